This is an optimization exercise on Yosys and OpenROAD, whose aim is small area, a short achievable clock period and few clock cycles per item, not a production implementation. Where RTL was checked, it was by simulation tests only, not by an equivalence proof against the original. The runs stand in the order in which they began. Some may have run side by side, so a run need not build on the results above it, and the first need not be the original design. The series may have gaps, and a smaller design here may also do less where the tests do not look. Only the layout flow was run in runs 1 to 6, 8 to 16, 20, 23 and 29 to 31; the RTL was not checked for function there.

--- design/flow/design.v ---
package sidu_pkg;
  localparam int unsigned IdW  = 64;
  localparam int unsigned CidW = 16;
  localparam int unsigned ThrW = 14;
  localparam int unsigned GenW = 48;
  localparam logic [CidW-1:0] IdSpan   = 16'hFFFF;
  localparam logic [ThrW-1:0] GapReset = 14'd1500;
endpackage
module sidu_core (
  input  logic                          clk_i,
  input  logic                          rst_ni,
  input  logic                          step_i,
  input  logic [sidu_pkg::CidW-1:0]     cid_i,
  input  logic                          cfg_we_i,
  input  logic [sidu_pkg::ThrW-1:0]     cfg_data_i,
  input  logic                          ld_we_i,
  input  logic [sidu_pkg::GenW-1:0]     ld_gen_i,
  output logic                          acc_o,
  output logic [sidu_pkg::IdW-1:0]      id_o
);
  logic [13:0] thr_q;
  logic [15:0] head_q;
  logic [63:0] lid_q;
  logic [16:0] blo_q;
  logic        db_q;
  logic [16:0] r_q;
  logic        fix_q;
  logic        acc_q;
  logic [15:0] t16, twot;
  logic        hw, wrap, adv, ok, raise, gt, cv, cr, cb, bones;
  logic [16:0] v, rp, blo_n, r_n;
  logic [17:0] rm, sv, sr;
  logic [46:0] hi, hi_inc, hi_dec, hi_n;
  logic [47:0] g, gt_hi;
  logic [15:0] t_lo;
  logic        bw;
  always_comb begin
    t16  = {2'b00, thr_q};
    twot = {1'b0, thr_q, 1'b0};
    hw   = head_q > ~t16;                     
    wrap = hw && (cid_i < twot);
    adv  = wrap && (cid_i > t16);
    v    = {1'b0, cid_i} + (wrap ? 17'h0FFFF : 17'h00000);
    rp   = r_q + {3'b000, thr_q};
    rm   = {1'b0, r_q} - {4'b0000, thr_q};
    ok   = (v <= rp) && (rm[17] || (v >= rm[16:0]));
    sv    = {1'b0, blo_q} + {1'b0, v};
    sr    = {1'b0, blo_q} + {1'b0, r_q};
    cv    = sv[17];
    cr    = sr[17];
    hi    = lid_q[63:17];
    bones = db_q ? (hi == '0) : (&hi);
    gt    = v > r_q;
    raise = gt ^ (bones & (cv ^ cr));
    hi_inc = hi + 47'd1;
    hi_dec = hi - 47'd1;
    case ({db_q, cv})
      2'b01:   hi_n = hi_inc;
      2'b10:   hi_n = hi_dec;
      default: hi_n = hi;
    endcase
    {cb, blo_n} = {1'b0, blo_q} + (adv ? 18'h0FFFF : 18'h00000);
    r_n = (raise ? v : r_q) - (adv ? 17'h0FFFF : 17'h00000);
    g     = lid_q[63:16];
    bw    = |g[15:0];
    t_lo  = 16'h0000 - g[15:0];
    gt_hi = g - {16'h0000, g[47:16]} - {47'd0, bw};
  end
  always_ff @(posedge clk_i or negedge rst_ni) begin
    if (!rst_ni) begin
      thr_q  <= sidu_pkg::GapReset;
      head_q <= '0;
      lid_q  <= '0;
      blo_q  <= '1;
      db_q   <= 1'b1;
      r_q    <= 17'd1;
      fix_q  <= 1'b0;
    end else begin
      fix_q <= ld_we_i;
      if (cfg_we_i) thr_q <= cfg_data_i;
      if (ld_we_i) begin
        head_q       <= '0;
        r_q          <= 17'd1;
        lid_q[63:16] <= ld_gen_i;
      end else if (fix_q) begin
        lid_q <= {gt_hi, t_lo};
        blo_q <= {gt_hi[0], t_lo} - 17'd1;
        db_q  <= ({gt_hi[0], t_lo} == 17'd0);
      end else if (step_i && ok) begin
        if (adv || (cid_i > head_q)) head_q <= cid_i;
        lid_q <= {hi_n, sv[16:0]};
        blo_q <= blo_n;
        db_q  <= cv & ~cb;
        r_q   <= r_n;
      end
    end
  end
  always_ff @(posedge clk_i) begin
    if (step_i) acc_q <= ok;
  end
  assign acc_o = acc_q;
  assign id_o  = acc_q ? lid_q : '0;
endmodule
module sequence_id_unwrapper (
  input  logic                          clk_i,
  input  logic                          rst_ni,
  input  logic                          cfg_valid_i,
  output logic                          cfg_ready_o,
  input  logic [sidu_pkg::ThrW-1:0]     gap_threshold_i,
  input  logic                          gen_load_i,
  input  logic [sidu_pkg::GenW-1:0]     gen_value_i,
  input  logic                          in_valid_i,
  output logic                          in_ready_o,
  input  logic [sidu_pkg::CidW-1:0]     compressed_id_i,
  output logic                          out_valid_o,
  input  logic                          out_ready_i,
  output logic                          accepted_o,
  output logic [sidu_pkg::IdW-1:0]      full_id_o
);
  logic                      a_vld_q, b_free_q, out_vld_q;
  logic [sidu_pkg::CidW-1:0] a_cid_q, b_cid_q;
  logic                      step, a_free, take;
  assign take        = in_valid_i && b_free_q;
  assign step        = a_vld_q && (!out_vld_q || out_ready_i);
  assign a_free      = !a_vld_q || step;
  assign in_ready_o  = b_free_q;
  assign cfg_ready_o = 1'b1;
  sidu_core u_core (
    .clk_i      (clk_i),
    .rst_ni     (rst_ni),
    .step_i     (step),
    .cid_i      (a_cid_q),
    .cfg_we_i   (cfg_valid_i),
    .cfg_data_i (gap_threshold_i),
    .ld_we_i    (gen_load_i),
    .ld_gen_i   (gen_value_i),
    .acc_o      (accepted_o),
    .id_o       (full_id_o)
  );
  always_ff @(posedge clk_i or negedge rst_ni) begin
    if (!rst_ni) begin
      a_vld_q   <= 1'b0;
      b_free_q  <= 1'b1;
      out_vld_q <= 1'b0;
    end else begin
      if (a_free) begin
        a_vld_q  <= !b_free_q || take;
        b_free_q <= 1'b1;
      end else if (take) begin
        b_free_q <= 1'b0;
      end
      if (step) begin
        out_vld_q <= 1'b1;
      end else if (out_ready_i) begin
        out_vld_q <= 1'b0;
      end
    end
  end
  always_ff @(posedge clk_i) begin
    if (a_free) a_cid_q <= b_free_q ? compressed_id_i : b_cid_q;
    if (!a_free && take) b_cid_q <= compressed_id_i;
  end
  assign out_valid_o = out_vld_q;
endmodule
--- design/flow/run.sh ---
#!/bin/bash
# synth_recipe.tcl (not shown) runs the flow's synth.tcl, then flattens the netlist and writes it again
# the make line also repeats each setting of config.mk as NAME=value (left out here)
make -C /OpenROAD-flow-scripts/flow DESIGN_CONFIG=/design/flow/config.mk WORK_HOME=/design/flow/orfs CLKGATE_MAP_FILE= SYNTH_SCRIPT=/design/flow/synth_recipe.tcl finish
--- design/flow/config.mk ---
export PLATFORM = sky130hd
export DESIGN_NAME = sequence_id_unwrapper
export DESIGN_NICKNAME = sequence_id_unwrapper
export VERILOG_FILES = /design/flow/design.v
export SDC_FILE = /design/flow/constraint.sdc
export NUM_CORES = 4
export LEC_CHECK = 0
export CAP_MARGIN = 20
export CORE_MARGIN = 2
export CORE_UTILIZATION = 40
export SLEW_MARGIN = 20
--- design/flow/constraint.sdc ---
create_clock -name core_clock -period 10.0 [get_ports {clk_i}]
set_input_delay 2.0000 -clock core_clock [delete_from_list [all_inputs] [get_ports {clk_i}]]
set_output_delay 2.0000 -clock core_clock [all_outputs]
set_load 0.01 [all_outputs]
==> metrics.md, run 1 <==
| Metric | Value |
|---|---|
| Final wirelength | `between 70000 and 80000 um` |
| EDFF count, synth | `33` |
| CTS root buffer | `clkbuf_16` |
| Cells after Synth | `around 2600` |
| Most frequent cells in the layout | `ha_1 (326), a21oi_1 (245), nor2_1 (210), inv_1 (191), nand2_1 (166)` |
| Final ANT Viol Nets | `0` |
| Setup WS pre-CTS | `around 930 ps` |
| Die height | `between 200 and 250 um` |
| Clk slew on worst S/H paths | `about 70 ps` |
| Synth area leader | `ha_1` |
| Critical Path RT | `10370 ps` |
| Synth warn | `2` |
| Worst path max stage delay | `between 400 and 500 ps` |
| Mapped cell area | `between 20000 and 25000 um^2` |
| Hold Path Depth | `2` |
| Worst min-delay path class | `reg2reg` |
| # setup viols final | `0` |
| Most common cell on crit path | `a21oi_1` |
| Hold_buf cts | `0` |
| Endpoint type of the worst setup path | `flop` |
| Share of layout cells above drive strength 1 | `0.05244` |
| Net Count, Synth | `between 3000 and 4000` |
| Area contributors post-synth | `ha_1 (19%), dfrtp_1 (13%), a21oi_1 (5.9%)` |
| CP top delay family | `compound AO/OA/AOI/OAI gates` |
| Global-route wire length before repair | `about 110000 um` |
| CP max-delay cell | `buf_4` |
| Slew headroom | `0.2417` |
| Pin count of the biggest net entering global routing | `a little over 70` |
| IO buf count | `150` |
| # H-tree levels | `4` |
| DR WL/cell | `roughly 21 um` |
| Final Wtd Congestion | `just under 1` |
| Worst-path fanout max | `38` |
| Hold Fails Final Rpt | `0` |
| Ports | `between 150 and 200` |
| Core Region | `just over 50000 um^2` |
| Worst setup SP type | `flop` |
| Global Route Usage Sum | `0.2636` |
| Vias in the first global route | `19450` |
| Resized cells post-CTS | `0` |
| Row Count | `between 80 and 90` |
| Via count | `~20000` |
| Commonest non-fill, non-tap cell in the layout | `ha_1` |
| Buf+Inv Stages, Crit Path | `3` |
| Mapped Avg Cell Area | `around 8 um^2` |
| Main synth FF type | `dfrtp_1` |
| Fin area | `approximately 24000 um^2` |
| Clock Latency Late Sink | `480 ps` |
| Sequential element share of the synthesized area | `0.2073` |
| Top cell type's share of synthesized area | `0.1943` |
| Area grow syn2layout | `13.02%` |
| RSZ-0062 raised after global routing | `false` |
| Total Neg Setup Slack | `0 ps` |
| DP Area | `about 23000 um^2` |
| CTS tree | `built` |
| Setup Buffers After CTS | `0` |
| Final period utilization | `0.9197` |
| Final worst setup slack | `around 800 ps` |
| Count of state elements after synthesis | `around 170` |
| Initial core utilization | `0.4068` |
| Number of cells on the critical path | `38` |
| Worst slew pin tran | `approximately 1100 ps` |
| Final Critical Period | `between 9000 and 10000 ps` |
| Total gr overflow | `0` |
| Maximum buffer depth of the clock tree | `2` |
| Vias/cell | `roughly 6` |
| MaxCap Viol Count | `0` |
| Sinks on Clock Net | `between 150 and 200` |
| Number of buffers created by CTS | `17` |
| Initial DRC count | `~1500` |
| Fmax | `~110 MHz` |
| Placed wire-length estimate | `about 56000 um` |
| DP Cell Count | `between 3000 and 4000` |
| Die ar. | `54340 um^2` |
| Async S/R FF share, synth | `0.8012` |
| Final #Nets | `3133` |
| Final-report max-slew violation count | `0` |
| Outcome | `timing/DRC/antenna clean` |
| Number of cells on the worst reg-to-reg path | `38` |
| Die Width | `233.1 um` |
| Post-route insts no fill | `between 3000 and 4000` |
| Initial antenna violation count | `1` |
| Skew final | `18.83 ps` |
| Unique masters post-synth | `between 90 and 100` |
| Router iterations before antenna repair | `6` |
| WS Path Type | `reg2reg` |
| Arrival time worst endpoint | `between 9000 and 10000 ps` |
| DRC viols | `0` |
==> tightest hold or removal path: stages (launching register included) <==
cell,delay [ps]
dfrtp_1,340
inv_1,50
nand2_1,40
==> metrics by stage <==
stage | hold slack (ps) | util
floorplan | 431.2 | -
global placement | 440.6 | 0.4483
detailed placement | 456.7 | 0.4483
CTS | 464.1 | 0.4597
global route | 486.1 | 0.4597
finish | 464.5 | 0.4597
==> synthesized netlist by cell type, drive strengths merged, types with 8 or more instances <==
master and number:
inv 194, nand3 45, mux2 35, a22o 22, buf 15, edfxtp 33, nor3 65, ha 326
or3 25, a211oi 46, xor2 69, clkbuf 91, nor4 26, xnor2 110, nor2 211, o21a 35
a2111oi 8, mux2i 14, a21o 80, a31oi 26, o31ai 19, o21bai 21, a21boi 10, or2 15
o21ai 154, nand4 52, nand2 166, dfrtp 106, nor2b 33, dfstp 27, o22ai 13, o211ai 27
fa 9, a21oi 247, and3 14, nand2b 34, and2 84
==> routing by layer <==
layer / routed length, um / track usage / part of all wire / vias up
li1: - / - / - / 9736
met1: 33660 / 0.3654 / 0.47 / 9789
met2: 32510 / 0.4275 / 0.45 / 685
met3: 4176 / 0.03711 / 0.058 / 95
met4: 1474 / 0.07006 / 0.021 / 0
met5: 0 / 0 / 0 / -
==> sequential cells by signal, indices dropped and copies added, names as in the netlist <==
register / count
u_core.thr_q: 14
a_vld_q: 1
b_cid_q: 16
b_free_q: 1
u_core.acc_q: 1
u_core.lid_q: 64
u_core.blo_q: 17
u_core.r_q: 17
a_cid_q: 16
out_vld_q: 1
u_core.db_q: 1
u_core.head_q: 16
u_core.fix_q: 1
==> kinds of logic (layout without fill, tap and decap cells) <==
kind of cell / after synthesis / in the layout / share of synthesized area
muxes: 49 / 49 / 0.02545
xor gates and xnor gates: 179 / 179 / 0.07467
and+or+nand+nor: 800 / 800 / 0.1914
AOI/OAI and AO/OA: 795 / 795 / 0.2429
DFF: 166 / 166 / 0.2073
adders and majority gates: 335 / 335 / 0.2029
buffers and inverters: 301 / 402 / 0.05524
other: 1 / 2 / 0.0001786
==> path summary, 6_finish.rpt <==
path / slack (ps) / from / to
setup reg to reg: 800 / u_core.thr_q[1] / u_core.lid_q[63]
min in group asynchronous: 1500 / rst_ni / u_core.thr_q[12]
max in group asynchronous: 7140 / rst_ni / u_core.lid_q[20]
hold / removal: 460 / a_vld_q / out_vld_q
hold reg to reg: 460 / a_vld_q / out_vld_q
setup / recovery: 800 / u_core.thr_q[1] / u_core.lid_q[63]
==> layout make-up <==
type                    instances  area, um^2
clock buffers                  18       429.2
diodes                          1       2.502
inverters                     195       732.0
flip-flops and latches        166        4357
fillers                      5071       27890
clock inverters                14       156.4
repair buffers                175        1685
multi-input cells            2159       15510
well taps                     680       850.8
Power of run 1 is not shown: the default activity estimate is doubtful for this run.
==> run 2: changes to the inputs <==
==> design/flow/design.v (replaced) <==
package sidu_pkg;
  localparam int unsigned IdW  = 64;
  localparam int unsigned CidW = 16;
  localparam int unsigned ThrW = 14;
  localparam int unsigned GenW = 48;
  localparam logic [CidW-1:0] IdSpan   = 16'hFFFF;
  localparam logic [ThrW-1:0] GapReset = 14'd1500;
endpackage
module sidu_step (
  input  logic [13:0] thr_i,
  input  logic [15:0] head_i,
  input  logic        hw_i,        
  input  logic [63:0] lid_i,
  input  logic [16:0] blo_i,
  input  logic        db_i,
  input  logic [16:0] r_i,
  input  logic [15:0] cid_i,
  output logic        ok_o,
  output logic        head_we_o,
  output logic        hw_o,        
  output logic [63:0] lid_o,
  output logic [16:0] blo_o,
  output logic        db_o,
  output logic [16:0] r_o
);
  logic [15:0] t16, twot;
  logic        wrap, adv, raise, gt, cv, cr, cb, bones, inc, dec;
  logic [16:0] v, v1, rp, blo_n;
  logic [17:0] rm, sv, sv0, sv1, sr;
  logic [46:0] hi, ones, zeros;
  always_comb begin
    t16  = {2'b00, thr_i};
    twot = {1'b0, thr_i, 1'b0};
    wrap = hw_i && (cid_i < twot);
    adv  = wrap && (cid_i > t16);
    hw_o = cid_i > ~t16;
    v1   = {1'b0, cid_i} + 17'h0FFFF;
    v    = wrap ? v1 : {1'b0, cid_i};
    rp   = r_i + {3'b000, thr_i};
    rm   = {1'b0, r_i} - {4'b0000, thr_i};
    ok_o = (v <= rp) && (rm[17] || (v >= rm[16:0]));
    sv0   = {1'b0, blo_i} + {2'b00, cid_i};
    sv1   = {1'b0, blo_i} + {2'b00, cid_i} + 18'h0FFFF;
    sv    = wrap ? sv1 : sv0;
    sr    = {1'b0, blo_i} + {1'b0, r_i};
    cv    = sv[17];
    cr    = sr[17];
    hi    = lid_i[63:17];
    bones = db_i ? (hi == '0) : (&hi);
    gt    = v > r_i;
    raise = gt ^ (bones & (cv ^ cr));
    ones[0]  = 1'b1;
    zeros[0] = 1'b1;
    for (int i = 1; i < 47; i++) begin
      ones[i]  = ones[i-1] & hi[i-1];
      zeros[i] = zeros[i-1] & ~hi[i-1];
    end
    inc   = cv & ~db_i;
    dec   = db_i & ~cv;
    lid_o = {hi ^ ({47{inc}} & ones) ^ ({47{dec}} & zeros), sv[16:0]};
    {cb, blo_n} = {1'b0, blo_i} + 18'h0FFFF;       
    blo_o       = adv ? blo_n : blo_i;
    db_o        = cv & ~(adv & cb);
    if (raise) r_o = adv ? {1'b0, cid_i} : v;
    else       r_o = adv ? r_i + 17'h10001 : r_i;      
    head_we_o   = adv || (cid_i > head_i);
  end
endmodule
module sidu_core (
  input  logic                          clk_i,
  input  logic                          rst_ni,
  input  logic                          step_i,
  output logic                          busy_o,
  input  logic [sidu_pkg::CidW-1:0]     cid_i,
  input  logic                          cfg_we_i,
  input  logic [sidu_pkg::ThrW-1:0]     cfg_data_i,
  input  logic                          ld_we_i,
  input  logic [sidu_pkg::GenW-1:0]     ld_gen_i,
  output logic                          acc_o,
  output logic [sidu_pkg::IdW-1:0]      id_o
);
  logic [13:0] thr_q;
  logic [15:0] head_q;
  logic        hw_q, hw_s;
  logic [63:0] lid_q, lid_s;
  logic [16:0] blo_q, blo_s;
  logic        db_q, db_s;
  logic [16:0] r_q, r_s;
  logic        acc_q, ok, head_we, cfix_q;
  logic        busy_q, zero_q, cy_q;
  logic [3:0]  cnt_q, fa, fb;
  logic [4:0]  fs;
  sidu_step u_step (
    .thr_i     (thr_q),
    .head_i    (head_q),
    .hw_i      (hw_q),
    .lid_i     (lid_q),
    .blo_i     (blo_q),
    .db_i      (db_q),
    .r_i       (r_q),
    .cid_i     (cid_i),
    .ok_o      (ok),
    .head_we_o (head_we),
    .hw_o      (hw_s),
    .lid_o     (lid_s),
    .blo_o     (blo_s),
    .db_o      (db_s),
    .r_o       (r_s)
  );
  always_comb begin
    fa = (zero_q || cnt_q < 4'd4)  ? 4'h0 : lid_q[3:0];
    fb = (zero_q || cnt_q >= 4'd12) ? 4'hF : ~lid_q[19:16];
    fs = {1'b0, fa} + {1'b0, fb} + {4'd0, cy_q};
  end
  always_ff @(posedge clk_i or negedge rst_ni) begin
    if (!rst_ni) begin
      thr_q  <= sidu_pkg::GapReset;
      head_q <= '0;
      hw_q   <= 1'b0;
      r_q    <= 17'd1;
      cfix_q <= 1'b0;
      busy_q <= 1'b1;
      zero_q <= 1'b1;
      cnt_q  <= '0;
      cy_q   <= 1'b0;
    end else begin
      cfix_q <= cfg_we_i;
      if (cfg_we_i) thr_q <= cfg_data_i;
      if (ld_we_i) begin
        head_q <= '0;
        hw_q   <= 1'b0;
        r_q    <= 17'd1;
        busy_q <= 1'b1;
        zero_q <= 1'b0;
        cnt_q  <= '0;
        cy_q   <= 1'b0;
      end else if (busy_q) begin
        cnt_q  <= cnt_q + 4'd1;
        cy_q   <= fs[4];
        busy_q <= (cnt_q != 4'd15);
      end else if (cfix_q) begin
        hw_q <= head_q > ~{2'b00, thr_q};
      end else if (step_i && ok) begin
        if (head_we) begin
          head_q <= cid_i;
          hw_q   <= hw_s;
        end
        r_q <= r_s;
      end
    end
  end
  always_ff @(posedge clk_i) begin
    if (ld_we_i) begin
      lid_q[63:16] <= ld_gen_i;
    end else if (busy_q) begin
      lid_q <= {fs[3:0], lid_q[63:4]};
      if (cnt_q == 4'd15) begin
        blo_q <= lid_q[20:4];
        db_q  <= 1'b0;
      end
    end else if (step_i && ok) begin
      lid_q <= lid_s;
      blo_q <= blo_s;
      db_q  <= db_s;
    end
    if (step_i) acc_q <= ok;
  end
  assign busy_o = busy_q;
  assign acc_o  = acc_q;
  assign id_o   = acc_q ? lid_q : '0;
endmodule
module sequence_id_unwrapper (
  input  logic                          clk_i,
  input  logic                          rst_ni,
  input  logic                          cfg_valid_i,
  output logic                          cfg_ready_o,
  input  logic [sidu_pkg::ThrW-1:0]     gap_threshold_i,
  input  logic                          gen_load_i,
  input  logic [sidu_pkg::GenW-1:0]     gen_value_i,
  input  logic                          in_valid_i,
  output logic                          in_ready_o,
  input  logic [sidu_pkg::CidW-1:0]     compressed_id_i,
  output logic                          out_valid_o,
  input  logic                          out_ready_i,
  output logic                          accepted_o,
  output logic [sidu_pkg::IdW-1:0]      full_id_o
);
  logic                      a_vld_q, b_free_q, out_vld_q;
  logic [sidu_pkg::CidW-1:0] a_cid_q, b_cid_q;
  logic                      step, a_free, take, busy;
  assign take        = in_valid_i && b_free_q;
  assign step        = a_vld_q && !busy && (!out_vld_q || out_ready_i);
  assign a_free      = !a_vld_q || step;
  assign in_ready_o  = b_free_q;
  assign cfg_ready_o = 1'b1;
  sidu_core u_core (
    .clk_i      (clk_i),
    .rst_ni     (rst_ni),
    .step_i     (step),
    .busy_o     (busy),
    .cid_i      (a_cid_q),
    .cfg_we_i   (cfg_valid_i),
    .cfg_data_i (gap_threshold_i),
    .ld_we_i    (gen_load_i),
    .ld_gen_i   (gen_value_i),
    .acc_o      (accepted_o),
    .id_o       (full_id_o)
  );
  always_ff @(posedge clk_i or negedge rst_ni) begin
    if (!rst_ni) begin
      a_vld_q   <= 1'b0;
      b_free_q  <= 1'b1;
      out_vld_q <= 1'b0;
    end else begin
      if (a_free) begin
        a_vld_q  <= !b_free_q || take;
        b_free_q <= 1'b1;
      end else if (take) begin
        b_free_q <= 1'b0;
      end
      if (step) begin
        out_vld_q <= 1'b1;
      end else if (out_ready_i) begin
        out_vld_q <= 1'b0;
      end
    end
  end
  always_ff @(posedge clk_i) begin
    if (a_free) a_cid_q <= b_free_q ? compressed_id_i : b_cid_q;
    if (!a_free && take) b_cid_q <= compressed_id_i;
  end
  assign out_valid_o = out_vld_q;
endmodule
==> run 2 against run 1 <==
  * Critical endpoint is now u_core.head_q[2]
  * Critical path type unchanged
  * Maximum frequency is 39% higher
  * Global-route usage fell by 1.1 points
  * Worst setup slack improved by 2600 ps
  * Cell area is 20% lower
  * Non-clock buffer count increased by 1
  * Synthesized cell count shrank 29%
  * Largest cell class unchanged
  * Clock skew down 3.6 ps
  * Die area shrank 22%
  * Register-to-register slack better by 2600 ps
==> metrics.md, run 2 <==
| Metric | Value |
|---|---|
| Die Width | `206.4 um (-11%)` |
| Number of cells on the worst reg-to-reg path | `21 (-45%)` |
| Die height | `206.4 um (-11%)` |
| DP Area | `18390 um^2 (-21%)` |
| CTS tree | `built` |
| CP top delay family | `compound AO/OA/AOI/OAI gates` |
| Share of layout cells above drive strength 1 | `0.06647 (+0.01403)` |
| Met3 WL | `3305 um (-21%)` |
| EDFF count, synth | `115 (+250%)` |
| Die ar. | `42600 um^2 (-22%)` |
| Worst setup SP type | `flop` |
| Unique masters post-synth | `86 (-8.5%)` |
| # setup viols final | `0 (unchanged)` |
| Pin count of the biggest net entering global routing | `71 (-1.4%)` |
| Clock Latency Late Sink | `480 ps (about the same)` |
| Sequential element share of the synthesized area | `0.3017 (+0.09437)` |
| Resized cells post-CTS | `0 (unchanged)` |
| Slew headroom | `0.3124 (+0.07069)` |
| Synth area leader | `edfxtp_1` |
| Hold_buf cts | `0 (unchanged)` |
| Clk slew on worst S/H paths | `80 ps (about the same)` |
| Final Wtd Congestion | `0.9250 (-6.6%)` |
| Area grow syn2layout | `16.01%` |
| Post-layout util | `0.4677 (+0.007956)` |
| Critical Path RT | `10400 ps (+30 ps)` |
| Main synth FF type | `edfxtp_1` |
| Row Count | `74 (-11%)` |
| Most frequent cells in the layout | `ha_1 (191), nand2_1 (150), clkdlybuf4s50_1 (148), a21oi_1 (134), o21ai_0 (125)` |
| Worst slew pin tran | `1031 ps (-99.21 ps)` |
| Vias/cell | `5.853 (-1.8%)` |
| Count of state elements after synthesis | `174 (+4.8%)` |
| Cells after Synth | `1865 (-29%)` |
| Final Critical Period | `6639 ps (-2558 ps)` |
| Ant. Diodes | `0 (-1)` |
| Initial antenna violation count | `0 (-1)` |
| Mapped Avg Cell Area | `8.786 um^2 (+9.9%)` |
| CP max-delay cell | `nor2_1` |
| Initial DRC count | `1256 (-17%)` |
| Skew final | `15.25 ps (-3.582 ps)` |
| Outcome | `timing/DRC/antenna clean` |
| Total Neg Setup Slack | `0 ps (unchanged)` |
| Area contributors post-synth | `edfxtp_1 (21%), ha_1 (15%), dfrtp_1 (7.3%)` |
| Crit path from | `a_cid_q[2]` |
| Hold Path Depth | `1 (-1)` |
| Ports | `152 (unchanged)` |
| RSZ-0062 raised after global routing | `false` |
| Worst path max stage delay | `730 ps (+270 ps)` |
| Fmax | `150.6 MHz (+39%)` |
| DRC viols | `0 (unchanged)` |
| Final-report max-slew violation count | `0 (unchanged)` |
| Number of cells on the critical path | `21 (-45%)` |
| Max FFs per register | `64 (unchanged)` |
| Count leader, synth | `ha_1` |
| Endpoint type of the worst setup path | `flop` |
| Synth warn | `3 (+1)` |
| HP Start | `a_vld_q` |
| Final #Nets | `2253 (-28%)` |
| DR WL/cell | `21.06 um (about the same)` |
| Worst min-delay path class | `reg2reg` |
| M1 wire length | `24200 um (-28%)` |
| Final ANT Viol Nets | `0 (unchanged)` |
| Router iterations before antenna repair | `5 (-1)` |
| Async S/R FF share, synth | `0.3391 (-0.4621)` |
| Worst-path fanout max | `29 (-24%)` |
| Buf+Inv Stages, Crit Path | `2 (-1)` |
| Global-route wire length before repair | `82280 um (-26%)` |
| Final period utilization | `0.6639 (-0.2558)` |
| IO buf count | `150 (unchanged)` |
| # H-tree levels | `4 (unchanged)` |
| CTS root buffer | `clkbuf_16` |
| Number of buffers created by CTS | `17 (unchanged)` |
| Total gr overflow | `0 (unchanged)` |
| Mapped cell area | `16390 um^2 (-22%)` |
| Sinks on Clock Net | `174 (+4.8%)` |
| Arrival time worst endpoint | `7040 ps (-2520 ps)` |
| DR WL met2 | `24190 um (-26%)` |
| Vias in the first global route | `14120 (-27%)` |
| Placed wire-length estimate | `39390 um (-30%)` |
| Setup WS pre-CTS | `3470 ps (+2538 ps)` |
| Final wirelength | `53020 um (-26%)` |
| Setup Buffers After CTS | `0 (unchanged)` |
| Final worst setup slack | `3361 ps (+2558 ps)` |
| R2R Path Start | `a_cid_q[2]` |
| Uppermost routed layer | `met4` |
| Maximum buffer depth of the clock tree | `2 (unchanged)` |
| WS Path Type | `reg2reg` |
| Core Region | `40650 um^2 (-21%)` |
| MaxCap Viol Count | `0 (unchanged)` |
| Via count | `14740 (-27%)` |
| Hold Fails Final Rpt | `0 (unchanged)` |
| Worst path cell trace | `ha_1, a21o_1, a211oi_1, o21ai_1, a311oi_1, nor2_1, buf_4, nor3_1, nand2b_1, o31ai_1, ha_1, a21o_1, a21oi_1, o21ai_0, o22a_1, a21oi_1, or3b_2, buf_4, nor2_1, a22oi_1, o21ai_0` |
| Initial core utilization | `0.4031 (-0.003651)` |
| Synth cell count leaders | `ha_1 (191), nand2_1 (151), a21oi_1 (136)` |
| Top cell type's share of synthesized area | `0.2108 (+0.01647)` |
| Fin area | `19010 um^2 (-20%)` |
| Net Count, Synth | `2145 (-30%)` |
| Regs by FF count | `u_core.lid_q: 64 flops, u_core.blo_q: 17 flops, u_core.r_q: 17 flops` |
| Register with the most flip-flops | `u_core.lid_q` |
| Commonest non-fill, non-tap cell in the layout | `ha_1` |
| Global Route Usage Sum | `0.2528 (-0.01082)` |
## run 2: cell count changes in the layout (fill, tap and decap cells not counted), moves of 57 or more
cell,before,now
inv_1,191,106
nor2_1,210,116
ha_1,326,191
a21oi_1,245,134
dfrtp_1,105,48
edfxtp_1,33,115
## run 2: cell type report
cell class                      instances  area (um^2)
Clock inverter                         15        187.7
Clock buffer                           17        425.4
Multi-Input combinational cell       1497        10700
Timing Repair Buffer                  176         1687
Tap cell                              532        665.6
Inverter                              107        401.6
Fill cell                            3847        21640
Sequential cell                       174         4947
## run 2: routing by layer
metal / vias to the layer above / GRT usage
li1: 7056 / -
met1: 7062 / 0.3507
met2: 536 / 0.3979
met3: 84 / 0.04131
met4: 0 / 0.08520
met5: - / 0
## run 2: final timing paths
| path | end | slack (ps) |
|---|---|---|
| worst max-delay path | u_core.head_q[2] | 3360 |
| worst min-delay path | b_free_q | 470 |
| worst max register to register | u_core.head_q[2] | 3360 |
| worst min register to register | b_free_q | 470 |
| max in group asynchronous | u_core.r_q[11] | 7700 |
| min in group asynchronous | u_core.head_q[13] | 1710 |
## run 2: metrics by stage
step                hold WS [ps]  cells
floorplan                  433.9   1865
global placement           457.7   2486
detailed placement         461.8   2486
CTS                        473.3   2518
global route               492.4   2518
finish                     466.8   2518
## run 2: cell families (layout without fill, tap and decap cells)
logic type,count (synthesis),after routing,synth area share
AND/OR/NAND/NOR,592,592,0.1885
XOR/XNOR,144,144,0.07781
flip-flops,174,174,0.3017
multiplexers,37,37,0.02474
buffers and inverters,194,315,0.04719
adder cells (fa/ha/maj),196,196,0.1520
AO/OA/AOI/OAI,527,527,0.2078
other,1,1,0.0002289
Power of run 2 is not shown: the default activity estimate is doubtful for this run.
==> run 3: changes to the inputs <==
--- a/design/flow/design.v
+++ b/design/flow/design.v
@@ -6,6 +6,13 @@
   localparam logic [CidW-1:0] IdSpan   = 16'hFFFF;
   localparam logic [ThrW-1:0] GapReset = 14'd1500;
 endpackage
+module sidu_flags (
+  input  logic [13:0] thr_i,
+  input  logic [15:0] cid_i,
+  output logic [2:0]  flags_o      
+);
+  assign flags_o = {cid_i > ~{2'b00, thr_i}, cid_i > {2'b00, thr_i}, cid_i < {1'b0, thr_i, 1'b0}};
+endmodule
 module sidu_step (
   input  logic [13:0] thr_i,
   input  logic [15:0] head_i,
@@ -14,41 +21,39 @@
   input  logic [16:0] blo_i,
   input  logic        db_i,
   input  logic [16:0] r_i,
+  input  logic        cr_i,
   input  logic [15:0] cid_i,
+  input  logic [2:0]  flags_i,
   output logic        ok_o,
   output logic        head_we_o,
-  output logic        hw_o,        
   output logic [63:0] lid_o,
   output logic [16:0] blo_o,
   output logic        db_o,
-  output logic [16:0] r_o
-);
-  logic [15:0] t16, twot;
-  logic        wrap, adv, raise, gt, cv, cr, cb, bones, inc, dec;
-  logic [16:0] v, v1, rp, blo_n;
-  logic [17:0] rm, sv, sv0, sv1, sr;
+  output logic [16:0] r_o,
+  output logic        cr_o
+);
+  logic        wrap, adv, raise, gt, cv, cb, bones, inc, dec, neg;
+  logic [16:0] v, v1;
+  logic [17:0] d, y, sv, blo65;
+  logic [16:0] r65;
   logic [46:0] hi, ones, zeros;
   always_comb begin
-    t16  = {2'b00, thr_i};
-    twot = {1'b0, thr_i, 1'b0};
-    wrap = hw_i && (cid_i < twot);
-    adv  = wrap && (cid_i > t16);
-    hw_o = cid_i > ~t16;
+    wrap = hw_i && flags_i[0];
+    adv  = wrap && flags_i[1];
     v1   = {1'b0, cid_i} + 17'h0FFFF;
     v    = wrap ? v1 : {1'b0, cid_i};
-    rp   = r_i + {3'b000, thr_i};
-    rm   = {1'b0, r_i} - {4'b0000, thr_i};
-    ok_o = (v <= rp) && (rm[17] || (v >= rm[16:0]));
-    sv0   = {1'b0, blo_i} + {2'b00, cid_i};
-    sv1   = {1'b0, blo_i} + {2'b00, cid_i} + 18'h0FFFF;
-    sv    = wrap ? sv1 : sv0;
-    sr    = {1'b0, blo_i} + {1'b0, r_i};
+    d    = {1'b0, v} - {1'b0, r_i};
+    neg  = d[17];
+    y    = neg ? ~d : d;                       
+    ok_o = (y[17:14] == 4'd0) && ((y[13:0] < thr_i) || (!neg && y[13:0] == thr_i));
+    gt   = !neg && (d != 18'd0);
+    blo65 = {1'b0, blo_i} + 18'h0FFFF;
+    cb    = blo65[17];
+    sv    = {1'b0, blo_i} + {1'b0, v};
     cv    = sv[17];
-    cr    = sr[17];
     hi    = lid_i[63:17];
     bones = db_i ? (hi == '0) : (&hi);
-    gt    = v > r_i;
-    raise = gt ^ (bones & (cv ^ cr));
+    raise = gt ^ (bones & (cv ^ cr_i));
     ones[0]  = 1'b1;
     zeros[0] = 1'b1;
     for (int i = 1; i < 47; i++) begin
@@ -58,12 +63,13 @@
     inc   = cv & ~db_i;
     dec   = db_i & ~cv;
     lid_o = {hi ^ ({47{inc}} & ones) ^ ({47{dec}} & zeros), sv[16:0]};
-    {cb, blo_n} = {1'b0, blo_i} + 18'h0FFFF;       
-    blo_o       = adv ? blo_n : blo_i;
-    db_o        = cv & ~(adv & cb);
-    if (raise) r_o = adv ? {1'b0, cid_i} : v;
-    else       r_o = adv ? r_i + 17'h10001 : r_i;      
-    head_we_o   = adv || (cid_i > head_i);
+    blo_o = adv ? blo65[16:0] : blo_i;        
+    db_o  = cv & ~(adv & cb);
+    r65   = r_i + 17'h10001;                   
+    if (raise) r_o = (wrap && !adv) ? v1 : {1'b0, cid_i};
+    else       r_o = adv ? r65 : r_i;
+    cr_o      = (raise ? cv : cr_i) & ~(adv & cb);
+    head_we_o = adv || (cid_i > head_i);
   end
 endmodule
 module sidu_core (
@@ -72,6 +78,8 @@
   input  logic                          step_i,
   output logic                          busy_o,
   input  logic [sidu_pkg::CidW-1:0]     cid_i,
+  input  logic [2:0]                    flags_i,
+  output logic [sidu_pkg::ThrW-1:0]     thr_o,
   input  logic                          cfg_we_i,
   input  logic [sidu_pkg::ThrW-1:0]     cfg_data_i,
   input  logic                          ld_we_i,
@@ -81,11 +89,12 @@
 );
   logic [13:0] thr_q;
   logic [15:0] head_q;
-  logic        hw_q, hw_s;
+  logic        hw_q;
   logic [63:0] lid_q, lid_s;
   logic [16:0] blo_q, blo_s;
   logic        db_q, db_s;
   logic [16:0] r_q, r_s;
+  logic        cr_q, cr_s;
   logic        acc_q, ok, head_we, cfix_q;
   logic        busy_q, zero_q, cy_q;
   logic [3:0]  cnt_q, fa, fb;
@@ -98,14 +107,16 @@
     .blo_i     (blo_q),
     .db_i      (db_q),
     .r_i       (r_q),
+    .cr_i      (cr_q),
     .cid_i     (cid_i),
+    .flags_i   (flags_i),
     .ok_o      (ok),
     .head_we_o (head_we),
-    .hw_o      (hw_s),
     .lid_o     (lid_s),
     .blo_o     (blo_s),
     .db_o      (db_s),
-    .r_o       (r_s)
+    .r_o       (r_s),
+    .cr_o      (cr_s)
   );
   always_comb begin
     fa = (zero_q || cnt_q < 4'd4)  ? 4'h0 : lid_q[3:0];
@@ -143,7 +154,7 @@
       end else if (step_i && ok) begin
         if (head_we) begin
           head_q <= cid_i;
-          hw_q   <= hw_s;
+          hw_q   <= flags_i[2];
         end
         r_q <= r_s;
       end
@@ -157,15 +168,18 @@
       if (cnt_q == 4'd15) begin
         blo_q <= lid_q[20:4];
         db_q  <= 1'b0;
+        cr_q  <= &lid_q[20:4];                 
       end
     end else if (step_i && ok) begin
       lid_q <= lid_s;
       blo_q <= blo_s;
       db_q  <= db_s;
+      cr_q  <= cr_s;
     end
     if (step_i) acc_q <= ok;
   end
   assign busy_o = busy_q;
+  assign thr_o  = thr_q;
   assign acc_o  = acc_q;
   assign id_o   = acc_q ? lid_q : '0;
 endmodule
@@ -186,19 +200,29 @@
   output logic [sidu_pkg::IdW-1:0]      full_id_o
 );
   logic                      a_vld_q, b_free_q, out_vld_q;
-  logic [sidu_pkg::CidW-1:0] a_cid_q, b_cid_q;
+  logic [sidu_pkg::CidW-1:0] a_cid_q, b_cid_q, a_cid_d;
+  logic [2:0]                a_flg_q, a_flg_d;
+  logic [sidu_pkg::ThrW-1:0] thr;
   logic                      step, a_free, take, busy;
   assign take        = in_valid_i && b_free_q;
   assign step        = a_vld_q && !busy && (!out_vld_q || out_ready_i);
   assign a_free      = !a_vld_q || step;
   assign in_ready_o  = b_free_q;
   assign cfg_ready_o = 1'b1;
+  assign a_cid_d     = b_free_q ? compressed_id_i : b_cid_q;
+  sidu_flags u_flags (
+    .thr_i   (thr),
+    .cid_i   (a_cid_d),
+    .flags_o (a_flg_d)
+  );
   sidu_core u_core (
     .clk_i      (clk_i),
     .rst_ni     (rst_ni),
     .step_i     (step),
     .busy_o     (busy),
     .cid_i      (a_cid_q),
+    .flags_i    (a_flg_q),
+    .thr_o      (thr),
     .cfg_we_i   (cfg_valid_i),
     .cfg_data_i (gap_threshold_i),
     .ld_we_i    (gen_load_i),
@@ -226,7 +250,10 @@
     end
   end
   always_ff @(posedge clk_i) begin
-    if (a_free) a_cid_q <= b_free_q ? compressed_id_i : b_cid_q;
+    if (a_free) begin
+      a_cid_q <= a_cid_d;
+      a_flg_q <= a_flg_d;
+    end
     if (!a_free && take) b_cid_q <= compressed_id_i;
   end
   assign out_valid_o = out_vld_q;
==> run 3 against run 2 <==
  * Sequential cell count is 4 higher
  * Sequential share of layout area up 2.7 points
  * Worst setup slack worse by 1600 ps
  * Area after synthesis decreased by 7.3%
  * First-iteration DRC count decreased by 22%
  * Cell area is 7.1% lower
  * Wire length shrank 15%
  * Register-to-register slack got worse by 1600 ps
  * Cell count shrank 7.4%
  * Synthesized cell count is 8.2% lower
==> metrics.md, run 3 <==
| Metric | Value |
|---|---|
| Setup Buffers After CTS | `0 (unchanged)` |
| Buf+Inv Stages, Crit Path | `1 (-1)` |
| Max FFs per register | `64 (unchanged)` |
| Clock Latency Late Sink | `460 ps (-20 ps)` |
| CP top delay family | `compound AO/OA/AOI/OAI gates` |
| Endpoint type of the worst setup path | `flop` |
| Worst slew pin tran | `1059 ps (+27.40 ps)` |
| Register with the most flip-flops | `u_core.lid_q` |
| Regs by FF count | `u_core.lid_q: 64 flops, u_core.blo_q: 17 flops, u_core.r_q: 17 flops` |
| Final wirelength | `45040 um (-15%)` |
| Hold_buf cts | `0 (unchanged)` |
| Synth cell count leaders | `nand2_1 (151), ha_1 (132), o21ai_0 (132)` |
| HP Start | `a_vld_q` |
| Net Count, Synth | `1932 (-9.9%)` |
| Global Route Usage Sum | `0.2290 (-0.02380)` |
| Worst-path fanout max | `28 (-3.4%)` |
| EDFF count, synth | `119 (+3.5%)` |
| Sinks on Clock Net | `178 (+2.3%)` |
| Placed wire-length estimate | `34140 um (-13%)` |
| DR WL/cell | `19.32 um (-8.2%)` |
| Most frequent cells in the layout | `nand2_1 (151), clkdlybuf4s50_1 (148), ha_1 (132), o21ai_0 (131), edfxtp_1 (119)` |
| Worst setup SP type | `flop` |
| Synth warn | `3 (unchanged)` |
| Commonest non-fill, non-tap cell in the layout | `nand2_1` |
| Vias in the first global route | `12660 (-10%)` |
| MaxCap Viol Count | `0 (unchanged)` |
| Pin count of the biggest net entering global routing | `85 (+20%)` |
| Initial core utilization | `0.4044 (+0.001228)` |
| Number of cells on the worst reg-to-reg path | `25 (+19%)` |
| Worst path max stage delay | `880 ps (+150 ps)` |
| Count leader, synth | `nand2_1` |
| Final #Nets | `2027 (-10%)` |
| Top cell type's share of synthesized area | `0.2352 (+0.02443)` |
| Die ar. | `39560 um^2 (-7.1%)` |
| WS Path Type | `reg2reg` |
| Outcome | `timing/DRC/antenna clean` |
| Fin area | `17650 um^2 (-7.1%)` |
| Total gr overflow | `0 (unchanged)` |
| Skew final | `16.50 ps (+1.249 ps)` |
| Ant. Diodes | `0 (unchanged)` |
| Fmax | `122.0 MHz (-19%)` |
| Final period utilization | `0.8199 (+0.1560)` |
| Final ANT Viol Nets | `0 (unchanged)` |
| Row Count | `71 (-4.1%)` |
| Critical Path RT | `10360 ps (-40 ps)` |
| Total Neg Setup Slack | `0 ps (unchanged)` |
| IO buf count | `150 (unchanged)` |
| Die height | `198.9 um (-3.6%)` |
| Final Critical Period | `8199 ps (+1560 ps)` |
| R2R Path Start | `a_cid_q[2]` |
| Number of buffers created by CTS | `17 (unchanged)` |
| Filler Cell Count | `3660 (-4.9%)` |
| DP Area | `17070 um^2 (-7.2%)` |
| Async S/R FF share, synth | `0.3315 (-0.007620)` |
| Slew headroom | `0.2918 (-0.02068)` |
| Resized cells post-CTS | `0 (unchanged)` |
| Final-report max-slew violation count | `0 (unchanged)` |
| Vias/cell | `5.685 (-2.9%)` |
| Initial DRC count | `981 (-22%)` |
| Router iterations before antenna repair | `5 (unchanged)` |
| Hold Fails Final Rpt | `0 (unchanged)` |
| Worst min-delay path class | `reg2reg` |
| Number of cells on the critical path | `25 (+19%)` |
| Die Width | `198.9 um (-3.6%)` |
| Share of layout cells above drive strength 1 | `0.06264 (-0.003828)` |
| Cells after Synth | `1712 (-8.2%)` |
| Area contributors post-synth | `edfxtp_1 (24%), ha_1 (11%), dfrtp_1 (7.9%)` |
| Main synth FF type | `edfxtp_1` |
| CP max-delay cell | `o41ai_4` |
| Crit path from | `a_cid_q[2]` |
| DRC viols | `0 (unchanged)` |
| Core Region | `37580 um^2 (-7.6%)` |
| Via count | `13250 (-10%)` |
| Crit Reg-Reg Endpoint | `u_core.head_q[0]` |
| Mapped Avg Cell Area | `8.875 um^2 (+1.0%)` |
| Global-route wire length before repair | `70100 um (-15%)` |
| CTS tree | `built` |
| CTS root buffer | `clkbuf_16` |
| # setup viols final | `0 (unchanged)` |
| Unique masters post-synth | `95 (+10%)` |
| Initial antenna violation count | `0 (unchanged)` |
| Mapped cell area | `15190 um^2 (-7.3%)` |
| Final Wtd Congestion | `0.9040 (-2.3%)` |
| R2R setup slack | `1800 ps (-1560 ps)` |
| FF/Latch Area | `5067 um^2 (+2.4%)` |
| Synth area leader | `edfxtp_1` |
| CP Capture Point | `u_core.head_q[0]` |
| Count of state elements after synthesis | `178 (+2.3%)` |
| Area grow syn2layout | `16.17%` |
| Min Hold Slack | `496.5 ps (+29.64 ps)` |
| Arrival time worst endpoint | `8550 ps (+1510 ps)` |
| RSZ-0062 raised after global routing | `false` |
| Clk slew on worst S/H paths | `70 ps (about the same)` |
| Sequential element share of the synthesized area | `0.3333 (+0.03156)` |
| Ports | `152 (unchanged)` |
| Maximum buffer depth of the clock tree | `2 (unchanged)` |
| # H-tree levels | `4 (unchanged)` |
| Multi-input logic area | `9408 um^2 (-12%)` |
run 3: cell types whose count changed after synthesis, moves of 15 or more:
cell,change
a21oi_1,-27
a22oi_1,-18
and3_1,+18
ha_1,-59
inv_1,-16
nand3_1,+15
nor2_1,-25
xor2_1,-15
run 3: cell type report:
type                       count  share of cell area
clock buffer                  18             0.02488
clock inverter                14            0.008222
inverter                      91             0.01935
multi-input combinational   1354              0.5330
sequential                   178              0.2871
tap                          511             0.03622
timing repair buffer         165             0.09130
run 3: cell families (layout without fill, tap and decap cells):
| group | after synthesis | count (layout) | synth area share |
|---|---|---|---|
| muxes | 38 | 38 | 0.02726 |
| DFF | 178 | 178 | 0.3333 |
| adders and majority gates | 136 | 136 | 0.1140 |
| AOI/OAI and AO/OA | 452 | 452 | 0.1940 |
| other | 1 | 1 | 0.0002468 |
| xor gates and xnor gates | 128 | 128 | 0.07477 |
| buffers and inverters | 180 | 288 | 0.04776 |
| and+or+nand+nor | 599 | 599 | 0.2087 |
run 3: worst min-delay path by stage:
| stage | slack, ps | cells after the start | to |
|---|---|---|---|
| after floorplan | 430 | 1 | b_free_q |
| after CTS | 490 | 1 | b_free_q |
| after detailed placement | 470 | 1 | b_free_q |
| after global routing | 520 | 1 | b_free_q |
| final | 500 | 1 | b_free_q |
| after global placement | 450 | 1 | b_free_q |
run 3: stage by stage:
stage	setup WS, ps	cells	util
4_1_cts	1815	2331	0.4698
3_5_place_dp	1819	2299	0.4542
3_3_place_gp	1932	2298	0.4538
6_report	1801	2331	0.4698
2_1_floorplan	2206	1712	-
5_1_grt	1181	2331	0.4698
run 3: worst reg2reg max path, cell delays in order (launching register included):
cell	delay, ps
edfxtp_1	500
or3_1	430
nor3_1	270
nor3b_1	400
nand2_1	170
or3_1	380
nor2_1	130
xor2_1	230
ha_1	300
o21a_1	140
o21a_1	190
a21oi_1	270
o21ai_1	210
o41ai_4	880
buf_4	310
xnor2_1	140
ha_1	260
a21o_1	180
a2111oi_0	390
o31ai_1	150
a21oi_1	130
or4b_4	520
a21oi_4	320
a21oi_4	260
nand2b_1	560
o31ai_1	360
run 3: layer usage:
metal | track usage | share of wire | vias to the layer above
met5 | 0 | 0 | -
met4 | 0.07131 | 0.024 | 0
met3 | 0.02950 | 0.047 | 61
met2 | 0.3800 | 0.47 | 377
met1 | 0.3101 | 0.46 | 6397
li1 | - | - | 6417
Power of run 3 is not shown: the default activity estimate is doubtful for this run.
==> run 4: changes to the inputs <==
==> design/flow/design.v: back to that of run 2 <==
--- a/design/flow/config.mk
+++ b/design/flow/config.mk
@@ -8,4 +8,5 @@
 export CAP_MARGIN = 20
 export CORE_MARGIN = 2
 export CORE_UTILIZATION = 40
+export SETUP_SLACK_MARGIN = 5
 export SLEW_MARGIN = 20
==> run 4 against run 3 <==
  * Cell count is 14% higher
  * Sequential cell count is 4 lower
  * Cell area is 19% higher
  * Core utilization is 4.6 points higher
  * Critical path depth stayed put
  * Die area is 7.7% higher
  * Hold slack worse by 20 ps
  * Critical path type unchanged
==> metrics.md, run 4 <==
| Metric | Value |
|---|---|
| Ant. Diodes | `0 (unchanged)` |
| Initial DRC count | `1498 (+53%)` |
| Clock Latency Late Sink | `470 ps (about the same)` |
| Router iterations before antenna repair | `5 (unchanged)` |
| Final period utilization | `0.5344 (-0.2854)` |
| Hold Path End | `b_free_q` |
| Final Critical Period | `5344 ps (-2854 ps)` |
| Skew final | `13.13 ps (-3.365 ps)` |
| Global-route wire length before repair | `86650 um (+24%)` |
| Async S/R FF share, synth | `0.3391 (+0.007620)` |
| Ports | `152 (unchanged)` |
| Clk slew on worst S/H paths | `80 ps (about the same)` |
| Critical Path RT | `10360 ps (about the same)` |
| Worst slew pin tran | `947.5 ps (-111.3 ps)` |
| Maximum buffer depth of the clock tree | `2 (unchanged)` |
| Synthesized-area fraction occupied by adder cells | `0.1520 (+0.03799)` |
| R2R Path Start | `u_core.thr_q[6]` |
| Pin count of the biggest net entering global routing | `71 (-16%)` |
| Unique masters post-synth | `86 (-9.5%)` |
| Placed wire-length estimate | `39460 um (+16%)` |
| Synth area leader | `edfxtp_1` |
| Mux contribution to synthesized area | `0.02474 (-0.002516)` |
| Total gr overflow | `0 (unchanged)` |
| Cells after Synth | `1865 (+8.9%)` |
| Xor/xnor share of the synthesized area | `0.07781 (+0.003041)` |
| MaxCap Viol Count | `0 (unchanged)` |
| Max FFs per register | `64 (unchanged)` |
| Endpoint type of the worst setup path | `flop` |
| Crit Reg-Reg Endpoint | `u_core.head_q[0]` |
| Area grow syn2layout | `27.84%` |
| Regs by FF count | `u_core.lid_q: 64 flops, u_core.blo_q: 17 flops, u_core.r_q: 17 flops` |
| # H-tree levels | `4 (unchanged)` |
| HP Start | `a_vld_q` |
| Worst min-delay path class | `reg2reg` |
| Die ar. | `42600 um^2 (+7.7%)` |
| Global Route Usage Sum | `0.2670 (+0.03801)` |
| Arrival time worst endpoint | `5710 ps (-2840 ps)` |
| # setup viols final | `0 (unchanged)` |
| DRC viols | `0 (unchanged)` |
| R2R setup slack | `4660 ps (+2850 ps)` |
| Count leader, synth | `ha_1` |
| Core Region | `40650 um^2 (+8.2%)` |
| Final wirelength | `57440 um (+28%)` |
| Number of buffers created by CTS | `17 (unchanged)` |
| Outcome | `timing/DRC/antenna clean` |
| DR WL/cell | `21.66 um (+12%)` |
| Synth cell count leaders | `ha_1 (191), nand2_1 (151), a21oi_1 (136)` |
| WS Path Type | `reg2reg` |
| Row Count | `74 (+4.2%)` |
| Vias/cell | `5.901 (+3.8%)` |
| Hold Path Depth | `1 (unchanged)` |
| Slew headroom | `0.3664 (+0.07462)` |
| Initial antenna violation count | `0 (unchanged)` |
| Commonest non-fill, non-tap cell in the layout | `ha_1` |
| Top cell type's share of synthesized area | `0.2108 (-0.02443)` |
| Main synth FF type | `edfxtp_1` |
| RSZ-0062 raised after global routing | `true` |
| Largest family of logic cells by synthesized area | `compound AO/OA/AOI/OAI gates` |
| Share of layout cells above drive strength 1 | `0.1741 (+0.1114)` |
| Count of state elements after synthesis | `174 (-2.2%)` |
| Total Neg Setup Slack | `0 ps (unchanged)` |
| Complex-gate fraction of the synthesized area | `0.2078 (+0.01384)` |
| Net Count, Synth | `2145 (+11%)` |
| Final-report max-slew violation count | `0 (unchanged)` |
| Register with the most flip-flops | `u_core.lid_q` |
| Post-layout util | `0.5154 (+0.04561)` |
| Vias in the first global route | `14900 (+18%)` |
| Sinks on Clock Net | `174 (-2.2%)` |
| Die Width | `206.4 um (+3.8%)` |
| Min Hold Slack | `476.6 ps (-19.90 ps)` |
| Area contributors post-synth | `edfxtp_1 (21%), ha_1 (15%), dfrtp_1 (7.3%)` |
| Hold Fails Final Rpt | `0 (unchanged)` |
| Synth warn | `3 (unchanged)` |
| EDFF count, synth | `115 (-3.4%)` |
| Via count | `15650 (+18%)` |
| Simple-Gate Fraction of Synth Area | `0.1885 (-0.02021)` |
| Mapped cell area | `16390 um^2 (+7.8%)` |
| Fmax | `187.1 MHz (+53%)` |
| Worst setup SP type | `flop` |
| Hold_buf cts | `0 (unchanged)` |
| IO buf count | `150 (unchanged)` |
| Worst-path fanout max | `7 (-75%)` |
| Die height | `206.4 um (+3.8%)` |
| Final Wtd Congestion | `0.9212 (+1.9%)` |
| CTS root buffer | `clkbuf_16` |
| Most frequent cells in the layout | `ha_1 (184), nand2_1 (149), clkdlybuf4s50_1 (148), a21oi_1 (121), buf_4 (120)` |
| Final #Nets | `2387 (+18%)` |
| Mapped Avg Cell Area | `8.786 um^2 (-1.0%)` |
| Number of cells on the worst reg-to-reg path | `25 (unchanged)` |
| Sequential element share of the synthesized area | `0.3017 (-0.03156)` |
| CTS tree | `built` |
| Initial core utilization | `0.4031 (-0.001228)` |
| Final ANT Viol Nets | `0 (unchanged)` |
-- run 4: what timing repair did --
action,in CTS,in global routing
gates cloned,10,5
setup buffers,88,34
pin swaps,32,60
gates resized for setup,117,73
setup endpoints to repair,160,158
-- run 4: metrics by stage --
stage | area (um^2) | cells | worst slack [ps]
floorplan | 16490 | 1865 | 5003
global placement | 18440 | 2483 | 3738
detailed placement | 18440 | 2483 | 3522
CTS | 20280 | 2613 | 4741
global route | 20950 | 2652 | 4438
finish | 20950 | 2652 | 4656
-- run 4: final cells by class --
type / count / area (um^2)
clock inverters: 15 / 176.4
flip-flops and latches: 174 / 4955
repair buffers: 299 / 2805
clock buffers: 17 / 425.4
multi-input cells: 1508 / 11520
inverters: 107 / 401.6
well taps: 532 / 665.6
fillers: 3718 / 19700
-- run 4: worst max-delay path by stage --
| stage | from | to | slack (ps) |
|---|---|---|---|
| floorplan | u_core.thr_q[6] | u_core.r_q[1] | 5000 |
| global placement | a_cid_q[7] | u_core.head_q[1] | 3740 |
| detailed placement | a_cid_q[7] | u_core.head_q[1] | 3520 |
| CTS | u_core.r_q[0] | u_core.r_q[1] | 4740 |
| global route | u_core.thr_q[0] | u_core.r_q[9] | 4440 |
| finish | u_core.thr_q[6] | u_core.head_q[0] | 4660 |
-- run 4: kinds of logic (layout without fill, tap and decap cells) --
kind of cell	after synthesis	in the layout
AO/OA/AOI/OAI	527	527
XOR/XNOR	144	144
adder cells (fa/ha/maj)	196	196
buffers and inverters	194	438
flip-flops	174	174
multiplexers	37	37
other	1	1
AND/OR/NAND/NOR	592	603
-- run 4: worst max-delay path, cell delays in order, from the launching register on --
cell and delay [ps]:
dfstp_2 550, inv_2 60, ha_2 170, or3_4 370, nor3_2 110, o21ai_1 100, a311oi_2 320, nor2_2 90
buf_6 160, or2_4 260, or3_4 370, xnor2_4 180, ha_4 270, nand4_1 110, nor2_2 190, buf_4 130
o21ai_0 90, a21oi_1 160, o21a_1 190, a311oi_4 60, buf_4 210, buf_6 120, or3b_4 430, buf_6 150
a21o_1 210, a22o_1 200
-- run 4: layer usage --
| metal | share of wire | GRT usage | vias to the layer above |
|---|---|---|---|
| li1 | - | - | 7343 |
| met1 | 0.44 | 0.3628 | 7579 |
| met2 | 0.46 | 0.4224 | 617 |
| met3 | 0.070 | 0.05109 | 111 |
| met4 | 0.032 | 0.09388 | 0 |
| met5 | 0 | 0 | - |
Power of run 4 is not shown: the default activity estimate is doubtful for this run.
==> run 5: changes to the inputs <==
--- a/design/flow/design.v
+++ b/design/flow/design.v
@@ -6,6 +6,15 @@
   localparam logic [CidW-1:0] IdSpan   = 16'hFFFF;
   localparam logic [ThrW-1:0] GapReset = 14'd1500;
 endpackage
+module sidu_flags (
+  input  logic [13:0] thr_i,
+  input  logic [15:0] cid_i,
+  output logic [2:0]  flags_o,     
+  output logic [16:0] v1_o
+);
+  assign flags_o = {cid_i > ~{2'b00, thr_i}, cid_i > {2'b00, thr_i}, cid_i < {1'b0, thr_i, 1'b0}};
+  assign v1_o    = {1'b0, cid_i} + 17'h0FFFF;
+endmodule
 module sidu_step (
   input  logic [13:0] thr_i,
   input  logic [15:0] head_i,
@@ -14,41 +23,38 @@
   input  logic [16:0] blo_i,
   input  logic        db_i,
   input  logic [16:0] r_i,
+  input  logic        cr_i,
   input  logic [15:0] cid_i,
+  input  logic [2:0]  flags_i,
+  input  logic [16:0] v1_i,        
   output logic        ok_o,
   output logic        head_we_o,
-  output logic        hw_o,        
   output logic [63:0] lid_o,
   output logic [16:0] blo_o,
   output logic        db_o,
-  output logic [16:0] r_o
-);
-  logic [15:0] t16, twot;
-  logic        wrap, adv, raise, gt, cv, cr, cb, bones, inc, dec;
-  logic [16:0] v, v1, rp, blo_n;
-  logic [17:0] rm, sv, sv0, sv1, sr;
+  output logic [16:0] r_o,
+  output logic        cr_o
+);
+  logic        wrap, adv, raise, gt, cv, cb, bones, inc, dec;
+  logic [16:0] v, r65;
+  logic [17:0] sv, blo65;
+  logic [18:0] lo, hi_d;
   logic [46:0] hi, ones, zeros;
   always_comb begin
-    t16  = {2'b00, thr_i};
-    twot = {1'b0, thr_i, 1'b0};
-    wrap = hw_i && (cid_i < twot);
-    adv  = wrap && (cid_i > t16);
-    hw_o = cid_i > ~t16;
-    v1   = {1'b0, cid_i} + 17'h0FFFF;
-    v    = wrap ? v1 : {1'b0, cid_i};
-    rp   = r_i + {3'b000, thr_i};
-    rm   = {1'b0, r_i} - {4'b0000, thr_i};
-    ok_o = (v <= rp) && (rm[17] || (v >= rm[16:0]));
-    sv0   = {1'b0, blo_i} + {2'b00, cid_i};
-    sv1   = {1'b0, blo_i} + {2'b00, cid_i} + 18'h0FFFF;
-    sv    = wrap ? sv1 : sv0;
-    sr    = {1'b0, blo_i} + {1'b0, r_i};
+    wrap = hw_i && flags_i[0];
+    adv  = wrap && flags_i[1];
+    v    = wrap ? v1_i : {1'b0, cid_i};
+    lo   = {2'b00, v} + {5'b00000, thr_i} - {2'b00, r_i};
+    hi_d = {2'b00, r_i} + {5'b00000, thr_i} - {2'b00, v};
+    ok_o = !lo[18] && !hi_d[18];
+    gt   = v > r_i;
+    blo65 = {1'b0, blo_i} + 18'h0FFFF;         
+    cb    = blo65[17];
+    sv    = {1'b0, blo_i} + {1'b0, v};
     cv    = sv[17];
-    cr    = sr[17];
     hi    = lid_i[63:17];
     bones = db_i ? (hi == '0) : (&hi);
-    gt    = v > r_i;
-    raise = gt ^ (bones & (cv ^ cr));
+    raise = gt ^ (bones & (cv ^ cr_i));
     ones[0]  = 1'b1;
     zeros[0] = 1'b1;
     for (int i = 1; i < 47; i++) begin
@@ -58,12 +64,13 @@
     inc   = cv & ~db_i;
     dec   = db_i & ~cv;
     lid_o = {hi ^ ({47{inc}} & ones) ^ ({47{dec}} & zeros), sv[16:0]};
-    {cb, blo_n} = {1'b0, blo_i} + 18'h0FFFF;       
-    blo_o       = adv ? blo_n : blo_i;
-    db_o        = cv & ~(adv & cb);
-    if (raise) r_o = adv ? {1'b0, cid_i} : v;
-    else       r_o = adv ? r_i + 17'h10001 : r_i;      
-    head_we_o   = adv || (cid_i > head_i);
+    blo_o = adv ? blo65[16:0] : blo_i;
+    db_o  = cv & ~(adv & cb);
+    r65   = r_i + 17'h10001;                   
+    if (raise) r_o = (wrap && !adv) ? v1_i : {1'b0, cid_i};
+    else       r_o = adv ? r65 : r_i;
+    cr_o      = (raise ? cv : cr_i) & ~(adv & cb);
+    head_we_o = adv || (cid_i > head_i);
   end
 endmodule
 module sidu_core (
@@ -72,6 +79,9 @@
   input  logic                          step_i,
   output logic                          busy_o,
   input  logic [sidu_pkg::CidW-1:0]     cid_i,
+  input  logic [2:0]                    flags_i,
+  input  logic [16:0]                   v1_i,
+  output logic [sidu_pkg::ThrW-1:0]     thr_o,
   input  logic                          cfg_we_i,
   input  logic [sidu_pkg::ThrW-1:0]     cfg_data_i,
   input  logic                          ld_we_i,
@@ -81,11 +91,12 @@
 );
   logic [13:0] thr_q;
   logic [15:0] head_q;
-  logic        hw_q, hw_s;
+  logic        hw_q;
   logic [63:0] lid_q, lid_s;
   logic [16:0] blo_q, blo_s;
   logic        db_q, db_s;
   logic [16:0] r_q, r_s;
+  logic        cr_q, cr_s;
   logic        acc_q, ok, head_we, cfix_q;
   logic        busy_q, zero_q, cy_q;
   logic [3:0]  cnt_q, fa, fb;
@@ -98,14 +109,17 @@
     .blo_i     (blo_q),
     .db_i      (db_q),
     .r_i       (r_q),
+    .cr_i      (cr_q),
     .cid_i     (cid_i),
+    .flags_i   (flags_i),
+    .v1_i      (v1_i),
     .ok_o      (ok),
     .head_we_o (head_we),
-    .hw_o      (hw_s),
     .lid_o     (lid_s),
     .blo_o     (blo_s),
     .db_o      (db_s),
-    .r_o       (r_s)
+    .r_o       (r_s),
+    .cr_o      (cr_s)
   );
   always_comb begin
     fa = (zero_q || cnt_q < 4'd4)  ? 4'h0 : lid_q[3:0];
@@ -143,7 +157,7 @@
       end else if (step_i && ok) begin
         if (head_we) begin
           head_q <= cid_i;
-          hw_q   <= hw_s;
+          hw_q   <= flags_i[2];
         end
         r_q <= r_s;
       end
@@ -157,15 +171,18 @@
       if (cnt_q == 4'd15) begin
         blo_q <= lid_q[20:4];
         db_q  <= 1'b0;
+        cr_q  <= &lid_q[20:4];                 
       end
     end else if (step_i && ok) begin
       lid_q <= lid_s;
       blo_q <= blo_s;
       db_q  <= db_s;
+      cr_q  <= cr_s;
     end
     if (step_i) acc_q <= ok;
   end
   assign busy_o = busy_q;
+  assign thr_o  = thr_q;
   assign acc_o  = acc_q;
   assign id_o   = acc_q ? lid_q : '0;
 endmodule
@@ -186,19 +203,32 @@
   output logic [sidu_pkg::IdW-1:0]      full_id_o
 );
   logic                      a_vld_q, b_free_q, out_vld_q;
-  logic [sidu_pkg::CidW-1:0] a_cid_q, b_cid_q;
+  logic [sidu_pkg::CidW-1:0] a_cid_q, b_cid_q, a_cid_d;
+  logic [2:0]                a_flg_q, a_flg_d;
+  logic [16:0]               a_v1_q, a_v1_d;
+  logic [sidu_pkg::ThrW-1:0] thr;
   logic                      step, a_free, take, busy;
   assign take        = in_valid_i && b_free_q;
   assign step        = a_vld_q && !busy && (!out_vld_q || out_ready_i);
   assign a_free      = !a_vld_q || step;
   assign in_ready_o  = b_free_q;
   assign cfg_ready_o = 1'b1;
+  assign a_cid_d     = b_free_q ? compressed_id_i : b_cid_q;
+  sidu_flags u_flags (
+    .thr_i   (thr),
+    .cid_i   (a_cid_d),
+    .flags_o (a_flg_d),
+    .v1_o    (a_v1_d)
+  );
   sidu_core u_core (
     .clk_i      (clk_i),
     .rst_ni     (rst_ni),
     .step_i     (step),
     .busy_o     (busy),
     .cid_i      (a_cid_q),
+    .flags_i    (a_flg_q),
+    .v1_i       (a_v1_q),
+    .thr_o      (thr),
     .cfg_we_i   (cfg_valid_i),
     .cfg_data_i (gap_threshold_i),
     .ld_we_i    (gen_load_i),
@@ -226,7 +256,11 @@
     end
   end
   always_ff @(posedge clk_i) begin
-    if (a_free) a_cid_q <= b_free_q ? compressed_id_i : b_cid_q;
+    if (a_free) begin
+      a_cid_q <= a_cid_d;
+      a_flg_q <= a_flg_d;
+      a_v1_q  <= a_v1_d;
+    end
     if (!a_free && take) b_cid_q <= compressed_id_i;
   end
   assign out_valid_o = out_vld_q;
--- a/design/flow/config.mk
+++ b/design/flow/config.mk
@@ -8,5 +8,4 @@
 export CAP_MARGIN = 20
 export CORE_MARGIN = 2
 export CORE_UTILIZATION = 40
-export SETUP_SLACK_MARGIN = 5
 export SLEW_MARGIN = 20
==> run 5 against run 4 <==
  * Clock skew grew 2.5 ps
  * Critical endpoint is now u_core.lid_q[58]
  * Via count shrank 15%
  * Still clean on timing, DRC and antenna
  * Wire length shrank 20%
  * Highest routed layer unchanged
  * Core utilization shrank 4.9 points
  * Register-to-register slack lost 50 ps
  * Global-route usage shrank 4.1 points
==> metrics.md, run 5 <==
| Metric | Value |
|---|---|
| Outcome | `timing/DRC/antenna clean` |
| Mapped Avg Cell Area | `9.426 um^2 (+7.3%)` |
| IO buf count | `150 (unchanged)` |
| Count leader, synth | `ha_1` |
| Endpoint type of the worst setup path | `flop` |
| Synth cell count leaders | `ha_1 (152), edfxtp_1 (136), nand2_1 (130)` |
| Pin count of the biggest net entering global routing | `102 (+44%)` |
| Number of buffers created by CTS | `17 (unchanged)` |
| DR WL/cell | `19.86 um (-8.3%)` |
| Register with the most flip-flops | `u_core.lid_q` |
| CTS tree | `built` |
| Main synth FF type | `edfxtp_1` |
| Most frequent cells in the layout | `ha_1 (152), clkdlybuf4s50_1 (148), edfxtp_1 (136), nand2_1 (129), o21ai_0 (109)` |
| Worst setup SP type | `flop` |
| Async S/R FF share, synth | `0.3026 (-0.03652)` |
| Vias in the first global route | `13080 (-12%)` |
| Mapped cell area | `15950 um^2 (-2.7%)` |
| Final period utilization | `0.5393 (+0.004833)` |
| Resized cells post-CTS | `0 (-100%)` |
| Critical Path RT | `10310 ps (-50 ps)` |
| Ports | `152 (unchanged)` |
| DP Cell Count | `2293 (-7.7%)` |
| Initial antenna violation count | `0 (unchanged)` |
| Initial DRC count | `944 (-37%)` |
| EDFF count, synth | `136 (+18%)` |
| Final-report max-slew violation count | `0 (unchanged)` |
| Global Route Usage Sum | `0.2259 (-0.04110)` |
| Unique masters post-synth | `84 (-2.3%)` |
| Placed wire-length estimate | `35060 um (-11%)` |
| Min Hold Slack | `482.7 ps (+6.142 ps)` |
| Final Wtd Congestion | `0.9006 (-2.2%)` |
| DRC viols | `0 (unchanged)` |
| CTS root buffer | `clkbuf_16` |
| Maximum buffer depth of the clock tree | `2 (unchanged)` |
| Net Count, Synth | `1959 (-8.7%)` |
| # setup viols final | `0 (unchanged)` |
| Count of state elements after synthesis | `195 (+12%)` |
| Area grow syn2layout | `15.60%` |
| Slew headroom | `0.3107 (-0.05568)` |
| MaxCap Viol Count | `0 (unchanged)` |
| Via count | `13320 (-15%)` |
| # H-tree levels | `4 (unchanged)` |
| Final wirelength | `46180 um (-20%)` |
| Setup Buffers After CTS | `0 (-100%)` |
| Total gr overflow | `0 (unchanged)` |
| WS Path Type | `reg2reg` |
| Final Critical Period | `5393 ps (+48.33 ps)` |
| Core Region | `39550 um^2 (-2.7%)` |
| Worst min-delay path class | `reg2reg` |
| Global-route wire length before repair | `73200 um (-16%)` |
| Commonest non-fill, non-tap cell in the layout | `ha_1` |
| Top cell type's share of synthesized area | `0.2561 (+0.04531)` |
| Fmax | `185.4 MHz (-0.90%)` |
| Initial core utilization | `0.4033 (about the same)` |
| Sinks on Clock Net | `195 (+12%)` |
| Ant. Diodes | `0 (unchanged)` |
| Final #Nets | `2054 (-14%)` |
| Cells after Synth | `1692 (-9.3%)` |
| Die ar. | `41490 um^2 (-2.6%)` |
| Skew final | `15.58 ps (+2.452 ps)` |
| Final ANT Viol Nets | `0 (unchanged)` |
| Total Neg Setup Slack | `0 ps (unchanged)` |
| Synth warn | `3 (unchanged)` |
| Share of layout cells above drive strength 1 | `0.06611 (-0.1079)` |
| Worst-path fanout max | `17 (+10)` |
| Max FFs per register | `64 (unchanged)` |
| Die height | `203.7 um (-1.3%)` |
| Sequential element share of the synthesized area | `0.3495 (+0.04780)` |
| Area contributors post-synth | `edfxtp_1 (26%), ha_1 (12%), dfrtp_1 (7.5%)` |
| Clock Latency Late Sink | `470 ps (about the same)` |
| Hold Fails Final Rpt | `0 (unchanged)` |
| RSZ-0062 raised after global routing | `false` |
| Worst slew pin tran | `1034 ps (+86.50 ps)` |
| Router iterations before antenna repair | `6 (+1)` |
| Hold_buf cts | `0 (unchanged)` |
| Row Count | `73 (-1.4%)` |
| Clk slew on worst S/H paths | `80 ps (about the same)` |
| Vias/cell | `5.731 (-2.9%)` |
| Die Width | `203.7 um (-1.3%)` |
| Post-route insts no fill | `2325 (-12%)` |
| Synth area leader | `edfxtp_1` |
| Arrival time worst endpoint | `5700 ps (about the same)` |
## run 5: changes by cell type after synthesis, sizes merged, moves of 24 or more
cell | previous run | this run
mux2i | 12 | 38
a21oi | 136 | 67
nor2 | 116 | 92
xnor2 | 86 | 44
nor3 | 44 | 81
ha | 191 | 152
o21a | 53 | 23
xor2 | 57 | 27
fa | 5 | 31
## run 5: path summary, 6_finish.rpt
kind / slack, ps / startpoint / depth (start not counted) / end
worst max-delay path: 4610 / u_core.hw_q / 12 / u_core.lid_q[58]
worst min-delay path: 480 / a_vld_q / 1 / b_free_q
worst max register to register: 4610 / u_core.hw_q / 12 / u_core.lid_q[58]
worst min register to register: 480 / a_vld_q / 1 / b_free_q
max in group asynchronous: 7720 / rst_ni / 2 / u_core.thr_q[0]
min in group asynchronous: 1710 / rst_ni / 2 / u_core.thr_q[12]
## run 5: metal layers
| metal | up-vias | global-route usage | wire length [um] |
|---|---|---|---|
| met5 | - | 0 | 0 |
| met2 | 396 | 0.3658 | 21550 |
| met1 | 6464 | 0.3203 | 21560 |
| met4 | 0 | 0.05344 | 675 |
| met3 | 44 | 0.02956 | 2398 |
| li1 | 6420 | - | - |
## run 5: worst max-delay path, cell delays in order, from the launching register on
cell and delay, ps:
dfrtp_1 430, nand2_1 700, mux2_2 470, ha_1 350
a21oi_1 230, o21ai_0 130, a221oi_1 500, nand3_1 400
a21boi_1 730, nand3_1 390, o32ai_1 360, mux2_2 370
nor3_1 160
## run 5: cell type report
type                       count  area [um^2]
inverter                     103        386.6
sequential                   195         5578
tap                          525        656.9
multi-input combinational   1303         9588
clock buffer                  19        432.9
clock inverter                13        173.9
fill                        3707        21110
timing repair buffer         167         1622
## run 5: cell families (layout without fill, tap and decap cells)
logic type,Yosys count,count (layout),share of synthesized area
adders and majority gates,183,183,0.1582
muxes,72,72,0.04785
other,1,1,0.0002351
xor gates and xnor gates,71,71,0.03899
and+or+nand+nor,596,596,0.1979
AOI/OAI and AO/OA,380,380,0.1578
DFF,195,195,0.3495
buffers and inverters,194,302,0.04950
## run 5: per-stage QoR
step	utilization	setup slack (ps)	area (um^2)
2_1_floorplan	-	5300	15950
3_3_place_gp	0.4509	4663	17830
3_5_place_dp	0.4509	4515	17830
4_1_cts	0.4662	4503	18440
5_1_grt	0.4662	4156	18440
6_report	0.4662	4607	18440
Power of run 5 is not shown: the default activity estimate is doubtful for this run.
==> run 6: changes to the inputs <==
--- a/design/flow/design.v
+++ b/design/flow/design.v
@@ -18,14 +18,14 @@
 module sidu_step (
   input  logic [13:0] thr_i,
   input  logic [15:0] head_i,
-  input  logic        hw_i,        
   input  logic [63:0] lid_i,
   input  logic [16:0] blo_i,
   input  logic        db_i,
   input  logic [16:0] r_i,
   input  logic        cr_i,
   input  logic [15:0] cid_i,
-  input  logic [2:0]  flags_i,
+  input  logic        wrap_i,      
+  input  logic        adv_i,       
   input  logic [16:0] v1_i,        
   output logic        ok_o,
   output logic        head_we_o,
@@ -35,14 +35,15 @@
   output logic [16:0] r_o,
   output logic        cr_o
 );
-  logic        wrap, adv, raise, gt, cv, cb, bones, inc, dec;
+  logic        wrap, adv, raise, gt, cv, cb, bones;
   logic [16:0] v, r65;
   logic [17:0] sv, blo65;
   logic [18:0] lo, hi_d;
-  logic [46:0] hi, ones, zeros;
+  logic [46:0] hi, x;
+  logic [47:0] pre;
   always_comb begin
-    wrap = hw_i && flags_i[0];
-    adv  = wrap && flags_i[1];
+    wrap = wrap_i;
+    adv  = adv_i;
     v    = wrap ? v1_i : {1'b0, cid_i};
     lo   = {2'b00, v} + {5'b00000, thr_i} - {2'b00, r_i};
     hi_d = {2'b00, r_i} + {5'b00000, thr_i} - {2'b00, v};
@@ -53,17 +54,12 @@
     sv    = {1'b0, blo_i} + {1'b0, v};
     cv    = sv[17];
     hi    = lid_i[63:17];
-    bones = db_i ? (hi == '0) : (&hi);
+    x     = hi ^ {47{db_i}};
+    pre[0] = 1'b1;
+    for (int i = 1; i <= 47; i++) pre[i] = pre[i-1] & x[i-1];
+    bones = pre[47];                           
     raise = gt ^ (bones & (cv ^ cr_i));
-    ones[0]  = 1'b1;
-    zeros[0] = 1'b1;
-    for (int i = 1; i < 47; i++) begin
-      ones[i]  = ones[i-1] & hi[i-1];
-      zeros[i] = zeros[i-1] & ~hi[i-1];
-    end
-    inc   = cv & ~db_i;
-    dec   = db_i & ~cv;
-    lid_o = {hi ^ ({47{inc}} & ones) ^ ({47{dec}} & zeros), sv[16:0]};
+    lid_o = {hi ^ ({47{db_i ^ cv}} & pre[46:0]), sv[16:0]};
     blo_o = adv ? blo65[16:0] : blo_i;
     db_o  = cv & ~(adv & cb);
     r65   = r_i + 17'h10001;                   
@@ -79,8 +75,11 @@
   input  logic                          step_i,
   output logic                          busy_o,
   input  logic [sidu_pkg::CidW-1:0]     cid_i,
-  input  logic [2:0]                    flags_i,
+  input  logic                          wrap_i,
+  input  logic                          adv_i,
+  input  logic                          hwc_i,
   input  logic [16:0]                   v1_i,
+  output logic                          hw_d_o,
   output logic [sidu_pkg::ThrW-1:0]     thr_o,
   input  logic                          cfg_we_i,
   input  logic [sidu_pkg::ThrW-1:0]     cfg_data_i,
@@ -91,7 +90,7 @@
 );
   logic [13:0] thr_q;
   logic [15:0] head_q;
-  logic        hw_q;
+  logic        hw_q, hw_d;
   logic [63:0] lid_q, lid_s;
   logic [16:0] blo_q, blo_s;
   logic        db_q, db_s;
@@ -104,14 +103,14 @@
   sidu_step u_step (
     .thr_i     (thr_q),
     .head_i    (head_q),
-    .hw_i      (hw_q),
     .lid_i     (lid_q),
     .blo_i     (blo_q),
     .db_i      (db_q),
     .r_i       (r_q),
     .cr_i      (cr_q),
     .cid_i     (cid_i),
-    .flags_i   (flags_i),
+    .wrap_i    (wrap_i),
+    .adv_i     (adv_i),
     .v1_i      (v1_i),
     .ok_o      (ok),
     .head_we_o (head_we),
@@ -121,6 +120,13 @@
     .r_o       (r_s),
     .cr_o      (cr_s)
   );
+  always_comb begin
+    if (ld_we_i)                          hw_d = 1'b0;
+    else if (busy_q)                      hw_d = hw_q;
+    else if (cfix_q)                      hw_d = head_q > ~{2'b00, thr_q};
+    else if (step_i && ok && head_we)     hw_d = hwc_i;
+    else                                  hw_d = hw_q;
+  end
   always_comb begin
     fa = (zero_q || cnt_q < 4'd4)  ? 4'h0 : lid_q[3:0];
     fb = (zero_q || cnt_q >= 4'd12) ? 4'hF : ~lid_q[19:16];
@@ -139,10 +145,10 @@
       cy_q   <= 1'b0;
     end else begin
       cfix_q <= cfg_we_i;
+      hw_q   <= hw_d;
       if (cfg_we_i) thr_q <= cfg_data_i;
       if (ld_we_i) begin
         head_q <= '0;
-        hw_q   <= 1'b0;
         r_q    <= 17'd1;
         busy_q <= 1'b1;
         zero_q <= 1'b0;
@@ -152,13 +158,8 @@
         cnt_q  <= cnt_q + 4'd1;
         cy_q   <= fs[4];
         busy_q <= (cnt_q != 4'd15);
-      end else if (cfix_q) begin
-        hw_q <= head_q > ~{2'b00, thr_q};
       end else if (step_i && ok) begin
-        if (head_we) begin
-          head_q <= cid_i;
-          hw_q   <= flags_i[2];
-        end
+        if (head_we) head_q <= cid_i;
         r_q <= r_s;
       end
     end
@@ -182,6 +183,7 @@
     if (step_i) acc_q <= ok;
   end
   assign busy_o = busy_q;
+  assign hw_d_o = hw_d;
   assign thr_o  = thr_q;
   assign acc_o  = acc_q;
   assign id_o   = acc_q ? lid_q : '0;
@@ -204,7 +206,8 @@
 );
   logic                      a_vld_q, b_free_q, out_vld_q;
   logic [sidu_pkg::CidW-1:0] a_cid_q, b_cid_q, a_cid_d;
-  logic [2:0]                a_flg_q, a_flg_d;
+  logic [2:0]                a_flg_q, a_flg_d, flg;
+  logic                      wrap_q, adv_q, wrap_d, hw_d;
   logic [16:0]               a_v1_q, a_v1_d;
   logic [sidu_pkg::ThrW-1:0] thr;
   logic                      step, a_free, take, busy;
@@ -214,6 +217,8 @@
   assign in_ready_o  = b_free_q;
   assign cfg_ready_o = 1'b1;
   assign a_cid_d     = b_free_q ? compressed_id_i : b_cid_q;
+  assign flg         = a_free ? a_flg_d : a_flg_q;
+  assign wrap_d      = hw_d && flg[0];
   sidu_flags u_flags (
     .thr_i   (thr),
     .cid_i   (a_cid_d),
@@ -226,8 +231,11 @@
     .step_i     (step),
     .busy_o     (busy),
     .cid_i      (a_cid_q),
-    .flags_i    (a_flg_q),
+    .wrap_i     (wrap_q),
+    .adv_i      (adv_q),
+    .hwc_i      (a_flg_q[2]),
     .v1_i       (a_v1_q),
+    .hw_d_o     (hw_d),
     .thr_o      (thr),
     .cfg_we_i   (cfg_valid_i),
     .cfg_data_i (gap_threshold_i),
@@ -256,6 +264,8 @@
     end
   end
   always_ff @(posedge clk_i) begin
+    wrap_q <= wrap_d;
+    adv_q  <= wrap_d && flg[1];
     if (a_free) begin
       a_cid_q <= a_cid_d;
       a_flg_q <= a_flg_d;
==> design/flow/flow/run.sh (new file) <==
#!/bin/bash
# Layout flow: the standard layout (standard.sh, unchanged synthesis and steps), with the
# port buffers that placement inserts on every input and output made plain buf_1 cells
# instead of the resizer's default choice.
set -euo pipefail
export BUFFER_PORTS_ARGS="-buffer_cell sky130_fd_sc_hd__buf_1"
bash standard.sh "BUFFER_PORTS_ARGS=$BUFFER_PORTS_ARGS" finish > standard.log 2>&1
==> design/flow/standard.sh (new file) <==
#!/bin/bash
# synth_recipe.tcl (not shown) runs the flow's synth.tcl, then flattens the netlist and writes it again
# the make line also repeats each setting of config.mk as NAME=value (left out here)
make -C /OpenROAD-flow-scripts/flow DESIGN_CONFIG=/design/flow/config.mk WORK_HOME=/design/flow/orfs CLKGATE_MAP_FILE= SYNTH_SCRIPT=/design/flow/synth_recipe.tcl "${@:-finish}"
--- a/design/flow/config.mk
+++ b/design/flow/config.mk
@@ -8,4 +8,5 @@
 export CAP_MARGIN = 20
 export CORE_MARGIN = 2
 export CORE_UTILIZATION = 40
+export SETUP_SLACK_MARGIN = 5
 export SLEW_MARGIN = 20
removed: design/flow/run.sh
==> run 6 against run 5 <==
  * Still clean
  * Wire length increased by 1.8%
  * Die area increased by 1.1%
  * Non-clock buffer count decreased by 1
  * Cell area decreased by 3.7%
  * Cell count increased by 1.9%
  * Hold slack improved by 15 ps
  * Maximum frequency increased by 14%
  * Critical path type unchanged
  * Critical endpoint is now u_core.lid_q[45]
==> metrics.md, run 6 <==
| Metric | Value |
|---|---|
| Outcome | `timing/DRC/antenna clean` |
| Ant. Diodes | `0 (unchanged)` |
| Placed wire-length estimate | `35400 um (+0.98%)` |
| Sequential element share of the synthesized area | `0.3467 (-0.002770)` |
| Max FFs per register | `64 (unchanged)` |
| Critical Path RT | `10200 ps (-110 ps)` |
| Commonest non-fill, non-tap cell in the layout | `inv_1` |
| Endpoint type of the worst setup path | `flop` |
| Filler Cell Count | `3903 (+5.3%)` |
| Global Route Usage Sum | `0.2276 (+0.001726)` |
| Final wirelength | `47010 um (+1.8%)` |
| Count leader, synth | `inv_1` |
| Initial DRC count | `932 (-1.3%)` |
| Total gr overflow | `0 (unchanged)` |
| Net Count, Synth | `1996 (+1.9%)` |
| Total Neg Setup Slack | `0 ps (unchanged)` |
| Synth cell count leaders | `inv_1 (156), ha_1 (151), nand2_1 (145)` |
| Top cell type's share of synthesized area | `0.2494 (-0.006661)` |
| IO buf count | `150 (unchanged)` |
| Pin count of the biggest net entering global routing | `79 (-23%)` |
| Synth area leader | `edfxtp_1` |
| Synth warn | `3 (unchanged)` |
| Worst-path fanout max | `18 (+1)` |
| Async S/R FF share, synth | `0.2995 (-0.003072)` |
| FF/Latch Area | `5598 um^2 (+0.36%)` |
| Die height | `204.8 um (+0.57%)` |
| Via count | `13330 (+0.060%)` |
| DRC viols | `0 (unchanged)` |
| Final period utilization | `0.4736 (-0.06569)` |
| CTS tree | `built` |
| Hold Fails Final Rpt | `0 (unchanged)` |
| Final Wtd Congestion | `0.8843 (-1.8%)` |
| Core Region | `39730 um^2 (+0.46%)` |
| Fmax | `211.2 MHz (+14%)` |
| MaxCap Viol Count | `0 (unchanged)` |
| Vias in the first global route | `13330 (+1.9%)` |
| Setup Buffers After CTS | `0 (unchanged)` |
| RSZ-0062 raised after global routing | `false` |
| Register with the most flip-flops | `u_core.lid_q` |
| Hold_buf cts | `0 (unchanged)` |
| # setup viols final | `0 (unchanged)` |
| Die ar. | `41960 um^2 (+1.1%)` |
| Die Width | `204.8 um (+0.57%)` |
| # H-tree levels | `4 (unchanged)` |
| Clk slew on worst S/H paths | `90 ps (about the same)` |
| Initial antenna violation count | `0 (unchanged)` |
| Clock Latency Late Sink | `480 ps (about the same)` |
| Most frequent cells in the layout | `inv_1 (155), ha_1 (151), buf_1 (147), nand2_1 (143), edfxtp_1 (134)` |
| Worst setup SP type | `flop` |
| Number of buffers created by CTS | `17 (unchanged)` |
| Maximum buffer depth of the clock tree | `2 (unchanged)` |
| Area grow syn2layout | `10.02%` |
| Post-route insts no fill | `2369 (+1.9%)` |
| Worst min-delay path class | `reg2reg` |
| WS Path Type | `reg2reg` |
| Sinks on Clock Net | `197 (+1.0%)` |
| Mapped cell area | `16130 um^2 (+1.2%)` |
| EDFF count, synth | `134 (-1.5%)` |
| Final-report max-slew violation count | `0 (unchanged)` |
| Final #Nets | `2097 (+2.1%)` |
| Share of layout cells above drive strength 1 | `0.05803 (-0.008085)` |
| DR WL/cell | `19.84 um (-0.10%)` |
| Cells after Synth | `1730 (+2.2%)` |
| Count of state elements after synthesis | `197 (+1.0%)` |
| Router iterations before antenna repair | `5 (-1)` |
| Mapped Avg Cell Area | `9.326 um^2 (-1.1%)` |
| CTS root buffer | `clkbuf_16` |
| DP Cell Count | `2337 (+1.9%)` |
| Unique masters post-synth | `73 (-13%)` |
| Global-route wire length before repair | `74260 um (+1.5%)` |
| Area contributors post-synth | `edfxtp_1 (25%), ha_1 (12%), dfrtp_1 (7.4%)` |
| Worst slew pin tran | `966.6 ps (-67.39 ps)` |
| Main synth FF type | `edfxtp_1` |
| Final Critical Period | `4736 ps (-656.9 ps)` |
| Final ANT Viol Nets | `0 (unchanged)` |
| Vias/cell | `5.628 (-1.8%)` |
| Skew final | `20.25 ps (+4.668 ps)` |
| Slew headroom | `0.3389 (+0.02826)` |
| Ports | `152 (unchanged)` |
| Row Count | `73 (unchanged)` |
| Multi-input logic area | `9615 um^2 (+0.29%)` |
| Arrival time worst endpoint | `4940 ps (-760 ps)` |
| Initial core utilization | `0.4061 (+0.002807)` |
run 6: final cells by class:
cell class	instances	area share
Tap cell	525	0.03701
Sequential cell	197	0.3154
Multi-Input combinational cell	1293	0.5417
Timing Repair Buffer	166	0.03884
Clock inverter	15	0.01015
Clock buffer	17	0.02397
Inverter	156	0.03299
run 6: timing repair:
item	CTS	global route
gates resized for setup	0	1
hold endpoints to repair	0	0
endpoints found under the setup margin	0	1
run 6: per-layer routing:
| layer | share of wire | up-vias | global-route usage |
|---|---|---|---|
| li1 | - | 6392 | - |
| met1 | 0.45 | 6532 | 0.3022 |
| met2 | 0.48 | 359 | 0.3868 |
| met3 | 0.048 | 49 | 0.02879 |
| met4 | 0.018 | 0 | 0.06729 |
| met5 | 0 | - | 0 |
run 6: logic make-up (layout without fill, tap and decap cells):
| family | Yosys count | count (layout) | share of synthesized area |
|---|---|---|---|
| flip-flops | 197 | 197 | 0.3467 |
| other | 1 | 1 | 0.0002324 |
| XOR/XNOR | 81 | 81 | 0.04397 |
| adder cells (fa/ha/maj) | 182 | 182 | 0.1556 |
| AO/OA/AOI/OAI | 331 | 331 | 0.1347 |
| multiplexers | 108 | 108 | 0.06948 |
| AND/OR/NAND/NOR | 590 | 590 | 0.1905 |
| buffers and inverters | 240 | 354 | 0.05878 |
run 6: worst paths after layout:
kind	slack (ps)	end	cells past startpoint	from
max	5260	u_core.lid_q[45]	12	wrap_q
min	500	u_core.zero_q	1	u_core.zero_q
max reg2reg	5260	u_core.lid_q[45]	12	wrap_q
min reg2reg	500	u_core.zero_q	1	u_core.zero_q
max in group asynchronous	7690	u_core.cnt_q[0]	2	rst_ni
min in group asynchronous	1730	u_core.r_q[3]	2	rst_ni
run 6: critical path, cell delays in order, from the launching register on:
cell      delay [ps]
dfxtp_1          310
buf_4            300
mux2i_1          450
inv_1            180
ha_1             360
a211oi_1         290
o21bai_1         250
a221o_1          480
o21ai_1          450
nand4_1          590
o31a_1           480
o31ai_1          210
o21ai_0          120
run 6: metrics by stage:
| stage | cell area, um^2 | hold slack, ps | utilization | setup slack (ps) |
|---|---|---|---|---|
| 3_3_place_gp | 17130 | 474.3 | 0.4312 | 5141 |
| 2_1_floorplan | 16140 | 443.7 | - | 5049 |
| 3_5_place_dp | 17130 | 479.4 | 0.4312 | 5128 |
| 5_1_grt | 17750 | 520.6 | 0.4468 | 5033 |
| 4_1_cts | 17740 | 498.9 | 0.4465 | 5140 |
| 6_report | 17750 | 498.1 | 0.4468 | 5264 |
Power of run 6 is not shown: the default activity estimate is doubtful for this run.
==> run 7: changes to the inputs <==
--- a/design/flow/design.v
+++ b/design/flow/design.v
@@ -18,14 +18,14 @@
 module sidu_step (
   input  logic [13:0] thr_i,
   input  logic [15:0] head_i,
+  input  logic        hw_i,        
   input  logic [63:0] lid_i,
   input  logic [16:0] blo_i,
   input  logic        db_i,
   input  logic [16:0] r_i,
   input  logic        cr_i,
   input  logic [15:0] cid_i,
-  input  logic        wrap_i,      
-  input  logic        adv_i,       
+  input  logic [2:0]  flags_i,
   input  logic [16:0] v1_i,        
   output logic        ok_o,
   output logic        head_we_o,
@@ -42,8 +42,8 @@
   logic [46:0] hi, x;
   logic [47:0] pre;
   always_comb begin
-    wrap = wrap_i;
-    adv  = adv_i;
+    wrap = hw_i && flags_i[0];
+    adv  = wrap && flags_i[1];
     v    = wrap ? v1_i : {1'b0, cid_i};
     lo   = {2'b00, v} + {5'b00000, thr_i} - {2'b00, r_i};
     hi_d = {2'b00, r_i} + {5'b00000, thr_i} - {2'b00, v};
@@ -75,11 +75,8 @@
   input  logic                          step_i,
   output logic                          busy_o,
   input  logic [sidu_pkg::CidW-1:0]     cid_i,
-  input  logic                          wrap_i,
-  input  logic                          adv_i,
-  input  logic                          hwc_i,
+  input  logic [2:0]                    flags_i,
   input  logic [16:0]                   v1_i,
-  output logic                          hw_d_o,
   output logic [sidu_pkg::ThrW-1:0]     thr_o,
   input  logic                          cfg_we_i,
   input  logic [sidu_pkg::ThrW-1:0]     cfg_data_i,
@@ -90,7 +87,7 @@
 );
   logic [13:0] thr_q;
   logic [15:0] head_q;
-  logic        hw_q, hw_d;
+  logic        hw_q;
   logic [63:0] lid_q, lid_s;
   logic [16:0] blo_q, blo_s;
   logic        db_q, db_s;
@@ -103,14 +100,14 @@
   sidu_step u_step (
     .thr_i     (thr_q),
     .head_i    (head_q),
+    .hw_i      (hw_q),
     .lid_i     (lid_q),
     .blo_i     (blo_q),
     .db_i      (db_q),
     .r_i       (r_q),
     .cr_i      (cr_q),
     .cid_i     (cid_i),
-    .wrap_i    (wrap_i),
-    .adv_i     (adv_i),
+    .flags_i   (flags_i),
     .v1_i      (v1_i),
     .ok_o      (ok),
     .head_we_o (head_we),
@@ -120,13 +117,6 @@
     .r_o       (r_s),
     .cr_o      (cr_s)
   );
-  always_comb begin
-    if (ld_we_i)                          hw_d = 1'b0;
-    else if (busy_q)                      hw_d = hw_q;
-    else if (cfix_q)                      hw_d = head_q > ~{2'b00, thr_q};
-    else if (step_i && ok && head_we)     hw_d = hwc_i;
-    else                                  hw_d = hw_q;
-  end
   always_comb begin
     fa = (zero_q || cnt_q < 4'd4)  ? 4'h0 : lid_q[3:0];
     fb = (zero_q || cnt_q >= 4'd12) ? 4'hF : ~lid_q[19:16];
@@ -145,10 +135,10 @@
       cy_q   <= 1'b0;
     end else begin
       cfix_q <= cfg_we_i;
-      hw_q   <= hw_d;
       if (cfg_we_i) thr_q <= cfg_data_i;
       if (ld_we_i) begin
         head_q <= '0;
+        hw_q   <= 1'b0;
         r_q    <= 17'd1;
         busy_q <= 1'b1;
         zero_q <= 1'b0;
@@ -158,8 +148,13 @@
         cnt_q  <= cnt_q + 4'd1;
         cy_q   <= fs[4];
         busy_q <= (cnt_q != 4'd15);
+      end else if (cfix_q) begin
+        hw_q <= head_q > ~{2'b00, thr_q};
       end else if (step_i && ok) begin
-        if (head_we) head_q <= cid_i;
+        if (head_we) begin
+          head_q <= cid_i;
+          hw_q   <= flags_i[2];
+        end
         r_q <= r_s;
       end
     end
@@ -183,7 +178,6 @@
     if (step_i) acc_q <= ok;
   end
   assign busy_o = busy_q;
-  assign hw_d_o = hw_d;
   assign thr_o  = thr_q;
   assign acc_o  = acc_q;
   assign id_o   = acc_q ? lid_q : '0;
@@ -206,8 +200,7 @@
 );
   logic                      a_vld_q, b_free_q, out_vld_q;
   logic [sidu_pkg::CidW-1:0] a_cid_q, b_cid_q, a_cid_d;
-  logic [2:0]                a_flg_q, a_flg_d, flg;
-  logic                      wrap_q, adv_q, wrap_d, hw_d;
+  logic [2:0]                a_flg_q, a_flg_d;
   logic [16:0]               a_v1_q, a_v1_d;
   logic [sidu_pkg::ThrW-1:0] thr;
   logic                      step, a_free, take, busy;
@@ -217,8 +210,6 @@
   assign in_ready_o  = b_free_q;
   assign cfg_ready_o = 1'b1;
   assign a_cid_d     = b_free_q ? compressed_id_i : b_cid_q;
-  assign flg         = a_free ? a_flg_d : a_flg_q;
-  assign wrap_d      = hw_d && flg[0];
   sidu_flags u_flags (
     .thr_i   (thr),
     .cid_i   (a_cid_d),
@@ -231,11 +222,8 @@
     .step_i     (step),
     .busy_o     (busy),
     .cid_i      (a_cid_q),
-    .wrap_i     (wrap_q),
-    .adv_i      (adv_q),
-    .hwc_i      (a_flg_q[2]),
+    .flags_i    (a_flg_q),
     .v1_i       (a_v1_q),
-    .hw_d_o     (hw_d),
     .thr_o      (thr),
     .cfg_we_i   (cfg_valid_i),
     .cfg_data_i (gap_threshold_i),
@@ -264,8 +252,6 @@
     end
   end
   always_ff @(posedge clk_i) begin
-    wrap_q <= wrap_d;
-    adv_q  <= wrap_d && flg[1];
     if (a_free) begin
       a_cid_q <= a_cid_d;
       a_flg_q <= a_flg_d;
==> design/flow/run.sh (new file) <==
#!/bin/bash
# synth_recipe.tcl (not shown) runs the flow's synth.tcl, then flattens the netlist and writes it again
# the make line also repeats each setting of config.mk as NAME=value (left out here)
make -C /OpenROAD-flow-scripts/flow DESIGN_CONFIG=/design/flow/config.mk WORK_HOME=/design/flow/orfs CLKGATE_MAP_FILE= SYNTH_SCRIPT=/design/flow/synth_recipe.tcl finish
removed: design/flow/flow/run.sh
removed: design/flow/standard.sh
==> run 7 against run 6 <==
  * Critical path depth is 1 higher
  * Via count is 2.3% lower
  * Sequential cell count is 2 lower
  * Cell count is 1.0% lower
  * Cell area is 5.8% higher
  * Synthesized cell count is 2.0% lower
  * Sequential share of layout area is 1.8 points lower
  * Global-route usage is 0.67 points lower
  * Area after synthesis hardly changed
  * Non-clock buffer count is 9 higher
  * Critical path type unchanged
==> metrics.md, run 7 <==
| Metric | Value |
|---|---|
| Vias in the first global route | `12750 (-4.4%)` |
| Worst-path fanout max | `16 (-2)` |
| Pin count of the biggest net entering global routing | `86 (+8.9%)` |
| Clk slew on worst S/H paths | `80 ps (about the same)` |
| Endpoint type of the worst setup path | `flop` |
| Final-report max-slew violation count | `0 (unchanged)` |
| Uppermost routed layer | `met4` |
| Sinks on Clock Net | `195 (-1.0%)` |
| Final #Nets | `2073 (-1.1%)` |
| Maximum buffer depth of the clock tree | `2 (unchanged)` |
| Skew final | `14.90 ps (-5.354 ps)` |
| Worst setup SP type | `flop` |
| Number of buffers created by CTS | `17 (unchanged)` |
| R2R Path Start | `a_flg_q[0]` |
| Critical Path RT | `10330 ps (+130 ps)` |
| Area grow syn2layout | `16.38%` |
| Worst slew pin tran | `975.1 ps (+8.509 ps)` |
| Global Route Usage Sum | `0.2209 (-0.006749)` |
| Main synth FF type | `edfxtp_1` |
| Cells after Synth | `1695 (-2.0%)` |
| Mapped cell area | `16140 um^2 (about the same)` |
| Final Critical Period | `4775 ps (+39.28 ps)` |
| Placed wire-length estimate | `34630 um (-2.2%)` |
| Count leader, synth | `ha_1` |
| Synth area leader | `edfxtp_1` |
| WS Path Type | `reg2reg` |
| Filler Cell Count | `3792 (-2.8%)` |
| CTS tree | `built` |
| Die ar. | `41970 um^2 (about the same)` |
| Area contributors post-synth | `edfxtp_1 (25%), ha_1 (12%), dfrtp_1 (7.4%)` |
| Top cell type's share of synthesized area | `0.2530 (+0.003644)` |
| Initial DRC count | `876 (-6.0%)` |
| M1 wire length | `21820 um (+3.4%)` |
| Mapped Avg Cell Area | `9.522 um^2 (+2.1%)` |
| Arrival time worst endpoint | `5110 ps (+170 ps)` |
| R2R setup slack | `5230 ps (-40 ps)` |
| DRC viols | `0 (unchanged)` |
| IO buf count | `150 (unchanged)` |
| Final ANT Viol Nets | `0 (unchanged)` |
| Slew headroom | `0.3499 (+0.01099)` |
| Clock Latency Late Sink | `460 ps (-20 ps)` |
| EDFF count, synth | `136 (+1.5%)` |
| Hold Fails Final Rpt | `0 (unchanged)` |
| Async S/R FF share, synth | `0.3026 (+0.003072)` |
| # H-tree levels | `4 (unchanged)` |
| Commonest non-fill, non-tap cell in the layout | `ha_1` |
| Worst min-delay path class | `reg2reg` |
| Final Wtd Congestion | `0.8804 (-0.44%)` |
| Vias/cell | `5.553 (-1.3%)` |
| Most frequent cells in the layout | `ha_1 (151), nand2_1 (148), clkdlybuf4s50_1 (148), edfxtp_1 (136), inv_1 (117)` |
| # setup viols final | `0 (unchanged)` |
| Setup WS pre-CTS | `4296 ps (-832.0 ps)` |
| Synth warn | `3 (unchanged)` |
| Router iterations before antenna repair | `5 (unchanged)` |
| Row Count | `73 (unchanged)` |
| Crit Reg-Reg Endpoint | `u_core.lid_q[44]` |
| Max FFs per register | `64 (unchanged)` |
| Final wirelength | `45740 um (-2.7%)` |
| Final period utilization | `0.4775 (+0.003928)` |
| Net Count, Synth | `1961 (-1.8%)` |
| DR WL/cell | `19.51 um (-1.7%)` |
| Register with the most flip-flops | `u_core.lid_q` |
| CTS root buffer | `clkbuf_16` |
| Min Hold Slack | `500.3 ps (+2.237 ps)` |
| Die Width | `204.9 um (about the same)` |
| Total gr overflow | `0 (unchanged)` |
| MaxCap Viol Count | `0 (unchanged)` |
| Ports | `152 (unchanged)` |
| Fmax | `209.4 MHz (-0.82%)` |
| Met3 WL | `2086 um (-8.0%)` |
| Count of state elements after synthesis | `195 (-1.0%)` |
| Share of layout cells above drive strength 1 | `0.07253 (+0.01450)` |
| Synth cell count leaders | `ha_1 (151), nand2_1 (149), edfxtp_1 (136)` |
| Sequential element share of the synthesized area | `0.3454 (-0.001348)` |
| Total Neg Setup Slack | `0 ps (unchanged)` |
| Initial antenna violation count | `1 (+1)` |
| Die height | `204.9 um (about the same)` |
| CP Capture Point | `u_core.lid_q[44]` |
| RSZ-0062 raised after global routing | `false` |
| Ant. Diodes | `0 (unchanged)` |
| Global-route wire length before repair | `71970 um (-3.1%)` |
| Crit path from | `a_flg_q[0]` |
| Unique masters post-synth | `88 (+21%)` |
| Core Region | `39820 um^2 (+0.23%)` |
| Initial core utilization | `0.4053 (-0.0008057)` |
| DR WL met2 | `21030 um (-7.7%)` |
| Final worst setup slack | `5225 ps (-39.28 ps)` |
| Number of cells on the worst reg-to-reg path | `13 (+1)` |
| Outcome | `timing/DRC/antenna clean` |
| Via count | `13020 (-2.3%)` |
-- run 7: cell count changes after synthesis, moves of 11 or more --
cell / change
o32ai_1: -13
nand2b_1: +20
nor3_1: -13
o21ai_0: -24
a21oi_1: +25
nor3b_1: +13
nor2_1: -12
nor4_1: +11
inv_1: -39
-- run 7: how the worst min path moves through the flow --
stage	start	to	slack (ps)	cells past startpoint
final	u_core.zero_q	u_core.zero_q	500	1
after global routing	u_core.zero_q	u_core.zero_q	510	1
after CTS	u_core.zero_q	u_core.zero_q	500	1
after detailed placement	u_core.zero_q	u_core.zero_q	490	1
after global placement	u_core.zero_q	u_core.zero_q	490	1
after floorplan	u_core.zero_q	u_core.zero_q	470	1
-- run 7: cell families (layout without fill, tap and decap cells) --
group / Yosys count / count (layout) / share of synthesized area
flops: 195 / 195 / 0.3454
xor+xnor: 83 / 84 / 0.04621
simple gates: 606 / 606 / 0.2006
mux: 106 / 106 / 0.06869
compound gates: 322 / 322 / 0.1340
other cells: 1 / 1 / 0.0002324
fa+ha+maj: 182 / 182 / 0.1555
buf+inv: 200 / 324 / 0.04946
-- run 7: worst max-delay path, cell delays in order (launching register included) --
cell      delay, ps
edfxtp_1        470
nand2_2         400
mux2_2          470
ha_1            320
a211oi_1        240
nor2_1          110
o21ai_0         390
a21oi_1         240
o31ai_4         490
mux2i_1         130
buf_4           220
or4b_1          610
or4_1           450
nand3_1         100
-- run 7: routing by layer --
| layer | vias to the layer above | global-route usage |
|---|---|---|
| met4 | 0 | 0.05576 |
| met1 | 6319 | 0.3194 |
| li1 | 6341 | - |
| met3 | 47 | 0.02911 |
| met5 | - | 0 |
| met2 | 315 | 0.3481 |
-- run 7: final cells by class --
class	count	area (um^2)	area share
multi-input cells	1301	9837	0.5237
clock inverters	12	118.9	0.006328
flip-flops and latches	195	5578	0.2970
repair buffers	175	1707	0.09086
clock buffers	20	446.7	0.02378
inverters	117	439.2	0.02338
well taps	525	656.9	0.03497
-- run 7: what timing repair did --
action,in CTS,in global routing
gates cloned,1,0
setup buffers,0,9
gates resized for setup,4,5
setup endpoints to repair,46,40
hold buffers,0,0
-- run 7: per-stage QoR --
step / cell area, um^2 / utilization / cells
6_report: 18780 / 0.4717 / 2345
4_1_cts: 18660 / 0.4686 / 2336
2_1_floorplan: 16140 / - / 1695
5_1_grt: 18780 / 0.4717 / 2345
3_5_place_dp: 18070 / 0.4537 / 2303
3_3_place_gp: 18070 / 0.4537 / 2303
Testbench counts for the RTL of run 7, summed over its fixed seeds: cycles 80,176, items 80,000.
Power of run 7 is not shown: the default activity estimate is doubtful for this run.
==> run 8: changes to the inputs <==
==> design/flow/design.v: back to that of run 6 <==
==> design/flow/flow/run.sh (new file) <==
#!/bin/bash
# Layout flow: the standard layout (standard.sh, unchanged synthesis and steps), with the
# port buffers that placement inserts on every input and output made plain buf_1 cells
# instead of the resizer's default choice.
set -euo pipefail
export BUFFER_PORTS_ARGS="-buffer_cell sky130_fd_sc_hd__buf_1"
bash standard.sh "BUFFER_PORTS_ARGS=$BUFFER_PORTS_ARGS" SETUP_SLACK_MARGIN=6 finish > standard.log 2>&1
==> design/flow/standard.sh (new file) <==
#!/bin/bash
# synth_recipe.tcl (not shown) runs the flow's synth.tcl, then flattens the netlist and writes it again
# the make line also repeats each setting of config.mk as NAME=value (left out here)
make -C /OpenROAD-flow-scripts/flow DESIGN_CONFIG=/design/flow/config.mk WORK_HOME=/design/flow/orfs CLKGATE_MAP_FILE= SYNTH_SCRIPT=/design/flow/synth_recipe.tcl "${@:-finish}"
removed: design/flow/run.sh
==> run 8 against run 7 <==
  * Clock skew increased by 4.8 ps
  * Core utilization decreased by 1.7 points
  * Register-to-register slack improved by 800 ps
  * Cell count increased by 1.3%
  * Via count increased by 2.5%
  * First-iteration DRC count increased by 7.1%
  * Sequential cell count increased by 2
  * Maximum frequency increased by 20%
  * Hold slack got worse by 5.0 ps
==> metrics.md, run 8 <==
| Metric | Value |
|---|---|
| Count leader, synth | `inv_1` |
| Vias/cell | `5.620 (+1.2%)` |
| Final period utilization | `0.3971 (-0.08040)` |
| Number of buffers created by CTS | `17 (unchanged)` |
| Ports | `152 (unchanged)` |
| Final Wtd Congestion | `0.9168 (+4.1%)` |
| Hold_buf cts | `0 (unchanged)` |
| Count of state elements after synthesis | `197 (+1.0%)` |
| Endpoint type of the worst setup path | `flop` |
| MaxCap Viol Count | `0 (unchanged)` |
| CTS root buffer | `clkbuf_16` |
| Hold Fails Final Rpt | `0 (unchanged)` |
| Final ANT Viol Nets | `0 (unchanged)` |
| Skew final | `19.74 ps (+4.845 ps)` |
| Worst min-delay path class | `reg2reg` |
| DRC viols | `0 (unchanged)` |
| Final wirelength | `45300 um (-0.96%)` |
| Global-route wire length before repair | `70820 um (-1.6%)` |
| Via count | `13350 (+2.5%)` |
| Fmax | `251.8 MHz (+20%)` |
| Die Width | `204.8 um (about the same)` |
| Commonest non-fill, non-tap cell in the layout | `inv_1` |
| Ant. Diodes | `0 (unchanged)` |
| Final #Nets | `2104 (+1.5%)` |
| Synth area leader | `edfxtp_1` |
| Share of layout cells above drive strength 1 | `0.07888 (+0.006349)` |
| Mapped cell area | `16130 um^2 (about the same)` |
| EDFF count, synth | `134 (-1.5%)` |
| Worst setup SP type | `flop` |
| Top cell type's share of synthesized area | `0.2494 (-0.003644)` |
| Area contributors post-synth | `edfxtp_1 (25%), ha_1 (12%), dfrtp_1 (7.4%)` |
| Max FFs per register | `64 (unchanged)` |
| Row Count | `73 (unchanged)` |
| RSZ-0062 raised after global routing | `true` |
| Setup WS pre-CTS | `5227 ps (+931.2 ps)` |
| Slew headroom | `0.4435 (+0.09355)` |
| Vias in the first global route | `12940 (+1.5%)` |
| Global Route Usage Sum | `0.2164 (-0.004482)` |
| Unique masters post-synth | `73 (-17%)` |
| IO buf count | `150 (unchanged)` |
| CTS tree | `built` |
| Sequential element share of the synthesized area | `0.3467 (+0.001348)` |
| Most frequent cells in the layout | `inv_1 (154), ha_1 (151), buf_1 (147), nand2_1 (142), edfxtp_1 (134)` |
| Outcome | `timing/DRC/antenna clean` |
| Total Neg Setup Slack | `0 ps (unchanged)` |
| Register with the most flip-flops | `u_core.lid_q` |
| Critical Path RT | `10170 ps (-160 ps)` |
| Final-report max-slew violation count | `0 (unchanged)` |
| Async S/R FF share, synth | `0.2995 (-0.003072)` |
| Cells after Synth | `1730 (+2.1%)` |
| Initial antenna violation count | `0 (-1)` |
| Core Region | `39730 um^2 (-0.23%)` |
| Synth cell count leaders | `inv_1 (156), ha_1 (151), nand2_1 (145)` |
| Synth warn | `3 (unchanged)` |
| Net Count, Synth | `1996 (+1.8%)` |
| Die ar. | `41960 um^2 (about the same)` |
| Pin count of the biggest net entering global routing | `76 (-12%)` |
| Mapped Avg Cell Area | `9.326 um^2 (-2.1%)` |
| Worst slew pin tran | `811.5 ps (-163.5 ps)` |
| # setup viols final | `0 (unchanged)` |
| Main synth FF type | `edfxtp_1` |
| Final worst setup slack | `6029 ps (+804.0 ps)` |
| Router iterations before antenna repair | `5 (unchanged)` |
| # H-tree levels | `4 (unchanged)` |
| DR WL/cell | `19.07 um (-2.3%)` |
| Sinks on Clock Net | `197 (+1.0%)` |
| Clock Latency Late Sink | `470 ps (about the same)` |
| Initial core utilization | `0.4061 (+0.0008057)` |
| Final Critical Period | `3971 ps (-804.0 ps)` |
| Area grow syn2layout | `11.99%` |
| Arrival time worst endpoint | `4140 ps (-970 ps)` |
| Initial DRC count | `938 (+7.1%)` |
| Total gr overflow | `0 (unchanged)` |
| Worst-path fanout max | `17 (+1)` |
| Maximum buffer depth of the clock tree | `2 (unchanged)` |
| Placed wire-length estimate | `33910 um (-2.1%)` |
| Die height | `204.8 um (about the same)` |
| Clk slew on worst S/H paths | `90 ps (about the same)` |
| WS Path Type | `reg2reg` |
## run 8: cell types whose count changed after synthesis, moves of 11 or more
| cell | change |
|---|---|
| o32ai_1 | +13 |
| nand2b_1 | -20 |
| nor3b_1 | -13 |
| nor3_1 | +13 |
| inv_1 | +39 |
| o21ai_0 | +24 |
| a21oi_1 | -25 |
| nor4_1 | -11 |
| nor2_1 | +12 |
## run 8: path summary, 6_finish.rpt
kind	from	cells after the start	to	slack [ps]
hold / removal	u_core.zero_q	1	u_core.zero_q	500
max in group asynchronous	rst_ni	2	a_vld_q	7720
hold reg to reg	u_core.zero_q	1	u_core.zero_q	500
setup / recovery	wrap_q	14	u_core.blo_q[11]	6030
min in group asynchronous	rst_ni	2	u_core.thr_q[11]	1720
setup reg to reg	wrap_q	14	u_core.blo_q[11]	6030
## run 8: per-layer routing
layer / vias to the layer above / routed length, um / global-route usage
met5: - / 0 / 0
met4: 0 / 903 / 0.05952
met3: 53 / 2196 / 0.02911
met2: 385 / 20750 / 0.3454
met1: 6490 / 21450 / 0.3066
li1: 6425 / - / -
## run 8: final cells by class
class	instances	area, um^2
fill	3882	21660
multi-input combinational	1293	9808
sequential	197	5602
timing repair buffer	173	824.5
tap	525	656.9
inverter	156	585.6
clock buffer	17	425.4
clock inverter	15	166.4
## run 8: critical path, cell delays in order (launching register included)
cell	delay, ps
dfxtp_4	390
buf_12	160
mux2i_4	270
inv_1	110
fa_1	490
inv_1	50
ha_1	290
nand3_1	110
or4_1	520
o311ai_2	290
and2_4	220
nand2_4	100
o22a_1	320
nor2_4	150
buf_12	170
## run 8: cell families (layout without fill, tap and decap cells)
group,count (synthesis),count (layout),share of synthesized area
AOI/OAI and AO/OA,331,331,0.1347
xor gates and xnor gates,81,81,0.04397
adders and majority gates,182,182,0.1556
buffers and inverters,240,361,0.05878
DFF,197,197,0.3467
muxes,108,108,0.06948
other,1,1,0.0002324
and+or+nand+nor,590,590,0.1905
## run 8: metrics by stage
| step | util | area, um^2 | hold WS (ps) | instances |
|---|---|---|---|---|
| floorplan | - | 16180 | 443.7 | 1730 |
| global placement | 0.4314 | 17140 | 481.0 | 2334 |
| detailed placement | 0.4314 | 17140 | 481.0 | 2334 |
| CTS | 0.4517 | 17950 | 495.2 | 2374 |
| global route | 0.4548 | 18070 | 500.4 | 2376 |
| finish | 0.4548 | 18070 | 495.3 | 2376 |
## run 8: repair_timing
action / in CTS / in global routing
endpoints found under the setup margin: 160 / 82
cloned: 0 / 1
gates resized for setup: 30 / 22
pin swaps: 8 / 2
setup buffers: 8 / 1
Power of run 8 is not shown: the default activity estimate is doubtful for this run.
==> run 9: changes to the inputs <==
--- a/design/flow/design.v
+++ b/design/flow/design.v
@@ -9,11 +9,9 @@
 module sidu_flags (
   input  logic [13:0] thr_i,
   input  logic [15:0] cid_i,
-  output logic [2:0]  flags_o,     
-  output logic [16:0] v1_o
+  output logic [2:0]  flags_o      
 );
   assign flags_o = {cid_i > ~{2'b00, thr_i}, cid_i > {2'b00, thr_i}, cid_i < {1'b0, thr_i, 1'b0}};
-  assign v1_o    = {1'b0, cid_i} + 17'h0FFFF;
 endmodule
 module sidu_step (
   input  logic [13:0] thr_i,
@@ -26,7 +24,6 @@
   input  logic [15:0] cid_i,
   input  logic        wrap_i,      
   input  logic        adv_i,       
-  input  logic [16:0] v1_i,        
   output logic        ok_o,
   output logic        head_we_o,
   output logic [63:0] lid_o,
@@ -35,35 +32,39 @@
   output logic [16:0] r_o,
   output logic        cr_o
 );
-  logic        wrap, adv, raise, gt, cv, cb, bones;
-  logic [16:0] v, r65;
-  logic [17:0] sv, blo65;
+  logic        wrap, adv, raise, gt, cv, cb;
+  logic [16:0] u, r1, rw, r65, v1;
+  logic [17:0] bd, bm, sv, blo65;
   logic [18:0] lo, hi_d;
   logic [46:0] hi, x;
   logic [47:0] pre;
   always_comb begin
     wrap = wrap_i;
     adv  = adv_i;
-    v    = wrap ? v1_i : {1'b0, cid_i};
-    lo   = {2'b00, v} + {5'b00000, thr_i} - {2'b00, r_i};
-    hi_d = {2'b00, r_i} + {5'b00000, thr_i} - {2'b00, v};
+    u    = {wrap, cid_i};
+    r1   = r_i + 17'd1;
+    rw   = wrap ? r1 : r_i;                    
+    bd   = {1'b0, blo_i} - 18'd1;
+    bm   = wrap ? bd : {1'b0, blo_i};          
+    lo   = {2'b00, u} + {5'b00000, thr_i} - {2'b00, rw};
+    hi_d = {2'b00, rw} + {5'b00000, thr_i} - {2'b00, u};
     ok_o = !lo[18] && !hi_d[18];
-    gt   = v > r_i;
-    blo65 = {1'b0, blo_i} + 18'h0FFFF;         
-    cb    = blo65[17];
-    sv    = {1'b0, blo_i} + {1'b0, v};
+    gt   = u > rw;
+    sv    = bm + {1'b0, u};
     cv    = sv[17];
     hi    = lid_i[63:17];
     x     = hi ^ {47{db_i}};
     pre[0] = 1'b1;
     for (int i = 1; i <= 47; i++) pre[i] = pre[i-1] & x[i-1];
-    bones = pre[47];                           
-    raise = gt ^ (bones & (cv ^ cr_i));
+    raise = gt ^ (pre[47] & (cv ^ cr_i));      
     lid_o = {hi ^ ({47{db_i ^ cv}} & pre[46:0]), sv[16:0]};
+    blo65 = bd + 18'h10000;                    
+    cb    = blo65[17];
     blo_o = adv ? blo65[16:0] : blo_i;
     db_o  = cv & ~(adv & cb);
-    r65   = r_i + 17'h10001;                   
-    if (raise) r_o = (wrap && !adv) ? v1_i : {1'b0, cid_i};
+    r65   = {~r1[16], r1[15:0]};               
+    v1    = {1'b0, cid_i} + 17'h0FFFF;         
+    if (raise) r_o = (wrap && !adv) ? v1 : {1'b0, cid_i};
     else       r_o = adv ? r65 : r_i;
     cr_o      = (raise ? cv : cr_i) & ~(adv & cb);
     head_we_o = adv || (cid_i > head_i);
@@ -78,7 +79,6 @@
   input  logic                          wrap_i,
   input  logic                          adv_i,
   input  logic                          hwc_i,
-  input  logic [16:0]                   v1_i,
   output logic                          hw_d_o,
   output logic [sidu_pkg::ThrW-1:0]     thr_o,
   input  logic                          cfg_we_i,
@@ -111,7 +111,6 @@
     .cid_i     (cid_i),
     .wrap_i    (wrap_i),
     .adv_i     (adv_i),
-    .v1_i      (v1_i),
     .ok_o      (ok),
     .head_we_o (head_we),
     .lid_o     (lid_s),
@@ -208,7 +207,6 @@
   logic [sidu_pkg::CidW-1:0] a_cid_q, b_cid_q, a_cid_d;
   logic [2:0]                a_flg_q, a_flg_d, flg;
   logic                      wrap_q, adv_q, wrap_d, hw_d;
-  logic [16:0]               a_v1_q, a_v1_d;
   logic [sidu_pkg::ThrW-1:0] thr;
   logic                      step, a_free, take, busy;
   assign take        = in_valid_i && b_free_q;
@@ -222,8 +220,7 @@
   sidu_flags u_flags (
     .thr_i   (thr),
     .cid_i   (a_cid_d),
-    .flags_o (a_flg_d),
-    .v1_o    (a_v1_d)
+    .flags_o (a_flg_d)
   );
   sidu_core u_core (
     .clk_i      (clk_i),
@@ -234,7 +231,6 @@
     .wrap_i     (wrap_q),
     .adv_i      (adv_q),
     .hwc_i      (a_flg_q[2]),
-    .v1_i       (a_v1_q),
     .hw_d_o     (hw_d),
     .thr_o      (thr),
     .cfg_we_i   (cfg_valid_i),
@@ -269,7 +265,6 @@
     if (a_free) begin
       a_cid_q <= a_cid_d;
       a_flg_q <= a_flg_d;
-      a_v1_q  <= a_v1_d;
     end
     if (!a_free && take) b_cid_q <= compressed_id_i;
   end
--- a/design/flow/flow/run.sh
+++ b/design/flow/flow/run.sh
@@ -4,4 +4,4 @@
 # instead of the resizer's default choice.
 set -euo pipefail
 export BUFFER_PORTS_ARGS="-buffer_cell sky130_fd_sc_hd__buf_1"
-bash standard.sh "BUFFER_PORTS_ARGS=$BUFFER_PORTS_ARGS" SETUP_SLACK_MARGIN=6 finish > standard.log 2>&1
+bash standard.sh "BUFFER_PORTS_ARGS=$BUFFER_PORTS_ARGS" finish > standard.log 2>&1
==> run 9 against run 8 <==
  * Critical path type unchanged
  * Non-clock buffer count is 37 higher
  * Area after synthesis is 2.4% lower
  * Largest cell class unchanged
  * Maximum frequency is 19% lower
  * Highest routed layer unchanged
  * Synthesized cell count is 0.87% lower
  * Die area is 2.3% lower
  * Wire length is 2.5% higher
  * Core utilization is 1.7 points higher
  * Critical path depth is 4 higher
  * Sequential cell count is 17 lower
  * Register-to-register slack worse by 940 ps
==> metrics.md, run 9 <==
| Metric | Value |
|---|---|
| Count leader, synth | `nand2_1` |
| Global Route Usage Sum | `0.2243 (+0.007935)` |
| Synth area leader | `edfxtp_1` |
| Fin area | `18290 um^2 (+1.2%)` |
| Xor/xnor share of the synthesized area | `0.07656 (+0.03259)` |
| Endpoint type of the worst setup path | `flop` |
| Critical Path RT | `10130 ps (-40 ps)` |
| Cells after Synth | `1715 (-0.87%)` |
| Register with the most flip-flops | `u_core.lid_q` |
| Max FFs per register | `64 (unchanged)` |
| IO buf count | `150 (unchanged)` |
| Synth cell count leaders | `nand2_1 (171), ha_1 (163), edfxtp_1 (117)` |
| Complex-gate fraction of the synthesized area | `0.1479 (+0.01318)` |
| Main synth FF type | `edfxtp_1` |
| Most frequent cells in the layout | `nand2_1 (166), ha_1 (157), buf_1 (147), edfxtp_1 (117), o21ai_0 (110)` |
| Hold Fails Final Rpt | `0 (unchanged)` |
| Final #Nets | `2132 (+1.3%)` |
| Die height | `202.5 um (-1.2%)` |
| Final ANT Viol Nets | `0 (unchanged)` |
| DR WL/cell | `19.45 um (+2.0%)` |
| Regs by FF count | `u_core.lid_q: 64 flops, u_core.blo_q: 17 flops, u_core.r_q: 17 flops` |
| Clock Latency Late Sink | `470 ps (about the same)` |
| Maximum buffer depth of the clock tree | `2 (unchanged)` |
| Commonest non-fill, non-tap cell in the layout | `nand2_1` |
| Count of state elements after synthesis | `180 (-8.6%)` |
| Die Width | `202.5 um (-1.2%)` |
| Total Neg Setup Slack | `0 ps (unchanged)` |
| MaxCap Viol Count | `0 (unchanged)` |
| WS Path Type | `reg2reg` |
| Ports | `152 (unchanged)` |
| Simple-Gate Fraction of Synth Area | `0.1885 (-0.001992)` |
| Worst-path fanout max | `48 (+31)` |
| Total gr overflow | `0 (unchanged)` |
| Worst setup SP type | `flop` |
| Vias in the first global route | `12890 (-0.42%)` |
| Final period utilization | `0.4906 (+0.09352)` |
| Share of layout cells above drive strength 1 | `0.1231 (+0.04418)` |
| EDFF count, synth | `117 (-13%)` |
| Async S/R FF share, synth | `0.3278 (+0.02829)` |
| Top cell type's share of synthesized area | `0.2230 (-0.02638)` |
| Mapped Avg Cell Area | `9.186 um^2 (-1.5%)` |
| Net Count, Synth | `1991 (-0.25%)` |
| # H-tree levels | `4 (unchanged)` |
| Ant. Diodes | `0 (unchanged)` |
| Synth warn | `3 (unchanged)` |
| Hold_buf cts | `0 (unchanged)` |
| Placed wire-length estimate | `33510 um (-1.2%)` |
| DRC viols | `0 (unchanged)` |
| Area contributors post-synth | `edfxtp_1 (22%), ha_1 (13%), dfrtp_1 (7.6%)` |
| Vias/cell | `5.570 (-0.89%)` |
| Clk slew on worst S/H paths | `80 ps (about the same)` |
| Skew final | `17.64 ps (-2.098 ps)` |
| Pin count of the biggest net entering global routing | `72 (-5.3%)` |
| Final Critical Period | `4906 ps (+935.2 ps)` |
| Synthesized-area fraction occupied by adder cells | `0.1663 (+0.01075)` |
| Slew headroom | `0.4169 (-0.02656)` |
| Min Hold Slack | `493.0 ps (-2.263 ps)` |
| Fmax | `203.8 MHz (-19%)` |
| Global-route wire length before repair | `72390 um (+2.2%)` |
| Sinks on Clock Net | `180 (-8.6%)` |
| Initial core utilization | `0.4067 (+0.0006083)` |
| Core Region | `38740 um^2 (-2.5%)` |
| Largest family of logic cells by synthesized area | `simple AND/OR/NAND/NOR gates` |
| Outcome | `timing/DRC/antenna clean` |
| Sequential element share of the synthesized area | `0.3227 (-0.02403)` |
| Final wirelength | `46440 um (+2.5%)` |
| Worst slew pin tran | `874.6 ps (+63.06 ps)` |
| Mapped cell area | `15750 um^2 (-2.4%)` |
| Post-layout util | `0.4721 (+0.01733)` |
| Final Wtd Congestion | `0.9178 (+0.11%)` |
| Final-report max-slew violation count | `0 (unchanged)` |
| Initial antenna violation count | `0 (unchanged)` |
| Initial DRC count | `1158 (+23%)` |
| Number of buffers created by CTS | `17 (unchanged)` |
| DP Area | `16710 um^2 (-2.5%)` |
| Area grow syn2layout | `16.08%` |
| Worst min-delay path class | `reg2reg` |
| CTS tree | `built` |
| Row Count | `72 (-1.4%)` |
| RSZ-0062 raised after global routing | `false` |
| Router iterations before antenna repair | `5 (unchanged)` |
| # setup viols final | `0 (unchanged)` |
| Unique masters post-synth | `85 (+16%)` |
| Mux contribution to synthesized area | `0.05107 (-0.01842)` |
| CTS root buffer | `clkbuf_16` |
| Via count | `13300 (-0.43%)` |
| Filler Cell Count | `3733 (-3.8%)` |
| Arrival time worst endpoint | `5030 ps (+890 ps)` |
| Die ar. | `40990 um^2 (-2.3%)` |
## run 9: cell types whose count changed after synthesis, sizes merged, moves of 18 or more
cell and delta:
mux2i -32, nor3 -18, o21ai +22, xor2 +24, a21oi +27, clkbuf +19, xnor2 +28, inv -61
nand2 +26
## run 9: stage by stage
| step | worst slack [ps] | instances |
|---|---|---|
| 2_1_floorplan | 4982 | 1715 |
| 3_3_place_gp | 3972 | 2305 |
| 3_5_place_dp | 3839 | 2305 |
| 4_1_cts | 5025 | 2355 |
| 5_1_grt | 4933 | 2387 |
| 6_report | 5094 | 2387 |
## run 9: repair_timing
item / in CTS / in global routing
pin swaps: 8 / 28
gates resized for setup: 39 / 65
cloned: 2 / 0
setup buffers: 16 / 32
endpoints found under the setup margin: 163 / 159
## run 9: final timing paths
check | start | end | slack, ps | cells past startpoint
worst max-delay path | u_core.r_q[0] | u_core.lid_q[23] | 5090 | 18
worst min-delay path | a_flg_q[1] | a_flg_q[1] | 490 | 2
worst max register to register | u_core.r_q[0] | u_core.lid_q[23] | 5090 | 18
worst min register to register | a_flg_q[1] | a_flg_q[1] | 490 | 2
max in group asynchronous | rst_ni | u_core.thr_q[1] | 7690 | 2
min in group asynchronous | rst_ni | u_core.head_q[2] | 1740 | 2
## run 9: worst max-delay path: stages (launching register included)
cell and delay, ps:
dfstp_2 600, ha_4 170, and3_4 210, nand3_4 100
nor3_4 260, buf_4 150, nand2_1 80, xnor2_2 280
inv_2 80, fa_1 540, ha_4 300, o2111ai_1 100
a21oi_1 180, a211oi_2 60, o32ai_2 300, or4b_4 570
buf_12 160, nand2_2 80, buf_12 240
## run 9: cell type report
cell class | instances | area (um^2) | area share
Inverter | 96 | 360.3 | 0.01970
Tap cell | 518 | 648.1 | 0.03544
Clock buffer | 18 | 429.2 | 0.02347
Timing Repair Buffer | 210 | 1106 | 0.06048
Clock inverter | 14 | 165.2 | 0.009031
Multi-Input combinational cell | 1351 | 10490 | 0.5737
Sequential cell | 180 | 5087 | 0.2782
## run 9: layer usage
layer,routed length (um),vias to the layer above,global-route usage,share of wire
li1,-,6409,-,-
met3,2169,51,0.02873,0.047
met5,0,-,0,0
met4,1015,0,0.06648,0.022
met1,21210,6453,0.3051,0.46
met2,22040,383,0.3737,0.47
## run 9: cells by family (layout without fill, tap and decap cells)
logic type,count (synthesis),count (layout)
AO/OA/AOI/OAI,372,373
XOR/XNOR,134,135
adder cells (fa/ha/maj),192,192
buffers and inverters,186,338
flip-flops,180,180
multiplexers,76,76
other,1,1
AND/OR/NAND/NOR,574,574
Power of run 9 is not shown: the default activity estimate is doubtful for this run.
==> run 10: changes to the inputs <==
==> design/flow/design.v: back to that of run 6 <==
--- a/design/flow/flow/run.sh
+++ b/design/flow/flow/run.sh
@@ -4,4 +4,4 @@
 # instead of the resizer's default choice.
 set -euo pipefail
 export BUFFER_PORTS_ARGS="-buffer_cell sky130_fd_sc_hd__buf_1"
-bash standard.sh "BUFFER_PORTS_ARGS=$BUFFER_PORTS_ARGS" finish > standard.log 2>&1
+bash standard.sh "BUFFER_PORTS_ARGS=$BUFFER_PORTS_ARGS" SETUP_SLACK_MARGIN=7 finish > standard.log 2>&1
==> run 10 against run 9 <==
  * Still clean on timing, DRC and antenna
  * Clock-buffer cell count grew 1
  * First-iteration DRC count fell by 3.5%
  * Synthesized cell count up 0.87%
  * Cell count up 6.8%
  * Largest cell class unchanged
==> metrics.md, run 10 <==
| Metric | Value |
|---|---|
| Outcome | `timing/DRC/antenna clean` |
| EDFF count, synth | `134 (+15%)` |
| # H-tree levels | `4 (unchanged)` |
| Simple-Gate Fraction of Synth Area | `0.1905 (+0.001992)` |
| Die Width | `204.8 um (+1.2%)` |
| Final-report max-slew violation count | `0 (unchanged)` |
| Slew headroom | `0.4103 (-0.006599)` |
| Pin count of the biggest net entering global routing | `64 (-11%)` |
| Xor/xnor share of the synthesized area | `0.04397 (-0.03259)` |
| DRC viols | `0 (unchanged)` |
| Initial core utilization | `0.4061 (-0.0006083)` |
| WS Path Type | `reg2reg` |
| Number of cells on the worst reg-to-reg path | `15 (-3)` |
| Global-route wire length before repair | `79070 um (+9.2%)` |
| Hold Path Depth | `1 (-1)` |
| Via count | `14420 (+8.5%)` |
| Ant. Diodes | `0 (unchanged)` |
| Endpoint type of the worst setup path | `flop` |
| Sequential element share of the synthesized area | `0.3467 (+0.02403)` |
| Row Count | `73 (+1.4%)` |
| Area contributors post-synth | `edfxtp_1 (25%), ha_1 (12%), dfrtp_1 (7.4%)` |
| Initial DRC count | `1118 (-3.5%)` |
| Synth area leader | `edfxtp_1` |
| Number of buffers created by CTS | `17 (unchanged)` |
| DR WL/cell | `20.95 um (+7.7%)` |
| Arrival time worst endpoint | `3960 ps (-1070 ps)` |
| Most frequent cells in the layout | `nand2_1 (139), edfxtp_1 (134), inv_1 (125), ha_1 (114), buf_6 (108)` |
| MaxCap Viol Count | `0 (unchanged)` |
| Mapped cell area | `16130 um^2 (+2.4%)` |
| Vias/cell | `5.657 (+1.6%)` |
| Mux contribution to synthesized area | `0.06948 (+0.01842)` |
| Final #Nets | `2277 (+6.8%)` |
| Final period utilization | `0.3768 (-0.1138)` |
| Final Critical Period | `3768 ps (-1138 ps)` |
| Share of layout cells above drive strength 1 | `0.3375 (+0.2144)` |
| Count leader, synth | `inv_1` |
| Cells after Synth | `1730 (+0.87%)` |
| Initial antenna violation count | `0 (unchanged)` |
| Top cell type's share of synthesized area | `0.2494 (+0.02638)` |
| IO buf count | `150 (unchanged)` |
| Die height | `204.8 um (+1.2%)` |
| Core Region | `39730 um^2 (+2.6%)` |
| Fin area | `22590 um^2 (+24%)` |
| FF/Latch Area | `5605 um^2 (+10%)` |
| DP Area | `17700 um^2 (+5.9%)` |
| Final wirelength | `53410 um (+15%)` |
| Skew final | `13.47 ps (-4.174 ps)` |
| Final Wtd Congestion | `0.8581 (-6.5%)` |
| Worst setup SP type | `flop` |
| R2R setup slack | `6230 ps (+1140 ps)` |
| Multi-input logic area | `11770 um^2 (+12%)` |
| RSZ-0062 raised after global routing | `true` |
| Max FFs per register | `64 (unchanged)` |
| Sinks on Clock Net | `197 (+9.4%)` |
| Filler Cell Count | `3310 (-11%)` |
| Ports | `152 (unchanged)` |
| CP max-delay cell | `fa_1` |
| Async S/R FF share, synth | `0.2995 (-0.02829)` |
| Maximum buffer depth of the clock tree | `2 (unchanged)` |
| Largest family of logic cells by synthesized area | `simple AND/OR/NAND/NOR gates` |
| Total gr overflow | `0 (unchanged)` |
| Unique masters post-synth | `73 (-14%)` |
| Total Neg Setup Slack | `0 ps (unchanged)` |
| Worst slew pin tran | `884.5 ps (+9.898 ps)` |
| Die ar. | `41960 um^2 (+2.4%)` |
| Final worst setup slack | `6232 ps (+1138 ps)` |
| Net Count, Synth | `1996 (+0.25%)` |
| Setup WS pre-CTS | `5208 ps (+1369 ps)` |
| Vias in the first global route | `14230 (+10%)` |
| Router iterations before antenna repair | `5 (unchanged)` |
| Post-route insts no fill | `2549 (+6.8%)` |
| CTS root buffer | `clkbuf_16` |
| DP Cell Count | `2331 (+1.1%)` |
| CTS tree | `built` |
| Critical Path RT | `10190 ps (+60 ps)` |
| Worst path max stage delay | `530 ps (-70 ps)` |
| Synthesized-area fraction occupied by adder cells | `0.1556 (-0.01075)` |
| Worst min-delay path class | `reg2reg` |
| Hold Fails Final Rpt | `0 (unchanged)` |
| Fmax | `265.4 MHz (+30%)` |
| Global Route Usage Sum | `0.2444 (+0.02009)` |
| Synth warn | `3 (unchanged)` |
| Complex-gate fraction of the synthesized area | `0.1347 (-0.01318)` |
| Synth cell count leaders | `inv_1 (156), ha_1 (151), nand2_1 (145)` |
| Worst-path fanout max | `9 (-81%)` |
| Count of state elements after synthesis | `197 (+9.4%)` |
| Area grow syn2layout | `40.01%` |
| Main synth FF type | `edfxtp_1` |
| Worst path cell trace | `buf_12, mux2i_4, inv_2, fa_1, inv_2, ha_4, nand3_2, or4_4, o311ai_4, and2_4, nand2_8, o22a_1, nor2_4, buf_6, buf_12` |
| Commonest non-fill, non-tap cell in the layout | `nand2_1` |
| Clk slew on worst S/H paths | `80 ps (about the same)` |
| Final ANT Viol Nets | `0 (unchanged)` |
| Placed wire-length estimate | `34510 um (+3.0%)` |
| Clock Latency Late Sink | `480 ps (about the same)` |
| Mapped Avg Cell Area | `9.326 um^2 (+1.5%)` |
| # setup viols final | `0 (unchanged)` |
| Register with the most flip-flops | `u_core.lid_q` |
==> run 10: final cells by class <==
type	count	area share
multi-input combinational	1302	0.5209
sequential	197	0.2481
timing repair buffer	336	0.1474
tap	525	0.02908
inverter	156	0.02664
clock buffer	19	0.02055
clock inverter	13	0.006924
timing repair inverter	1	0.0003323
==> run 10: final timing paths <==
path	from	end
max	wrap_q	u_core.blo_q[13]
min	u_core.zero_q	u_core.zero_q
max reg2reg	wrap_q	u_core.blo_q[13]
min reg2reg	u_core.zero_q	u_core.zero_q
max in group asynchronous	rst_ni	u_core.cy_q
min in group asynchronous	rst_ni	u_core.thr_q[9]
==> run 10: logic make-up (layout without fill, tap and decap cells) <==
logic type      after synthesis  after routing
compound gates              331            332
xor+xnor                     81             81
fa+ha+maj                   182            182
buf+inv                     240            525
flops                       197            197
mux                         108            108
other cells                   1              1
simple gates                590            598
==> run 10: worst max-delay path: cells and delay by family, from the launching register on <==
family | cells | cell delay [ps]
fa+ha+maj | 2 | 790
buf+inv | 5 | 510
mux | 1 | 230
flops | 1 | 420
simple gates | 5 | 1000
compound gates | 2 | 520
==> run 10: routing by layer <==
metal | GRT usage | share of wire | up-vias
met5 | 0 | 0 | -
met4 | 0.07816 | 0.023 | 0
met3 | 0.03102 | 0.050 | 78
met2 | 0.4050 | 0.48 | 469
met1 | 0.3309 | 0.44 | 7090
li1 | - | - | 6783
==> run 10: through the flow <==
| step | utilization | hold WS, ps |
|---|---|---|
| after CTS | 0.5292 | 498.2 |
| final | 0.5685 | 500.5 |
| after global routing | 0.5685 | 514.0 |
| after floorplan | - | 447.3 |
| after global placement | 0.4456 | 480.8 |
| after detailed placement | 0.4456 | 483.2 |
==> run 10: what timing repair did <==
| item | 4_1_cts | 5_1_grt |
|---|---|---|
| gates resized for setup | 348 | 254 |
| cloned | 18 | 7 |
| setup endpoints to repair | 300 | 257 |
| hold buffers | 0 | 0 |
| setup buffers | 97 | 64 |
| pin swaps | 63 | 116 |
Power of run 10 is not shown: the default activity estimate is doubtful for this run.
==> run 11: changes to the inputs <==
==> design/flow/design.v: back to that of run 9 <==
--- a/design/flow/flow/run.sh
+++ b/design/flow/flow/run.sh
@@ -4,4 +4,4 @@
 # instead of the resizer's default choice.
 set -euo pipefail
 export BUFFER_PORTS_ARGS="-buffer_cell sky130_fd_sc_hd__buf_1"
-bash standard.sh "BUFFER_PORTS_ARGS=$BUFFER_PORTS_ARGS" SETUP_SLACK_MARGIN=7 finish > standard.log 2>&1
+bash standard.sh "BUFFER_PORTS_ARGS=$BUFFER_PORTS_ARGS" SETUP_SLACK_MARGIN=6 finish > standard.log 2>&1
==> run 11 against run 10 <==
  * Still clean
  * Die area decreased by 2.3%
  * Global-route usage decreased by 1.4 points
  * Sequential cell count decreased by 17
  * Area after synthesis decreased by 2.4%
  * Maximum frequency decreased by 22%
  * Core utilization decreased by 7.4 points
  * Wire length decreased by 10%
  * Cell count decreased by 4.8%
  * Synthesized cell count decreased by 0.87%
==> metrics.md, run 11 <==
| Metric | Value |
|---|---|
| Main synth FF type | `edfxtp_1` |
| Commonest non-fill, non-tap cell in the layout | `nand2_1` |
| Count leader, synth | `nand2_1` |
| Clk slew on worst S/H paths | `70 ps (about the same)` |
| Hold Path Depth | `1 (unchanged)` |
| EDFF count, synth | `117 (-13%)` |
| Hold Path End | `u_core.zero_q` |
| Most common cell on crit path | `and3_4` |
| Net Count, Synth | `1991 (-0.25%)` |
| Mapped Avg Cell Area | `9.186 um^2 (-1.5%)` |
| Fmax | `207.0 MHz (-22%)` |
| Final wirelength | `47910 um (-10%)` |
| Mapped cell area | `15750 um^2 (-2.4%)` |
| Ports | `152 (unchanged)` |
| IO buf count | `150 (unchanged)` |
| Vias in the first global route | `13190 (-7.3%)` |
| Initial antenna violation count | `0 (unchanged)` |
| Register with the most flip-flops | `u_core.lid_q` |
| Worst slew pin tran | `857.5 ps (-26.99 ps)` |
| Worst path max stage delay | `580 ps (+50 ps)` |
| Via count | `13510 (-6.3%)` |
| Clock Latency Late Sink | `470 ps (about the same)` |
| Regs by FF count | `u_core.lid_q: 64 flops, u_core.blo_q: 17 flops, u_core.r_q: 17 flops` |
| Placed wire-length estimate | `33950 um (-1.6%)` |
| Endpoint type of the worst setup path | `flop` |
| Final Critical Period | `4832 ps (+1064 ps)` |
| HP Start | `u_core.zero_q` |
| MaxCap Viol Count | `0 (unchanged)` |
| Final period utilization | `0.4832 (+0.1064)` |
| Total gr overflow | `0 (unchanged)` |
| Synth cell count leaders | `nand2_1 (171), ha_1 (163), edfxtp_1 (117)` |
| Initial DRC count | `1192 (+6.6%)` |
| Max FFs per register | `64 (unchanged)` |
| Slew headroom | `0.4283 (+0.01799)` |
| Cells after Synth | `1715 (-0.87%)` |
| CTS root buffer | `clkbuf_16` |
| Worst setup SP type | `flop` |
| R2R setup slack | `5170 ps (-1060 ps)` |
| CTS tree | `built` |
| Core Region | `38740 um^2 (-2.5%)` |
| R2R Path Start | `u_core.r_q[0]` |
| Die ar. | `40990 um^2 (-2.3%)` |
| Maximum buffer depth of the clock tree | `2 (unchanged)` |
| Crit path from | `u_core.r_q[0]` |
| Most frequent cells in the layout | `nand2_1 (163), ha_1 (161), buf_1 (147), edfxtp_1 (117), o21ai_0 (100)` |
| Arrival time worst endpoint | `5190 ps (+1230 ps)` |
| Crit Reg-Reg Endpoint | `adv_q` |
| Fin area | `19150 um^2 (-15%)` |
| Worst path cell trace | `and3_4, and3_4, nand2_4, nor2_4, and3_4, and3_4, nand2_4, xnor2_4, inv_2, fa_1, ha_1, o21ai_1, a21oi_1, a211oi_2, o32ai_2, or4b_4, a211o_4, buf_12, mux2i_2, o21ai_2, and3_1` |
| Top cell type's share of synthesized area | `0.2230 (-0.02638)` |
| Final #Nets | `2172 (-4.6%)` |
| Skew final | `18.07 ps (+4.597 ps)` |
| DP Cell Count | `2306 (-1.1%)` |
| Total Neg Setup Slack | `0 ps (unchanged)` |
| Async S/R FF share, synth | `0.3278 (+0.02829)` |
| Hold Fails Final Rpt | `0 (unchanged)` |
| DRC viols | `0 (unchanged)` |
| Pin count of the biggest net entering global routing | `81 (+27%)` |
| # setup viols final | `0 (unchanged)` |
| Initial core utilization | `0.4067 (+0.0006083)` |
| # H-tree levels | `4 (unchanged)` |
| Post-route insts no fill | `2427 (-4.8%)` |
| Synth area leader | `edfxtp_1` |
| Final-report max-slew violation count | `0 (unchanged)` |
| Ant. Diodes | `0 (unchanged)` |
| Final ANT Viol Nets | `0 (unchanged)` |
| Area grow syn2layout | `21.53%` |
| CP max-delay cell | `dfstp_2` |
| Die height | `202.5 um (-1.2%)` |
| DP Area | `17060 um^2 (-3.7%)` |
| Vias/cell | `5.568 (-1.6%)` |
| Critical Path RT | `10360 ps (+170 ps)` |
| Hold_buf cts | `0 (unchanged)` |
| Die Width | `202.5 um (-1.2%)` |
| Sequential element share of the synthesized area | `0.3227 (-0.02403)` |
| WS Path Type | `reg2reg` |
| Area contributors post-synth | `edfxtp_1 (22%), ha_1 (13%), dfrtp_1 (7.6%)` |
| Count of state elements after synthesis | `180 (-8.6%)` |
| Worst-path fanout max | `3 (-6)` |
| DR WL/cell | `19.74 um (-5.8%)` |
| Outcome | `timing/DRC/antenna clean` |
| Min Hold Slack | `495.6 ps (-4.943 ps)` |
| Final Wtd Congestion | `0.8947 (+4.3%)` |
| Worst min-delay path class | `reg2reg` |
| Global-route wire length before repair | `74120 um (-6.3%)` |
| Share of layout cells above drive strength 1 | `0.1718 (-0.1656)` |
| Sinks on Clock Net | `180 (-8.6%)` |
| Synth warn | `3 (unchanged)` |
| Number of cells on the worst reg-to-reg path | `21 (+6)` |
| Global Route Usage Sum | `0.2309 (-0.01351)` |
| RSZ-0062 raised after global routing | `true` |
| Number of buffers created by CTS | `17 (unchanged)` |
| Unique masters post-synth | `85 (+16%)` |
| Row Count | `72 (-1.4%)` |
| Router iterations before antenna repair | `5 (unchanged)` |
## run 11: cell types whose count changed after synthesis, moves of 14 or more
cell and change:
inv_1 -61, mux2i_1 -33, xnor2_1 +27, a21oi_1 +26, nand2_1 +26, xor2_1 +24
nor3_1 -19, clkbuf_1 +17, edfxtp_1 -17, a221oi_1 -14
## run 11: what timing repair did
action                                  CTS  global route
endpoints found under the setup margin  168           169
gates cloned                              5             2
gates resized for setup                  75            70
pin swaps                                23            43
setup buffers                            51            31
## run 11: worst max path at each step
stage | depth (start not counted) | end | slack [ps]
6_report | 21 | adv_q | 5170
3_3_place_gp | 18 | adv_q | 4520
4_1_cts | 21 | adv_q | 5080
3_5_place_dp | 18 | adv_q | 4370
2_1_floorplan | 22 | adv_q | 5350
5_1_grt | 20 | u_core.lid_q[52] | 5000
## run 11: critical path, delay by kind of cell (launching register included)
kind | cells | cell delay (ps)
DFF | 1 | 580
and+or+nand+nor | 9 | 1820
AOI/OAI and AO/OA | 6 | 980
buffers and inverters | 2 | 210
adders and majority gates | 2 | 820
muxes | 1 | 180
xor gates and xnor gates | 1 | 160
## run 11: stage by stage
stage | worst slack [ps] | util
2_1_floorplan | 5345 | -
3_3_place_gp | 4519 | 0.4403
3_5_place_dp | 4375 | 0.4403
4_1_cts | 5082 | 0.4785
5_1_grt | 5002 | 0.4943
6_report | 5168 | 0.4943
## run 11: cells by family after synthesis
family / count (synthesis) / synth area share
and+or+nand+nor: 574 / 0.1885
AOI/OAI and AO/OA: 372 / 0.1479
adders and majority gates: 192 / 0.1663
buffers and inverters: 186 / 0.04670
DFF: 180 / 0.3227
xor gates and xnor gates: 134 / 0.07656
muxes: 76 / 0.05107
other: 1 / 0.0002380
## run 11: layer usage
metal / global-route usage / wire [um] / share of wire
met1: 0.3130 / 20780 / 0.43
met2: 0.3816 / 23180 / 0.48
met3: 0.03307 / 2824 / 0.059
met4: 0.07195 / 1122 / 0.023
met5: 0 / 0 / 0
## run 11: area by class of cell
type,count,area [um^2]
fillers,3631,19590
multi-input cells,1353,10930
repair buffers,248,1556
clock buffers,19,442.9
inverters,96,360.3
clock inverters,13,120.1
flip-flops and latches,180,5087
well taps,518,648.1
Power of run 11 is not shown: the default activity estimate is doubtful for this run.
==> run 12: changes to the inputs <==
--- a/design/flow/design.v
+++ b/design/flow/design.v
@@ -35,7 +35,7 @@
   logic        wrap, adv, raise, gt, cv, cb;
   logic [16:0] u, r1, rw, r65, v1;
   logic [17:0] bd, bm, sv, blo65;
-  logic [18:0] lo, hi_d;
+  logic [18:0] d, lo, hi_d;
   logic [46:0] hi, x;
   logic [47:0] pre;
   always_comb begin
@@ -46,10 +46,11 @@
     rw   = wrap ? r1 : r_i;                    
     bd   = {1'b0, blo_i} - 18'd1;
     bm   = wrap ? bd : {1'b0, blo_i};          
-    lo   = {2'b00, u} + {5'b00000, thr_i} - {2'b00, rw};
-    hi_d = {2'b00, rw} + {5'b00000, thr_i} - {2'b00, u};
+    d    = {2'b00, u} - {2'b00, rw};
+    lo   = d + {5'b00000, thr_i};
+    hi_d = {5'b00000, thr_i} - d;
     ok_o = !lo[18] && !hi_d[18];
-    gt   = u > rw;
+    gt   = !d[18] && (d != 19'd0);
     sv    = bm + {1'b0, u};
     cv    = sv[17];
     hi    = lid_i[63:17];
@@ -91,19 +92,19 @@
   logic [13:0] thr_q;
   logic [15:0] head_q;
   logic        hw_q, hw_d;
-  logic [63:0] lid_q, lid_s;
+  logic [63:0] lidn_q, lid_s, lid;    
   logic [16:0] blo_q, blo_s;
   logic        db_q, db_s;
   logic [16:0] r_q, r_s;
   logic        cr_q, cr_s;
-  logic        acc_q, ok, head_we, cfix_q;
+  logic        accn_q, ok, head_we, cfix_q;    
   logic        busy_q, zero_q, cy_q;
   logic [3:0]  cnt_q, fa, fb;
   logic [4:0]  fs;
   sidu_step u_step (
     .thr_i     (thr_q),
     .head_i    (head_q),
-    .lid_i     (lid_q),
+    .lid_i     (lid),
     .blo_i     (blo_q),
     .db_i      (db_q),
     .r_i       (r_q),
@@ -126,9 +127,10 @@
     else if (step_i && ok && head_we)     hw_d = hwc_i;
     else                                  hw_d = hw_q;
   end
+  assign lid = ~lidn_q;
   always_comb begin
-    fa = (zero_q || cnt_q < 4'd4)  ? 4'h0 : lid_q[3:0];
-    fb = (zero_q || cnt_q >= 4'd12) ? 4'hF : ~lid_q[19:16];
+    fa = (zero_q || cnt_q < 4'd4)  ? 4'h0 : lid[3:0];
+    fb = (zero_q || cnt_q >= 4'd12) ? 4'hF : ~lid[19:16];
     fs = {1'b0, fa} + {1'b0, fb} + {4'd0, cy_q};
   end
   always_ff @(posedge clk_i or negedge rst_ni) begin
@@ -165,27 +167,27 @@
   end
   always_ff @(posedge clk_i) begin
     if (ld_we_i) begin
-      lid_q[63:16] <= ld_gen_i;
+      lidn_q[63:16] <= ~ld_gen_i;
     end else if (busy_q) begin
-      lid_q <= {fs[3:0], lid_q[63:4]};
+      lidn_q <= ~{fs[3:0], lid[63:4]};
       if (cnt_q == 4'd15) begin
-        blo_q <= lid_q[20:4];
+        blo_q <= lid[20:4];
         db_q  <= 1'b0;
-        cr_q  <= &lid_q[20:4];                 
+        cr_q  <= &lid[20:4];                   
       end
     end else if (step_i && ok) begin
-      lid_q <= lid_s;
+      lidn_q <= ~lid_s;
       blo_q <= blo_s;
       db_q  <= db_s;
       cr_q  <= cr_s;
     end
-    if (step_i) acc_q <= ok;
+    if (step_i) accn_q <= !ok;
   end
   assign busy_o = busy_q;
   assign hw_d_o = hw_d;
   assign thr_o  = thr_q;
-  assign acc_o  = acc_q;
-  assign id_o   = acc_q ? lid_q : '0;
+  assign acc_o  = !accn_q;
+  assign id_o   = ~(lidn_q | {64{accn_q}});
 endmodule
 module sequence_id_unwrapper (
   input  logic                          clk_i,
==> run 12 against run 11 <==
  * Still clean
  * Register-to-register slack got worse by 900 ps
  * First-iteration DRC count fell by 9.1%
  * Maximum frequency fell by 16%
  * Critical path depth rose by 3
  * Via count rose by 2.3%
  * Global-route usage rose by 0.60 points
  * Sequential cell count did not move
  * Critical endpoint is now u_core.db_q
  * Largest cell class unchanged
==> metrics.md, run 12 <==
| Metric | Value |
|---|---|
| Ant. Diodes | `0 (unchanged)` |
| Initial DRC count | `1084 (-9.1%)` |
| Final Wtd Congestion | `0.8815 (-1.5%)` |
| Buf+Inv Stages, Crit Path | `3 (+1)` |
| Crit Reg-Reg Endpoint | `u_core.db_q` |
| Area grow syn2layout | `23.01%` |
| Die ar. | `39360 um^2 (-4.0%)` |
| Top cell type's share of synthesized area | `0.2325 (+0.009434)` |
| Global Route Usage Sum | `0.2370 (+0.006049)` |
| Core Region | `37400 um^2 (-3.5%)` |
| Multi-input logic area | `10200 um^2 (-6.6%)` |
| Synth area leader | `edfxtp_1` |
| Router iterations before antenna repair | `6 (+1)` |
| Complex-gate fraction of the synthesized area | `0.1700 (+0.02215)` |
| MaxCap Viol Count | `0 (unchanged)` |
| IO buf count | `150 (unchanged)` |
| CTS root buffer | `clkbuf_16` |
| Uppermost routed layer | `met5` |
| Simple-Gate Fraction of Synth Area | `0.1877 (-0.0007990)` |
| Async S/R FF share, synth | `0.3278 (unchanged)` |
| DP Area | `16380 um^2 (-4.0%)` |
| Largest family of logic cells by synthesized area | `simple AND/OR/NAND/NOR gates` |
| Area contributors post-synth | `edfxtp_1 (23%), ha_1 (12%), dfrtp_1 (7.9%)` |
| Final period utilization | `0.5731 (+0.08997)` |
| Arrival time worst endpoint | `5930 ps (+740 ps)` |
| Vias/cell | `5.685 (+2.1%)` |
| Ports | `152 (unchanged)` |
| Mapped cell area | `15110 um^2 (-4.1%)` |
| Number of cells on the critical path | `24 (+14%)` |
| Worst min-delay path class | `reg2reg` |
| Main synth FF type | `edfxtp_1` |
| Die height | `198.4 um (-2.0%)` |
| EDFF count, synth | `117 (unchanged)` |
| Share of layout cells above drive strength 1 | `0.1598 (-0.01201)` |
| CP max-delay cell | `dfstp_2` |
| Initial antenna violation count | `1 (+1)` |
| WS Path Type | `reg2reg` |
| Initial core utilization | `0.4041 (-0.002551)` |
| # H-tree levels | `4 (unchanged)` |
| DR WL/cell | `19.37 um (-1.9%)` |
| Skew final | `18.57 ps (+0.5075 ps)` |
| DR WL met2 | `22500 um (-3.0%)` |
| CP Capture Point | `u_core.db_q` |
| Synthesized-area fraction occupied by adder cells | `0.1220 (-0.04429)` |
| Count leader, synth | `nor2_1` |
| Cells after Synth | `1707 (-0.47%)` |
| Endpoint type of the worst setup path | `flop` |
| Final worst setup slack | `4269 ps (-899.7 ps)` |
| Net Count, Synth | `1936 (-2.8%)` |
| Fmax | `174.5 MHz (-16%)` |
| Via count | `13830 (+2.3%)` |
| Die Width | `198.4 um (-2.0%)` |
| Vias in the first global route | `13080 (-0.77%)` |
| Maximum buffer depth of the clock tree | `2 (unchanged)` |
| Worst path cell trace | `ha_4, nand3_4, nor4_4, nand2_1, xnor2_2, ha_4, a21o_1, or3_4, o22ai_4, xnor2_2, ha_1, a21o_1, a211o_1, nand2b_4, or3_4, o221ai_2, or4b_1, o32a_1, nand2b_4, buf_6, buf_12, a21oi_4, buf_12, and2_4` |
| Clk slew on worst S/H paths | `90 ps (+20 ps)` |
| Crit path from | `u_core.r_q[0]` |
| Unique masters post-synth | `83 (-2.4%)` |
| R2R setup slack | `4270 ps (-900 ps)` |
| Final #Nets | `2137 (-1.6%)` |
| Outcome | `timing/DRC/antenna clean` |
| FF/Latch Area | `5091 um^2 (about the same)` |
| # setup viols final | `0 (unchanged)` |
| Sequential element share of the synthesized area | `0.3363 (+0.01365)` |
| Mapped Avg Cell Area | `8.854 um^2 (-3.6%)` |
| Final Critical Period | `5731 ps (+899.7 ps)` |
| Hold Fails Final Rpt | `0 (unchanged)` |
| Placed wire-length estimate | `31410 um (-7.5%)` |
| Synth cell count leaders | `nor2_1 (203), ha_1 (141), edfxtp_1 (117)` |
| Count of state elements after synthesis | `180 (unchanged)` |
| DRC viols | `0 (unchanged)` |
| R2R Path Start | `u_core.r_q[0]` |
| M1 wire length | `20340 um (-2.1%)` |
| Worst path max stage delay | `610 ps (+30 ps)` |
| Worst-path fanout max | `5 (+2)` |
| Final wirelength | `47100 um (-1.7%)` |
| Most frequent cells in the layout | `nor2_1 (196), buf_1 (147), ha_1 (128), edfxtp_1 (117), nand2_1 (109)` |
| Synth warn | `3 (unchanged)` |
| Critical Path RT | `10200 ps (-160 ps)` |
| Sinks on Clock Net | `180 (unchanged)` |
| Number of cells on the worst reg-to-reg path | `24 (+14%)` |
| Setup WS pre-CTS | `3799 ps (-576.0 ps)` |
| Final ANT Viol Nets | `0 (unchanged)` |
| Worst slew pin tran | `883.9 ps (+26.36 ps)` |
| Xor/xnor share of the synthesized area | `0.08162 (+0.005060)` |
| Filler Cell Count | `3453 (-4.9%)` |
| Mux contribution to synthesized area | `0.05414 (+0.003071)` |
| Met3 WL | `2898 um (+2.6%)` |
| Number of buffers created by CTS | `17 (unchanged)` |
| Fin area | `18590 um^2 (-2.9%)` |
| Worst setup SP type | `flop` |
| Row Count | `71 (-1.4%)` |
| Max FFs per register | `64 (unchanged)` |
| Regs by FF count | `u_core.lidn_q: 64 flops, u_core.blo_q: 17 flops, u_core.r_q: 17 flops` |
| Global-route wire length before repair | `72370 um (-2.4%)` |
| Slew headroom | `0.4107 (-0.01758)` |
| CTS tree | `built` |
| Final-report max-slew violation count | `0 (unchanged)` |
| RSZ-0062 raised after global routing | `true` |
| CP top delay family | `simple AND/OR/NAND/NOR gates` |
| Total Neg Setup Slack | `0 ps (unchanged)` |
| Register with the most flip-flops | `u_core.lidn_q` |
| Commonest non-fill, non-tap cell in the layout | `nor2_1` |
| Pin count of the biggest net entering global routing | `73 (-9.9%)` |
| Total gr overflow | `0 (unchanged)` |
| Clock Latency Late Sink | `470 ps (about the same)` |
[run 12: changes by cell type after synthesis, moves of 13 or more]
| cell | change |
|---|---|
| a31oi_1 | +13 |
| and2_1 | -65 |
| o32ai_1 | +13 |
| o221ai_1 | -13 |
| xor2_1 | +13 |
| nand2b_1 | +20 |
| mux2i_1 | +14 |
| nor3_1 | -16 |
| or3_1 | +19 |
| ha_1 | -22 |
| fa_1 | -25 |
| nor2_1 | +93 |
| nand2_1 | -58 |
[run 12: area by class of cell]
cell class / count / area share
inverters: 100 / 0.02019
repair buffers: 261 / 0.08917
clock buffers: 17 / 0.02288
well taps: 511 / 0.03439
clock inverters: 15 / 0.01070
flip-flops and latches: 180 / 0.2738
multi-input cells: 1348 / 0.5489
[run 12: per-stage QoR]
stage | instances | hold WS (ps) | util
after floorplan | 1707 | 449.8 | -
after global placement | 2299 | 474.6 | 0.4380
after detailed placement | 2299 | 471.4 | 0.4380
after CTS | 2416 | 494.1 | 0.4871
after global routing | 2432 | 521.0 | 0.4971
final | 2432 | 497.8 | 0.4971
[run 12: logic make-up after synthesis]
family / Yosys count
other: 1
AOI/OAI and AO/OA: 399
muxes: 78
DFF: 180
buffers and inverters: 188
xor gates and xnor gates: 140
adders and majority gates: 145
and+or+nand+nor: 576
[run 12: layer usage]
metal,track usage,vias to the layer above
li1,-,6579
met1,0.3030,6649
met2,0.4017,502
met3,0.04103,95
met4,0.08577,2
met5,0,-
[run 12: worst min path at each step]
stage / start / end / slack (ps) / cells past startpoint
floorplan: a_flg_q[1] / a_flg_q[1] / 450 / 1
global placement: a_flg_q[1] / a_flg_q[1] / 470 / 1
detailed placement: a_flg_q[1] / a_flg_q[1] / 470 / 1
CTS: a_flg_q[1] / a_flg_q[1] / 490 / 1
global route: u_core.zero_q / u_core.zero_q / 520 / 1
finish: a_flg_q[1] / a_flg_q[1] / 500 / 1
[run 12: repair_timing]
action	CTS	global route
gates cloned	10	3
hold buffers	0	0
gates resized for setup	75	42
setup endpoints to repair	171	171
setup buffers	75	13
pin swaps	31	31
Power of run 12 is not shown: the default activity estimate is doubtful for this run.
==> run 13: changes to the inputs <==
--- a/design/flow/design.v
+++ b/design/flow/design.v
@@ -9,9 +9,11 @@
 module sidu_flags (
   input  logic [13:0] thr_i,
   input  logic [15:0] cid_i,
-  output logic [2:0]  flags_o      
+  output logic [2:0]  flags_o,     
+  output logic [16:0] v1_o
 );
   assign flags_o = {cid_i > ~{2'b00, thr_i}, cid_i > {2'b00, thr_i}, cid_i < {1'b0, thr_i, 1'b0}};
+  assign v1_o    = {1'b0, cid_i} + 17'h0FFFF;
 endmodule
 module sidu_step (
   input  logic [13:0] thr_i,
@@ -24,6 +26,7 @@
   input  logic [15:0] cid_i,
   input  logic        wrap_i,      
   input  logic        adv_i,       
+  input  logic [16:0] v1_i,        
   output logic        ok_o,
   output logic        head_we_o,
   output logic [63:0] lid_o,
@@ -32,40 +35,36 @@
   output logic [16:0] r_o,
   output logic        cr_o
 );
-  logic        wrap, adv, raise, gt, cv, cb;
-  logic [16:0] u, r1, rw, r65, v1;
-  logic [17:0] bd, bm, sv, blo65;
+  logic        wrap, adv, raise, gt, cv, cb, bones;
+  logic [16:0] v, r65;
+  logic [17:0] sv, blo65;
   logic [18:0] d, lo, hi_d;
   logic [46:0] hi, x;
   logic [47:0] pre;
   always_comb begin
     wrap = wrap_i;
     adv  = adv_i;
-    u    = {wrap, cid_i};
-    r1   = r_i + 17'd1;
-    rw   = wrap ? r1 : r_i;                    
-    bd   = {1'b0, blo_i} - 18'd1;
-    bm   = wrap ? bd : {1'b0, blo_i};          
-    d    = {2'b00, u} - {2'b00, rw};
+    v    = wrap ? v1_i : {1'b0, cid_i};
+    d    = {2'b00, v} - {2'b00, r_i};
     lo   = d + {5'b00000, thr_i};
     hi_d = {5'b00000, thr_i} - d;
     ok_o = !lo[18] && !hi_d[18];
     gt   = !d[18] && (d != 19'd0);
-    sv    = bm + {1'b0, u};
+    blo65 = {1'b0, blo_i} + 18'h0FFFF;         
+    cb    = blo65[17];
+    sv    = {1'b0, blo_i} + {1'b0, v};
     cv    = sv[17];
     hi    = lid_i[63:17];
     x     = hi ^ {47{db_i}};
     pre[0] = 1'b1;
     for (int i = 1; i <= 47; i++) pre[i] = pre[i-1] & x[i-1];
-    raise = gt ^ (pre[47] & (cv ^ cr_i));      
+    bones = pre[47];                           
+    raise = gt ^ (bones & (cv ^ cr_i));
     lid_o = {hi ^ ({47{db_i ^ cv}} & pre[46:0]), sv[16:0]};
-    blo65 = bd + 18'h10000;                    
-    cb    = blo65[17];
     blo_o = adv ? blo65[16:0] : blo_i;
     db_o  = cv & ~(adv & cb);
-    r65   = {~r1[16], r1[15:0]};               
-    v1    = {1'b0, cid_i} + 17'h0FFFF;         
-    if (raise) r_o = (wrap && !adv) ? v1 : {1'b0, cid_i};
+    r65   = r_i + 17'h10001;                   
+    if (raise) r_o = (wrap && !adv) ? v1_i : {1'b0, cid_i};
     else       r_o = adv ? r65 : r_i;
     cr_o      = (raise ? cv : cr_i) & ~(adv & cb);
     head_we_o = adv || (cid_i > head_i);
@@ -80,6 +79,7 @@
   input  logic                          wrap_i,
   input  logic                          adv_i,
   input  logic                          hwc_i,
+  input  logic [16:0]                   v1_i,
   output logic                          hw_d_o,
   output logic [sidu_pkg::ThrW-1:0]     thr_o,
   input  logic                          cfg_we_i,
@@ -112,6 +112,7 @@
     .cid_i     (cid_i),
     .wrap_i    (wrap_i),
     .adv_i     (adv_i),
+    .v1_i      (v1_i),
     .ok_o      (ok),
     .head_we_o (head_we),
     .lid_o     (lid_s),
@@ -209,6 +210,7 @@
   logic [sidu_pkg::CidW-1:0] a_cid_q, b_cid_q, a_cid_d;
   logic [2:0]                a_flg_q, a_flg_d, flg;
   logic                      wrap_q, adv_q, wrap_d, hw_d;
+  logic [16:0]               a_v1_q, a_v1_d;
   logic [sidu_pkg::ThrW-1:0] thr;
   logic                      step, a_free, take, busy;
   assign take        = in_valid_i && b_free_q;
@@ -222,7 +224,8 @@
   sidu_flags u_flags (
     .thr_i   (thr),
     .cid_i   (a_cid_d),
-    .flags_o (a_flg_d)
+    .flags_o (a_flg_d),
+    .v1_o    (a_v1_d)
   );
   sidu_core u_core (
     .clk_i      (clk_i),
@@ -233,6 +236,7 @@
     .wrap_i     (wrap_q),
     .adv_i      (adv_q),
     .hwc_i      (a_flg_q[2]),
+    .v1_i       (a_v1_q),
     .hw_d_o     (hw_d),
     .thr_o      (thr),
     .cfg_we_i   (cfg_valid_i),
@@ -267,6 +271,7 @@
     if (a_free) begin
       a_cid_q <= a_cid_d;
       a_flg_q <= a_flg_d;
+      a_v1_q  <= a_v1_d;
     end
     if (!a_free && take) b_cid_q <= compressed_id_i;
   end
==> design/flow/flow/run.sh (replaced) <==
#!/bin/bash
# Layout flow: the standard layout (standard.sh: the standard synthesis and ORFS steps,
# unchanged), with two make settings added:
#  - the buffer that placement puts on every input and output port is a plain buf_1 cell
#    instead of the resizer's default choice (a delay buffer);
set -euo pipefail
MARGIN=6
export BUFFER_PORTS_ARGS="-buffer_cell sky130_fd_sc_hd__buf_1"
bash standard.sh "BUFFER_PORTS_ARGS=$BUFFER_PORTS_ARGS" "SETUP_SLACK_MARGIN=$MARGIN" finish \
  > standard.log 2>&1
==> run 13 against run 12 <==
  * Still clean
  * Die area increased by 2.2%
  * Sequential cell count increased by 17
  * Core utilization is 0.23 points higher
  * Critical path depth is the same
  * Cell area is 1.7% higher
  * Sequential share of layout area up 2.2 points
  * Register-to-register slack better by 740 ps
  * Non-clock buffer count decreased by 20
  * Critical path type unchanged
  * Largest cell class unchanged
==> metrics.md, run 13 <==
| Metric | Value |
|---|---|
| Outcome | `timing/DRC/antenna clean` |
| Total gr overflow | `0 (unchanged)` |
| Clk slew on worst S/H paths | `80 ps (about the same)` |
| Async S/R FF share, synth | `0.2995 (-0.02829)` |
| Critical Path RT | `10180 ps (-20 ps)` |
| Vias/cell | `5.765 (+1.4%)` |
| Ant. Diodes | `0 (unchanged)` |
| CTS root buffer | `clkbuf_16` |
| R2R setup slack | `5010 ps (+740 ps)` |
| Cells after Synth | `1674 (-1.9%)` |
| Hold Fails Final Rpt | `0 (unchanged)` |
| CTS tree | `built` |
| Worst path max stage delay | `470 ps (-140 ps)` |
| # H-tree levels | `4 (unchanged)` |
| Most frequent cells in the layout | `nor2_1 (172), buf_1 (147), edfxtp_1 (134), ha_1 (125), nand2_1 (105)` |
| Worst-path fanout max | `12 (+7)` |
| Core Region | `37840 um^2 (+1.2%)` |
| Final #Nets | `2086 (-2.4%)` |
| Main synth FF type | `edfxtp_1` |
| Final wirelength | `49850 um (+5.8%)` |
| # setup viols final | `0 (unchanged)` |
| Pin count of the biggest net entering global routing | `66 (-9.6%)` |
| Initial DRC count | `950 (-12%)` |
| Register with the most flip-flops | `u_core.lidn_q` |
| Synth cell count leaders | `nor2_1 (175), ha_1 (143), edfxtp_1 (134)` |
| Global Route Usage Sum | `0.2414 (+0.004443)` |
| Initial antenna violation count | `0 (-1)` |
| Sequential element share of the synthesized area | `0.3621 (+0.02571)` |
| Placed wire-length estimate | `35500 um (+13%)` |
| Clock Latency Late Sink | `470 ps (about the same)` |
| Commonest non-fill, non-tap cell in the layout | `nor2_1` |
| Final Critical Period | `4994 ps (-737.7 ps)` |
| Router iterations before antenna repair | `6 (unchanged)` |
| DR WL/cell | `20.96 um (+8.2%)` |
| Number of buffers created by CTS | `17 (unchanged)` |
| Slew headroom | `0.2810 (-0.1297)` |
| Via count | `13710 (-0.82%)` |
| Die ar. | `40220 um^2 (+2.2%)` |
| Hold Path Depth | `1 (unchanged)` |
| WS Path Type | `reg2reg` |
| Max FFs per register | `64 (unchanged)` |
| EDFF count, synth | `134 (+15%)` |
| CP top delay family | `simple AND/OR/NAND/NOR gates` |
| Count of state elements after synthesis | `197 (+9.4%)` |
| Top cell type's share of synthesized area | `0.2604 (+0.02798)` |
| Initial core utilization | `0.4083 (+0.004150)` |
| Final-report max-slew violation count | `0 (unchanged)` |
| Fmax | `200.3 MHz (+15%)` |
| Endpoint type of the worst setup path | `flop` |
| IO buf count | `150 (unchanged)` |
| Die height | `200.5 um (+1.1%)` |
| Mapped cell area | `15450 um^2 (+2.2%)` |
| Skew final | `15.46 ps (-3.111 ps)` |
| CP max-delay cell | `or4b_1` |
| DRC viols | `0 (unchanged)` |
| Synth warn | `3 (unchanged)` |
| Number of cells on the worst reg-to-reg path | `24 (unchanged)` |
| Worst slew pin tran | `1077 ps (+193.1 ps)` |
| Area grow syn2layout | `22.33%` |
| Unique masters post-synth | `95 (+14%)` |
| Share of layout cells above drive strength 1 | `0.1804 (+0.02059)` |
| Total Neg Setup Slack | `0 ps (unchanged)` |
| Final ANT Viol Nets | `0 (unchanged)` |
| Arrival time worst endpoint | `5170 ps (-760 ps)` |
| Area contributors post-synth | `edfxtp_1 (26%), ha_1 (12%), dfrtp_1 (7.8%)` |
| Hold_buf cts | `0 (unchanged)` |
| Final Wtd Congestion | `0.9240 (+4.8%)` |
| Sinks on Clock Net | `197 (+9.4%)` |
| Crit Reg-Reg Endpoint | `u_core.blo_q[4]` |
| Ports | `152 (unchanged)` |
| Final period utilization | `0.4994 (-0.07377)` |
| Maximum buffer depth of the clock tree | `2 (unchanged)` |
| MaxCap Viol Count | `0 (unchanged)` |
| Buf+Inv Stages, Crit Path | `8 (+5)` |
| Synth area leader | `edfxtp_1` |
| HP Start | `u_core.zero_q` |
| Vias in the first global route | `13160 (+0.61%)` |
| Worst min-delay path class | `reg2reg` |
| Mapped Avg Cell Area | `9.230 um^2 (+4.2%)` |
| Row Count | `71 (unchanged)` |
| Count leader, synth | `nor2_1` |
| Hold Path End | `u_core.zero_q` |
| Worst setup SP type | `flop` |
| Global-route wire length before repair | `76230 um (+5.3%)` |
| Worst path cell trace | `buf_12, buf_6, mux2_4, ha_4, buf_4, and3_1, o21ai_4, a311oi_2, o21ai_2, or4b_1, o311a_1, inv_2, ha_4, or4_4, nor2_4, a311oi_2, buf_4, nor4b_4, buf_4, a41o_4, buf_12, nand2_8, a21oi_4, buf_12` |
| RSZ-0062 raised after global routing | `true` |
| Die Width | `200.5 um (+1.1%)` |
| Net Count, Synth | `1905 (-1.6%)` |
| R2R Path Start | `wrap_q` |
run 13: cell types whose count changed in the layout (fill, tap and decap cells not counted), moves of 19 or more:
cell	change
a21oi_1	-27
a21oi_2	+19
buf_4	-21
mux2i_1	-28
nor2_1	-24
nor3_1	+23
xor2_1	-36
run 13: metal layers:
metal	vias to the layer above	track usage	wire length [um]
li1	6482	-	-
met2	513	0.4100	24090
met5	-	0	0
met1	6649	0.3135	21240
met3	70	0.03506	2957
met4	0	0.08598	1563
run 13: layout make-up:
type,count,area [um^2]
clock buffers,23,499.2
well taps,511,639.4
clock inverters,9,111.4
flip-flops and latches,197,5598
fillers,3588,18940
inverters,100,375.4
multi-input cells,1298,10190
repair buffers,241,1491
run 13: cell families (layout without fill, tap and decap cells):
| family | after synthesis | in the layout | share of synthesized area |
|---|---|---|---|
| simple gates | 538 | 544 | 0.1730 |
| compound gates | 425 | 426 | 0.1850 |
| flops | 197 | 197 | 0.3621 |
| buf+inv | 186 | 373 | 0.04802 |
| fa+ha+maj | 147 | 147 | 0.1210 |
| xor+xnor | 117 | 117 | 0.06681 |
| mux | 63 | 63 | 0.04389 |
| other cells | 1 | 1 | 0.0002427 |
run 13: per-stage QoR:
step	setup WS (ps)	utilization	instance area, um^2	hold slack (ps)	instances
final	5006	0.4995	18900	492.8	2379
after global routing	4840	0.4995	18900	518.7	2379
after CTS	5109	0.4806	18190	491.9	2346
after detailed placement	4139	0.4414	16700	478.6	2261
after global placement	4284	0.4414	16700	478.0	2261
after floorplan	5261	-	15850	460.8	1674
run 13: repair_timing:
action | in CTS | in global routing
pin swaps | 30 | 51
setup endpoints to repair | 170 | 150
endpoints found under the hold margin | 0 | 0
resized for setup | 66 | 76
cloned | 6 | 4
setup buffers | 47 | 29
run 13: how the worst max path moves through the flow:
stage	start	to	slack, ps	cells past startpoint
after floorplan	wrap_q	u_core.cr_q	5260	21
after global placement	wrap_q	u_core.blo_q[5]	4280	15
after detailed placement	wrap_q	u_core.blo_q[2]	4140	17
after CTS	wrap_q	adv_q	5110	24
after global routing	wrap_q	adv_q	4840	24
final	wrap_q	u_core.blo_q[4]	5010	24
run 13: worst register-to-register path: stages (launching register included):
cell      delay, ps
dfxtp_4         370
buf_12          130
buf_6           110
mux2_4          320
ha_4            250
buf_4           140
and3_1          200
o21ai_4          80
a311oi_2         70
o21ai_2         170
or4b_1          470
o311a_1         170
inv_2            70
ha_4            200
or4_4           430
nor2_4          100
a311oi_2         80
buf_4           160
nor4b_4         220
buf_4           180
a41o_4          170
buf_12          130
nand2_8          60
a21oi_4         230
buf_12          170
Power of run 13 is not shown: the default activity estimate is doubtful for this run.
==> run 14: changes to the inputs <==
--- a/design/flow/design.v
+++ b/design/flow/design.v
@@ -9,11 +9,9 @@
 module sidu_flags (
   input  logic [13:0] thr_i,
   input  logic [15:0] cid_i,
-  output logic [2:0]  flags_o,     
-  output logic [16:0] v1_o
+  output logic [2:0]  flags_o      
 );
   assign flags_o = {cid_i > ~{2'b00, thr_i}, cid_i > {2'b00, thr_i}, cid_i < {1'b0, thr_i, 1'b0}};
-  assign v1_o    = {1'b0, cid_i} + 17'h0FFFF;
 endmodule
 module sidu_step (
   input  logic [13:0] thr_i,
@@ -26,7 +24,6 @@
   input  logic [15:0] cid_i,
   input  logic        wrap_i,      
   input  logic        adv_i,       
-  input  logic [16:0] v1_i,        
   output logic        ok_o,
   output logic        head_we_o,
   output logic [63:0] lid_o,
@@ -36,23 +33,23 @@
   output logic        cr_o
 );
   logic        wrap, adv, raise, gt, cv, cb, bones;
-  logic [16:0] v, r65;
+  logic [16:0] u, r65, v1;
   logic [17:0] sv, blo65;
-  logic [18:0] d, lo, hi_d;
+  logic [18:0] lo, hi_d, g;
   logic [46:0] hi, x;
   logic [47:0] pre;
   always_comb begin
     wrap = wrap_i;
     adv  = adv_i;
-    v    = wrap ? v1_i : {1'b0, cid_i};
-    d    = {2'b00, v} - {2'b00, r_i};
-    lo   = d + {5'b00000, thr_i};
-    hi_d = {5'b00000, thr_i} - d;
+    u    = {wrap, cid_i};
+    lo   = {2'b00, u} + {5'b00000, thr_i} + ~{2'b00, r_i} + {18'd0, !wrap};    
+    hi_d = {2'b00, r_i} + {5'b00000, thr_i} + ~{2'b00, u} + 19'd1 + {18'd0, wrap};  
     ok_o = !lo[18] && !hi_d[18];
-    gt   = !d[18] && (d != 19'd0);
+    g    = {2'b00, r_i} + ~{2'b00, u} + 19'd1 + {18'd0, wrap};                    
+    gt   = g[18];                              
     blo65 = {1'b0, blo_i} + 18'h0FFFF;         
     cb    = blo65[17];
-    sv    = {1'b0, blo_i} + {1'b0, v};
+    sv    = {1'b0, blo_i} + {2'b00, cid_i} + (wrap ? 18'h0FFFF : 18'h00000);     
     cv    = sv[17];
     hi    = lid_i[63:17];
     x     = hi ^ {47{db_i}};
@@ -64,7 +61,8 @@
     blo_o = adv ? blo65[16:0] : blo_i;
     db_o  = cv & ~(adv & cb);
     r65   = r_i + 17'h10001;                   
-    if (raise) r_o = (wrap && !adv) ? v1_i : {1'b0, cid_i};
+    v1    = {1'b0, cid_i} + 17'h0FFFF;         
+    if (raise) r_o = (wrap && !adv) ? v1 : {1'b0, cid_i};
     else       r_o = adv ? r65 : r_i;
     cr_o      = (raise ? cv : cr_i) & ~(adv & cb);
     head_we_o = adv || (cid_i > head_i);
@@ -79,7 +77,6 @@
   input  logic                          wrap_i,
   input  logic                          adv_i,
   input  logic                          hwc_i,
-  input  logic [16:0]                   v1_i,
   output logic                          hw_d_o,
   output logic [sidu_pkg::ThrW-1:0]     thr_o,
   input  logic                          cfg_we_i,
@@ -112,7 +109,6 @@
     .cid_i     (cid_i),
     .wrap_i    (wrap_i),
     .adv_i     (adv_i),
-    .v1_i      (v1_i),
     .ok_o      (ok),
     .head_we_o (head_we),
     .lid_o     (lid_s),
@@ -210,7 +206,6 @@
   logic [sidu_pkg::CidW-1:0] a_cid_q, b_cid_q, a_cid_d;
   logic [2:0]                a_flg_q, a_flg_d, flg;
   logic                      wrap_q, adv_q, wrap_d, hw_d;
-  logic [16:0]               a_v1_q, a_v1_d;
   logic [sidu_pkg::ThrW-1:0] thr;
   logic                      step, a_free, take, busy;
   assign take        = in_valid_i && b_free_q;
@@ -224,8 +219,7 @@
   sidu_flags u_flags (
     .thr_i   (thr),
     .cid_i   (a_cid_d),
-    .flags_o (a_flg_d),
-    .v1_o    (a_v1_d)
+    .flags_o (a_flg_d)
   );
   sidu_core u_core (
     .clk_i      (clk_i),
@@ -236,7 +230,6 @@
     .wrap_i     (wrap_q),
     .adv_i      (adv_q),
     .hwc_i      (a_flg_q[2]),
-    .v1_i       (a_v1_q),
     .hw_d_o     (hw_d),
     .thr_o      (thr),
     .cfg_we_i   (cfg_valid_i),
@@ -271,7 +264,6 @@
     if (a_free) begin
       a_cid_q <= a_cid_d;
       a_flg_q <= a_flg_d;
-      a_v1_q  <= a_v1_d;
     end
     if (!a_free && take) b_cid_q <= compressed_id_i;
   end
==> run 14 against run 13 <==
  * Sequential share of layout area decreased by 1.8 points
  * Area after synthesis up 0.73%
  * Global-route usage decreased by 1.3 points
  * Worst setup slack better by 460 ps
  * Synthesized cell count up 0.36%
  * Clock skew increased by 1.5 ps
  * Cell count up 0.17%
  * Clock-buffer cell count decreased by 4
  * Critical endpoint is now u_core.blo_q[2]
  * Maximum frequency grew 10%
  * Highest routed layer unchanged
  * Cell area is 3.1% lower
  * Via count down 1.7%
  * Die area grew 0.71%
==> metrics.md, run 14 <==
| Metric | Value |
|---|---|
| Outcome | `timing/DRC/antenna clean` |
| Count of state elements after synthesis | `180 (-8.6%)` |
| Synth area leader | `edfxtp_1` |
| Most frequent cells in the layout | `ha_1 (174), nor2_1 (162), buf_1 (147), inv_1 (118), edfxtp_1 (117)` |
| Count leader, synth | `ha_1` |
| Register with the most flip-flops | `u_core.lidn_q` |
| Crit Reg-Reg Endpoint | `u_core.blo_q[2]` |
| Final ANT Viol Nets | `0 (unchanged)` |
| Maximum buffer depth of the clock tree | `2 (unchanged)` |
| DRC viols | `0 (unchanged)` |
| Ant. Diodes | `0 (unchanged)` |
| Commonest non-fill, non-tap cell in the layout | `ha_1` |
| Sinks on Clock Net | `180 (-8.6%)` |
| Total Neg Setup Slack | `0 ps (unchanged)` |
| Net Count, Synth | `1975 (+3.7%)` |
| Crit path from | `a_cid_q[0]` |
| Critical Path RT | `10220 ps (+40 ps)` |
| Area contributors post-synth | `edfxtp_1 (23%), ha_1 (14%), dfrtp_1 (7.7%)` |
| Global Route Usage Sum | `0.2282 (-0.01318)` |
| Worst slew pin tran | `884.9 ps (-192.1 ps)` |
| Slew headroom | `0.4101 (+0.1291)` |
| Mapped Avg Cell Area | `9.264 um^2 (+0.37%)` |
| Busiest metal layer after global routing | `met2` |
| Cells after Synth | `1680 (+0.36%)` |
| CTS root buffer | `clkbuf_16` |
| Worst min-delay path class | `reg2reg` |
| HP Start | `u_core.zero_q` |
| Die height | `201.3 um (+0.36%)` |
| Sequential element share of the synthesized area | `0.3266 (-0.03542)` |
| WS Path Type | `reg2reg` |
| Vias/cell | `5.656 (-1.9%)` |
| Met1 usage | `0.3099 (-0.003584)` |
| R2R Path Start | `a_cid_q[0]` |
| Final #Nets | `2147 (+2.9%)` |
| Skew final | `16.98 ps (+1.512 ps)` |
| CTS tree | `built` |
| Unique masters post-synth | `80 (-16%)` |
| Placed wire-length estimate | `32890 um (-7.3%)` |
| Arrival time worst endpoint | `4750 ps (-420 ps)` |
| Final Wtd Congestion | `0.8590 (-7.0%)` |
| Endpoint type of the worst setup path | `flop` |
| Initial DRC count | `1128 (+19%)` |
| Router iterations before antenna repair | `5 (-1)` |
| Total gr overflow | `0 (unchanged)` |
| Regs by FF count | `u_core.lidn_q: 64 flops, u_core.blo_q: 17 flops, u_core.r_q: 17 flops` |
| Mapped cell area | `15560 um^2 (+0.73%)` |
| Initial antenna violation count | `0 (unchanged)` |
| Filler Cell Count | `3716 (+3.6%)` |
| Global-route wire length before repair | `73140 um (-4.1%)` |
| # H-tree levels | `4 (unchanged)` |
| Initial core utilization | `0.4037 (-0.004631)` |
| Top cell type's share of synthesized area | `0.2257 (-0.03468)` |
| Hold Fails Final Rpt | `0 (unchanged)` |
| Worst setup SP type | `flop` |
| Area grow syn2layout | `17.69%` |
| Async S/R FF share, synth | `0.3278 (+0.02829)` |
| Hold Path End | `u_core.zero_q` |
| Row Count | `72 (+1.4%)` |
| Met2 Use GR | `0.3702 (-0.03973)` |
| Die ar. | `40500 um^2 (+0.71%)` |
| Vias in the first global route | `13220 (+0.41%)` |
| Clock Latency Late Sink | `470 ps (about the same)` |
| Ports | `152 (unchanged)` |
| Fmax | `220.8 MHz (+10%)` |
| Final Critical Period | `4530 ps (-463.9 ps)` |
| RSZ-0062 raised after global routing | `true` |
| Die Width | `201.3 um (+0.36%)` |
| Synth cell count leaders | `ha_1 (177), nor2_1 (167), inv_1 (119)` |
| # setup viols final | `0 (unchanged)` |
| Worst-path fanout max | `17 (+5)` |
| Max FFs per register | `64 (unchanged)` |
| EDFF count, synth | `117 (-13%)` |
| DR WL/cell | `19.47 um (-7.1%)` |
| Core Region | `38560 um^2 (+1.9%)` |
| Final period utilization | `0.4530 (-0.04639)` |
| Hold_buf cts | `0 (unchanged)` |
| MaxCap Viol Count | `0 (unchanged)` |
| Number of buffers created by CTS | `17 (unchanged)` |
| R2R setup slack | `5470 ps (+460 ps)` |
| Synth warn | `3 (unchanged)` |
| Pin count of the biggest net entering global routing | `66 (unchanged)` |
| Final-report max-slew violation count | `0 (unchanged)` |
| Final wirelength | `46390 um (-7.0%)` |
| Met3 Resource Use GR | `0.04001 (+0.004942)` |
| Main synth FF type | `edfxtp_1` |
| IO buf count | `150 (unchanged)` |
| Via count | `13480 (-1.7%)` |
| Hold Path Depth | `1 (unchanged)` |
| Clk slew on worst S/H paths | `70 ps (about the same)` |
| Share of layout cells above drive strength 1 | `0.1206 (-0.05976)` |
| Number of cells on the worst reg-to-reg path | `20 (-17%)` |
[run 14: what timing repair did]
action,CTS,global route
resized for setup,47,39
setup buffers,38,28
pin swaps,20,23
gates cloned,5,3
endpoints found under the setup margin,167,153
[run 14: final cells by class]
type                            instances  area, um^2  area share
Multi-Input combinational cell       1301       10130      0.5533
Sequential cell                       180        5087      0.2777
Timing Repair Buffer                  232        1396     0.07623
Tap cell                              518       648.1     0.03538
Clock buffer                           19       475.5     0.02596
Inverter                              120       450.4     0.02459
Clock inverter                         13       125.1    0.006831
[run 14: through the flow]
step                      std cells  cell area (um^2)  setup WS, ps    util  hold WS [ps]
after floorplan                1680             15640          5568       -         451.2
after global placement         2277             16600          4861  0.4306         480.4
after detailed placement       2277             16600          4792  0.4306         482.5
after CTS                      2352             17880          5531  0.4637         496.3
after global routing           2383             18320          5269  0.4751         504.7
final                          2383             18320          5470  0.4751         496.6
[run 14: cell families (layout without fill, tap and decap cells)]
family	Yosys count	in the layout	synth area share
AOI/OAI and AO/OA	377	378	0.1627
xor gates and xnor gates	120	120	0.06753
adders and majority gates	211	211	0.1860
buffers and inverters	205	384	0.05177
DFF	180	180	0.3266
muxes	62	62	0.04245
other	1	1	0.0002409
and+or+nand+nor	524	529	0.1626
[run 14: per-layer routing]
metal,part of all wire,wire (um),up-vias
met5,0,0,-
met2,0.47,21730,404
met1,0.45,21010,6573
met4,0.020,935,0
li1,-,-,6442
met3,0.059,2714,59
[run 14: how the worst max path moves through the flow]
stage / endpoint / slack [ps] / cells past startpoint
after floorplan: u_core.blo_q[0] / 5570 / 21
after global placement: u_core.lidn_q[41] / 4860 / 18
after detailed placement: u_core.blo_q[4] / 4790 / 19
after CTS: u_core.blo_q[4] / 5530 / 20
after global routing: u_core.blo_q[1] / 5270 / 20
final: u_core.blo_q[2] / 5470 / 20
[run 14: critical path, cell delays in order (launching register included)]
cell       delay (ps)
edfxtp_1          430
ha_2              220
fa_2              340
a21o_1            170
a21oi_2           170
o21bai_1          100
a211o_1           330
a31o_4            250
o21ai_2           150
xnor2_1           140
ha_1              280
a21oi_2           130
nor2b_1            80
a2111oi_4         380
nand3_1           140
a21oi_2           200
a21o_1            220
buf_12            160
o21a_1            180
nor2_4             50
buf_12            170
Power of run 14 is not shown: the default activity estimate is doubtful for this run.
==> run 15: changes to the inputs <==
--- a/design/flow/design.v
+++ b/design/flow/design.v
@@ -9,9 +9,11 @@
 module sidu_flags (
   input  logic [13:0] thr_i,
   input  logic [15:0] cid_i,
-  output logic [2:0]  flags_o      
+  output logic [2:0]  flags_o,     
+  output logic [16:0] v1_o
 );
   assign flags_o = {cid_i > ~{2'b00, thr_i}, cid_i > {2'b00, thr_i}, cid_i < {1'b0, thr_i, 1'b0}};
+  assign v1_o    = {1'b0, cid_i} + 17'h0FFFF;
 endmodule
 module sidu_step (
   input  logic [13:0] thr_i,
@@ -24,6 +26,7 @@
   input  logic [15:0] cid_i,
   input  logic        wrap_i,      
   input  logic        adv_i,       
+  input  logic [16:0] v1_i,        
   output logic        ok_o,
   output logic        head_we_o,
   output logic [63:0] lid_o,
@@ -33,23 +36,22 @@
   output logic        cr_o
 );
   logic        wrap, adv, raise, gt, cv, cb, bones;
-  logic [16:0] u, r65, v1;
+  logic [16:0] v, r65;
   logic [17:0] sv, blo65;
-  logic [18:0] lo, hi_d, g;
+  logic [18:0] lo, hi_d;
   logic [46:0] hi, x;
   logic [47:0] pre;
   always_comb begin
     wrap = wrap_i;
     adv  = adv_i;
-    u    = {wrap, cid_i};
-    lo   = {2'b00, u} + {5'b00000, thr_i} + ~{2'b00, r_i} + {18'd0, !wrap};    
-    hi_d = {2'b00, r_i} + {5'b00000, thr_i} + ~{2'b00, u} + 19'd1 + {18'd0, wrap};  
+    v    = wrap ? v1_i : {1'b0, cid_i};
+    lo   = {2'b00, v} + {5'b00000, thr_i} - {2'b00, r_i};
+    hi_d = {2'b00, r_i} + {5'b00000, thr_i} - {2'b00, v};
     ok_o = !lo[18] && !hi_d[18];
-    g    = {2'b00, r_i} + ~{2'b00, u} + 19'd1 + {18'd0, wrap};                    
-    gt   = g[18];                              
+    gt   = v > r_i;
     blo65 = {1'b0, blo_i} + 18'h0FFFF;         
     cb    = blo65[17];
-    sv    = {1'b0, blo_i} + {2'b00, cid_i} + (wrap ? 18'h0FFFF : 18'h00000);     
+    sv    = {1'b0, blo_i} + {1'b0, v};
     cv    = sv[17];
     hi    = lid_i[63:17];
     x     = hi ^ {47{db_i}};
@@ -61,8 +63,7 @@
     blo_o = adv ? blo65[16:0] : blo_i;
     db_o  = cv & ~(adv & cb);
     r65   = r_i + 17'h10001;                   
-    v1    = {1'b0, cid_i} + 17'h0FFFF;         
-    if (raise) r_o = (wrap && !adv) ? v1 : {1'b0, cid_i};
+    if (raise) r_o = (wrap && !adv) ? v1_i : {1'b0, cid_i};
     else       r_o = adv ? r65 : r_i;
     cr_o      = (raise ? cv : cr_i) & ~(adv & cb);
     head_we_o = adv || (cid_i > head_i);
@@ -77,6 +78,7 @@
   input  logic                          wrap_i,
   input  logic                          adv_i,
   input  logic                          hwc_i,
+  input  logic [16:0]                   v1_i,
   output logic                          hw_d_o,
   output logic [sidu_pkg::ThrW-1:0]     thr_o,
   input  logic                          cfg_we_i,
@@ -109,6 +111,7 @@
     .cid_i     (cid_i),
     .wrap_i    (wrap_i),
     .adv_i     (adv_i),
+    .v1_i      (v1_i),
     .ok_o      (ok),
     .head_we_o (head_we),
     .lid_o     (lid_s),
@@ -202,34 +205,37 @@
   output logic                          accepted_o,
   output logic [sidu_pkg::IdW-1:0]      full_id_o
 );
-  logic                      a_vld_q, b_free_q, out_vld_q;
-  logic [sidu_pkg::CidW-1:0] a_cid_q, b_cid_q, a_cid_d;
-  logic [2:0]                a_flg_q, a_flg_d, flg;
+  logic                      a_vld_q, b_free_q, c_vld_q, out_vld_q;
+  logic [sidu_pkg::CidW-1:0] a_cid_q, b_cid_q, c_cid_q;
+  logic [2:0]                c_flg_q, c_flg_d, flg;
   logic                      wrap_q, adv_q, wrap_d, hw_d;
+  logic [16:0]               c_v1_q, c_v1_d;
   logic [sidu_pkg::ThrW-1:0] thr;
-  logic                      step, a_free, take, busy;
+  logic                      step, a_free, c_free, take, busy;
   assign take        = in_valid_i && b_free_q;
-  assign step        = a_vld_q && !busy && (!out_vld_q || out_ready_i);
-  assign a_free      = !a_vld_q || step;
+  assign step        = c_vld_q && !busy && (!out_vld_q || out_ready_i);
+  assign c_free      = !c_vld_q || step;
+  assign a_free      = !a_vld_q || c_free;
   assign in_ready_o  = b_free_q;
   assign cfg_ready_o = 1'b1;
-  assign a_cid_d     = b_free_q ? compressed_id_i : b_cid_q;
-  assign flg         = a_free ? a_flg_d : a_flg_q;
+  assign flg         = c_free ? c_flg_d : c_flg_q;
   assign wrap_d      = hw_d && flg[0];
   sidu_flags u_flags (
     .thr_i   (thr),
-    .cid_i   (a_cid_d),
-    .flags_o (a_flg_d)
+    .cid_i   (a_cid_q),
+    .flags_o (c_flg_d),
+    .v1_o    (c_v1_d)
   );
   sidu_core u_core (
     .clk_i      (clk_i),
     .rst_ni     (rst_ni),
     .step_i     (step),
     .busy_o     (busy),
-    .cid_i      (a_cid_q),
+    .cid_i      (c_cid_q),
     .wrap_i     (wrap_q),
     .adv_i      (adv_q),
-    .hwc_i      (a_flg_q[2]),
+    .hwc_i      (c_flg_q[2]),
+    .v1_i       (c_v1_q),
     .hw_d_o     (hw_d),
     .thr_o      (thr),
     .cfg_we_i   (cfg_valid_i),
@@ -243,6 +249,7 @@
     if (!rst_ni) begin
       a_vld_q   <= 1'b0;
       b_free_q  <= 1'b1;
+      c_vld_q   <= 1'b0;
       out_vld_q <= 1'b0;
     end else begin
       if (a_free) begin
@@ -251,6 +258,7 @@
       end else if (take) begin
         b_free_q <= 1'b0;
       end
+      if (c_free) c_vld_q <= a_vld_q;
       if (step) begin
         out_vld_q <= 1'b1;
       end else if (out_ready_i) begin
@@ -261,10 +269,12 @@
   always_ff @(posedge clk_i) begin
     wrap_q <= wrap_d;
     adv_q  <= wrap_d && flg[1];
-    if (a_free) begin
-      a_cid_q <= a_cid_d;
-      a_flg_q <= a_flg_d;
-    end
+    if (c_free) begin
+      c_cid_q <= a_cid_q;
+      c_flg_q <= c_flg_d;
+      c_v1_q  <= c_v1_d;
+    end
+    if (a_free) a_cid_q <= b_free_q ? compressed_id_i : b_cid_q;
     if (!a_free && take) b_cid_q <= compressed_id_i;
   end
   assign out_valid_o = out_vld_q;
==> run 15 against run 14 <==
  * Non-clock buffer count fell by 30
  * Cell area rose by 2.2%
  * Die area rose by 2.6%
  * First-iteration DRC count fell by 16%
  * Synthesized cell count fell by 2.0%
  * Still clean on timing, DRC and antenna
  * Clock-buffer cell count rose by 15
==> metrics.md, run 15 <==
| Metric | Value |
|---|---|
| Most common cell on crit path | `buf_12` |
| Area contributors post-synth | `edfxtp_1 (28%), ha_1 (12%), dfrtp_1 (7.7%)` |
| CTS root buffer | `clkbuf_16` |
| Number of cells on the worst reg-to-reg path | `16 (-20%)` |
| CTS tree | `built` |
| Multi-input logic area | `9548 um^2 (-5.8%)` |
| Crit Reg-Reg Endpoint | `wrap_q` |
| Critical Path RT | `10500 ps (+280 ps)` |
| R2R Path Start | `wrap_q` |
| Buf+Inv Stages, Crit Path | `4 (+2)` |
| Arrival time worst endpoint | `4450 ps (-300 ps)` |
| Synth warn | `3 (unchanged)` |
| CP top delay family | `simple AND/OR/NAND/NOR gates` |
| Cells after Synth | `1647 (-2.0%)` |
| Mapped Avg Cell Area | `9.700 um^2 (+4.7%)` |
| Sequential element share of the synthesized area | `0.3818 (+0.05515)` |
| Final period utilization | `0.3950 (-0.05801)` |
| WS Path Type | `reg2reg` |
| Maximum buffer depth of the clock tree | `3 (+1)` |
| Final wirelength | `45000 um (-3.0%)` |
| Synth cell count leaders | `nor2_1 (168), edfxtp_1 (150), ha_1 (147)` |
| Hold Fails Final Rpt | `0 (unchanged)` |
| Final worst setup slack | `6050 ps (+580.1 ps)` |
| Worst min-delay path class | `reg2reg` |
| Complex-gate fraction of the synthesized area | `0.1448 (-0.01791)` |
| Total gr overflow | `0 (unchanged)` |
| Worst slew pin tran | `893.3 ps (+8.438 ps)` |
| Hold Path Depth | `1 (unchanged)` |
| Final Critical Period | `3950 ps (-580.1 ps)` |
| Count of state elements after synthesis | `214 (+19%)` |
| DR WL/cell | `19.14 um (-1.7%)` |
| Most frequent cells in the layout | `nor2_1 (166), edfxtp_1 (150), buf_1 (147), ha_1 (143), inv_1 (115)` |
| Synth area leader | `edfxtp_1` |
| Hold Path End | `b_free_q` |
| FF/Latch Area | `6103 um^2 (+20%)` |
| Async S/R FF share, synth | `0.2804 (-0.04740)` |
| Pin count of the biggest net entering global routing | `66 (unchanged)` |
| Clock Latency Late Sink | `580 ps (+110 ps)` |
| Skew final | `35.71 ps (+18.73 ps)` |
| Initial DRC count | `944 (-16%)` |
| # H-tree levels | `1 (-3)` |
| Final ANT Viol Nets | `0 (unchanged)` |
| MaxCap Viol Count | `0 (unchanged)` |
| Clk slew on worst S/H paths | `60 ps (about the same)` |
| Top cell type's share of synthesized area | `0.2819 (+0.05619)` |
| Final #Nets | `2067 (-3.7%)` |
| Outcome | `timing/DRC/antenna clean` |
| Global Route Usage Sum | `0.2126 (-0.01565)` |
| Ports | `152 (unchanged)` |
| Placed wire-length estimate | `33100 um (+0.63%)` |
| EDFF count, synth | `150 (+28%)` |
| Net Count, Synth | `1909 (-3.3%)` |
| Commonest non-fill, non-tap cell in the layout | `nor2_1` |
| Max FFs per register | `64 (unchanged)` |
| Die height | `203.9 um (+1.3%)` |
| Simple-Gate Fraction of Synth Area | `0.1543 (-0.008354)` |
| HP Start | `a_vld_q` |
| Count leader, synth | `nor2_1` |
| Xor/xnor share of the synthesized area | `0.06093 (-0.006601)` |
| IO buf count | `150 (unchanged)` |
| Post-layout util | `0.4732 (-0.001890)` |
| RSZ-0062 raised after global routing | `false` |
| CP max-delay cell | `or4b_4` |
| Final-report max-slew violation count | `0 (unchanged)` |
| Mux contribution to synthesized area | `0.05380 (+0.01136)` |
| Global-route wire length before repair | `70100 um (-4.2%)` |
| Core Region | `39550 um^2 (+2.6%)` |
| Slew headroom | `0.4045 (-0.005625)` |
| Worst-path fanout max | `7 (-10)` |
| Area grow syn2layout | `17.14%` |
| Initial antenna violation count | `0 (unchanged)` |
| Worst path cell trace | `buf_12, mux2i_4, inv_2, fa_1, inv_1, ha_1, nand3_2, nor4_4, o21ai_1, o211ai_1, nand3_4, o21bai_4, buf_12, or4b_4, a31oi_4, and2_1` |
| Mapped cell area | `15980 um^2 (+2.7%)` |
| Setup WS pre-CTS | `4930 ps (+138.4 ps)` |
| Die ar. | `41560 um^2 (+2.6%)` |
| Final Wtd Congestion | `0.8887 (+3.5%)` |
| Via count | `12980 (-3.7%)` |
| Main synth FF type | `edfxtp_1` |
| Unique masters post-synth | `78 (-2.5%)` |
| Worst setup SP type | `flop` |
| Hold_buf cts | `0 (unchanged)` |
| # setup viols final | `0 (unchanged)` |
| Synthesized-area fraction occupied by adder cells | `0.1540 (-0.03206)` |
| Endpoint type of the worst setup path | `flop` |
| R2R setup slack | `6050 ps (+580 ps)` |
| Fmax | `253.2 MHz (+15%)` |
| Die Width | `203.9 um (+1.3%)` |
| Worst path max stage delay | `490 ps (+60 ps)` |
| Initial core utilization | `0.4040 (about the same)` |
| Filler Cell Count | `3686 (-0.81%)` |
| Share of layout cells above drive strength 1 | `0.1266 (+0.005932)` |
| Router iterations before antenna repair | `6 (+1)` |
| Number of buffers created by CTS | `26 (+9)` |
| Row Count | `73 (+1.4%)` |
| Largest family of logic cells by synthesized area | `simple AND/OR/NAND/NOR gates` |
| Vias/cell | `5.521 (-2.4%)` |
| Register with the most flip-flops | `u_core.lidn_q` |
| Vias in the first global route | `12850 (-2.8%)` |
| Crit path from | `wrap_q` |
| DRC viols | `0 (unchanged)` |
| Total Neg Setup Slack | `0 ps (unchanged)` |
| Sinks on Clock Net | `214 (+19%)` |
## run 15: cell count changes in the layout (fill, tap and decap cells not counted), sizes merged, moves of 16 or more
cell,change
a21o,-16
nor3,-17
edfxtp,+33
ha,-30
buf,-30
mux2i,+20
## run 15: cells by family (layout without fill, tap and decap cells)
group,after synthesis,in the layout
buffers and inverters,204,381
flip-flops,214,214
XOR/XNOR,109,109
adder cells (fa/ha/maj),178,178
AND/OR/NAND/NOR,509,510
other,1,2
multiplexers,83,83
AO/OA/AOI/OAI,349,349
## run 15: cell type report
cell class                 instances  area share
multi-input combinational       1230      0.5102
sequential                       214      0.3261
timing repair buffer             202     0.05516
clock buffer                      34     0.03798
tap                              525     0.03510
inverter                         131     0.02628
clock inverter                    14    0.009026
antenna                            1   0.0001337
## run 15: repair_timing
item	CTS	global route
setup endpoints to repair	184	133
hold endpoints to repair	0	0
setup buffers	11	26
gates cloned	0	1
pin swaps	4	13
resized for setup	34	68
## run 15: worst max path at each step
stage,endpoint,slack (ps),cells after the start
floorplan,adv_q,6070,17
global placement,adv_q,5070,15
detailed placement,adv_q,4930,15
CTS,u_core.r_q[15],5930,15
global route,wrap_q,5890,16
finish,wrap_q,6050,16
## run 15: through the flow
stage / cell area (um^2) / hold slack, ps / instances
finish: 18710 / 463.9 / 2351
global route: 18710 / 489.8 / 2350
global placement: 17030 / 441.7 / 2264
CTS: 18140 / 467.1 / 2323
detailed placement: 17030 / 458.5 / 2264
floorplan: 16000 / 403.1 / 1647
## run 15: per-layer routing
layer	GRT usage	wire length (um)	vias to the layer above	part of all wire
met5	0	0	-	0
met4	0.05709	1190	0	0.026
met3	0.02328	2414	70	0.054
met2	0.3422	20750	367	0.46
met1	0.3037	20640	6290	0.46
li1	-	-	6253	-
## run 15: worst reg2reg max path: stages (launching register included)
cell and delay [ps]:
dfxtp_4 390, buf_12 140, mux2i_4 250, inv_2 80
fa_1 480, inv_1 60, ha_1 310, nand3_2 110
nor4_4 270, o21ai_1 110, o211ai_1 330, nand3_4 180
o21bai_4 220, buf_12 140, or4b_4 490, a31oi_4 190
and2_1 150
Power of run 15 is not shown: the default activity estimate is doubtful for this run.
==> run 16: changes to the inputs <==
--- a/design/flow/flow/run.sh
+++ b/design/flow/flow/run.sh
@@ -4,7 +4,7 @@
 #  - the buffer that placement puts on every input and output port is a plain buf_1 cell
 #    instead of the resizer's default choice (a delay buffer);
 set -euo pipefail
-MARGIN=6
+MARGIN=6.5
 export BUFFER_PORTS_ARGS="-buffer_cell sky130_fd_sc_hd__buf_1"
 bash standard.sh "BUFFER_PORTS_ARGS=$BUFFER_PORTS_ARGS" "SETUP_SLACK_MARGIN=$MARGIN" finish \
   > standard.log 2>&1
==> run 16 against run 15 <==
  * Register-to-register slack improved by 50 ps
  * Die area is the same
  * First-iteration DRC count grew 22%
  * Maximum frequency rose by 1.4%
==> metrics.md, run 16 <==
| Metric | Value |
|---|---|
| Outcome | `timing/DRC/antenna clean` |
| Core Region | `39550 um^2 (unchanged)` |
| Hold Fails Final Rpt | `0 (unchanged)` |
| Final wirelength | `51610 um (+15%)` |
| Sequential element share of the synthesized area | `0.3818 (unchanged)` |
| Vias/cell | `5.710 (+3.4%)` |
| Main synth FF type | `edfxtp_1` |
| Global-route wire length before repair | `76040 um (+8.5%)` |
| DRC viols | `0 (unchanged)` |
| EDFF count, synth | `150 (unchanged)` |
| Final #Nets | `2156 (+4.3%)` |
| Worst slew pin tran | `1212 ps (+318.8 ps)` |
| Register with the most flip-flops | `u_core.lidn_q` |
| Placed wire-length estimate | `33230 um (+0.41%)` |
| Worst setup SP type | `flop` |
| IO buf count | `150 (unchanged)` |
| Area contributors post-synth | `edfxtp_1 (28%), ha_1 (12%), dfrtp_1 (7.7%)` |
| Commonest non-fill, non-tap cell in the layout | `edfxtp_1` |
| WS Path Type | `reg2reg` |
| Final Wtd Congestion | `0.9152 (+3.0%)` |
| CP max-delay cell | `fa_1` |
| Clk slew on worst S/H paths | `60 ps (about the same)` |
| Unique masters post-synth | `78 (unchanged)` |
| Final Critical Period | `3895 ps (-54.95 ps)` |
| Number of buffers created by CTS | `25 (-3.8%)` |
| Final ANT Viol Nets | `0 (unchanged)` |
| Cells after Synth | `1647 (unchanged)` |
| Max FFs per register | `64 (unchanged)` |
| MaxCap Viol Count | `0 (unchanged)` |
| Die height | `203.9 um (unchanged)` |
| Share of layout cells above drive strength 1 | `0.3074 (+0.1808)` |
| Net Count, Synth | `1909 (unchanged)` |
| Die ar. | `41560 um^2 (unchanged)` |
| # H-tree levels | `1 (unchanged)` |
| DR WL/cell | `21.17 um (+11%)` |
| Ports | `152 (unchanged)` |
| Via count | `13920 (+7.3%)` |
| Mapped Avg Cell Area | `9.700 um^2 (unchanged)` |
| Number of cells on the worst reg-to-reg path | `16 (unchanged)` |
| Vias in the first global route | `13710 (+6.6%)` |
| Endpoint type of the worst setup path | `flop` |
| CTS root buffer | `clkbuf_16` |
| Maximum buffer depth of the clock tree | `3 (unchanged)` |
| Hold Path Depth | `1 (unchanged)` |
| Final-report max-slew violation count | `0 (unchanged)` |
| Critical Path RT | `10500 ps (about the same)` |
| RSZ-0062 raised after global routing | `true` |
| Buf+Inv Stages, Crit Path | `4 (unchanged)` |
| Most frequent cells in the layout | `edfxtp_1 (150), ha_1 (120), inv_1 (104), nand2_1 (99), buf_6 (88)` |
| Fmax | `256.8 MHz (+1.4%)` |
| CTS tree | `built` |
| Row Count | `73 (unchanged)` |
| Arrival time worst endpoint | `4390 ps (-60 ps)` |
| Pin count of the biggest net entering global routing | `61 (-7.6%)` |
| Area grow syn2layout | `37.67%` |
| CP top delay family | `compound AO/OA/AOI/OAI gates` |
| Async S/R FF share, synth | `0.2804 (unchanged)` |
| # setup viols final | `0 (unchanged)` |
| Total Neg Setup Slack | `0 ps (unchanged)` |
| Worst path max stage delay | `490 ps (about the same)` |
| Die Width | `203.9 um (unchanged)` |
| Worst min-delay path class | `reg2reg` |
| Global Route Usage Sum | `0.2341 (+0.02152)` |
| Initial antenna violation count | `0 (unchanged)` |
| Initial core utilization | `0.4040 (unchanged)` |
| Slew headroom | `0.1908 (-0.2136)` |
| Initial DRC count | `1156 (+22%)` |
| Top cell type's share of synthesized area | `0.2819 (unchanged)` |
| Router iterations before antenna repair | `7 (+1)` |
| Synth cell count leaders | `nor2_1 (168), edfxtp_1 (150), ha_1 (147)` |
| Number of cells on the critical path | `16 (unchanged)` |
| Worst path cell trace | `buf_12, mux2i_4, inv_2, fa_1, inv_2, ha_1, nand4b_1, a21oi_2, a2111oi_4, o211ai_1, nand3_4, o21bai_4, buf_12, or4b_4, a31oi_4, and3_1` |
| Skew final | `25.32 ps (-10.39 ps)` |
| Final period utilization | `0.3895 (-0.005495)` |
| Ant. Diodes | `0 (-1)` |
| Total gr overflow | `0 (unchanged)` |
| Clock Latency Late Sink | `560 ps (-20 ps)` |
| Synth area leader | `edfxtp_1` |
| Mapped cell area | `15980 um^2 (unchanged)` |
| Sinks on Clock Net | `214 (unchanged)` |
| Synth warn | `3 (unchanged)` |
| Count of state elements after synthesis | `214 (unchanged)` |
| Worst-path fanout max | `6 (-1)` |
| Count leader, synth | `nor2_1` |
## run 16: cell count changes in the layout (fill, tap and decap cells not counted), moves of 13 or more
cell / before / now
nor2_1: 166 / 86
buf_12: 4 / 22
buf_1: 147 / 82
o21ai_1: 7 / 21
ha_1: 143 / 120
buf_4: 45 / 68
o21ai_0: 88 / 61
nand2_1: 112 / 99
buf_16: 0 / 13
buf_6: 0 / 88
ha_4: 3 / 22
nor2_4: 2 / 76
## run 16: kinds of logic (layout without fill, tap and decap cells)
family                     count (synthesis)  count (layout)  share of synthesized area
buffers and inverters                    204             468                    0.05020
and+or+nand+nor                          509             510                     0.1543
DFF                                      214             214                     0.3818
xor gates and xnor gates                 109             109                    0.06093
muxes                                     83              83                    0.05380
AOI/OAI and AO/OA                        349             350                     0.1448
other                                      1               1                  0.0002347
adders and majority gates                178             178                     0.1540
## run 16: through the flow
step	hold WS, ps	setup slack [ps]	cell area, um^2	utilization	std cells
4_1_cts	476.7	6177	20450	0.5172	2407
3_3_place_gp	467.9	5279	17090	0.4322	2261
3_5_place_dp	457.4	5059	17110	0.4325	2261
2_1_floorplan	422.8	6154	16120	-	1647
6_report	484.6	6105	21990	0.5561	2438
5_1_grt	495.5	5986	21990	0.5561	2438
## run 16: what timing repair did
action / 4_1_cts / 5_1_grt
pin swaps: 126 / 82
resized for setup: 352 / 253
endpoints found under the setup margin: 291 / 251
gates cloned: 16 / 8
hold buffers: 0 / 0
setup buffers: 84 / 23
## run 16: worst register-to-register path: cells and delay by family (launching register included)
kind,cells,cell delay (ps)
AO/OA/AOI/OAI,5,970
AND/OR/NAND/NOR,4,930
adder cells (fa/ha/maj),2,780
buffers and inverters,4,470
flip-flops,1,410
multiplexers,1,270
## run 16: layer usage
layer / up-vias / share of wire / global-route usage
met5: - / 0 / 0
met4: 0 / 0.030 / 0.08081
met3: 94 / 0.057 / 0.02822
met2: 544 / 0.48 / 0.3890
met1: 6844 / 0.43 / 0.3157
li1: 6440 / - / -
## run 16: worst paths after layout
check	start	to	slack, ps
setup / recovery	wrap_q	adv_q	6110
hold / removal	a_vld_q	b_free_q	480
setup reg to reg	wrap_q	adv_q	6110
hold reg to reg	a_vld_q	b_free_q	480
max in group asynchronous	rst_ni	u_core.cnt_q[3]	7740
min in group asynchronous	rst_ni	u_core.thr_q[9]	1650
## run 16: cell type report
class                           count  area, um^2
Tap cell                          525       656.9
Clock inverter                      8       127.6
Timing Repair inverter              1       7.507
Clock buffer                       38       755.7
Timing Repair Buffer              290        2843
Sequential cell                   214        6107
Multi-Input combinational cell   1231       11000
Fill cell                        3293       17550
Inverter                          131       500.5
Power of run 16 is not shown: the default activity estimate is doubtful for this run.
==> run 17: changes to the inputs <==
--- a/design/flow/design.v
+++ b/design/flow/design.v
@@ -205,37 +205,37 @@
   output logic                          accepted_o,
   output logic [sidu_pkg::IdW-1:0]      full_id_o
 );
-  logic                      a_vld_q, b_free_q, c_vld_q, out_vld_q;
-  logic [sidu_pkg::CidW-1:0] a_cid_q, b_cid_q, c_cid_q;
-  logic [2:0]                c_flg_q, c_flg_d, flg;
+  logic                      a_vld_q, b_free_q, out_vld_q;
+  logic [sidu_pkg::CidW-1:0] a_cid_q, b_cid_q, a_cid_d;
+  logic [2:0]                a_flg_q, a_flg_d, flg;
   logic                      wrap_q, adv_q, wrap_d, hw_d;
-  logic [16:0]               c_v1_q, c_v1_d;
+  logic [16:0]               a_v1_q, a_v1_d;
   logic [sidu_pkg::ThrW-1:0] thr;
-  logic                      step, a_free, c_free, take, busy;
+  logic                      step, a_free, take, busy;
   assign take        = in_valid_i && b_free_q;
-  assign step        = c_vld_q && !busy && (!out_vld_q || out_ready_i);
-  assign c_free      = !c_vld_q || step;
-  assign a_free      = !a_vld_q || c_free;
+  assign step        = a_vld_q && !busy && (!out_vld_q || out_ready_i);
+  assign a_free      = !a_vld_q || step;
   assign in_ready_o  = b_free_q;
   assign cfg_ready_o = 1'b1;
-  assign flg         = c_free ? c_flg_d : c_flg_q;
+  assign a_cid_d     = b_free_q ? compressed_id_i : b_cid_q;
+  assign flg         = a_free ? a_flg_d : a_flg_q;
   assign wrap_d      = hw_d && flg[0];
   sidu_flags u_flags (
     .thr_i   (thr),
-    .cid_i   (a_cid_q),
-    .flags_o (c_flg_d),
-    .v1_o    (c_v1_d)
+    .cid_i   (a_cid_d),
+    .flags_o (a_flg_d),
+    .v1_o    (a_v1_d)
   );
   sidu_core u_core (
     .clk_i      (clk_i),
     .rst_ni     (rst_ni),
     .step_i     (step),
     .busy_o     (busy),
-    .cid_i      (c_cid_q),
+    .cid_i      (a_cid_q),
     .wrap_i     (wrap_q),
     .adv_i      (adv_q),
-    .hwc_i      (c_flg_q[2]),
-    .v1_i       (c_v1_q),
+    .hwc_i      (a_flg_q[2]),
+    .v1_i       (a_v1_q),
     .hw_d_o     (hw_d),
     .thr_o      (thr),
     .cfg_we_i   (cfg_valid_i),
@@ -249,7 +249,6 @@
     if (!rst_ni) begin
       a_vld_q   <= 1'b0;
       b_free_q  <= 1'b1;
-      c_vld_q   <= 1'b0;
       out_vld_q <= 1'b0;
     end else begin
       if (a_free) begin
@@ -258,7 +257,6 @@
       end else if (take) begin
         b_free_q <= 1'b0;
       end
-      if (c_free) c_vld_q <= a_vld_q;
       if (step) begin
         out_vld_q <= 1'b1;
       end else if (out_ready_i) begin
@@ -269,12 +267,11 @@
   always_ff @(posedge clk_i) begin
     wrap_q <= wrap_d;
     adv_q  <= wrap_d && flg[1];
-    if (c_free) begin
-      c_cid_q <= a_cid_q;
-      c_flg_q <= c_flg_d;
-      c_v1_q  <= c_v1_d;
-    end
-    if (a_free) a_cid_q <= b_free_q ? compressed_id_i : b_cid_q;
+    if (a_free) begin
+      a_cid_q <= a_cid_d;
+      a_flg_q <= a_flg_d;
+      a_v1_q  <= a_v1_d;
+    end
     if (!a_free && take) b_cid_q <= compressed_id_i;
   end
   assign out_valid_o = out_vld_q;
==> run 17 against run 16 <==
  * Still clean on timing, DRC and antenna
  * Sequential share of layout area is 1.5 points lower
  * Synthesized cell count is 1.6% higher
  * Maximum frequency is 1.6% higher
  * Cell area is 3.1% lower
  * Non-clock buffer count is 17 higher
  * Worst setup slack better by 63 ps
  * Clock skew is 6.7 ps lower
  * Die area is 1.9% lower
  * Clock-buffer cell count is 18 lower
  * Cell count is 0.74% higher
  * Critical path type is now in2reg
  * Critical endpoint is now a_v1_q[4]
  * Highest routed layer unchanged
==> metrics.md, run 17 <==
| Metric | Value |
|---|---|
| Cells after Synth | `1673 (+1.6%)` |
| Filler Cell Count | `3310 (+0.52%)` |
| Max FFs per register | `64 (unchanged)` |
| EDFF count, synth | `134 (-11%)` |
| Total gr overflow | `0 (unchanged)` |
| Initial antenna violation count | `0 (unchanged)` |
| Synth area leader | `edfxtp_1` |
| Final-report max-slew violation count | `0 (unchanged)` |
| RSZ-0062 raised after global routing | `true` |
| Core Region | `38650 um^2 (-2.3%)` |
| Maximum buffer depth of the clock tree | `2 (-1)` |
| FF/Latch Area | `5605 um^2 (-8.2%)` |
| Worst min-delay path class | `reg2reg` |
| Worst-path fanout max | `3 (-3)` |
| MaxCap Viol Count | `0 (unchanged)` |
| Endpoint type of the worst setup path | `flop` |
| Area grow syn2layout | `36.05%` |
| Row Count | `72 (-1.4%)` |
| DR WL/cell | `20.81 um (-1.7%)` |
| Fmax | `261.0 MHz (+1.6%)` |
| Router iterations before antenna repair | `5 (-2)` |
| Net Count, Synth | `1939 (+1.6%)` |
| Initial DRC count | `1029 (-11%)` |
| CTS root buffer | `clkbuf_16` |
| Final period utilization | `0.3832 (-0.006268)` |
| Arrival time worst endpoint | `4060 ps (-330 ps)` |
| Die height | `201.9 um (-0.97%)` |
| Multi-input logic area | `11100 um^2 (+0.90%)` |
| Total Neg Setup Slack | `0 ps (unchanged)` |
| # setup viols final | `0 (unchanged)` |
| Worst setup SP type | `input pin` |
| DRC viols | `0 (unchanged)` |
| Placed wire-length estimate | `32450 um (-2.3%)` |
| Hold Fails Final Rpt | `0 (unchanged)` |
| Slew headroom | `0.4301 (+0.2393)` |
| Vias/cell | `5.646 (-1.1%)` |
| Main synth FF type | `edfxtp_1` |
| Unique masters post-synth | `77 (-1.3%)` |
| Final wirelength | `51120 um (-0.96%)` |
| Vias in the first global route | `13450 (-1.9%)` |
| Share of layout cells above drive strength 1 | `0.2812 (-0.02615)` |
| Critical Path RT | `10230 ps (-270 ps)` |
| Ant. Diodes | `0 (unchanged)` |
| Mapped cell area | `15660 um^2 (-2.0%)` |
| Clk slew on worst S/H paths | `80 ps (+20 ps)` |
| Final Critical Period | `3832 ps (-62.68 ps)` |
| Skew final | `18.65 ps (-6.666 ps)` |
| Initial core utilization | `0.4052 (+0.001271)` |
| IO buf count | `150 (unchanged)` |
| Final #Nets | `2191 (+1.6%)` |
| Commonest non-fill, non-tap cell in the layout | `edfxtp_1` |
| Top cell type's share of synthesized area | `0.2569 (-0.02500)` |
| Async S/R FF share, synth | `0.2995 (+0.01912)` |
| Area contributors post-synth | `edfxtp_1 (26%), ha_1 (12%), dfrtp_1 (7.7%)` |
| Global Route Usage Sum | `0.2357 (+0.001638)` |
| Outcome | `timing/DRC/antenna clean` |
| # H-tree levels | `4 (+3)` |
| Number of buffers created by CTS | `17 (-32%)` |
| Synth cell count leaders | `ha_1 (151), nor2_1 (146), inv_1 (145)` |
| Ports | `152 (unchanged)` |
| Die Width | `201.9 um (-0.97%)` |
| Clock Latency Late Sink | `480 ps (-80 ps)` |
| Register with the most flip-flops | `u_core.lidn_q` |
| Hold_buf cts | `0 (unchanged)` |
| Sequential element share of the synthesized area | `0.3572 (-0.02459)` |
| Pin count of the biggest net entering global routing | `69 (+13%)` |
| Final ANT Viol Nets | `0 (unchanged)` |
| CTS tree | `built` |
| Synth warn | `3 (unchanged)` |
| Sinks on Clock Net | `197 (-7.9%)` |
| Global-route wire length before repair | `75140 um (-1.2%)` |
| Worst slew pin tran | `854.8 ps (-357.3 ps)` |
| Most frequent cells in the layout | `edfxtp_1 (134), ha_1 (129), inv_1 (118), nand2_1 (111), buf_1 (101)` |
| WS Path Type | `in2reg` |
| Count leader, synth | `ha_1` |
| Count of state elements after synthesis | `197 (-7.9%)` |
| Via count | `13870 (-0.40%)` |
| Die ar. | `40750 um^2 (-1.9%)` |
| Final Wtd Congestion | `0.9016 (-1.5%)` |
| Mapped Avg Cell Area | `9.361 um^2 (-3.5%)` |
-- run 17: what timing repair did --
| action | CTS | global route |
|---|---|---|
| setup endpoints to repair | 246 | 221 |
| setup buffers | 83 | 44 |
| gates resized for setup | 249 | 304 |
| cloned | 18 | 8 |
| pin swaps | 85 | 116 |
-- run 17: stage by stage --
stage          area [um^2]  hold WS [ps]  utilization  worst slack (ps)  std cells
4_1_cts              19700         470.5       0.5097              6224       2404
2_1_floorplan        16030         430.5            -              5998       1673
3_3_place_gp         16950         447.1       0.4385              5242       2271
6_report             21310         493.8       0.5513              6168       2456
5_1_grt              21310         507.2       0.5513              6059       2456
3_5_place_dp         16950         454.8       0.4385              5156       2271
-- run 17: final cells by class --
type,count,area share
Sequential cell,197,0.2631
Clock buffer,20,0.02196
Clock inverter,12,0.005109
Timing Repair Buffer,307,0.1326
Inverter,146,0.02607
Multi-Input combinational cell,1256,0.5207
Tap cell,518,0.03042
-- run 17: cell families after synthesis --
family / synth area share
multiplexers: 0.04650
AND/OR/NAND/NOR: 0.1619
adder cells (fa/ha/maj): 0.1603
AO/OA/AOI/OAI: 0.1537
XOR/XNOR: 0.06272
flip-flops: 0.3572
other: 0.0002394
buffers and inverters: 0.05752
-- run 17: final timing paths --
kind,from,to,slack (ps),depth (start not counted)
worst max-delay path,compressed_id_i[1],a_v1_q[4],6170,17
worst min-delay path,u_core.zero_q,u_core.zero_q,490,1
worst max register to register,wrap_q,u_core.r_q[6],6220,17
worst min register to register,u_core.zero_q,u_core.zero_q,490,1
max in group asynchronous,rst_ni,u_core.cnt_q[1],7720,2
min in group asynchronous,rst_ni,u_core.thr_q[9],1710,2
-- run 17: per-layer routing --
| metal | track usage | routed length [um] |
|---|---|---|
| met1 | 0.3220 | 22500 |
| met2 | 0.3899 | 24550 |
| met3 | 0.03354 | 2725 |
| met4 | 0.06749 | 1338 |
| met5 | 0 | 0 |
-- run 17: worst max-delay path, cell delays in order --
cell	delay, ps
buf_6	100
mux2i_4	210
ha_2	250
o21ai_2	80
buf_4	140
buf_4	120
buf_6	110
buf_6	110
buf_6	100
buf_6	100
buf_6	100
buf_6	100
buf_6	100
buf_6	100
buf_6	100
buf_6	110
xnor2_2	120
Testbench counts for the RTL of run 17, summed over its fixed seeds: cycles 80,176, items 80,000.
Power of run 17 is not shown: the default activity estimate is doubtful for this run.
==> run 18: changes to the inputs <==
--- a/design/flow/flow/run.sh
+++ b/design/flow/flow/run.sh
@@ -4,7 +4,7 @@
 #  - the buffer that placement puts on every input and output port is a plain buf_1 cell
 #    instead of the resizer's default choice (a delay buffer);
 set -euo pipefail
-MARGIN=6.5
+MARGIN=6
 export BUFFER_PORTS_ARGS="-buffer_cell sky130_fd_sc_hd__buf_1"
 bash standard.sh "BUFFER_PORTS_ARGS=$BUFFER_PORTS_ARGS" "SETUP_SLACK_MARGIN=$MARGIN" finish \
   > standard.log 2>&1
--- a/design/flow/config.mk
+++ b/design/flow/config.mk
@@ -8,5 +8,6 @@
 export CAP_MARGIN = 20
 export CORE_MARGIN = 2
 export CORE_UTILIZATION = 40
+export CTS_BUF_LIST = sky130_fd_sc_hd__clkbuf_8
 export SETUP_SLACK_MARGIN = 5
 export SLEW_MARGIN = 20
==> run 18 against run 17 <==
  * Worst setup slack worse by 71 ps
  * First-iteration DRC count up 3.1%
  * Sequential share of layout area up 4.3 points
  * Global-route usage down 2.3 points
  * Cell area down 14%
  * Wire length down 11%
  * Non-clock buffer count down 92
  * Area after synthesis unchanged
  * Die area unchanged
  * Clock-buffer cell count down 3
  * Synthesized cell count unchanged
  * Via count down 5.6%
==> metrics.md, run 18 <==
| Metric | Value |
|---|---|
| Skew final | `20.09 ps (+1.438 ps)` |
| Hold Fails Final Rpt | `0 (unchanged)` |
| Main synth FF type | `edfxtp_1` |
| Filler Cell Count | `3674 (+11%)` |
| Synth warn | `3 (unchanged)` |
| DR WL/cell | `19.30 um (-7.3%)` |
| Max FFs per register | `64 (unchanged)` |
| Slew headroom | `0.4337 (+0.003562)` |
| Die ar. | `40750 um^2 (unchanged)` |
| Core Region | `38650 um^2 (unchanged)` |
| Final #Nets | `2092 (-4.5%)` |
| Worst path cell trace | `buf_1, mux2i_2, inv_1, ha_1, nor4b_4, nor2b_1, nand4b_1, nor4b_1, or4_1, a31oi_1` |
| Sequential element share of the synthesized area | `0.3572 (unchanged)` |
| Maximum buffer depth of the clock tree | `2 (unchanged)` |
| Pin count of the biggest net entering global routing | `76 (+10%)` |
| R2R setup slack | `6110 ps (-110 ps)` |
| Final period utilization | `0.3903 (+0.007108)` |
| Post-layout util | `0.4739 (-0.07747)` |
| CTS tree | `built` |
| Hold_buf cts | `0 (unchanged)` |
| Final-report max-slew violation count | `0 (unchanged)` |
| Vias/cell | `5.547 (-1.8%)` |
| Register with the most flip-flops | `u_core.lidn_q` |
| Worst slew pin tran | `849.5 ps (-5.343 ps)` |
| Final Critical Period | `3903 ps (+71.08 ps)` |
| Mapped cell area | `15660 um^2 (unchanged)` |
| Final Wtd Congestion | `0.8960 (-0.62%)` |
| Area contributors post-synth | `edfxtp_1 (26%), ha_1 (12%), dfrtp_1 (7.7%)` |
| Mapped Avg Cell Area | `9.361 um^2 (unchanged)` |
| Met2 Use GR | `0.3459 (-0.04406)` |
| Final ANT Viol Nets | `0 (unchanged)` |
| DRC viols | `0 (unchanged)` |
| Most frequent cells in the layout | `buf_1 (148), nor2_1 (144), ha_1 (143), edfxtp_1 (134), inv_1 (131)` |
| Clock Latency Late Sink | `520 ps (+40 ps)` |
| CTS root buffer | `clkbuf_8` |
| Sinks on Clock Net | `197 (unchanged)` |
| Initial core utilization | `0.4052 (unchanged)` |
| Unique masters post-synth | `77 (unchanged)` |
| Row Count | `72 (unchanged)` |
| EDFF count, synth | `134 (unchanged)` |
| Initial DRC count | `1061 (+3.1%)` |
| Outcome | `timing/DRC/antenna clean` |
| Arrival time worst endpoint | `4170 ps (+110 ps)` |
| Router iterations before antenna repair | `5 (unchanged)` |
| Share of layout cells above drive strength 1 | `0.1218 (-0.1594)` |
| Async S/R FF share, synth | `0.2995 (unchanged)` |
| Die Width | `201.9 um (unchanged)` |
| # setup viols final | `0 (unchanged)` |
| Placed wire-length estimate | `32350 um (-0.32%)` |
| Count leader, synth | `ha_1` |
| Final wirelength | `45520 um (-11%)` |
| Net Count, Synth | `1939 (unchanged)` |
| MaxCap Viol Count | `0 (unchanged)` |
| Total gr overflow | `0 (unchanged)` |
| Die height | `201.9 um (unchanged)` |
| Top cell type's share of synthesized area | `0.2569 (unchanged)` |
| Worst setup SP type | `input pin` |
| Worst-path fanout max | `4 (+1)` |
| Worst min-delay path class | `reg2reg` |
| Total Neg Setup Slack | `0 ps (unchanged)` |
| Number of buffers created by CTS | `17 (unchanged)` |
| Global Route Usage Sum | `0.2124 (-0.02334)` |
| # H-tree levels | `4 (unchanged)` |
| Busiest metal layer after global routing | `met2` |
| CP max-delay cell | `ha_1` |
| Count of state elements after synthesis | `197 (unchanged)` |
| Synth area leader | `edfxtp_1` |
| Worst path max stage delay | `390 ps (+140 ps)` |
| Commonest non-fill, non-tap cell in the layout | `buf_1` |
| Global-route wire length before repair | `68110 um (-9.4%)` |
| Ports | `152 (unchanged)` |
| Met3 Resource Use GR | `0.02580 (-0.007739)` |
| Critical Path RT | `10270 ps (+40 ps)` |
| Area grow syn2layout | `16.94%` |
| Synth cell count leaders | `ha_1 (151), nor2_1 (146), inv_1 (145)` |
| Vias in the first global route | `12260 (-8.8%)` |
| RSZ-0062 raised after global routing | `true` |
| Met1 usage | `0.3000 (-0.02192)` |
| Clk slew on worst S/H paths | `120 ps (+40 ps)` |
| Cells after Synth | `1673 (unchanged)` |
| Via count | `13090 (-5.6%)` |
| Endpoint type of the worst setup path | `flop` |
| Fmax | `256.2 MHz (-1.8%)` |
| WS Path Type | `in2reg` |
| Initial antenna violation count | `0 (unchanged)` |
| IO buf count | `150 (unchanged)` |
[run 18: changes by cell type in the layout (fill, tap and decap cells not counted), moves of 15 or more]
cell / previous run / this run
clkbuf_8: 1 / 17
buf_12: 23 / 8
nor2_4: 46 / 2
buf_6: 84 / 9
nor2_1: 93 / 144
buf_1: 101 / 148
o21ai_0: 59 / 92
buf_4: 73 / 37
a21oi_1: 73 / 90
o21ai_1: 47 / 29
[run 18: cell type report]
class	instances	area, um^2	area share
clock buffers	17	234.0	0.01278
repair buffers	215	1370	0.07481
clock inverters	15	147.6	0.008062
well taps	518	648.1	0.03539
flip-flops and latches	197	5602	0.3059
diodes	2	5.005	0.0002733
inverters	146	555.5	0.03033
multi-input cells	1249	9752	0.5325
[run 18: routing by layer]
metal / vias up / share of wire
met5: - / 0
met4: 0 / 0.018
met3: 45 / 0.045
met2: 363 / 0.47
met1: 6388 / 0.46
li1: 6289 / -
[run 18: kinds of logic (layout without fill, tap and decap cells)]
group / Yosys count / count (layout) / synth area share
AO/OA/AOI/OAI: 379 / 379 / 0.1537
XOR/XNOR: 110 / 110 / 0.06272
adder cells (fa/ha/maj): 182 / 182 / 0.1603
buffers and inverters: 228 / 393 / 0.05752
flip-flops: 197 / 197 / 0.3572
multiplexers: 69 / 69 / 0.04650
other: 1 / 3 / 0.0002394
AND/OR/NAND/NOR: 507 / 508 / 0.1619
[run 18: repair_timing]
| action | 4_1_cts | 5_1_grt |
|---|---|---|
| pin swaps | 9 | 20 |
| resized for setup | 35 | 89 |
| setup buffers | 7 | 30 |
| cloned | 1 | 12 |
| setup endpoints to repair | 162 | 169 |
[run 18: critical path, delay by kind of cell]
kind	cells	cell delay, ps
AOI/OAI and AO/OA	1	40
muxes	1	270
adders and majority gates	1	390
buffers and inverters	2	270
and+or+nand+nor	5	1190
[run 18: worst paths after layout]
kind	cells past startpoint	end	from
worst min-delay path	2	a_flg_q[0]	a_flg_q[0]
min in group asynchronous	2	u_core.thr_q[9]	rst_ni
worst max-delay path	10	a_flg_q[2]	compressed_id_i[11]
worst min register to register	2	a_flg_q[0]	a_flg_q[0]
max in group asynchronous	2	u_core.cy_q	rst_ni
worst max register to register	16	u_core.lidn_q[16]	wrap_q
[run 18: metrics by stage]
stage / hold WS (ps) / area (um^2) / instances / worst slack [ps]
floorplan: 428.3 / 15750 / 1673 / 5997
global placement: 455.7 / 16730 / 2274 / 5188
detailed placement: 456.3 / 16730 / 2274 / 4962
CTS: 489.9 / 17350 / 2314 / 5993
global route: 495.7 / 18310 / 2357 / 5929
finish: 492.8 / 18310 / 2359 / 6097
Power of run 18 is not shown: the default activity estimate is doubtful for this run.
==> run 19: changes to the inputs <==
--- a/design/flow/config.mk
+++ b/design/flow/config.mk
@@ -8,6 +8,5 @@
 export CAP_MARGIN = 20
 export CORE_MARGIN = 2
 export CORE_UTILIZATION = 40
-export CTS_BUF_LIST = sky130_fd_sc_hd__clkbuf_8
 export SETUP_SLACK_MARGIN = 5
 export SLEW_MARGIN = 20
==> run 19 against run 18 <==
  * Cell count decreased by 0.38%
  * Hold slack worse by 4.8 ps
  * Non-clock buffer count is 9 lower
  * Clock skew fell by 6.2 ps
==> metrics.md, run 19 <==
| Metric | Value |
|---|---|
| Max FFs per register | `64 (unchanged)` |
| RSZ-0062 raised after global routing | `true` |
| Total Neg Setup Slack | `0 ps (unchanged)` |
| # H-tree levels | `4 (unchanged)` |
| CP top delay family | `simple AND/OR/NAND/NOR gates` |
| Die ar. | `40750 um^2 (unchanged)` |
| Number of buffers created by CTS | `17 (unchanged)` |
| Endpoint type of the worst setup path | `flop` |
| Worst slew pin tran | `848.2 ps (-1.222 ps)` |
| Placed wire-length estimate | `32350 um (unchanged)` |
| Number of cells on the worst reg-to-reg path | `17 (+1)` |
| Arrival time worst endpoint | `4150 ps (-20 ps)` |
| Top cell type's share of synthesized area | `0.2569 (unchanged)` |
| Fmax | `253.5 MHz (-1.1%)` |
| Die Width | `201.9 um (unchanged)` |
| Post-route insts no fill | `2350 (-0.38%)` |
| MaxCap Viol Count | `0 (unchanged)` |
| Router iterations before antenna repair | `5 (unchanged)` |
| Final Critical Period | `3946 ps (+42.41 ps)` |
| Maximum buffer depth of the clock tree | `2 (unchanged)` |
| Worst-path fanout max | `4 (unchanged)` |
| Global-route wire length before repair | `68190 um (+0.12%)` |
| DP Cell Count | `2274 (unchanged)` |
| Final #Nets | `2083 (-0.43%)` |
| Register with the most flip-flops | `u_core.lidn_q` |
| Initial core utilization | `0.4052 (unchanged)` |
| Slew headroom | `0.4345 (+0.0008150)` |
| Pin count of the biggest net entering global routing | `76 (unchanged)` |
| Clk slew on worst S/H paths | `80 ps (-40 ps)` |
| Async S/R FF share, synth | `0.2995 (unchanged)` |
| Mapped Avg Cell Area | `9.361 um^2 (unchanged)` |
| Sequential element share of the synthesized area | `0.3572 (unchanged)` |
| Final Wtd Congestion | `0.8960 (unchanged)` |
| Synth warn | `3 (unchanged)` |
| Final-report max-slew violation count | `0 (unchanged)` |
| Count leader, synth | `ha_1` |
| Total gr overflow | `0 (unchanged)` |
| CTS root buffer | `clkbuf_16` |
| Critical Path RT | `10200 ps (-70 ps)` |
| Main synth FF type | `edfxtp_1` |
| Crit Reg-Reg Endpoint | `adv_q` |
| # setup viols final | `0 (unchanged)` |
| Skew final | `13.90 ps (-6.190 ps)` |
| Unique masters post-synth | `77 (unchanged)` |
| Core Region | `38650 um^2 (unchanged)` |
| Worst setup SP type | `input pin` |
| Crit path from | `compressed_id_i[10]` |
| Initial antenna violation count | `0 (unchanged)` |
| Area contributors post-synth | `edfxtp_1 (26%), ha_1 (12%), dfrtp_1 (7.7%)` |
| Initial DRC count | `1016 (-4.2%)` |
| Buf+Inv Stages, Crit Path | `2 (unchanged)` |
| DRC viols | `0 (unchanged)` |
| IO buf count | `150 (unchanged)` |
| Sinks on Clock Net | `197 (unchanged)` |
| R2R setup slack | `6130 ps (+20 ps)` |
| Row Count | `72 (unchanged)` |
| Count of state elements after synthesis | `197 (unchanged)` |
| Final period utilization | `0.3946 (+0.004241)` |
| Worst path cell trace | `buf_1, mux2i_2, inv_1, ha_1, nor4b_4, nor2b_1, nand4b_1, nor4b_1, or4_1, a31oi_1` |
| Via count | `12940 (-1.1%)` |
| Vias/cell | `5.505 (-0.75%)` |
| Most frequent cells in the layout | `buf_1 (148), ha_1 (147), nor2_1 (144), inv_1 (135), edfxtp_1 (134)` |
| Cells after Synth | `1673 (unchanged)` |
| Number of cells on the critical path | `10 (unchanged)` |
| Post-layout util | `0.4707 (-0.003140)` |
| CTS tree | `built` |
| Final ANT Viol Nets | `0 (unchanged)` |
| Final wirelength | `44530 um (-2.2%)` |
| Area grow syn2layout | `16.16%` |
| Share of layout cells above drive strength 1 | `0.1109 (-0.01088)` |
| Worst path max stage delay | `390 ps (about the same)` |
| Die height | `201.9 um (unchanged)` |
| Hold Fails Final Rpt | `0 (unchanged)` |
| R2R Path Start | `wrap_q` |
| DR WL/cell | `18.95 um (-1.8%)` |
| Hold_buf cts | `0 (unchanged)` |
| Synth cell count leaders | `ha_1 (151), nor2_1 (146), inv_1 (145)` |
| Net Count, Synth | `1939 (unchanged)` |
| Commonest non-fill, non-tap cell in the layout | `buf_1` |
| Vias in the first global route | `12260 (-0.0082%)` |
| Global Route Usage Sum | `0.2129 (+0.0004947)` |
| CP Capture Point | `a_flg_q[2]` |
| CP max-delay cell | `ha_1` |
| Clock Latency Late Sink | `460 ps (-60 ps)` |
| Ports | `152 (unchanged)` |
| Worst min-delay path class | `reg2reg` |
| WS Path Type | `in2reg` |
| Synth area leader | `edfxtp_1` |
| Outcome | `timing/DRC/antenna clean` |
| Mapped cell area | `15660 um^2 (unchanged)` |
| EDFF count, synth | `134 (unchanged)` |
## run 19: worst min-delay path by stage
stage | startpoint | slack (ps) | cells past startpoint | end
detailed placement | a_flg_q[0] | 460 | 2 | a_flg_q[0]
global placement | a_flg_q[0] | 460 | 2 | a_flg_q[0]
CTS | a_flg_q[0] | 480 | 2 | a_flg_q[0]
floorplan | a_flg_q[0] | 430 | 2 | a_flg_q[0]
finish | a_flg_q[0] | 490 | 2 | a_flg_q[0]
global route | a_flg_q[0] | 490 | 2 | a_flg_q[0]
## run 19: final cells by class
cell class	count	area (um^2)
tap	518	648.1
antenna	2	5.005
inverter	146	555.5
clock inverter	15	147.6
clock buffer	17	425.4
timing repair buffer	206	1170
multi-input combinational	1249	9639
fill	3685	20450
sequential	197	5602
## run 19: cell families after synthesis
| kind of cell | share of synthesized area |
|---|---|
| DFF | 0.3572 |
| buffers and inverters | 0.05752 |
| adders and majority gates | 0.1603 |
| and+or+nand+nor | 0.1619 |
| muxes | 0.04650 |
| AOI/OAI and AO/OA | 0.1537 |
| xor gates and xnor gates | 0.06272 |
| other | 0.0002394 |
## run 19: per-stage QoR
step	setup slack (ps)	area (um^2)	hold WS (ps)
after floorplan	5997	15750	428.3
after global placement	5188	16730	455.7
after detailed placement	4962	16730	456.3
after CTS	6001	17550	481.5
after global routing	5904	18190	486.7
final	6055	18190	488.0
## run 19: routing by layer
metal  track usage  vias to the layer above  wire [um]
li1              -                     6269          -
met1        0.3007                     6274      20790
met2        0.3461                      353      21060
met3       0.02854                       41       1926
met4       0.05068                        0        752
met5             0                        -          0
## run 19: what timing repair did
item                                    4_1_cts  5_1_grt
pin swaps                                     9       13
setup buffers                                 7       28
cloned                                        1        5
endpoints found under the setup margin      162      170
resized for setup                            35       60
## run 19: tightest hold or removal path: cells and delay by family, from the launching register on
family                 cells  cell delay [ps]
buffers and inverters      1               50
AO/OA/AOI/OAI              1               90
flip-flops                 1              320
Power of run 19 is not shown: the default activity estimate is doubtful for this run.
==> run 20: changes to the inputs <==
--- a/design/flow/design.v
+++ b/design/flow/design.v
@@ -121,7 +121,7 @@
     .cr_o      (cr_s)
   );
   always_comb begin
-    if (ld_we_i)                          hw_d = 1'b0;
+    if (ld_we_i || (busy_q && zero_q))    hw_d = 1'b0;
     else if (busy_q)                      hw_d = hw_q;
     else if (cfix_q)                      hw_d = head_q > ~{2'b00, thr_q};
     else if (step_i && ok && head_we)     hw_d = hwc_i;
@@ -136,9 +136,6 @@
   always_ff @(posedge clk_i or negedge rst_ni) begin
     if (!rst_ni) begin
       thr_q  <= sidu_pkg::GapReset;
-      head_q <= '0;
-      hw_q   <= 1'b0;
-      r_q    <= 17'd1;
       cfix_q <= 1'b0;
       busy_q <= 1'b1;
       zero_q <= 1'b1;
@@ -146,11 +143,8 @@
       cy_q   <= 1'b0;
     end else begin
       cfix_q <= cfg_we_i;
-      hw_q   <= hw_d;
       if (cfg_we_i) thr_q <= cfg_data_i;
       if (ld_we_i) begin
-        head_q <= '0;
-        r_q    <= 17'd1;
         busy_q <= 1'b1;
         zero_q <= 1'b0;
         cnt_q  <= '0;
@@ -159,10 +153,17 @@
         cnt_q  <= cnt_q + 4'd1;
         cy_q   <= fs[4];
         busy_q <= (cnt_q != 4'd15);
-      end else if (step_i && ok) begin
-        if (head_we) head_q <= cid_i;
-        r_q <= r_s;
-      end
+      end
+    end
+  end
+  always_ff @(posedge clk_i) begin
+    hw_q <= hw_d;
+    if (ld_we_i || (busy_q && zero_q)) begin
+      head_q <= '0;
+      r_q    <= 17'd1;
+    end else if (!busy_q && step_i && ok) begin
+      if (head_we) head_q <= cid_i;
+      r_q <= r_s;
     end
   end
   always_ff @(posedge clk_i) begin
==> run 20 against run 19 <==
  * Still clean
  * Worst setup slack lost 51 ps
  * Cell count rose by 0.72%
  * Die area fell by 0.64%
  * Sequential share of layout area is 1.6 points lower
  * Critical path type is now reg2reg
==> metrics.md, run 20 <==
| Metric | Value |
|---|---|
| Outcome | `timing/DRC/antenna clean` |
| Commonest non-fill, non-tap cell in the layout | `nor2_1` |
| Fmax | `250.2 MHz (-1.3%)` |
| Unique masters post-synth | `80 (+3.9%)` |
| Pin count of the biggest net entering global routing | `96 (+26%)` |
| Final wirelength | `46910 um (+5.3%)` |
| Synth warn | `3 (unchanged)` |
| Final Critical Period | `3997 ps (+51.32 ps)` |
| Arrival time worst endpoint | `4360 ps (+210 ps)` |
| Worst slew pin tran | `1173 ps (+324.5 ps)` |
| Ports | `152 (unchanged)` |
| Slew headroom | `0.2171 (-0.2174)` |
| # H-tree levels | `4 (unchanged)` |
| Initial antenna violation count | `0 (unchanged)` |
| Number of buffers created by CTS | `17 (unchanged)` |
| CP top delay family | `compound AO/OA/AOI/OAI gates` |
| Area grow syn2layout | `19.65%` |
| RSZ-0062 raised after global routing | `true` |
| Global Route Usage Sum | `0.2252 (+0.01231)` |
| WS Path Type | `reg2reg` |
| Count leader, synth | `nor2_1` |
| Mapped cell area | `15560 um^2 (-0.66%)` |
| Maximum buffer depth of the clock tree | `2 (unchanged)` |
| Sequential element share of the synthesized area | `0.3485 (-0.008662)` |
| Global-route wire length before repair | `72370 um (+6.1%)` |
| Worst min-delay path class | `reg2reg` |
| MaxCap Viol Count | `0 (unchanged)` |
| Initial DRC count | `1113 (+9.5%)` |
| Via count | `13360 (+3.3%)` |
| Final ANT Viol Nets | `0 (unchanged)` |
| CP max-delay cell | `fa_1` |
| Share of layout cells above drive strength 1 | `0.1395 (+0.02861)` |
| Critical Path RT | `10360 ps (+160 ps)` |
| Skew final | `22.72 ps (+8.823 ps)` |
| Sinks on Clock Net | `197 (unchanged)` |
| Initial core utilization | `0.4035 (-0.001714)` |
| IO buf count | `150 (unchanged)` |
| Area contributors post-synth | `edfxtp_1 (26%), ha_1 (12%), dfxtp_1 (4.9%)` |
| Vias in the first global route | `12970 (+5.8%)` |
| Cells after Synth | `1676 (+0.18%)` |
| Placed wire-length estimate | `34060 um (+5.3%)` |
| Top cell type's share of synthesized area | `0.2586 (+0.001694)` |
| DR WL/cell | `19.82 um (+4.6%)` |
| Clk slew on worst S/H paths | `80 ps (about the same)` |
| CTS tree | `built` |
| Filler Cell Count | `3674 (-0.30%)` |
| Buf+Inv Stages, Crit Path | `7 (+5)` |
| Hold Fails Final Rpt | `0 (unchanged)` |
| Final-report max-slew violation count | `0 (unchanged)` |
| Final #Nets | `2102 (+0.91%)` |
| DRC viols | `0 (unchanged)` |
| Final Wtd Congestion | `0.9019 (+0.66%)` |
| Die ar. | `40490 um^2 (-0.64%)` |
| EDFF count, synth | `134 (unchanged)` |
| Most frequent cells in the layout | `nor2_1 (160), buf_1 (148), ha_1 (141), edfxtp_1 (134), inv_1 (122)` |
| CTS root buffer | `clkbuf_16` |
| Count of state elements after synthesis | `197 (unchanged)` |
| Worst path cell trace | `buf_16, buf_12, mux2i_4, inv_2, fa_1, inv_1, ha_1, a21o_1, a211o_1, a211oi_2, o311ai_2, nand3_4, buf_12, buf_6, a2111oi_4, buf_4, nor2_4, o311ai_2, and4_1` |
| Net Count, Synth | `1942 (+0.15%)` |
| Synth cell count leaders | `nor2_1 (167), ha_1 (151), inv_1 (137)` |
| Hold_buf cts | `0 (unchanged)` |
| Core Region | `38560 um^2 (-0.23%)` |
| Router iterations before antenna repair | `7 (+2)` |
| # setup viols final | `0 (unchanged)` |
| Row Count | `72 (unchanged)` |
| Total Neg Setup Slack | `0 ps (unchanged)` |
| Total gr overflow | `0 (unchanged)` |
| Ant. Diodes | `0 (-2)` |
| Async S/R FF share, synth | `0.1269 (-0.1726)` |
| Worst-path fanout max | `7 (+3)` |
| Die Width | `201.2 um (-0.32%)` |
| Endpoint type of the worst setup path | `flop` |
| Vias/cell | `5.645 (+2.5%)` |
| Final period utilization | `0.3997 (+0.005132)` |
| Clock Latency Late Sink | `470 ps (about the same)` |
| Die height | `201.2 um (-0.32%)` |
| Max FFs per register | `64 (unchanged)` |
| Main synth FF type | `edfxtp_1` |
| Synth area leader | `edfxtp_1` |
| Mapped Avg Cell Area | `9.283 um^2 (-0.83%)` |
| Register with the most flip-flops | `u_core.lidn_q` |
| Worst path max stage delay | `480 ps (+90 ps)` |
| Worst setup SP type | `flop` |
run 20: cell count changes in the layout (fill, tap and decap cells not counted), moves of 10 or more:
cell,before,now
dfrtp_1,48,15
a211oi_1,25,6
nand2_1,117,87
nand2b_1,20,39
inv_1,135,122
o211ai_1,21,42
buf_4,38,52
dfxtp_1,3,37
o21a_1,22,10
o21ai_0,100,88
nor3_1,30,19
nor2_1,144,160
o21ai_1,21,8
nand3_1,47,57
run 20: path summary, 6_finish.rpt:
check	start	slack, ps	to	cells past startpoint
min in group asynchronous	rst_ni	1590	u_core.thr_q[0]	1
hold / removal	a_flg_q[1]	500	a_flg_q[1]	2
max in group asynchronous	rst_ni	7930	out_vld_q	1
setup / recovery	wrap_q	6000	u_core.r_q[8]	19
setup reg to reg	wrap_q	6000	u_core.r_q[8]	19
hold reg to reg	a_flg_q[1]	500	a_flg_q[1]	2
run 20: through the flow:
stage / hold slack, ps / cell area [um^2] / setup WS [ps] / utilization / std cells
3_5_place_dp: 488.5 / 16650 / 4923 / 0.4320 / 2274
6_report: 502.0 / 18620 / 6003 / 0.4828 / 2367
5_1_grt: 526.1 / 18620 / 5813 / 0.4828 / 2367
2_1_floorplan: 434.2 / 15670 / 5905 / - / 1676
4_1_cts: 500.4 / 17810 / 5958 / 0.4620 / 2324
3_3_place_gp: 476.6 / 16650 / 5035 / 0.4320 / 2274
run 20: layout make-up:
cell class,count,area (um^2),area share
Timing Repair Buffer,219,1269,0.06815
Clock inverter,10,95.09,0.005108
Sequential cell,197,5430,0.2917
Inverter,138,518.0,0.02783
Multi-Input combinational cell,1263,10120,0.5434
Tap cell,518,648.1,0.03482
Clock buffer,22,539.3,0.02897
run 20: worst min-delay path, stage by stage, from the launching register on:
cell and delay (ps):
dfxtp_1 300, nor2_1 90, a31oi_1 60
run 20: timing repair:
item	CTS	global route
setup endpoints to repair	210	155
pin swaps	10	30
gates resized for setup	72	83
setup buffers	15	38
gates cloned	3	5
run 20: kinds of logic (layout without fill, tap and decap cells):
kind of cell	count (synthesis)	count (layout)	synth area share
XOR/XNOR	107	107	0.06023
other	1	1	0.0002410
adder cells (fa/ha/maj)	182	182	0.1613
buffers and inverters	220	389	0.05484
flip-flops	197	197	0.3485
multiplexers	71	71	0.04785
AO/OA/AOI/OAI	381	384	0.1612
AND/OR/NAND/NOR	517	518	0.1657
run 20: layer usage:
layer	up-vias	track usage	part of all wire
li1	6389	-	-
met1	6522	0.3163	0.46
met2	400	0.3621	0.47
met3	51	0.03369	0.049
met4	0	0.06145	0.019
met5	-	0	0
Power of run 20 is not shown: the default activity estimate is doubtful for this run.
==> run 21: changes to the inputs <==
--- a/design/flow/design.v
+++ b/design/flow/design.v
@@ -121,7 +121,7 @@
     .cr_o      (cr_s)
   );
   always_comb begin
-    if (ld_we_i || (busy_q && zero_q))    hw_d = 1'b0;
+    if (ld_we_i)                          hw_d = 1'b0;
     else if (busy_q)                      hw_d = hw_q;
     else if (cfix_q)                      hw_d = head_q > ~{2'b00, thr_q};
     else if (step_i && ok && head_we)     hw_d = hwc_i;
@@ -136,6 +136,9 @@
   always_ff @(posedge clk_i or negedge rst_ni) begin
     if (!rst_ni) begin
       thr_q  <= sidu_pkg::GapReset;
+      head_q <= '0;
+      hw_q   <= 1'b0;
+      r_q    <= 17'd1;
       cfix_q <= 1'b0;
       busy_q <= 1'b1;
       zero_q <= 1'b1;
@@ -143,8 +146,11 @@
       cy_q   <= 1'b0;
     end else begin
       cfix_q <= cfg_we_i;
+      hw_q   <= hw_d;
       if (cfg_we_i) thr_q <= cfg_data_i;
       if (ld_we_i) begin
+        head_q <= '0;
+        r_q    <= 17'd1;
         busy_q <= 1'b1;
         zero_q <= 1'b0;
         cnt_q  <= '0;
@@ -153,17 +159,10 @@
         cnt_q  <= cnt_q + 4'd1;
         cy_q   <= fs[4];
         busy_q <= (cnt_q != 4'd15);
-      end
-    end
-  end
-  always_ff @(posedge clk_i) begin
-    hw_q <= hw_d;
-    if (ld_we_i || (busy_q && zero_q)) begin
-      head_q <= '0;
-      r_q    <= 17'd1;
-    end else if (!busy_q && step_i && ok) begin
-      if (head_we) head_q <= cid_i;
-      r_q <= r_s;
+      end else if (step_i && ok) begin
+        if (head_we) head_q <= cid_i;
+        r_q <= r_s;
+      end
     end
   end
   always_ff @(posedge clk_i) begin
--- a/design/flow/config.mk
+++ b/design/flow/config.mk
@@ -10,3 +10,4 @@
 export CORE_UTILIZATION = 40
 export SETUP_SLACK_MARGIN = 5
 export SLEW_MARGIN = 20
+export TNS_END_PERCENT = 0
==> run 21 against run 20 <==
  * Still clean on timing, DRC and antenna
  * Via count shrank 3.1%
  * Wire length down 4.3%
  * Cell count fell by 1.5%
  * Worst setup slack improved by 33 ps
  * Sequential share of layout area increased by 2.0 points
  * Sequential cell count unchanged
  * Die area increased by 0.65%
  * Synthesized cell count decreased by 0.18%
  * Critical endpoint is now adv_q
==> metrics.md, run 21 <==
| Metric | Value |
|---|---|
| M1 wire length | `21100 um (-2.8%)` |
| Sinks on Clock Net | `197 (unchanged)` |
| Mapped Avg Cell Area | `9.361 um^2 (+0.84%)` |
| HP Start | `a_vld_q` |
| Max FFs per register | `64 (unchanged)` |
| DP Area | `16720 um^2 (+0.40%)` |
| Synth warn | `3 (unchanged)` |
| Final period utilization | `0.3964 (-0.003315)` |
| Net Count, Synth | `1939 (-0.15%)` |
| CTS root buffer | `clkbuf_16` |
| Initial antenna violation count | `0 (unchanged)` |
| Final wirelength | `44880 um (-4.3%)` |
| Unique masters post-synth | `77 (-3.8%)` |
| Clock Latency Late Sink | `470 ps (about the same)` |
| Pin count of the biggest net entering global routing | `85 (-11%)` |
| Number of cells on the worst reg-to-reg path | `16 (-3)` |
| Setup WS pre-CTS | `4928 ps (+4.930 ps)` |
| Multi-input logic area | `9609 um^2 (-5.0%)` |
| Buf+Inv Stages, Crit Path | `5 (-2)` |
| Worst slew pin tran | `985.2 ps (-187.6 ps)` |
| IO buf count | `150 (unchanged)` |
| Mapped cell area | `15660 um^2 (+0.66%)` |
| WS Path Type | `reg2reg` |
| DRC viols | `0 (unchanged)` |
| Skew final | `17.85 ps (-4.875 ps)` |
| Final #Nets | `2066 (-1.7%)` |
| Number of buffers created by CTS | `17 (unchanged)` |
| Sequential element share of the synthesized area | `0.3572 (+0.008662)` |
| Hold_buf cts | `0 (unchanged)` |
| Die height | `201.9 um (+0.32%)` |
| R2R setup slack | `6040 ps (+30 ps)` |
| Hold Fails Final Rpt | `0 (unchanged)` |
| Post-route insts no fill | `2331 (-1.5%)` |
| Ports | `152 (unchanged)` |
| Final worst setup slack | `6036 ps (+33.15 ps)` |
| Final Wtd Congestion | `0.8759 (-2.9%)` |
| Met3 WL | `1818 um (-22%)` |
| Area contributors post-synth | `edfxtp_1 (26%), ha_1 (12%), dfrtp_1 (7.7%)` |
| Synth cell count leaders | `ha_1 (151), nor2_1 (146), inv_1 (145)` |
| Placed wire-length estimate | `32460 um (-4.7%)` |
| Synth area leader | `edfxtp_1` |
| CP top delay family | `compound AO/OA/AOI/OAI gates` |
| Filler Cell Count | `3731 (+1.6%)` |
| Endpoint type of the worst setup path | `flop` |
| Fmax | `252.3 MHz (+0.84%)` |
| R2R Path Start | `wrap_q` |
| Async S/R FF share, synth | `0.2995 (+0.1726)` |
| Worst path max stage delay | `450 ps (-30 ps)` |
| DR WL met2 | `21040 um (-4.3%)` |
| Core Region | `38650 um^2 (+0.23%)` |
| DR WL/cell | `19.25 um (-2.9%)` |
| Vias/cell | `5.556 (-1.6%)` |
| Crit Reg-Reg Endpoint | `adv_q` |
| DP Cell Count | `2274 (unchanged)` |
| # H-tree levels | `4 (unchanged)` |
| Hold Path End | `out_vld_q` |
| Uppermost routed layer | `met4` |
| Clk slew on worst S/H paths | `80 ps (about the same)` |
| Worst-path fanout max | `18 (+11)` |
| Register with the most flip-flops | `u_core.lidn_q` |
| Worst min-delay path class | `reg2reg` |
| Final Critical Period | `3964 ps (-33.15 ps)` |
| Total Neg Setup Slack | `0 ps (unchanged)` |
| Global-route wire length before repair | `68820 um (-4.9%)` |
| Global Route Usage Sum | `0.2141 (-0.01109)` |
| Via count | `12950 (-3.1%)` |
| Area grow syn2layout | `14.91%` |
| CTS tree | `built` |
| Arrival time worst endpoint | `4290 ps (-70 ps)` |
| Router iterations before antenna repair | `5 (-2)` |
| Maximum buffer depth of the clock tree | `2 (unchanged)` |
| Total gr overflow | `0 (unchanged)` |
| Main synth FF type | `edfxtp_1` |
| Worst path cell trace | `clkbuf_16, mux2i_2, inv_1, ha_1, inv_1, fa_1, nor4_2, o211ai_1, o211ai_1, and3_4, buf_12, o21ai_1, buf_6, o211a_1, a211oi_4, nor4b_2` |
| Share of layout cells above drive strength 1 | `0.1004 (-0.03915)` |
| CP max-delay cell | `fa_1` |
| Initial DRC count | `945 (-15%)` |
| Count leader, synth | `ha_1` |
| Cells after Synth | `1673 (-0.18%)` |
| FF/Latch Area | `5602 um^2 (+3.2%)` |
| Slew headroom | `0.3432 (+0.1261)` |
| Vias in the first global route | `12620 (-2.8%)` |
| Hold Path Depth | `2 (unchanged)` |
| Worst setup SP type | `flop` |
| Top cell type's share of synthesized area | `0.2569 (-0.001694)` |
| Final ANT Viol Nets | `0 (unchanged)` |
| Commonest non-fill, non-tap cell in the layout | `buf_1` |
| RSZ-0062 raised after global routing | `true` |
| Critical Path RT | `10320 ps (-40 ps)` |
| MaxCap Viol Count | `0 (unchanged)` |
| Row Count | `72 (unchanged)` |
| Count of state elements after synthesis | `197 (unchanged)` |
| Outcome | `timing/DRC/antenna clean` |
| # setup viols final | `0 (unchanged)` |
| EDFF count, synth | `134 (unchanged)` |
| Die Width | `201.9 um (+0.32%)` |
| Most frequent cells in the layout | `buf_1 (148), ha_1 (147), nor2_1 (144), inv_1 (136), edfxtp_1 (134)` |
| Final-report max-slew violation count | `0 (unchanged)` |
| Die ar. | `40750 um^2 (+0.65%)` |
| Initial core utilization | `0.4052 (+0.001714)` |
| Ant. Diodes | `0 (unchanged)` |
| Fin area | `18000 um^2 (-3.3%)` |
[run 21: cell types whose count changed in the layout (fill, tap and decap cells not counted), moves of 11 or more]
| cell | before | now |
|---|---|---|
| dfxtp_1 | 37 | 3 |
| dfrtp_1 | 15 | 48 |
| nand2_1 | 87 | 117 |
| buf_4 | 52 | 25 |
| o211ai_1 | 42 | 21 |
| a211oi_1 | 6 | 26 |
| nand2b_1 | 39 | 20 |
| nor2_1 | 160 | 144 |
| inv_1 | 122 | 136 |
| o21ai_1 | 8 | 21 |
| o21a_1 | 10 | 22 |
| o21ai_0 | 88 | 100 |
| nor3_1 | 19 | 30 |
[run 21: cell families after synthesis]
family / Yosys count / share of synthesized area
compound gates: 379 / 0.1537
xor+xnor: 110 / 0.06272
fa+ha+maj: 182 / 0.1603
buf+inv: 228 / 0.05752
flops: 197 / 0.3572
mux: 69 / 0.04650
other cells: 1 / 0.0002394
simple gates: 507 / 0.1619
[run 21: worst max path at each step]
stage | startpoint | endpoint | slack, ps | cells past startpoint
2_1_floorplan | compressed_id_i[0] | a_v1_q[16] | 5960 | 9
3_3_place_gp | wrap_q | adv_q | 5120 | 17
3_5_place_dp | wrap_q | adv_q | 4930 | 17
4_1_cts | wrap_q | u_core.r_q[16] | 5880 | 14
5_1_grt | wrap_q | u_core.r_q[3] | 5930 | 15
6_report | wrap_q | adv_q | 6040 | 16
[run 21: through the flow]
stage                       util  hold slack [ps]
after global routing      0.4657            514.4
after floorplan                -            428.3
after global placement    0.4327            453.5
final                     0.4657            489.1
after detailed placement  0.4327            456.3
after CTS                 0.4524            475.5
[run 21: area by class of cell]
type	instances	share of cell area
clock buffers	18	0.02385
inverters	146	0.03087
flip-flops and latches	197	0.3113
clock inverters	14	0.006953
multi-input cells	1249	0.5340
repair buffers	189	0.05708
well taps	518	0.03601
[run 21: layer usage]
layer | GRT usage | vias up
met5 | 0 | -
li1 | - | 6237
met3 | 0.02870 | 60
met2 | 0.3413 | 355
met1 | 0.3055 | 6299
met4 | 0.05777 | 0
[run 21: what timing repair did]
item / CTS / global route
pin swaps: 5 / 11
endpoints found under the setup margin: 163 / 165
setup buffers: 9 / 8
gates cloned: 1 / 7
gates resized for setup: 21 / 65
[run 21: worst reg2reg max path: cells and delay by family (launching register included)]
family | cells | cell delay (ps)
buffers and inverters | 5 | 730
adder cells (fa/ha/maj) | 2 | 650
flip-flops | 1 | 410
AO/OA/AOI/OAI | 5 | 1000
multiplexers | 1 | 330
AND/OR/NAND/NOR | 3 | 690
Testbench counts for the RTL of run 21, summed over its fixed seeds: cycles 80,176, items 80,000.
Power of run 21 is not shown: the default activity estimate is doubtful for this run.
==> run 22: changes to the inputs <==
--- a/design/flow/config.mk
+++ b/design/flow/config.mk
@@ -7,7 +7,7 @@
 export LEC_CHECK = 0
 export CAP_MARGIN = 20
 export CORE_MARGIN = 2
-export CORE_UTILIZATION = 40
+export CORE_UTILIZATION = 60
 export SETUP_SLACK_MARGIN = 5
 export SLEW_MARGIN = 20
-export TNS_END_PERCENT = 0
+export TNS_END_PERCENT = 10
==> run 22 against run 21 <==
  * Die area fell by 33%
  * Cell area up 0.97%
  * Clock-buffer cell count down 1
  * First-iteration DRC count up 27%
  * Wire length grew 1.7%
  * Cell count down 6.8%
  * Hold slack about the same
  * Core utilization rose by 24 points
==> metrics.md, run 22 <==
| Metric | Value |
|---|---|
| Final wirelength | `45660 um (+1.7%)` |
| Via count | `13350 (+3.1%)` |
| Synth cell count leaders | `ha_1 (151), nor2_1 (146), inv_1 (145)` |
| Pin count of the biggest net entering global routing | `79 (-7.1%)` |
| Async S/R FF share, synth | `0.2995 (unchanged)` |
| Filler Cell Count | `2018 (-46%)` |
| Endpoint type of the worst setup path | `flop` |
| Fmax | `244.8 MHz (-3.0%)` |
| Placed wire-length estimate | `32260 um (-0.62%)` |
| Skew final | `19.36 ps (+1.513 ps)` |
| Clock Latency Late Sink | `460 ps (about the same)` |
| Buf+Inv Stages, Crit Path | `7 (+2)` |
| Worst path max stage delay | `510 ps (+60 ps)` |
| Hold Fails Final Rpt | `0 (unchanged)` |
| # H-tree levels | `4 (unchanged)` |
| Area grow syn2layout | `16.03%` |
| IO buf count | `150 (unchanged)` |
| Unique masters post-synth | `77 (unchanged)` |
| Final period utilization | `0.4084 (+0.01208)` |
| Maximum buffer depth of the clock tree | `2 (unchanged)` |
| # setup viols final | `0 (unchanged)` |
| Global-route wire length before repair | `68170 um (-0.95%)` |
| Max FFs per register | `64 (unchanged)` |
| Slew headroom | `0.3306 (-0.01261)` |
| DRC viols | `0 (unchanged)` |
| Mapped cell area | `15660 um^2 (unchanged)` |
| Row Count | `59 (-18%)` |
| Die ar. | `27410 um^2 (-33%)` |
| Initial DRC count | `1197 (+27%)` |
| Synth area leader | `edfxtp_1` |
| Clk slew on worst S/H paths | `90 ps (about the same)` |
| FF/Latch Area | `5602 um^2 (unchanged)` |
| Total Neg Setup Slack | `0 ps (unchanged)` |
| Arrival time worst endpoint | `4390 ps (+100 ps)` |
| Top cell type's share of synthesized area | `0.2569 (unchanged)` |
| Worst slew pin tran | `1004 ps (+18.91 ps)` |
| Cells after Synth | `1673 (unchanged)` |
| Count of state elements after synthesis | `197 (unchanged)` |
| Vias/cell | `6.148 (+11%)` |
| Synth warn | `3 (unchanged)` |
| CP top delay family | `buffers and inverters` |
| Die height | `165.6 um (-18%)` |
| Number of buffers created by CTS | `17 (unchanged)` |
| Core Region | `25840 um^2 (-33%)` |
| Global Route Usage Sum | `0.3236 (+0.1095)` |
| CP max-delay cell | `fa_1` |
| Worst-path fanout max | `14 (-4)` |
| Sinks on Clock Net | `197 (unchanged)` |
| Initial core utilization | `0.6062 (+0.2009)` |
| Critical Path RT | `10300 ps (-20 ps)` |
| Register with the most flip-flops | `u_core.lidn_q` |
| Sequential element share of the synthesized area | `0.3572 (unchanged)` |
| Vias in the first global route | `12760 (+1.1%)` |
| Share of layout cells above drive strength 1 | `0.1160 (+0.01563)` |
| Ports | `152 (unchanged)` |
| WS Path Type | `reg2reg` |
| Outcome | `timing/DRC/antenna clean` |
| Final #Nets | `2089 (+1.1%)` |
| Final Critical Period | `4084 ps (+120.8 ps)` |
| CTS tree | `built` |
| Mapped Avg Cell Area | `9.361 um^2 (unchanged)` |
| Final ANT Viol Nets | `0 (unchanged)` |
| EDFF count, synth | `134 (unchanged)` |
| Worst setup SP type | `flop` |
| Commonest non-fill, non-tap cell in the layout | `buf_1` |
| Total gr overflow | `0 (unchanged)` |
| Area contributors post-synth | `edfxtp_1 (26%), ha_1 (12%), dfrtp_1 (7.7%)` |
| Die Width | `165.6 um (-18%)` |
| Initial antenna violation count | `0 (unchanged)` |
| DR WL/cell | `21.02 um (+9.2%)` |
| Most frequent cells in the layout | `buf_1 (148), ha_1 (146), nor2_1 (145), edfxtp_1 (134), inv_1 (133)` |
| Count leader, synth | `ha_1` |
| Main synth FF type | `edfxtp_1` |
| Worst min-delay path class | `reg2reg` |
| Multi-input logic area | `9634 um^2 (+0.26%)` |
| RSZ-0062 raised after global routing | `true` |
| CTS root buffer | `clkbuf_16` |
| Final-report max-slew violation count | `0 (unchanged)` |
| Worst path cell trace | `buf_12, bufbuf_16, mux2i_4, inv_2, fa_1, inv_1, ha_1, or3_4, a2111oi_4, o211ai_1, and3_4, buf_12, o21ai_2, buf_6, nor2_1, buf_6, a211oi_4, nor3_1` |
| MaxCap Viol Count | `0 (unchanged)` |
| Router iterations before antenna repair | `6 (+1)` |
| Net Count, Synth | `1939 (unchanged)` |
| Final Wtd Congestion | `0.9621 (+9.8%)` |
[run 22: final cells by class]
class | count | area share
diodes | 1 | 0.0001377
clock inverters | 15 | 0.01274
flip-flops and latches | 197 | 0.3083
repair buffers | 212 | 0.07161
well taps | 335 | 0.02307
inverters | 146 | 0.03057
clock buffers | 17 | 0.02341
multi-input cells | 1249 | 0.5302
[run 22: worst min-delay path, stage by stage (launching register included)]
cell and delay, ps:
dfxtp_1 320, a21oi_1 100, inv_1 50
[run 22: logic make-up after synthesis]
| family | after synthesis | synth area share |
|---|---|---|
| muxes | 69 | 0.04650 |
| xor gates and xnor gates | 110 | 0.06272 |
| adders and majority gates | 182 | 0.1603 |
| buffers and inverters | 228 | 0.05752 |
| DFF | 197 | 0.3572 |
| and+or+nand+nor | 507 | 0.1619 |
| AOI/OAI and AO/OA | 379 | 0.1537 |
| other | 1 | 0.0002394 |
[run 22: repair_timing]
action	CTS	global route
setup buffers	17	23
gates resized for setup	40	55
setup endpoints to repair	208	211
hold buffers	0	0
cloned	2	5
pin swaps	6	15
[run 22: through the flow]
stage          worst slack [ps]  hold slack (ps)  std cells    util  cell area (um^2)
2_1_floorplan              5960            428.3       1673       -             15750
3_3_place_gp               5314            457.4       2092  0.6386             16500
3_5_place_dp               5237            465.3       2092  0.6386             16500
4_1_cts                    5836            486.4       2143  0.6786             17530
5_1_grt                    5829            505.2       2171  0.7032             18170
6_report                   5916            488.9       2172  0.7033             18170
[run 22: routing by layer]
layer | track usage | wire, um | vias to the layer above
met5 | 0 | 0 | -
met4 | 0.1426 | 1790 | 0
met3 | 0.03871 | 2377 | 101
met2 | 0.5530 | 22730 | 502
met1 | 0.4134 | 18770 | 6468
li1 | - | - | 6283
[run 22: path summary, 6_finish.rpt]
kind                                       end       start  slack, ps  cells after the start
worst min-delay path                a_flg_q[0]  a_flg_q[0]        490                      2
max in group asynchronous       u_core.r_q[13]      rst_ni       7670                      2
worst max-delay path                    wrap_q      wrap_q       5920                     18
worst max register to register          wrap_q      wrap_q       5920                     18
min in group asynchronous              a_vld_q      rst_ni       1750                      2
worst min register to register      a_flg_q[0]  a_flg_q[0]        490                      2
Power of run 22 is not shown: the default activity estimate is doubtful for this run.
==> run 23: changes to the inputs <==
--- a/design/flow/design.v
+++ b/design/flow/design.v
@@ -26,7 +26,7 @@
   input  logic [15:0] cid_i,
   input  logic        wrap_i,      
   input  logic        adv_i,       
-  input  logic [16:0] v1_i,        
+  input  logic [16:0] v_i,         
   output logic        ok_o,
   output logic        head_we_o,
   output logic [63:0] lid_o,
@@ -44,7 +44,7 @@
   always_comb begin
     wrap = wrap_i;
     adv  = adv_i;
-    v    = wrap ? v1_i : {1'b0, cid_i};
+    v    = v_i;
     lo   = {2'b00, v} + {5'b00000, thr_i} - {2'b00, r_i};
     hi_d = {2'b00, r_i} + {5'b00000, thr_i} - {2'b00, v};
     ok_o = !lo[18] && !hi_d[18];
@@ -63,7 +63,7 @@
     blo_o = adv ? blo65[16:0] : blo_i;
     db_o  = cv & ~(adv & cb);
     r65   = r_i + 17'h10001;                   
-    if (raise) r_o = (wrap && !adv) ? v1_i : {1'b0, cid_i};
+    if (raise) r_o = (wrap && !adv) ? v : {1'b0, cid_i};
     else       r_o = adv ? r65 : r_i;
     cr_o      = (raise ? cv : cr_i) & ~(adv & cb);
     head_we_o = adv || (cid_i > head_i);
@@ -78,7 +78,7 @@
   input  logic                          wrap_i,
   input  logic                          adv_i,
   input  logic                          hwc_i,
-  input  logic [16:0]                   v1_i,
+  input  logic [16:0]                   v_i,
   output logic                          hw_d_o,
   output logic [sidu_pkg::ThrW-1:0]     thr_o,
   input  logic                          cfg_we_i,
@@ -111,7 +111,7 @@
     .cid_i     (cid_i),
     .wrap_i    (wrap_i),
     .adv_i     (adv_i),
-    .v1_i      (v1_i),
+    .v_i       (v_i),
     .ok_o      (ok),
     .head_we_o (head_we),
     .lid_o     (lid_s),
@@ -209,7 +209,7 @@
   logic [sidu_pkg::CidW-1:0] a_cid_q, b_cid_q, a_cid_d;
   logic [2:0]                a_flg_q, a_flg_d, flg;
   logic                      wrap_q, adv_q, wrap_d, hw_d;
-  logic [16:0]               a_v1_q, a_v1_d;
+  logic [16:0]               a_v_q, a_v1_d;
   logic [sidu_pkg::ThrW-1:0] thr;
   logic                      step, a_free, take, busy;
   assign take        = in_valid_i && b_free_q;
@@ -235,7 +235,7 @@
     .wrap_i     (wrap_q),
     .adv_i      (adv_q),
     .hwc_i      (a_flg_q[2]),
-    .v1_i       (a_v1_q),
+    .v_i        (a_v_q),
     .hw_d_o     (hw_d),
     .thr_o      (thr),
     .cfg_we_i   (cfg_valid_i),
@@ -267,10 +267,10 @@
   always_ff @(posedge clk_i) begin
     wrap_q <= wrap_d;
     adv_q  <= wrap_d && flg[1];
+    if (a_free) a_v_q <= wrap_d ? a_v1_d : {1'b0, a_cid_d};
     if (a_free) begin
       a_cid_q <= a_cid_d;
       a_flg_q <= a_flg_d;
-      a_v1_q  <= a_v1_d;
     end
     if (!a_free && take) b_cid_q <= compressed_id_i;
   end
--- a/design/flow/config.mk
+++ b/design/flow/config.mk
@@ -7,7 +7,7 @@
 export LEC_CHECK = 0
 export CAP_MARGIN = 20
 export CORE_MARGIN = 2
-export CORE_UTILIZATION = 60
+export CORE_UTILIZATION = 40
 export SETUP_SLACK_MARGIN = 5
 export SLEW_MARGIN = 20
 export TNS_END_PERCENT = 10
==> run 23 against run 22 <==
  * Global-route usage is 10 points lower
  * Register-to-register slack got worse by 640 ps
  * Clock skew shrank 2.9 ps
  * Area after synthesis rose by 2.0%
==> metrics.md, run 23 <==
| Metric | Value |
|---|---|
| Crit Reg-Reg Endpoint | `a_v_q[11]` |
| Global-route wire length before repair | `72270 um (+6.0%)` |
| Initial DRC count | `958 (-20%)` |
| R2R setup slack | `5280 ps (-640 ps)` |
| Ant. Diodes | `0 (-1)` |
| Synth warn | `3 (unchanged)` |
| Number of buffers created by CTS | `17 (unchanged)` |
| Skew final | `16.42 ps (-2.946 ps)` |
| Pin count of the biggest net entering global routing | `67 (-15%)` |
| Row Count | `73 (+24%)` |
| Final Wtd Congestion | `0.9380 (-2.5%)` |
| Fmax | `211.7 MHz (-14%)` |
| CTS root buffer | `clkbuf_16` |
| Endpoint type of the worst setup path | `flop` |
| Uppermost routed layer | `met4` |
| Mapped cell area | `15970 um^2 (+2.0%)` |
| Clock Latency Late Sink | `460 ps (about the same)` |
| Hold Fails Final Rpt | `0 (unchanged)` |
| Share of layout cells above drive strength 1 | `0.08374 (-0.03227)` |
| HP Start | `a_flg_q[1]` |
| Outcome | `timing/DRC/antenna clean` |
| Via count | `13240 (-0.83%)` |
| WS Path Type | `reg2reg` |
| Max FFs per register | `64 (unchanged)` |
| Die Width | `203.8 um (+23%)` |
| Initial core utilization | `0.4039 (-0.2022)` |
| Worst min-delay path class | `reg2reg` |
| RSZ-0062 raised after global routing | `true` |
| Final wirelength | `46410 um (+1.6%)` |
| Async S/R FF share, synth | `0.2995 (unchanged)` |
| Final period utilization | `0.4724 (+0.06393)` |
| M1 wire length | `21450 um (+14%)` |
| Worst setup SP type | `flop` |
| Sinks on Clock Net | `197 (unchanged)` |
| Met3 WL | `2236 um (-5.9%)` |
| Vias/cell | `5.574 (-9.3%)` |
| Hold_buf cts | `0 (unchanged)` |
| Unique masters post-synth | `74 (-3.9%)` |
| Area grow syn2layout | `13.21%` |
| Initial antenna violation count | `0 (unchanged)` |
| Die height | `203.8 um (+23%)` |
| Setup WS pre-CTS | `4004 ps (-1232 ps)` |
| Slew headroom | `0.4166 (+0.08593)` |
| Arrival time worst endpoint | `4920 ps (+530 ps)` |
| Total gr overflow | `0 (unchanged)` |
| Synth area leader | `edfxtp_1` |
| DR WL met2 | `21930 um (-3.5%)` |
| Router iterations before antenna repair | `5 (-1)` |
| Final ANT Viol Nets | `0 (unchanged)` |
| Vias in the first global route | `12970 (+1.7%)` |
| Worst-path fanout max | `8 (-6)` |
| Commonest non-fill, non-tap cell in the layout | `ha_1` |
| Ports | `152 (unchanged)` |
| Hold Path Depth | `1 (-1)` |
| Clk slew on worst S/H paths | `70 ps (-20 ps)` |
| Area contributors post-synth | `edfxtp_1 (25%), ha_1 (14%), dfrtp_1 (7.5%)` |
| # setup viols final | `0 (unchanged)` |
| Final #Nets | `2118 (+1.4%)` |
| Die ar. | `41550 um^2 (+52%)` |
| Global Route Usage Sum | `0.2235 (-0.1001)` |
| Number of cells on the worst reg-to-reg path | `23 (+5)` |
| Hold Path End | `a_flg_q[1]` |
| MaxCap Viol Count | `0 (unchanged)` |
| Mapped Avg Cell Area | `9.369 um^2 (about the same)` |
| Synth cell count leaders | `ha_1 (178), nor2_1 (173), edfxtp_1 (134)` |
| Final-report max-slew violation count | `0 (unchanged)` |
| Maximum buffer depth of the clock tree | `2 (unchanged)` |
| Worst slew pin tran | `875.2 ps (-128.9 ps)` |
| Net Count, Synth | `1985 (+2.4%)` |
| Main synth FF type | `edfxtp_1` |
| Sequential element share of the synthesized area | `0.3502 (-0.006994)` |
| Count of state elements after synthesis | `197 (unchanged)` |
| R2R Path Start | `u_core.thr_q[0]` |
| Count leader, synth | `ha_1` |
| Register with the most flip-flops | `u_core.lidn_q` |
| # H-tree levels | `4 (unchanged)` |
| Most frequent cells in the layout | `ha_1 (177), nor2_1 (172), buf_1 (147), edfxtp_1 (134), inv_1 (119)` |
| DR WL/cell | `19.53 um (-7.1%)` |
| DRC viols | `0 (unchanged)` |
| Post-layout util | `0.4572 (-0.2460)` |
| Placed wire-length estimate | `33960 um (+5.3%)` |
| Final worst setup slack | `5276 ps (-639.3 ps)` |
| Core Region | `39550 um^2 (+53%)` |
| CTS tree | `built` |
| Min Hold Slack | `498.3 ps (+9.380 ps)` |
| Critical Path RT | `10200 ps (-100 ps)` |
| Total Neg Setup Slack | `0 ps (unchanged)` |
| EDFF count, synth | `134 (unchanged)` |
| Cells after Synth | `1705 (+1.9%)` |
| IO buf count | `150 (unchanged)` |
| Top cell type's share of synthesized area | `0.2519 (-0.005031)` |
| Final Critical Period | `4724 ps (+639.3 ps)` |
-- run 23: cell count changes in the layout (fill, tap and decap cells not counted), moves of 13 or more --
cell / delta
nor2_1: +27
fa_1: -14
o21ai_1: -14
nand2_1: -14
nor3_1: +16
xor2_1: -22
ha_1: +31
mux2i_4: -15
mux2i_1: +35
a211oi_1: -16
xnor2_1: +39
a21oi_1: -13
inv_1: -14
-- run 23: cells by family after synthesis --
kind of cell | share of synthesized area
DFF | 0.3502
adders and majority gates | 0.1620
and+or+nand+nor | 0.1632
other | 0.0002348
buffers and inverters | 0.05013
xor gates and xnor gates | 0.07010
muxes | 0.05624
AOI/OAI and AO/OA | 0.1480
-- run 23: layout make-up --
type / count / area [um^2]
Fill cell: 3803 / 21470
Multi-Input combinational cell: 1314 / 9908
Sequential cell: 197 / 5594
Timing Repair Buffer: 187 / 889.6
Tap cell: 525 / 656.9
Clock buffer: 22 / 496.7
Inverter: 121 / 454.2
Clock inverter: 10 / 83.83
-- run 23: repair_timing --
action / CTS / global route
cloned: 6 / 1
resized for setup: 18 / 18
endpoints found under the setup margin: 139 / 148
pin swaps: 26 / 21
setup buffers: 19 / 5
-- run 23: per-layer routing --
| layer | global-route usage | vias to the layer above |
|---|---|---|
| li1 | - | 6420 |
| met1 | 0.3127 | 6407 |
| met2 | 0.3636 | 373 |
| met3 | 0.03029 | 43 |
| met4 | 0.05787 | 0 |
| met5 | 0 | - |
-- run 23: worst max path at each step --
stage                          from        end  slack (ps)  depth (start not counted)
floorplan                  a_v_q[0]  a_v_q[13]        5430                         24
global placement           a_v_q[1]   a_v_q[1]        4140                         21
detailed placement         a_v_q[0]   a_v_q[1]        4000                         22
CTS                        a_v_q[0]  a_v_q[15]        5320                         23
global route               a_v_q[0]   a_v_q[6]        5070                         23
finish              u_core.thr_q[0]  a_v_q[11]        5280                         23
-- run 23: worst max-delay path: stages, from the launching register on --
cell	delay, ps
dfrtp_1	410
ha_2	210
fa_2	340
a21o_1	170
a21oi_2	130
o21bai_1	90
a21oi_2	170
nor2b_2	70
o2111ai_2	180
nand3_2	150
o41ai_4	370
xnor2_1	120
ha_1	300
nand4_1	110
nor2_1	120
o311ai_1	90
o211ai_1	210
a22oi_2	130
a21oi_2	170
buf_4	150
a31o_4	190
o2bb2ai_4	210
nand4_1	170
xnor2_1	180
-- run 23: per-stage QoR --
step / cell area (um^2) / std cells
final: 18080 / 2376
after floorplan: 16060 / 1705
after global routing: 18080 / 2376
after global placement: 17030 / 2313
after detailed placement: 17030 / 2313
after CTS: 17940 / 2370
Power of run 23 is not shown: the default activity estimate is doubtful for this run.
==> run 24: changes to the inputs <==
==> design/flow/design.v: back to that of run 17 <==
--- a/design/flow/flow/run.sh
+++ b/design/flow/flow/run.sh
@@ -4,7 +4,7 @@
 #  - the buffer that placement puts on every input and output port is a plain buf_1 cell
 #    instead of the resizer's default choice (a delay buffer);
 set -euo pipefail
-MARGIN=6
+MARGIN=6.2
 export BUFFER_PORTS_ARGS="-buffer_cell sky130_fd_sc_hd__buf_1"
 bash standard.sh "BUFFER_PORTS_ARGS=$BUFFER_PORTS_ARGS" "SETUP_SLACK_MARGIN=$MARGIN" finish \
   > standard.log 2>&1
==> run 24 against run 23 <==
  * Critical path depth shrank 13
  * Die area down 1.9%
  * Synthesized cell count is 1.9% lower
  * Area after synthesis decreased by 2.0%
  * Core utilization up 2.8 points
  * Sequential cell count unchanged
  * First-iteration DRC count up 5.5%
  * Clock skew up 2.0 ps
  * Cell area increased by 3.7%
  * Highest routed layer unchanged
==> metrics.md, run 24 <==
| Metric | Value |
|---|---|
| Met3 Resource Use GR | `0.02870 (-0.001593)` |
| Critical Path RT | `10210 ps (about the same)` |
| Min Hold Slack | `498.0 ps (-0.3310 ps)` |
| Synth area leader | `edfxtp_1` |
| Worst path cell trace | `buf_1, mux2i_4, ha_2, o21ai_2, or3_4, nor3_4, and3_4, and3_4, nand3_2, or3_1` |
| Row Count | `72 (-1.4%)` |
| Endpoint type of the worst setup path | `flop` |
| Initial core utilization | `0.4052 (+0.001334)` |
| Unique masters post-synth | `77 (+4.1%)` |
| Clock Latency Late Sink | `470 ps (about the same)` |
| Busiest metal layer after global routing | `met2` |
| Final wirelength | `46010 um (-0.86%)` |
| Buf+Inv Stages, Crit Path | `1 (unchanged)` |
| CP top delay family | `simple AND/OR/NAND/NOR gates` |
| Vias/cell | `5.565 (-0.15%)` |
| Placed wire-length estimate | `32510 um (-4.3%)` |
| Worst setup SP type | `input pin` |
| Die Width | `201.9 um (-0.96%)` |
| Ports | `152 (unchanged)` |
| Hold Fails Final Rpt | `0 (unchanged)` |
| Final Wtd Congestion | `0.8856 (-5.6%)` |
| Synth warn | `3 (unchanged)` |
| CTS tree | `built` |
| Maximum buffer depth of the clock tree | `2 (unchanged)` |
| Most frequent cells in the layout | `buf_1 (147), nor2_1 (143), ha_1 (138), edfxtp_1 (134), inv_1 (126)` |
| Pin count of the biggest net entering global routing | `69 (+3.0%)` |
| MaxCap Viol Count | `0 (unchanged)` |
| Total gr overflow | `0 (unchanged)` |
| Slew headroom | `0.4125 (-0.004048)` |
| Count leader, synth | `ha_1` |
| Number of buffers created by CTS | `17 (unchanged)` |
| Skew final | `18.44 ps (+2.027 ps)` |
| Vias in the first global route | `12730 (-1.9%)` |
| Worst min-delay path class | `reg2reg` |
| Initial antenna violation count | `0 (unchanged)` |
| CP max-delay cell | `or3_4` |
| Most common cell on crit path | `and3_4` |
| Post-layout util | `0.4852 (+0.02793)` |
| Global-route wire length before repair | `70350 um (-2.7%)` |
| Final-report max-slew violation count | `0 (unchanged)` |
| Ant. Diodes | `0 (unchanged)` |
| Initial DRC count | `1011 (+5.5%)` |
| Die ar. | `40750 um^2 (-1.9%)` |
| Worst slew pin tran | `881.2 ps (+6.073 ps)` |
| Total Neg Setup Slack | `0 ps (unchanged)` |
| CTS root buffer | `clkbuf_16` |
| Final period utilization | `0.3864 (-0.08601)` |
| WS Path Type | `in2reg` |
| DR WL/cell | `19.46 um (-0.36%)` |
| Met2 Use GR | `0.3430 (-0.02055)` |
| Hold_buf cts | `0 (unchanged)` |
| Outcome | `timing/DRC/antenna clean` |
| Core Region | `38650 um^2 (-2.3%)` |
| Fmax | `258.8 MHz (+22%)` |
| Max FFs per register | `64 (unchanged)` |
| IO buf count | `150 (unchanged)` |
| Sequential element share of the synthesized area | `0.3572 (+0.006994)` |
| Count of state elements after synthesis | `197 (unchanged)` |
| Net Count, Synth | `1939 (-2.3%)` |
| Cells after Synth | `1673 (-1.9%)` |
| Sinks on Clock Net | `197 (unchanged)` |
| Router iterations before antenna repair | `5 (unchanged)` |
| Area grow syn2layout | `19.73%` |
| Arrival time worst endpoint | `4080 ps (-840 ps)` |
| EDFF count, synth | `134 (unchanged)` |
| Main synth FF type | `edfxtp_1` |
| FF/Latch Area | `5602 um^2 (+0.13%)` |
| Worst-path fanout max | `4 (-4)` |
| Filler Cell Count | `3711 (-2.4%)` |
| Mapped Avg Cell Area | `9.361 um^2 (about the same)` |
| Top cell type's share of synthesized area | `0.2569 (+0.005031)` |
| Clk slew on worst S/H paths | `90 ps (+20 ps)` |
| DRC viols | `0 (unchanged)` |
| Die height | `201.9 um (-0.96%)` |
| RSZ-0062 raised after global routing | `true` |
| Final ANT Viol Nets | `0 (unchanged)` |
| Worst path max stage delay | `370 ps (-40 ps)` |
| Share of layout cells above drive strength 1 | `0.1398 (+0.05602)` |
| Via count | `13160 (-0.66%)` |
| Final #Nets | `2099 (-0.90%)` |
| Global Route Usage Sum | `0.2179 (-0.005538)` |
| # H-tree levels | `4 (unchanged)` |
| Mapped cell area | `15660 um^2 (-2.0%)` |
| Final Critical Period | `3864 ps (-860.1 ps)` |
| Multi-input logic area | `9935 um^2 (+0.27%)` |
| Area contributors post-synth | `edfxtp_1 (26%), ha_1 (12%), dfrtp_1 (7.7%)` |
| Synth cell count leaders | `ha_1 (151), nor2_1 (146), inv_1 (145)` |
| Register with the most flip-flops | `u_core.lidn_q` |
| Async S/R FF share, synth | `0.2995 (unchanged)` |
| Met1 usage | `0.3100 (-0.002655)` |
| # setup viols final | `0 (unchanged)` |
| Commonest non-fill, non-tap cell in the layout | `buf_1` |
-- run 24: cell count changes after synthesis, sizes merged, moves of 12 or more --
cell    delta
xor2      +21
o21ai     +22
nor2      -27
nand2     +15
ha        -27
fa        +13
a211oi    +19
o211ai    -12
inv       +24
xnor2     -38
a21oi     +13
-- run 24: worst paths after layout --
check	start	endpoint	slack, ps	cells past startpoint
worst max register to register	wrap_q	u_core.r_q[0]	6150	15
worst min-delay path	u_core.zero_q	u_core.zero_q	500	1
worst max-delay path	compressed_id_i[1]	a_v1_q[16]	6140	10
worst min register to register	u_core.zero_q	u_core.zero_q	500	1
min in group asynchronous	rst_ni	u_core.head_q[9]	1730	2
max in group asynchronous	rst_ni	u_core.cy_q	7690	2
-- run 24: metal layers --
layer,wire [um],share of wire
met1,21370,0.46
met2,21450,0.47
met3,2158,0.047
met4,1024,0.022
met5,0,0
-- run 24: cell type report --
cell class              instances  area share
well taps                     518     0.03457
inverters                     146     0.02963
flip-flops and latches        197      0.2987
multi-input cells            1249      0.5298
repair buffers                222     0.07594
clock buffers                  18     0.02402
clock inverters                14    0.007273
-- run 24: timing repair --
| item | CTS | global route |
|---|---|---|
| gates resized for setup | 65 | 88 |
| gates cloned | 3 | 7 |
| pin swaps | 14 | 20 |
| setup buffers | 21 | 27 |
| endpoints found under the setup margin | 227 | 197 |
-- run 24: logic make-up after synthesis --
group	count (synthesis)	synth area share
buffers and inverters	228	0.05752
AND/OR/NAND/NOR	507	0.1619
adder cells (fa/ha/maj)	182	0.1603
flip-flops	197	0.3572
other	1	0.0002394
XOR/XNOR	110	0.06272
multiplexers	69	0.04650
AO/OA/AOI/OAI	379	0.1537
-- run 24: through the flow --
| step | instances | instance area (um^2) | worst slack [ps] |
|---|---|---|---|
| after global routing | 2364 | 18750 | 6020 |
| after floorplan | 1673 | 15760 | 5997 |
| after detailed placement | 2274 | 16730 | 4992 |
| after CTS | 2330 | 17890 | 6114 |
| after global placement | 2274 | 16730 | 5202 |
| final | 2364 | 18750 | 6136 |
-- run 24: worst register-to-register path, stage by stage (launching register included) --
cell,delay (ps)
dfxtp_4,410
clkbuf_16,180
mux2i_4,260
inv_2,110
fa_1,500
inv_1,70
ha_1,340
a21oi_2,180
nand2_2,110
a2111oi_4,350
o211ai_1,160
and3_4,220
buf_4,140
buf_4,130
bufbuf_16,280
a221o_1,320
Testbench counts for the RTL of run 24, summed over its fixed seeds: cycles 80,176, items 80,000.
Power of run 24 is not shown: the default activity estimate is doubtful for this run.
==> run 25: changes to the inputs <==
--- a/design/flow/flow/run.sh
+++ b/design/flow/flow/run.sh
@@ -4,7 +4,7 @@
 #  - the buffer that placement puts on every input and output port is a plain buf_1 cell
 #    instead of the resizer's default choice (a delay buffer);
 set -euo pipefail
-MARGIN=6.2
+MARGIN=6.35
 export BUFFER_PORTS_ARGS="-buffer_cell sky130_fd_sc_hd__buf_1"
 bash standard.sh "BUFFER_PORTS_ARGS=$BUFFER_PORTS_ARGS" "SETUP_SLACK_MARGIN=$MARGIN" finish \
   > standard.log 2>&1
==> run 25 against run 24 <==
  * Maximum frequency up 0.36%
  * Non-clock buffer count down 6
  * Worst setup slack better by 14 ps
  * Highest routed layer unchanged
  * Global-route usage up 0.18 points
  * Sequential cell count unchanged
==> metrics.md, run 25 <==
| Metric | Value |
|---|---|
| Max FFs per register | `64 (unchanged)` |
| Unique masters post-synth | `77 (unchanged)` |
| Endpoint type of the worst setup path | `flop` |
| MaxCap Viol Count | `0 (unchanged)` |
| CP max-delay cell | `or3_4` |
| EDFF count, synth | `134 (unchanged)` |
| Pin count of the biggest net entering global routing | `77 (+12%)` |
| Number of buffers created by CTS | `17 (unchanged)` |
| WS Path Type | `in2reg` |
| Commonest non-fill, non-tap cell in the layout | `buf_1` |
| Most frequent cells in the layout | `buf_1 (148), nor2_1 (143), ha_1 (137), edfxtp_1 (134), inv_1 (122)` |
| Mapped Avg Cell Area | `9.361 um^2 (unchanged)` |
| Cells after Synth | `1673 (unchanged)` |
| Total gr overflow | `0 (unchanged)` |
| Initial DRC count | `1062 (+5.0%)` |
| Share of layout cells above drive strength 1 | `0.1457 (+0.005891)` |
| Critical Path RT | `10210 ps (about the same)` |
| Worst path cell trace | `buf_1, mux2i_4, ha_2, o21ai_2, or3_4, nor3_4, and3_4, and3_4, nand3_2, or3_1` |
| Setup WS pre-CTS | `4927 ps (-64.87 ps)` |
| Synth warn | `3 (unchanged)` |
| CTS tree | `built` |
| Sequential element share of the synthesized area | `0.3572 (unchanged)` |
| Area contributors post-synth | `edfxtp_1 (26%), ha_1 (12%), dfrtp_1 (7.7%)` |
| Ports | `152 (unchanged)` |
| Final period utilization | `0.3850 (-0.001404)` |
| R2R setup slack | `6210 ps (+60 ps)` |
| Global Route Usage Sum | `0.2197 (+0.001819)` |
| Number of cells on the worst reg-to-reg path | `17 (+2)` |
| Die ar. | `40750 um^2 (unchanged)` |
| Die height | `201.9 um (unchanged)` |
| Total Neg Setup Slack | `0 ps (unchanged)` |
| DP Area | `16740 um^2 (about the same)` |
| Final-report max-slew violation count | `0 (unchanged)` |
| Worst slew pin tran | `843.7 ps (-37.52 ps)` |
| Final Critical Period | `3850 ps (-14.04 ps)` |
| Crit Reg-Reg Endpoint | `u_core.lidn_q[21]` |
| RSZ-0062 raised after global routing | `true` |
| Main synth FF type | `edfxtp_1` |
| Worst min-delay path class | `reg2reg` |
| Vias/cell | `5.468 (-1.7%)` |
| Worst setup SP type | `input pin` |
| IO buf count | `150 (unchanged)` |
| Worst-path fanout max | `4 (unchanged)` |
| Count leader, synth | `ha_1` |
| Vias in the first global route | `12810 (+0.64%)` |
| Outcome | `timing/DRC/antenna clean` |
| Final Wtd Congestion | `0.8838 (-0.20%)` |
| HP Start | `a_flg_q[0]` |
| Net Count, Synth | `1939 (unchanged)` |
| Arrival time worst endpoint | `4060 ps (-20 ps)` |
| Final wirelength | `45000 um (-2.2%)` |
| Via count | `12900 (-2.0%)` |
| Hold Path Depth | `2 (+1)` |
| Count of state elements after synthesis | `197 (unchanged)` |
| Hold Fails Final Rpt | `0 (unchanged)` |
| R2R Path Start | `wrap_q` |
| Slew headroom | `0.4375 (+0.02502)` |
| Initial antenna violation count | `0 (unchanged)` |
| Initial core utilization | `0.4052 (unchanged)` |
| Register with the most flip-flops | `u_core.lidn_q` |
| Row Count | `72 (unchanged)` |
| Crit path from | `compressed_id_i[0]` |
| Area grow syn2layout | `19.50%` |
| Fmax | `259.8 MHz (+0.36%)` |
| Placed wire-length estimate | `32480 um (about the same)` |
| # H-tree levels | `4 (unchanged)` |
| CTS root buffer | `clkbuf_16` |
| Mapped cell area | `15660 um^2 (unchanged)` |
| Sinks on Clock Net | `197 (unchanged)` |
| Final ANT Viol Nets | `0 (unchanged)` |
| DR WL/cell | `19.08 um (-2.0%)` |
| Clk slew on worst S/H paths | `80 ps (about the same)` |
| Die Width | `201.9 um (unchanged)` |
| DRC viols | `0 (unchanged)` |
| Top cell type's share of synthesized area | `0.2569 (unchanged)` |
| Skew final | `11.98 ps (-6.461 ps)` |
| Fin area | `18720 um^2 (-0.19%)` |
| Async S/R FF share, synth | `0.2995 (unchanged)` |
| Post-layout util | `0.4843 (-0.0009060)` |
| Final #Nets | `2093 (-0.29%)` |
| Core Region | `38650 um^2 (unchanged)` |
| Synth cell count leaders | `ha_1 (151), nor2_1 (146), inv_1 (145)` |
| Final worst setup slack | `6150 ps (+14.04 ps)` |
| Maximum buffer depth of the clock tree | `2 (unchanged)` |
| Hold Path End | `a_flg_q[0]` |
| Synth area leader | `edfxtp_1` |
| Most common cell on crit path | `and3_4` |
| # setup viols final | `0 (unchanged)` |
| Router iterations before antenna repair | `5 (unchanged)` |
| Global-route wire length before repair | `70460 um (+0.16%)` |
| Worst path max stage delay | `370 ps (about the same)` |
| Clock Latency Late Sink | `460 ps (about the same)` |
-- run 25: cell types whose count changed in the layout (fill, tap and decap cells not counted), sizes merged --
cell / change
clkbuf: -5
bufbuf: +2
buf: -1
clkinv: -1
diode: +1
inv: -1
-- run 25: layout make-up --
| cell class | count | area [um^2] |
|---|---|---|
| flip-flops and latches | 197 | 5602 |
| clock inverters | 12 | 103.9 |
| diodes | 1 | 2.502 |
| well taps | 518 | 648.1 |
| repair buffers | 216 | 1360 |
| inverters | 146 | 558.0 |
| clock buffers | 20 | 480.5 |
| multi-input cells | 1249 | 9961 |
| fillers | 3615 | 19930 |
-- run 25: worst max-delay path, delay by kind of cell --
kind	cells	cell delay [ps]
AO/OA/AOI/OAI	1	70
adder cells (fa/ha/maj)	1	240
buffers and inverters	1	110
multiplexers	1	210
AND/OR/NAND/NOR	6	1410
-- run 25: cells by family after synthesis --
kind of cell / synth area share
AO/OA/AOI/OAI: 0.1537
XOR/XNOR: 0.06272
adder cells (fa/ha/maj): 0.1603
buffers and inverters: 0.05752
flip-flops: 0.3572
multiplexers: 0.04650
other: 0.0002394
AND/OR/NAND/NOR: 0.1619
-- run 25: per-stage QoR --
stage | cells | hold WS (ps)
after global placement | 2274 | 454.2
after floorplan | 1673 | 428.3
after global routing | 2358 | 513.5
after detailed placement | 2274 | 457.4
final | 2359 | 478.5
after CTS | 2337 | 468.8
-- run 25: worst max-delay path by stage --
stage	slack, ps	cells after the start	end
after floorplan	6000	9	a_v1_q[16]
after global placement	5110	17	adv_q
after detailed placement	4930	17	adv_q
after CTS	6160	10	a_v1_q[16]
after global routing	6050	11	adv_q
final	6150	10	a_v1_q[16]
-- run 25: repair_timing --
| action | in CTS | in global routing |
|---|---|---|
| pin swaps | 20 | 19 |
| setup buffers | 24 | 19 |
| resized for setup | 108 | 64 |
| gates cloned | 7 | 1 |
| hold buffers | 0 | 0 |
| setup endpoints to repair | 231 | 232 |
-- run 25: metal layers --
layer  vias to the layer above  wire, um  track usage
met1                      6212     20790       0.3035
li1                       6295         -            -
met2                       340     21410       0.3614
met4                         0       877      0.06092
met3                        52      1926      0.02967
met5                         -         0            0
Power of run 25 is not shown: the default activity estimate is doubtful for this run.
==> run 26: changes to the inputs <==
--- a/design/flow/flow/run.sh
+++ b/design/flow/flow/run.sh
@@ -4,7 +4,7 @@
 #  - the buffer that placement puts on every input and output port is a plain buf_1 cell
 #    instead of the resizer's default choice (a delay buffer);
 set -euo pipefail
-MARGIN=6.35
+MARGIN=6
 export BUFFER_PORTS_ARGS="-buffer_cell sky130_fd_sc_hd__buf_1"
 bash standard.sh "BUFFER_PORTS_ARGS=$BUFFER_PORTS_ARGS" "SETUP_SLACK_MARGIN=$MARGIN" finish \
   > standard.log 2>&1
--- a/design/flow/config.mk
+++ b/design/flow/config.mk
@@ -8,6 +8,8 @@
 export CAP_MARGIN = 20
 export CORE_MARGIN = 2
 export CORE_UTILIZATION = 40
+export CTS_CLUSTER_DIAMETER = 100
+export CTS_CLUSTER_SIZE = 40
 export SETUP_SLACK_MARGIN = 5
 export SLEW_MARGIN = 20
 export TNS_END_PERCENT = 10
==> run 26 against run 25 <==
  * Still clean
  * Area after synthesis unchanged
  * Maximum frequency decreased by 2.7%
  * Cell count decreased by 1.2%
  * First-iteration DRC count decreased by 9.2%
  * Synthesized cell count unchanged
  * Die area unchanged
  * Via count about the same
  * Hold slack improved by 10 ps
  * Critical path depth unchanged
  * Clock-buffer cell count decreased by 2
  * Wire length decreased by 0.68%
  * Sequential share of layout area increased by 1.1 points
  * Highest routed layer unchanged
==> metrics.md, run 26 <==
| Metric | Value |
|---|---|
| Core Region | `38650 um^2 (unchanged)` |
| DRC viols | `0 (unchanged)` |
| Count leader, synth | `ha_1` |
| Placed wire-length estimate | `32460 um (about the same)` |
| Worst slew pin tran | `982.2 ps (+138.4 ps)` |
| Number of buffers created by CTS | `17 (unchanged)` |
| CTS root buffer | `clkbuf_16` |
| Unique masters post-synth | `77 (unchanged)` |
| Total Neg Setup Slack | `0 ps (unchanged)` |
| # H-tree levels | `4 (unchanged)` |
| Most frequent cells in the layout | `buf_1 (148), ha_1 (147), nor2_1 (144), inv_1 (136), edfxtp_1 (134)` |
| CTS tree | `built` |
| Vias in the first global route | `12590 (-1.7%)` |
| Met3 Resource Use GR | `0.02854 (-0.001129)` |
| Sinks on Clock Net | `197 (unchanged)` |
| Die ar. | `40750 um^2 (unchanged)` |
| Max FFs per register | `64 (unchanged)` |
| Ant. Diodes | `0 (-1)` |
| R2R setup slack | `6090 ps (-120 ps)` |
| Global Route Usage Sum | `0.2143 (-0.005431)` |
| Clock Latency Late Sink | `470 ps (about the same)` |
| Filler Cell Count | `3727 (+3.1%)` |
| Hold_buf cts | `0 (unchanged)` |
| IO buf count | `150 (unchanged)` |
| # setup viols final | `0 (unchanged)` |
| Mapped Avg Cell Area | `9.361 um^2 (unchanged)` |
| Met1 usage | `0.3063 (+0.002805)` |
| Outcome | `timing/DRC/antenna clean` |
| Maximum buffer depth of the clock tree | `2 (unchanged)` |
| Clk slew on worst S/H paths | `80 ps (about the same)` |
| RSZ-0062 raised after global routing | `true` |
| Worst path cell trace | `buf_1, mux2i_4, ha_2, o21ai_2, or3_4, nor3_4, and3_1, and3_4, nand3_2, or3_1` |
| Buf+Inv Stages, Crit Path | `1 (unchanged)` |
| Global-route wire length before repair | `68870 um (-2.3%)` |
| R2R Path Start | `wrap_q` |
| Arrival time worst endpoint | `4170 ps (+110 ps)` |
| CP max-delay cell | `or3_1` |
| Skew final | `16.89 ps (+4.905 ps)` |
| Final #Nets | `2066 (-1.3%)` |
| Final-report max-slew violation count | `0 (unchanged)` |
| Final Wtd Congestion | `0.8759 (-0.89%)` |
| Crit Reg-Reg Endpoint | `u_core.r_q[3]` |
| Router iterations before antenna repair | `6 (+1)` |
| Async S/R FF share, synth | `0.2995 (unchanged)` |
| Initial core utilization | `0.4052 (unchanged)` |
| Critical Path RT | `10210 ps (about the same)` |
| Total gr overflow | `0 (unchanged)` |
| Final ANT Viol Nets | `0 (unchanged)` |
| Endpoint type of the worst setup path | `flop` |
| Hold Fails Final Rpt | `0 (unchanged)` |
| Via count | `12900 (-0.016%)` |
| Worst path max stage delay | `380 ps (about the same)` |
| MaxCap Viol Count | `0 (unchanged)` |
| Net Count, Synth | `1939 (unchanged)` |
| Hold Path End | `out_vld_q` |
| Busiest metal layer after global routing | `met2` |
| Fmax | `252.8 MHz (-2.7%)` |
| Initial antenna violation count | `0 (unchanged)` |
| Main synth FF type | `edfxtp_1` |
| Vias/cell | `5.533 (+1.2%)` |
| Share of layout cells above drive strength 1 | `0.1004 (-0.04527)` |
| Final Critical Period | `3955 ps (+105.5 ps)` |
| Register with the most flip-flops | `u_core.lidn_q` |
| Synth area leader | `edfxtp_1` |
| DR WL/cell | `19.17 um (+0.52%)` |
| HP Start | `a_vld_q` |
| CP top delay family | `simple AND/OR/NAND/NOR gates` |
| Area grow syn2layout | `15.12%` |
| Post-route insts no fill | `2331 (-1.2%)` |
| Worst setup SP type | `input pin` |
| Pin count of the biggest net entering global routing | `85 (+10%)` |
| Final worst setup slack | `6045 ps (-105.5 ps)` |
| Final period utilization | `0.3955 (+0.01055)` |
| Die Width | `201.9 um (unchanged)` |
| Sequential element share of the synthesized area | `0.3572 (unchanged)` |
| Count of state elements after synthesis | `197 (unchanged)` |
| Synth warn | `3 (unchanged)` |
| Ports | `152 (unchanged)` |
| Setup WS pre-CTS | `4928 ps (+0.1400 ps)` |
| Initial DRC count | `964 (-9.2%)` |
| Met2 Use GR | `0.3420 (-0.01939)` |
| Mapped cell area | `15660 um^2 (unchanged)` |
| Slew headroom | `0.3452 (-0.09228)` |
| Top cell type's share of synthesized area | `0.2569 (unchanged)` |
| WS Path Type | `in2reg` |
| Cells after Synth | `1673 (unchanged)` |
| Final wirelength | `44690 um (-0.68%)` |
| Hold Path Depth | `2 (unchanged)` |
| Worst-path fanout max | `6 (+2)` |
| Min Hold Slack | `488.7 ps (+10.20 ps)` |
| Synth cell count leaders | `ha_1 (151), nor2_1 (146), inv_1 (145)` |
| EDFF count, synth | `134 (unchanged)` |
| Area contributors post-synth | `edfxtp_1 (26%), ha_1 (12%), dfrtp_1 (7.7%)` |
| DP Cell Count | `2274 (unchanged)` |
| Worst min-delay path class | `reg2reg` |
| Row Count | `72 (unchanged)` |
| Number of cells on the worst reg-to-reg path | `15 (-2)` |
| Die height | `201.9 um (unchanged)` |
| Commonest non-fill, non-tap cell in the layout | `buf_1` |
-- run 26: cell count changes in the layout (fill, tap and decap cells not counted), sizes merged --
| cell | delta |
|---|---|
| clkinvlp | +2 |
| bufbuf | -3 |
| inv | -3 |
| clkbuf | +3 |
| clkinv | +2 |
| diode | -1 |
| buf | -29 |
| bufinv | +1 |
-- run 26: worst register-to-register path, cell delays in order, from the launching register on --
cell       delay (ps)
dfxtp_4           400
clkbuf_16         200
mux2i_4           290
inv_2             120
ha_4              300
o211ai_1          100
o211ai_1          360
nand4_1           280
a41oi_4           370
buf_4             180
mux2i_4           290
xnor2_4           190
clkbuf_16         230
a211oi_1          190
a21oi_1            60
o221a_1           240
-- run 26: routing by layer --
layer / routed length (um) / vias up
met5: 0 / -
met4: 942 / 0
met1: 20950 / 6241
met2: 20840 / 362
li1: - / 6234
met3: 1964 / 60
-- run 26: worst max path at each step --
stage	cells past startpoint	start	endpoint	slack (ps)
CTS	14	wrap_q	u_core.r_q[16]	5920
global placement	17	wrap_q	adv_q	5120
global route	15	wrap_q	u_core.r_q[3]	5950
finish	10	compressed_id_i[0]	a_v1_q[16]	6040
floorplan	9	compressed_id_i[0]	a_v1_q[16]	5960
detailed placement	17	wrap_q	adv_q	4930
-- run 26: layout make-up --
cell class,count,area [um^2],share of cell area
clock inverters,14,125.1,0.006940
well taps,518,648.1,0.03595
inverters,146,555.5,0.03081
flip-flops and latches,197,5602,0.3107
clock buffers,18,429.2,0.02380
repair buffers,189,1045,0.05795
multi-input cells,1249,9624,0.5338
-- run 26: logic make-up (layout without fill, tap and decap cells) --
logic type	Yosys count	count (layout)	share of synthesized area
adder cells (fa/ha/maj)	182	182	0.1603
AO/OA/AOI/OAI	379	379	0.1537
multiplexers	69	69	0.04650
other	1	1	0.0002394
XOR/XNOR	110	110	0.06272
buffers and inverters	228	367	0.05752
AND/OR/NAND/NOR	507	508	0.1619
flip-flops	197	197	0.3572
-- run 26: metrics by stage --
| stage | area, um^2 | util |
|---|---|---|
| after floorplan | 15750 | - |
| after detailed placement | 16720 | 0.4327 |
| after global placement | 16720 | 0.4327 |
| after global routing | 18030 | 0.4665 |
| after CTS | 17520 | 0.4532 |
| final | 18030 | 0.4665 |
-- run 26: timing repair --
item                                    in CTS  in global routing
pin swaps                                    5                 12
resized for setup                           27                 62
gates cloned                                 1                  6
endpoints found under the setup margin     163                165
setup buffers                                9                  9
Power of run 26 is not shown: the default activity estimate is doubtful for this run.
==> run 27: changes to the inputs <==
==> design/flow/config.mk (replaced) <==
export PLATFORM = sky130hd
export DESIGN_NAME = sequence_id_unwrapper
export DESIGN_NICKNAME = sequence_id_unwrapper
export VERILOG_FILES = /design/flow/design.v
export SDC_FILE = /design/flow/constraint.sdc
export NUM_CORES = 4
export LEC_CHECK = 0
export CAP_MARGIN = 5
export CORE_MARGIN = 2
export CORE_UTILIZATION = 40
export SETUP_SLACK_MARGIN = 5
export SLEW_MARGIN = 5
export TNS_END_PERCENT = 10
==> run 27 against run 26 <==
  * Die area unchanged
  * Still clean
  * Worst setup slack unchanged
  * Sequential share of layout area stayed put
==> metrics.md, run 27 <==
| Metric | Value |
|---|---|
| Outcome | `timing/DRC/antenna clean` |
| IO buf count | `150 (unchanged)` |
| Clk slew on worst S/H paths | `80 ps (about the same)` |
| Die height | `201.9 um (unchanged)` |
| Hold Path Depth | `2 (unchanged)` |
| Number of buffers created by CTS | `17 (unchanged)` |
| Final worst setup slack | `6045 ps (unchanged)` |
| Die ar. | `40750 um^2 (unchanged)` |
| Router iterations before antenna repair | `6 (unchanged)` |
| Final #Nets | `2066 (unchanged)` |
| Top cell type's share of synthesized area | `0.2569 (unchanged)` |
| Via count | `12900 (unchanged)` |
| CTS root buffer | `clkbuf_16` |
| Area contributors post-synth | `edfxtp_1 (26%), ha_1 (12%), dfrtp_1 (7.7%)` |
| Synth warn | `3 (unchanged)` |
| Unique masters post-synth | `77 (unchanged)` |
| CTS tree | `built` |
| Arrival time worst endpoint | `4170 ps (about the same)` |
| Initial DRC count | `964 (unchanged)` |
| Slew headroom | `0.3452 (unchanged)` |
| Cells after Synth | `1673 (unchanged)` |
| Worst min-delay path class | `reg2reg` |
| Maximum buffer depth of the clock tree | `2 (unchanged)` |
| Placed wire-length estimate | `32460 um (unchanged)` |
| Worst slew pin tran | `982.2 ps (unchanged)` |
| Final Critical Period | `3955 ps (unchanged)` |
| Initial antenna violation count | `0 (unchanged)` |
| Global-route wire length before repair | `68870 um (unchanged)` |
| Max FFs per register | `64 (unchanged)` |
| Async S/R FF share, synth | `0.2995 (unchanged)` |
| Mapped Avg Cell Area | `9.361 um^2 (unchanged)` |
| Synth cell count leaders | `ha_1 (151), nor2_1 (146), inv_1 (145)` |
| Register with the most flip-flops | `u_core.lidn_q` |
| Final ANT Viol Nets | `0 (unchanged)` |
| Most frequent cells in the layout | `buf_1 (148), ha_1 (147), nor2_1 (144), inv_1 (136), edfxtp_1 (134)` |
| Total Neg Setup Slack | `0 ps (unchanged)` |
| Count of state elements after synthesis | `197 (unchanged)` |
| Main synth FF type | `edfxtp_1` |
| Ports | `152 (unchanged)` |
| DR WL/cell | `19.17 um (unchanged)` |
| Ant. Diodes | `0 (unchanged)` |
| Endpoint type of the worst setup path | `flop` |
| Pin count of the biggest net entering global routing | `85 (unchanged)` |
| Final period utilization | `0.3955 (unchanged)` |
| Global Route Usage Sum | `0.2143 (unchanged)` |
| Die Width | `201.9 um (unchanged)` |
| Share of layout cells above drive strength 1 | `0.1004 (unchanged)` |
| # setup viols final | `0 (unchanged)` |
| Number of cells on the worst reg-to-reg path | `15 (unchanged)` |
| Row Count | `72 (unchanged)` |
| Final wirelength | `44690 um (unchanged)` |
| DRC viols | `0 (unchanged)` |
| Filler Cell Count | `3727 (unchanged)` |
| Count leader, synth | `ha_1` |
| Worst setup SP type | `input pin` |
| Setup WS pre-CTS | `4928 ps (unchanged)` |
| Commonest non-fill, non-tap cell in the layout | `buf_1` |
| Worst-path fanout max | `6 (unchanged)` |
| Hold Fails Final Rpt | `0 (unchanged)` |
| Vias/cell | `5.533 (unchanged)` |
| Sinks on Clock Net | `197 (unchanged)` |
| Critical Path RT | `10210 ps (about the same)` |
| RSZ-0062 raised after global routing | `true` |
| EDFF count, synth | `134 (unchanged)` |
| Skew final | `16.89 ps (unchanged)` |
| Synth area leader | `edfxtp_1` |
| Net Count, Synth | `1939 (unchanged)` |
| Hold_buf cts | `0 (unchanged)` |
| DP Cell Count | `2274 (unchanged)` |
| Initial core utilization | `0.4052 (unchanged)` |
| WS Path Type | `in2reg` |
| Total gr overflow | `0 (unchanged)` |
| Final Wtd Congestion | `0.8759 (unchanged)` |
| Core Region | `38650 um^2 (unchanged)` |
| MaxCap Viol Count | `0 (unchanged)` |
| Clock Latency Late Sink | `470 ps (about the same)` |
| Area grow syn2layout | `15.12% (unchanged)` |
| Mapped cell area | `15660 um^2 (unchanged)` |
| Vias in the first global route | `12590 (unchanged)` |
| Post-route insts no fill | `2331 (unchanged)` |
| Final-report max-slew violation count | `0 (unchanged)` |
| # H-tree levels | `4 (unchanged)` |
| Fmax | `252.8 MHz (unchanged)` |
| Sequential element share of the synthesized area | `0.3572 (unchanged)` |
## run 27: cells by family (layout without fill, tap and decap cells)
group           Yosys count  after routing  synth area share
fa+ha+maj               182            182            0.1603
buf+inv                 228            367           0.05752
other cells               1              1         0.0002394
xor+xnor                110            110           0.06272
flops                   197            197            0.3572
mux                      69             69           0.04650
simple gates            507            508            0.1619
compound gates          379            379            0.1537
## run 27: worst max-delay path, cell delays in order
cell	delay, ps
buf_1	110
mux2i_4	240
ha_2	260
o21ai_2	70
or3_4	370
nor3_4	200
and3_1	240
and3_4	210
nand3_2	90
or3_1	380
## run 27: per-layer routing
layer / routed length [um] / global-route usage
met1: 20950 / 0.3063
met2: 20840 / 0.3420
met3: 1964 / 0.02854
met4: 942 / 0.05593
met5: 0 / 0
## run 27: path summary, 6_finish.rpt
path,to,start,slack (ps)
setup / recovery,a_v1_q[16],compressed_id_i[0],6040
hold / removal,out_vld_q,a_vld_q,490
setup reg to reg,u_core.r_q[3],wrap_q,6090
hold reg to reg,out_vld_q,a_vld_q,490
max in group asynchronous,u_core.cy_q,rst_ni,7720
min in group asynchronous,u_core.thr_q[9],rst_ni,1730
## run 27: repair_timing
action | CTS | global route
pin swaps | 5 | 12
gates cloned | 1 | 6
endpoints found under the setup margin | 163 | 165
resized for setup | 27 | 62
setup buffers | 9 | 9
## run 27: per-stage QoR
stage,instance area [um^2],hold slack (ps),utilization
floorplan,15750,428.3,-
global placement,16720,453.5,0.4327
detailed placement,16720,456.3,0.4327
CTS,17520,475.5,0.4532
global route,18030,514.4,0.4665
finish,18030,488.7,0.4665
## run 27: area by class of cell
| type | instances | area, um^2 | share of cell area |
|---|---|---|---|
| multi-input cells | 1249 | 9624 | 0.5338 |
| flip-flops and latches | 197 | 5602 | 0.3107 |
| repair buffers | 189 | 1045 | 0.05795 |
| well taps | 518 | 648.1 | 0.03595 |
| inverters | 146 | 555.5 | 0.03081 |
| clock buffers | 18 | 429.2 | 0.02380 |
| clock inverters | 14 | 125.1 | 0.006940 |
Power of run 27 is not shown: the default activity estimate is doubtful for this run.
==> run 28: changes to the inputs <==
--- a/design/flow/config.mk
+++ b/design/flow/config.mk
@@ -5,9 +5,9 @@
 export SDC_FILE = /design/flow/constraint.sdc
 export NUM_CORES = 4
 export LEC_CHECK = 0
-export CAP_MARGIN = 5
+export CAP_MARGIN = 20
 export CORE_MARGIN = 2
 export CORE_UTILIZATION = 40
 export SETUP_SLACK_MARGIN = 5
-export SLEW_MARGIN = 5
+export SLEW_MARGIN = 20
 export TNS_END_PERCENT = 10
==> run 28 against run 27 <==
  * Still clean on timing, DRC and antenna
  * First-iteration DRC count stayed put
  * Core utilization stayed put
  * Critical path depth stayed put
  * Hold slack stayed put
  * Cell area stayed put
  * Non-clock buffer count stayed put
  * Die area stayed put
  * Clock skew stayed put
  * Via count stayed put
  * Sequential cell count stayed put
  * Global-route usage stayed put
  * Critical path type unchanged
  * Critical endpoint unchanged
==> metrics.md, run 28 <==
| Metric | Value |
|---|---|
| Outcome | `timing/DRC/antenna clean` |
| Mapped cell area | `15660 um^2 (unchanged)` |
| Worst path cell trace | `buf_1, mux2i_4, ha_2, o21ai_2, or3_4, nor3_4, and3_1, and3_4, nand3_2, or3_1` |
| MaxCap Viol Count | `0 (unchanged)` |
| Sequential element share of the synthesized area | `0.3572 (unchanged)` |
| Final-report max-slew violation count | `0 (unchanged)` |
| Clock Latency Late Sink | `470 ps (about the same)` |
| Worst-path fanout max | `6 (unchanged)` |
| Met1 usage | `0.3063 (unchanged)` |
| Arrival time worst endpoint | `4170 ps (about the same)` |
| Cells after Synth | `1673 (unchanged)` |
| Final ANT Viol Nets | `0 (unchanged)` |
| Top cell type's share of synthesized area | `0.2569 (unchanged)` |
| Die height | `201.9 um (unchanged)` |
| Busiest metal layer after global routing | `met2` |
| Main synth FF type | `edfxtp_1` |
| Vias in the first global route | `12590 (unchanged)` |
| # H-tree levels | `4 (unchanged)` |
| Number of cells on the critical path | `10 (unchanged)` |
| Commonest non-fill, non-tap cell in the layout | `buf_1` |
| Router iterations before antenna repair | `6 (unchanged)` |
| WS Path Type | `in2reg` |
| Filler Cell Count | `3727 (unchanged)` |
| CTS root buffer | `clkbuf_16` |
| Share of layout cells above drive strength 1 | `0.1004 (unchanged)` |
| Worst path max stage delay | `380 ps (about the same)` |
| Pin count of the biggest net entering global routing | `85 (unchanged)` |
| EDFF count, synth | `134 (unchanged)` |
| Unique masters post-synth | `77 (unchanged)` |
| Placed wire-length estimate | `32460 um (unchanged)` |
| Register with the most flip-flops | `u_core.lidn_q` |
| Die ar. | `40750 um^2 (unchanged)` |
| FF/Latch Area | `5602 um^2 (unchanged)` |
| Global Route Usage Sum | `0.2143 (unchanged)` |
| Fmax | `252.8 MHz (unchanged)` |
| Final wirelength | `44690 um (unchanged)` |
| Clk slew on worst S/H paths | `80 ps (about the same)` |
| Buf+Inv Stages, Crit Path | `1 (unchanged)` |
| Max FFs per register | `64 (unchanged)` |
| Ports | `152 (unchanged)` |
| Total Neg Setup Slack | `0 ps (unchanged)` |
| Most frequent cells in the layout | `buf_1 (148), ha_1 (147), nor2_1 (144), inv_1 (136), edfxtp_1 (134)` |
| DR WL/cell | `19.17 um (unchanged)` |
| RSZ-0062 raised after global routing | `true` |
| # setup viols final | `0 (unchanged)` |
| Hold Fails Final Rpt | `0 (unchanged)` |
| Worst slew pin tran | `982.2 ps (unchanged)` |
| Ant. Diodes | `0 (unchanged)` |
| Via count | `12900 (unchanged)` |
| Net Count, Synth | `1939 (unchanged)` |
| Slew headroom | `0.3452 (unchanged)` |
| Area contributors post-synth | `edfxtp_1 (26%), ha_1 (12%), dfrtp_1 (7.7%)` |
| Final #Nets | `2066 (unchanged)` |
| Endpoint type of the worst setup path | `flop` |
| Final period utilization | `0.3955 (unchanged)` |
| Count leader, synth | `ha_1` |
| Maximum buffer depth of the clock tree | `2 (unchanged)` |
| Number of cells on the worst reg-to-reg path | `15 (unchanged)` |
| Skew final | `16.89 ps (unchanged)` |
| Met2 Use GR | `0.3420 (unchanged)` |
| Count of state elements after synthesis | `197 (unchanged)` |
| Number of buffers created by CTS | `17 (unchanged)` |
| Worst setup SP type | `input pin` |
| Row Count | `72 (unchanged)` |
| DRC viols | `0 (unchanged)` |
| Met3 Resource Use GR | `0.02854 (unchanged)` |
| CP max-delay cell | `or3_1` |
| Sinks on Clock Net | `197 (unchanged)` |
| CP top delay family | `simple AND/OR/NAND/NOR gates` |
| Async S/R FF share, synth | `0.2995 (unchanged)` |
| Final Critical Period | `3955 ps (unchanged)` |
| Multi-input logic area | `9624 um^2 (unchanged)` |
| Critical Path RT | `10210 ps (about the same)` |
| Die Width | `201.9 um (unchanged)` |
| Hold_buf cts | `0 (unchanged)` |
| Core Region | `38650 um^2 (unchanged)` |
| Area grow syn2layout | `15.12% (unchanged)` |
| Initial antenna violation count | `0 (unchanged)` |
| Synth warn | `3 (unchanged)` |
| Initial core utilization | `0.4052 (unchanged)` |
| IO buf count | `150 (unchanged)` |
| Total gr overflow | `0 (unchanged)` |
| Global-route wire length before repair | `68870 um (unchanged)` |
| CTS tree | `built` |
| Vias/cell | `5.533 (unchanged)` |
| Initial DRC count | `964 (unchanged)` |
| Hold Path Depth | `2 (unchanged)` |
| Mapped Avg Cell Area | `9.361 um^2 (unchanged)` |
| Final Wtd Congestion | `0.8759 (unchanged)` |
| Worst min-delay path class | `reg2reg` |
| Synth area leader | `edfxtp_1` |
| Synth cell count leaders | `ha_1 (151), nor2_1 (146), inv_1 (145)` |
==> run 28: logic make-up after synthesis <==
kind of cell    after synthesis  synth area share
compound gates              379            0.1537
xor+xnor                    110           0.06272
fa+ha+maj                   182            0.1603
buf+inv                     228           0.05752
flops                       197            0.3572
mux                          69           0.04650
other cells                   1         0.0002394
simple gates                507            0.1619
==> run 28: area by class of cell <==
cell class / instances / area share
multi-input cells: 1249 / 0.5338
clock inverters: 14 / 0.006940
flip-flops and latches: 197 / 0.3107
clock buffers: 18 / 0.02380
well taps: 518 / 0.03595
inverters: 146 / 0.03081
repair buffers: 189 / 0.05795
==> run 28: worst register-to-register path, cell delays in order (launching register included) <==
cell       delay, ps
dfxtp_4          400
clkbuf_16        200
mux2i_4          290
inv_2            120
ha_4             300
o211ai_1         100
o211ai_1         360
nand4_1          280
a41oi_4          370
buf_4            180
mux2i_4          290
xnor2_4          190
clkbuf_16        230
a211oi_1         190
a21oi_1           60
o221a_1          240
==> run 28: path summary, 6_finish.rpt <==
check | endpoint | slack (ps) | startpoint
setup / recovery | a_v1_q[16] | 6040 | compressed_id_i[0]
hold / removal | out_vld_q | 490 | a_vld_q
setup reg to reg | u_core.r_q[3] | 6090 | wrap_q
hold reg to reg | out_vld_q | 490 | a_vld_q
max in group asynchronous | u_core.cy_q | 7720 | rst_ni
min in group asynchronous | u_core.thr_q[9] | 1730 | rst_ni
==> run 28: per-layer routing <==
| metal | vias to the layer above | routed length (um) |
|---|---|---|
| met1 | 6241 | 20950 |
| met4 | 0 | 942 |
| met3 | 60 | 1964 |
| met5 | - | 0 |
| met2 | 362 | 20840 |
| li1 | 6234 | - |
==> run 28: repair_timing <==
| action | 4_1_cts | 5_1_grt |
|---|---|---|
| setup buffers | 9 | 9 |
| endpoints found under the setup margin | 163 | 165 |
| resized for setup | 27 | 62 |
| hold endpoints to repair | 0 | 0 |
| cloned | 1 | 6 |
| pin swaps | 5 | 12 |
==> run 28: per-stage QoR <==
step                area, um^2  hold WS [ps]  instances  setup WS (ps)    util
floorplan                15750         428.3       1673           5960       -
global placement         16720         453.5       2274           5116  0.4327
detailed placement       16720         456.3       2274           4928  0.4327
CTS                      17520         475.5       2316           5915  0.4532
global route             18030         514.4       2331           5950  0.4665
finish                   18030         488.7       2331           6045  0.4665
Power of run 28 is not shown: the default activity estimate is doubtful for this run.
==> run 29: changes to the inputs <==
==> design/flow/design.v: back to that of run 15 <==
==> run 29 against run 28 <==
  * Die area grew 2.0%
  * Critical path depth shrank 4
  * Core utilization shrank 0.27 points
  * Cell count is essentially flat
  * First-iteration DRC count grew 8.5%
  * Wire length grew 1.7%
  * Hold slack lost 20 ps
  * Cell area grew 1.7%
  * Sequential share of layout area grew 2.2 points
==> metrics.md, run 29 <==
| Metric | Value |
|---|---|
| Outcome | `timing/DRC/antenna clean` |
| Count leader, synth | `nor2_1` |
| Router iterations before antenna repair | `5 (-1)` |
| Synth area leader | `edfxtp_1` |
| CTS tree | `built` |
| Clock Latency Late Sink | `550 ps (+80 ps)` |
| Core Region | `39550 um^2 (+2.3%)` |
| Endpoint type of the worst setup path | `flop` |
| Mapped cell area | `15980 um^2 (+2.0%)` |
| Placed wire-length estimate | `33690 um (+3.8%)` |
| Main synth FF type | `edfxtp_1` |
| Die Width | `203.9 um (+0.98%)` |
| Post-layout util | `0.4638 (-0.002668)` |
| Maximum buffer depth of the clock tree | `3 (+1)` |
| DRC viols | `0 (unchanged)` |
| Mapped Avg Cell Area | `9.700 um^2 (+3.6%)` |
| Arrival time worst endpoint | `4140 ps (-30 ps)` |
| Initial antenna violation count | `0 (unchanged)` |
| Number of buffers created by CTS | `26 (+9)` |
| DP Area | `17020 um^2 (+1.8%)` |
| Worst slew pin tran | `1069 ps (+87.11 ps)` |
| HP Start | `a_vld_q` |
| Total Neg Setup Slack | `0 ps (unchanged)` |
| Via count | `12930 (+0.28%)` |
| IO buf count | `150 (unchanged)` |
| Initial core utilization | `0.4040 (-0.001271)` |
| Hold Fails Final Rpt | `0 (unchanged)` |
| Mux contribution to synthesized area | `0.05380 (+0.007305)` |
| Fmax | `252.3 MHz (-0.22%)` |
| Die ar. | `41560 um^2 (+2.0%)` |
| Area grow syn2layout | `14.82%` |
| Register with the most flip-flops | `u_core.lidn_q` |
| Global-route wire length before repair | `70640 um (+2.6%)` |
| Count of state elements after synthesis | `214 (+8.6%)` |
| Hold_buf cts | `0 (unchanged)` |
| Initial DRC count | `1046 (+8.5%)` |
| R2R Path Start | `wrap_q` |
| Worst min-delay path class | `reg2reg` |
| Cells after Synth | `1647 (-1.6%)` |
| Final period utilization | `0.3964 (+0.0008810)` |
| Final Wtd Congestion | `0.9131 (+4.2%)` |
| EDFF count, synth | `150 (+12%)` |
| Global Route Usage Sum | `0.2159 (+0.001559)` |
| Net Count, Synth | `1909 (-1.5%)` |
| Worst-path fanout max | `50 (+44)` |
| Filler Cell Count | `3800 (+2.0%)` |
| Final #Nets | `2045 (-1.0%)` |
| Sinks on Clock Net | `214 (+8.6%)` |
| Clk slew on worst S/H paths | `60 ps (-20 ps)` |
| Commonest non-fill, non-tap cell in the layout | `nor2_1` |
| # H-tree levels | `1 (-3)` |
| Vias/cell | `5.553 (+0.37%)` |
| Die height | `203.9 um (+0.98%)` |
| Synthesized-area fraction occupied by adder cells | `0.1540 (-0.006295)` |
| Final ANT Viol Nets | `0 (unchanged)` |
| Vias in the first global route | `12740 (+1.2%)` |
| Xor/xnor share of the synthesized area | `0.06093 (-0.001786)` |
| DP Cell Count | `2262 (-0.53%)` |
| Final Critical Period | `3964 ps (+8.810 ps)` |
| Final wirelength | `45470 um (+1.7%)` |
| Synth cell count leaders | `nor2_1 (168), edfxtp_1 (150), ha_1 (147)` |
| R2R setup slack | `6040 ps (-50 ps)` |
| Complex-gate fraction of the synthesized area | `0.1448 (-0.008907)` |
| CTS root buffer | `clkbuf_16` |
| Worst setup SP type | `input pin` |
| Crit path from | `gen_load_i` |
| Async S/R FF share, synth | `0.2804 (-0.01912)` |
| Sequential element share of the synthesized area | `0.3818 (+0.02459)` |
| Row Count | `73 (+1.4%)` |
| Critical Path RT | `10170 ps (-40 ps)` |
| Simple-Gate Fraction of Synth Area | `0.1543 (-0.007580)` |
| Largest family of logic cells by synthesized area | `simple AND/OR/NAND/NOR gates` |
| Most frequent cells in the layout | `nor2_1 (166), edfxtp_1 (150), ha_1 (147), buf_1 (147), inv_1 (128)` |
| MaxCap Viol Count | `0 (unchanged)` |
| Fin area | `18340 um^2 (+1.7%)` |
| Skew final | `18.47 ps (+1.586 ps)` |
| Top cell type's share of synthesized area | `0.2819 (+0.02500)` |
| Total gr overflow | `0 (unchanged)` |
| # setup viols final | `0 (unchanged)` |
| Unique masters post-synth | `78 (+1.3%)` |
| Max FFs per register | `64 (unchanged)` |
| Slew headroom | `0.2862 (-0.05905)` |
| RSZ-0062 raised after global routing | `true` |
| DR WL/cell | `19.52 um (+1.8%)` |
| Pin count of the biggest net entering global routing | `66 (-22%)` |
| Final-report max-slew violation count | `0 (unchanged)` |
| Post-route insts no fill | `2329 (-0.086%)` |
| Synth warn | `3 (unchanged)` |
| Area contributors post-synth | `edfxtp_1 (28%), ha_1 (12%), dfrtp_1 (7.7%)` |
| Ports | `152 (unchanged)` |
| Share of layout cells above drive strength 1 | `0.09706 (-0.003326)` |
| WS Path Type | `in2reg` |
[run 29: kinds of logic after synthesis]
| kind of cell | after synthesis |
|---|---|
| DFF | 214 |
| other | 1 |
| AOI/OAI and AO/OA | 349 |
| and+or+nand+nor | 509 |
| xor gates and xnor gates | 109 |
| muxes | 83 |
| buffers and inverters | 204 |
| adders and majority gates | 178 |
[run 29: layout make-up]
| cell class | instances | area, um^2 | area share |
|---|---|---|---|
| Antenna cell | 1 | 2.502 | 0.0001364 |
| Timing Repair Buffer | 181 | 864.6 | 0.04713 |
| Inverter | 131 | 491.7 | 0.02681 |
| Clock buffer | 32 | 693.2 | 0.03779 |
| Tap cell | 525 | 656.9 | 0.03581 |
| Sequential cell | 214 | 6103 | 0.3327 |
| Clock inverter | 16 | 270.3 | 0.01473 |
| Multi-Input combinational cell | 1229 | 9261 | 0.5049 |
[run 29: worst paths after layout]
check	cells past startpoint	endpoint
setup / recovery	6	u_core.lidn_q[49]
hold reg to reg	1	b_free_q
min in group asynchronous	2	u_core.cfix_q
max in group asynchronous	2	u_core.cnt_q[2]
setup reg to reg	14	u_core.lidn_q[49]
hold / removal	1	b_free_q
[run 29: metal layers]
metal	GRT usage	share of wire	vias to the layer above
li1	-	-	6204
met1	0.3019	0.46	6329
met2	0.3564	0.47	335
met3	0.02519	0.046	65
met4	0.05318	0.022	0
met5	0	0	-
[run 29: through the flow]
stage | worst slack, ps | hold WS, ps
4_1_cts | 5943 | 468.6
6_report | 6036 | 469.0
2_1_floorplan | 5920 | 403.1
3_5_place_dp | 4454 | 460.5
3_3_place_gp | 4711 | 440.7
5_1_grt | 5863 | 512.5
[run 29: worst max-delay path, stage by stage]
cell and delay [ps]:
buf_2 530, buf_4 570, nor2_1 80, buf_4 250, nand2_2 80, buf_4 560
[run 29: repair_timing]
item | 4_1_cts | 5_1_grt
pin swaps | 2 | 10
setup endpoints to repair | 187 | 147
setup buffers | 8 | 10
gates resized for setup | 16 | 24
Power of run 29 is not shown: the default activity estimate is doubtful for this run.
==> run 30: changes to the inputs <==
--- a/design/flow/design.v
+++ b/design/flow/design.v
@@ -9,11 +9,9 @@
 module sidu_flags (
   input  logic [13:0] thr_i,
   input  logic [15:0] cid_i,
-  output logic [2:0]  flags_o,     
-  output logic [16:0] v1_o
+  output logic [2:0]  flags_o      
 );
   assign flags_o = {cid_i > ~{2'b00, thr_i}, cid_i > {2'b00, thr_i}, cid_i < {1'b0, thr_i, 1'b0}};
-  assign v1_o    = {1'b0, cid_i} + 17'h0FFFF;
 endmodule
 module sidu_step (
   input  logic [13:0] thr_i,
@@ -26,7 +24,6 @@
   input  logic [15:0] cid_i,
   input  logic        wrap_i,      
   input  logic        adv_i,       
-  input  logic [16:0] v1_i,        
   output logic        ok_o,
   output logic        head_we_o,
   output logic [63:0] lid_o,
@@ -37,6 +34,7 @@
 );
   logic        wrap, adv, raise, gt, cv, cb, bones;
   logic [16:0] v, r65;
+  logic [15:0] z;
   logic [17:0] sv, blo65;
   logic [18:0] lo, hi_d;
   logic [46:0] hi, x;
@@ -44,7 +42,9 @@
   always_comb begin
     wrap = wrap_i;
     adv  = adv_i;
-    v    = wrap ? v1_i : {1'b0, cid_i};
+    z[0] = 1'b1;
+    for (int i = 1; i < 16; i++) z[i] = z[i-1] & !cid_i[i-1];
+    v    = {wrap && (cid_i != 16'd0), cid_i ^ ({16{wrap}} & z)};
     lo   = {2'b00, v} + {5'b00000, thr_i} - {2'b00, r_i};
     hi_d = {2'b00, r_i} + {5'b00000, thr_i} - {2'b00, v};
     ok_o = !lo[18] && !hi_d[18];
@@ -63,7 +63,7 @@
     blo_o = adv ? blo65[16:0] : blo_i;
     db_o  = cv & ~(adv & cb);
     r65   = r_i + 17'h10001;                   
-    if (raise) r_o = (wrap && !adv) ? v1_i : {1'b0, cid_i};
+    if (raise) r_o = (wrap && !adv) ? v : {1'b0, cid_i};
     else       r_o = adv ? r65 : r_i;
     cr_o      = (raise ? cv : cr_i) & ~(adv & cb);
     head_we_o = adv || (cid_i > head_i);
@@ -78,7 +78,6 @@
   input  logic                          wrap_i,
   input  logic                          adv_i,
   input  logic                          hwc_i,
-  input  logic [16:0]                   v1_i,
   output logic                          hw_d_o,
   output logic [sidu_pkg::ThrW-1:0]     thr_o,
   input  logic                          cfg_we_i,
@@ -111,7 +110,6 @@
     .cid_i     (cid_i),
     .wrap_i    (wrap_i),
     .adv_i     (adv_i),
-    .v1_i      (v1_i),
     .ok_o      (ok),
     .head_we_o (head_we),
     .lid_o     (lid_s),
@@ -205,37 +203,34 @@
   output logic                          accepted_o,
   output logic [sidu_pkg::IdW-1:0]      full_id_o
 );
-  logic                      a_vld_q, b_free_q, c_vld_q, out_vld_q;
-  logic [sidu_pkg::CidW-1:0] a_cid_q, b_cid_q, c_cid_q;
-  logic [2:0]                c_flg_q, c_flg_d, flg;
+  logic                      a_vld_q, b_free_q, out_vld_q;
+  logic [sidu_pkg::CidW-1:0] a_cid_q, b_cid_q, a_cid_d;
+  logic [2:0]                a_flg_q, a_flg_d, flg;
   logic                      wrap_q, adv_q, wrap_d, hw_d;
-  logic [16:0]               c_v1_q, c_v1_d;
   logic [sidu_pkg::ThrW-1:0] thr;
-  logic                      step, a_free, c_free, take, busy;
+  logic                      step, a_free, take, busy;
   assign take        = in_valid_i && b_free_q;
-  assign step        = c_vld_q && !busy && (!out_vld_q || out_ready_i);
-  assign c_free      = !c_vld_q || step;
-  assign a_free      = !a_vld_q || c_free;
+  assign step        = a_vld_q && !busy && (!out_vld_q || out_ready_i);
+  assign a_free      = !a_vld_q || step;
   assign in_ready_o  = b_free_q;
   assign cfg_ready_o = 1'b1;
-  assign flg         = c_free ? c_flg_d : c_flg_q;
+  assign a_cid_d     = b_free_q ? compressed_id_i : b_cid_q;
+  assign flg         = a_free ? a_flg_d : a_flg_q;
   assign wrap_d      = hw_d && flg[0];
   sidu_flags u_flags (
     .thr_i   (thr),
-    .cid_i   (a_cid_q),
-    .flags_o (c_flg_d),
-    .v1_o    (c_v1_d)
+    .cid_i   (a_cid_d),
+    .flags_o (a_flg_d)
   );
   sidu_core u_core (
     .clk_i      (clk_i),
     .rst_ni     (rst_ni),
     .step_i     (step),
     .busy_o     (busy),
-    .cid_i      (c_cid_q),
+    .cid_i      (a_cid_q),
     .wrap_i     (wrap_q),
     .adv_i      (adv_q),
-    .hwc_i      (c_flg_q[2]),
-    .v1_i       (c_v1_q),
+    .hwc_i      (a_flg_q[2]),
     .hw_d_o     (hw_d),
     .thr_o      (thr),
     .cfg_we_i   (cfg_valid_i),
@@ -249,7 +244,6 @@
     if (!rst_ni) begin
       a_vld_q   <= 1'b0;
       b_free_q  <= 1'b1;
-      c_vld_q   <= 1'b0;
       out_vld_q <= 1'b0;
     end else begin
       if (a_free) begin
@@ -258,7 +252,6 @@
       end else if (take) begin
         b_free_q <= 1'b0;
       end
-      if (c_free) c_vld_q <= a_vld_q;
       if (step) begin
         out_vld_q <= 1'b1;
       end else if (out_ready_i) begin
@@ -269,12 +262,10 @@
   always_ff @(posedge clk_i) begin
     wrap_q <= wrap_d;
     adv_q  <= wrap_d && flg[1];
-    if (c_free) begin
-      c_cid_q <= a_cid_q;
-      c_flg_q <= c_flg_d;
-      c_v1_q  <= c_v1_d;
-    end
-    if (a_free) a_cid_q <= b_free_q ? compressed_id_i : b_cid_q;
+    if (a_free) begin
+      a_cid_q <= a_cid_d;
+      a_flg_q <= a_flg_d;
+    end
     if (!a_free && take) b_cid_q <= compressed_id_i;
   end
   assign out_valid_o = out_vld_q;
==> run 30 against run 29 <==
  * Worst setup slack worse by 640 ps
  * Hold slack better by 25 ps
  * Area after synthesis down 6.4%
  * First-iteration DRC count down 11%
  * Cell area down 2.8%
  * Sequential share of layout area down 4.7 points
  * Maximum frequency down 14%
  * Synthesized cell count down 1.5%
  * Sequential cell count down 34
  * Clock-buffer cell count down 7
  * Clock skew down 1.3 ps
  * Global-route usage up 1.2 points
  * Critical path type is now reg2reg
  * Highest routed layer unchanged
==> metrics.md, run 30 <==
| Metric | Value |
|---|---|
| Synth cell count leaders | `nor2_1 (162), ha_1 (151), o21ai_0 (129)` |
| CTS root buffer | `clkbuf_16` |
| Initial core utilization | `0.4074 (+0.003431)` |
| DR WL/cell | `19.67 um (+0.73%)` |
| Final Critical Period | `4600 ps (+636.1 ps)` |
| Fmax | `217.4 MHz (-14%)` |
| Synth area leader | `edfxtp_1` |
| Sinks on Clock Net | `180 (-16%)` |
| Final period utilization | `0.4600 (+0.06361)` |
| CP max-delay cell | `fa_1` |
| Clk slew on worst S/H paths | `80 ps (+20 ps)` |
| R2R setup slack | `5400 ps (-640 ps)` |
| Global-route wire length before repair | `69170 um (-2.1%)` |
| Maximum buffer depth of the clock tree | `2 (-1)` |
| Worst-path fanout max | `6 (-88%)` |
| Unique masters post-synth | `83 (+6.4%)` |
| Synth warn | `3 (unchanged)` |
| Area contributors post-synth | `edfxtp_1 (23%), ha_1 (13%), dfrtp_1 (8.0%)` |
| Die Width | `197.3 um (-3.2%)` |
| # H-tree levels | `4 (+3)` |
| Outcome | `timing/DRC/antenna clean` |
| Final wirelength | `44590 um (-2.0%)` |
| Max FFs per register | `64 (unchanged)` |
| Row Count | `70 (-4.1%)` |
| Busiest metal layer after global routing | `met2` |
| Main synth FF type | `edfxtp_1` |
| Async S/R FF share, synth | `0.3278 (+0.04740)` |
| Filler Cell Count | `3457 (-9.0%)` |
| Initial antenna violation count | `0 (unchanged)` |
| Hold Path Depth | `1 (unchanged)` |
| Die height | `197.3 um (-3.2%)` |
| Simple-Gate Fraction of Synth Area | `0.1755 (+0.02122)` |
| Final ANT Viol Nets | `0 (unchanged)` |
| Count of state elements after synthesis | `180 (-16%)` |
| Crit Reg-Reg Endpoint | `wrap_q` |
| WS Path Type | `reg2reg` |
| # setup viols final | `0 (unchanged)` |
| Worst slew pin tran | `918.6 ps (-150.6 ps)` |
| Critical Path RT | `10340 ps (+170 ps)` |
| Met3 Resource Use GR | `0.03773 (+0.01254)` |
| Count leader, synth | `nor2_1` |
| Share of layout cells above drive strength 1 | `0.1440 (+0.04691)` |
| IO buf count | `150 (unchanged)` |
| DRC viols | `0 (unchanged)` |
| Hold Path End | `u_core.zero_q` |
| Skew final | `17.16 ps (-1.317 ps)` |
| Largest family of logic cells by synthesized area | `simple AND/OR/NAND/NOR gates` |
| Slew headroom | `0.3876 (+0.1014)` |
| Complex-gate fraction of the synthesized area | `0.1588 (+0.01395)` |
| Final Wtd Congestion | `0.8972 (-1.7%)` |
| Min Hold Slack | `493.9 ps (+24.93 ps)` |
| Worst setup SP type | `flop` |
| Placed wire-length estimate | `32310 um (-4.1%)` |
| Register with the most flip-flops | `u_core.lidn_q` |
| Number of buffers created by CTS | `17 (-35%)` |
| Total gr overflow | `0 (unchanged)` |
| Ports | `152 (unchanged)` |
| Most frequent cells in the layout | `nor2_1 (154), buf_1 (147), ha_1 (139), o21ai_0 (120)` |
| CP top delay family | `compound AO/OA/AOI/OAI gates` |
| RSZ-0062 raised after global routing | `true` |
| CTS tree | `built` |
| Final #Nets | `2052 (+0.34%)` |
| Ant. Diodes | `0 (-1)` |
| Worst min-delay path class | `reg2reg` |
| Initial DRC count | `927 (-11%)` |
| Clock Latency Late Sink | `470 ps (-80 ps)` |
| Vias in the first global route | `12560 (-1.5%)` |
| Crit path from | `a_cid_q[0]` |
| Via count | `12910 (-0.17%)` |
| Post-layout util | `0.4857 (+0.02192)` |
| Most common cell on crit path | `buf_12` |
| HP Start | `u_core.zero_q` |
| Top cell type's share of synthesized area | `0.2350 (-0.04693)` |
| Met2 Use GR | `0.3753 (+0.01891)` |
| Endpoint type of the worst setup path | `flop` |
| Worst path max stage delay | `470 ps (-100 ps)` |
| MaxCap Viol Count | `0 (unchanged)` |
| Area grow syn2layout | `19.23%` |
| Multi-input logic area | `9886 um^2 (+6.7%)` |
| Mapped Avg Cell Area | `9.217 um^2 (-5.0%)` |
| R2R Path Start | `a_cid_q[0]` |
| Vias/cell | `5.695 (+2.6%)` |
| Router iterations before antenna repair | `6 (+1)` |
| Net Count, Synth | `1888 (-1.1%)` |
| Mapped cell area | `14950 um^2 (-6.4%)` |
| Hold Fails Final Rpt | `0 (unchanged)` |
| Cells after Synth | `1622 (-1.5%)` |
| Buf+Inv Stages, Crit Path | `4 (unchanged)` |
| Pin count of the biggest net entering global routing | `80 (+21%)` |
| Commonest non-fill, non-tap cell in the layout | `nor2_1` |
| Final-report max-slew violation count | `0 (unchanged)` |
| Xor/xnor share of the synthesized area | `0.06444 (+0.003512)` |
| EDFF count, synth | `117 (-22%)` |
| Core Region | `36700 um^2 (-7.2%)` |
| Synthesized-area fraction occupied by adder cells | `0.1679 (+0.01391)` |
| Worst path cell trace | `nor3b_4, nand2b_1, or3_4, buf_12, nand2_2, inv_1, fa_1, ha_1, a2111o_1, a311oi_2, o221ai_2, o211a_4, nand3_4, buf_12, mux2_2, a222oi_1, buf_4, nor2_1` |
| Global Route Usage Sum | `0.2284 (+0.01250)` |
| FF/Latch Area | `5089 um^2 (-17%)` |
| Total Neg Setup Slack | `0 ps (unchanged)` |
| Number of cells on the worst reg-to-reg path | `18 (+4)` |
| Die ar. | `38940 um^2 (-6.3%)` |
| Met1 usage | `0.3096 (+0.007663)` |
| Mux contribution to synthesized area | `0.03908 (-0.01472)` |
| Arrival time worst endpoint | `4940 ps (+800 ps)` |
| Sequential element share of the synthesized area | `0.3400 (-0.04176)` |
| Regs by FF count | `u_core.lidn_q: 64 flops, u_core.blo_q: 17 flops, u_core.r_q: 17 flops` |
-- run 30: stage by stage --
| step | setup slack, ps | cells | cell area, um^2 |
|---|---|---|---|
| 3_5_place_dp | 4458 | 2170 | 15920 |
| 2_1_floorplan | 5202 | 1622 | 15060 |
| 5_1_grt | 5250 | 2267 | 17830 |
| 4_1_cts | 5523 | 2242 | 17230 |
| 3_3_place_gp | 4640 | 2170 | 15920 |
| 6_report | 5400 | 2267 | 17830 |
-- run 30: worst reg2reg max path: stages, from the launching register on --
cell and delay, ps:
edfxtp_1 450, nor3b_4 240, nand2b_1 100, or3_4 400, buf_12 160, nand2_2 130, inv_1 70, fa_1 480
ha_1 340, a2111o_1 420, a311oi_2 360, o221ai_2 160, o211a_4 190, nand3_4 70, buf_12 100, mux2_2 320
a222oi_1 270, buf_4 190, nor2_1 40
-- run 30: how the worst max path moves through the flow --
stage          cells after the start  slack, ps                end
6_report                          18       5400             wrap_q
5_1_grt                           20       5250              adv_q
4_1_cts                           19       5520              adv_q
3_5_place_dp                      15       4460  u_core.lidn_q[31]
3_3_place_gp                      16       4640        u_core.cr_q
2_1_floorplan                     19       5200    u_core.blo_q[0]
-- run 30: logic make-up after synthesis --
kind of cell,count (synthesis)
AO/OA/AOI/OAI,373
XOR/XNOR,110
adder cells (fa/ha/maj),182
buffers and inverters,202
flip-flops,180
multiplexers,53
other,1
AND/OR/NAND/NOR,521
-- run 30: cell type report --
class,count,share of cell area
flip-flops and latches,180,0.2855
multi-input cells,1242,0.5546
repair buffers,226,0.07033
inverters,119,0.02527
well taps,468,0.03285
clock inverters,7,0.002527
clock buffers,25,0.02899
-- run 30: routing by layer --
metal	share of wire	vias to the layer above
li1	-	6174
met5	0	-
met3	0.046	60
met2	0.47	358
met1	0.46	6319
met4	0.022	0
-- run 30: what timing repair did --
| item | in CTS | in global routing |
|---|---|---|
| setup endpoints to repair | 172 | 172 |
| pin swaps | 26 | 14 |
| hold buffers | 0 | 0 |
| resized for setup | 69 | 80 |
| gates cloned | 2 | 2 |
| setup buffers | 38 | 23 |
Power of run 30 is not shown: the default activity estimate is doubtful for this run.
==> run 31: changes to the inputs <==
--- a/design/flow/design.v
+++ b/design/flow/design.v
@@ -33,7 +33,8 @@
   output logic        cr_o
 );
   logic        wrap, adv, raise, gt, cv, cb, bones;
-  logic [16:0] v, r65;
+  logic [16:0] v, r65, zb, or1;
+  logic [17:0] bd;
   logic [15:0] z;
   logic [17:0] sv, blo65;
   logic [18:0] lo, hi_d;
@@ -49,7 +50,10 @@
     hi_d = {2'b00, r_i} + {5'b00000, thr_i} - {2'b00, v};
     ok_o = !lo[18] && !hi_d[18];
     gt   = v > r_i;
-    blo65 = {1'b0, blo_i} + 18'h0FFFF;         
+    zb[0] = 1'b1;
+    for (int i = 1; i < 17; i++) zb[i] = zb[i-1] & !blo_i[i-1];
+    bd    = {zb[16] & !blo_i[16], blo_i ^ zb};    
+    blo65 = {bd[17] ^ bd[16], !bd[16], bd[15:0]};
     cb    = blo65[17];
     sv    = {1'b0, blo_i} + {1'b0, v};
     cv    = sv[17];
@@ -62,7 +66,9 @@
     lid_o = {hi ^ ({47{db_i ^ cv}} & pre[46:0]), sv[16:0]};
     blo_o = adv ? blo65[16:0] : blo_i;
     db_o  = cv & ~(adv & cb);
-    r65   = r_i + 17'h10001;                   
+    or1[0] = 1'b1;
+    for (int i = 1; i < 17; i++) or1[i] = or1[i-1] & r_i[i-1];
+    r65   = (r_i ^ or1) ^ 17'h10000;
     if (raise) r_o = (wrap && !adv) ? v : {1'b0, cid_i};
     else       r_o = adv ? r65 : r_i;
     cr_o      = (raise ? cv : cr_i) & ~(adv & cb);
==> run 31 against run 30 <==
  * Still clean on timing, DRC and antenna
  * Critical path depth did not move
  * Area after synthesis fell by 0.55%
  * Sequential share of layout area rose by 0.18 points
  * Register-to-register slack got worse by 140 ps
  * Synthesized cell count fell by 4.1%
  * Hold slack improved by 1.2 ps
  * Sequential cell count did not move
  * Via count fell by 3.0%
  * Maximum frequency fell by 3.0%
  * Worst setup slack got worse by 140 ps
  * Highest routed layer is now met5
==> metrics.md, run 31 <==
| Metric | Value |
|---|---|
| Hold Path End | `out_vld_q` |
| Cells after Synth | `1556 (-4.1%)` |
| Crit Reg-Reg Endpoint | `adv_q` |
| Vias/cell | `5.665 (-0.54%)` |
| Multi-input logic area | `9608 um^2 (-2.8%)` |
| Sequential element share of the synthesized area | `0.3419 (+0.001889)` |
| Top cell type's share of synthesized area | `0.2363 (+0.001305)` |
| Slew headroom | `0.4171 (+0.02957)` |
| Largest family of logic cells by synthesized area | `adder cells` |
| Final #Nets | `2024 (-1.4%)` |
| R2R Path Start | `a_cid_q[5]` |
| Hold_buf cts | `0 (unchanged)` |
| Net Count, Synth | `1851 (-2.0%)` |
| Number of buffers created by CTS | `17 (unchanged)` |
| Simple-Gate Fraction of Synth Area | `0.1606 (-0.01493)` |
| Final-report max-slew violation count | `0 (unchanged)` |
| Fmax | `211.0 MHz (-3.0%)` |
| Final period utilization | `0.4740 (+0.01398)` |
| Sinks on Clock Net | `180 (unchanged)` |
| Die Width | `196.8 um (-0.27%)` |
| Commonest non-fill, non-tap cell in the layout | `ha_1` |
| Mapped cell area | `14870 um^2 (-0.55%)` |
| Global Route Usage Sum | `0.2205 (-0.007864)` |
| RSZ-0062 raised after global routing | `true` |
| DP Cell Count | `2106 (-2.9%)` |
| Ant. Diodes | `0 (unchanged)` |
| DRC viols | `0 (unchanged)` |
| Synthesized-area fraction occupied by adder cells | `0.1932 (+0.02534)` |
| Post-route insts no fill | `2210 (-2.5%)` |
| Initial antenna violation count | `1 (+1)` |
| Final Critical Period | `4740 ps (+139.8 ps)` |
| Total gr overflow | `0 (unchanged)` |
| Number of cells on the worst reg-to-reg path | `18 (unchanged)` |
| Die ar. | `38730 um^2 (-0.54%)` |
| CP top delay family | `simple AND/OR/NAND/NOR gates` |
| CTS root buffer | `clkbuf_16` |
| # setup viols final | `0 (unchanged)` |
| DR WL/cell | `19.64 um (-0.11%)` |
| Core Region | `36610 um^2 (-0.24%)` |
| Hold Fails Final Rpt | `0 (unchanged)` |
| EDFF count, synth | `117 (unchanged)` |
| Regs by FF count | `u_core.lidn_q: 64 flops, u_core.blo_q: 17 flops, u_core.r_q: 17 flops` |
| Share of layout cells above drive strength 1 | `0.1452 (+0.001266)` |
| Worst path cell trace | `nor2_1, nand2_1, or3_4, nor2_4, xor2_4, inv_2, fa_1, ha_1, and4_1, nand4_1, or3_4, o22ai_4, o311a_4, o31a_1, buf_12, mux2_4, a31oi_4, nor3b_2` |
| Mapped Avg Cell Area | `9.555 um^2 (+3.7%)` |
| Final ANT Viol Nets | `0 (unchanged)` |
| Main synth FF type | `edfxtp_1` |
| Synth cell count leaders | `ha_1 (180), nor2_1 (164), inv_1 (120)` |
| Area grow syn2layout | `19.12% (about the same)` |
| Synth area leader | `edfxtp_1` |
| Most frequent cells in the layout | `ha_1 (175), nor2_1 (150), buf_1 (147), inv_1 (118), edfxtp_1 (117)` |
| Worst path max stage delay | `580 ps (+110 ps)` |
| CTS tree | `built` |
| Unique masters post-synth | `82 (-1.2%)` |
| # H-tree levels | `4 (unchanged)` |
| Area contributors post-synth | `edfxtp_1 (24%), ha_1 (15%), dfrtp_1 (8.1%)` |
| Arrival time worst endpoint | `5070 ps (+130 ps)` |
| Final Wtd Congestion | `0.8743 (-2.6%)` |
| Count leader, synth | `ha_1` |
| Filler Cell Count | `3420 (-1.1%)` |
| IO buf count | `150 (unchanged)` |
| Die height | `196.8 um (-0.27%)` |
| Synth warn | `3 (unchanged)` |
| Worst setup SP type | `flop` |
| CP max-delay cell | `edfxtp_1` |
| Worst-path fanout max | `6 (unchanged)` |
| Most common cell on crit path | `or3_4` |
| HP Start | `a_vld_q` |
| Register with the most flip-flops | `u_core.lidn_q` |
| Initial DRC count | `944 (+1.8%)` |
| Global-route wire length before repair | `66450 um (-3.9%)` |
| Min Hold Slack | `495.1 ps (+1.168 ps)` |
| Worst min-delay path class | `reg2reg` |
| Skew final | `16.55 ps (-0.6059 ps)` |
| FF/Latch Area | `5087 um^2 (about the same)` |
| Max FFs per register | `64 (unchanged)` |
| Final wirelength | `43410 um (-2.6%)` |
| WS Path Type | `reg2reg` |
| Endpoint type of the worst setup path | `flop` |
| Total Neg Setup Slack | `0 ps (unchanged)` |
| Async S/R FF share, synth | `0.3278 (unchanged)` |
| Hold Path Depth | `2 (+1)` |
| Maximum buffer depth of the clock tree | `2 (unchanged)` |
| MaxCap Viol Count | `0 (unchanged)` |
| Placed wire-length estimate | `30740 um (-4.9%)` |
| R2R setup slack | `5260 ps (-140 ps)` |
| Ports | `152 (unchanged)` |
| Worst slew pin tran | `874.3 ps (-44.35 ps)` |
| Count of state elements after synthesis | `180 (unchanged)` |
| Row Count | `70 (unchanged)` |
| Initial core utilization | `0.4061 (-0.001281)` |
| Complex-gate fraction of the synthesized area | `0.1435 (-0.01528)` |
| Xor/xnor share of the synthesized area | `0.06076 (-0.003681)` |
| Router iterations before antenna repair | `5 (-1)` |
| Vias in the first global route | `12370 (-1.5%)` |
| Via count | `12520 (-3.0%)` |
| Outcome | `timing/DRC/antenna clean` |
| Post-layout util | `0.4838 (-0.001982)` |
| Clk slew on worst S/H paths | `80 ps (about the same)` |
| Clock Latency Late Sink | `470 ps (about the same)` |
| Pin count of the biggest net entering global routing | `66 (-18%)` |
| Critical Path RT | `10330 ps (about the same)` |
| Mux contribution to synthesized area | `0.04494 (+0.005855)` |
| Buf+Inv Stages, Crit Path | `2 (-2)` |
## run 31: area by class of cell
cell class,count,area share
clock buffer,23,0.02706
clock inverter,9,0.004451
inverter,120,0.02543
multi-input combinational,1178,0.5425
sequential,180,0.2872
tap,468,0.03306
timing repair buffer,232,0.08025
## run 31: how the worst max path moves through the flow
| stage | from | end | slack [ps] | cells past startpoint |
|---|---|---|---|---|
| after CTS | a_cid_q[0] | u_core.blo_q[16] | 5300 | 19 |
| final | a_cid_q[5] | adv_q | 5260 | 18 |
| after global routing | a_cid_q[7] | adv_q | 5130 | 18 |
| after detailed placement | a_cid_q[2] | adv_q | 4420 | 19 |
| after floorplan | a_cid_q[2] | u_core.lidn_q[16] | 5330 | 15 |
| after global placement | a_cid_q[2] | adv_q | 4440 | 19 |
## run 31: stage by stage
step	worst slack, ps	instance area (um^2)
after CTS	5299	17040
after global routing	5133	17710
final	5260	17710
after detailed placement	4417	15840
after global placement	4445	15840
after floorplan	5332	14980
## run 31: tightest hold or removal path, stage by stage (launching register included)
cell,delay [ps]
dfrtp_1,340
nand2b_1,60
nand2_1,60
## run 31: what timing repair did
item	4_1_cts	5_1_grt
pin swaps	19	31
gates cloned	2	4
endpoints found under the hold margin	0	0
gates resized for setup	52	68
endpoints found under the setup margin	172	176
setup buffers	36	30
## run 31: cell families (layout without fill, tap and decap cells)
group | after synthesis | after routing
compound gates | 328 | 328
xor+xnor | 101 | 101
fa+ha+maj | 211 | 211
buf+inv | 199 | 384
flops | 180 | 180
mux | 59 | 60
other cells | 1 | 1
simple gates | 477 | 477
## run 31: layer usage
layer  wire [um]  track usage  vias to the layer above
met5          18            0                        -
met4        1149      0.07909                        2
met3        1957      0.03183                       82
met2       20780       0.3670                      379
met1       19510       0.2928                     6122
li1            -            -                     5934
Power of run 31 is not shown: the default activity estimate is doubtful for this run.
==> run 32: changes to the inputs <==
==> design/flow/design.v: back to that of run 17 <==
--- a/design/flow/flow/run.sh
+++ b/design/flow/flow/run.sh
@@ -6,5 +6,5 @@
 set -euo pipefail
 MARGIN=6
 export BUFFER_PORTS_ARGS="-buffer_cell sky130_fd_sc_hd__buf_1"
-bash standard.sh "BUFFER_PORTS_ARGS=$BUFFER_PORTS_ARGS" "SETUP_SLACK_MARGIN=$MARGIN" finish \
+bash standard.sh "BUFFER_PORTS_ARGS=$BUFFER_PORTS_ARGS" "SETUP_SLACK_MARGIN=$MARGIN" SKIP_GATE_CLONING=1 finish \
   > standard.log 2>&1
==> run 32 against run 31 <==
  * Still clean on timing, DRC and antenna
  * Sequential share of layout area rose by 2.4 points
  * Cell area up 1.4%
  * Core utilization down 1.9 points
==> metrics.md, run 32 <==
| Metric | Value |
|---|---|
| FF/Latch Area | `5599 um^2 (+10%)` |
| Met2 Use GR | `0.3402 (-0.02676)` |
| Critical Path RT | `10330 ps (about the same)` |
| Top cell type's share of synthesized area | `0.2569 (+0.02063)` |
| Area contributors post-synth | `edfxtp_1 (26%), ha_1 (12%), dfrtp_1 (7.7%)` |
| Multi-input logic area | `9564 um^2 (-0.46%)` |
| Number of buffers created by CTS | `17 (unchanged)` |
| CP top delay family | `compound AO/OA/AOI/OAI gates` |
| Unique masters post-synth | `77 (-6.1%)` |
| Cells after Synth | `1673 (+7.5%)` |
| Worst path max stage delay | `350 ps (-230 ps)` |
| Final #Nets | `2069 (+2.2%)` |
| Met1 usage | `0.3052 (+0.01246)` |
| DR WL/cell | `19.20 um (-2.3%)` |
| WS Path Type | `in2reg` |
| Main synth FF type | `edfxtp_1` |
| Global-route wire length before repair | `68780 um (+3.5%)` |
| Die Width | `201.9 um (+2.6%)` |
| Buf+Inv Stages, Crit Path | `2 (unchanged)` |
| Slew headroom | `0.3466 (-0.07056)` |
| Final Wtd Congestion | `0.8759 (+0.18%)` |
| EDFF count, synth | `134 (+15%)` |
| Worst slew pin tran | `980.1 ps (+105.8 ps)` |
| Total Neg Setup Slack | `0 ps (unchanged)` |
| Final period utilization | `0.3977 (-0.07623)` |
| Endpoint type of the worst setup path | `flop` |
| Arrival time worst endpoint | `4300 ps (-770 ps)` |
| Synth warn | `3 (unchanged)` |
| CP max-delay cell | `ha_1` |
| Placed wire-length estimate | `32460 um (+5.6%)` |
| CTS tree | `built` |
| Ports | `152 (unchanged)` |
| Filler Cell Count | `3745 (+9.5%)` |
| Area grow syn2layout | `14.68%` |
| Fmax | `251.4 MHz (+19%)` |
| Hold Fails Final Rpt | `0 (unchanged)` |
| Die ar. | `40750 um^2 (+5.2%)` |
| Die height | `201.9 um (+2.6%)` |
| Worst path cell trace | `buf_1, mux2i_2, inv_1, ha_1, a21oi_1, nor2b_1, o21ai_0, o211ai_1, a21oi_1, o21ai_0, o211ai_1, a41oi_1, nor4b_2` |
| Initial core utilization | `0.4052 (-0.0008793)` |
| IO buf count | `150 (unchanged)` |
| Core Region | `38650 um^2 (+5.6%)` |
| Skew final | `16.28 ps (-0.2700 ps)` |
| Row Count | `72 (+2.9%)` |
| # H-tree levels | `4 (unchanged)` |
| Share of layout cells above drive strength 1 | `0.09857 (-0.04667)` |
| Maximum buffer depth of the clock tree | `2 (unchanged)` |
| Worst min-delay path class | `reg2reg` |
| Global Route Usage Sum | `0.2138 (-0.006748)` |
| Count of state elements after synthesis | `197 (+9.4%)` |
| Initial antenna violation count | `0 (-1)` |
| # setup viols final | `0 (unchanged)` |
| Synth area leader | `edfxtp_1` |
| DRC viols | `0 (unchanged)` |
| Most frequent cells in the layout | `ha_1 (149), buf_1 (148), nor2_1 (144), inv_1 (140), edfxtp_1 (134)` |
| Final Critical Period | `3977 ps (-762.3 ps)` |
| Router iterations before antenna repair | `5 (unchanged)` |
| MaxCap Viol Count | `0 (unchanged)` |
| Busiest metal layer after global routing | `met2` |
| Max FFs per register | `64 (unchanged)` |
| CTS root buffer | `clkbuf_16` |
| Net Count, Synth | `1939 (+4.8%)` |
| Vias in the first global route | `12600 (+1.8%)` |
| Worst setup SP type | `input pin` |
| Clock Latency Late Sink | `470 ps (about the same)` |
| Ant. Diodes | `0 (unchanged)` |
| Total gr overflow | `0 (unchanged)` |
| Final-report max-slew violation count | `0 (unchanged)` |
| Synth cell count leaders | `ha_1 (151), nor2_1 (146), inv_1 (145)` |
| Sinks on Clock Net | `197 (+9.4%)` |
| Initial DRC count | `1070 (+13%)` |
| Outcome | `timing/DRC/antenna clean` |
| Pin count of the biggest net entering global routing | `85 (+29%)` |
| Via count | `12930 (+3.3%)` |
| Mapped Avg Cell Area | `9.361 um^2 (-2.0%)` |
| RSZ-0062 raised after global routing | `true` |
| Clk slew on worst S/H paths | `80 ps (about the same)` |
| Vias/cell | `5.540 (-2.2%)` |
| Sequential element share of the synthesized area | `0.3572 (+0.01528)` |
| Register with the most flip-flops | `u_core.lidn_q` |
| Count leader, synth | `ha_1` |
| Met3 Resource Use GR | `0.02789 (-0.003933)` |
| Final wirelength | `44810 um (+3.2%)` |
| Async S/R FF share, synth | `0.2995 (-0.02829)` |
| Commonest non-fill, non-tap cell in the layout | `ha_1` |
| Final ANT Viol Nets | `0 (unchanged)` |
| Worst-path fanout max | `5 (-1)` |
| Mapped cell area | `15660 um^2 (+5.3%)` |
==> run 32: what timing repair did <==
action                                  4_1_cts  5_1_grt
gates resized for setup                      30       57
endpoints found under the setup margin      163      164
hold buffers                                  0        0
setup buffers                                10       18
pin swaps                                     5       13
==> run 32: layout make-up <==
type	count	area share
clock buffers	18	0.02389
clock inverters	14	0.006966
inverters	146	0.03093
multi-input cells	1248	0.5325
flip-flops and latches	197	0.3117
well taps	518	0.03608
repair buffers	193	0.05789
==> run 32: metal layers <==
| layer | wire length [um] | vias up |
|---|---|---|
| met2 | 20610 | 366 |
| met1 | 21250 | 6264 |
| met3 | 1992 | 59 |
| met4 | 956 | 0 |
| met5 | 0 | - |
| li1 | - | 6241 |
==> run 32: worst reg2reg max path: cells and delay by family, from the launching register on <==
family                   cells  cell delay [ps]
multiplexers                 2              580
AO/OA/AOI/OAI                5             1160
AND/OR/NAND/NOR              2              360
flip-flops                   1              350
adder cells (fa/ha/maj)      1              300
buffers and inverters        5              770
XOR/XNOR                     1              150
==> run 32: cell families after synthesis <==
| kind of cell | after synthesis | share of synthesized area |
|---|---|---|
| flip-flops | 197 | 0.3572 |
| XOR/XNOR | 110 | 0.06272 |
| AND/OR/NAND/NOR | 507 | 0.1619 |
| other | 1 | 0.0002394 |
| adder cells (fa/ha/maj) | 182 | 0.1603 |
| AO/OA/AOI/OAI | 379 | 0.1537 |
| buffers and inverters | 228 | 0.05752 |
| multiplexers | 69 | 0.04650 |
==> run 32: final timing paths <==
| kind | startpoint | to | slack, ps | cells after the start |
|---|---|---|---|---|
| setup reg to reg | wrap_q | u_core.lidn_q[25] | 6050 | 16 |
| setup / recovery | compressed_id_i[9] | adv_q | 6020 | 13 |
| hold / removal | a_vld_q | out_vld_q | 490 | 2 |
| max in group asynchronous | rst_ni | u_core.cy_q | 7720 | 2 |
| hold reg to reg | a_vld_q | out_vld_q | 490 | 2 |
| min in group asynchronous | rst_ni | u_core.thr_q[9] | 1720 | 2 |
==> run 32: metrics by stage <==
| step | hold WS, ps | instances | utilization | cell area [um^2] | setup WS [ps] |
|---|---|---|---|---|---|
| floorplan | 428.3 | 1673 | - | 15750 | 5960 |
| global placement | 453.5 | 2274 | 0.4327 | 16720 | 5116 |
| detailed placement | 456.3 | 2274 | 0.4327 | 16720 | 4928 |
| CTS | 475.5 | 2316 | 0.4533 | 17520 | 5940 |
| global route | 514.4 | 2334 | 0.4647 | 17960 | 5919 |
| finish | 488.8 | 2334 | 0.4647 | 17960 | 6023 |
Testbench counts for the RTL of run 32, summed over its fixed seeds: cycles 80,176, items 80,000.
Power of run 32 is not shown: the default activity estimate is doubtful for this run.
==> run 33: changes to the inputs <==
--- a/design/flow/flow/run.sh
+++ b/design/flow/flow/run.sh
@@ -6,5 +6,5 @@
 set -euo pipefail
 MARGIN=6
 export BUFFER_PORTS_ARGS="-buffer_cell sky130_fd_sc_hd__buf_1"
-bash standard.sh "BUFFER_PORTS_ARGS=$BUFFER_PORTS_ARGS" "SETUP_SLACK_MARGIN=$MARGIN" SKIP_GATE_CLONING=1 finish \
+bash standard.sh "BUFFER_PORTS_ARGS=$BUFFER_PORTS_ARGS" "SETUP_SLACK_MARGIN=$MARGIN" SKIP_LAST_GASP=1 finish \
   > standard.log 2>&1
==> run 33 against run 32 <==
  * Still clean
  * Critical path depth is 3 lower
  * Cell count is 0.13% lower
  * First-iteration DRC count is 9.9% lower
  * Hold slack hardly changed
==> metrics.md, run 33 <==
| Metric | Value |
|---|---|
| Max FFs per register | `64 (unchanged)` |
| Share of layout cells above drive strength 1 | `0.1004 (+0.001818)` |
| Area contributors post-synth | `edfxtp_1 (26%), ha_1 (12%), dfrtp_1 (7.7%)` |
| Ant. Diodes | `0 (unchanged)` |
| MaxCap Viol Count | `0 (unchanged)` |
| Final wirelength | `44690 um (-0.25%)` |
| Vias/cell | `5.533 (-0.13%)` |
| DR WL/cell | `19.17 um (-0.13%)` |
| # H-tree levels | `4 (unchanged)` |
| DP Cell Count | `2274 (unchanged)` |
| Total Neg Setup Slack | `0 ps (unchanged)` |
| Area grow syn2layout | `15.12%` |
| Clock Latency Late Sink | `470 ps (about the same)` |
| Worst-path fanout max | `6 (+1)` |
| Clk slew on worst S/H paths | `80 ps (about the same)` |
| Die ar. | `40750 um^2 (unchanged)` |
| Mapped cell area | `15660 um^2 (unchanged)` |
| Main synth FF type | `edfxtp_1` |
| Sequential element share of the synthesized area | `0.3572 (unchanged)` |
| Pin count of the biggest net entering global routing | `85 (unchanged)` |
| Mapped Avg Cell Area | `9.361 um^2 (unchanged)` |
| Vias in the first global route | `12590 (-0.056%)` |
| Hold Fails Final Rpt | `0 (unchanged)` |
| Die Width | `201.9 um (unchanged)` |
| Final Critical Period | `3955 ps (-22.40 ps)` |
| Arrival time worst endpoint | `4170 ps (-130 ps)` |
| Final ANT Viol Nets | `0 (unchanged)` |
| Synth area leader | `edfxtp_1` |
| Worst min-delay path class | `reg2reg` |
| WS Path Type | `in2reg` |
| Unique masters post-synth | `77 (unchanged)` |
| CTS tree | `built` |
| EDFF count, synth | `134 (unchanged)` |
| Async S/R FF share, synth | `0.2995 (unchanged)` |
| Critical Path RT | `10210 ps (-120 ps)` |
| Placed wire-length estimate | `32460 um (unchanged)` |
| IO buf count | `150 (unchanged)` |
| DRC viols | `0 (unchanged)` |
| Ports | `152 (unchanged)` |
| Worst slew pin tran | `982.2 ps (+2.024 ps)` |
| Count leader, synth | `ha_1` |
| Post-route insts no fill | `2331 (-0.13%)` |
| Worst setup SP type | `input pin` |
| Row Count | `72 (unchanged)` |
| Final #Nets | `2066 (-0.14%)` |
| Maximum buffer depth of the clock tree | `2 (unchanged)` |
| Global Route Usage Sum | `0.2143 (+0.0005571)` |
| Commonest non-fill, non-tap cell in the layout | `buf_1` |
| Outcome | `timing/DRC/antenna clean` |
| Number of buffers created by CTS | `17 (unchanged)` |
| RSZ-0062 raised after global routing | `true` |
| Global-route wire length before repair | `68870 um (+0.13%)` |
| Skew final | `16.89 ps (+0.6069 ps)` |
| Final-report max-slew violation count | `0 (unchanged)` |
| Core Region | `38650 um^2 (unchanged)` |
| Router iterations before antenna repair | `6 (+1)` |
| Synth warn | `3 (unchanged)` |
| Via count | `12900 (-0.26%)` |
| Slew headroom | `0.3452 (-0.001349)` |
| Top cell type's share of synthesized area | `0.2569 (unchanged)` |
| Cells after Synth | `1673 (unchanged)` |
| Initial DRC count | `964 (-9.9%)` |
| CTS root buffer | `clkbuf_16` |
| Final period utilization | `0.3955 (-0.002240)` |
| Sinks on Clock Net | `197 (unchanged)` |
| Endpoint type of the worst setup path | `flop` |
| Fmax | `252.8 MHz (+0.57%)` |
| Filler Cell Count | `3727 (-0.48%)` |
| Initial core utilization | `0.4052 (unchanged)` |
| Net Count, Synth | `1939 (unchanged)` |
| Synth cell count leaders | `ha_1 (151), nor2_1 (146), inv_1 (145)` |
| Initial antenna violation count | `0 (unchanged)` |
| Total gr overflow | `0 (unchanged)` |
| Register with the most flip-flops | `u_core.lidn_q` |
| Most frequent cells in the layout | `buf_1 (148), ha_1 (147), nor2_1 (144), inv_1 (136), edfxtp_1 (134)` |
| Count of state elements after synthesis | `197 (unchanged)` |
| Final Wtd Congestion | `0.8759 (unchanged)` |
| Die height | `201.9 um (unchanged)` |
| # setup viols final | `0 (unchanged)` |
-- run 33: cell families after synthesis --
kind of cell,Yosys count,synth area share
buffers and inverters,228,0.05752
multiplexers,69,0.04650
XOR/XNOR,110,0.06272
AND/OR/NAND/NOR,507,0.1619
adder cells (fa/ha/maj),182,0.1603
flip-flops,197,0.3572
AO/OA/AOI/OAI,379,0.1537
other,1,0.0002394
-- run 33: worst max-delay path, cell delays in order --
cell and delay, ps:
buf_1 110, mux2i_4 240, ha_2 260, o21ai_2 70, or3_4 370, nor3_4 200
and3_1 240, and3_4 210, nand3_2 90, or3_1 380
-- run 33: per-stage QoR --
step	setup WS, ps	util	instance area (um^2)	hold slack (ps)
after floorplan	5960	-	15750	428.3
after global placement	5116	0.4327	16720	453.5
after detailed placement	4928	0.4327	16720	456.3
after CTS	5915	0.4532	17520	475.5
after global routing	5950	0.4665	18030	514.4
final	6045	0.4665	18030	488.7
-- run 33: worst paths after layout --
path	cells past startpoint	endpoint	startpoint	slack, ps
setup / recovery	10	a_v1_q[16]	compressed_id_i[0]	6040
hold / removal	2	out_vld_q	a_vld_q	490
setup reg to reg	15	u_core.r_q[3]	wrap_q	6090
hold reg to reg	2	out_vld_q	a_vld_q	490
max in group asynchronous	2	u_core.cy_q	rst_ni	7720
min in group asynchronous	2	u_core.thr_q[9]	rst_ni	1730
-- run 33: final cells by class --
type	instances	area (um^2)	share of cell area
clock buffer	18	429.2	0.02380
clock inverter	14	125.1	0.006940
inverter	146	555.5	0.03081
multi-input combinational	1249	9624	0.5338
sequential	197	5602	0.3107
tap	518	648.1	0.03595
timing repair buffer	189	1045	0.05795
-- run 33: routing by layer --
layer  up-vias  share of wire  global-route usage
met5         -              0                   0
met4         0          0.021             0.05593
met3        60          0.044             0.02854
met2       362           0.47              0.3420
met1      6241           0.47              0.3063
li1       6234              -                   -
-- run 33: what timing repair did --
item                                    4_1_cts  5_1_grt
setup buffers                                 9        9
resized for setup                            27       62
pin swaps                                     5       12
hold buffers                                  0        0
endpoints found under the setup margin      163      165
cloned                                        1        6
Power of run 33 is not shown: the default activity estimate is doubtful for this run.

==> static timing again, ports no longer ideal <==
The flow's constraints put no driver on any port. The routed layouts listed below were extracted and timed again, unchanged, in two steps.
Step 1: set_driving_cell puts a clkbuf_16 on clk_i and a buf_2 on each other input, an assumption about the parent block.
Step 2 adds t to the input delays and takes it off the output delays; t is the mean of the earliest and latest rising clock arrival at the registers after step 1. Input paths then give back, and output paths get back, about the clock's delay inside the block.
Slacks: no drivers / after step 1 / after step 2; pairs: no drivers / after step 1.
| run | shift t [ns] | slack for setup (ns) | hold WS [ns] | slew at the worst register clock pin (ns) | cell pins on the clock port's net |
|---|---|---|---|---|---|
| run 1 | 0.536 | 0.803 / 0.803 / 0.803 | 0.465 / 0.465 / 0.465 | 0.08 / 0.08 | 1 |
| run 2 | 0.530 | 3.361 / 3.361 / 3.361 | 0.467 / 0.467 / 0.467 | 0.08 / 0.08 | 1 |
| run 3 | 0.502 | 1.801 / 1.801 / 1.801 | 0.496 / 0.496 / 0.496 | 0.08 / 0.08 | 1 |
| run 4 | 0.515 | 4.656 / 4.656 / 4.656 | 0.477 / 0.477 / 0.477 | 0.08 / 0.08 | 1 |
| run 5 | 0.512 | 4.607 / 4.607 / 4.607 | 0.483 / 0.483 / 0.483 | 0.08 / 0.08 | 1 |
| run 6 | 0.528 | 5.264 / 5.264 / 5.075 | 0.498 / 0.498 / 0.498 | 0.10 / 0.10 | 1 |
| run 7 | 0.506 | 5.225 / 5.225 / 5.046 | 0.500 / 0.500 / 0.500 | 0.08 / 0.08 | 1 |
| run 8 | 0.517 | 6.029 / 6.029 / 5.645 | 0.495 / 0.495 / 0.495 | 0.09 / 0.09 | 1 |
| run 9 | 0.508 | 5.094 / 5.094 / 5.094 | 0.493 / 0.493 / 0.493 | 0.08 / 0.08 | 1 |
| run 10 | 0.524 | 6.232 / 6.232 / 5.940 | 0.501 / 0.501 / 0.501 | 0.08 / 0.08 | 1 |
| run 11 | 0.512 | 5.168 / 5.168 / 5.168 | 0.496 / 0.496 / 0.496 | 0.08 / 0.08 | 1 |
| run 12 | 0.514 | 4.269 / 4.269 / 4.269 | 0.498 / 0.498 / 0.498 | 0.09 / 0.09 | 1 |
| run 13 | 0.514 | 5.006 / 5.006 / 5.006 | 0.493 / 0.493 / 0.493 | 0.08 / 0.08 | 1 |
| run 14 | 0.514 | 5.470 / 5.470 / 5.470 | 0.497 / 0.497 / 0.497 | 0.08 / 0.08 | 1 |
| run 15 | 0.615 | 6.050 / 6.050 / 5.516 | 0.464 / 0.464 / 0.464 | 0.07 / 0.07 | 1 |
| run 16 | 0.602 | 6.105 / 6.105 / 5.893 | 0.485 / 0.485 / 0.485 | 0.07 / 0.07 | 1 |
| run 17 | 0.520 | 6.168 / 6.189 / 5.670 | 0.494 / 0.494 / 0.494 | 0.09 / 0.09 | 1 |
| run 18 | 0.559 | 6.097 / 6.106 / 5.566 | 0.493 / 0.493 / 0.493 | 0.12 / 0.12 | 1 |
| run 19 | 0.508 | 6.054 / 6.086 / 5.578 | 0.488 / 0.488 / 0.488 | 0.08 / 0.08 | 1 |
| run 20 | 0.510 | 6.003 / 6.003 / 5.564 | 0.502 / 0.502 / 0.502 | 0.09 / 0.09 | 1 |
| run 21 | 0.512 | 6.036 / 6.036 / 5.568 | 0.489 / 0.489 / 0.489 | 0.08 / 0.08 | 1 |
| run 22 | 0.500 | 5.916 / 5.916 / 5.510 | 0.489 / 0.489 / 0.489 | 0.10 / 0.10 | 1 |
| run 23 | 0.511 | 5.276 / 5.276 / 4.911 | 0.498 / 0.498 / 0.498 | 0.08 / 0.08 | 1 |
| run 24 | 0.520 | 6.136 / 6.147 / 5.648 | 0.498 / 0.498 / 0.498 | 0.09 / 0.09 | 1 |
| run 25 | 0.510 | 6.150 / 6.181 / 5.671 | 0.479 / 0.479 / 0.479 | 0.08 / 0.08 | 1 |
| run 26 | 0.512 | 6.045 / 6.069 / 5.558 | 0.489 / 0.489 / 0.489 | 0.08 / 0.08 | 1 |
| run 27 | 0.512 | 6.045 / 6.069 / 5.558 | 0.489 / 0.489 / 0.489 | 0.08 / 0.08 | 1 |
| run 28 | 0.512 | 6.045 / 6.069 / 5.558 | 0.489 / 0.489 / 0.489 | 0.08 / 0.08 | 1 |
| run 29 | 0.599 | 6.036 / 6.043 / 5.467 | 0.469 / 0.469 / 0.469 | 0.07 / 0.07 | 1 |
| run 30 | 0.515 | 5.400 / 5.400 / 5.145 | 0.494 / 0.494 / 0.494 | 0.08 / 0.08 | 1 |
| run 31 | 0.514 | 5.260 / 5.260 / 5.260 | 0.495 / 0.495 / 0.495 | 0.08 / 0.08 | 1 |
| run 32 | 0.514 | 6.023 / 6.051 / 5.540 | 0.489 / 0.489 / 0.489 | 0.08 / 0.08 | 1 |
| run 33 | 0.512 | 6.045 / 6.069 / 5.558 | 0.489 / 0.489 / 0.489 | 0.08 / 0.08 | 1 |
After both steps setup and hold are still met in every run listed. For run 29, which loses most, drivers alone change the setup slack by +0.007 ns; drivers and shift together by -0.569 ns.
